Background: an optimization exercise with open tools, aiming at small area, a short achievable clock period and few clock cycles per item. Do not read the settings as production practice.
Only simulation tests tie the RTL to the original design; equivalence was not proved.
Order is by start time. A run may have started before the one above it ended, and the first run may already hold edits.
Not every run is shown, and edits may drop behaviour that the tests do not exercise.

--- design/flow/run.sh ---
#!/bin/bash
# synth_recipe.tcl (not shown) runs the flow's synth.tcl, then flattens the netlist and writes it again
# the make line also repeats each setting of config.mk as NAME=value (left out here)
make -C /OpenROAD-flow-scripts/flow DESIGN_CONFIG=/design/flow/config.mk WORK_HOME=/design/flow/orfs CLKGATE_MAP_FILE= SYNTH_SCRIPT=/design/flow/synth_recipe.tcl finish
--- design/flow/config.mk ---
export PLATFORM = sky130hd
export DESIGN_NAME = block_matmul_top
export DESIGN_NICKNAME = block_matmul_top
export VERILOG_FILES = /design/flow/design.v
export SDC_FILE = /design/flow/constraint.sdc
export NUM_CORES = 4
export LEC_CHECK = 0
export CAP_MARGIN = 20
export CORE_MARGIN = 2
export CORE_UTILIZATION = 40
export SLEW_MARGIN = 20
--- design/flow/constraint.sdc ---
create_clock -name core_clock -period 11.0 [get_ports {clk_i}]
set_input_delay 2.2000 -clock core_clock [delete_from_list [all_inputs] [get_ports {clk_i}]]
set_output_delay 2.2000 -clock core_clock [all_outputs]
set_load 0.01 [all_outputs]
--- design/flow/design.v ---
package mesh_pkg;
    typedef logic [32-1:0] data_t;
    typedef logic [$clog2((4 * 4))-1:0] mem_addr_t;
    typedef logic [$clog2((4 * 4)):0]   fill_t;
    typedef logic [((4 / 2) > 1 ? $clog2((4 / 2)) : 1)-1:0] tile_idx_t;
    typedef logic [(2 > 1 ? $clog2(2) : 1)-1:0] elem_idx_t;
    typedef enum logic {
        SCHED_IDLE,
        SCHED_ISSUE
    } sched_state_t;
endpackage
`timescale 1ns/1ps
module operand_store (
    input  logic                clk_i,
    input  logic                rstn_i,
    input  logic                wr_en_i,
    input  mesh_pkg::data_t     wr_data_i,
    input  logic                wr_reset_i,
    input  logic                rd_en_i,
    input  mesh_pkg::mem_addr_t rd_addr_i,
    output mesh_pkg::data_t     rd_data_o,
    output logic                empty_o,
    output logic                full_o
);
    mesh_pkg::data_t     mem [(4 * 4)];
    mesh_pkg::mem_addr_t wr_ptr;
    mesh_pkg::fill_t     fill_cnt;
    logic                wr_accept;
    assign wr_accept = wr_en_i && !full_o && !wr_reset_i;
    always_ff @(posedge clk_i or negedge rstn_i) begin
        if (!rstn_i) begin
            wr_ptr   <= '0;
            fill_cnt <= '0;
        end else if (wr_reset_i) begin
            wr_ptr   <= '0;
            fill_cnt <= '0;
        end else if (wr_accept) begin
            wr_ptr   <= wr_ptr + 1'b1;
            fill_cnt <= fill_cnt + 1'b1;
        end
    end
    always_ff @(posedge clk_i) begin
        if (wr_accept) begin
            mem[wr_ptr] <= wr_data_i;
        end
    end
    always_ff @(posedge clk_i) begin
        if (rd_en_i) begin
            rd_data_o <= mem[rd_addr_i];
        end
    end
    assign empty_o = (fill_cnt == 0);
    assign full_o  = (fill_cnt == (4 * 4));
endmodule
`timescale 1ns/1ps
module block_scheduler (
    input  logic                clk_i,
    input  logic                rstn_i,
    input  logic                start_i,
    input  logic                a_full_i,
    input  logic                b_full_i,
    output logic                clear_o,
    output logic                rd_en_o,
    output mesh_pkg::mem_addr_t a_addr_o,
    output mesh_pkg::mem_addr_t b_addr_o,
    output mesh_pkg::mem_addr_t c_addr_o,
    output logic                first_m_o,
    output logic                last_m_o,
    output logic                first_k_o,
    output logic                last_beat_o,
    output logic                alloc_done_o
);
    mesh_pkg::sched_state_t state_q;
    mesh_pkg::tile_idx_t    i_q, j_q, k_q;
    mesh_pkg::elem_idx_t    r_q, c_q, m_q;
    logic start_ok;
    logic issue;
    logic i_last, j_last, k_last;
    logic r_last, c_last, m_last;
    logic final_beat;
    function automatic logic [$clog2((4 * 4))-1:0] rm_addr(input int unsigned row,
                                                    input int unsigned col);
        int unsigned flat;
        flat = row * 4 + col;
        rm_addr = flat[$clog2((4 * 4))-1:0];
    endfunction
    assign start_ok = (state_q == mesh_pkg::SCHED_IDLE) && start_i && a_full_i && b_full_i;
    assign issue    = (state_q == mesh_pkg::SCHED_ISSUE);
    assign i_last = (i_q == (4 / 2) - 1);
    assign j_last = (j_q == (4 / 2) - 1);
    assign k_last = (k_q == (4 / 2) - 1);
    assign r_last = (r_q == 2 - 1);
    assign c_last = (c_q == 2 - 1);
    assign m_last = (m_q == 2 - 1);
    assign final_beat = i_last && j_last && k_last && r_last && c_last && m_last;
    always_ff @(posedge clk_i or negedge rstn_i) begin
        if (!rstn_i) begin
            state_q <= mesh_pkg::SCHED_IDLE;
        end else if (start_ok) begin
            state_q <= mesh_pkg::SCHED_ISSUE;
        end else if (issue && final_beat) begin
            state_q <= mesh_pkg::SCHED_IDLE;
        end
    end
    always_ff @(posedge clk_i or negedge rstn_i) begin
        if (!rstn_i) begin
            i_q <= '0;
            j_q <= '0;
            k_q <= '0;
            r_q <= '0;
            c_q <= '0;
            m_q <= '0;
        end else if (issue) begin
            m_q <= m_last ? '0 : m_q + 1'b1;
            if (m_last) begin
                c_q <= c_last ? '0 : c_q + 1'b1;
                if (c_last) begin
                    r_q <= r_last ? '0 : r_q + 1'b1;
                    if (r_last) begin
                        k_q <= k_last ? '0 : k_q + 1'b1;
                        if (k_last) begin
                            j_q <= j_last ? '0 : j_q + 1'b1;
                            if (j_last) begin
                                i_q <= i_last ? '0 : i_q + 1'b1;
                            end
                        end
                    end
                end
            end
        end
    end
    always_ff @(posedge clk_i or negedge rstn_i) begin
        if (!rstn_i) begin
            clear_o      <= 1'b0;
            rd_en_o      <= 1'b0;
            last_beat_o  <= 1'b0;
            alloc_done_o <= 1'b0;
        end else begin
            clear_o     <= start_ok;
            rd_en_o     <= issue;
            last_beat_o <= issue && final_beat;
            if (start_ok) begin
                alloc_done_o <= 1'b0;
            end else if (last_beat_o) begin
                alloc_done_o <= 1'b1;
            end
        end
    end
    always_ff @(posedge clk_i) begin
        a_addr_o  <= rm_addr(i_q * 2 + r_q, k_q * 2 + m_q);
        b_addr_o  <= rm_addr(k_q * 2 + m_q, j_q * 2 + c_q);
        c_addr_o  <= rm_addr(i_q * 2 + r_q, j_q * 2 + c_q);
        first_m_o <= (m_q == 0);
        last_m_o  <= m_last;
        first_k_o <= (k_q == 0);
    end
endmodule
`timescale 1ns/1ps
module tile_mac (
    input  logic                clk_i,
    input  logic                rstn_i,
    input  logic                valid_i,
    input  mesh_pkg::data_t     a_i,
    input  mesh_pkg::data_t     b_i,
    input  mesh_pkg::mem_addr_t c_addr_i,
    input  logic                first_m_i,
    input  logic                last_m_i,
    input  logic                first_k_i,
    input  logic                last_beat_i,
    output logic                sum_valid_o,
    output mesh_pkg::data_t     sum_o,
    output mesh_pkg::mem_addr_t sum_addr_o,
    output logic                sum_first_k_o,
    output logic                sum_last_o
);
    logic                valid_q;
    mesh_pkg::mem_addr_t c_addr_q;
    logic                first_m_q, last_m_q, first_k_q, last_beat_q;
    mesh_pkg::data_t     product;
    mesh_pkg::data_t     acc_q;
    mesh_pkg::data_t     acc_next;
    always_ff @(posedge clk_i or negedge rstn_i) begin
        if (!rstn_i) begin
            valid_q <= 1'b0;
        end else begin
            valid_q <= valid_i;
        end
    end
    always_ff @(posedge clk_i) begin
        c_addr_q    <= c_addr_i;
        first_m_q   <= first_m_i;
        last_m_q    <= last_m_i;
        first_k_q   <= first_k_i;
        last_beat_q <= last_beat_i;
    end
    assign product  = a_i * b_i;
    assign acc_next = first_m_q ? product : acc_q + product;
    always_ff @(posedge clk_i or negedge rstn_i) begin
        if (!rstn_i) begin
            sum_valid_o <= 1'b0;
        end else begin
            sum_valid_o <= valid_q && last_m_q;
        end
    end
    always_ff @(posedge clk_i) begin
        if (valid_q) begin
            acc_q <= acc_next;
        end
        if (valid_q && last_m_q) begin
            sum_o         <= acc_next;
            sum_addr_o    <= c_addr_q;
            sum_first_k_o <= first_k_q;
            sum_last_o    <= last_beat_q;
        end
    end
endmodule
`timescale 1ns/1ps
module result_store (
    input  logic                clk_i,
    input  logic                rstn_i,
    input  logic                clear_i,
    input  logic                sum_valid_i,
    input  mesh_pkg::data_t     sum_i,
    input  mesh_pkg::mem_addr_t sum_addr_i,
    input  logic                sum_first_k_i,
    input  logic                sum_last_i,
    input  mesh_pkg::mem_addr_t rd_addr_i,
    output mesh_pkg::data_t     rd_data_o,
    output logic                done_o
);
    mesh_pkg::data_t c_mem [(4 * 4)];
    always_ff @(posedge clk_i) begin
        if (sum_valid_i) begin
            c_mem[sum_addr_i] <= sum_first_k_i ? sum_i : c_mem[sum_addr_i] + sum_i;
        end
        rd_data_o <= c_mem[rd_addr_i];
    end
    always_ff @(posedge clk_i or negedge rstn_i) begin
        if (!rstn_i) begin
            done_o <= 1'b0;
        end else if (clear_i) begin
            done_o <= 1'b0;
        end else if (sum_valid_i && sum_last_i) begin
            done_o <= 1'b1;
        end
    end
endmodule
`timescale 1ns/1ps
module block_matmul_top (
    input  logic                clk_i,
    input  logic                rstn_i,
    input  logic                start_i,
    input  logic                north_wr_en_i,
    input  mesh_pkg::data_t     north_wr_data_i,
    input  logic                north_wr_reset_i,
    input  logic                west_wr_en_i,
    input  mesh_pkg::data_t     west_wr_data_i,
    input  logic                west_wr_reset_i,
    input  mesh_pkg::mem_addr_t result_addr_i,
    output logic                north_empty_o,
    output logic                west_empty_o,
    output logic                alloc_done_o,
    output logic                mult_done_o,
    output mesh_pkg::data_t     result_data_o
);
    logic                a_full, b_full;
    logic                clear;
    logic                rd_en;
    mesh_pkg::mem_addr_t a_addr, b_addr, c_addr;
    logic                first_m, last_m, first_k, last_beat;
    mesh_pkg::data_t     a_data, b_data;
    logic                sum_valid;
    mesh_pkg::data_t     sum;
    mesh_pkg::mem_addr_t sum_addr;
    logic                sum_first_k, sum_last;
    operand_store west_store (
        .clk_i      (clk_i),
        .rstn_i     (rstn_i),
        .wr_en_i    (west_wr_en_i),
        .wr_data_i  (west_wr_data_i),
        .wr_reset_i (west_wr_reset_i),
        .rd_en_i    (rd_en),
        .rd_addr_i  (a_addr),
        .rd_data_o  (a_data),
        .empty_o    (west_empty_o),
        .full_o     (a_full)
    );
    operand_store north_store (
        .clk_i      (clk_i),
        .rstn_i     (rstn_i),
        .wr_en_i    (north_wr_en_i),
        .wr_data_i  (north_wr_data_i),
        .wr_reset_i (north_wr_reset_i),
        .rd_en_i    (rd_en),
        .rd_addr_i  (b_addr),
        .rd_data_o  (b_data),
        .empty_o    (north_empty_o),
        .full_o     (b_full)
    );
    block_scheduler u_sched (
        .clk_i        (clk_i),
        .rstn_i       (rstn_i),
        .start_i      (start_i),
        .a_full_i     (a_full),
        .b_full_i     (b_full),
        .clear_o      (clear),
        .rd_en_o      (rd_en),
        .a_addr_o     (a_addr),
        .b_addr_o     (b_addr),
        .c_addr_o     (c_addr),
        .first_m_o    (first_m),
        .last_m_o     (last_m),
        .first_k_o    (first_k),
        .last_beat_o  (last_beat),
        .alloc_done_o (alloc_done_o)
    );
    tile_mac u_mac (
        .clk_i         (clk_i),
        .rstn_i        (rstn_i),
        .valid_i       (rd_en),
        .a_i           (a_data),
        .b_i           (b_data),
        .c_addr_i      (c_addr),
        .first_m_i     (first_m),
        .last_m_i      (last_m),
        .first_k_i     (first_k),
        .last_beat_i   (last_beat),
        .sum_valid_o   (sum_valid),
        .sum_o         (sum),
        .sum_addr_o    (sum_addr),
        .sum_first_k_o (sum_first_k),
        .sum_last_o    (sum_last)
    );
    result_store u_result (
        .clk_i         (clk_i),
        .rstn_i        (rstn_i),
        .clear_i       (clear),
        .sum_valid_i   (sum_valid),
        .sum_i         (sum),
        .sum_addr_i    (sum_addr),
        .sum_first_k_i (sum_first_k),
        .sum_last_i    (sum_last),
        .rd_addr_i     (result_addr_i),
        .rd_data_o     (result_data_o),
        .done_o        (mult_done_o)
    );
endmodule
==> results of run 1 <==
[kinds of logic after synthesis]
family	count (synthesis)
muxes	652
xor gates and xnor gates	163
DFF	1754
buffers and inverters	677
AOI/OAI and AO/OA	285
adders and majority gates	609
and+or+nand+nor	878
[registers in the layout (all words and copies together), names as in the netlist, 32 cells and up, named ones only]
name / count
north_store.rd_data_o: 32
u_mac.sum_o: 32
north_store.mem: 512
u_result.rd_data_o: 32
west_store.rd_data_o: 32
west_store.mem: 512
u_result.c_mem: 512
u_mac.acc_q: 32
[routing by layer]
metal	GRT usage, %	share of wire [%]	wire [um]
met5	0	0.074	155
met4	5.41	2.7	5580
met3	3.65	5.8	12200
met2	31.3	49	103000
met1	26.0	42	88600
[metrics by stage]
stage	setup WS [ps]	cells
finish	1560	8172
global route	1110	8171
CTS	1580	8163
detailed placement	1660	7825
global placement	1760	7825
floorplan	2640	5018
[layout make-up]
cell class                 count  area (sq um)
fill                       18629        119000
inverter                     429          1610
antenna                        5          12.5
clock inverter               111          1160
sequential                  1754         52000
clock buffer                 227          4820
tap                         2854          3570
multi-input combinational   2587         33100
timing repair buffer         205          1860
[placed cells by master, fill, tap and decap left out, types with 35 or more instances in the layout]
master	Yosys	routed
sky130_fd_sc_hd__fa_1	410	410
sky130_fd_sc_hd__nor2_1	118	78
sky130_fd_sc_hd__buf_4	1	90
sky130_fd_sc_hd__edfxtp_1	1670	1670
sky130_fd_sc_hd__clkdlybuf4s50_1	0	105
sky130_fd_sc_hd__mux4_2	640	640
sky130_fd_sc_hd__xor2_1	63	62
sky130_fd_sc_hd__nor2_4	0	40
sky130_fd_sc_hd__clkbuf_16	0	182
sky130_fd_sc_hd__ha_1	199	199
sky130_fd_sc_hd__and2_1	282	282
sky130_fd_sc_hd__o21ai_0	44	42
sky130_fd_sc_hd__dfxtp_1	52	41
sky130_fd_sc_hd__clkbuf_1	196	35
sky130_fd_sc_hd__clkinv_2	0	41
sky130_fd_sc_hd__a21oi_1	77	76
sky130_fd_sc_hd__o21ai_1	42	36
sky130_fd_sc_hd__inv_1	429	428
sky130_fd_sc_hd__xnor2_1	100	100
sky130_fd_sc_hd__nand2_1	369	369
[cell usage after synthesis (17+ instances only)]
cell type                     n
sky130_fd_sc_hd__a21o_1      32
sky130_fd_sc_hd__a21oi_1     77
sky130_fd_sc_hd__and2_1     282
sky130_fd_sc_hd__buf_1       49
sky130_fd_sc_hd__clkbuf_1   196
sky130_fd_sc_hd__dfrtp_1     32
sky130_fd_sc_hd__dfxtp_1     52
sky130_fd_sc_hd__edfxtp_1  1670
sky130_fd_sc_hd__fa_1       410
sky130_fd_sc_hd__ha_1       199
sky130_fd_sc_hd__inv_1      429
sky130_fd_sc_hd__mux4_2     640
sky130_fd_sc_hd__nand2_1    369
sky130_fd_sc_hd__nand2b_1    17
sky130_fd_sc_hd__nor2_1     118
sky130_fd_sc_hd__nor3_1      21
sky130_fd_sc_hd__o21ai_0     44
sky130_fd_sc_hd__o21ai_1     42
sky130_fd_sc_hd__xnor2_1    100
sky130_fd_sc_hd__xor2_1      63
[final timing paths]
check	cells after the start	start	endpoint
worst min-delay path	0	u_sched.first_k_o$_DFF_P_	u_mac.first_k_q$_DFF_P_
worst max register to register	30	west_store.rd_data_o[13]$_DFFE_PP_	u_mac.acc_q[30]$_DFFE_PP_
worst max-delay path	30	west_store.rd_data_o[13]$_DFFE_PP_	u_mac.acc_q[30]$_DFFE_PP_
min in group asynchronous	2	rstn_i	north_store.fill_cnt[4]$_DFFE_PN0P_
worst min register to register	0	u_sched.first_k_o$_DFF_P_	u_mac.first_k_q$_DFF_P_
max in group asynchronous	2	rstn_i	u_sched.rd_en_o$_DFF_PN0_
==> impl_table.tex, run 1 <==
\begin{tabular}{lr}
\hline
Metric & Value \\
\hline
\multicolumn{2}{l}{\textbf{Run status}} \\
\quad Outcome & no timing/DRC/antenna violations \\
\multicolumn{2}{l}{\textbf{Floorplanning}} \\
\quad Floorplan die area & 222000 sq um \\
\quad Ports placed on the boundary & 111 \\
\quad Width of the chip & 471 um \\
\quad Die height & 471 um \\
\quad Core outline area & 217000 sq um \\
\quad Floorplan row count & 171 \\
\quad Initial cell density of the core & 40.2\% \\
\multicolumn{2}{l}{\textbf{CTS}} \\
\quad Number of resized instances in the post-cts repair step & 0 \\
\quad Clock tree sinks & 1754 \\
\quad Clock insertion delay at the later pin of the skew report & 850 ps \\
\quad Inserted Clock Buffers & 180 \\
\quad CTS tree & done \\
\quad H-tree depth reported by CTS & 4 \\
\quad Number of hold buffers added after cts & 0 \\
\quad Clock-pin slew of the registers on the worst-case setup and hold paths & 60 ps \\
\quad Post-CTS setup repair buffer count & 0 \\
\quad Buffer cell driving the clock tree root & sky130\_fd\_sc\_hd\_\_clkbuf\_16 \\
\quad Clock buffer depth & 3 \\
\multicolumn{2}{l}{\textbf{Synthesis}} \\
\quad Area share of the largest cell type after synthesis & 57.5\% \\
\quad Async set or reset register ratio after synthesis & 1.82\% \\
\quad YS warnings & 4 \\
\quad Proportion of synthesized area in mux cells & 16.7\% \\
\quad Largest family of logic cells by synthesized area & multiplexers \\
\quad Number of synthesized flops with an enable pin & 1670 \\
\quad Instance count of the mapped netlist & 5018 \\
\quad Cell accounting for the most synthesized area & sky130\_fd\_sc\_hd\_\_edfxtp\_1 \\
\quad Fraction of the mapped netlist area in adder cells & 12.3\% \\
\quad Fraction of the mapped netlist area in compound gates & 2.04\% \\
\quad Area contributors post-synth & sky130\_fd\_sc\_hd\_\_edfxtp\_1, sky130\_fd\_sc\_hd\_\_mux4\_2, sky130\_fd\_sc\_hd\_\_fa\_1, sky130\_fd\_sc\_hd\_\_ha\_1, sky130\_fd\_sc\_hd\_\_and2\_1 \\
\quad Share of the synthesized netlist area taken by xor and xnor gates & 1.64\% \\
\quad Synthesized-area fraction occupied by and/or/nand/nor cells & 4.88\% \\
\quad Count of distinct cell types in the synthesized netlist & 65 \\
\quad Total standard cell area after synthesis & 87200 sq um \\
\quad Synthesized area per cell & 17.4 sq um \\
\quad Part of the Yosys area used for sequential elements & 59.6\% \\
\quad Post-synthesis register bit count & 1754 \\
\quad Post-synth top flop & sky130\_fd\_sc\_hd\_\_edfxtp\_1 \\
\quad Post-Synthesis Net Count & 5702 \\
\multicolumn{2}{l}{\textbf{Global routing}} \\
\quad Global route overflow & 0 \\
\quad Via count of the first global-routing pass & 47477 \\
\quad Tot GR Track Use & 19.1\% \\
\quad Maximum number of pins on one net before global-route repair & 103 \\
\quad Number of antenna violations at the first check in global routing & 29 \\
\quad First-pass GRT wire length & 314 mm \\
\multicolumn{2}{l}{\textbf{Drt}} \\
\quad Router iterations before antenna repair & 6 \\
\quad Routed WL per cell & 25.7 um \\
\quad Detailed Route WL & 210 mm \\
\quad Via/cell ratio & 5.49 \\
\quad Starting DRT DRC Count & 3884 \\
\quad Final antenna-violating net count & 0 \\
\quad Via count of the routed design & 44848 \\
\quad Total DRC errors in the routed layout & 0 \\
\multicolumn{2}{l}{\textbf{Setup path}} \\
\quad WP data arrival & 9940 ps \\
\quad Gate family responsible for the most delay along the worst path & adder cells \\
\quad CP Class & flip-flop to flip-flop \\
\quad Critical path's slowest cell & sky130\_fd\_sc\_hd\_\_edfxtp\_1 \\
\quad Biggest fanout along the worst timing path & 19 \\
\quad Worst path required time & 11510 ps \\
\quad Slowest stage delay, CP & 1080 ps \\
\quad Nature of the critical path endpoint & flip-flop \\
\quad Count of buffer and inverter cells on the critical path & 2 \\
\quad Reg-to-reg setup timing slack & 1560 ps \\
\quad Worst Setup Start Kind & flip-flop \\
\quad Cell with the most instances on the worst path & sky130\_fd\_sc\_hd\_\_fa\_1 \\
\multicolumn{2}{l}{\textbf{Layout}} \\
\quad Number of nets at the end of the flow & 5841 \\
\quad Design area & 98100 sq um \\
\quad Core occupancy in the finished layout & 45.2\% \\
\quad Fraction of final layout cells with drive strength greater than 1 & 20.8\% \\
\quad Area growth, synth to finish & 12.5\% \\
\multicolumn{2}{l}{\textbf{Timing}} \\
\quad Number of setup violations in the final report & 0 \\
\quad Layout Skew & 86.4 ps \\
\quad Slew at the pin closest to its max-slew limit & 1130 ps \\
\quad Worst hold margin & 327 ps \\
\quad Summed negative setup slack over all endpoints & 0 ps \\
\quad Setup repair after global routing missed its margin & false \\
\quad Final Cycle Share & 85.8\% \\
\quad Final-report max-slew violation count & 0 \\
\quad Tmin final & 9440 ps \\
\quad Achievable clock frequency & 106 MHz \\
\quad Hold Vio Cnt, Final & 0 \\
\quad Max-slew headroom at the worst pin & 24.4\% \\
\multicolumn{2}{l}{\textbf{Placed design}} \\
\quad Instance area after placement & 92100 sq um \\
\quad Half-perimeter wire length after detailed placement & 125 mm \\
\quad Routability congestion estimate & 0.841 \\
\quad IO Port Bufs & 110 \\
\multicolumn{2}{l}{\textbf{Job}} \\
\quad Max-cap check violation count & 0 \\
\multicolumn{2}{l}{\textbf{Hold path}} \\
\quad Class of the tightest hold or removal check & flip-flop to flip-flop \\
\hline
\end{tabular}
Testbench counts, summed over its fixed seeds: cycles 5,440, items 64.
Power of run 1 is not shown: the default activity estimate is doubtful for this run.
==> run 2, diff against run 1 <==
==> design/flow/design.v (replaced) <==
package mesh_pkg;
    typedef logic [32-1:0] data_t;
    typedef logic [$clog2((4 * 4))-1:0] mem_addr_t;
    typedef logic [$clog2((4 * 4)):0]   fill_t;
    typedef logic [((4 / 2) > 1 ? $clog2((4 / 2)) : 1)-1:0] tile_idx_t;
    typedef logic [(2 > 1 ? $clog2(2) : 1)-1:0] elem_idx_t;
    typedef enum logic {
        SCHED_IDLE,
        SCHED_ISSUE
    } sched_state_t;
endpackage
`timescale 1ns/1ps
module operand_store (
    input  logic              clk_i,
    input  logic              rstn_i,
    input  logic              wr_en_i,
    input  logic [31:0]       wr_data_i,
    input  logic              wr_reset_i,
    output logic [15:0][31:0] mem_o,
    output logic [4:0]        fill_o,
    output logic              empty_o,
    output logic              full_o
);
    logic [15:0][31:0] mem_q;
    logic [4:0]        fill_q;
    logic              wr_accept;
    assign wr_accept = wr_en_i && !fill_q[4] && !wr_reset_i;
    always_ff @(posedge clk_i or negedge rstn_i) begin
        if (!rstn_i) begin
            fill_q <= '0;
        end else if (wr_reset_i) begin
            fill_q <= '0;
        end else if (wr_accept) begin
            fill_q <= fill_q + 5'd1;
        end
    end
    always_ff @(posedge clk_i) begin
        for (int n = 0; n < 16; n++) begin
            if (wr_accept && fill_q[3:0] == n) begin
                mem_q[n] <= wr_data_i;
            end
        end
    end
    assign mem_o   = mem_q;
    assign fill_o  = fill_q;
    assign empty_o = (fill_q == 5'd0);
    assign full_o  = fill_q[4];
endmodule
`timescale 1ns/1ps
module block_scheduler (
    input  logic       clk_i,
    input  logic       rstn_i,
    input  logic [4:0] fill_a_i,
    input  logic [4:0] fill_b_i,
    input  logic       restart_i,
    output logic       issue_o,
    output logic [1:0] i_o,
    output logic [1:0] k_o,
    output logic       last_o,
    output logic       seq_done_o
);
    logic [3:0] step_q;
    logic       seq_done_q;
    logic       ready;
    always_comb begin
        case (step_q)
            4'd0:    begin i_o = 2'd0; k_o = 2'd0; end
            4'd1:    begin i_o = 2'd1; k_o = 2'd0; end
            4'd2:    begin i_o = 2'd0; k_o = 2'd1; end
            4'd3:    begin i_o = 2'd1; k_o = 2'd1; end
            4'd4:    begin i_o = 2'd2; k_o = 2'd0; end
            4'd5:    begin i_o = 2'd2; k_o = 2'd1; end
            4'd6:    begin i_o = 2'd0; k_o = 2'd2; end
            4'd7:    begin i_o = 2'd1; k_o = 2'd2; end
            4'd8:    begin i_o = 2'd2; k_o = 2'd2; end
            4'd9:    begin i_o = 2'd3; k_o = 2'd0; end
            4'd10:   begin i_o = 2'd3; k_o = 2'd1; end
            4'd11:   begin i_o = 2'd3; k_o = 2'd2; end
            4'd12:   begin i_o = 2'd0; k_o = 2'd3; end
            4'd13:   begin i_o = 2'd1; k_o = 2'd3; end
            4'd14:   begin i_o = 2'd2; k_o = 2'd3; end
            default: begin i_o = 2'd3; k_o = 2'd3; end
        endcase
    end
    assign ready   = (fill_a_i > {1'b0, i_o, k_o}) && (fill_b_i > {1'b0, k_o, 2'b11});
    assign issue_o = !seq_done_q && ready && !restart_i;
    assign last_o  = (step_q == 4'd15);
    assign seq_done_o = seq_done_q;
    always_ff @(posedge clk_i or negedge rstn_i) begin
        if (!rstn_i) begin
            step_q     <= '0;
            seq_done_q <= 1'b0;
        end else if (restart_i) begin
            step_q     <= '0;
            seq_done_q <= 1'b0;
        end else if (issue_o) begin
            step_q <= step_q + 4'd1;
            if (last_o) begin
                seq_done_q <= 1'b1;
            end
        end
    end
endmodule
`timescale 1ns/1ps
module tile_mac (
    input  logic [15:0] one_i,
    input  logic [15:0] two_i,
    input  logic [15:0] neg_i,
    input  logic [31:0] b_i,
    output logic [31:0] s_o,
    output logic [31:0] c_o
);
    logic [16:0][31:0] r0;
    logic [11:0][31:0] r1;
    logic [7:0][31:0]  r2;
    logic [5:0][31:0]  r3;
    logic [3:0][31:0]  r4;
    logic [2:0][31:0]  r5;
    function automatic logic [31:0] maj(input logic [31:0] x, input logic [31:0] y,
                                        input logic [31:0] z);
        maj = (x & y) | (x & z) | (y & z);
    endfunction
    always_comb begin
        r0[16] = '0;
        for (int m = 0; m < 16; m++) begin
            r0[m] = ((({32{one_i[m]}} & b_i) | ({32{two_i[m]}} & {b_i[30:0], 1'b0}))
                     ^ {32{neg_i[m]}}) << (2 * m);
            r0[16][2 * m] = neg_i[m];
        end
        for (int g = 0; g < 5; g++) begin
            r1[2 * g]     = r0[3 * g] ^ r0[3 * g + 1] ^ r0[3 * g + 2];
            r1[2 * g + 1] = maj(r0[3 * g], r0[3 * g + 1], r0[3 * g + 2]) << 1;
        end
        r1[10] = r0[15];
        r1[11] = r0[16];
        for (int g = 0; g < 4; g++) begin
            r2[2 * g]     = r1[3 * g] ^ r1[3 * g + 1] ^ r1[3 * g + 2];
            r2[2 * g + 1] = maj(r1[3 * g], r1[3 * g + 1], r1[3 * g + 2]) << 1;
        end
        for (int g = 0; g < 2; g++) begin
            r3[2 * g]     = r2[3 * g] ^ r2[3 * g + 1] ^ r2[3 * g + 2];
            r3[2 * g + 1] = maj(r2[3 * g], r2[3 * g + 1], r2[3 * g + 2]) << 1;
        end
        r3[4] = r2[6];
        r3[5] = r2[7];
        for (int g = 0; g < 2; g++) begin
            r4[2 * g]     = r3[3 * g] ^ r3[3 * g + 1] ^ r3[3 * g + 2];
            r4[2 * g + 1] = maj(r3[3 * g], r3[3 * g + 1], r3[3 * g + 2]) << 1;
        end
        r5[0] = r4[0] ^ r4[1] ^ r4[2];
        r5[1] = maj(r4[0], r4[1], r4[2]) << 1;
        r5[2] = r4[3];
        s_o = r5[0] ^ r5[1] ^ r5[2];
        c_o = maj(r5[0], r5[1], r5[2]) << 1;
    end
endmodule
`timescale 1ns/1ps
module result_store (
    input  logic             clk_i,
    input  logic             valid_i,
    input  logic [1:0]       row_i,
    input  logic             init_i,
    input  logic [3:0][31:0] s_i,
    input  logic [3:0][31:0] c_i,
    input  logic             copy_i,
    input  logic             copy_pipe_i,
    input  logic [3:0]       rd_addr_i,
    output logic [31:0]      rd_data_o
);
    logic [3:0][3:0][31:0] acc_q;
    logic [15:0][31:0]     res_q;
    logic [3:0][31:0]      sum;
    always_comb begin
        for (int j = 0; j < 4; j++) begin
            logic [31:0] x, y, z;
            x = init_i ? 32'd0 : acc_q[row_i][j];
            y = x ^ s_i[j] ^ c_i[j];
            z = ((x & s_i[j]) | (x & c_i[j]) | (s_i[j] & c_i[j])) << 1;
            sum[j] = y + z;
        end
    end
    always_ff @(posedge clk_i) begin
        if (valid_i) begin
            acc_q[row_i] <= sum;
        end
        if (copy_i) begin
            for (int n = 0; n < 12; n++) begin
                res_q[n] <= acc_q[n / 4][n % 4];
            end
            for (int j = 0; j < 4; j++) begin
                res_q[12 + j] <= copy_pipe_i ? sum[j] : acc_q[3][j];
            end
        end
        rd_data_o <= res_q[rd_addr_i];
    end
endmodule
`timescale 1ns/1ps
module block_matmul_top (
    input  logic                clk_i,
    input  logic                rstn_i,
    input  logic                start_i,
    input  logic                north_wr_en_i,
    input  mesh_pkg::data_t     north_wr_data_i,
    input  logic                north_wr_reset_i,
    input  logic                west_wr_en_i,
    input  mesh_pkg::data_t     west_wr_data_i,
    input  logic                west_wr_reset_i,
    input  mesh_pkg::mem_addr_t result_addr_i,
    output logic                north_empty_o,
    output logic                west_empty_o,
    output logic                alloc_done_o,
    output logic                mult_done_o,
    output mesh_pkg::data_t     result_data_o
);
    logic [15:0][31:0] a_mem, b_mem;
    logic [4:0]        a_fill, b_fill;
    logic              a_full, b_full;
    logic              restart;
    logic              issue, last, seq_done;
    logic [1:0]        gi, gk;
    logic              start_ok;
    logic              pending_q, complete_q;
    logic [15:0]       one_q, two_q, neg_q;
    logic [3:0][31:0]  b_q;
    logic              v1_q, last1_q, fresh1_q, init1_q;
    logic [1:0]        row1_q;
    logic [3:0][31:0]  s_d, c_d, s_q, c_q;
    logic              v2_q, last2_q, fresh2_q, init2_q;
    logic [1:0]        row2_q;
    logic              copy, copy_pipe;
    operand_store west_store (
        .clk_i      (clk_i),
        .rstn_i     (rstn_i),
        .wr_en_i    (west_wr_en_i),
        .wr_data_i  (west_wr_data_i),
        .wr_reset_i (west_wr_reset_i),
        .mem_o      (a_mem),
        .fill_o     (a_fill),
        .empty_o    (west_empty_o),
        .full_o     (a_full)
    );
    operand_store north_store (
        .clk_i      (clk_i),
        .rstn_i     (rstn_i),
        .wr_en_i    (north_wr_en_i),
        .wr_data_i  (north_wr_data_i),
        .wr_reset_i (north_wr_reset_i),
        .mem_o      (b_mem),
        .fill_o     (b_fill),
        .empty_o    (north_empty_o),
        .full_o     (b_full)
    );
    assign restart = west_wr_reset_i || north_wr_reset_i;
    block_scheduler u_sched (
        .clk_i      (clk_i),
        .rstn_i     (rstn_i),
        .fill_a_i   (a_fill),
        .fill_b_i   (b_fill),
        .restart_i  (restart),
        .issue_o    (issue),
        .i_o        (gi),
        .k_o        (gk),
        .last_o     (last),
        .seq_done_o (seq_done)
    );
    always_ff @(posedge clk_i) begin
        logic [31:0] a;
        a = a_mem[{gi, gk}];
        for (int m = 0; m < 16; m++) begin
            logic a2, a1, a0;
            a2 = a[2 * m + 1];
            a1 = a[2 * m];
            a0 = (m == 0) ? 1'b0 : a[2 * m - 1];
            one_q[m] <= a1 ^ a0;
            two_q[m] <= (a2 & !a1 & !a0) | (!a2 & a1 & a0);
            neg_q[m] <= a2;
        end
        for (int j = 0; j < 4; j++) begin
            b_q[j] <= b_mem[{gk, 2'(j)}];
        end
        last1_q <= last;
        init1_q <= (gk == 2'd0);
        row1_q  <= gi;
    end
    for (genvar j = 0; j < 4; j++) begin : g_mul
        tile_mac u_mac (
            .one_i (one_q),
            .two_i (two_q),
            .neg_i (neg_q),
            .b_i   (b_q[j]),
            .s_o   (s_d[j]),
            .c_o   (c_d[j])
        );
    end
    always_ff @(posedge clk_i) begin
        s_q     <= s_d;
        c_q     <= c_d;
        last2_q <= last1_q;
        init2_q <= init1_q;
        row2_q  <= row1_q;
    end
    always_ff @(posedge clk_i or negedge rstn_i) begin
        if (!rstn_i) begin
            v1_q     <= 1'b0;
            fresh1_q <= 1'b0;
            v2_q     <= 1'b0;
            fresh2_q <= 1'b0;
        end else begin
            v1_q     <= issue;
            fresh1_q <= issue;
            v2_q     <= v1_q;
            fresh2_q <= fresh1_q && !restart;
        end
    end
    assign copy_pipe = pending_q && v2_q && last2_q;
    assign copy      = copy_pipe || (pending_q && complete_q);
    result_store u_result (
        .clk_i       (clk_i),
        .valid_i     (v2_q),
        .row_i       (row2_q),
        .init_i      (init2_q),
        .s_i         (s_q),
        .c_i         (c_q),
        .copy_i      (copy),
        .copy_pipe_i (copy_pipe),
        .rd_addr_i   (result_addr_i),
        .rd_data_o   (result_data_o)
    );
    assign start_ok = start_i && a_full && b_full && !pending_q;
    always_ff @(posedge clk_i or negedge rstn_i) begin
        if (!rstn_i) begin
            complete_q   <= 1'b0;
            pending_q    <= 1'b0;
            alloc_done_o <= 1'b0;
            mult_done_o  <= 1'b0;
        end else begin
            if (restart) begin
                complete_q <= 1'b0;
            end else if (v2_q && last2_q && fresh2_q) begin
                complete_q <= 1'b1;
            end
            if (start_ok) begin
                pending_q    <= 1'b1;
                alloc_done_o <= 1'b0;
                mult_done_o  <= 1'b0;
            end else begin
                if (pending_q && seq_done) begin
                    alloc_done_o <= 1'b1;
                end
                if (copy) begin
                    pending_q   <= 1'b0;
                    mult_done_o <= 1'b1;
                end
            end
        end
    end
endmodule
==> impl_table.tex, run 2 <==
\begin{tabular}{lr}
\hline
Metric & Value \\
\hline
\multicolumn{2}{l}{\textbf{Floorplanning}} \\
\quad Floorplan die area & 379000 sq um (+71\%) \\
\quad Width of the chip & 615 um (+31\%) \\
\quad Floorplan row count & 224 (+31\%) \\
\quad Initial cell density of the core & 40.2\% (-0.041 points) \\
\quad Core outline area & 372000 sq um (+72\%) \\
\quad Die height & 615 um (+31\%) \\
\quad Ports placed on the boundary & 111 (unchanged) \\
\multicolumn{2}{l}{\textbf{Synthesis}} \\
\quad Post-synthesis register bit count & 2522 (+44\%) \\
\quad Number of synthesized flops with an enable pin & 2048 (+23\%) \\
\quad Area share of the largest cell type after synthesis & 41.1\% (-16 points) \\
\quad Area contributors post-synth & sky130\_fd\_sc\_hd\_\_edfxtp\_1, sky130\_fd\_sc\_hd\_\_fa\_1, sky130\_fd\_sc\_hd\_\_dfxtp\_1, sky130\_fd\_sc\_hd\_\_a22oi\_1, sky130\_fd\_sc\_hd\_\_xnor2\_1 \\
\quad Total standard cell area after synthesis & 150000 sq um (+71\%) \\
\quad YS warnings & 5 (+1) \\
\quad Count of distinct cell types in the synthesized netlist & 95 (+46\%) \\
\quad Post-synth top flop & sky130\_fd\_sc\_hd\_\_edfxtp\_1 \\
\quad Part of the Yosys area used for sequential elements & 47.5\% (-12 points) \\
\quad Cell accounting for the most synthesized area & sky130\_fd\_sc\_hd\_\_edfxtp\_1 \\
\quad Instance count of the mapped netlist & 12315 (+150\%) \\
\quad Synthesized area per cell & 12.1 sq um (-30\%) \\
\quad Async set or reset register ratio after synthesis & 0.872\% (-0.95 points) \\
\quad Most frequent cells after synthesis & sky130\_fd\_sc\_hd\_\_edfxtp\_1, sky130\_fd\_sc\_hd\_\_inv\_1, sky130\_fd\_sc\_hd\_\_nand2\_1 \\
\quad Most frequent cell after synthesis & sky130\_fd\_sc\_hd\_\_edfxtp\_1 \\
\quad Post-Synthesis Net Count & 13747 (+140\%) \\
\multicolumn{2}{l}{\textbf{Timing}} \\
\quad Number of setup violations in the final report & 0 (unchanged) \\
\quad Hold Vio Cnt, Final & 0 (unchanged) \\
\quad Final Cycle Share & 56.5\% (-29 points) \\
\quad Layout Skew & 39.7 ps (-46.7 ps) \\
\quad Setup repair after global routing missed its margin & false \\
\quad Max-slew headroom at the worst pin & 17.3\% (-7.1 points) \\
\quad Slew at the pin closest to its max-slew limit & 1240 ps (+102 ps) \\
\quad Achievable clock frequency & 161 MHz (+52\%) \\
\quad Tmin final & 6210 ps (-3220 ps) \\
\quad Final-report max-slew violation count & 0 (unchanged) \\
\multicolumn{2}{l}{\textbf{CTS}} \\
\quad Post-CTS setup repair buffer count & 0 (unchanged) \\
\quad Number of resized instances in the post-cts repair step & 0 (unchanged) \\
\quad Clock insertion delay at the later pin of the skew report & 920 ps (+70 ps) \\
\quad Clock tree sinks & 2522 (+44\%) \\
\quad Clock-pin slew of the registers on the worst-case setup and hold paths & 60 ps (about the same) \\
\quad H-tree depth reported by CTS & 5 (+1) \\
\quad Number of hold buffers added after cts & 0 (unchanged) \\
\quad Inserted Clock Buffers & 279 (+55\%) \\
\quad Clock buffer depth & 4 (+1) \\
\quad CTS tree & done \\
\quad Buffer cell driving the clock tree root & sky130\_fd\_sc\_hd\_\_clkbuf\_16 \\
\multicolumn{2}{l}{\textbf{Drt}} \\
\quad Total DRC errors in the routed layout & 0 (unchanged) \\
\quad Routed WL per cell & 27.1 um (+5.5\%) \\
\quad Starting DRT DRC Count & 11928 (+210\%) \\
\quad Final antenna-violating net count & 0 (unchanged) \\
\quad Router iterations before antenna repair & 7 (+1) \\
\quad Via/cell ratio & 5.83 (+6.2\%) \\
\quad Detailed Route WL & 464 mm (+120\%) \\
\quad Via count of the routed design & 99840 (+120\%) \\
\multicolumn{2}{l}{\textbf{Hold path}} \\
\quad End point of the worst hold path & last2\_q\$\_DFF\_P\_ \\
\quad Instance count along the most critical hold path & 0 (unchanged) \\
\quad Startpoint of the worst hold path & last1\_q\$\_DFF\_P\_ \\
\quad Class of the tightest hold or removal check & flip-flop to flip-flop \\
\multicolumn{2}{l}{\textbf{Placed design}} \\
\quad Half-perimeter wire length after detailed placement & 296 mm (+140\%) \\
\quad Routability congestion estimate & 0.902 (+7.3\%) \\
\quad IO Port Bufs & 110 (unchanged) \\
\multicolumn{2}{l}{\textbf{Layout}} \\
\quad Most frequent cells in the layout & sky130\_fd\_sc\_hd\_\_edfxtp\_1, sky130\_fd\_sc\_hd\_\_inv\_1, sky130\_fd\_sc\_hd\_\_nand2\_1 \\
\quad Area occupied by multi-input gates & 70100 sq um (+110\%) \\
\quad Area growth, synth to finish & 9.93\% \\
\quad Most common cell after layout, fill and taps aside & sky130\_fd\_sc\_hd\_\_edfxtp\_1 \\
\quad Core occupancy in the finished layout & 44.2\% (-1.1 points) \\
\quad Combined flip-flop and latch cell area & 71200 sq um (+37\%) \\
\quad Fraction of final layout cells with drive strength greater than 1 & 8.83\% (-12 points) \\
\quad Number of nets at the end of the flow & 13363 (+130\%) \\
\quad Filler Cell Count & 34318 (+84\%) \\
\multicolumn{2}{l}{\textbf{Setup path}} \\
\quad CP Class & flip-flop to flip-flop \\
\quad Nature of the critical path endpoint & flip-flop \\
\quad Worst Setup Start Kind & flip-flop \\
\quad Origin of the critical flop-to-flop path & row2\_q[0]\$\_DFF\_P\_ \\
\quad Reg-to-reg setup timing slack & 4790 ps (+3220 ps) \\
\quad Biggest fanout along the worst timing path & 85 (+66) \\
\quad Depth of the worst register-to-register path & 14 (-53\%) \\
\quad Worst R2R End & u\_result.res\_q[415]\$\_DFFE\_PP\_ \\
\quad Worst path required time & 11650 ps (+140 ps) \\
\quad WP data arrival & 6860 ps (-3080 ps) \\
\multicolumn{2}{l}{\textbf{Global routing}} \\
\quad Number of antenna violations at the first check in global routing & 34 (+17\%) \\
\quad Tot GR Track Use & 24.1\% (+5.0 points) \\
\quad Maximum number of pins on one net before global-route repair & 165 (+60\%) \\
\quad Global route overflow & 0 (unchanged) \\
\quad First-pass GRT wire length & 684 mm (+120\%) \\
\quad Via count of the first global-routing pass & 99400 (+110\%) \\
\multicolumn{2}{l}{\textbf{Run status}} \\
\quad Outcome & no timing/DRC/antenna violations \\
\multicolumn{2}{l}{\textbf{Job}} \\
\quad Max-cap check violation count & 0 (unchanged) \\
\hline
\end{tabular}
run 2: cell types whose count changed in the layout (fill, tap and decap cells not counted), moves of 254 or more:
cell / previous run / this run
sky130_fd_sc_hd__dfxtp_1: 41 / 399
sky130_fd_sc_hd__edfxtp_1: 1670 / 2048
sky130_fd_sc_hd__a22oi_1: 0 / 1022
sky130_fd_sc_hd__xor2_1: 62 / 425
sky130_fd_sc_hd__and2_1: 282 / 17
sky130_fd_sc_hd__inv_1: 428 / 1267
sky130_fd_sc_hd__ha_1: 199 / 453
sky130_fd_sc_hd__xnor2_1: 100 / 851
sky130_fd_sc_hd__o2bb2ai_1: 0 / 400
sky130_fd_sc_hd__mux4_2: 640 / 288
sky130_fd_sc_hd__nand2_1: 369 / 1257
sky130_fd_sc_hd__fa_1: 410 / 904
run 2: layer usage:
metal	wire length [um]	track usage, %	vias up
li1	-	-	42810
met1	194000	33.7	50731
met2	208000	37.2	5291
met3	43400	4.66	978
met4	18200	8.62	30
met5	192	0	-
run 2: critical path: stages, from the launching register on:
cell and delay, ps:
sky130_fd_sc_hd__dfxtp_4 750, sky130_fd_sc_hd__buf_12 530, sky130_fd_sc_hd__mux4_2 620, sky130_fd_sc_hd__nand2b_1 100, sky130_fd_sc_hd__fa_1 410, sky130_fd_sc_hd__inv_1 70, sky130_fd_sc_hd__ha_1 270, sky130_fd_sc_hd__a21oi_1 310
sky130_fd_sc_hd__o211ai_1 140, sky130_fd_sc_hd__a221oi_1 680, sky130_fd_sc_hd__a21oi_1 340, sky130_fd_sc_hd__o21ai_1 640, sky130_fd_sc_hd__nor2_1 120, sky130_fd_sc_hd__nor3_1 520, sky130_fd_sc_hd__o21ai_0 170
run 2: final cells by class:
type | instances | share of cell area, %
antenna | 8 | 0.0122
clock buffer | 364 | 4.62
clock inverter | 143 | 0.920
inverter | 1278 | 2.94
multi-input combinational | 7532 | 42.7
sequential | 2522 | 43.3
tap | 4972 | 3.78
timing repair buffer | 318 | 1.72
run 2: cells by family (layout without fill, tap and decap cells):
family,count (synthesis),count (layout),synth area share [%]
DFF,2522,2522,47.5
AOI/OAI and AO/OA,2346,2346,11.8
buffers and inverters,2261,2103,5.76
and+or+nand+nor,2159,2159,6.49
adders and majority gates,1357,1357,15.9
xor gates and xnor gates,1278,1278,7.49
muxes,392,392,5.03
other,0,8,0
run 2: worst max-delay path by stage:
stage	from	to	slack (ps)
3_3_place_gp	row2_q[0]$_DFF_P_	u_result.res_q[413]$_DFFE_PP_	4800
3_5_place_dp	row2_q[0]$_DFF_P_	u_result.acc_q[61]$_DFFE_PP_	4770
5_1_grt	row2_q[0]$_DFF_P_	u_result.res_q[415]$_DFFE_PP_	4410
4_1_cts	row2_q[0]$_DFF_P_	u_result.acc_q[189]$_DFFE_PP_	4740
2_1_floorplan	v2_q$_DFF_PN0_	u_result.res_q[0]$_DFFE_PP_	-1700
6_report	row2_q[0]$_DFF_P_	u_result.res_q[415]$_DFFE_PP_	4790
run 2: through the flow:
step                setup slack (ps)  hold slack [ps]  instance area (sq um)  cells  setup TNS [ps]
floorplan                      -1700              310                 150000  12315         -870600
global placement                4800              329                 155000  16622               0
detailed placement              4770              316                 155000  16622               0
CTS                             4740              343                 164000  17129               0
global route                    4410              375                 164000  17132               0
finish                          4790              340                 164000  17137               0
Testbench counts for the RTL of run 2, summed over its fixed seeds: cycles 1,600, items 64.
Power of run 2 is not shown: the default activity estimate is doubtful for this run.
==> run 3, diff against run 2 <==
--- a/design/flow/design.v
+++ b/design/flow/design.v
@@ -24,18 +24,26 @@
     logic [15:0][31:0] mem_q;
     logic [4:0]        fill_q;
+    logic [15:0]       wr_sel_q;
+    logic              empty_q;
     logic              wr_accept;
     assign wr_accept = wr_en_i && !fill_q[4] && !wr_reset_i;
     always_ff @(posedge clk_i or negedge rstn_i) begin
         if (!rstn_i) begin
-            fill_q <= '0;
+            fill_q   <= '0;
+            wr_sel_q <= 16'd1;
+            empty_q  <= 1'b1;
         end else if (wr_reset_i) begin
-            fill_q <= '0;
+            fill_q   <= '0;
+            wr_sel_q <= 16'd1;
+            empty_q  <= 1'b1;
         end else if (wr_accept) begin
-            fill_q <= fill_q + 5'd1;
+            fill_q   <= fill_q + 5'd1;
+            wr_sel_q <= {wr_sel_q[14:0], wr_sel_q[15]};
+            empty_q  <= 1'b0;
         end
     end
     always_ff @(posedge clk_i) begin
         for (int n = 0; n < 16; n++) begin
-            if (wr_accept && fill_q[3:0] == n) begin
+            if (wr_accept && wr_sel_q[n]) begin
                 mem_q[n] <= wr_data_i;
             end
@@ -44,5 +52,5 @@
     assign mem_o   = mem_q;
     assign fill_o  = fill_q;
-    assign empty_o = (fill_q == 5'd0);
+    assign empty_o = empty_q;
     assign full_o  = fill_q[4];
 endmodule
@@ -61,39 +69,51 @@
 );
     logic [3:0] step_q;
+    logic [1:0] i_q, k_q;
     logic       seq_done_q;
     logic       ready;
+    logic [3:0] step_nx;
+    logic [1:0] i_nx, k_nx;
+    assign step_nx = step_q + 4'd1;
     always_comb begin
-        case (step_q)
-            4'd0:    begin i_o = 2'd0; k_o = 2'd0; end
-            4'd1:    begin i_o = 2'd1; k_o = 2'd0; end
-            4'd2:    begin i_o = 2'd0; k_o = 2'd1; end
-            4'd3:    begin i_o = 2'd1; k_o = 2'd1; end
-            4'd4:    begin i_o = 2'd2; k_o = 2'd0; end
-            4'd5:    begin i_o = 2'd2; k_o = 2'd1; end
-            4'd6:    begin i_o = 2'd0; k_o = 2'd2; end
-            4'd7:    begin i_o = 2'd1; k_o = 2'd2; end
-            4'd8:    begin i_o = 2'd2; k_o = 2'd2; end
-            4'd9:    begin i_o = 2'd3; k_o = 2'd0; end
-            4'd10:   begin i_o = 2'd3; k_o = 2'd1; end
-            4'd11:   begin i_o = 2'd3; k_o = 2'd2; end
-            4'd12:   begin i_o = 2'd0; k_o = 2'd3; end
-            4'd13:   begin i_o = 2'd1; k_o = 2'd3; end
-            4'd14:   begin i_o = 2'd2; k_o = 2'd3; end
-            default: begin i_o = 2'd3; k_o = 2'd3; end
+        case (step_nx)
+            4'd0:    begin i_nx = 2'd0; k_nx = 2'd0; end
+            4'd1:    begin i_nx = 2'd1; k_nx = 2'd0; end
+            4'd2:    begin i_nx = 2'd0; k_nx = 2'd1; end
+            4'd3:    begin i_nx = 2'd1; k_nx = 2'd1; end
+            4'd4:    begin i_nx = 2'd2; k_nx = 2'd0; end
+            4'd5:    begin i_nx = 2'd2; k_nx = 2'd1; end
+            4'd6:    begin i_nx = 2'd0; k_nx = 2'd2; end
+            4'd7:    begin i_nx = 2'd1; k_nx = 2'd2; end
+            4'd8:    begin i_nx = 2'd2; k_nx = 2'd2; end
+            4'd9:    begin i_nx = 2'd3; k_nx = 2'd0; end
+            4'd10:   begin i_nx = 2'd3; k_nx = 2'd1; end
+            4'd11:   begin i_nx = 2'd3; k_nx = 2'd2; end
+            4'd12:   begin i_nx = 2'd0; k_nx = 2'd3; end
+            4'd13:   begin i_nx = 2'd1; k_nx = 2'd3; end
+            4'd14:   begin i_nx = 2'd2; k_nx = 2'd3; end
+            default: begin i_nx = 2'd3; k_nx = 2'd3; end
         endcase
     end
-    assign ready   = (fill_a_i > {1'b0, i_o, k_o}) && (fill_b_i > {1'b0, k_o, 2'b11});
-    assign issue_o = !seq_done_q && ready && !restart_i;
-    assign last_o  = (step_q == 4'd15);
+    assign ready      = (fill_a_i > {1'b0, i_q, k_q}) && (fill_b_i > {1'b0, k_q, 2'b11});
+    assign issue_o    = !seq_done_q && ready && !restart_i;
+    assign last_o     = (step_q == 4'd15);
+    assign i_o        = i_q;
+    assign k_o        = k_q;
     assign seq_done_o = seq_done_q;
     always_ff @(posedge clk_i or negedge rstn_i) begin
         if (!rstn_i) begin
             step_q     <= '0;
+            i_q        <= '0;
+            k_q        <= '0;
             seq_done_q <= 1'b0;
         end else if (restart_i) begin
             step_q     <= '0;
+            i_q        <= '0;
+            k_q        <= '0;
             seq_done_q <= 1'b0;
         end else if (issue_o) begin
-            step_q <= step_q + 4'd1;
+            step_q <= step_nx;
+            i_q    <= i_nx;
+            k_q    <= k_nx;
             if (last_o) begin
                 seq_done_q <= 1'b1;
@@ -111,47 +131,742 @@
     output logic [31:0] c_o
 );
-    logic [16:0][31:0] r0;
-    logic [11:0][31:0] r1;
-    logic [7:0][31:0]  r2;
-    logic [5:0][31:0]  r3;
-    logic [3:0][31:0]  r4;
-    logic [2:0][31:0]  r5;
-    function automatic logic [31:0] maj(input logic [31:0] x, input logic [31:0] y,
-                                        input logic [31:0] z);
-        maj = (x & y) | (x & z) | (y & z);
-    endfunction
-    always_comb begin
-        r0[16] = '0;
-        for (int m = 0; m < 16; m++) begin
-            r0[m] = ((({32{one_i[m]}} & b_i) | ({32{two_i[m]}} & {b_i[30:0], 1'b0}))
-                     ^ {32{neg_i[m]}}) << (2 * m);
-            r0[16][2 * m] = neg_i[m];
-        end
-        for (int g = 0; g < 5; g++) begin
-            r1[2 * g]     = r0[3 * g] ^ r0[3 * g + 1] ^ r0[3 * g + 2];
-            r1[2 * g + 1] = maj(r0[3 * g], r0[3 * g + 1], r0[3 * g + 2]) << 1;
-        end
-        r1[10] = r0[15];
-        r1[11] = r0[16];
-        for (int g = 0; g < 4; g++) begin
-            r2[2 * g]     = r1[3 * g] ^ r1[3 * g + 1] ^ r1[3 * g + 2];
-            r2[2 * g + 1] = maj(r1[3 * g], r1[3 * g + 1], r1[3 * g + 2]) << 1;
-        end
-        for (int g = 0; g < 2; g++) begin
-            r3[2 * g]     = r2[3 * g] ^ r2[3 * g + 1] ^ r2[3 * g + 2];
-            r3[2 * g + 1] = maj(r2[3 * g], r2[3 * g + 1], r2[3 * g + 2]) << 1;
-        end
-        r3[4] = r2[6];
-        r3[5] = r2[7];
-        for (int g = 0; g < 2; g++) begin
-            r4[2 * g]     = r3[3 * g] ^ r3[3 * g + 1] ^ r3[3 * g + 2];
-            r4[2 * g + 1] = maj(r3[3 * g], r3[3 * g + 1], r3[3 * g + 2]) << 1;
-        end
-        r5[0] = r4[0] ^ r4[1] ^ r4[2];
-        r5[1] = maj(r4[0], r4[1], r4[2]) << 1;
-        r5[2] = r4[3];
-        s_o = r5[0] ^ r5[1] ^ r5[2];
-        c_o = maj(r5[0], r5[1], r5[2]) << 1;
-    end
+    logic w0, w1, w2, w3, w4, w5, w6, w7, w8, w9, w10, w11, w12, w13, w14, w15, w16, w17, w18, w19, w20, w21, w22, w23, w24, w25, w26, w27, w28, w29, w30, w31, w32, w33, w34, w35, w36, w37, w38, w39, w40, w41, w42, w43, w44, w45, w46, w47, w48, w49, w50, w51, w52, w53, w54, w55, w56, w57, w58, w59, w60, w61, w62, w63, w64, w65, w66, w67, w68, w69, w70, w71, w72, w73, w74, w75, w76, w77, w78, w79, w80, w81, w82, w83, w84, w85, w86, w87, w88, w89, w90, w91, w92, w93, w94, w95, w96, w97, w98, w99, w100, w101, w102, w103, w104, w105, w106, w107, w108, w109, w110, w111, w112, w113, w114, w115, w116, w117, w118, w119, w120, w121, w122, w123, w124, w125, w126, w127, w128, w129, w130, w131, w132, w133, w134, w135, w136, w137, w138, w139, w140, w141, w142, w143, w144, w145, w146, w147, w148, w149, w150, w151, w152, w153, w154, w155, w156, w157, w158, w159, w160, w161, w162, w163, w164, w165, w166, w167, w168, w169, w170, w171, w172, w173, w174, w175, w176, w177, w178, w179, w180, w181, w182, w183, w184, w185, w186, w187, w188, w189, w190, w191, w192, w193, w194, w195, w196, w197, w198, w199, w200, w201, w202, w203, w204, w205, w206, w207, w208, w209, w210, w211, w212, w213, w214, w215, w216, w217, w218, w219, w220, w221, w222, w223, w224, w225, w226, w227, w228, w229, w230, w231, w232, w233, w234, w235, w236, w237, w238, w239, w240, w241, w242, w243, w244, w245, w246, w247, w248, w249, w250, w251, w252, w253, w254, w255, w256, w257, w258, w259, w260, w261, w262, w263, w264, w265, w266, w267, w268, w269, w270, w271, w272, w273, w274, w275, w276, w277, w278, w279, w280, w281, w282, w283, w284, w285, w286, w287, w288, w289, w290, w291, w292, w293, w294, w295, w296, w297, w298, w299, w300, w301, w302, w303, w304, w305, w306, w307, w308, w309, w310, w311, w312, w313, w314, w315, w316, w317, w318, w319, w320, w321, w322, w323, w324, w325, w326, w327, w328, w329, w330, w331, w332, w333, w334, w335, w336, w337, w338, w339, w340, w341, w342, w343, w344, w345, w346, w347, w348, w349, w350, w351, w352, w353, w354, w355, w356, w357, w358, w359, w360, w361, w362, w363, w364, w365, w366, w367, w368, w369, w370, w371, w372, w373, w374, w375, w376, w377, w378, w379, w380, w381, w382, w383, w384, w385, w386, w387, w388, w389, w390, w391, w392, w393, w394, w395, w396, w397, w398, w399, w400, w401, w402, w403, w404, w405, w406, w407, w408, w409, w410, w411, w412, w413, w414, w415, w416, w417, w418, w419, w420, w421, w422, w423, w424, w425, w426, w427, w428, w429, w430, w431, w432, w433, w434, w435, w436, w437, w438, w439, w440, w441, w442, w443, w444, w445, w446, w447, w448, w449, w450, w451, w452, w453, w454, w455, w456, w457, w458, w459, w460, w461, w462, w463, w464, w465, w466, w467, w468, w469, w470, w471, w472, w473, w474, w475, w476, w477, w478, w479, w480, w481, w482, w483, w484, w485, w486, w487, w488, w489, w490, w491, w492, w493, w494, w495, w496, w497, w498, w499, w500, w501, w502, w503, w504, w505, w506, w507, w508, w509, w510, w511, w512, w513, w514, w515, w516, w517, w518, w519, w520, w521, w522, w523, w524, w525, w526, w527, w528, w529, w530, w531, w532, w533, w534, w535, w536, w537, w538, w539, w540, w541, w542, w543, w544, w545, w546, w547, w548, w549, w550, w551, w552, w553, w554, w555, w556, w557, w558, w559, w560, w561, w562, w563, w564, w565, w566, w567, w568, w569, w570, w571, w572, w573, w574, w575, w576, w577, w578, w579, w580, w581, w582, w583, w584, w585, w586, w587, w588, w589, w590, w591, w592, w593, w594, w595, w596, w597, w598, w599, w600, w601, w602, w603, w604, w605, w606, w607, w608, w609, w610, w611, w612, w613, w614, w615, w616, w617, w618, w619, w620, w621, w622, w623, w624, w625, w626, w627, w628, w629, w630, w631, w632, w633, w634, w635, w636, w637, w638, w639, w640, w641, w642, w643, w644, w645, w646, w647, w648, w649, w650, w651, w652, w653, w654, w655, w656, w657, w658, w659, w660, w661, w662, w663, w664, w665, w666, w667, w668, w669, w670, w671, w672, w673, w674, w675, w676, w677, w678, w679, w680, w681, w682, w683, w684, w685, w686, w687, w688, w689, w690, w691, w692, w693, w694, w695, w696, w697, w698, w699, w700, w701, w702, w703, w704, w705, w706, w707, w708, w709, w710, w711, w712, w713, w714, w715, w716, w717, w718, w719, w720, w721, w722, w723, w724, w725, w726, w727, w728, w729, w730, w731, w732, w733, w734;
+    assign w0 = ((one_i[0] & b_i[0]) ^ neg_i[0]);
+    assign w1 = (((one_i[0] & b_i[1]) | (two_i[0] & b_i[0])) ^ neg_i[0]);
+    assign w2 = (((one_i[0] & b_i[2]) | (two_i[0] & b_i[1])) ^ neg_i[0]);
+    assign w3 = (((one_i[0] & b_i[3]) | (two_i[0] & b_i[2])) ^ neg_i[0]);
+    assign w4 = (((one_i[0] & b_i[4]) | (two_i[0] & b_i[3])) ^ neg_i[0]);
+    assign w5 = (((one_i[0] & b_i[5]) | (two_i[0] & b_i[4])) ^ neg_i[0]);
+    assign w6 = (((one_i[0] & b_i[6]) | (two_i[0] & b_i[5])) ^ neg_i[0]);
+    assign w7 = (((one_i[0] & b_i[7]) | (two_i[0] & b_i[6])) ^ neg_i[0]);
+    assign w8 = (((one_i[0] & b_i[8]) | (two_i[0] & b_i[7])) ^ neg_i[0]);
+    assign w9 = (((one_i[0] & b_i[9]) | (two_i[0] & b_i[8])) ^ neg_i[0]);
+    assign w10 = (((one_i[0] & b_i[10]) | (two_i[0] & b_i[9])) ^ neg_i[0]);
+    assign w11 = (((one_i[0] & b_i[11]) | (two_i[0] & b_i[10])) ^ neg_i[0]);
+    assign w12 = (((one_i[0] & b_i[12]) | (two_i[0] & b_i[11])) ^ neg_i[0]);
+    assign w13 = (((one_i[0] & b_i[13]) | (two_i[0] & b_i[12])) ^ neg_i[0]);
+    assign w14 = (((one_i[0] & b_i[14]) | (two_i[0] & b_i[13])) ^ neg_i[0]);
+    assign w15 = (((one_i[0] & b_i[15]) | (two_i[0] & b_i[14])) ^ neg_i[0]);
+    assign w16 = (((one_i[0] & b_i[16]) | (two_i[0] & b_i[15])) ^ neg_i[0]);
+    assign w17 = (((one_i[0] & b_i[17]) | (two_i[0] & b_i[16])) ^ neg_i[0]);
+    assign w18 = (((one_i[0] & b_i[18]) | (two_i[0] & b_i[17])) ^ neg_i[0]);
+    assign w19 = (((one_i[0] & b_i[19]) | (two_i[0] & b_i[18])) ^ neg_i[0]);
+    assign w20 = (((one_i[0] & b_i[20]) | (two_i[0] & b_i[19])) ^ neg_i[0]);
+    assign w21 = (((one_i[0] & b_i[21]) | (two_i[0] & b_i[20])) ^ neg_i[0]);
+    assign w22 = (((one_i[0] & b_i[22]) | (two_i[0] & b_i[21])) ^ neg_i[0]);
+    assign w23 = (((one_i[0] & b_i[23]) | (two_i[0] & b_i[22])) ^ neg_i[0]);
+    assign w24 = (((one_i[0] & b_i[24]) | (two_i[0] & b_i[23])) ^ neg_i[0]);
+    assign w25 = (((one_i[0] & b_i[25]) | (two_i[0] & b_i[24])) ^ neg_i[0]);
+    assign w26 = (((one_i[0] & b_i[26]) | (two_i[0] & b_i[25])) ^ neg_i[0]);
+    assign w27 = (((one_i[0] & b_i[27]) | (two_i[0] & b_i[26])) ^ neg_i[0]);
+    assign w28 = (((one_i[0] & b_i[28]) | (two_i[0] & b_i[27])) ^ neg_i[0]);
+    assign w29 = (((one_i[0] & b_i[29]) | (two_i[0] & b_i[28])) ^ neg_i[0]);
+    assign w30 = (((one_i[0] & b_i[30]) | (two_i[0] & b_i[29])) ^ neg_i[0]);
+    assign w31 = (((one_i[0] & b_i[31]) | (two_i[0] & b_i[30])) ^ neg_i[0]);
+    assign w32 = ((one_i[1] & b_i[0]) ^ neg_i[1]);
+    assign w33 = (((one_i[1] & b_i[1]) | (two_i[1] & b_i[0])) ^ neg_i[1]);
+    assign w34 = (((one_i[1] & b_i[2]) | (two_i[1] & b_i[1])) ^ neg_i[1]);
+    assign w35 = (((one_i[1] & b_i[3]) | (two_i[1] & b_i[2])) ^ neg_i[1]);
+    assign w36 = (((one_i[1] & b_i[4]) | (two_i[1] & b_i[3])) ^ neg_i[1]);
+    assign w37 = (((one_i[1] & b_i[5]) | (two_i[1] & b_i[4])) ^ neg_i[1]);
+    assign w38 = (((one_i[1] & b_i[6]) | (two_i[1] & b_i[5])) ^ neg_i[1]);
+    assign w39 = (((one_i[1] & b_i[7]) | (two_i[1] & b_i[6])) ^ neg_i[1]);
+    assign w40 = (((one_i[1] & b_i[8]) | (two_i[1] & b_i[7])) ^ neg_i[1]);
+    assign w41 = (((one_i[1] & b_i[9]) | (two_i[1] & b_i[8])) ^ neg_i[1]);
+    assign w42 = (((one_i[1] & b_i[10]) | (two_i[1] & b_i[9])) ^ neg_i[1]);
+    assign w43 = (((one_i[1] & b_i[11]) | (two_i[1] & b_i[10])) ^ neg_i[1]);
+    assign w44 = (((one_i[1] & b_i[12]) | (two_i[1] & b_i[11])) ^ neg_i[1]);
+    assign w45 = (((one_i[1] & b_i[13]) | (two_i[1] & b_i[12])) ^ neg_i[1]);
+    assign w46 = (((one_i[1] & b_i[14]) | (two_i[1] & b_i[13])) ^ neg_i[1]);
+    assign w47 = (((one_i[1] & b_i[15]) | (two_i[1] & b_i[14])) ^ neg_i[1]);
+    assign w48 = (((one_i[1] & b_i[16]) | (two_i[1] & b_i[15])) ^ neg_i[1]);
+    assign w49 = (((one_i[1] & b_i[17]) | (two_i[1] & b_i[16])) ^ neg_i[1]);
+    assign w50 = (((one_i[1] & b_i[18]) | (two_i[1] & b_i[17])) ^ neg_i[1]);
+    assign w51 = (((one_i[1] & b_i[19]) | (two_i[1] & b_i[18])) ^ neg_i[1]);
+    assign w52 = (((one_i[1] & b_i[20]) | (two_i[1] & b_i[19])) ^ neg_i[1]);
+    assign w53 = (((one_i[1] & b_i[21]) | (two_i[1] & b_i[20])) ^ neg_i[1]);
+    assign w54 = (((one_i[1] & b_i[22]) | (two_i[1] & b_i[21])) ^ neg_i[1]);
+    assign w55 = (((one_i[1] & b_i[23]) | (two_i[1] & b_i[22])) ^ neg_i[1]);
+    assign w56 = (((one_i[1] & b_i[24]) | (two_i[1] & b_i[23])) ^ neg_i[1]);
+    assign w57 = (((one_i[1] & b_i[25]) | (two_i[1] & b_i[24])) ^ neg_i[1]);
+    assign w58 = (((one_i[1] & b_i[26]) | (two_i[1] & b_i[25])) ^ neg_i[1]);
+    assign w59 = (((one_i[1] & b_i[27]) | (two_i[1] & b_i[26])) ^ neg_i[1]);
+    assign w60 = (((one_i[1] & b_i[28]) | (two_i[1] & b_i[27])) ^ neg_i[1]);
+    assign w61 = (((one_i[1] & b_i[29]) | (two_i[1] & b_i[28])) ^ neg_i[1]);
+    assign w62 = ((one_i[2] & b_i[0]) ^ neg_i[2]);
+    assign w63 = (((one_i[2] & b_i[1]) | (two_i[2] & b_i[0])) ^ neg_i[2]);
+    assign w64 = (((one_i[2] & b_i[2]) | (two_i[2] & b_i[1])) ^ neg_i[2]);
+    assign w65 = (((one_i[2] & b_i[3]) | (two_i[2] & b_i[2])) ^ neg_i[2]);
+    assign w66 = (((one_i[2] & b_i[4]) | (two_i[2] & b_i[3])) ^ neg_i[2]);
+    assign w67 = (((one_i[2] & b_i[5]) | (two_i[2] & b_i[4])) ^ neg_i[2]);
+    assign w68 = (((one_i[2] & b_i[6]) | (two_i[2] & b_i[5])) ^ neg_i[2]);
+    assign w69 = (((one_i[2] & b_i[7]) | (two_i[2] & b_i[6])) ^ neg_i[2]);
+    assign w70 = (((one_i[2] & b_i[8]) | (two_i[2] & b_i[7])) ^ neg_i[2]);
+    assign w71 = (((one_i[2] & b_i[9]) | (two_i[2] & b_i[8])) ^ neg_i[2]);
+    assign w72 = (((one_i[2] & b_i[10]) | (two_i[2] & b_i[9])) ^ neg_i[2]);
+    assign w73 = (((one_i[2] & b_i[11]) | (two_i[2] & b_i[10])) ^ neg_i[2]);
+    assign w74 = (((one_i[2] & b_i[12]) | (two_i[2] & b_i[11])) ^ neg_i[2]);
+    assign w75 = (((one_i[2] & b_i[13]) | (two_i[2] & b_i[12])) ^ neg_i[2]);
+    assign w76 = (((one_i[2] & b_i[14]) | (two_i[2] & b_i[13])) ^ neg_i[2]);
+    assign w77 = (((one_i[2] & b_i[15]) | (two_i[2] & b_i[14])) ^ neg_i[2]);
+    assign w78 = (((one_i[2] & b_i[16]) | (two_i[2] & b_i[15])) ^ neg_i[2]);
+    assign w79 = (((one_i[2] & b_i[17]) | (two_i[2] & b_i[16])) ^ neg_i[2]);
+    assign w80 = (((one_i[2] & b_i[18]) | (two_i[2] & b_i[17])) ^ neg_i[2]);
+    assign w81 = (((one_i[2] & b_i[19]) | (two_i[2] & b_i[18])) ^ neg_i[2]);
+    assign w82 = (((one_i[2] & b_i[20]) | (two_i[2] & b_i[19])) ^ neg_i[2]);
+    assign w83 = (((one_i[2] & b_i[21]) | (two_i[2] & b_i[20])) ^ neg_i[2]);
+    assign w84 = (((one_i[2] & b_i[22]) | (two_i[2] & b_i[21])) ^ neg_i[2]);
+    assign w85 = (((one_i[2] & b_i[23]) | (two_i[2] & b_i[22])) ^ neg_i[2]);
+    assign w86 = (((one_i[2] & b_i[24]) | (two_i[2] & b_i[23])) ^ neg_i[2]);
+    assign w87 = (((one_i[2] & b_i[25]) | (two_i[2] & b_i[24])) ^ neg_i[2]);
+    assign w88 = (((one_i[2] & b_i[26]) | (two_i[2] & b_i[25])) ^ neg_i[2]);
+    assign w89 = (((one_i[2] & b_i[27]) | (two_i[2] & b_i[26])) ^ neg_i[2]);
+    assign w90 = ((one_i[3] & b_i[0]) ^ neg_i[3]);
+    assign w91 = (((one_i[3] & b_i[1]) | (two_i[3] & b_i[0])) ^ neg_i[3]);
+    assign w92 = (((one_i[3] & b_i[2]) | (two_i[3] & b_i[1])) ^ neg_i[3]);
+    assign w93 = (((one_i[3] & b_i[3]) | (two_i[3] & b_i[2])) ^ neg_i[3]);
+    assign w94 = (((one_i[3] & b_i[4]) | (two_i[3] & b_i[3])) ^ neg_i[3]);
+    assign w95 = (((one_i[3] & b_i[5]) | (two_i[3] & b_i[4])) ^ neg_i[3]);
+    assign w96 = (((one_i[3] & b_i[6]) | (two_i[3] & b_i[5])) ^ neg_i[3]);
+    assign w97 = (((one_i[3] & b_i[7]) | (two_i[3] & b_i[6])) ^ neg_i[3]);
+    assign w98 = (((one_i[3] & b_i[8]) | (two_i[3] & b_i[7])) ^ neg_i[3]);
+    assign w99 = (((one_i[3] & b_i[9]) | (two_i[3] & b_i[8])) ^ neg_i[3]);
+    assign w100 = (((one_i[3] & b_i[10]) | (two_i[3] & b_i[9])) ^ neg_i[3]);
+    assign w101 = (((one_i[3] & b_i[11]) | (two_i[3] & b_i[10])) ^ neg_i[3]);
+    assign w102 = (((one_i[3] & b_i[12]) | (two_i[3] & b_i[11])) ^ neg_i[3]);
+    assign w103 = (((one_i[3] & b_i[13]) | (two_i[3] & b_i[12])) ^ neg_i[3]);
+    assign w104 = (((one_i[3] & b_i[14]) | (two_i[3] & b_i[13])) ^ neg_i[3]);
+    assign w105 = (((one_i[3] & b_i[15]) | (two_i[3] & b_i[14])) ^ neg_i[3]);
+    assign w106 = (((one_i[3] & b_i[16]) | (two_i[3] & b_i[15])) ^ neg_i[3]);
+    assign w107 = (((one_i[3] & b_i[17]) | (two_i[3] & b_i[16])) ^ neg_i[3]);
+    assign w108 = (((one_i[3] & b_i[18]) | (two_i[3] & b_i[17])) ^ neg_i[3]);
+    assign w109 = (((one_i[3] & b_i[19]) | (two_i[3] & b_i[18])) ^ neg_i[3]);
+    assign w110 = (((one_i[3] & b_i[20]) | (two_i[3] & b_i[19])) ^ neg_i[3]);
+    assign w111 = (((one_i[3] & b_i[21]) | (two_i[3] & b_i[20])) ^ neg_i[3]);
+    assign w112 = (((one_i[3] & b_i[22]) | (two_i[3] & b_i[21])) ^ neg_i[3]);
+    assign w113 = (((one_i[3] & b_i[23]) | (two_i[3] & b_i[22])) ^ neg_i[3]);
+    assign w114 = (((one_i[3] & b_i[24]) | (two_i[3] & b_i[23])) ^ neg_i[3]);
+    assign w115 = (((one_i[3] & b_i[25]) | (two_i[3] & b_i[24])) ^ neg_i[3]);
+    assign w116 = ((one_i[4] & b_i[0]) ^ neg_i[4]);
+    assign w117 = (((one_i[4] & b_i[1]) | (two_i[4] & b_i[0])) ^ neg_i[4]);
+    assign w118 = (((one_i[4] & b_i[2]) | (two_i[4] & b_i[1])) ^ neg_i[4]);
+    assign w119 = (((one_i[4] & b_i[3]) | (two_i[4] & b_i[2])) ^ neg_i[4]);
+    assign w120 = (((one_i[4] & b_i[4]) | (two_i[4] & b_i[3])) ^ neg_i[4]);
+    assign w121 = (((one_i[4] & b_i[5]) | (two_i[4] & b_i[4])) ^ neg_i[4]);
+    assign w122 = (((one_i[4] & b_i[6]) | (two_i[4] & b_i[5])) ^ neg_i[4]);
+    assign w123 = (((one_i[4] & b_i[7]) | (two_i[4] & b_i[6])) ^ neg_i[4]);
+    assign w124 = (((one_i[4] & b_i[8]) | (two_i[4] & b_i[7])) ^ neg_i[4]);
+    assign w125 = (((one_i[4] & b_i[9]) | (two_i[4] & b_i[8])) ^ neg_i[4]);
+    assign w126 = (((one_i[4] & b_i[10]) | (two_i[4] & b_i[9])) ^ neg_i[4]);
+    assign w127 = (((one_i[4] & b_i[11]) | (two_i[4] & b_i[10])) ^ neg_i[4]);
+    assign w128 = (((one_i[4] & b_i[12]) | (two_i[4] & b_i[11])) ^ neg_i[4]);
+    assign w129 = (((one_i[4] & b_i[13]) | (two_i[4] & b_i[12])) ^ neg_i[4]);
+    assign w130 = (((one_i[4] & b_i[14]) | (two_i[4] & b_i[13])) ^ neg_i[4]);
+    assign w131 = (((one_i[4] & b_i[15]) | (two_i[4] & b_i[14])) ^ neg_i[4]);
+    assign w132 = (((one_i[4] & b_i[16]) | (two_i[4] & b_i[15])) ^ neg_i[4]);
+    assign w133 = (((one_i[4] & b_i[17]) | (two_i[4] & b_i[16])) ^ neg_i[4]);
+    assign w134 = (((one_i[4] & b_i[18]) | (two_i[4] & b_i[17])) ^ neg_i[4]);
+    assign w135 = (((one_i[4] & b_i[19]) | (two_i[4] & b_i[18])) ^ neg_i[4]);
+    assign w136 = (((one_i[4] & b_i[20]) | (two_i[4] & b_i[19])) ^ neg_i[4]);
+    assign w137 = (((one_i[4] & b_i[21]) | (two_i[4] & b_i[20])) ^ neg_i[4]);
+    assign w138 = (((one_i[4] & b_i[22]) | (two_i[4] & b_i[21])) ^ neg_i[4]);
+    assign w139 = (((one_i[4] & b_i[23]) | (two_i[4] & b_i[22])) ^ neg_i[4]);
+    assign w140 = ((one_i[5] & b_i[0]) ^ neg_i[5]);
+    assign w141 = (((one_i[5] & b_i[1]) | (two_i[5] & b_i[0])) ^ neg_i[5]);
+    assign w142 = (((one_i[5] & b_i[2]) | (two_i[5] & b_i[1])) ^ neg_i[5]);
+    assign w143 = (((one_i[5] & b_i[3]) | (two_i[5] & b_i[2])) ^ neg_i[5]);
+    assign w144 = (((one_i[5] & b_i[4]) | (two_i[5] & b_i[3])) ^ neg_i[5]);
+    assign w145 = (((one_i[5] & b_i[5]) | (two_i[5] & b_i[4])) ^ neg_i[5]);
+    assign w146 = (((one_i[5] & b_i[6]) | (two_i[5] & b_i[5])) ^ neg_i[5]);
+    assign w147 = (((one_i[5] & b_i[7]) | (two_i[5] & b_i[6])) ^ neg_i[5]);
+    assign w148 = (((one_i[5] & b_i[8]) | (two_i[5] & b_i[7])) ^ neg_i[5]);
+    assign w149 = (((one_i[5] & b_i[9]) | (two_i[5] & b_i[8])) ^ neg_i[5]);
+    assign w150 = (((one_i[5] & b_i[10]) | (two_i[5] & b_i[9])) ^ neg_i[5]);
+    assign w151 = (((one_i[5] & b_i[11]) | (two_i[5] & b_i[10])) ^ neg_i[5]);
+    assign w152 = (((one_i[5] & b_i[12]) | (two_i[5] & b_i[11])) ^ neg_i[5]);
+    assign w153 = (((one_i[5] & b_i[13]) | (two_i[5] & b_i[12])) ^ neg_i[5]);
+    assign w154 = (((one_i[5] & b_i[14]) | (two_i[5] & b_i[13])) ^ neg_i[5]);
+    assign w155 = (((one_i[5] & b_i[15]) | (two_i[5] & b_i[14])) ^ neg_i[5]);
+    assign w156 = (((one_i[5] & b_i[16]) | (two_i[5] & b_i[15])) ^ neg_i[5]);
+    assign w157 = (((one_i[5] & b_i[17]) | (two_i[5] & b_i[16])) ^ neg_i[5]);
+    assign w158 = (((one_i[5] & b_i[18]) | (two_i[5] & b_i[17])) ^ neg_i[5]);
+    assign w159 = (((one_i[5] & b_i[19]) | (two_i[5] & b_i[18])) ^ neg_i[5]);
+    assign w160 = (((one_i[5] & b_i[20]) | (two_i[5] & b_i[19])) ^ neg_i[5]);
+    assign w161 = (((one_i[5] & b_i[21]) | (two_i[5] & b_i[20])) ^ neg_i[5]);
+    assign w162 = ((one_i[6] & b_i[0]) ^ neg_i[6]);
+    assign w163 = (((one_i[6] & b_i[1]) | (two_i[6] & b_i[0])) ^ neg_i[6]);
+    assign w164 = (((one_i[6] & b_i[2]) | (two_i[6] & b_i[1])) ^ neg_i[6]);
+    assign w165 = (((one_i[6] & b_i[3]) | (two_i[6] & b_i[2])) ^ neg_i[6]);
+    assign w166 = (((one_i[6] & b_i[4]) | (two_i[6] & b_i[3])) ^ neg_i[6]);
+    assign w167 = (((one_i[6] & b_i[5]) | (two_i[6] & b_i[4])) ^ neg_i[6]);
+    assign w168 = (((one_i[6] & b_i[6]) | (two_i[6] & b_i[5])) ^ neg_i[6]);
+    assign w169 = (((one_i[6] & b_i[7]) | (two_i[6] & b_i[6])) ^ neg_i[6]);
+    assign w170 = (((one_i[6] & b_i[8]) | (two_i[6] & b_i[7])) ^ neg_i[6]);
+    assign w171 = (((one_i[6] & b_i[9]) | (two_i[6] & b_i[8])) ^ neg_i[6]);
+    assign w172 = (((one_i[6] & b_i[10]) | (two_i[6] & b_i[9])) ^ neg_i[6]);
+    assign w173 = (((one_i[6] & b_i[11]) | (two_i[6] & b_i[10])) ^ neg_i[6]);
+    assign w174 = (((one_i[6] & b_i[12]) | (two_i[6] & b_i[11])) ^ neg_i[6]);
+    assign w175 = (((one_i[6] & b_i[13]) | (two_i[6] & b_i[12])) ^ neg_i[6]);
+    assign w176 = (((one_i[6] & b_i[14]) | (two_i[6] & b_i[13])) ^ neg_i[6]);
+    assign w177 = (((one_i[6] & b_i[15]) | (two_i[6] & b_i[14])) ^ neg_i[6]);
+    assign w178 = (((one_i[6] & b_i[16]) | (two_i[6] & b_i[15])) ^ neg_i[6]);
+    assign w179 = (((one_i[6] & b_i[17]) | (two_i[6] & b_i[16])) ^ neg_i[6]);
+    assign w180 = (((one_i[6] & b_i[18]) | (two_i[6] & b_i[17])) ^ neg_i[6]);
+    assign w181 = (((one_i[6] & b_i[19]) | (two_i[6] & b_i[18])) ^ neg_i[6]);
+    assign w182 = ((one_i[7] & b_i[0]) ^ neg_i[7]);
+    assign w183 = (((one_i[7] & b_i[1]) | (two_i[7] & b_i[0])) ^ neg_i[7]);
+    assign w184 = (((one_i[7] & b_i[2]) | (two_i[7] & b_i[1])) ^ neg_i[7]);
+    assign w185 = (((one_i[7] & b_i[3]) | (two_i[7] & b_i[2])) ^ neg_i[7]);
+    assign w186 = (((one_i[7] & b_i[4]) | (two_i[7] & b_i[3])) ^ neg_i[7]);
+    assign w187 = (((one_i[7] & b_i[5]) | (two_i[7] & b_i[4])) ^ neg_i[7]);
+    assign w188 = (((one_i[7] & b_i[6]) | (two_i[7] & b_i[5])) ^ neg_i[7]);
+    assign w189 = (((one_i[7] & b_i[7]) | (two_i[7] & b_i[6])) ^ neg_i[7]);
+    assign w190 = (((one_i[7] & b_i[8]) | (two_i[7] & b_i[7])) ^ neg_i[7]);
+    assign w191 = (((one_i[7] & b_i[9]) | (two_i[7] & b_i[8])) ^ neg_i[7]);
+    assign w192 = (((one_i[7] & b_i[10]) | (two_i[7] & b_i[9])) ^ neg_i[7]);
+    assign w193 = (((one_i[7] & b_i[11]) | (two_i[7] & b_i[10])) ^ neg_i[7]);
+    assign w194 = (((one_i[7] & b_i[12]) | (two_i[7] & b_i[11])) ^ neg_i[7]);
+    assign w195 = (((one_i[7] & b_i[13]) | (two_i[7] & b_i[12])) ^ neg_i[7]);
+    assign w196 = (((one_i[7] & b_i[14]) | (two_i[7] & b_i[13])) ^ neg_i[7]);
+    assign w197 = (((one_i[7] & b_i[15]) | (two_i[7] & b_i[14])) ^ neg_i[7]);
+    assign w198 = (((one_i[7] & b_i[16]) | (two_i[7] & b_i[15])) ^ neg_i[7]);
+    assign w199 = (((one_i[7] & b_i[17]) | (two_i[7] & b_i[16])) ^ neg_i[7]);
+    assign w200 = ((one_i[8] & b_i[0]) ^ neg_i[8]);
+    assign w201 = (((one_i[8] & b_i[1]) | (two_i[8] & b_i[0])) ^ neg_i[8]);
+    assign w202 = (((one_i[8] & b_i[2]) | (two_i[8] & b_i[1])) ^ neg_i[8]);
+    assign w203 = (((one_i[8] & b_i[3]) | (two_i[8] & b_i[2])) ^ neg_i[8]);
+    assign w204 = (((one_i[8] & b_i[4]) | (two_i[8] & b_i[3])) ^ neg_i[8]);
+    assign w205 = (((one_i[8] & b_i[5]) | (two_i[8] & b_i[4])) ^ neg_i[8]);
+    assign w206 = (((one_i[8] & b_i[6]) | (two_i[8] & b_i[5])) ^ neg_i[8]);
+    assign w207 = (((one_i[8] & b_i[7]) | (two_i[8] & b_i[6])) ^ neg_i[8]);
+    assign w208 = (((one_i[8] & b_i[8]) | (two_i[8] & b_i[7])) ^ neg_i[8]);
+    assign w209 = (((one_i[8] & b_i[9]) | (two_i[8] & b_i[8])) ^ neg_i[8]);
+    assign w210 = (((one_i[8] & b_i[10]) | (two_i[8] & b_i[9])) ^ neg_i[8]);
+    assign w211 = (((one_i[8] & b_i[11]) | (two_i[8] & b_i[10])) ^ neg_i[8]);
+    assign w212 = (((one_i[8] & b_i[12]) | (two_i[8] & b_i[11])) ^ neg_i[8]);
+    assign w213 = (((one_i[8] & b_i[13]) | (two_i[8] & b_i[12])) ^ neg_i[8]);
+    assign w214 = (((one_i[8] & b_i[14]) | (two_i[8] & b_i[13])) ^ neg_i[8]);
+    assign w215 = (((one_i[8] & b_i[15]) | (two_i[8] & b_i[14])) ^ neg_i[8]);
+    assign w216 = ((one_i[9] & b_i[0]) ^ neg_i[9]);
+    assign w217 = (((one_i[9] & b_i[1]) | (two_i[9] & b_i[0])) ^ neg_i[9]);
+    assign w218 = (((one_i[9] & b_i[2]) | (two_i[9] & b_i[1])) ^ neg_i[9]);
+    assign w219 = (((one_i[9] & b_i[3]) | (two_i[9] & b_i[2])) ^ neg_i[9]);
+    assign w220 = (((one_i[9] & b_i[4]) | (two_i[9] & b_i[3])) ^ neg_i[9]);
+    assign w221 = (((one_i[9] & b_i[5]) | (two_i[9] & b_i[4])) ^ neg_i[9]);
+    assign w222 = (((one_i[9] & b_i[6]) | (two_i[9] & b_i[5])) ^ neg_i[9]);
+    assign w223 = (((one_i[9] & b_i[7]) | (two_i[9] & b_i[6])) ^ neg_i[9]);
+    assign w224 = (((one_i[9] & b_i[8]) | (two_i[9] & b_i[7])) ^ neg_i[9]);
+    assign w225 = (((one_i[9] & b_i[9]) | (two_i[9] & b_i[8])) ^ neg_i[9]);
+    assign w226 = (((one_i[9] & b_i[10]) | (two_i[9] & b_i[9])) ^ neg_i[9]);
+    assign w227 = (((one_i[9] & b_i[11]) | (two_i[9] & b_i[10])) ^ neg_i[9]);
+    assign w228 = (((one_i[9] & b_i[12]) | (two_i[9] & b_i[11])) ^ neg_i[9]);
+    assign w229 = (((one_i[9] & b_i[13]) | (two_i[9] & b_i[12])) ^ neg_i[9]);
+    assign w230 = ((one_i[10] & b_i[0]) ^ neg_i[10]);
+    assign w231 = (((one_i[10] & b_i[1]) | (two_i[10] & b_i[0])) ^ neg_i[10]);
+    assign w232 = (((one_i[10] & b_i[2]) | (two_i[10] & b_i[1])) ^ neg_i[10]);
+    assign w233 = (((one_i[10] & b_i[3]) | (two_i[10] & b_i[2])) ^ neg_i[10]);
+    assign w234 = (((one_i[10] & b_i[4]) | (two_i[10] & b_i[3])) ^ neg_i[10]);
+    assign w235 = (((one_i[10] & b_i[5]) | (two_i[10] & b_i[4])) ^ neg_i[10]);
+    assign w236 = (((one_i[10] & b_i[6]) | (two_i[10] & b_i[5])) ^ neg_i[10]);
+    assign w237 = (((one_i[10] & b_i[7]) | (two_i[10] & b_i[6])) ^ neg_i[10]);
+    assign w238 = (((one_i[10] & b_i[8]) | (two_i[10] & b_i[7])) ^ neg_i[10]);
+    assign w239 = (((one_i[10] & b_i[9]) | (two_i[10] & b_i[8])) ^ neg_i[10]);
+    assign w240 = (((one_i[10] & b_i[10]) | (two_i[10] & b_i[9])) ^ neg_i[10]);
+    assign w241 = (((one_i[10] & b_i[11]) | (two_i[10] & b_i[10])) ^ neg_i[10]);
+    assign w242 = ((one_i[11] & b_i[0]) ^ neg_i[11]);
+    assign w243 = (((one_i[11] & b_i[1]) | (two_i[11] & b_i[0])) ^ neg_i[11]);
+    assign w244 = (((one_i[11] & b_i[2]) | (two_i[11] & b_i[1])) ^ neg_i[11]);
+    assign w245 = (((one_i[11] & b_i[3]) | (two_i[11] & b_i[2])) ^ neg_i[11]);
+    assign w246 = (((one_i[11] & b_i[4]) | (two_i[11] & b_i[3])) ^ neg_i[11]);
+    assign w247 = (((one_i[11] & b_i[5]) | (two_i[11] & b_i[4])) ^ neg_i[11]);
+    assign w248 = (((one_i[11] & b_i[6]) | (two_i[11] & b_i[5])) ^ neg_i[11]);
+    assign w249 = (((one_i[11] & b_i[7]) | (two_i[11] & b_i[6])) ^ neg_i[11]);
+    assign w250 = (((one_i[11] & b_i[8]) | (two_i[11] & b_i[7])) ^ neg_i[11]);
+    assign w251 = (((one_i[11] & b_i[9]) | (two_i[11] & b_i[8])) ^ neg_i[11]);
+    assign w252 = ((one_i[12] & b_i[0]) ^ neg_i[12]);
+    assign w253 = (((one_i[12] & b_i[1]) | (two_i[12] & b_i[0])) ^ neg_i[12]);
+    assign w254 = (((one_i[12] & b_i[2]) | (two_i[12] & b_i[1])) ^ neg_i[12]);
+    assign w255 = (((one_i[12] & b_i[3]) | (two_i[12] & b_i[2])) ^ neg_i[12]);
+    assign w256 = (((one_i[12] & b_i[4]) | (two_i[12] & b_i[3])) ^ neg_i[12]);
+    assign w257 = (((one_i[12] & b_i[5]) | (two_i[12] & b_i[4])) ^ neg_i[12]);
+    assign w258 = (((one_i[12] & b_i[6]) | (two_i[12] & b_i[5])) ^ neg_i[12]);
+    assign w259 = (((one_i[12] & b_i[7]) | (two_i[12] & b_i[6])) ^ neg_i[12]);
+    assign w260 = ((one_i[13] & b_i[0]) ^ neg_i[13]);
+    assign w261 = (((one_i[13] & b_i[1]) | (two_i[13] & b_i[0])) ^ neg_i[13]);
+    assign w262 = (((one_i[13] & b_i[2]) | (two_i[13] & b_i[1])) ^ neg_i[13]);
+    assign w263 = (((one_i[13] & b_i[3]) | (two_i[13] & b_i[2])) ^ neg_i[13]);
+    assign w264 = (((one_i[13] & b_i[4]) | (two_i[13] & b_i[3])) ^ neg_i[13]);
+    assign w265 = (((one_i[13] & b_i[5]) | (two_i[13] & b_i[4])) ^ neg_i[13]);
+    assign w266 = ((one_i[14] & b_i[0]) ^ neg_i[14]);
+    assign w267 = (((one_i[14] & b_i[1]) | (two_i[14] & b_i[0])) ^ neg_i[14]);
+    assign w268 = (((one_i[14] & b_i[2]) | (two_i[14] & b_i[1])) ^ neg_i[14]);
+    assign w269 = (((one_i[14] & b_i[3]) | (two_i[14] & b_i[2])) ^ neg_i[14]);
+    assign w270 = (one_i[15] & b_i[0]);
+    assign w271 = ((one_i[15] & b_i[1]) | (two_i[15] & b_i[0]));
+    assign w272 = (w271 ^ (neg_i[15] & w270));
+    assign w273 = w24 ^ w54;
+    assign w274 = w24 & w54;
+    assign w275 = w25 ^ w55;
+    assign w276 = w25 & w55;
+    assign w277 = w26 ^ w56 ^ w84;
+    assign w278 = (w26 & w56) | (w26 & w84) | (w56 & w84);
+    assign w279 = w110 ^ w134;
+    assign w280 = w110 & w134;
+    assign w281 = w27 ^ w57 ^ w85;
+    assign w282 = (w27 & w57) | (w27 & w85) | (w57 & w85);
+    assign w283 = w111 ^ w135;
+    assign w284 = w111 & w135;
+    assign w285 = w28 ^ w58 ^ w86;
+    assign w286 = (w28 & w58) | (w28 & w86) | (w58 & w86);
+    assign w287 = w112 ^ w136 ^ w158;
+    assign w288 = (w112 & w136) | (w112 & w158) | (w136 & w158);
+    assign w289 = w178 ^ w196;
+    assign w290 = w178 & w196;
+    assign w291 = w29 ^ w59 ^ w87;
+    assign w292 = (w29 & w59) | (w29 & w87) | (w59 & w87);
+    assign w293 = w113 ^ w137 ^ w159;
+    assign w294 = (w113 & w137) | (w113 & w159) | (w137 & w159);
+    assign w295 = w179 ^ w197;
+    assign w296 = w179 & w197;
+    assign w297 = w30 ^ w60 ^ w88;
+    assign w298 = (w30 & w60) | (w30 & w88) | (w60 & w88);
+    assign w299 = w114 ^ w138 ^ w160;
+    assign w300 = (w114 & w138) | (w114 & w160) | (w138 & w160);
+    assign w301 = w180 ^ w198 ^ w214;
+    assign w302 = (w180 & w198) | (w180 & w214) | (w198 & w214);
+    assign w303 = w31 ^ w61 ^ w89;
+    assign w304 = w115 ^ w139 ^ w161;
+    assign w305 = w181 ^ w199 ^ w215;
+    assign w306 = w16 ^ w46;
+    assign w307 = w16 & w46;
+    assign w308 = w17 ^ w47;
+    assign w309 = w17 & w47;
+    assign w310 = w18 ^ w48 ^ w76;
+    assign w311 = (w18 & w48) | (w18 & w76) | (w48 & w76);
+    assign w312 = w102 ^ w126;
+    assign w313 = w102 & w126;
+    assign w314 = w19 ^ w49 ^ w77;
+    assign w315 = (w19 & w49) | (w19 & w77) | (w49 & w77);
+    assign w316 = w103 ^ w127;
+    assign w317 = w103 & w127;
+    assign w318 = w20 ^ w50 ^ w78;
+    assign w319 = (w20 & w50) | (w20 & w78) | (w50 & w78);
+    assign w320 = w104 ^ w128 ^ w150;
+    assign w321 = (w104 & w128) | (w104 & w150) | (w128 & w150);
+    assign w322 = w170 ^ w188;
+    assign w323 = w170 & w188;
+    assign w324 = w21 ^ w51 ^ w79;
+    assign w325 = (w21 & w51) | (w21 & w79) | (w51 & w79);
+    assign w326 = w105 ^ w129 ^ w151;
+    assign w327 = (w105 & w129) | (w105 & w151) | (w129 & w151);
+    assign w328 = w171 ^ w189;
+    assign w329 = w171 & w189;
+    assign w330 = w22 ^ w52 ^ w80;
+    assign w331 = (w22 & w52) | (w22 & w80) | (w52 & w80);
+    assign w332 = w106 ^ w130 ^ w152;
+    assign w333 = (w106 & w130) | (w106 & w152) | (w130 & w152);
+    assign w334 = w172 ^ w190 ^ w206;
+    assign w335 = (w172 & w190) | (w172 & w206) | (w190 & w206);
+    assign w336 = w220 ^ w232;
+    assign w337 = w220 & w232;
+    assign w338 = w23 ^ w53 ^ w81;
+    assign w339 = (w23 & w53) | (w23 & w81) | (w53 & w81);
+    assign w340 = w107 ^ w131 ^ w153;
+    assign w341 = (w107 & w131) | (w107 & w153) | (w131 & w153);
+    assign w342 = w173 ^ w191 ^ w207;
+    assign w343 = (w173 & w191) | (w173 & w207) | (w191 & w207);
+    assign w344 = w221 ^ w233;
+    assign w345 = w221 & w233;
+    assign w346 = w273 ^ w82 ^ w108;
+    assign w347 = (w273 & w82) | (w273 & w108) | (w82 & w108);
+    assign w348 = w132 ^ w154 ^ w174;
+    assign w349 = (w132 & w154) | (w132 & w174) | (w154 & w174);
+    assign w350 = w192 ^ w208 ^ w222;
+    assign w351 = (w192 & w208) | (w192 & w222) | (w208 & w222);
+    assign w352 = w234 ^ w244 ^ w252;
+    assign w353 = (w234 & w244) | (w234 & w252) | (w244 & w252);
+    assign w354 = w274 ^ w275 ^ w83;
+    assign w355 = (w274 & w275) | (w274 & w83) | (w275 & w83);
+    assign w356 = w109 ^ w133 ^ w155;
+    assign w357 = (w109 & w133) | (w109 & w155) | (w133 & w155);
+    assign w358 = w175 ^ w193 ^ w209;
+    assign w359 = (w175 & w193) | (w175 & w209) | (w193 & w209);
+    assign w360 = w223 ^ w235 ^ w245;
+    assign w361 = (w223 & w235) | (w223 & w245) | (w235 & w245);
+    assign w362 = w276 ^ w277 ^ w279;
+    assign w363 = (w276 & w277) | (w276 & w279) | (w277 & w279);
+    assign w364 = w156 ^ w176 ^ w194;
+    assign w365 = (w156 & w176) | (w156 & w194) | (w176 & w194);
+    assign w366 = w210 ^ w224 ^ w236;
+    assign w367 = (w210 & w224) | (w210 & w236) | (w224 & w236);
+    assign w368 = w246 ^ w254 ^ w260;
+    assign w369 = (w246 & w254) | (w246 & w260) | (w254 & w260);
+    assign w370 = w278 ^ w280 ^ w281;
+    assign w371 = (w278 & w280) | (w278 & w281) | (w280 & w281);
+    assign w372 = w283 ^ w157 ^ w177;
+    assign w373 = (w283 & w157) | (w283 & w177) | (w157 & w177);
+    assign w374 = w195 ^ w211 ^ w225;
+    assign w375 = (w195 & w211) | (w195 & w225) | (w211 & w225);
+    assign w376 = w237 ^ w247 ^ w255;
+    assign w377 = (w237 & w247) | (w237 & w255) | (w247 & w255);
+    assign w378 = w282 ^ w284 ^ w285;
+    assign w379 = (w282 & w284) | (w282 & w285) | (w284 & w285);
+    assign w380 = w287 ^ w289 ^ w212;
+    assign w381 = (w287 & w289) | (w287 & w212) | (w289 & w212);
+    assign w382 = w226 ^ w238 ^ w248;
+    assign w383 = (w226 & w238) | (w226 & w248) | (w238 & w248);
+    assign w384 = w256 ^ w262 ^ w266;
+    assign w385 = (w256 & w262) | (w256 & w266) | (w262 & w266);
+    assign w386 = w286 ^ w288 ^ w290;
+    assign w387 = (w286 & w288) | (w286 & w290) | (w288 & w290);
+    assign w388 = w291 ^ w293 ^ w295;
+    assign w389 = (w291 & w293) | (w291 & w295) | (w293 & w295);
+    assign w390 = w213 ^ w227 ^ w239;
+    assign w391 = (w213 & w227) | (w213 & w239) | (w227 & w239);
+    assign w392 = w249 ^ w257 ^ w263;
+    assign w393 = (w249 & w257) | (w249 & w263) | (w257 & w263);
+    assign w394 = w292 ^ w294 ^ w296;
+    assign w395 = (w292 & w294) | (w292 & w296) | (w294 & w296);
+    assign w396 = w297 ^ w299 ^ w301;
+    assign w397 = (w297 & w299) | (w297 & w301) | (w299 & w301);
+    assign w398 = w228 ^ w240 ^ w250;
+    assign w399 = (w228 & w240) | (w228 & w250) | (w240 & w250);
+    assign w400 = w258 ^ w264 ^ w268;
+    assign w401 = (w258 & w264) | (w258 & w268) | (w264 & w268);
+    assign w402 = w298 ^ w300 ^ w302;
+    assign w403 = w303 ^ w304 ^ w305;
+    assign w404 = w229 ^ w241 ^ w251;
+    assign w405 = w259 ^ w265 ^ w269;
+    assign w406 = w10 ^ w40;
+    assign w407 = w10 & w40;
+    assign w408 = w11 ^ w41;
+    assign w409 = w11 & w41;
+    assign w410 = w12 ^ w42 ^ w70;
+    assign w411 = (w12 & w42) | (w12 & w70) | (w42 & w70);
+    assign w412 = w96 ^ w120;
+    assign w413 = w96 & w120;
+    assign w414 = w13 ^ w43 ^ w71;
+    assign w415 = (w13 & w43) | (w13 & w71) | (w43 & w71);
+    assign w416 = w97 ^ w121;
+    assign w417 = w97 & w121;
+    assign w418 = w14 ^ w44 ^ w72;
+    assign w419 = (w14 & w44) | (w14 & w72) | (w44 & w72);
+    assign w420 = w98 ^ w122 ^ w144;
+    assign w421 = (w98 & w122) | (w98 & w144) | (w122 & w144);
+    assign w422 = w164 ^ w182;
+    assign w423 = w164 & w182;
+    assign w424 = w15 ^ w45 ^ w73;
+    assign w425 = (w15 & w45) | (w15 & w73) | (w45 & w73);
+    assign w426 = w99 ^ w123 ^ w145;
+    assign w427 = (w99 & w123) | (w99 & w145) | (w123 & w145);
+    assign w428 = w165 ^ w183;
+    assign w429 = w165 & w183;
+    assign w430 = w306 ^ w74 ^ w100;
+    assign w431 = (w306 & w74) | (w306 & w100) | (w74 & w100);
+    assign w432 = w124 ^ w146 ^ w166;
+    assign w433 = (w124 & w146) | (w124 & w166) | (w146 & w166);
+    assign w434 = w184 ^ w200 ^ neg_i[8];
+    assign w435 = (w184 & w200) | (w184 & neg_i[8]) | (w200 & neg_i[8]);
+    assign w436 = w307 ^ w308 ^ w75;
+    assign w437 = (w307 & w308) | (w307 & w75) | (w308 & w75);
+    assign w438 = w101 ^ w125 ^ w147;
+    assign w439 = (w101 & w125) | (w101 & w147) | (w125 & w147);
+    assign w440 = w167 ^ w185 ^ w201;
+    assign w441 = (w167 & w185) | (w167 & w201) | (w185 & w201);
+    assign w442 = w309 ^ w310 ^ w312;
+    assign w443 = (w309 & w310) | (w309 & w312) | (w310 & w312);
+    assign w444 = w148 ^ w168 ^ w186;
+    assign w445 = (w148 & w168) | (w148 & w186) | (w168 & w186);
+    assign w446 = w202 ^ w216 ^ neg_i[9];
+    assign w447 = (w202 & w216) | (w202 & neg_i[9]) | (w216 & neg_i[9]);
+    assign w448 = w311 ^ w313 ^ w314;
+    assign w449 = (w311 & w313) | (w311 & w314) | (w313 & w314);
+    assign w450 = w316 ^ w149 ^ w169;
+    assign w451 = (w316 & w149) | (w316 & w169) | (w149 & w169);
+    assign w452 = w187 ^ w203 ^ w217;
+    assign w453 = (w187 & w203) | (w187 & w217) | (w203 & w217);
+    assign w454 = w315 ^ w317 ^ w318;
+    assign w455 = (w315 & w317) | (w315 & w318) | (w317 & w318);
+    assign w456 = w320 ^ w322 ^ w204;
+    assign w457 = (w320 & w322) | (w320 & w204) | (w322 & w204);
+    assign w458 = w218 ^ w230 ^ neg_i[10];
+    assign w459 = (w218 & w230) | (w218 & neg_i[10]) | (w230 & neg_i[10]);
+    assign w460 = w319 ^ w321 ^ w323;
+    assign w461 = (w319 & w321) | (w319 & w323) | (w321 & w323);
+    assign w462 = w324 ^ w326 ^ w328;
+    assign w463 = (w324 & w326) | (w324 & w328) | (w326 & w328);
+    assign w464 = w205 ^ w219 ^ w231;
+    assign w465 = (w205 & w219) | (w205 & w231) | (w219 & w231);
+    assign w466 = w325 ^ w327 ^ w329;
+    assign w467 = (w325 & w327) | (w325 & w329) | (w327 & w329);
+    assign w468 = w330 ^ w332 ^ w334;
+    assign w469 = (w330 & w332) | (w330 & w334) | (w332 & w334);
+    assign w470 = w336 ^ w242 ^ neg_i[11];
+    assign w471 = (w336 & w242) | (w336 & neg_i[11]) | (w242 & neg_i[11]);
+    assign w472 = w331 ^ w333 ^ w335;
+    assign w473 = (w331 & w333) | (w331 & w335) | (w333 & w335);
+    assign w474 = w337 ^ w338 ^ w340;
+    assign w475 = (w337 & w338) | (w337 & w340) | (w338 & w340);
+    assign w476 = w342 ^ w344 ^ w243;
+    assign w477 = (w342 & w344) | (w342 & w243) | (w344 & w243);
+    assign w478 = w339 ^ w341 ^ w343;
+    assign w479 = (w339 & w341) | (w339 & w343) | (w341 & w343);
+    assign w480 = w345 ^ w346 ^ w348;
+    assign w481 = (w345 & w346) | (w345 & w348) | (w346 & w348);
+    assign w482 = w350 ^ w352 ^ neg_i[12];
+    assign w483 = (w350 & w352) | (w350 & neg_i[12]) | (w352 & neg_i[12]);
+    assign w484 = w347 ^ w349 ^ w351;
+    assign w485 = (w347 & w349) | (w347 & w351) | (w349 & w351);
+    assign w486 = w353 ^ w354 ^ w356;
+    assign w487 = (w353 & w354) | (w353 & w356) | (w354 & w356);
+    assign w488 = w358 ^ w360 ^ w253;
+    assign w489 = (w358 & w360) | (w358 & w253) | (w360 & w253);
+    assign w490 = w355 ^ w357 ^ w359;
+    assign w491 = (w355 & w357) | (w355 & w359) | (w357 & w359);
+    assign w492 = w361 ^ w362 ^ w364;
+    assign w493 = (w361 & w362) | (w361 & w364) | (w362 & w364);
+    assign w494 = w366 ^ w368 ^ neg_i[13];
+    assign w495 = (w366 & w368) | (w366 & neg_i[13]) | (w368 & neg_i[13]);
+    assign w496 = w363 ^ w365 ^ w367;
+    assign w497 = (w363 & w365) | (w363 & w367) | (w365 & w367);
+    assign w498 = w369 ^ w370 ^ w372;
+    assign w499 = (w369 & w370) | (w369 & w372) | (w370 & w372);
+    assign w500 = w374 ^ w376 ^ w261;
+    assign w501 = (w374 & w376) | (w374 & w261) | (w376 & w261);
+    assign w502 = w371 ^ w373 ^ w375;
+    assign w503 = (w371 & w373) | (w371 & w375) | (w373 & w375);
+    assign w504 = w377 ^ w378 ^ w380;
+    assign w505 = (w377 & w378) | (w377 & w380) | (w378 & w380);
+    assign w506 = w382 ^ w384 ^ neg_i[14];
+    assign w507 = (w382 & w384) | (w382 & neg_i[14]) | (w384 & neg_i[14]);
+    assign w508 = w379 ^ w381 ^ w383;
+    assign w509 = (w379 & w381) | (w379 & w383) | (w381 & w383);
+    assign w510 = w385 ^ w386 ^ w388;
+    assign w511 = (w385 & w386) | (w385 & w388) | (w386 & w388);
+    assign w512 = w390 ^ w392 ^ w267;
+    assign w513 = (w390 & w392) | (w390 & w267) | (w392 & w267);
+    assign w514 = w387 ^ w389 ^ w391;
+    assign w515 = (w387 & w389) | (w387 & w391) | (w389 & w391);
+    assign w516 = w393 ^ w394 ^ w396;
+    assign w517 = (w393 & w394) | (w393 & w396) | (w394 & w396);
+    assign w518 = w398 ^ w400 ^ w270;
+    assign w519 = (w398 & w400) | (w398 & w270) | (w400 & w270);
+    assign w520 = w395 ^ w397 ^ w399;
+    assign w521 = w401 ^ w402 ^ w403;
+    assign w522 = w404 ^ w405 ^ w272;
+    assign w523 = w6 ^ w36;
+    assign w524 = w6 & w36;
+    assign w525 = w7 ^ w37;
+    assign w526 = w7 & w37;
+    assign w527 = w8 ^ w38 ^ w66;
+    assign w528 = (w8 & w38) | (w8 & w66) | (w38 & w66);
+    assign w529 = w92 ^ w116;
+    assign w530 = w92 & w116;
+    assign w531 = w9 ^ w39 ^ w67;
+    assign w532 = (w9 & w39) | (w9 & w67) | (w39 & w67);
+    assign w533 = w93 ^ w117;
+    assign w534 = w93 & w117;
+    assign w535 = w406 ^ w68 ^ w94;
+    assign w536 = (w406 & w68) | (w406 & w94) | (w68 & w94);
+    assign w537 = w118 ^ w140 ^ neg_i[5];
+    assign w538 = (w118 & w140) | (w118 & neg_i[5]) | (w140 & neg_i[5]);
+    assign w539 = w407 ^ w408 ^ w69;
+    assign w540 = (w407 & w408) | (w407 & w69) | (w408 & w69);
+    assign w541 = w95 ^ w119 ^ w141;
+    assign w542 = (w95 & w119) | (w95 & w141) | (w119 & w141);
+    assign w543 = w409 ^ w410 ^ w412;
+    assign w544 = (w409 & w410) | (w409 & w412) | (w410 & w412);
+    assign w545 = w142 ^ w162 ^ neg_i[6];
+    assign w546 = (w142 & w162) | (w142 & neg_i[6]) | (w162 & neg_i[6]);
+    assign w547 = w411 ^ w413 ^ w414;
+    assign w548 = (w411 & w413) | (w411 & w414) | (w413 & w414);
+    assign w549 = w416 ^ w143 ^ w163;
+    assign w550 = (w416 & w143) | (w416 & w163) | (w143 & w163);
+    assign w551 = w415 ^ w417 ^ w418;
+    assign w552 = (w415 & w417) | (w415 & w418) | (w417 & w418);
+    assign w553 = w420 ^ w422 ^ neg_i[7];
+    assign w554 = (w420 & w422) | (w420 & neg_i[7]) | (w422 & neg_i[7]);
+    assign w555 = w419 ^ w421 ^ w423;
+    assign w556 = (w419 & w421) | (w419 & w423) | (w421 & w423);
+    assign w557 = w424 ^ w426 ^ w428;
+    assign w558 = (w424 & w426) | (w424 & w428) | (w426 & w428);
+    assign w559 = w425 ^ w427 ^ w429;
+    assign w560 = (w425 & w427) | (w425 & w429) | (w427 & w429);
+    assign w561 = w430 ^ w432 ^ w434;
+    assign w562 = (w430 & w432) | (w430 & w434) | (w432 & w434);
+    assign w563 = w431 ^ w433 ^ w435;
+    assign w564 = (w431 & w433) | (w431 & w435) | (w433 & w435);
+    assign w565 = w436 ^ w438 ^ w440;
+    assign w566 = (w436 & w438) | (w436 & w440) | (w438 & w440);
+    assign w567 = w437 ^ w439 ^ w441;
+    assign w568 = (w437 & w439) | (w437 & w441) | (w439 & w441);
+    assign w569 = w442 ^ w444 ^ w446;
+    assign w570 = (w442 & w444) | (w442 & w446) | (w444 & w446);
+    assign w571 = w443 ^ w445 ^ w447;
+    assign w572 = (w443 & w445) | (w443 & w447) | (w445 & w447);
+    assign w573 = w448 ^ w450 ^ w452;
+    assign w574 = (w448 & w450) | (w448 & w452) | (w450 & w452);
+    assign w575 = w449 ^ w451 ^ w453;
+    assign w576 = (w449 & w451) | (w449 & w453) | (w451 & w453);
+    assign w577 = w454 ^ w456 ^ w458;
+    assign w578 = (w454 & w456) | (w454 & w458) | (w456 & w458);
+    assign w579 = w455 ^ w457 ^ w459;
+    assign w580 = (w455 & w457) | (w455 & w459) | (w457 & w459);
+    assign w581 = w460 ^ w462 ^ w464;
+    assign w582 = (w460 & w462) | (w460 & w464) | (w462 & w464);
+    assign w583 = w461 ^ w463 ^ w465;
+    assign w584 = (w461 & w463) | (w461 & w465) | (w463 & w465);
+    assign w585 = w466 ^ w468 ^ w470;
+    assign w586 = (w466 & w468) | (w466 & w470) | (w468 & w470);
+    assign w587 = w467 ^ w469 ^ w471;
+    assign w588 = (w467 & w469) | (w467 & w471) | (w469 & w471);
+    assign w589 = w472 ^ w474 ^ w476;
+    assign w590 = (w472 & w474) | (w472 & w476) | (w474 & w476);
+    assign w591 = w473 ^ w475 ^ w477;
+    assign w592 = (w473 & w475) | (w473 & w477) | (w475 & w477);
+    assign w593 = w478 ^ w480 ^ w482;
+    assign w594 = (w478 & w480) | (w478 & w482) | (w480 & w482);
+    assign w595 = w479 ^ w481 ^ w483;
+    assign w596 = (w479 & w481) | (w479 & w483) | (w481 & w483);
+    assign w597 = w484 ^ w486 ^ w488;
+    assign w598 = (w484 & w486) | (w484 & w488) | (w486 & w488);
+    assign w599 = w485 ^ w487 ^ w489;
+    assign w600 = (w485 & w487) | (w485 & w489) | (w487 & w489);
+    assign w601 = w490 ^ w492 ^ w494;
+    assign w602 = (w490 & w492) | (w490 & w494) | (w492 & w494);
+    assign w603 = w491 ^ w493 ^ w495;
+    assign w604 = (w491 & w493) | (w491 & w495) | (w493 & w495);
+    assign w605 = w496 ^ w498 ^ w500;
+    assign w606 = (w496 & w498) | (w496 & w500) | (w498 & w500);
+    assign w607 = w497 ^ w499 ^ w501;
+    assign w608 = (w497 & w499) | (w497 & w501) | (w499 & w501);
+    assign w609 = w502 ^ w504 ^ w506;
+    assign w610 = (w502 & w504) | (w502 & w506) | (w504 & w506);
+    assign w611 = w503 ^ w505 ^ w507;
+    assign w612 = (w503 & w505) | (w503 & w507) | (w505 & w507);
+    assign w613 = w508 ^ w510 ^ w512;
+    assign w614 = (w508 & w510) | (w508 & w512) | (w510 & w512);
+    assign w615 = w509 ^ w511 ^ w513;
+    assign w616 = (w509 & w511) | (w509 & w513) | (w511 & w513);
+    assign w617 = w514 ^ w516 ^ w518;
+    assign w618 = (w514 & w516) | (w514 & w518) | (w516 & w518);
+    assign w619 = w515 ^ w517 ^ w519;
+    assign w620 = w520 ^ w521 ^ w522;
+    assign w621 = w4 ^ w34;
+    assign w622 = w4 & w34;
+    assign w623 = w5 ^ w35;
+    assign w624 = w5 & w35;
+    assign w625 = w523 ^ w64 ^ w90;
+    assign w626 = (w523 & w64) | (w523 & w90) | (w64 & w90);
+    assign w627 = w524 ^ w525 ^ w65;
+    assign w628 = (w524 & w525) | (w524 & w65) | (w525 & w65);
+    assign w629 = w526 ^ w527 ^ w529;
+    assign w630 = (w526 & w527) | (w526 & w529) | (w527 & w529);
+    assign w631 = w528 ^ w530 ^ w531;
+    assign w632 = (w528 & w530) | (w528 & w531) | (w530 & w531);
+    assign w633 = w532 ^ w534 ^ w535;
+    assign w634 = (w532 & w534) | (w532 & w535) | (w534 & w535);
+    assign w635 = w536 ^ w538 ^ w539;
+    assign w636 = (w536 & w538) | (w536 & w539) | (w538 & w539);
+    assign w637 = w540 ^ w542 ^ w543;
+    assign w638 = (w540 & w542) | (w540 & w543) | (w542 & w543);
+    assign w639 = w544 ^ w546 ^ w547;
+    assign w640 = (w544 & w546) | (w544 & w547) | (w546 & w547);
+    assign w641 = w548 ^ w550 ^ w551;
+    assign w642 = (w548 & w550) | (w548 & w551) | (w550 & w551);
+    assign w643 = w552 ^ w554 ^ w555;
+    assign w644 = (w552 & w554) | (w552 & w555) | (w554 & w555);
+    assign w645 = w556 ^ w558 ^ w559;
+    assign w646 = (w556 & w558) | (w556 & w559) | (w558 & w559);
+    assign w647 = w560 ^ w562 ^ w563;
+    assign w648 = (w560 & w562) | (w560 & w563) | (w562 & w563);
+    assign w649 = w564 ^ w566 ^ w567;
+    assign w650 = (w564 & w566) | (w564 & w567) | (w566 & w567);
+    assign w651 = w568 ^ w570 ^ w571;
+    assign w652 = (w568 & w570) | (w568 & w571) | (w570 & w571);
+    assign w653 = w572 ^ w574 ^ w575;
+    assign w654 = (w572 & w574) | (w572 & w575) | (w574 & w575);
+    assign w655 = w576 ^ w578 ^ w579;
+    assign w656 = (w576 & w578) | (w576 & w579) | (w578 & w579);
+    assign w657 = w580 ^ w582 ^ w583;
+    assign w658 = (w580 & w582) | (w580 & w583) | (w582 & w583);
+    assign w659 = w584 ^ w586 ^ w587;
+    assign w660 = (w584 & w586) | (w584 & w587) | (w586 & w587);
+    assign w661 = w588 ^ w590 ^ w591;
+    assign w662 = (w588 & w590) | (w588 & w591) | (w590 & w591);
+    assign w663 = w592 ^ w594 ^ w595;
+    assign w664 = (w592 & w594) | (w592 & w595) | (w594 & w595);
+    assign w665 = w596 ^ w598 ^ w599;
+    assign w666 = (w596 & w598) | (w596 & w599) | (w598 & w599);
+    assign w667 = w600 ^ w602 ^ w603;
+    assign w668 = (w600 & w602) | (w600 & w603) | (w602 & w603);
+    assign w669 = w604 ^ w606 ^ w607;
+    assign w670 = (w604 & w606) | (w604 & w607) | (w606 & w607);
+    assign w671 = w608 ^ w610 ^ w611;
+    assign w672 = (w608 & w610) | (w608 & w611) | (w610 & w611);
+    assign w673 = w612 ^ w614 ^ w615;
+    assign w674 = (w612 & w614) | (w612 & w615) | (w614 & w615);
+    assign w675 = w616 ^ w618 ^ w619;
+    assign w676 = w2 ^ w32;
+    assign w677 = w2 & w32;
+    assign w678 = w3 ^ w33;
+    assign w679 = w3 & w33;
+    assign w680 = w621 ^ w62 ^ neg_i[2];
+    assign w681 = (w621 & w62) | (w621 & neg_i[2]) | (w62 & neg_i[2]);
+    assign w682 = w622 ^ w623 ^ w63;
+    assign w683 = (w622 & w623) | (w622 & w63) | (w623 & w63);
+    assign w684 = w624 ^ w625 ^ neg_i[3];
+    assign w685 = (w624 & w625) | (w624 & neg_i[3]) | (w625 & neg_i[3]);
+    assign w686 = w626 ^ w627 ^ w91;
+    assign w687 = (w626 & w627) | (w626 & w91) | (w627 & w91);
+    assign w688 = w628 ^ w629 ^ neg_i[4];
+    assign w689 = (w628 & w629) | (w628 & neg_i[4]) | (w629 & neg_i[4]);
+    assign w690 = w630 ^ w631 ^ w533;
+    assign w691 = (w630 & w631) | (w630 & w533) | (w631 & w533);
+    assign w692 = w632 ^ w633 ^ w537;
+    assign w693 = (w632 & w633) | (w632 & w537) | (w633 & w537);
+    assign w694 = w634 ^ w635 ^ w541;
+    assign w695 = (w634 & w635) | (w634 & w541) | (w635 & w541);
+    assign w696 = w636 ^ w637 ^ w545;
+    assign w697 = (w636 & w637) | (w636 & w545) | (w637 & w545);
+    assign w698 = w638 ^ w639 ^ w549;
+    assign w699 = (w638 & w639) | (w638 & w549) | (w639 & w549);
+    assign w700 = w640 ^ w641 ^ w553;
+    assign w701 = (w640 & w641) | (w640 & w553) | (w641 & w553);
+    assign w702 = w642 ^ w643 ^ w557;
+    assign w703 = (w642 & w643) | (w642 & w557) | (w643 & w557);
+    assign w704 = w644 ^ w645 ^ w561;
+    assign w705 = (w644 & w645) | (w644 & w561) | (w645 & w561);
+    assign w706 = w646 ^ w647 ^ w565;
+    assign w707 = (w646 & w647) | (w646 & w565) | (w647 & w565);
+    assign w708 = w648 ^ w649 ^ w569;
+    assign w709 = (w648 & w649) | (w648 & w569) | (w649 & w569);
+    assign w710 = w650 ^ w651 ^ w573;
+    assign w711 = (w650 & w651) | (w650 & w573) | (w651 & w573);
+    assign w712 = w652 ^ w653 ^ w577;
+    assign w713 = (w652 & w653) | (w652 & w577) | (w653 & w577);
+    assign w714 = w654 ^ w655 ^ w581;
+    assign w715 = (w654 & w655) | (w654 & w581) | (w655 & w581);
+    assign w716 = w656 ^ w657 ^ w585;
+    assign w717 = (w656 & w657) | (w656 & w585) | (w657 & w585);
+    assign w718 = w658 ^ w659 ^ w589;
+    assign w719 = (w658 & w659) | (w658 & w589) | (w659 & w589);
+    assign w720 = w660 ^ w661 ^ w593;
+    assign w721 = (w660 & w661) | (w660 & w593) | (w661 & w593);
+    assign w722 = w662 ^ w663 ^ w597;
+    assign w723 = (w662 & w663) | (w662 & w597) | (w663 & w597);
+    assign w724 = w664 ^ w665 ^ w601;
+    assign w725 = (w664 & w665) | (w664 & w601) | (w665 & w601);
+    assign w726 = w666 ^ w667 ^ w605;
+    assign w727 = (w666 & w667) | (w666 & w605) | (w667 & w605);
+    assign w728 = w668 ^ w669 ^ w609;
+    assign w729 = (w668 & w669) | (w668 & w609) | (w669 & w609);
+    assign w730 = w670 ^ w671 ^ w613;
+    assign w731 = (w670 & w671) | (w670 & w613) | (w671 & w613);
+    assign w732 = w672 ^ w673 ^ w617;
+    assign w733 = (w672 & w673) | (w672 & w617) | (w673 & w617);
+    assign w734 = w674 ^ w675 ^ w620;
+    assign s_o = {w733, w731, w729, w727, w725, w723, w721, w719, w717, w715, w713, w711, w709, w707, w705, w703, w701, w699, w697, w695, w693, w691, w689, w687, w685, w683, w681, w679, w677, w676, w1, w0};
+    assign c_o = {w734, w732, w730, w728, w726, w724, w722, w720, w718, w716, w714, w712, w710, w708, w706, w704, w702, w700, w698, w696, w694, w692, w690, w688, w686, w684, w682, w680, w678, neg_i[1], 1'b0, neg_i[0]};
 endmodule
 `timescale 1ns/1ps
@@ -160,5 +875,6 @@
     input  logic             valid_i,
     input  logic [1:0]       row_i,
-    input  logic             init_i,
+    input  logic [1:0]       next_row_i,
+    input  logic             next_init_i,
     input  logic [3:0][31:0] s_i,
     input  logic [3:0][31:0] c_i,
@@ -171,8 +887,9 @@
     logic [15:0][31:0]     res_q;
     logic [3:0][31:0]      sum;
+    logic [3:0][31:0]      accin_q;
     always_comb begin
         for (int j = 0; j < 4; j++) begin
             logic [31:0] x, y, z;
-            x = init_i ? 32'd0 : acc_q[row_i][j];
+            x = accin_q[j];
             y = x ^ s_i[j] ^ c_i[j];
             z = ((x & s_i[j]) | (x & c_i[j]) | (s_i[j] & c_i[j])) << 1;
@@ -181,4 +898,15 @@
     end
     always_ff @(posedge clk_i) begin
+        for (int j = 0; j < 4; j++) begin
+            if (next_init_i) begin
+                accin_q[j] <= '0;
+            end else if (valid_i && row_i == next_row_i) begin
+                accin_q[j] <= sum[j];
+            end else begin
+                accin_q[j] <= acc_q[next_row_i][j];
+            end
+        end
+    end
+    always_ff @(posedge clk_i) begin
         if (valid_i) begin
             acc_q[row_i] <= sum;
@@ -226,5 +954,5 @@
     logic [1:0]        row1_q;
     logic [3:0][31:0]  s_d, c_d, s_q, c_q;
-    logic              v2_q, last2_q, fresh2_q, init2_q;
+    logic              v2_q, last2_q, fresh2_q;
     logic [1:0]        row2_q;
     logic              copy, copy_pipe;
@@ -297,5 +1025,4 @@
         c_q     <= c_d;
         last2_q <= last1_q;
-        init2_q <= init1_q;
         row2_q  <= row1_q;
     end
@@ -319,5 +1046,6 @@
         .valid_i     (v2_q),
         .row_i       (row2_q),
-        .init_i      (init2_q),
+        .next_row_i  (row1_q),
+        .next_init_i (init1_q),
         .s_i         (s_q),
         .c_i         (c_q),
==> impl_table.tex, run 3 <==
\begin{tabular}{lr}
\hline
Metric & Value \\
\hline
\multicolumn{2}{l}{\textbf{Run status}} \\
\quad Outcome & no timing/DRC/antenna violations \\
\multicolumn{2}{l}{\textbf{Hold path}} \\
\quad Class of the tightest hold or removal check & flip-flop to flip-flop \\
\quad Instance count along the most critical hold path & 0 (unchanged) \\
\multicolumn{2}{l}{\textbf{CTS}} \\
\quad Inserted Clock Buffers & 297 (+6.5\%) \\
\quad Post-CTS setup repair buffer count & 0 (unchanged) \\
\quad Clock insertion delay at the later pin of the skew report & 950 ps (+30 ps) \\
\quad Number of resized instances in the post-cts repair step & 0 (unchanged) \\
\quad H-tree depth reported by CTS & 5 (unchanged) \\
\quad Clock-pin slew of the registers on the worst-case setup and hold paths & 60 ps (about the same) \\
\quad Number of hold buffers added after cts & 0 (unchanged) \\
\quad Buffer cell driving the clock tree root & sky130\_fd\_sc\_hd\_\_clkbuf\_16 \\
\quad Clock tree sinks & 2697 (+6.9\%) \\
\quad Clock buffer depth & 4 (unchanged) \\
\quad CTS tree & done \\
\multicolumn{2}{l}{\textbf{Setup path}} \\
\quad Cell with the most instances on the worst path & sky130\_fd\_sc\_hd\_\_xnor2\_1 \\
\quad Ordered list of cells on the worst path & buf\_4 -> buf\_4 -> xnor2\_1 -> fa\_1 -> fa\_1 -> fa\_1 -> inv\_1 -> fa\_1 -> fa\_1 -> xor2\_1 -> xnor2\_1 -> xnor2\_1 -> xnor2\_1 -> xnor2\_1 -> xnor2\_1 -> xnor2\_1 \\
\quad CP Class & flip-flop to flip-flop \\
\quad Path length in cells of the critical path & 16 (+2) \\
\quad Biggest fanout along the worst timing path & 49 (-42\%) \\
\quad Gate family responsible for the most delay along the worst path & adder cells \\
\quad Worst R2R End & c\_q[95]\$\_DFF\_P\_ \\
\quad Depth of the worst register-to-register path & 16 (+2) \\
\quad Worst Setup Start Kind & flip-flop \\
\quad Critical path endpoint & c\_q[95]\$\_DFF\_P\_ \\
\quad Critical path's slowest cell & sky130\_fd\_sc\_hd\_\_dfxtp\_4 \\
\quad Nature of the critical path endpoint & flip-flop \\
\quad Critical Path Source & neg\_q[2]\$\_DFF\_P\_ \\
\quad Origin of the critical flop-to-flop path & neg\_q[2]\$\_DFF\_P\_ \\
\quad Reg-to-reg setup timing slack & 4890 ps (+100 ps) \\
\quad Slowest stage delay, CP & 850 ps (+100 ps) \\
\quad WP data arrival & 6890 ps (+30 ps) \\
\quad Count of buffer and inverter cells on the critical path & 3 (+1) \\
\quad Worst path required time & 11770 ps (+120 ps) \\
\multicolumn{2}{l}{\textbf{Drt}} \\
\quad Post-route met1 wirelength & 188 mm (-3.0\%) \\
\quad Router iterations before antenna repair & 7 (unchanged) \\
\quad Total DRC errors in the routed layout & 0 (unchanged) \\
\quad Final antenna-violating net count & 0 (unchanged) \\
\quad Via/cell ratio & 5.91 (+1.5\%) \\
\quad Via count of the routed design & 94000 (-5.8\%) \\
\quad Detailed Route WL & 461 mm (-0.67\%) \\
\quad Starting DRT DRC Count & 12268 (+2.9\%) \\
\quad Routed WL per cell & 29.0 um (+7.1\%) \\
\quad Top routing layer in use & met5 \\
\quad Met3 WL & 45.1 mm (+3.9\%) \\
\quad Routed wire length on met2 & 208 mm (about the same) \\
\multicolumn{2}{l}{\textbf{Synthesis}} \\
\quad Post-Synthesis Net Count & 12311 (-10\%) \\
\quad Async set or reset register ratio after synthesis & 2.22\% (+1.4 points) \\
\quad Post-synth top flop & sky130\_fd\_sc\_hd\_\_edfxtp\_1 \\
\quad Post-synthesis register bit count & 2697 (+6.9\%) \\
\quad Synthesized area per cell & 13.3 sq um (+9.6\%) \\
\quad Area contributors post-synth & sky130\_fd\_sc\_hd\_\_edfxtp\_1, sky130\_fd\_sc\_hd\_\_fa\_1, sky130\_fd\_sc\_hd\_\_mux4\_2, sky130\_fd\_sc\_hd\_\_dfxtp\_1, sky130\_fd\_sc\_hd\_\_a22oi\_1 \\
\quad Most frequent cell after synthesis & sky130\_fd\_sc\_hd\_\_edfxtp\_1 \\
\quad Instance count of the mapped netlist & 11104 (-9.8\%) \\
\quad YS warnings & 4 (-1) \\
\quad Part of the Yosys area used for sequential elements & 50.6\% (+3.1 points) \\
\quad Total standard cell area after synthesis & 148000 sq um (-1.2\%) \\
\quad Most frequent cells after synthesis & sky130\_fd\_sc\_hd\_\_edfxtp\_1, sky130\_fd\_sc\_hd\_\_inv\_1, sky130\_fd\_sc\_hd\_\_a22oi\_1 \\
\quad Cell accounting for the most synthesized area & sky130\_fd\_sc\_hd\_\_edfxtp\_1 \\
\quad Count of distinct cell types in the synthesized netlist & 83 (-13\%) \\
\quad Number of synthesized flops with an enable pin & 2048 (unchanged) \\
\quad Area share of the largest cell type after synthesis & 41.6\% (+0.49 points) \\
\multicolumn{2}{l}{\textbf{Layout}} \\
\quad Filler Cell Count & 32665 (-4.8\%) \\
\quad Most common cell after layout, fill and taps aside & sky130\_fd\_sc\_hd\_\_edfxtp\_1 \\
\quad Most frequent cells in the layout & sky130\_fd\_sc\_hd\_\_edfxtp\_1, sky130\_fd\_sc\_hd\_\_inv\_1, sky130\_fd\_sc\_hd\_\_a22oi\_1 \\
\quad Design area & 163000 sq um (-0.62\%) \\
\quad Combined flip-flop and latch cell area & 74900 sq um (+5.2\%) \\
\quad Core occupancy in the finished layout & 44.4\% (+0.19 points) \\
\quad Number of nets at the end of the flow & 12011 (-10\%) \\
\quad Fraction of final layout cells with drive strength greater than 1 & 12.5\% (+3.6 points) \\
\quad Area occupied by multi-input gates & 64900 sq um (-7.4\%) \\
\quad Area growth, synth to finish & 10.5\% \\
\multicolumn{2}{l}{\textbf{Global routing}} \\
\quad Global route overflow & 0 (unchanged) \\
\quad Number of antenna violations at the first check in global routing & 37 (+8.8\%) \\
\quad Maximum number of pins on one net before global-route repair & 185 (+12\%) \\
\quad Tot GR Track Use & 24.3\% (+0.20 points) \\
\quad First-pass GRT wire length & 672 mm (-1.8\%) \\
\quad Via count of the first global-routing pass & 97015 (-2.4\%) \\
\multicolumn{2}{l}{\textbf{Timing}} \\
\quad Number of setup violations in the final report & 0 (unchanged) \\
\quad Hold Vio Cnt, Final & 0 (unchanged) \\
\quad Final Cycle Share & 55.6\% (-0.93 points) \\
\quad Final-report max-slew violation count & 0 (unchanged) \\
\quad Max-slew headroom at the worst pin & 18.0\% (+0.66 points) \\
\quad Layout Skew & 76.3 ps (+36.7 ps) \\
\quad Tmin final & 6110 ps (-102 ps) \\
\quad Setup repair after global routing missed its margin & false \\
\quad Slew at the pin closest to its max-slew limit & 1230 ps (-7.33 ps) \\
\quad Final setup margin & 4890 ps (+102 ps) \\
\quad Achievable clock frequency & 164 MHz (+1.7\%) \\
\multicolumn{2}{l}{\textbf{Placed design}} \\
\quad Routability congestion estimate & 0.919 (+1.8\%) \\
\quad Post-placement setup slack & 4970 ps (+199 ps) \\
\quad Half-perimeter wire length after detailed placement & 294 mm (-0.60\%) \\
\quad Instance area after placement & 153000 sq um (-1.2\%) \\
\quad IO Port Bufs & 110 (unchanged) \\
\multicolumn{2}{l}{\textbf{Floorplanning}} \\
\quad Ports placed on the boundary & 111 (unchanged) \\
\quad Die height & 612 um (-0.58\%) \\
\quad Floorplan row count & 223 (-0.45\%) \\
\quad Floorplan die area & 374000 sq um (-1.2\%) \\
\quad Width of the chip & 612 um (-0.58\%) \\
\quad Initial cell density of the core & 40.1\% (-0.052 points) \\
\quad Core outline area & 368000 sq um (-1.0\%) \\
\multicolumn{2}{l}{\textbf{Job}} \\
\quad Max-cap check violation count & 0 (unchanged) \\
\hline
\end{tabular}
run 3: cell count changes after synthesis, moves of 82 or more:
cell / delta
sky130_fd_sc_hd__nand2_1: -834
sky130_fd_sc_hd__o22ai_1: +476
sky130_fd_sc_hd__o2bb2ai_1: -399
sky130_fd_sc_hd__mux4_2: +288
sky130_fd_sc_hd__ha_1: -201
sky130_fd_sc_hd__and3_1: -158
sky130_fd_sc_hd__nand3_1: -145
sky130_fd_sc_hd__dfxtp_1: +137
sky130_fd_sc_hd__a31oi_1: -136
sky130_fd_sc_hd__nand2b_1: -134
sky130_fd_sc_hd__nor2_1: +100
sky130_fd_sc_hd__xor2_1: +97
sky130_fd_sc_hd__o21ai_0: +82
sky130_fd_sc_hd__xnor2_1: -82
run 3: kinds of logic (layout without fill, tap and decap cells):
| kind of cell | after synthesis | after routing | share of synthesized area (%) |
|---|---|---|---|
| compound gates | 2235 | 2235 | 10.2 |
| xor+xnor | 1293 | 1293 | 7.67 |
| fa+ha+maj | 1132 | 1132 | 14.1 |
| buf+inv | 2175 | 2119 | 5.54 |
| flops | 2697 | 2697 | 50.6 |
| mux | 618 | 618 | 9.07 |
| other cells | 0 | 12 | 0 |
| simple gates | 954 | 954 | 2.86 |
run 3: how the worst min path moves through the flow:
stage | startpoint | to
after detailed placement | last1_q$_DFF_P_ | last2_q$_DFF_P_
final | last1_q$_DFF_P_ | last2_q$_DFF_P_
after floorplan | last1_q$_DFF_P_ | last2_q$_DFF_P_
after global placement | last1_q$_DFF_P_ | last2_q$_DFF_P_
after CTS | last1_q$_DFF_P_ | last2_q$_DFF_P_
after global routing | last1_q$_DFF_P_ | last2_q$_DFF_P_
run 3: per-layer routing:
metal / up-vias / track usage, %
li1: 39223 / -
met1: 48378 / 33.5
met2: 5346 / 37.6
met3: 1029 / 5.16
met4: 24 / 9.15
met5: - / 0.0258
run 3: cell type report:
| type | instances | share of cell area, % |
|---|---|---|
| Multi-Input combinational cell | 6232 | 39.8 |
| Inverter | 1263 | 2.90 |
| Timing Repair Buffer | 313 | 1.68 |
| Antenna cell | 12 | 0.0184 |
| Tap cell | 4837 | 3.70 |
| Sequential cell | 2697 | 45.9 |
| Clock buffer | 401 | 5.01 |
| Clock inverter | 142 | 1.05 |
run 3: metrics by stage:
stage,std cells,TNS (ps),hold slack (ps)
global route,15888,0,342
CTS,15882,0,336
global placement,15338,0,319
finish,15897,0,334
detailed placement,15339,0,322
floorplan,11104,-873630,310
Testbench counts for the RTL of run 3, summed over its fixed seeds: cycles 1,600, items 64.
Power of run 3 is not shown: the default activity estimate is doubtful for this run.
==> run 4, diff against run 3 <==
--- a/design/flow/design.v
+++ b/design/flow/design.v
@@ -19,4 +19,5 @@
     output logic [15:0][31:0] mem_o,
     output logic [4:0]        fill_o,
+    output logic              wr_accept_o,
     output logic              empty_o,
     output logic              full_o
@@ -50,4 +51,5 @@
         end
     end
+    assign wr_accept_o = wr_accept;
     assign mem_o   = mem_q;
     assign fill_o  = fill_q;
@@ -61,4 +63,5 @@
     input  logic [4:0] fill_a_i,
     input  logic [4:0] fill_b_i,
+    input  logic       wr_b_i,
     input  logic       restart_i,
     output logic       issue_o,
@@ -95,5 +98,7 @@
         endcase
     end
-    assign ready      = (fill_a_i > {1'b0, i_q, k_q}) && (fill_b_i > {1'b0, k_q, 2'b11});
+    assign ready      = (fill_a_i > {1'b0, i_q, k_q}) &&
+                        ((fill_b_i > {1'b0, k_q, 2'b11}) ||
+                         (wr_b_i && fill_b_i == {1'b0, k_q, 2'b11}));
     assign issue_o    = !seq_done_q && ready && !restart_i;
     assign last_o     = (step_q == 4'd15);
@@ -944,4 +949,5 @@
     logic [4:0]        a_fill, b_fill;
     logic              a_full, b_full;
+    logic              a_wr, b_wr;
     logic              restart;
     logic              issue, last, seq_done;
@@ -965,4 +971,5 @@
         .mem_o      (a_mem),
         .fill_o     (a_fill),
+        .wr_accept_o(a_wr),
         .empty_o    (west_empty_o),
         .full_o     (a_full)
@@ -976,4 +983,5 @@
         .mem_o      (b_mem),
         .fill_o     (b_fill),
+        .wr_accept_o(b_wr),
         .empty_o    (north_empty_o),
         .full_o     (b_full)
@@ -985,4 +993,5 @@
         .fill_a_i   (a_fill),
         .fill_b_i   (b_fill),
+        .wr_b_i     (b_wr),
         .restart_i  (restart),
         .issue_o    (issue),
@@ -1004,7 +1013,12 @@
             neg_q[m] <= a2;
         end
-        for (int j = 0; j < 4; j++) begin
+        for (int j = 0; j < 3; j++) begin
             b_q[j] <= b_mem[{gk, 2'(j)}];
         end
+        if (b_wr && b_fill == {1'b0, gk, 2'b11}) begin
+            b_q[3] <= north_wr_data_i;
+        end else begin
+            b_q[3] <= b_mem[{gk, 2'b11}];
+        end
         last1_q <= last;
         init1_q <= (gk == 2'd0);
==> design/flow/flow/run.sh (new file) <==
#!/bin/bash
set -o pipefail
export SETUP_SLACK_MARGIN=6.5
bash standard.sh > standard.log 2>&1
==> design/flow/standard.sh (new file) <==
#!/bin/bash
# synth_recipe.tcl (not shown) runs the flow's synth.tcl, then flattens the netlist and writes it again
# the make line also repeats each setting of config.mk as NAME=value (left out here)
make -C /OpenROAD-flow-scripts/flow DESIGN_CONFIG=/design/flow/config.mk WORK_HOME=/design/flow/orfs CLKGATE_MAP_FILE= SYNTH_SCRIPT=/design/flow/synth_recipe.tcl "${@:-finish}"
removed: design/flow/run.sh
==> impl_table.tex, run 4 <==
\begin{tabular}{lr}
\hline
Metric & Value \\
\hline
\multicolumn{2}{l}{\textbf{Synthesis}} \\
\quad Count of distinct cell types in the synthesized netlist & 81 (-2.4\%) \\
\quad Proportion of synthesized area in mux cells & 8.82\% (-0.25 points) \\
\quad Instance count of the mapped netlist & 11225 (+1.1\%) \\
\quad Part of the Yosys area used for sequential elements & 50.6\% (-0.053 points) \\
\quad Area share of the largest cell type after synthesis & 41.6\% (-0.043 points) \\
\quad Most frequent cells after synthesis & sky130\_fd\_sc\_hd\_\_edfxtp\_1, sky130\_fd\_sc\_hd\_\_inv\_1, sky130\_fd\_sc\_hd\_\_a22oi\_1 \\
\quad Largest family of logic cells by synthesized area & adder cells \\
\quad Share of the synthesized netlist area taken by xor and xnor gates & 7.72\% (+0.051 points) \\
\quad Total standard cell area after synthesis & 148000 sq um (+0.10\%) \\
\quad Post-Synthesis Net Count & 12432 (+0.98\%) \\
\quad Synthesized area per cell & 13.2 sq um (-0.97\%) \\
\quad YS warnings & 4 (unchanged) \\
\quad Most frequent cell after synthesis & sky130\_fd\_sc\_hd\_\_edfxtp\_1 \\
\quad Post-synthesis register bit count & 2697 (unchanged) \\
\quad Number of synthesized flops with an enable pin & 2048 (unchanged) \\
\quad Fraction of the mapped netlist area in compound gates & 10.2\% (+0.055 points) \\
\quad Cell accounting for the most synthesized area & sky130\_fd\_sc\_hd\_\_edfxtp\_1 \\
\quad Fraction of the mapped netlist area in adder cells & 14.0\% (-0.015 points) \\
\quad Area contributors post-synth & sky130\_fd\_sc\_hd\_\_edfxtp\_1, sky130\_fd\_sc\_hd\_\_fa\_1, sky130\_fd\_sc\_hd\_\_mux4\_2, sky130\_fd\_sc\_hd\_\_dfxtp\_1, sky130\_fd\_sc\_hd\_\_a22oi\_1 \\
\quad Async set or reset register ratio after synthesis & 2.22\% (unchanged) \\
\quad Synthesized-area fraction occupied by and/or/nand/nor cells & 3.04\% (+0.18 points) \\
\quad Post-synth top flop & sky130\_fd\_sc\_hd\_\_edfxtp\_1 \\
\multicolumn{2}{l}{\textbf{Timing}} \\
\quad Hold Vio Cnt, Final & 0 (unchanged) \\
\quad Worst hold margin & 329 ps (-4.29 ps) \\
\quad Final-report max-slew violation count & 0 (unchanged) \\
\quad Achievable clock frequency & 217 MHz (+33\%) \\
\quad Tmin final & 4610 ps (-1500 ps) \\
\quad Summed negative setup slack over all endpoints & 0 ps (unchanged) \\
\quad Slew at the pin closest to its max-slew limit & 1170 ps (-57.3 ps) \\
\quad Setup repair after global routing missed its margin & true \\
\quad Max-slew headroom at the worst pin & 21.4\% (+3.4 points) \\
\quad Layout Skew & 52.7 ps (-23.7 ps) \\
\quad Number of setup violations in the final report & 0 (unchanged) \\
\quad Final Cycle Share & 41.9\% (-14 points) \\
\multicolumn{2}{l}{\textbf{Setup path}} \\
\quad Nature of the critical path endpoint & flip-flop \\
\quad Reg-to-reg setup timing slack & 6390 ps (+1500 ps) \\
\quad Worst path required time & 11780 ps (about the same) \\
\quad Ordered list of cells on the worst path & buf\_6 -> buf\_4 -> a22oi\_1 -> xor2\_1 -> fa\_1 -> fa\_1 -> fa\_1 -> fa\_2 -> xor2\_2 -> xnor2\_1 -> xnor2\_1 -> xnor2\_1 -> xnor2\_1 -> xnor2\_1 -> xnor2\_1 \\
\quad Slowest stage delay, CP & 520 ps (-330 ps) \\
\quad Biggest fanout along the worst timing path & 32 (-35\%) \\
\quad Gate family responsible for the most delay along the worst path & adder cells \\
\quad CP Class & flip-flop to flip-flop \\
\quad Count of buffer and inverter cells on the critical path & 2 (-1) \\
\quad Depth of the worst register-to-register path & 15 (-1) \\
\quad Cell with the most instances on the worst path & sky130\_fd\_sc\_hd\_\_xnor2\_1 \\
\quad Worst Setup Start Kind & flip-flop \\
\quad Critical path's slowest cell & sky130\_fd\_sc\_hd\_\_fa\_1 \\
\quad WP data arrival & 5390 ps (-1500 ps) \\
\quad Origin of the critical flop-to-flop path & two\_q[9]\$\_DFF\_P\_ \\
\quad Worst R2R End & c\_q[95]\$\_DFF\_P\_ \\
\multicolumn{2}{l}{\textbf{CTS}} \\
\quad Clock insertion delay at the later pin of the skew report & 930 ps (-20 ps) \\
\quad Clock tree sinks & 2697 (unchanged) \\
\quad Clock-pin slew of the registers on the worst-case setup and hold paths & 60 ps (about the same) \\
\quad Clock buffer depth & 4 (unchanged) \\
\quad Inserted Clock Buffers & 297 (unchanged) \\
\quad H-tree depth reported by CTS & 5 (unchanged) \\
\quad Number of hold buffers added after cts & 0 (unchanged) \\
\quad Buffer cell driving the clock tree root & sky130\_fd\_sc\_hd\_\_clkbuf\_16 \\
\quad CTS tree & done \\
\multicolumn{2}{l}{\textbf{Layout}} \\
\quad Number of nets at the end of the flow & 12279 (+2.2\%) \\
\quad Area growth, synth to finish & 12.8\% \\
\quad Most common cell after layout, fill and taps aside & sky130\_fd\_sc\_hd\_\_edfxtp\_1 \\
\quad Most frequent cells in the layout & sky130\_fd\_sc\_hd\_\_edfxtp\_1, sky130\_fd\_sc\_hd\_\_inv\_1, sky130\_fd\_sc\_hd\_\_a22oi\_1 \\
\quad Fraction of final layout cells with drive strength greater than 1 & 14.5\% (+2.1 points) \\
\quad Post-Layout Cell Count & 16279 (+2.4\%) \\
\multicolumn{2}{l}{\textbf{Global routing}} \\
\quad First-pass GRT wire length & 695 mm (+3.5\%) \\
\quad Global route overflow & 0 (unchanged) \\
\quad Via count of the first global-routing pass & 98217 (+1.2\%) \\
\quad Maximum number of pins on one net before global-route repair & 181 (-2.2\%) \\
\quad Tot GR Track Use & 25.3\% (+1.0 points) \\
\quad Number of antenna violations at the first check in global routing & 22 (-41\%) \\
\multicolumn{2}{l}{\textbf{Drt}} \\
\quad Routed WL per cell & 29.7 um (+2.5\%) \\
\quad Final antenna-violating net count & 0 (unchanged) \\
\quad Via/cell ratio & 5.91 (about the same) \\
\quad Router iterations before antenna repair & 10 (+3) \\
\quad Detailed Route WL & 484 mm (+5.0\%) \\
\quad Total DRC errors in the routed layout & 0 (unchanged) \\
\quad Starting DRT DRC Count & 12187 (-0.66\%) \\
\quad Via count of the routed design & 96207 (+2.3\%) \\
\multicolumn{2}{l}{\textbf{Floorplanning}} \\
\quad Core outline area & 369000 sq um (about the same) \\
\quad Floorplan die area & 375000 sq um (+0.10\%) \\
\quad Initial cell density of the core & 40.1\% (about the same) \\
\quad Die height & 612 um (about the same) \\
\quad Width of the chip & 612 um (about the same) \\
\quad Ports placed on the boundary & 111 (unchanged) \\
\quad Floorplan row count & 223 (unchanged) \\
\multicolumn{2}{l}{\textbf{Job}} \\
\quad Max-cap check violation count & 0 (unchanged) \\
\multicolumn{2}{l}{\textbf{Placed design}} \\
\quad Routability congestion estimate & 0.907 (-1.3\%) \\
\quad IO Port Bufs & 110 (unchanged) \\
\quad Placed instance count & 15595 (+1.7\%) \\
\quad Half-perimeter wire length after detailed placement & 299 mm (+1.7\%) \\
\multicolumn{2}{l}{\textbf{Hold path}} \\
\quad Startpoint of the worst hold path & last1\_q\$\_DFF\_P\_ \\
\quad Instance count along the most critical hold path & 0 (unchanged) \\
\quad End point of the worst hold path & last2\_q\$\_DFF\_P\_ \\
\quad Class of the tightest hold or removal check & flip-flop to flip-flop \\
\multicolumn{2}{l}{\textbf{Run status}} \\
\quad Outcome & no timing/DRC/antenna violations \\
\hline
\end{tabular}
-- run 4: changes by cell type after synthesis, sizes merged, moves of 26 or more --
cell and change:
clkbuf -28, mux4 -32, mux2 +32, o21ai -32
buf +33, a31oi +29, and3 +30, nand2 +137
o22ai +26
-- run 4: area by class of cell --
type | count | area, sq um
Fill cell | 32633 | 202000
Sequential cell | 2697 | 75000
Multi-Input combinational cell | 6346 | 65500
Clock buffer | 388 | 8160
Tap cell | 4950 | 6190
Timing Repair Buffer | 465 | 5360
Inverter | 1265 | 4750
Clock inverter | 158 | 1840
Antenna cell | 10 | 25.0
-- run 4: how the worst max path moves through the flow --
stage / to / cells past startpoint / start
4_1_cts: c_q[63]$_DFF_P_ / 16 / two_q[4]$_DFF_P_
3_5_place_dp: c_q[63]$_DFF_P_ / 16 / one_q[2]$_DFF_P_
2_1_floorplan: u_result.res_q[0]$_DFFE_PP_ / 2 / v2_q$_DFF_PN0_
6_report: c_q[95]$_DFF_P_ / 15 / two_q[9]$_DFF_P_
5_1_grt: c_q[63]$_DFF_P_ / 16 / two_q[4]$_DFF_P_
3_3_place_gp: c_q[63]$_DFF_P_ / 16 / one_q[2]$_DFF_P_
-- run 4: cells by family after synthesis --
| kind of cell | count (synthesis) |
|---|---|
| flip-flops | 2697 |
| AO/OA/AOI/OAI | 2251 |
| buffers and inverters | 2182 |
| XOR/XNOR | 1303 |
| adder cells (fa/ha/maj) | 1132 |
| AND/OR/NAND/NOR | 1042 |
| multiplexers | 618 |
-- run 4: metal layers --
| metal | share of wire [%] | global-route usage (%) | wire length, um |
|---|---|---|---|
| met1 | 40 | 34.7 | 195000 |
| met5 | 0.025 | 0 | 120 |
| met2 | 45 | 39.0 | 217000 |
| met4 | 5.0 | 10.7 | 24000 |
| met3 | 9.8 | 5.12 | 47600 |
-- run 4: timing repair --
item / CTS / global route
pin swaps: 21 / 65
cloned: 13 / 9
setup endpoints to repair: 386 / 411
endpoints found under the hold margin: 0 / 0
setup buffers: 77 / 28
resized for setup: 192 / 100
-- run 4: worst register-to-register path: cells and delay by family, from the launching register on --
| family | cells | cell delay, ps |
|---|---|---|
| AO/OA/AOI/OAI | 1 | 200 |
| XOR/XNOR | 8 | 1250 |
| adder cells (fa/ha/maj) | 4 | 1850 |
| buffers and inverters | 2 | 890 |
| flip-flops | 1 | 320 |
-- run 4: per-stage QoR --
stage | instance area [sq um] | utilization, % | setup WS [ps]
floorplan | 148000 | - | -1710
global placement | 154000 | 41.7 | 5360
detailed placement | 154000 | 41.7 | 5340
CTS | 166000 | 45.0 | 6270
global route | 167000 | 45.3 | 6240
finish | 167000 | 45.3 | 6390
Testbench counts for the RTL of run 4, summed over its fixed seeds: cycles 1,536, items 64.
Power of run 4 is not shown: the default activity estimate is doubtful for this run.
==> run 5, diff against run 4 <==
--- a/design/flow/design.v
+++ b/design/flow/design.v
@@ -129,12 +129,11 @@
 `timescale 1ns/1ps
 module tile_mac (
-    input  logic [15:0] one_i,
-    input  logic [15:0] two_i,
-    input  logic [15:0] neg_i,
-    input  logic [31:0] b_i,
-    output logic [31:0] s_o,
-    output logic [31:0] c_o
+    input  logic [15:0]           one_i,
+    input  logic [15:0]           two_i,
+    input  logic [15:0]           neg_i,
+    input  logic [31:0]           b_i,
+    output logic [2:0][31:0] r_o
 );
-    logic w0, w1, w2, w3, w4, w5, w6, w7, w8, w9, w10, w11, w12, w13, w14, w15, w16, w17, w18, w19, w20, w21, w22, w23, w24, w25, w26, w27, w28, w29, w30, w31, w32, w33, w34, w35, w36, w37, w38, w39, w40, w41, w42, w43, w44, w45, w46, w47, w48, w49, w50, w51, w52, w53, w54, w55, w56, w57, w58, w59, w60, w61, w62, w63, w64, w65, w66, w67, w68, w69, w70, w71, w72, w73, w74, w75, w76, w77, w78, w79, w80, w81, w82, w83, w84, w85, w86, w87, w88, w89, w90, w91, w92, w93, w94, w95, w96, w97, w98, w99, w100, w101, w102, w103, w104, w105, w106, w107, w108, w109, w110, w111, w112, w113, w114, w115, w116, w117, w118, w119, w120, w121, w122, w123, w124, w125, w126, w127, w128, w129, w130, w131, w132, w133, w134, w135, w136, w137, w138, w139, w140, w141, w142, w143, w144, w145, w146, w147, w148, w149, w150, w151, w152, w153, w154, w155, w156, w157, w158, w159, w160, w161, w162, w163, w164, w165, w166, w167, w168, w169, w170, w171, w172, w173, w174, w175, w176, w177, w178, w179, w180, w181, w182, w183, w184, w185, w186, w187, w188, w189, w190, w191, w192, w193, w194, w195, w196, w197, w198, w199, w200, w201, w202, w203, w204, w205, w206, w207, w208, w209, w210, w211, w212, w213, w214, w215, w216, w217, w218, w219, w220, w221, w222, w223, w224, w225, w226, w227, w228, w229, w230, w231, w232, w233, w234, w235, w236, w237, w238, w239, w240, w241, w242, w243, w244, w245, w246, w247, w248, w249, w250, w251, w252, w253, w254, w255, w256, w257, w258, w259, w260, w261, w262, w263, w264, w265, w266, w267, w268, w269, w270, w271, w272, w273, w274, w275, w276, w277, w278, w279, w280, w281, w282, w283, w284, w285, w286, w287, w288, w289, w290, w291, w292, w293, w294, w295, w296, w297, w298, w299, w300, w301, w302, w303, w304, w305, w306, w307, w308, w309, w310, w311, w312, w313, w314, w315, w316, w317, w318, w319, w320, w321, w322, w323, w324, w325, w326, w327, w328, w329, w330, w331, w332, w333, w334, w335, w336, w337, w338, w339, w340, w341, w342, w343, w344, w345, w346, w347, w348, w349, w350, w351, w352, w353, w354, w355, w356, w357, w358, w359, w360, w361, w362, w363, w364, w365, w366, w367, w368, w369, w370, w371, w372, w373, w374, w375, w376, w377, w378, w379, w380, w381, w382, w383, w384, w385, w386, w387, w388, w389, w390, w391, w392, w393, w394, w395, w396, w397, w398, w399, w400, w401, w402, w403, w404, w405, w406, w407, w408, w409, w410, w411, w412, w413, w414, w415, w416, w417, w418, w419, w420, w421, w422, w423, w424, w425, w426, w427, w428, w429, w430, w431, w432, w433, w434, w435, w436, w437, w438, w439, w440, w441, w442, w443, w444, w445, w446, w447, w448, w449, w450, w451, w452, w453, w454, w455, w456, w457, w458, w459, w460, w461, w462, w463, w464, w465, w466, w467, w468, w469, w470, w471, w472, w473, w474, w475, w476, w477, w478, w479, w480, w481, w482, w483, w484, w485, w486, w487, w488, w489, w490, w491, w492, w493, w494, w495, w496, w497, w498, w499, w500, w501, w502, w503, w504, w505, w506, w507, w508, w509, w510, w511, w512, w513, w514, w515, w516, w517, w518, w519, w520, w521, w522, w523, w524, w525, w526, w527, w528, w529, w530, w531, w532, w533, w534, w535, w536, w537, w538, w539, w540, w541, w542, w543, w544, w545, w546, w547, w548, w549, w550, w551, w552, w553, w554, w555, w556, w557, w558, w559, w560, w561, w562, w563, w564, w565, w566, w567, w568, w569, w570, w571, w572, w573, w574, w575, w576, w577, w578, w579, w580, w581, w582, w583, w584, w585, w586, w587, w588, w589, w590, w591, w592, w593, w594, w595, w596, w597, w598, w599, w600, w601, w602, w603, w604, w605, w606, w607, w608, w609, w610, w611, w612, w613, w614, w615, w616, w617, w618, w619, w620, w621, w622, w623, w624, w625, w626, w627, w628, w629, w630, w631, w632, w633, w634, w635, w636, w637, w638, w639, w640, w641, w642, w643, w644, w645, w646, w647, w648, w649, w650, w651, w652, w653, w654, w655, w656, w657, w658, w659, w660, w661, w662, w663, w664, w665, w666, w667, w668, w669, w670, w671, w672, w673, w674, w675, w676, w677, w678, w679, w680, w681, w682, w683, w684, w685, w686, w687, w688, w689, w690, w691, w692, w693, w694, w695, w696, w697, w698, w699, w700, w701, w702, w703, w704, w705, w706, w707, w708, w709, w710, w711, w712, w713, w714, w715, w716, w717, w718, w719, w720, w721, w722, w723, w724, w725, w726, w727, w728, w729, w730, w731, w732, w733, w734;
+    logic w0, w1, w2, w3, w4, w5, w6, w7, w8, w9, w10, w11, w12, w13, w14, w15, w16, w17, w18, w19, w20, w21, w22, w23, w24, w25, w26, w27, w28, w29, w30, w31, w32, w33, w34, w35, w36, w37, w38, w39, w40, w41, w42, w43, w44, w45, w46, w47, w48, w49, w50, w51, w52, w53, w54, w55, w56, w57, w58, w59, w60, w61, w62, w63, w64, w65, w66, w67, w68, w69, w70, w71, w72, w73, w74, w75, w76, w77, w78, w79, w80, w81, w82, w83, w84, w85, w86, w87, w88, w89, w90, w91, w92, w93, w94, w95, w96, w97, w98, w99, w100, w101, w102, w103, w104, w105, w106, w107, w108, w109, w110, w111, w112, w113, w114, w115, w116, w117, w118, w119, w120, w121, w122, w123, w124, w125, w126, w127, w128, w129, w130, w131, w132, w133, w134, w135, w136, w137, w138, w139, w140, w141, w142, w143, w144, w145, w146, w147, w148, w149, w150, w151, w152, w153, w154, w155, w156, w157, w158, w159, w160, w161, w162, w163, w164, w165, w166, w167, w168, w169, w170, w171, w172, w173, w174, w175, w176, w177, w178, w179, w180, w181, w182, w183, w184, w185, w186, w187, w188, w189, w190, w191, w192, w193, w194, w195, w196, w197, w198, w199, w200, w201, w202, w203, w204, w205, w206, w207, w208, w209, w210, w211, w212, w213, w214, w215, w216, w217, w218, w219, w220, w221, w222, w223, w224, w225, w226, w227, w228, w229, w230, w231, w232, w233, w234, w235, w236, w237, w238, w239, w240, w241, w242, w243, w244, w245, w246, w247, w248, w249, w250, w251, w252, w253, w254, w255, w256, w257, w258, w259, w260, w261, w262, w263, w264, w265, w266, w267, w268, w269, w270, w271, w272, w273, w274, w275, w276, w277, w278, w279, w280, w281, w282, w283, w284, w285, w286, w287, w288, w289, w290, w291, w292, w293, w294, w295, w296, w297, w298, w299, w300, w301, w302, w303, w304, w305, w306, w307, w308, w309, w310, w311, w312, w313, w314, w315, w316, w317, w318, w319, w320, w321, w322, w323, w324, w325, w326, w327, w328, w329, w330, w331, w332, w333, w334, w335, w336, w337, w338, w339, w340, w341, w342, w343, w344, w345, w346, w347, w348, w349, w350, w351, w352, w353, w354, w355, w356, w357, w358, w359, w360, w361, w362, w363, w364, w365, w366, w367, w368, w369, w370, w371, w372, w373, w374, w375, w376, w377, w378, w379, w380, w381, w382, w383, w384, w385, w386, w387, w388, w389, w390, w391, w392, w393, w394, w395, w396, w397, w398, w399, w400, w401, w402, w403, w404, w405, w406, w407, w408, w409, w410, w411, w412, w413, w414, w415, w416, w417, w418, w419, w420, w421, w422, w423, w424, w425, w426, w427, w428, w429, w430, w431, w432, w433, w434, w435, w436, w437, w438, w439, w440, w441, w442, w443, w444, w445, w446, w447, w448, w449, w450, w451, w452, w453, w454, w455, w456, w457, w458, w459, w460, w461, w462, w463, w464, w465, w466, w467, w468, w469, w470, w471, w472, w473, w474, w475, w476, w477, w478, w479, w480, w481, w482, w483, w484, w485, w486, w487, w488, w489, w490, w491, w492, w493, w494, w495, w496, w497, w498, w499, w500, w501, w502, w503, w504, w505, w506, w507, w508, w509, w510, w511, w512, w513, w514, w515, w516, w517, w518, w519, w520, w521, w522, w523, w524, w525, w526, w527, w528, w529, w530, w531, w532, w533, w534, w535, w536, w537, w538, w539, w540, w541, w542, w543, w544, w545, w546, w547, w548, w549, w550, w551, w552, w553, w554, w555, w556, w557, w558, w559, w560, w561, w562, w563, w564, w565, w566, w567, w568, w569, w570, w571, w572, w573, w574, w575, w576, w577, w578, w579, w580, w581, w582, w583, w584, w585, w586, w587, w588, w589, w590, w591, w592, w593, w594, w595, w596, w597, w598, w599, w600, w601, w602, w603, w604, w605, w606, w607, w608, w609, w610, w611, w612, w613, w614, w615, w616, w617, w618, w619, w620, w621, w622, w623, w624, w625, w626, w627, w628, w629, w630, w631, w632, w633, w634, w635, w636, w637, w638, w639, w640, w641, w642, w643, w644, w645, w646, w647, w648, w649, w650, w651, w652, w653, w654, w655, w656, w657, w658, w659, w660, w661, w662, w663, w664, w665, w666, w667, w668, w669, w670, w671, w672, w673, w674, w675, w676;
     assign w0 = ((one_i[0] & b_i[0]) ^ neg_i[0]);
     assign w1 = (((one_i[0] & b_i[1]) | (two_i[0] & b_i[0])) ^ neg_i[0]);
@@ -410,22 +409,22 @@
     assign w271 = ((one_i[15] & b_i[1]) | (two_i[15] & b_i[0]));
     assign w272 = (w271 ^ (neg_i[15] & w270));
-    assign w273 = w24 ^ w54;
-    assign w274 = w24 & w54;
+    assign w273 = neg_i[12] ^ w24;
+    assign w274 = neg_i[12] & w24;
     assign w275 = w25 ^ w55;
     assign w276 = w25 & w55;
-    assign w277 = w26 ^ w56 ^ w84;
-    assign w278 = (w26 & w56) | (w26 & w84) | (w56 & w84);
-    assign w279 = w110 ^ w134;
-    assign w280 = w110 & w134;
+    assign w277 = neg_i[13] ^ w26 ^ w56;
+    assign w278 = (neg_i[13] & w26) | (neg_i[13] & w56) | (w26 & w56);
+    assign w279 = w84 ^ w110;
+    assign w280 = w84 & w110;
     assign w281 = w27 ^ w57 ^ w85;
     assign w282 = (w27 & w57) | (w27 & w85) | (w57 & w85);
     assign w283 = w111 ^ w135;
     assign w284 = w111 & w135;
-    assign w285 = w28 ^ w58 ^ w86;
-    assign w286 = (w28 & w58) | (w28 & w86) | (w58 & w86);
-    assign w287 = w112 ^ w136 ^ w158;
-    assign w288 = (w112 & w136) | (w112 & w158) | (w136 & w158);
-    assign w289 = w178 ^ w196;
-    assign w290 = w178 & w196;
+    assign w285 = neg_i[14] ^ w28 ^ w58;
+    assign w286 = (neg_i[14] & w28) | (neg_i[14] & w58) | (w28 & w58);
+    assign w287 = w86 ^ w112 ^ w136;
+    assign w288 = (w86 & w112) | (w86 & w136) | (w112 & w136);
+    assign w289 = w158 ^ w178;
+    assign w290 = w158 & w178;
     assign w291 = w29 ^ w59 ^ w87;
     assign w292 = (w29 & w59) | (w29 & w87) | (w59 & w87);
@@ -434,444 +433,387 @@
     assign w295 = w179 ^ w197;
     assign w296 = w179 & w197;
-    assign w297 = w30 ^ w60 ^ w88;
-    assign w298 = (w30 & w60) | (w30 & w88) | (w60 & w88);
-    assign w299 = w114 ^ w138 ^ w160;
-    assign w300 = (w114 & w138) | (w114 & w160) | (w138 & w160);
-    assign w301 = w180 ^ w198 ^ w214;
-    assign w302 = (w180 & w198) | (w180 & w214) | (w198 & w214);
-    assign w303 = w31 ^ w61 ^ w89;
-    assign w304 = w115 ^ w139 ^ w161;
-    assign w305 = w181 ^ w199 ^ w215;
-    assign w306 = w16 ^ w46;
-    assign w307 = w16 & w46;
-    assign w308 = w17 ^ w47;
-    assign w309 = w17 & w47;
-    assign w310 = w18 ^ w48 ^ w76;
-    assign w311 = (w18 & w48) | (w18 & w76) | (w48 & w76);
-    assign w312 = w102 ^ w126;
-    assign w313 = w102 & w126;
-    assign w314 = w19 ^ w49 ^ w77;
-    assign w315 = (w19 & w49) | (w19 & w77) | (w49 & w77);
-    assign w316 = w103 ^ w127;
-    assign w317 = w103 & w127;
-    assign w318 = w20 ^ w50 ^ w78;
-    assign w319 = (w20 & w50) | (w20 & w78) | (w50 & w78);
-    assign w320 = w104 ^ w128 ^ w150;
-    assign w321 = (w104 & w128) | (w104 & w150) | (w128 & w150);
-    assign w322 = w170 ^ w188;
-    assign w323 = w170 & w188;
-    assign w324 = w21 ^ w51 ^ w79;
-    assign w325 = (w21 & w51) | (w21 & w79) | (w51 & w79);
-    assign w326 = w105 ^ w129 ^ w151;
-    assign w327 = (w105 & w129) | (w105 & w151) | (w129 & w151);
-    assign w328 = w171 ^ w189;
-    assign w329 = w171 & w189;
-    assign w330 = w22 ^ w52 ^ w80;
-    assign w331 = (w22 & w52) | (w22 & w80) | (w52 & w80);
-    assign w332 = w106 ^ w130 ^ w152;
-    assign w333 = (w106 & w130) | (w106 & w152) | (w130 & w152);
-    assign w334 = w172 ^ w190 ^ w206;
-    assign w335 = (w172 & w190) | (w172 & w206) | (w190 & w206);
-    assign w336 = w220 ^ w232;
-    assign w337 = w220 & w232;
-    assign w338 = w23 ^ w53 ^ w81;
-    assign w339 = (w23 & w53) | (w23 & w81) | (w53 & w81);
-    assign w340 = w107 ^ w131 ^ w153;
-    assign w341 = (w107 & w131) | (w107 & w153) | (w131 & w153);
-    assign w342 = w173 ^ w191 ^ w207;
-    assign w343 = (w173 & w191) | (w173 & w207) | (w191 & w207);
-    assign w344 = w221 ^ w233;
-    assign w345 = w221 & w233;
-    assign w346 = w273 ^ w82 ^ w108;
-    assign w347 = (w273 & w82) | (w273 & w108) | (w82 & w108);
-    assign w348 = w132 ^ w154 ^ w174;
-    assign w349 = (w132 & w154) | (w132 & w174) | (w154 & w174);
-    assign w350 = w192 ^ w208 ^ w222;
-    assign w351 = (w192 & w208) | (w192 & w222) | (w208 & w222);
-    assign w352 = w234 ^ w244 ^ w252;
-    assign w353 = (w234 & w244) | (w234 & w252) | (w244 & w252);
-    assign w354 = w274 ^ w275 ^ w83;
-    assign w355 = (w274 & w275) | (w274 & w83) | (w275 & w83);
-    assign w356 = w109 ^ w133 ^ w155;
-    assign w357 = (w109 & w133) | (w109 & w155) | (w133 & w155);
-    assign w358 = w175 ^ w193 ^ w209;
-    assign w359 = (w175 & w193) | (w175 & w209) | (w193 & w209);
-    assign w360 = w223 ^ w235 ^ w245;
-    assign w361 = (w223 & w235) | (w223 & w245) | (w235 & w245);
-    assign w362 = w276 ^ w277 ^ w279;
-    assign w363 = (w276 & w277) | (w276 & w279) | (w277 & w279);
-    assign w364 = w156 ^ w176 ^ w194;
-    assign w365 = (w156 & w176) | (w156 & w194) | (w176 & w194);
-    assign w366 = w210 ^ w224 ^ w236;
-    assign w367 = (w210 & w224) | (w210 & w236) | (w224 & w236);
-    assign w368 = w246 ^ w254 ^ w260;
-    assign w369 = (w246 & w254) | (w246 & w260) | (w254 & w260);
-    assign w370 = w278 ^ w280 ^ w281;
-    assign w371 = (w278 & w280) | (w278 & w281) | (w280 & w281);
-    assign w372 = w283 ^ w157 ^ w177;
-    assign w373 = (w283 & w157) | (w283 & w177) | (w157 & w177);
-    assign w374 = w195 ^ w211 ^ w225;
-    assign w375 = (w195 & w211) | (w195 & w225) | (w211 & w225);
-    assign w376 = w237 ^ w247 ^ w255;
-    assign w377 = (w237 & w247) | (w237 & w255) | (w247 & w255);
-    assign w378 = w282 ^ w284 ^ w285;
-    assign w379 = (w282 & w284) | (w282 & w285) | (w284 & w285);
-    assign w380 = w287 ^ w289 ^ w212;
-    assign w381 = (w287 & w289) | (w287 & w212) | (w289 & w212);
-    assign w382 = w226 ^ w238 ^ w248;
-    assign w383 = (w226 & w238) | (w226 & w248) | (w238 & w248);
-    assign w384 = w256 ^ w262 ^ w266;
-    assign w385 = (w256 & w262) | (w256 & w266) | (w262 & w266);
-    assign w386 = w286 ^ w288 ^ w290;
-    assign w387 = (w286 & w288) | (w286 & w290) | (w288 & w290);
-    assign w388 = w291 ^ w293 ^ w295;
-    assign w389 = (w291 & w293) | (w291 & w295) | (w293 & w295);
-    assign w390 = w213 ^ w227 ^ w239;
-    assign w391 = (w213 & w227) | (w213 & w239) | (w227 & w239);
-    assign w392 = w249 ^ w257 ^ w263;
-    assign w393 = (w249 & w257) | (w249 & w263) | (w257 & w263);
-    assign w394 = w292 ^ w294 ^ w296;
-    assign w395 = (w292 & w294) | (w292 & w296) | (w294 & w296);
-    assign w396 = w297 ^ w299 ^ w301;
-    assign w397 = (w297 & w299) | (w297 & w301) | (w299 & w301);
-    assign w398 = w228 ^ w240 ^ w250;
-    assign w399 = (w228 & w240) | (w228 & w250) | (w240 & w250);
-    assign w400 = w258 ^ w264 ^ w268;
-    assign w401 = (w258 & w264) | (w258 & w268) | (w264 & w268);
-    assign w402 = w298 ^ w300 ^ w302;
-    assign w403 = w303 ^ w304 ^ w305;
-    assign w404 = w229 ^ w241 ^ w251;
-    assign w405 = w259 ^ w265 ^ w269;
-    assign w406 = w10 ^ w40;
-    assign w407 = w10 & w40;
-    assign w408 = w11 ^ w41;
-    assign w409 = w11 & w41;
-    assign w410 = w12 ^ w42 ^ w70;
-    assign w411 = (w12 & w42) | (w12 & w70) | (w42 & w70);
-    assign w412 = w96 ^ w120;
-    assign w413 = w96 & w120;
-    assign w414 = w13 ^ w43 ^ w71;
-    assign w415 = (w13 & w43) | (w13 & w71) | (w43 & w71);
-    assign w416 = w97 ^ w121;
-    assign w417 = w97 & w121;
-    assign w418 = w14 ^ w44 ^ w72;
-    assign w419 = (w14 & w44) | (w14 & w72) | (w44 & w72);
-    assign w420 = w98 ^ w122 ^ w144;
-    assign w421 = (w98 & w122) | (w98 & w144) | (w122 & w144);
-    assign w422 = w164 ^ w182;
-    assign w423 = w164 & w182;
-    assign w424 = w15 ^ w45 ^ w73;
-    assign w425 = (w15 & w45) | (w15 & w73) | (w45 & w73);
-    assign w426 = w99 ^ w123 ^ w145;
-    assign w427 = (w99 & w123) | (w99 & w145) | (w123 & w145);
-    assign w428 = w165 ^ w183;
-    assign w429 = w165 & w183;
-    assign w430 = w306 ^ w74 ^ w100;
-    assign w431 = (w306 & w74) | (w306 & w100) | (w74 & w100);
-    assign w432 = w124 ^ w146 ^ w166;
-    assign w433 = (w124 & w146) | (w124 & w166) | (w146 & w166);
-    assign w434 = w184 ^ w200 ^ neg_i[8];
-    assign w435 = (w184 & w200) | (w184 & neg_i[8]) | (w200 & neg_i[8]);
-    assign w436 = w307 ^ w308 ^ w75;
-    assign w437 = (w307 & w308) | (w307 & w75) | (w308 & w75);
-    assign w438 = w101 ^ w125 ^ w147;
-    assign w439 = (w101 & w125) | (w101 & w147) | (w125 & w147);
-    assign w440 = w167 ^ w185 ^ w201;
-    assign w441 = (w167 & w185) | (w167 & w201) | (w185 & w201);
-    assign w442 = w309 ^ w310 ^ w312;
-    assign w443 = (w309 & w310) | (w309 & w312) | (w310 & w312);
-    assign w444 = w148 ^ w168 ^ w186;
-    assign w445 = (w148 & w168) | (w148 & w186) | (w168 & w186);
-    assign w446 = w202 ^ w216 ^ neg_i[9];
-    assign w447 = (w202 & w216) | (w202 & neg_i[9]) | (w216 & neg_i[9]);
-    assign w448 = w311 ^ w313 ^ w314;
-    assign w449 = (w311 & w313) | (w311 & w314) | (w313 & w314);
-    assign w450 = w316 ^ w149 ^ w169;
-    assign w451 = (w316 & w149) | (w316 & w169) | (w149 & w169);
-    assign w452 = w187 ^ w203 ^ w217;
-    assign w453 = (w187 & w203) | (w187 & w217) | (w203 & w217);
-    assign w454 = w315 ^ w317 ^ w318;
-    assign w455 = (w315 & w317) | (w315 & w318) | (w317 & w318);
-    assign w456 = w320 ^ w322 ^ w204;
-    assign w457 = (w320 & w322) | (w320 & w204) | (w322 & w204);
-    assign w458 = w218 ^ w230 ^ neg_i[10];
-    assign w459 = (w218 & w230) | (w218 & neg_i[10]) | (w230 & neg_i[10]);
-    assign w460 = w319 ^ w321 ^ w323;
-    assign w461 = (w319 & w321) | (w319 & w323) | (w321 & w323);
-    assign w462 = w324 ^ w326 ^ w328;
-    assign w463 = (w324 & w326) | (w324 & w328) | (w326 & w328);
-    assign w464 = w205 ^ w219 ^ w231;
-    assign w465 = (w205 & w219) | (w205 & w231) | (w219 & w231);
-    assign w466 = w325 ^ w327 ^ w329;
-    assign w467 = (w325 & w327) | (w325 & w329) | (w327 & w329);
-    assign w468 = w330 ^ w332 ^ w334;
-    assign w469 = (w330 & w332) | (w330 & w334) | (w332 & w334);
-    assign w470 = w336 ^ w242 ^ neg_i[11];
-    assign w471 = (w336 & w242) | (w336 & neg_i[11]) | (w242 & neg_i[11]);
-    assign w472 = w331 ^ w333 ^ w335;
-    assign w473 = (w331 & w333) | (w331 & w335) | (w333 & w335);
-    assign w474 = w337 ^ w338 ^ w340;
-    assign w475 = (w337 & w338) | (w337 & w340) | (w338 & w340);
-    assign w476 = w342 ^ w344 ^ w243;
-    assign w477 = (w342 & w344) | (w342 & w243) | (w344 & w243);
-    assign w478 = w339 ^ w341 ^ w343;
-    assign w479 = (w339 & w341) | (w339 & w343) | (w341 & w343);
-    assign w480 = w345 ^ w346 ^ w348;
-    assign w481 = (w345 & w346) | (w345 & w348) | (w346 & w348);
-    assign w482 = w350 ^ w352 ^ neg_i[12];
-    assign w483 = (w350 & w352) | (w350 & neg_i[12]) | (w352 & neg_i[12]);
-    assign w484 = w347 ^ w349 ^ w351;
-    assign w485 = (w347 & w349) | (w347 & w351) | (w349 & w351);
-    assign w486 = w353 ^ w354 ^ w356;
-    assign w487 = (w353 & w354) | (w353 & w356) | (w354 & w356);
-    assign w488 = w358 ^ w360 ^ w253;
-    assign w489 = (w358 & w360) | (w358 & w253) | (w360 & w253);
-    assign w490 = w355 ^ w357 ^ w359;
-    assign w491 = (w355 & w357) | (w355 & w359) | (w357 & w359);
-    assign w492 = w361 ^ w362 ^ w364;
-    assign w493 = (w361 & w362) | (w361 & w364) | (w362 & w364);
-    assign w494 = w366 ^ w368 ^ neg_i[13];
-    assign w495 = (w366 & w368) | (w366 & neg_i[13]) | (w368 & neg_i[13]);
-    assign w496 = w363 ^ w365 ^ w367;
-    assign w497 = (w363 & w365) | (w363 & w367) | (w365 & w367);
-    assign w498 = w369 ^ w370 ^ w372;
-    assign w499 = (w369 & w370) | (w369 & w372) | (w370 & w372);
-    assign w500 = w374 ^ w376 ^ w261;
-    assign w501 = (w374 & w376) | (w374 & w261) | (w376 & w261);
-    assign w502 = w371 ^ w373 ^ w375;
-    assign w503 = (w371 & w373) | (w371 & w375) | (w373 & w375);
-    assign w504 = w377 ^ w378 ^ w380;
-    assign w505 = (w377 & w378) | (w377 & w380) | (w378 & w380);
-    assign w506 = w382 ^ w384 ^ neg_i[14];
-    assign w507 = (w382 & w384) | (w382 & neg_i[14]) | (w384 & neg_i[14]);
-    assign w508 = w379 ^ w381 ^ w383;
-    assign w509 = (w379 & w381) | (w379 & w383) | (w381 & w383);
-    assign w510 = w385 ^ w386 ^ w388;
-    assign w511 = (w385 & w386) | (w385 & w388) | (w386 & w388);
-    assign w512 = w390 ^ w392 ^ w267;
-    assign w513 = (w390 & w392) | (w390 & w267) | (w392 & w267);
-    assign w514 = w387 ^ w389 ^ w391;
-    assign w515 = (w387 & w389) | (w387 & w391) | (w389 & w391);
-    assign w516 = w393 ^ w394 ^ w396;
-    assign w517 = (w393 & w394) | (w393 & w396) | (w394 & w396);
-    assign w518 = w398 ^ w400 ^ w270;
-    assign w519 = (w398 & w400) | (w398 & w270) | (w400 & w270);
-    assign w520 = w395 ^ w397 ^ w399;
-    assign w521 = w401 ^ w402 ^ w403;
-    assign w522 = w404 ^ w405 ^ w272;
-    assign w523 = w6 ^ w36;
-    assign w524 = w6 & w36;
-    assign w525 = w7 ^ w37;
-    assign w526 = w7 & w37;
-    assign w527 = w8 ^ w38 ^ w66;
-    assign w528 = (w8 & w38) | (w8 & w66) | (w38 & w66);
-    assign w529 = w92 ^ w116;
-    assign w530 = w92 & w116;
-    assign w531 = w9 ^ w39 ^ w67;
-    assign w532 = (w9 & w39) | (w9 & w67) | (w39 & w67);
-    assign w533 = w93 ^ w117;
-    assign w534 = w93 & w117;
-    assign w535 = w406 ^ w68 ^ w94;
-    assign w536 = (w406 & w68) | (w406 & w94) | (w68 & w94);
-    assign w537 = w118 ^ w140 ^ neg_i[5];
-    assign w538 = (w118 & w140) | (w118 & neg_i[5]) | (w140 & neg_i[5]);
-    assign w539 = w407 ^ w408 ^ w69;
-    assign w540 = (w407 & w408) | (w407 & w69) | (w408 & w69);
-    assign w541 = w95 ^ w119 ^ w141;
-    assign w542 = (w95 & w119) | (w95 & w141) | (w119 & w141);
-    assign w543 = w409 ^ w410 ^ w412;
-    assign w544 = (w409 & w410) | (w409 & w412) | (w410 & w412);
-    assign w545 = w142 ^ w162 ^ neg_i[6];
-    assign w546 = (w142 & w162) | (w142 & neg_i[6]) | (w162 & neg_i[6]);
-    assign w547 = w411 ^ w413 ^ w414;
-    assign w548 = (w411 & w413) | (w411 & w414) | (w413 & w414);
-    assign w549 = w416 ^ w143 ^ w163;
-    assign w550 = (w416 & w143) | (w416 & w163) | (w143 & w163);
-    assign w551 = w415 ^ w417 ^ w418;
-    assign w552 = (w415 & w417) | (w415 & w418) | (w417 & w418);
-    assign w553 = w420 ^ w422 ^ neg_i[7];
-    assign w554 = (w420 & w422) | (w420 & neg_i[7]) | (w422 & neg_i[7]);
-    assign w555 = w419 ^ w421 ^ w423;
-    assign w556 = (w419 & w421) | (w419 & w423) | (w421 & w423);
-    assign w557 = w424 ^ w426 ^ w428;
-    assign w558 = (w424 & w426) | (w424 & w428) | (w426 & w428);
-    assign w559 = w425 ^ w427 ^ w429;
-    assign w560 = (w425 & w427) | (w425 & w429) | (w427 & w429);
-    assign w561 = w430 ^ w432 ^ w434;
-    assign w562 = (w430 & w432) | (w430 & w434) | (w432 & w434);
-    assign w563 = w431 ^ w433 ^ w435;
-    assign w564 = (w431 & w433) | (w431 & w435) | (w433 & w435);
-    assign w565 = w436 ^ w438 ^ w440;
-    assign w566 = (w436 & w438) | (w436 & w440) | (w438 & w440);
-    assign w567 = w437 ^ w439 ^ w441;
-    assign w568 = (w437 & w439) | (w437 & w441) | (w439 & w441);
-    assign w569 = w442 ^ w444 ^ w446;
-    assign w570 = (w442 & w444) | (w442 & w446) | (w444 & w446);
-    assign w571 = w443 ^ w445 ^ w447;
-    assign w572 = (w443 & w445) | (w443 & w447) | (w445 & w447);
-    assign w573 = w448 ^ w450 ^ w452;
-    assign w574 = (w448 & w450) | (w448 & w452) | (w450 & w452);
-    assign w575 = w449 ^ w451 ^ w453;
-    assign w576 = (w449 & w451) | (w449 & w453) | (w451 & w453);
-    assign w577 = w454 ^ w456 ^ w458;
-    assign w578 = (w454 & w456) | (w454 & w458) | (w456 & w458);
-    assign w579 = w455 ^ w457 ^ w459;
-    assign w580 = (w455 & w457) | (w455 & w459) | (w457 & w459);
-    assign w581 = w460 ^ w462 ^ w464;
-    assign w582 = (w460 & w462) | (w460 & w464) | (w462 & w464);
-    assign w583 = w461 ^ w463 ^ w465;
-    assign w584 = (w461 & w463) | (w461 & w465) | (w463 & w465);
-    assign w585 = w466 ^ w468 ^ w470;
-    assign w586 = (w466 & w468) | (w466 & w470) | (w468 & w470);
-    assign w587 = w467 ^ w469 ^ w471;
-    assign w588 = (w467 & w469) | (w467 & w471) | (w469 & w471);
-    assign w589 = w472 ^ w474 ^ w476;
-    assign w590 = (w472 & w474) | (w472 & w476) | (w474 & w476);
-    assign w591 = w473 ^ w475 ^ w477;
-    assign w592 = (w473 & w475) | (w473 & w477) | (w475 & w477);
-    assign w593 = w478 ^ w480 ^ w482;
-    assign w594 = (w478 & w480) | (w478 & w482) | (w480 & w482);
-    assign w595 = w479 ^ w481 ^ w483;
-    assign w596 = (w479 & w481) | (w479 & w483) | (w481 & w483);
-    assign w597 = w484 ^ w486 ^ w488;
-    assign w598 = (w484 & w486) | (w484 & w488) | (w486 & w488);
-    assign w599 = w485 ^ w487 ^ w489;
-    assign w600 = (w485 & w487) | (w485 & w489) | (w487 & w489);
-    assign w601 = w490 ^ w492 ^ w494;
-    assign w602 = (w490 & w492) | (w490 & w494) | (w492 & w494);
-    assign w603 = w491 ^ w493 ^ w495;
-    assign w604 = (w491 & w493) | (w491 & w495) | (w493 & w495);
-    assign w605 = w496 ^ w498 ^ w500;
-    assign w606 = (w496 & w498) | (w496 & w500) | (w498 & w500);
-    assign w607 = w497 ^ w499 ^ w501;
-    assign w608 = (w497 & w499) | (w497 & w501) | (w499 & w501);
-    assign w609 = w502 ^ w504 ^ w506;
-    assign w610 = (w502 & w504) | (w502 & w506) | (w504 & w506);
-    assign w611 = w503 ^ w505 ^ w507;
-    assign w612 = (w503 & w505) | (w503 & w507) | (w505 & w507);
-    assign w613 = w508 ^ w510 ^ w512;
-    assign w614 = (w508 & w510) | (w508 & w512) | (w510 & w512);
-    assign w615 = w509 ^ w511 ^ w513;
-    assign w616 = (w509 & w511) | (w509 & w513) | (w511 & w513);
-    assign w617 = w514 ^ w516 ^ w518;
-    assign w618 = (w514 & w516) | (w514 & w518) | (w516 & w518);
-    assign w619 = w515 ^ w517 ^ w519;
-    assign w620 = w520 ^ w521 ^ w522;
-    assign w621 = w4 ^ w34;
-    assign w622 = w4 & w34;
-    assign w623 = w5 ^ w35;
-    assign w624 = w5 & w35;
-    assign w625 = w523 ^ w64 ^ w90;
-    assign w626 = (w523 & w64) | (w523 & w90) | (w64 & w90);
-    assign w627 = w524 ^ w525 ^ w65;
-    assign w628 = (w524 & w525) | (w524 & w65) | (w525 & w65);
-    assign w629 = w526 ^ w527 ^ w529;
-    assign w630 = (w526 & w527) | (w526 & w529) | (w527 & w529);
-    assign w631 = w528 ^ w530 ^ w531;
-    assign w632 = (w528 & w530) | (w528 & w531) | (w530 & w531);
-    assign w633 = w532 ^ w534 ^ w535;
-    assign w634 = (w532 & w534) | (w532 & w535) | (w534 & w535);
-    assign w635 = w536 ^ w538 ^ w539;
-    assign w636 = (w536 & w538) | (w536 & w539) | (w538 & w539);
-    assign w637 = w540 ^ w542 ^ w543;
-    assign w638 = (w540 & w542) | (w540 & w543) | (w542 & w543);
-    assign w639 = w544 ^ w546 ^ w547;
-    assign w640 = (w544 & w546) | (w544 & w547) | (w546 & w547);
-    assign w641 = w548 ^ w550 ^ w551;
-    assign w642 = (w548 & w550) | (w548 & w551) | (w550 & w551);
-    assign w643 = w552 ^ w554 ^ w555;
-    assign w644 = (w552 & w554) | (w552 & w555) | (w554 & w555);
-    assign w645 = w556 ^ w558 ^ w559;
-    assign w646 = (w556 & w558) | (w556 & w559) | (w558 & w559);
-    assign w647 = w560 ^ w562 ^ w563;
-    assign w648 = (w560 & w562) | (w560 & w563) | (w562 & w563);
-    assign w649 = w564 ^ w566 ^ w567;
-    assign w650 = (w564 & w566) | (w564 & w567) | (w566 & w567);
-    assign w651 = w568 ^ w570 ^ w571;
-    assign w652 = (w568 & w570) | (w568 & w571) | (w570 & w571);
-    assign w653 = w572 ^ w574 ^ w575;
-    assign w654 = (w572 & w574) | (w572 & w575) | (w574 & w575);
-    assign w655 = w576 ^ w578 ^ w579;
-    assign w656 = (w576 & w578) | (w576 & w579) | (w578 & w579);
-    assign w657 = w580 ^ w582 ^ w583;
-    assign w658 = (w580 & w582) | (w580 & w583) | (w582 & w583);
-    assign w659 = w584 ^ w586 ^ w587;
-    assign w660 = (w584 & w586) | (w584 & w587) | (w586 & w587);
-    assign w661 = w588 ^ w590 ^ w591;
-    assign w662 = (w588 & w590) | (w588 & w591) | (w590 & w591);
-    assign w663 = w592 ^ w594 ^ w595;
-    assign w664 = (w592 & w594) | (w592 & w595) | (w594 & w595);
-    assign w665 = w596 ^ w598 ^ w599;
-    assign w666 = (w596 & w598) | (w596 & w599) | (w598 & w599);
-    assign w667 = w600 ^ w602 ^ w603;
-    assign w668 = (w600 & w602) | (w600 & w603) | (w602 & w603);
-    assign w669 = w604 ^ w606 ^ w607;
-    assign w670 = (w604 & w606) | (w604 & w607) | (w606 & w607);
-    assign w671 = w608 ^ w610 ^ w611;
-    assign w672 = (w608 & w610) | (w608 & w611) | (w610 & w611);
-    assign w673 = w612 ^ w614 ^ w615;
-    assign w674 = (w612 & w614) | (w612 & w615) | (w614 & w615);
-    assign w675 = w616 ^ w618 ^ w619;
-    assign w676 = w2 ^ w32;
-    assign w677 = w2 & w32;
-    assign w678 = w3 ^ w33;
-    assign w679 = w3 & w33;
-    assign w680 = w621 ^ w62 ^ neg_i[2];
-    assign w681 = (w621 & w62) | (w621 & neg_i[2]) | (w62 & neg_i[2]);
-    assign w682 = w622 ^ w623 ^ w63;
-    assign w683 = (w622 & w623) | (w622 & w63) | (w623 & w63);
-    assign w684 = w624 ^ w625 ^ neg_i[3];
-    assign w685 = (w624 & w625) | (w624 & neg_i[3]) | (w625 & neg_i[3]);
-    assign w686 = w626 ^ w627 ^ w91;
-    assign w687 = (w626 & w627) | (w626 & w91) | (w627 & w91);
-    assign w688 = w628 ^ w629 ^ neg_i[4];
-    assign w689 = (w628 & w629) | (w628 & neg_i[4]) | (w629 & neg_i[4]);
-    assign w690 = w630 ^ w631 ^ w533;
-    assign w691 = (w630 & w631) | (w630 & w533) | (w631 & w533);
-    assign w692 = w632 ^ w633 ^ w537;
-    assign w693 = (w632 & w633) | (w632 & w537) | (w633 & w537);
-    assign w694 = w634 ^ w635 ^ w541;
-    assign w695 = (w634 & w635) | (w634 & w541) | (w635 & w541);
-    assign w696 = w636 ^ w637 ^ w545;
-    assign w697 = (w636 & w637) | (w636 & w545) | (w637 & w545);
-    assign w698 = w638 ^ w639 ^ w549;
-    assign w699 = (w638 & w639) | (w638 & w549) | (w639 & w549);
-    assign w700 = w640 ^ w641 ^ w553;
-    assign w701 = (w640 & w641) | (w640 & w553) | (w641 & w553);
-    assign w702 = w642 ^ w643 ^ w557;
-    assign w703 = (w642 & w643) | (w642 & w557) | (w643 & w557);
-    assign w704 = w644 ^ w645 ^ w561;
-    assign w705 = (w644 & w645) | (w644 & w561) | (w645 & w561);
-    assign w706 = w646 ^ w647 ^ w565;
-    assign w707 = (w646 & w647) | (w646 & w565) | (w647 & w565);
-    assign w708 = w648 ^ w649 ^ w569;
-    assign w709 = (w648 & w649) | (w648 & w569) | (w649 & w569);
-    assign w710 = w650 ^ w651 ^ w573;
-    assign w711 = (w650 & w651) | (w650 & w573) | (w651 & w573);
-    assign w712 = w652 ^ w653 ^ w577;
-    assign w713 = (w652 & w653) | (w652 & w577) | (w653 & w577);
-    assign w714 = w654 ^ w655 ^ w581;
-    assign w715 = (w654 & w655) | (w654 & w581) | (w655 & w581);
-    assign w716 = w656 ^ w657 ^ w585;
-    assign w717 = (w656 & w657) | (w656 & w585) | (w657 & w585);
-    assign w718 = w658 ^ w659 ^ w589;
-    assign w719 = (w658 & w659) | (w658 & w589) | (w659 & w589);
-    assign w720 = w660 ^ w661 ^ w593;
-    assign w721 = (w660 & w661) | (w660 & w593) | (w661 & w593);
-    assign w722 = w662 ^ w663 ^ w597;
-    assign w723 = (w662 & w663) | (w662 & w597) | (w663 & w597);
-    assign w724 = w664 ^ w665 ^ w601;
-    assign w725 = (w664 & w665) | (w664 & w601) | (w665 & w601);
-    assign w726 = w666 ^ w667 ^ w605;
-    assign w727 = (w666 & w667) | (w666 & w605) | (w667 & w605);
-    assign w728 = w668 ^ w669 ^ w609;
-    assign w729 = (w668 & w669) | (w668 & w609) | (w669 & w609);
-    assign w730 = w670 ^ w671 ^ w613;
-    assign w731 = (w670 & w671) | (w670 & w613) | (w671 & w613);
-    assign w732 = w672 ^ w673 ^ w617;
-    assign w733 = (w672 & w673) | (w672 & w617) | (w673 & w617);
-    assign w734 = w674 ^ w675 ^ w620;
-    assign s_o = {w733, w731, w729, w727, w725, w723, w721, w719, w717, w715, w713, w711, w709, w707, w705, w703, w701, w699, w697, w695, w693, w691, w689, w687, w685, w683, w681, w679, w677, w676, w1, w0};
-    assign c_o = {w734, w732, w730, w728, w726, w724, w722, w720, w718, w716, w714, w712, w710, w708, w706, w704, w702, w700, w698, w696, w694, w692, w690, w688, w686, w684, w682, w680, w678, neg_i[1], 1'b0, neg_i[0]};
+    assign w297 = w270 ^ w30 ^ w60;
+    assign w298 = (w270 & w30) | (w270 & w60) | (w30 & w60);
+    assign w299 = w88 ^ w114 ^ w138;
+    assign w300 = (w88 & w114) | (w88 & w138) | (w114 & w138);
+    assign w301 = w160 ^ w180 ^ w198;
+    assign w302 = (w160 & w180) | (w160 & w198) | (w180 & w198);
+    assign w303 = neg_i[8] ^ w16;
+    assign w304 = neg_i[8] & w16;
+    assign w305 = w17 ^ w47;
+    assign w306 = w17 & w47;
+    assign w307 = neg_i[9] ^ w18 ^ w48;
+    assign w308 = (neg_i[9] & w18) | (neg_i[9] & w48) | (w18 & w48);
+    assign w309 = w76 ^ w102;
+    assign w310 = w76 & w102;
+    assign w311 = w19 ^ w49 ^ w77;
+    assign w312 = (w19 & w49) | (w19 & w77) | (w49 & w77);
+    assign w313 = w103 ^ w127;
+    assign w314 = w103 & w127;
+    assign w315 = neg_i[10] ^ w20 ^ w50;
+    assign w316 = (neg_i[10] & w20) | (neg_i[10] & w50) | (w20 & w50);
+    assign w317 = w78 ^ w104 ^ w128;
+    assign w318 = (w78 & w104) | (w78 & w128) | (w104 & w128);
+    assign w319 = w150 ^ w170;
+    assign w320 = w150 & w170;
+    assign w321 = w21 ^ w51 ^ w79;
+    assign w322 = (w21 & w51) | (w21 & w79) | (w51 & w79);
+    assign w323 = w105 ^ w129 ^ w151;
+    assign w324 = (w105 & w129) | (w105 & w151) | (w129 & w151);
+    assign w325 = w171 ^ w189;
+    assign w326 = w171 & w189;
+    assign w327 = neg_i[11] ^ w22 ^ w52;
+    assign w328 = (neg_i[11] & w22) | (neg_i[11] & w52) | (w22 & w52);
+    assign w329 = w80 ^ w106 ^ w130;
+    assign w330 = (w80 & w106) | (w80 & w130) | (w106 & w130);
+    assign w331 = w152 ^ w172 ^ w190;
+    assign w332 = (w152 & w172) | (w152 & w190) | (w172 & w190);
+    assign w333 = w206 ^ w220;
+    assign w334 = w206 & w220;
+    assign w335 = w23 ^ w53 ^ w81;
+    assign w336 = (w23 & w53) | (w23 & w81) | (w53 & w81);
+    assign w337 = w107 ^ w131 ^ w153;
+    assign w338 = (w107 & w131) | (w107 & w153) | (w131 & w153);
+    assign w339 = w173 ^ w191 ^ w207;
+    assign w340 = (w173 & w191) | (w173 & w207) | (w191 & w207);
+    assign w341 = w221 ^ w233;
+    assign w342 = w221 & w233;
+    assign w343 = w54 ^ w82 ^ w108;
+    assign w344 = (w54 & w82) | (w54 & w108) | (w82 & w108);
+    assign w345 = w132 ^ w154 ^ w174;
+    assign w346 = (w132 & w154) | (w132 & w174) | (w154 & w174);
+    assign w347 = w192 ^ w208 ^ w222;
+    assign w348 = (w192 & w208) | (w192 & w222) | (w208 & w222);
+    assign w349 = w234 ^ w244 ^ w252;
+    assign w350 = (w234 & w244) | (w234 & w252) | (w244 & w252);
+    assign w351 = w83 ^ w109 ^ w133;
+    assign w352 = (w83 & w109) | (w83 & w133) | (w109 & w133);
+    assign w353 = w155 ^ w175 ^ w193;
+    assign w354 = (w155 & w175) | (w155 & w193) | (w175 & w193);
+    assign w355 = w209 ^ w223 ^ w235;
+    assign w356 = (w209 & w223) | (w209 & w235) | (w223 & w235);
+    assign w357 = w245 ^ w253 ^ w274;
+    assign w358 = (w245 & w253) | (w245 & w274) | (w253 & w274);
+    assign w359 = w134 ^ w156 ^ w176;
+    assign w360 = (w134 & w156) | (w134 & w176) | (w156 & w176);
+    assign w361 = w194 ^ w210 ^ w224;
+    assign w362 = (w194 & w210) | (w194 & w224) | (w210 & w224);
+    assign w363 = w236 ^ w246 ^ w254;
+    assign w364 = (w236 & w246) | (w236 & w254) | (w246 & w254);
+    assign w365 = w260 ^ w276 ^ w279;
+    assign w366 = (w260 & w276) | (w260 & w279) | (w276 & w279);
+    assign w367 = w157 ^ w177 ^ w195;
+    assign w368 = (w157 & w177) | (w157 & w195) | (w177 & w195);
+    assign w369 = w211 ^ w225 ^ w237;
+    assign w370 = (w211 & w225) | (w211 & w237) | (w225 & w237);
+    assign w371 = w247 ^ w255 ^ w261;
+    assign w372 = (w247 & w255) | (w247 & w261) | (w255 & w261);
+    assign w373 = w280 ^ w283 ^ w278;
+    assign w374 = (w280 & w283) | (w280 & w278) | (w283 & w278);
+    assign w375 = w196 ^ w212 ^ w226;
+    assign w376 = (w196 & w212) | (w196 & w226) | (w212 & w226);
+    assign w377 = w238 ^ w248 ^ w256;
+    assign w378 = (w238 & w248) | (w238 & w256) | (w248 & w256);
+    assign w379 = w262 ^ w266 ^ w284;
+    assign w380 = (w262 & w266) | (w262 & w284) | (w266 & w284);
+    assign w381 = w289 ^ w282 ^ w285;
+    assign w382 = (w289 & w282) | (w289 & w285) | (w282 & w285);
+    assign w383 = w213 ^ w227 ^ w239;
+    assign w384 = (w213 & w227) | (w213 & w239) | (w227 & w239);
+    assign w385 = w249 ^ w257 ^ w263;
+    assign w386 = (w249 & w257) | (w249 & w263) | (w257 & w263);
+    assign w387 = w267 ^ w290 ^ w295;
+    assign w388 = (w267 & w290) | (w267 & w295) | (w290 & w295);
+    assign w389 = w286 ^ w288 ^ w291;
+    assign w390 = (w286 & w288) | (w286 & w291) | (w288 & w291);
+    assign w391 = w214 ^ w228 ^ w240;
+    assign w392 = (w214 & w228) | (w214 & w240) | (w228 & w240);
+    assign w393 = w250 ^ w258 ^ w264;
+    assign w394 = (w250 & w258) | (w250 & w264) | (w258 & w264);
+    assign w395 = w268 ^ w296 ^ w292;
+    assign w396 = (w268 & w296) | (w268 & w292) | (w296 & w292);
+    assign w397 = w294 ^ w297 ^ w299;
+    assign w398 = (w294 & w297) | (w294 & w299) | (w297 & w299);
+    assign w399 = neg_i[5] ^ w10;
+    assign w400 = neg_i[5] & w10;
+    assign w401 = w11 ^ w41;
+    assign w402 = w11 & w41;
+    assign w403 = neg_i[6] ^ w12 ^ w42;
+    assign w404 = (neg_i[6] & w12) | (neg_i[6] & w42) | (w12 & w42);
+    assign w405 = w70 ^ w96;
+    assign w406 = w70 & w96;
+    assign w407 = w13 ^ w43 ^ w71;
+    assign w408 = (w13 & w43) | (w13 & w71) | (w43 & w71);
+    assign w409 = w97 ^ w121;
+    assign w410 = w97 & w121;
+    assign w411 = neg_i[7] ^ w14 ^ w44;
+    assign w412 = (neg_i[7] & w14) | (neg_i[7] & w44) | (w14 & w44);
+    assign w413 = w72 ^ w98 ^ w122;
+    assign w414 = (w72 & w98) | (w72 & w122) | (w98 & w122);
+    assign w415 = w144 ^ w164;
+    assign w416 = w144 & w164;
+    assign w417 = w15 ^ w45 ^ w73;
+    assign w418 = (w15 & w45) | (w15 & w73) | (w45 & w73);
+    assign w419 = w99 ^ w123 ^ w145;
+    assign w420 = (w99 & w123) | (w99 & w145) | (w123 & w145);
+    assign w421 = w165 ^ w183;
+    assign w422 = w165 & w183;
+    assign w423 = w46 ^ w74 ^ w100;
+    assign w424 = (w46 & w74) | (w46 & w100) | (w74 & w100);
+    assign w425 = w124 ^ w146 ^ w166;
+    assign w426 = (w124 & w146) | (w124 & w166) | (w146 & w166);
+    assign w427 = w184 ^ w200 ^ w303;
+    assign w428 = (w184 & w200) | (w184 & w303) | (w200 & w303);
+    assign w429 = w75 ^ w101 ^ w125;
+    assign w430 = (w75 & w101) | (w75 & w125) | (w101 & w125);
+    assign w431 = w147 ^ w167 ^ w185;
+    assign w432 = (w147 & w167) | (w147 & w185) | (w167 & w185);
+    assign w433 = w201 ^ w304 ^ w305;
+    assign w434 = (w201 & w304) | (w201 & w305) | (w304 & w305);
+    assign w435 = w126 ^ w148 ^ w168;
+    assign w436 = (w126 & w148) | (w126 & w168) | (w148 & w168);
+    assign w437 = w186 ^ w202 ^ w216;
+    assign w438 = (w186 & w202) | (w186 & w216) | (w202 & w216);
+    assign w439 = w306 ^ w309 ^ w307;
+    assign w440 = (w306 & w309) | (w306 & w307) | (w309 & w307);
+    assign w441 = w149 ^ w169 ^ w187;
+    assign w442 = (w149 & w169) | (w149 & w187) | (w169 & w187);
+    assign w443 = w203 ^ w217 ^ w310;
+    assign w444 = (w203 & w217) | (w203 & w310) | (w217 & w310);
+    assign w445 = w313 ^ w308 ^ w311;
+    assign w446 = (w313 & w308) | (w313 & w311) | (w308 & w311);
+    assign w447 = w188 ^ w204 ^ w218;
+    assign w448 = (w188 & w204) | (w188 & w218) | (w204 & w218);
+    assign w449 = w230 ^ w314 ^ w319;
+    assign w450 = (w230 & w314) | (w230 & w319) | (w314 & w319);
+    assign w451 = w312 ^ w315 ^ w317;
+    assign w452 = (w312 & w315) | (w312 & w317) | (w315 & w317);
+    assign w453 = w205 ^ w219 ^ w231;
+    assign w454 = (w205 & w219) | (w205 & w231) | (w219 & w231);
+    assign w455 = w320 ^ w325 ^ w316;
+    assign w456 = (w320 & w325) | (w320 & w316) | (w325 & w316);
+    assign w457 = w318 ^ w321 ^ w323;
+    assign w458 = (w318 & w321) | (w318 & w323) | (w321 & w323);
+    assign w459 = w232 ^ w242 ^ w326;
+    assign w460 = (w232 & w242) | (w232 & w326) | (w242 & w326);
+    assign w461 = w333 ^ w322 ^ w324;
+    assign w462 = (w333 & w322) | (w333 & w324) | (w322 & w324);
+    assign w463 = w327 ^ w329 ^ w331;
+    assign w464 = (w327 & w329) | (w327 & w331) | (w329 & w331);
+    assign w465 = w243 ^ w334 ^ w341;
+    assign w466 = (w243 & w334) | (w243 & w341) | (w334 & w341);
+    assign w467 = w328 ^ w330 ^ w332;
+    assign w468 = (w328 & w330) | (w328 & w332) | (w330 & w332);
+    assign w469 = w335 ^ w337 ^ w339;
+    assign w470 = (w335 & w337) | (w335 & w339) | (w337 & w339);
+    assign w471 = w342 ^ w273 ^ w336;
+    assign w472 = (w342 & w273) | (w342 & w336) | (w273 & w336);
+    assign w473 = w338 ^ w340 ^ w343;
+    assign w474 = (w338 & w340) | (w338 & w343) | (w340 & w343);
+    assign w475 = w345 ^ w347 ^ w349;
+    assign w476 = (w345 & w347) | (w345 & w349) | (w347 & w349);
+    assign w477 = w275 ^ w344 ^ w346;
+    assign w478 = (w275 & w344) | (w275 & w346) | (w344 & w346);
+    assign w479 = w348 ^ w350 ^ w351;
+    assign w480 = (w348 & w350) | (w348 & w351) | (w350 & w351);
+    assign w481 = w353 ^ w355 ^ w357;
+    assign w482 = (w353 & w355) | (w353 & w357) | (w355 & w357);
+    assign w483 = w352 ^ w354 ^ w356;
+    assign w484 = (w352 & w354) | (w352 & w356) | (w354 & w356);
+    assign w485 = w359 ^ w361 ^ w363;
+    assign w486 = (w359 & w361) | (w359 & w363) | (w361 & w363);
+    assign w487 = w277 ^ w358 ^ w365;
+    assign w488 = (w277 & w358) | (w277 & w365) | (w358 & w365);
+    assign w489 = w360 ^ w362 ^ w364;
+    assign w490 = (w360 & w362) | (w360 & w364) | (w362 & w364);
+    assign w491 = w367 ^ w369 ^ w371;
+    assign w492 = (w367 & w369) | (w367 & w371) | (w369 & w371);
+    assign w493 = w281 ^ w366 ^ w373;
+    assign w494 = (w281 & w366) | (w281 & w373) | (w366 & w373);
+    assign w495 = w368 ^ w370 ^ w372;
+    assign w496 = (w368 & w370) | (w368 & w372) | (w370 & w372);
+    assign w497 = w375 ^ w377 ^ w287;
+    assign w498 = (w375 & w377) | (w375 & w287) | (w377 & w287);
+    assign w499 = w379 ^ w374 ^ w381;
+    assign w500 = (w379 & w374) | (w379 & w381) | (w374 & w381);
+    assign w501 = w376 ^ w378 ^ w383;
+    assign w502 = (w376 & w378) | (w376 & w383) | (w378 & w383);
+    assign w503 = w385 ^ w293 ^ w380;
+    assign w504 = (w385 & w293) | (w385 & w380) | (w293 & w380);
+    assign w505 = w387 ^ w382 ^ w389;
+    assign w506 = (w387 & w382) | (w387 & w389) | (w382 & w389);
+    assign w507 = w384 ^ w386 ^ w391;
+    assign w508 = (w384 & w386) | (w384 & w391) | (w386 & w391);
+    assign w509 = w393 ^ w301 ^ w388;
+    assign w510 = (w393 & w301) | (w393 & w388) | (w301 & w388);
+    assign w511 = w390 ^ w395 ^ w397;
+    assign w512 = (w390 & w395) | (w390 & w397) | (w395 & w397);
+    assign w513 = neg_i[3] ^ w6;
+    assign w514 = neg_i[3] & w6;
+    assign w515 = w7 ^ w37;
+    assign w516 = w7 & w37;
+    assign w517 = neg_i[4] ^ w8 ^ w38;
+    assign w518 = (neg_i[4] & w8) | (neg_i[4] & w38) | (w8 & w38);
+    assign w519 = w66 ^ w92;
+    assign w520 = w66 & w92;
+    assign w521 = w9 ^ w39 ^ w67;
+    assign w522 = (w9 & w39) | (w9 & w67) | (w39 & w67);
+    assign w523 = w93 ^ w117;
+    assign w524 = w93 & w117;
+    assign w525 = w40 ^ w68 ^ w94;
+    assign w526 = (w40 & w68) | (w40 & w94) | (w68 & w94);
+    assign w527 = w118 ^ w140 ^ w399;
+    assign w528 = (w118 & w140) | (w118 & w399) | (w140 & w399);
+    assign w529 = w69 ^ w95 ^ w119;
+    assign w530 = (w69 & w95) | (w69 & w119) | (w95 & w119);
+    assign w531 = w141 ^ w400 ^ w401;
+    assign w532 = (w141 & w400) | (w141 & w401) | (w400 & w401);
+    assign w533 = w120 ^ w142 ^ w162;
+    assign w534 = (w120 & w142) | (w120 & w162) | (w142 & w162);
+    assign w535 = w402 ^ w405 ^ w403;
+    assign w536 = (w402 & w405) | (w402 & w403) | (w405 & w403);
+    assign w537 = w143 ^ w163 ^ w406;
+    assign w538 = (w143 & w163) | (w143 & w406) | (w163 & w406);
+    assign w539 = w409 ^ w404 ^ w407;
+    assign w540 = (w409 & w404) | (w409 & w407) | (w404 & w407);
+    assign w541 = w182 ^ w410 ^ w415;
+    assign w542 = (w182 & w410) | (w182 & w415) | (w410 & w415);
+    assign w543 = w408 ^ w411 ^ w413;
+    assign w544 = (w408 & w411) | (w408 & w413) | (w411 & w413);
+    assign w545 = w416 ^ w421 ^ w412;
+    assign w546 = (w416 & w421) | (w416 & w412) | (w421 & w412);
+    assign w547 = w414 ^ w417 ^ w419;
+    assign w548 = (w414 & w417) | (w414 & w419) | (w417 & w419);
+    assign w549 = w422 ^ w418 ^ w420;
+    assign w550 = (w422 & w418) | (w422 & w420) | (w418 & w420);
+    assign w551 = w423 ^ w425 ^ w427;
+    assign w552 = (w423 & w425) | (w423 & w427) | (w425 & w427);
+    assign w553 = w424 ^ w426 ^ w429;
+    assign w554 = (w424 & w426) | (w424 & w429) | (w426 & w429);
+    assign w555 = w431 ^ w428 ^ w433;
+    assign w556 = (w431 & w428) | (w431 & w433) | (w428 & w433);
+    assign w557 = w430 ^ w432 ^ w435;
+    assign w558 = (w430 & w432) | (w430 & w435) | (w432 & w435);
+    assign w559 = w437 ^ w434 ^ w439;
+    assign w560 = (w437 & w434) | (w437 & w439) | (w434 & w439);
+    assign w561 = w436 ^ w438 ^ w441;
+    assign w562 = (w436 & w438) | (w436 & w441) | (w438 & w441);
+    assign w563 = w443 ^ w440 ^ w445;
+    assign w564 = (w443 & w440) | (w443 & w445) | (w440 & w445);
+    assign w565 = w442 ^ w447 ^ w444;
+    assign w566 = (w442 & w447) | (w442 & w444) | (w447 & w444);
+    assign w567 = w449 ^ w446 ^ w451;
+    assign w568 = (w449 & w446) | (w449 & w451) | (w446 & w451);
+    assign w569 = w448 ^ w453 ^ w450;
+    assign w570 = (w448 & w453) | (w448 & w450) | (w453 & w450);
+    assign w571 = w452 ^ w455 ^ w457;
+    assign w572 = (w452 & w455) | (w452 & w457) | (w455 & w457);
+    assign w573 = w454 ^ w459 ^ w456;
+    assign w574 = (w454 & w459) | (w454 & w456) | (w459 & w456);
+    assign w575 = w458 ^ w461 ^ w463;
+    assign w576 = (w458 & w461) | (w458 & w463) | (w461 & w463);
+    assign w577 = w460 ^ w465 ^ w462;
+    assign w578 = (w460 & w465) | (w460 & w462) | (w465 & w462);
+    assign w579 = w464 ^ w467 ^ w469;
+    assign w580 = (w464 & w467) | (w464 & w469) | (w467 & w469);
+    assign w581 = w466 ^ w468 ^ w470;
+    assign w582 = (w466 & w468) | (w466 & w470) | (w468 & w470);
+    assign w583 = w471 ^ w473 ^ w475;
+    assign w584 = (w471 & w473) | (w471 & w475) | (w473 & w475);
+    assign w585 = w472 ^ w474 ^ w476;
+    assign w586 = (w472 & w474) | (w472 & w476) | (w474 & w476);
+    assign w587 = w477 ^ w479 ^ w481;
+    assign w588 = (w477 & w479) | (w477 & w481) | (w479 & w481);
+    assign w589 = w478 ^ w480 ^ w483;
+    assign w590 = (w478 & w480) | (w478 & w483) | (w480 & w483);
+    assign w591 = w485 ^ w482 ^ w487;
+    assign w592 = (w485 & w482) | (w485 & w487) | (w482 & w487);
+    assign w593 = w484 ^ w486 ^ w489;
+    assign w594 = (w484 & w486) | (w484 & w489) | (w486 & w489);
+    assign w595 = w491 ^ w488 ^ w493;
+    assign w596 = (w491 & w488) | (w491 & w493) | (w488 & w493);
+    assign w597 = w490 ^ w492 ^ w495;
+    assign w598 = (w490 & w492) | (w490 & w495) | (w492 & w495);
+    assign w599 = w497 ^ w494 ^ w499;
+    assign w600 = (w497 & w494) | (w497 & w499) | (w494 & w499);
+    assign w601 = w496 ^ w498 ^ w501;
+    assign w602 = (w496 & w498) | (w496 & w501) | (w498 & w501);
+    assign w603 = w503 ^ w500 ^ w505;
+    assign w604 = (w503 & w500) | (w503 & w505) | (w500 & w505);
+    assign w605 = w502 ^ w507 ^ w504;
+    assign w606 = (w502 & w507) | (w502 & w504) | (w507 & w504);
+    assign w607 = w509 ^ w506 ^ w511;
+    assign w608 = (w509 & w506) | (w509 & w511) | (w506 & w511);
+    assign w609 = neg_i[2] ^ w4;
+    assign w610 = neg_i[2] & w4;
+    assign w611 = w5 ^ w35;
+    assign w612 = w5 & w35;
+    assign w613 = w36 ^ w64 ^ w90;
+    assign w614 = (w36 & w64) | (w36 & w90) | (w64 & w90);
+    assign w615 = w65 ^ w91 ^ w514;
+    assign w616 = (w65 & w91) | (w65 & w514) | (w91 & w514);
+    assign w617 = w116 ^ w516 ^ w519;
+    assign w618 = (w116 & w516) | (w116 & w519) | (w516 & w519);
+    assign w619 = w520 ^ w523 ^ w518;
+    assign w620 = (w520 & w523) | (w520 & w518) | (w523 & w518);
+    assign w621 = w524 ^ w522 ^ w525;
+    assign w622 = (w524 & w522) | (w524 & w525) | (w522 & w525);
+    assign w623 = w526 ^ w529 ^ w528;
+    assign w624 = (w526 & w529) | (w526 & w528) | (w529 & w528);
+    assign w625 = w530 ^ w533 ^ w532;
+    assign w626 = (w530 & w533) | (w530 & w532) | (w533 & w532);
+    assign w627 = w534 ^ w537 ^ w536;
+    assign w628 = (w534 & w537) | (w534 & w536) | (w537 & w536);
+    assign w629 = w538 ^ w541 ^ w540;
+    assign w630 = (w538 & w541) | (w538 & w540) | (w541 & w540);
+    assign w631 = w542 ^ w544 ^ w545;
+    assign w632 = (w542 & w544) | (w542 & w545) | (w544 & w545);
+    assign w633 = w546 ^ w548 ^ w549;
+    assign w634 = (w546 & w548) | (w546 & w549) | (w548 & w549);
+    assign w635 = w550 ^ w553 ^ w552;
+    assign w636 = (w550 & w553) | (w550 & w552) | (w553 & w552);
+    assign w637 = w554 ^ w557 ^ w556;
+    assign w638 = (w554 & w557) | (w554 & w556) | (w557 & w556);
+    assign w639 = w558 ^ w561 ^ w560;
+    assign w640 = (w558 & w561) | (w558 & w560) | (w561 & w560);
+    assign w641 = w562 ^ w565 ^ w564;
+    assign w642 = (w562 & w565) | (w562 & w564) | (w565 & w564);
+    assign w643 = w566 ^ w569 ^ w568;
+    assign w644 = (w566 & w569) | (w566 & w568) | (w569 & w568);
+    assign w645 = w570 ^ w572 ^ w573;
+    assign w646 = (w570 & w572) | (w570 & w573) | (w572 & w573);
+    assign w647 = w574 ^ w576 ^ w577;
+    assign w648 = (w574 & w576) | (w574 & w577) | (w576 & w577);
+    assign w649 = w578 ^ w580 ^ w581;
+    assign w650 = (w578 & w580) | (w578 & w581) | (w580 & w581);
+    assign w651 = w582 ^ w584 ^ w585;
+    assign w652 = (w582 & w584) | (w582 & w585) | (w584 & w585);
+    assign w653 = w586 ^ w589 ^ w588;
+    assign w654 = (w586 & w589) | (w586 & w588) | (w589 & w588);
+    assign w655 = w590 ^ w593 ^ w592;
+    assign w656 = (w590 & w593) | (w590 & w592) | (w593 & w592);
+    assign w657 = w594 ^ w597 ^ w596;
+    assign w658 = (w594 & w597) | (w594 & w596) | (w597 & w596);
+    assign w659 = w598 ^ w601 ^ w600;
+    assign w660 = (w598 & w601) | (w598 & w600) | (w601 & w600);
+    assign w661 = w602 ^ w605 ^ w604;
+    assign w662 = (w602 & w605) | (w602 & w604) | (w605 & w604);
+    assign w663 = w31 ^ w61 ^ w89;
+    assign w664 = w115 ^ w139 ^ w161;
+    assign w665 = w181 ^ w199 ^ w215;
+    assign w666 = w229 ^ w241 ^ w251;
+    assign w667 = w259 ^ w265 ^ w269;
+    assign w668 = w272 ^ w663 ^ w664;
+    assign w669 = w665 ^ w666 ^ w667;
+    assign w670 = w668 ^ w669;
+    assign w671 = w392 ^ w394 ^ w298;
+    assign w672 = w300 ^ w302 ^ w508;
+    assign w673 = w396 ^ w398 ^ w671;
+    assign w674 = w670 ^ w510 ^ w512;
+    assign w675 = w672 ^ w673 ^ w606;
+    assign w676 = w608 ^ w674;
+    assign r_o[0] = {w675, w660, w658, w656, w654, w652, w650, w648, w646, w644, w642, w640, w638, w636, w634, w632, w630, w628, w626, w624, w622, w620, w618, w616, w614, w612, w610, w609, w3, neg_i[1], w1, neg_i[0]};
+    assign r_o[1] = {w676, w661, w659, w657, w655, w653, w651, w649, w647, w645, w643, w641, w639, w637, w635, w633, w631, w629, w627, w625, w623, w621, w619, w617, w615, w613, w611, w34, w33, w2, 1'b0, w0};
+    assign r_o[2] = {w662, w607, w603, w599, w595, w591, w587, w583, w579, w575, w571, w567, w563, w559, w555, w551, w547, w543, w539, w535, w531, w527, w521, w517, w515, w513, w63, w62, 1'b0, w32, 1'b0, 1'b0};
 endmodule
 `timescale 1ns/1ps
@@ -882,6 +824,5 @@
     input  logic [1:0]       next_row_i,
     input  logic             next_init_i,
-    input  logic [3:0][31:0] s_i,
-    input  logic [3:0][31:0] c_i,
+    input  logic [3:0][2:0][31:0] r_i,
     input  logic             copy_i,
     input  logic             copy_pipe_i,
@@ -893,11 +834,16 @@
     logic [3:0][31:0]      sum;
     logic [3:0][31:0]      accin_q;
+    function automatic logic [31:0] maj(input logic [31:0] x, input logic [31:0] y,
+                                        input logic [31:0] z);
+        maj = (x & y) | (x & z) | (y & z);
+    endfunction
     always_comb begin
         for (int j = 0; j < 4; j++) begin
-            logic [31:0] x, y, z;
-            x = accin_q[j];
-            y = x ^ s_i[j] ^ c_i[j];
-            z = ((x & s_i[j]) | (x & c_i[j]) | (s_i[j] & c_i[j])) << 1;
-            sum[j] = y + z;
+            logic [31:0] x0, x1, x2, x3;
+            x0 = accin_q[j] ^ r_i[j][0] ^ r_i[j][1];
+            x1 = maj(accin_q[j], r_i[j][0], r_i[j][1]) << 1;
+            x2 = r_i[j][2] ^ x0 ^ x1;
+            x3 = maj(r_i[j][2], x0, x1) << 1;
+            sum[j] = x2 + x3;
         end
     end
@@ -959,5 +905,5 @@
     logic              v1_q, last1_q, fresh1_q, init1_q;
     logic [1:0]        row1_q;
-    logic [3:0][31:0]  s_d, c_d, s_q, c_q;
+    logic [3:0][2:0][31:0] r_d, r_q;
     logic              v2_q, last2_q, fresh2_q;
     logic [1:0]        row2_q;
@@ -1031,11 +977,9 @@
             .neg_i (neg_q),
             .b_i   (b_q[j]),
-            .s_o   (s_d[j]),
-            .c_o   (c_d[j])
+            .r_o   (r_d[j])
         );
     end
     always_ff @(posedge clk_i) begin
-        s_q     <= s_d;
-        c_q     <= c_d;
+        r_q     <= r_d;
         last2_q <= last1_q;
         row2_q  <= row1_q;
@@ -1062,6 +1006,5 @@
         .next_row_i  (row1_q),
         .next_init_i (init1_q),
-        .s_i         (s_q),
-        .c_i         (c_q),
+        .r_i         (r_q),
         .copy_i      (copy),
         .copy_pipe_i (copy_pipe),
==> design/flow/flow/run.sh (replaced) <==
#!/bin/bash
set -o pipefail
export SETUP_SLACK_MARGIN=6.6
bash standard.sh MATCH_CELL_FOOTPRINT=0 "BUFFER_PORTS_ARGS=-buffer_cell sky130_fd_sc_hd__buf_4" finish > standard.log 2>&1
--- a/design/flow/config.mk
+++ b/design/flow/config.mk
@@ -8,4 +8,4 @@
 export CAP_MARGIN = 20
 export CORE_MARGIN = 2
-export CORE_UTILIZATION = 40
+export CORE_UTILIZATION = 50
 export SLEW_MARGIN = 20
==> impl_table.tex, run 5 <==
\begin{tabular}{lr}
\hline
Metric & Value \\
\hline
\multicolumn{2}{l}{\textbf{Run status}} \\
\quad Outcome & no timing/DRC/antenna violations \\
\multicolumn{2}{l}{\textbf{Setup path}} \\
\quad Origin of the critical flop-to-flop path & u\_result.accin\_q[34]\$\_SDFF\_PP0\_ \\
\quad Worst R2R End & u\_result.acc\_q[318]\$\_DFFE\_PP\_ \\
\quad WP data arrival & 5030 ps (-360 ps) \\
\quad Critical Path Source & u\_result.accin\_q[34]\$\_SDFF\_PP0\_ \\
\quad Slowest stage delay, CP & 520 ps (about the same) \\
\quad Depth of the worst register-to-register path & 18 (+3) \\
\quad Biggest fanout along the worst timing path & 5 (-84\%) \\
\quad Ordered list of cells on the worst path & inv\_2 -> fa\_1 -> fa\_1 -> inv\_1 -> ha\_2 -> inv\_2 -> fa\_2 -> nor2b\_1 -> o21a\_2 -> o21ai\_1 -> buf\_4 -> a211o\_4 -> nand3\_4 -> a41oi\_4 -> o41a\_1 -> xnor2\_2 -> buf\_6 -> o22ai\_1 \\
\quad Worst path required time & 11610 ps (-170 ps) \\
\quad Critical path's slowest cell & sky130\_fd\_sc\_hd\_\_fa\_1 \\
\quad Worst Setup Start Kind & flip-flop \\
\quad CP Class & flip-flop to flip-flop \\
\quad Nature of the critical path endpoint & flip-flop \\
\quad Critical path endpoint & u\_result.acc\_q[318]\$\_DFFE\_PP\_ \\
\quad Reg-to-reg setup timing slack & 6580 ps (+180 ps) \\
\multicolumn{2}{l}{\textbf{Layout}} \\
\quad Area growth, synth to finish & 11.0\% \\
\quad Most common cell after layout, fill and taps aside & sky130\_fd\_sc\_hd\_\_edfxtp\_1 \\
\quad Filler Cell Count & 24929 (-24\%) \\
\quad Area occupied by multi-input gates & 66200 sq um (+1.1\%) \\
\quad Number of nets at the end of the flow & 12884 (+4.9\%) \\
\quad Most frequent cells in the layout & sky130\_fd\_sc\_hd\_\_edfxtp\_1, sky130\_fd\_sc\_hd\_\_inv\_1, sky130\_fd\_sc\_hd\_\_a22oi\_1 \\
\quad Fraction of final layout cells with drive strength greater than 1 & 14.8\% (+0.24 points) \\
\quad Combined flip-flop and latch cell area & 77300 sq um (+3.1\%) \\
\multicolumn{2}{l}{\textbf{Synthesis}} \\
\quad Instance count of the mapped netlist & 11848 (+5.6\%) \\
\quad Cell accounting for the most synthesized area & sky130\_fd\_sc\_hd\_\_edfxtp\_1 \\
\quad Part of the Yosys area used for sequential elements & 50.4\% (-0.15 points) \\
\quad YS warnings & 4 (unchanged) \\
\quad Post-synthesis register bit count & 2813 (+4.3\%) \\
\quad Area contributors post-synth & sky130\_fd\_sc\_hd\_\_edfxtp\_1, sky130\_fd\_sc\_hd\_\_fa\_1, sky130\_fd\_sc\_hd\_\_dfxtp\_1, sky130\_fd\_sc\_hd\_\_mux4\_2, sky130\_fd\_sc\_hd\_\_a22oi\_1 \\
\quad Most frequent cells after synthesis & sky130\_fd\_sc\_hd\_\_edfxtp\_1, sky130\_fd\_sc\_hd\_\_inv\_1, sky130\_fd\_sc\_hd\_\_a22oi\_1 \\
\quad Synthesized area per cell & 12.9 sq um (-2.0\%) \\
\quad Area share of the largest cell type after synthesis & 40.2\% (-1.4 points) \\
\quad Count of distinct cell types in the synthesized netlist & 88 (+8.6\%) \\
\quad Post-Synthesis Net Count & 13083 (+5.2\%) \\
\quad Most frequent cell after synthesis & sky130\_fd\_sc\_hd\_\_edfxtp\_1 \\
\quad Post-synth top flop & sky130\_fd\_sc\_hd\_\_edfxtp\_1 \\
\quad Total standard cell area after synthesis & 153000 sq um (+3.4\%) \\
\quad Number of synthesized flops with an enable pin & 2048 (unchanged) \\
\quad Async set or reset register ratio after synthesis & 2.13\% (-0.092 points) \\
\multicolumn{2}{l}{\textbf{Timing}} \\
\quad Hold Vio Cnt, Final & 0 (unchanged) \\
\quad Max-slew headroom at the worst pin & 16.4\% (-5.0 points) \\
\quad Worst hold margin & 345 ps (+16.1 ps) \\
\quad Achievable clock frequency & 226 MHz (+4.2\%) \\
\quad Layout Skew & 82.5 ps (+29.8 ps) \\
\quad Final Cycle Share & 40.2\% (-1.7 points) \\
\quad Setup repair after global routing missed its margin & true \\
\quad Number of setup violations in the final report & 0 (unchanged) \\
\quad Tmin final & 4420 ps (-184 ps) \\
\quad Slew at the pin closest to its max-slew limit & 1250 ps (+82.9 ps) \\
\quad Final-report max-slew violation count & 0 (unchanged) \\
\multicolumn{2}{l}{\textbf{Global routing}} \\
\quad First-pass GRT wire length & 693 mm (-0.28\%) \\
\quad Via count of the first global-routing pass & 99952 (+1.8\%) \\
\quad Tot GR Track Use & 30.6\% (+5.3 points) \\
\quad Global route overflow & 0 (unchanged) \\
\quad Maximum number of pins on one net before global-route repair & 161 (-11\%) \\
\quad Number of antenna violations at the first check in global routing & 27 (+23\%) \\
\multicolumn{2}{l}{\textbf{CTS}} \\
\quad Clock buffer depth & 4 (unchanged) \\
\quad Clock-pin slew of the registers on the worst-case setup and hold paths & 60 ps (about the same) \\
\quad H-tree depth reported by CTS & 5 (unchanged) \\
\quad Clock insertion delay at the later pin of the skew report & 940 ps (about the same) \\
\quad CTS tree & done \\
\quad Inserted Clock Buffers & 306 (+3.0\%) \\
\quad Buffer cell driving the clock tree root & sky130\_fd\_sc\_hd\_\_clkbuf\_16 \\
\quad Clock tree sinks & 2813 (+4.3\%) \\
\quad Number of hold buffers added after cts & 0 (unchanged) \\
\multicolumn{2}{l}{\textbf{Placed design}} \\
\quad Half-perimeter wire length after detailed placement & 303 mm (+1.5\%) \\
\quad Routability congestion estimate & 0.944 (+4.1\%) \\
\quad IO Port Bufs & 110 (unchanged) \\
\multicolumn{2}{l}{\textbf{Drt}} \\
\quad Starting DRT DRC Count & 12103 (-0.69\%) \\
\quad Detailed Route WL & 480 mm (-0.71\%) \\
\quad Routed WL per cell & 30.0 um (+0.93\%) \\
\quad Via count of the routed design & 98050 (+1.9\%) \\
\quad Total DRC errors in the routed layout & 0 (unchanged) \\
\quad Final antenna-violating net count & 0 (unchanged) \\
\quad Via/cell ratio & 6.12 (+3.6\%) \\
\quad Router iterations before antenna repair & 6 (-4) \\
\multicolumn{2}{l}{\textbf{Floorplanning}} \\
\quad Core outline area & 305000 sq um (-17\%) \\
\quad Floorplan row count & 203 (-9.0\%) \\
\quad Floorplan die area & 310000 sq um (-17\%) \\
\quad Initial cell density of the core & 50.1\% (+10 points) \\
\quad Die height & 557 um (-9.0\%) \\
\quad Ports placed on the boundary & 111 (unchanged) \\
\quad Width of the chip & 557 um (-9.0\%) \\
\multicolumn{2}{l}{\textbf{Job}} \\
\quad Max-cap check violation count & 0 (unchanged) \\
\multicolumn{2}{l}{\textbf{Hold path}} \\
\quad Startpoint of the worst hold path & last1\_q\$\_DFF\_P\_ \\
\quad Class of the tightest hold or removal check & flip-flop to flip-flop \\
\hline
\end{tabular}
run 5: metrics by stage:
stage	TNS [ps]	cells	setup slack, ps	utilization, %	instance area, sq um
2_1_floorplan	-873610	11848	-1710	-	153000
3_5_place_dp	0	15375	5860	51.7	158000
3_3_place_gp	0	15375	5990	51.7	158000
5_1_grt	0	16010	6430	55.6	170000
4_1_cts	0	15976	6510	55.3	169000
6_report	0	16015	6580	55.7	170000
run 5: timing repair:
action                                  in CTS  in global routing
endpoints found under the setup margin     397                298
resized for setup                          142                106
cloned                                       0                  5
pin swaps                                   34                 36
setup buffers                               33                 27
run 5: metal layers:
layer	global-route usage (%)	routed length [um]	part of all wire, %
met1	42.7	195000	41
met2	47.4	219000	45
met3	5.99	45500	9.5
met4	11.6	21400	4.5
met5	0	53	0.011
run 5: kinds of logic after synthesis:
| family | share of synthesized area (%) |
|---|---|
| xor gates and xnor gates | 7.34 |
| muxes | 8.85 |
| adders and majority gates | 14.0 |
| and+or+nand+nor | 2.79 |
| buffers and inverters | 6.89 |
| AOI/OAI and AO/OA | 9.76 |
| DFF | 50.4 |
run 5: cell type report:
class	instances	share of cell area [%]
clock buffer	399	4.95
inverter	1890	4.18
tap	4100	3.02
multi-input combinational	6239	39.0
clock inverter	169	1.04
antenna	6	0.00884
sequential	2813	45.5
timing repair buffer	399	2.24
run 5: worst min path at each step:
| stage | endpoint | cells past startpoint |
|---|---|---|
| CTS | last2_q$_DFF_P_ | 0 |
| finish | last2_q$_DFF_P_ | 0 |
| detailed placement | last2_q$_DFF_P_ | 0 |
| global placement | last2_q$_DFF_P_ | 0 |
| floorplan | last2_q$_DFF_P_ | 0 |
| global route | last2_q$_DFF_P_ | 0 |
run 5: critical path: cells and delay by family, from the launching register on:
| kind | cells | cell delay [ps] |
|---|---|---|
| compound gates | 6 | 1390 |
| xor+xnor | 1 | 190 |
| fa+ha+maj | 4 | 1480 |
| buf+inv | 5 | 460 |
| flops | 1 | 330 |
| simple gates | 2 | 230 |
Testbench counts for the RTL of run 5, summed over its fixed seeds: cycles 1,536, items 64.
Power of run 5 is not shown: the default activity estimate is doubtful for this run.
==> run 6, diff against run 5 <==
--- a/design/flow/design.v
+++ b/design/flow/design.v
@@ -62,4 +62,5 @@
     input  logic       rstn_i,
     input  logic [4:0] fill_a_i,
+    input  logic       wr_a_i,
     input  logic [4:0] fill_b_i,
     input  logic       wr_b_i,
@@ -83,14 +84,14 @@
             4'd1:    begin i_nx = 2'd1; k_nx = 2'd0; end
             4'd2:    begin i_nx = 2'd0; k_nx = 2'd1; end
-            4'd3:    begin i_nx = 2'd1; k_nx = 2'd1; end
-            4'd4:    begin i_nx = 2'd2; k_nx = 2'd0; end
+            4'd3:    begin i_nx = 2'd2; k_nx = 2'd0; end
+            4'd4:    begin i_nx = 2'd1; k_nx = 2'd1; end
             4'd5:    begin i_nx = 2'd2; k_nx = 2'd1; end
             4'd6:    begin i_nx = 2'd0; k_nx = 2'd2; end
             4'd7:    begin i_nx = 2'd1; k_nx = 2'd2; end
-            4'd8:    begin i_nx = 2'd2; k_nx = 2'd2; end
-            4'd9:    begin i_nx = 2'd3; k_nx = 2'd0; end
+            4'd8:    begin i_nx = 2'd3; k_nx = 2'd0; end
+            4'd9:    begin i_nx = 2'd2; k_nx = 2'd2; end
             4'd10:   begin i_nx = 2'd3; k_nx = 2'd1; end
-            4'd11:   begin i_nx = 2'd3; k_nx = 2'd2; end
-            4'd12:   begin i_nx = 2'd0; k_nx = 2'd3; end
+            4'd11:   begin i_nx = 2'd0; k_nx = 2'd3; end
+            4'd12:   begin i_nx = 2'd3; k_nx = 2'd2; end
             4'd13:   begin i_nx = 2'd1; k_nx = 2'd3; end
             4'd14:   begin i_nx = 2'd2; k_nx = 2'd3; end
@@ -98,5 +99,6 @@
         endcase
     end
-    assign ready      = (fill_a_i > {1'b0, i_q, k_q}) &&
+    assign ready      = ((fill_a_i > {1'b0, i_q, k_q}) ||
+                         (wr_a_i && fill_a_i == {1'b0, i_q, k_q})) &&
                         ((fill_b_i > {1'b0, k_q, 2'b11}) ||
                          (wr_b_i && fill_b_i == {1'b0, k_q, 2'b11}));
@@ -133,7 +135,8 @@
     input  logic [15:0]           neg_i,
     input  logic [31:0]           b_i,
+    input  logic [31:0]           acc_i,
     output logic [2:0][31:0] r_o
 );
-    logic w0, w1, w2, w3, w4, w5, w6, w7, w8, w9, w10, w11, w12, w13, w14, w15, w16, w17, w18, w19, w20, w21, w22, w23, w24, w25, w26, w27, w28, w29, w30, w31, w32, w33, w34, w35, w36, w37, w38, w39, w40, w41, w42, w43, w44, w45, w46, w47, w48, w49, w50, w51, w52, w53, w54, w55, w56, w57, w58, w59, w60, w61, w62, w63, w64, w65, w66, w67, w68, w69, w70, w71, w72, w73, w74, w75, w76, w77, w78, w79, w80, w81, w82, w83, w84, w85, w86, w87, w88, w89, w90, w91, w92, w93, w94, w95, w96, w97, w98, w99, w100, w101, w102, w103, w104, w105, w106, w107, w108, w109, w110, w111, w112, w113, w114, w115, w116, w117, w118, w119, w120, w121, w122, w123, w124, w125, w126, w127, w128, w129, w130, w131, w132, w133, w134, w135, w136, w137, w138, w139, w140, w141, w142, w143, w144, w145, w146, w147, w148, w149, w150, w151, w152, w153, w154, w155, w156, w157, w158, w159, w160, w161, w162, w163, w164, w165, w166, w167, w168, w169, w170, w171, w172, w173, w174, w175, w176, w177, w178, w179, w180, w181, w182, w183, w184, w185, w186, w187, w188, w189, w190, w191, w192, w193, w194, w195, w196, w197, w198, w199, w200, w201, w202, w203, w204, w205, w206, w207, w208, w209, w210, w211, w212, w213, w214, w215, w216, w217, w218, w219, w220, w221, w222, w223, w224, w225, w226, w227, w228, w229, w230, w231, w232, w233, w234, w235, w236, w237, w238, w239, w240, w241, w242, w243, w244, w245, w246, w247, w248, w249, w250, w251, w252, w253, w254, w255, w256, w257, w258, w259, w260, w261, w262, w263, w264, w265, w266, w267, w268, w269, w270, w271, w272, w273, w274, w275, w276, w277, w278, w279, w280, w281, w282, w283, w284, w285, w286, w287, w288, w289, w290, w291, w292, w293, w294, w295, w296, w297, w298, w299, w300, w301, w302, w303, w304, w305, w306, w307, w308, w309, w310, w311, w312, w313, w314, w315, w316, w317, w318, w319, w320, w321, w322, w323, w324, w325, w326, w327, w328, w329, w330, w331, w332, w333, w334, w335, w336, w337, w338, w339, w340, w341, w342, w343, w344, w345, w346, w347, w348, w349, w350, w351, w352, w353, w354, w355, w356, w357, w358, w359, w360, w361, w362, w363, w364, w365, w366, w367, w368, w369, w370, w371, w372, w373, w374, w375, w376, w377, w378, w379, w380, w381, w382, w383, w384, w385, w386, w387, w388, w389, w390, w391, w392, w393, w394, w395, w396, w397, w398, w399, w400, w401, w402, w403, w404, w405, w406, w407, w408, w409, w410, w411, w412, w413, w414, w415, w416, w417, w418, w419, w420, w421, w422, w423, w424, w425, w426, w427, w428, w429, w430, w431, w432, w433, w434, w435, w436, w437, w438, w439, w440, w441, w442, w443, w444, w445, w446, w447, w448, w449, w450, w451, w452, w453, w454, w455, w456, w457, w458, w459, w460, w461, w462, w463, w464, w465, w466, w467, w468, w469, w470, w471, w472, w473, w474, w475, w476, w477, w478, w479, w480, w481, w482, w483, w484, w485, w486, w487, w488, w489, w490, w491, w492, w493, w494, w495, w496, w497, w498, w499, w500, w501, w502, w503, w504, w505, w506, w507, w508, w509, w510, w511, w512, w513, w514, w515, w516, w517, w518, w519, w520, w521, w522, w523, w524, w525, w526, w527, w528, w529, w530, w531, w532, w533, w534, w535, w536, w537, w538, w539, w540, w541, w542, w543, w544, w545, w546, w547, w548, w549, w550, w551, w552, w553, w554, w555, w556, w557, w558, w559, w560, w561, w562, w563, w564, w565, w566, w567, w568, w569, w570, w571, w572, w573, w574, w575, w576, w577, w578, w579, w580, w581, w582, w583, w584, w585, w586, w587, w588, w589, w590, w591, w592, w593, w594, w595, w596, w597, w598, w599, w600, w601, w602, w603, w604, w605, w606, w607, w608, w609, w610, w611, w612, w613, w614, w615, w616, w617, w618, w619, w620, w621, w622, w623, w624, w625, w626, w627, w628, w629, w630, w631, w632, w633, w634, w635, w636, w637, w638, w639, w640, w641, w642, w643, w644, w645, w646, w647, w648, w649, w650, w651, w652, w653, w654, w655, w656, w657, w658, w659, w660, w661, w662, w663, w664, w665, w666, w667, w668, w669, w670, w671, w672, w673, w674, w675, w676;
+    logic w0, w1, w2, w3, w4, w5, w6, w7, w8, w9, w10, w11, w12, w13, w14, w15, w16, w17, w18, w19, w20, w21, w22, w23, w24, w25, w26, w27, w28, w29, w30, w31, w32, w33, w34, w35, w36, w37, w38, w39, w40, w41, w42, w43, w44, w45, w46, w47, w48, w49, w50, w51, w52, w53, w54, w55, w56, w57, w58, w59, w60, w61, w62, w63, w64, w65, w66, w67, w68, w69, w70, w71, w72, w73, w74, w75, w76, w77, w78, w79, w80, w81, w82, w83, w84, w85, w86, w87, w88, w89, w90, w91, w92, w93, w94, w95, w96, w97, w98, w99, w100, w101, w102, w103, w104, w105, w106, w107, w108, w109, w110, w111, w112, w113, w114, w115, w116, w117, w118, w119, w120, w121, w122, w123, w124, w125, w126, w127, w128, w129, w130, w131, w132, w133, w134, w135, w136, w137, w138, w139, w140, w141, w142, w143, w144, w145, w146, w147, w148, w149, w150, w151, w152, w153, w154, w155, w156, w157, w158, w159, w160, w161, w162, w163, w164, w165, w166, w167, w168, w169, w170, w171, w172, w173, w174, w175, w176, w177, w178, w179, w180, w181, w182, w183, w184, w185, w186, w187, w188, w189, w190, w191, w192, w193, w194, w195, w196, w197, w198, w199, w200, w201, w202, w203, w204, w205, w206, w207, w208, w209, w210, w211, w212, w213, w214, w215, w216, w217, w218, w219, w220, w221, w222, w223, w224, w225, w226, w227, w228, w229, w230, w231, w232, w233, w234, w235, w236, w237, w238, w239, w240, w241, w242, w243, w244, w245, w246, w247, w248, w249, w250, w251, w252, w253, w254, w255, w256, w257, w258, w259, w260, w261, w262, w263, w264, w265, w266, w267, w268, w269, w270, w271, w272, w273, w274, w275, w276, w277, w278, w279, w280, w281, w282, w283, w284, w285, w286, w287, w288, w289, w290, w291, w292, w293, w294, w295, w296, w297, w298, w299, w300, w301, w302, w303, w304, w305, w306, w307, w308, w309, w310, w311, w312, w313, w314, w315, w316, w317, w318, w319, w320, w321, w322, w323, w324, w325, w326, w327, w328, w329, w330, w331, w332, w333, w334, w335, w336, w337, w338, w339, w340, w341, w342, w343, w344, w345, w346, w347, w348, w349, w350, w351, w352, w353, w354, w355, w356, w357, w358, w359, w360, w361, w362, w363, w364, w365, w366, w367, w368, w369, w370, w371, w372, w373, w374, w375, w376, w377, w378, w379, w380, w381, w382, w383, w384, w385, w386, w387, w388, w389, w390, w391, w392, w393, w394, w395, w396, w397, w398, w399, w400, w401, w402, w403, w404, w405, w406, w407, w408, w409, w410, w411, w412, w413, w414, w415, w416, w417, w418, w419, w420, w421, w422, w423, w424, w425, w426, w427, w428, w429, w430, w431, w432, w433, w434, w435, w436, w437, w438, w439, w440, w441, w442, w443, w444, w445, w446, w447, w448, w449, w450, w451, w452, w453, w454, w455, w456, w457, w458, w459, w460, w461, w462, w463, w464, w465, w466, w467, w468, w469, w470, w471, w472, w473, w474, w475, w476, w477, w478, w479, w480, w481, w482, w483, w484, w485, w486, w487, w488, w489, w490, w491, w492, w493, w494, w495, w496, w497, w498, w499, w500, w501, w502, w503, w504, w505, w506, w507, w508, w509, w510, w511, w512, w513, w514, w515, w516, w517, w518, w519, w520, w521, w522, w523, w524, w525, w526, w527, w528, w529, w530, w531, w532, w533, w534, w535, w536, w537, w538, w539, w540, w541, w542, w543, w544, w545, w546, w547, w548, w549, w550, w551, w552, w553, w554, w555, w556, w557, w558, w559, w560, w561, w562, w563, w564, w565, w566, w567, w568, w569, w570, w571, w572, w573, w574, w575, w576, w577, w578, w579, w580, w581, w582, w583, w584, w585, w586, w587, w588, w589, w590, w591, w592, w593, w594, w595, w596, w597, w598, w599, w600, w601, w602, w603, w604, w605, w606, w607, w608, w609, w610, w611, w612, w613, w614, w615, w616, w617, w618, w619, w620, w621, w622, w623, w624, w625, w626, w627, w628, w629, w630, w631, w632, w633, w634, w635, w636, w637, w638, w639, w640, w641, w642, w643, w644, w645, w646, w647, w648, w649, w650, w651, w652, w653, w654, w655, w656, w657, w658, w659, w660, w661, w662, w663, w664, w665, w666, w667, w668, w669, w670, w671, w672, w673, w674, w675, w676, w677, w678, w679, w680, w681, w682, w683, w684, w685, w686, w687, w688, w689, w690, w691, w692, w693, w694, w695, w696, w697, w698, w699, w700, w701, w702, w703, w704, w705, w706, w707, w708, w709, w710, w711, w712, w713, w714, w715, w716, w717, w718, w719, w720, w721, w722, w723, w724, w725, w726, w727, w728, w729, w730, w731, w732, w733, w734;
     assign w0 = ((one_i[0] & b_i[0]) ^ neg_i[0]);
     assign w1 = (((one_i[0] & b_i[1]) | (two_i[0] & b_i[0])) ^ neg_i[0]);
@@ -409,411 +412,469 @@
     assign w271 = ((one_i[15] & b_i[1]) | (two_i[15] & b_i[0]));
     assign w272 = (w271 ^ (neg_i[15] & w270));
-    assign w273 = neg_i[12] ^ w24;
-    assign w274 = neg_i[12] & w24;
-    assign w275 = w25 ^ w55;
-    assign w276 = w25 & w55;
-    assign w277 = neg_i[13] ^ w26 ^ w56;
-    assign w278 = (neg_i[13] & w26) | (neg_i[13] & w56) | (w26 & w56);
-    assign w279 = w84 ^ w110;
-    assign w280 = w84 & w110;
-    assign w281 = w27 ^ w57 ^ w85;
-    assign w282 = (w27 & w57) | (w27 & w85) | (w57 & w85);
-    assign w283 = w111 ^ w135;
-    assign w284 = w111 & w135;
-    assign w285 = neg_i[14] ^ w28 ^ w58;
-    assign w286 = (neg_i[14] & w28) | (neg_i[14] & w58) | (w28 & w58);
-    assign w287 = w86 ^ w112 ^ w136;
-    assign w288 = (w86 & w112) | (w86 & w136) | (w112 & w136);
-    assign w289 = w158 ^ w178;
-    assign w290 = w158 & w178;
-    assign w291 = w29 ^ w59 ^ w87;
-    assign w292 = (w29 & w59) | (w29 & w87) | (w59 & w87);
-    assign w293 = w113 ^ w137 ^ w159;
-    assign w294 = (w113 & w137) | (w113 & w159) | (w137 & w159);
-    assign w295 = w179 ^ w197;
-    assign w296 = w179 & w197;
-    assign w297 = w270 ^ w30 ^ w60;
-    assign w298 = (w270 & w30) | (w270 & w60) | (w30 & w60);
-    assign w299 = w88 ^ w114 ^ w138;
-    assign w300 = (w88 & w114) | (w88 & w138) | (w114 & w138);
-    assign w301 = w160 ^ w180 ^ w198;
-    assign w302 = (w160 & w180) | (w160 & w198) | (w180 & w198);
-    assign w303 = neg_i[8] ^ w16;
-    assign w304 = neg_i[8] & w16;
-    assign w305 = w17 ^ w47;
-    assign w306 = w17 & w47;
-    assign w307 = neg_i[9] ^ w18 ^ w48;
-    assign w308 = (neg_i[9] & w18) | (neg_i[9] & w48) | (w18 & w48);
-    assign w309 = w76 ^ w102;
-    assign w310 = w76 & w102;
-    assign w311 = w19 ^ w49 ^ w77;
-    assign w312 = (w19 & w49) | (w19 & w77) | (w49 & w77);
-    assign w313 = w103 ^ w127;
-    assign w314 = w103 & w127;
-    assign w315 = neg_i[10] ^ w20 ^ w50;
-    assign w316 = (neg_i[10] & w20) | (neg_i[10] & w50) | (w20 & w50);
-    assign w317 = w78 ^ w104 ^ w128;
-    assign w318 = (w78 & w104) | (w78 & w128) | (w104 & w128);
-    assign w319 = w150 ^ w170;
-    assign w320 = w150 & w170;
-    assign w321 = w21 ^ w51 ^ w79;
-    assign w322 = (w21 & w51) | (w21 & w79) | (w51 & w79);
-    assign w323 = w105 ^ w129 ^ w151;
-    assign w324 = (w105 & w129) | (w105 & w151) | (w129 & w151);
-    assign w325 = w171 ^ w189;
-    assign w326 = w171 & w189;
-    assign w327 = neg_i[11] ^ w22 ^ w52;
-    assign w328 = (neg_i[11] & w22) | (neg_i[11] & w52) | (w22 & w52);
-    assign w329 = w80 ^ w106 ^ w130;
-    assign w330 = (w80 & w106) | (w80 & w130) | (w106 & w130);
-    assign w331 = w152 ^ w172 ^ w190;
-    assign w332 = (w152 & w172) | (w152 & w190) | (w172 & w190);
-    assign w333 = w206 ^ w220;
-    assign w334 = w206 & w220;
-    assign w335 = w23 ^ w53 ^ w81;
-    assign w336 = (w23 & w53) | (w23 & w81) | (w53 & w81);
-    assign w337 = w107 ^ w131 ^ w153;
-    assign w338 = (w107 & w131) | (w107 & w153) | (w131 & w153);
-    assign w339 = w173 ^ w191 ^ w207;
-    assign w340 = (w173 & w191) | (w173 & w207) | (w191 & w207);
-    assign w341 = w221 ^ w233;
-    assign w342 = w221 & w233;
-    assign w343 = w54 ^ w82 ^ w108;
-    assign w344 = (w54 & w82) | (w54 & w108) | (w82 & w108);
-    assign w345 = w132 ^ w154 ^ w174;
-    assign w346 = (w132 & w154) | (w132 & w174) | (w154 & w174);
-    assign w347 = w192 ^ w208 ^ w222;
-    assign w348 = (w192 & w208) | (w192 & w222) | (w208 & w222);
-    assign w349 = w234 ^ w244 ^ w252;
-    assign w350 = (w234 & w244) | (w234 & w252) | (w244 & w252);
-    assign w351 = w83 ^ w109 ^ w133;
-    assign w352 = (w83 & w109) | (w83 & w133) | (w109 & w133);
-    assign w353 = w155 ^ w175 ^ w193;
-    assign w354 = (w155 & w175) | (w155 & w193) | (w175 & w193);
-    assign w355 = w209 ^ w223 ^ w235;
-    assign w356 = (w209 & w223) | (w209 & w235) | (w223 & w235);
-    assign w357 = w245 ^ w253 ^ w274;
-    assign w358 = (w245 & w253) | (w245 & w274) | (w253 & w274);
-    assign w359 = w134 ^ w156 ^ w176;
-    assign w360 = (w134 & w156) | (w134 & w176) | (w156 & w176);
-    assign w361 = w194 ^ w210 ^ w224;
-    assign w362 = (w194 & w210) | (w194 & w224) | (w210 & w224);
-    assign w363 = w236 ^ w246 ^ w254;
-    assign w364 = (w236 & w246) | (w236 & w254) | (w246 & w254);
-    assign w365 = w260 ^ w276 ^ w279;
-    assign w366 = (w260 & w276) | (w260 & w279) | (w276 & w279);
-    assign w367 = w157 ^ w177 ^ w195;
-    assign w368 = (w157 & w177) | (w157 & w195) | (w177 & w195);
-    assign w369 = w211 ^ w225 ^ w237;
-    assign w370 = (w211 & w225) | (w211 & w237) | (w225 & w237);
-    assign w371 = w247 ^ w255 ^ w261;
-    assign w372 = (w247 & w255) | (w247 & w261) | (w255 & w261);
-    assign w373 = w280 ^ w283 ^ w278;
-    assign w374 = (w280 & w283) | (w280 & w278) | (w283 & w278);
-    assign w375 = w196 ^ w212 ^ w226;
-    assign w376 = (w196 & w212) | (w196 & w226) | (w212 & w226);
-    assign w377 = w238 ^ w248 ^ w256;
-    assign w378 = (w238 & w248) | (w238 & w256) | (w248 & w256);
-    assign w379 = w262 ^ w266 ^ w284;
-    assign w380 = (w262 & w266) | (w262 & w284) | (w266 & w284);
-    assign w381 = w289 ^ w282 ^ w285;
-    assign w382 = (w289 & w282) | (w289 & w285) | (w282 & w285);
-    assign w383 = w213 ^ w227 ^ w239;
-    assign w384 = (w213 & w227) | (w213 & w239) | (w227 & w239);
-    assign w385 = w249 ^ w257 ^ w263;
-    assign w386 = (w249 & w257) | (w249 & w263) | (w257 & w263);
-    assign w387 = w267 ^ w290 ^ w295;
-    assign w388 = (w267 & w290) | (w267 & w295) | (w290 & w295);
-    assign w389 = w286 ^ w288 ^ w291;
-    assign w390 = (w286 & w288) | (w286 & w291) | (w288 & w291);
-    assign w391 = w214 ^ w228 ^ w240;
-    assign w392 = (w214 & w228) | (w214 & w240) | (w228 & w240);
-    assign w393 = w250 ^ w258 ^ w264;
-    assign w394 = (w250 & w258) | (w250 & w264) | (w258 & w264);
-    assign w395 = w268 ^ w296 ^ w292;
-    assign w396 = (w268 & w296) | (w268 & w292) | (w296 & w292);
-    assign w397 = w294 ^ w297 ^ w299;
-    assign w398 = (w294 & w297) | (w294 & w299) | (w297 & w299);
-    assign w399 = neg_i[5] ^ w10;
-    assign w400 = neg_i[5] & w10;
-    assign w401 = w11 ^ w41;
-    assign w402 = w11 & w41;
-    assign w403 = neg_i[6] ^ w12 ^ w42;
-    assign w404 = (neg_i[6] & w12) | (neg_i[6] & w42) | (w12 & w42);
-    assign w405 = w70 ^ w96;
-    assign w406 = w70 & w96;
-    assign w407 = w13 ^ w43 ^ w71;
-    assign w408 = (w13 & w43) | (w13 & w71) | (w43 & w71);
-    assign w409 = w97 ^ w121;
-    assign w410 = w97 & w121;
-    assign w411 = neg_i[7] ^ w14 ^ w44;
-    assign w412 = (neg_i[7] & w14) | (neg_i[7] & w44) | (w14 & w44);
-    assign w413 = w72 ^ w98 ^ w122;
-    assign w414 = (w72 & w98) | (w72 & w122) | (w98 & w122);
-    assign w415 = w144 ^ w164;
-    assign w416 = w144 & w164;
-    assign w417 = w15 ^ w45 ^ w73;
-    assign w418 = (w15 & w45) | (w15 & w73) | (w45 & w73);
-    assign w419 = w99 ^ w123 ^ w145;
-    assign w420 = (w99 & w123) | (w99 & w145) | (w123 & w145);
-    assign w421 = w165 ^ w183;
-    assign w422 = w165 & w183;
-    assign w423 = w46 ^ w74 ^ w100;
-    assign w424 = (w46 & w74) | (w46 & w100) | (w74 & w100);
-    assign w425 = w124 ^ w146 ^ w166;
-    assign w426 = (w124 & w146) | (w124 & w166) | (w146 & w166);
-    assign w427 = w184 ^ w200 ^ w303;
-    assign w428 = (w184 & w200) | (w184 & w303) | (w200 & w303);
-    assign w429 = w75 ^ w101 ^ w125;
-    assign w430 = (w75 & w101) | (w75 & w125) | (w101 & w125);
-    assign w431 = w147 ^ w167 ^ w185;
-    assign w432 = (w147 & w167) | (w147 & w185) | (w167 & w185);
-    assign w433 = w201 ^ w304 ^ w305;
-    assign w434 = (w201 & w304) | (w201 & w305) | (w304 & w305);
-    assign w435 = w126 ^ w148 ^ w168;
-    assign w436 = (w126 & w148) | (w126 & w168) | (w148 & w168);
-    assign w437 = w186 ^ w202 ^ w216;
-    assign w438 = (w186 & w202) | (w186 & w216) | (w202 & w216);
-    assign w439 = w306 ^ w309 ^ w307;
-    assign w440 = (w306 & w309) | (w306 & w307) | (w309 & w307);
-    assign w441 = w149 ^ w169 ^ w187;
-    assign w442 = (w149 & w169) | (w149 & w187) | (w169 & w187);
-    assign w443 = w203 ^ w217 ^ w310;
-    assign w444 = (w203 & w217) | (w203 & w310) | (w217 & w310);
-    assign w445 = w313 ^ w308 ^ w311;
-    assign w446 = (w313 & w308) | (w313 & w311) | (w308 & w311);
-    assign w447 = w188 ^ w204 ^ w218;
-    assign w448 = (w188 & w204) | (w188 & w218) | (w204 & w218);
-    assign w449 = w230 ^ w314 ^ w319;
-    assign w450 = (w230 & w314) | (w230 & w319) | (w314 & w319);
-    assign w451 = w312 ^ w315 ^ w317;
-    assign w452 = (w312 & w315) | (w312 & w317) | (w315 & w317);
-    assign w453 = w205 ^ w219 ^ w231;
-    assign w454 = (w205 & w219) | (w205 & w231) | (w219 & w231);
-    assign w455 = w320 ^ w325 ^ w316;
-    assign w456 = (w320 & w325) | (w320 & w316) | (w325 & w316);
-    assign w457 = w318 ^ w321 ^ w323;
-    assign w458 = (w318 & w321) | (w318 & w323) | (w321 & w323);
-    assign w459 = w232 ^ w242 ^ w326;
-    assign w460 = (w232 & w242) | (w232 & w326) | (w242 & w326);
-    assign w461 = w333 ^ w322 ^ w324;
-    assign w462 = (w333 & w322) | (w333 & w324) | (w322 & w324);
-    assign w463 = w327 ^ w329 ^ w331;
-    assign w464 = (w327 & w329) | (w327 & w331) | (w329 & w331);
-    assign w465 = w243 ^ w334 ^ w341;
-    assign w466 = (w243 & w334) | (w243 & w341) | (w334 & w341);
-    assign w467 = w328 ^ w330 ^ w332;
-    assign w468 = (w328 & w330) | (w328 & w332) | (w330 & w332);
-    assign w469 = w335 ^ w337 ^ w339;
-    assign w470 = (w335 & w337) | (w335 & w339) | (w337 & w339);
-    assign w471 = w342 ^ w273 ^ w336;
-    assign w472 = (w342 & w273) | (w342 & w336) | (w273 & w336);
-    assign w473 = w338 ^ w340 ^ w343;
-    assign w474 = (w338 & w340) | (w338 & w343) | (w340 & w343);
-    assign w475 = w345 ^ w347 ^ w349;
-    assign w476 = (w345 & w347) | (w345 & w349) | (w347 & w349);
-    assign w477 = w275 ^ w344 ^ w346;
-    assign w478 = (w275 & w344) | (w275 & w346) | (w344 & w346);
-    assign w479 = w348 ^ w350 ^ w351;
-    assign w480 = (w348 & w350) | (w348 & w351) | (w350 & w351);
-    assign w481 = w353 ^ w355 ^ w357;
-    assign w482 = (w353 & w355) | (w353 & w357) | (w355 & w357);
-    assign w483 = w352 ^ w354 ^ w356;
-    assign w484 = (w352 & w354) | (w352 & w356) | (w354 & w356);
-    assign w485 = w359 ^ w361 ^ w363;
-    assign w486 = (w359 & w361) | (w359 & w363) | (w361 & w363);
-    assign w487 = w277 ^ w358 ^ w365;
-    assign w488 = (w277 & w358) | (w277 & w365) | (w358 & w365);
-    assign w489 = w360 ^ w362 ^ w364;
-    assign w490 = (w360 & w362) | (w360 & w364) | (w362 & w364);
-    assign w491 = w367 ^ w369 ^ w371;
-    assign w492 = (w367 & w369) | (w367 & w371) | (w369 & w371);
-    assign w493 = w281 ^ w366 ^ w373;
-    assign w494 = (w281 & w366) | (w281 & w373) | (w366 & w373);
-    assign w495 = w368 ^ w370 ^ w372;
-    assign w496 = (w368 & w370) | (w368 & w372) | (w370 & w372);
-    assign w497 = w375 ^ w377 ^ w287;
-    assign w498 = (w375 & w377) | (w375 & w287) | (w377 & w287);
-    assign w499 = w379 ^ w374 ^ w381;
-    assign w500 = (w379 & w374) | (w379 & w381) | (w374 & w381);
-    assign w501 = w376 ^ w378 ^ w383;
-    assign w502 = (w376 & w378) | (w376 & w383) | (w378 & w383);
-    assign w503 = w385 ^ w293 ^ w380;
-    assign w504 = (w385 & w293) | (w385 & w380) | (w293 & w380);
-    assign w505 = w387 ^ w382 ^ w389;
-    assign w506 = (w387 & w382) | (w387 & w389) | (w382 & w389);
-    assign w507 = w384 ^ w386 ^ w391;
-    assign w508 = (w384 & w386) | (w384 & w391) | (w386 & w391);
-    assign w509 = w393 ^ w301 ^ w388;
-    assign w510 = (w393 & w301) | (w393 & w388) | (w301 & w388);
-    assign w511 = w390 ^ w395 ^ w397;
-    assign w512 = (w390 & w395) | (w390 & w397) | (w395 & w397);
-    assign w513 = neg_i[3] ^ w6;
-    assign w514 = neg_i[3] & w6;
-    assign w515 = w7 ^ w37;
-    assign w516 = w7 & w37;
-    assign w517 = neg_i[4] ^ w8 ^ w38;
-    assign w518 = (neg_i[4] & w8) | (neg_i[4] & w38) | (w8 & w38);
-    assign w519 = w66 ^ w92;
-    assign w520 = w66 & w92;
-    assign w521 = w9 ^ w39 ^ w67;
-    assign w522 = (w9 & w39) | (w9 & w67) | (w39 & w67);
-    assign w523 = w93 ^ w117;
-    assign w524 = w93 & w117;
-    assign w525 = w40 ^ w68 ^ w94;
-    assign w526 = (w40 & w68) | (w40 & w94) | (w68 & w94);
-    assign w527 = w118 ^ w140 ^ w399;
-    assign w528 = (w118 & w140) | (w118 & w399) | (w140 & w399);
-    assign w529 = w69 ^ w95 ^ w119;
-    assign w530 = (w69 & w95) | (w69 & w119) | (w95 & w119);
-    assign w531 = w141 ^ w400 ^ w401;
-    assign w532 = (w141 & w400) | (w141 & w401) | (w400 & w401);
-    assign w533 = w120 ^ w142 ^ w162;
-    assign w534 = (w120 & w142) | (w120 & w162) | (w142 & w162);
-    assign w535 = w402 ^ w405 ^ w403;
-    assign w536 = (w402 & w405) | (w402 & w403) | (w405 & w403);
-    assign w537 = w143 ^ w163 ^ w406;
-    assign w538 = (w143 & w163) | (w143 & w406) | (w163 & w406);
-    assign w539 = w409 ^ w404 ^ w407;
-    assign w540 = (w409 & w404) | (w409 & w407) | (w404 & w407);
-    assign w541 = w182 ^ w410 ^ w415;
-    assign w542 = (w182 & w410) | (w182 & w415) | (w410 & w415);
-    assign w543 = w408 ^ w411 ^ w413;
-    assign w544 = (w408 & w411) | (w408 & w413) | (w411 & w413);
-    assign w545 = w416 ^ w421 ^ w412;
-    assign w546 = (w416 & w421) | (w416 & w412) | (w421 & w412);
-    assign w547 = w414 ^ w417 ^ w419;
-    assign w548 = (w414 & w417) | (w414 & w419) | (w417 & w419);
-    assign w549 = w422 ^ w418 ^ w420;
-    assign w550 = (w422 & w418) | (w422 & w420) | (w418 & w420);
-    assign w551 = w423 ^ w425 ^ w427;
-    assign w552 = (w423 & w425) | (w423 & w427) | (w425 & w427);
-    assign w553 = w424 ^ w426 ^ w429;
-    assign w554 = (w424 & w426) | (w424 & w429) | (w426 & w429);
-    assign w555 = w431 ^ w428 ^ w433;
-    assign w556 = (w431 & w428) | (w431 & w433) | (w428 & w433);
-    assign w557 = w430 ^ w432 ^ w435;
-    assign w558 = (w430 & w432) | (w430 & w435) | (w432 & w435);
-    assign w559 = w437 ^ w434 ^ w439;
-    assign w560 = (w437 & w434) | (w437 & w439) | (w434 & w439);
-    assign w561 = w436 ^ w438 ^ w441;
-    assign w562 = (w436 & w438) | (w436 & w441) | (w438 & w441);
-    assign w563 = w443 ^ w440 ^ w445;
-    assign w564 = (w443 & w440) | (w443 & w445) | (w440 & w445);
-    assign w565 = w442 ^ w447 ^ w444;
-    assign w566 = (w442 & w447) | (w442 & w444) | (w447 & w444);
-    assign w567 = w449 ^ w446 ^ w451;
-    assign w568 = (w449 & w446) | (w449 & w451) | (w446 & w451);
-    assign w569 = w448 ^ w453 ^ w450;
-    assign w570 = (w448 & w453) | (w448 & w450) | (w453 & w450);
-    assign w571 = w452 ^ w455 ^ w457;
-    assign w572 = (w452 & w455) | (w452 & w457) | (w455 & w457);
-    assign w573 = w454 ^ w459 ^ w456;
-    assign w574 = (w454 & w459) | (w454 & w456) | (w459 & w456);
-    assign w575 = w458 ^ w461 ^ w463;
-    assign w576 = (w458 & w461) | (w458 & w463) | (w461 & w463);
-    assign w577 = w460 ^ w465 ^ w462;
-    assign w578 = (w460 & w465) | (w460 & w462) | (w465 & w462);
-    assign w579 = w464 ^ w467 ^ w469;
-    assign w580 = (w464 & w467) | (w464 & w469) | (w467 & w469);
-    assign w581 = w466 ^ w468 ^ w470;
-    assign w582 = (w466 & w468) | (w466 & w470) | (w468 & w470);
-    assign w583 = w471 ^ w473 ^ w475;
-    assign w584 = (w471 & w473) | (w471 & w475) | (w473 & w475);
-    assign w585 = w472 ^ w474 ^ w476;
-    assign w586 = (w472 & w474) | (w472 & w476) | (w474 & w476);
-    assign w587 = w477 ^ w479 ^ w481;
-    assign w588 = (w477 & w479) | (w477 & w481) | (w479 & w481);
-    assign w589 = w478 ^ w480 ^ w483;
-    assign w590 = (w478 & w480) | (w478 & w483) | (w480 & w483);
-    assign w591 = w485 ^ w482 ^ w487;
-    assign w592 = (w485 & w482) | (w485 & w487) | (w482 & w487);
-    assign w593 = w484 ^ w486 ^ w489;
-    assign w594 = (w484 & w486) | (w484 & w489) | (w486 & w489);
-    assign w595 = w491 ^ w488 ^ w493;
-    assign w596 = (w491 & w488) | (w491 & w493) | (w488 & w493);
-    assign w597 = w490 ^ w492 ^ w495;
-    assign w598 = (w490 & w492) | (w490 & w495) | (w492 & w495);
-    assign w599 = w497 ^ w494 ^ w499;
-    assign w600 = (w497 & w494) | (w497 & w499) | (w494 & w499);
-    assign w601 = w496 ^ w498 ^ w501;
-    assign w602 = (w496 & w498) | (w496 & w501) | (w498 & w501);
-    assign w603 = w503 ^ w500 ^ w505;
-    assign w604 = (w503 & w500) | (w503 & w505) | (w500 & w505);
-    assign w605 = w502 ^ w507 ^ w504;
-    assign w606 = (w502 & w507) | (w502 & w504) | (w507 & w504);
-    assign w607 = w509 ^ w506 ^ w511;
-    assign w608 = (w509 & w506) | (w509 & w511) | (w506 & w511);
-    assign w609 = neg_i[2] ^ w4;
-    assign w610 = neg_i[2] & w4;
-    assign w611 = w5 ^ w35;
-    assign w612 = w5 & w35;
-    assign w613 = w36 ^ w64 ^ w90;
-    assign w614 = (w36 & w64) | (w36 & w90) | (w64 & w90);
-    assign w615 = w65 ^ w91 ^ w514;
-    assign w616 = (w65 & w91) | (w65 & w514) | (w91 & w514);
-    assign w617 = w116 ^ w516 ^ w519;
-    assign w618 = (w116 & w516) | (w116 & w519) | (w516 & w519);
-    assign w619 = w520 ^ w523 ^ w518;
-    assign w620 = (w520 & w523) | (w520 & w518) | (w523 & w518);
-    assign w621 = w524 ^ w522 ^ w525;
-    assign w622 = (w524 & w522) | (w524 & w525) | (w522 & w525);
-    assign w623 = w526 ^ w529 ^ w528;
-    assign w624 = (w526 & w529) | (w526 & w528) | (w529 & w528);
-    assign w625 = w530 ^ w533 ^ w532;
-    assign w626 = (w530 & w533) | (w530 & w532) | (w533 & w532);
-    assign w627 = w534 ^ w537 ^ w536;
-    assign w628 = (w534 & w537) | (w534 & w536) | (w537 & w536);
-    assign w629 = w538 ^ w541 ^ w540;
-    assign w630 = (w538 & w541) | (w538 & w540) | (w541 & w540);
-    assign w631 = w542 ^ w544 ^ w545;
-    assign w632 = (w542 & w544) | (w542 & w545) | (w544 & w545);
-    assign w633 = w546 ^ w548 ^ w549;
-    assign w634 = (w546 & w548) | (w546 & w549) | (w548 & w549);
-    assign w635 = w550 ^ w553 ^ w552;
-    assign w636 = (w550 & w553) | (w550 & w552) | (w553 & w552);
-    assign w637 = w554 ^ w557 ^ w556;
-    assign w638 = (w554 & w557) | (w554 & w556) | (w557 & w556);
-    assign w639 = w558 ^ w561 ^ w560;
-    assign w640 = (w558 & w561) | (w558 & w560) | (w561 & w560);
-    assign w641 = w562 ^ w565 ^ w564;
-    assign w642 = (w562 & w565) | (w562 & w564) | (w565 & w564);
-    assign w643 = w566 ^ w569 ^ w568;
-    assign w644 = (w566 & w569) | (w566 & w568) | (w569 & w568);
-    assign w645 = w570 ^ w572 ^ w573;
-    assign w646 = (w570 & w572) | (w570 & w573) | (w572 & w573);
-    assign w647 = w574 ^ w576 ^ w577;
-    assign w648 = (w574 & w576) | (w574 & w577) | (w576 & w577);
-    assign w649 = w578 ^ w580 ^ w581;
-    assign w650 = (w578 & w580) | (w578 & w581) | (w580 & w581);
-    assign w651 = w582 ^ w584 ^ w585;
-    assign w652 = (w582 & w584) | (w582 & w585) | (w584 & w585);
-    assign w653 = w586 ^ w589 ^ w588;
-    assign w654 = (w586 & w589) | (w586 & w588) | (w589 & w588);
-    assign w655 = w590 ^ w593 ^ w592;
-    assign w656 = (w590 & w593) | (w590 & w592) | (w593 & w592);
-    assign w657 = w594 ^ w597 ^ w596;
-    assign w658 = (w594 & w597) | (w594 & w596) | (w597 & w596);
-    assign w659 = w598 ^ w601 ^ w600;
-    assign w660 = (w598 & w601) | (w598 & w600) | (w601 & w600);
-    assign w661 = w602 ^ w605 ^ w604;
-    assign w662 = (w602 & w605) | (w602 & w604) | (w605 & w604);
-    assign w663 = w31 ^ w61 ^ w89;
-    assign w664 = w115 ^ w139 ^ w161;
-    assign w665 = w181 ^ w199 ^ w215;
-    assign w666 = w229 ^ w241 ^ w251;
-    assign w667 = w259 ^ w265 ^ w269;
-    assign w668 = w272 ^ w663 ^ w664;
-    assign w669 = w665 ^ w666 ^ w667;
-    assign w670 = w668 ^ w669;
-    assign w671 = w392 ^ w394 ^ w298;
-    assign w672 = w300 ^ w302 ^ w508;
-    assign w673 = w396 ^ w398 ^ w671;
-    assign w674 = w670 ^ w510 ^ w512;
-    assign w675 = w672 ^ w673 ^ w606;
-    assign w676 = w608 ^ w674;
-    assign r_o[0] = {w675, w660, w658, w656, w654, w652, w650, w648, w646, w644, w642, w640, w638, w636, w634, w632, w630, w628, w626, w624, w622, w620, w618, w616, w614, w612, w610, w609, w3, neg_i[1], w1, neg_i[0]};
-    assign r_o[1] = {w676, w661, w659, w657, w655, w653, w651, w649, w647, w645, w643, w641, w639, w637, w635, w633, w631, w629, w627, w625, w623, w621, w619, w617, w615, w613, w611, w34, w33, w2, 1'b0, w0};
-    assign r_o[2] = {w662, w607, w603, w599, w595, w591, w587, w583, w579, w575, w571, w567, w563, w559, w555, w551, w547, w543, w539, w535, w531, w527, w521, w517, w515, w513, w63, w62, 1'b0, w32, 1'b0, 1'b0};
+    assign w273 = neg_i[11] ^ acc_i[22];
+    assign w274 = neg_i[11] & acc_i[22];
+    assign w275 = acc_i[23] ^ w23;
+    assign w276 = acc_i[23] & w23;
+    assign w277 = neg_i[12] ^ acc_i[24] ^ w24;
+    assign w278 = (neg_i[12] & acc_i[24]) | (neg_i[12] & w24) | (acc_i[24] & w24);
+    assign w279 = w54 ^ w82;
+    assign w280 = w54 & w82;
+    assign w281 = acc_i[25] ^ w25 ^ w55;
+    assign w282 = (acc_i[25] & w25) | (acc_i[25] & w55) | (w25 & w55);
+    assign w283 = w83 ^ w109;
+    assign w284 = w83 & w109;
+    assign w285 = neg_i[13] ^ acc_i[26] ^ w26;
+    assign w286 = (neg_i[13] & acc_i[26]) | (neg_i[13] & w26) | (acc_i[26] & w26);
+    assign w287 = w56 ^ w84 ^ w110;
+    assign w288 = (w56 & w84) | (w56 & w110) | (w84 & w110);
+    assign w289 = w134 ^ w156;
+    assign w290 = w134 & w156;
+    assign w291 = acc_i[27] ^ w27 ^ w57;
+    assign w292 = (acc_i[27] & w27) | (acc_i[27] & w57) | (w27 & w57);
+    assign w293 = w85 ^ w111 ^ w135;
+    assign w294 = (w85 & w111) | (w85 & w135) | (w111 & w135);
+    assign w295 = w157 ^ w177;
+    assign w296 = w157 & w177;
+    assign w297 = neg_i[14] ^ acc_i[28] ^ w28;
+    assign w298 = (neg_i[14] & acc_i[28]) | (neg_i[14] & w28) | (acc_i[28] & w28);
+    assign w299 = w58 ^ w86 ^ w112;
+    assign w300 = (w58 & w86) | (w58 & w112) | (w86 & w112);
+    assign w301 = w136 ^ w158 ^ w178;
+    assign w302 = (w136 & w158) | (w136 & w178) | (w158 & w178);
+    assign w303 = w196 ^ w212;
+    assign w304 = w196 & w212;
+    assign w305 = acc_i[29] ^ w29 ^ w59;
+    assign w306 = (acc_i[29] & w29) | (acc_i[29] & w59) | (w29 & w59);
+    assign w307 = w87 ^ w113 ^ w137;
+    assign w308 = (w87 & w113) | (w87 & w137) | (w113 & w137);
+    assign w309 = w159 ^ w179 ^ w197;
+    assign w310 = (w159 & w179) | (w159 & w197) | (w179 & w197);
+    assign w311 = w213 ^ w227;
+    assign w312 = w213 & w227;
+    assign w313 = acc_i[30] ^ w270 ^ w30;
+    assign w314 = (acc_i[30] & w270) | (acc_i[30] & w30) | (w270 & w30);
+    assign w315 = w60 ^ w88 ^ w114;
+    assign w316 = (w60 & w88) | (w60 & w114) | (w88 & w114);
+    assign w317 = w138 ^ w160 ^ w180;
+    assign w318 = (w138 & w160) | (w138 & w180) | (w160 & w180);
+    assign w319 = w198 ^ w214 ^ w228;
+    assign w320 = (w198 & w214) | (w198 & w228) | (w214 & w228);
+    assign w321 = neg_i[7] ^ acc_i[14];
+    assign w322 = neg_i[7] & acc_i[14];
+    assign w323 = acc_i[15] ^ w15;
+    assign w324 = acc_i[15] & w15;
+    assign w325 = neg_i[8] ^ acc_i[16] ^ w16;
+    assign w326 = (neg_i[8] & acc_i[16]) | (neg_i[8] & w16) | (acc_i[16] & w16);
+    assign w327 = w46 ^ w74;
+    assign w328 = w46 & w74;
+    assign w329 = acc_i[17] ^ w17 ^ w47;
+    assign w330 = (acc_i[17] & w17) | (acc_i[17] & w47) | (w17 & w47);
+    assign w331 = w75 ^ w101;
+    assign w332 = w75 & w101;
+    assign w333 = neg_i[9] ^ acc_i[18] ^ w18;
+    assign w334 = (neg_i[9] & acc_i[18]) | (neg_i[9] & w18) | (acc_i[18] & w18);
+    assign w335 = w48 ^ w76 ^ w102;
+    assign w336 = (w48 & w76) | (w48 & w102) | (w76 & w102);
+    assign w337 = w126 ^ w148;
+    assign w338 = w126 & w148;
+    assign w339 = acc_i[19] ^ w19 ^ w49;
+    assign w340 = (acc_i[19] & w19) | (acc_i[19] & w49) | (w19 & w49);
+    assign w341 = w77 ^ w103 ^ w127;
+    assign w342 = (w77 & w103) | (w77 & w127) | (w103 & w127);
+    assign w343 = w149 ^ w169;
+    assign w344 = w149 & w169;
+    assign w345 = neg_i[10] ^ acc_i[20] ^ w20;
+    assign w346 = (neg_i[10] & acc_i[20]) | (neg_i[10] & w20) | (acc_i[20] & w20);
+    assign w347 = w50 ^ w78 ^ w104;
+    assign w348 = (w50 & w78) | (w50 & w104) | (w78 & w104);
+    assign w349 = w128 ^ w150 ^ w170;
+    assign w350 = (w128 & w150) | (w128 & w170) | (w150 & w170);
+    assign w351 = w188 ^ w204;
+    assign w352 = w188 & w204;
+    assign w353 = acc_i[21] ^ w21 ^ w51;
+    assign w354 = (acc_i[21] & w21) | (acc_i[21] & w51) | (w21 & w51);
+    assign w355 = w79 ^ w105 ^ w129;
+    assign w356 = (w79 & w105) | (w79 & w129) | (w105 & w129);
+    assign w357 = w151 ^ w171 ^ w189;
+    assign w358 = (w151 & w171) | (w151 & w189) | (w171 & w189);
+    assign w359 = w205 ^ w219;
+    assign w360 = w205 & w219;
+    assign w361 = w273 ^ w22 ^ w52;
+    assign w362 = (w273 & w22) | (w273 & w52) | (w22 & w52);
+    assign w363 = w80 ^ w106 ^ w130;
+    assign w364 = (w80 & w106) | (w80 & w130) | (w106 & w130);
+    assign w365 = w152 ^ w172 ^ w190;
+    assign w366 = (w152 & w172) | (w152 & w190) | (w172 & w190);
+    assign w367 = w206 ^ w220 ^ w232;
+    assign w368 = (w206 & w220) | (w206 & w232) | (w220 & w232);
+    assign w369 = w274 ^ w53 ^ w81;
+    assign w370 = (w274 & w53) | (w274 & w81) | (w53 & w81);
+    assign w371 = w107 ^ w131 ^ w153;
+    assign w372 = (w107 & w131) | (w107 & w153) | (w131 & w153);
+    assign w373 = w173 ^ w191 ^ w207;
+    assign w374 = (w173 & w191) | (w173 & w207) | (w191 & w207);
+    assign w375 = w221 ^ w233 ^ w243;
+    assign w376 = (w221 & w233) | (w221 & w243) | (w233 & w243);
+    assign w377 = w108 ^ w132 ^ w154;
+    assign w378 = (w108 & w132) | (w108 & w154) | (w132 & w154);
+    assign w379 = w174 ^ w192 ^ w208;
+    assign w380 = (w174 & w192) | (w174 & w208) | (w192 & w208);
+    assign w381 = w222 ^ w234 ^ w244;
+    assign w382 = (w222 & w234) | (w222 & w244) | (w234 & w244);
+    assign w383 = w252 ^ w276 ^ w279;
+    assign w384 = (w252 & w276) | (w252 & w279) | (w276 & w279);
+    assign w385 = w133 ^ w155 ^ w175;
+    assign w386 = (w133 & w155) | (w133 & w175) | (w155 & w175);
+    assign w387 = w193 ^ w209 ^ w223;
+    assign w388 = (w193 & w209) | (w193 & w223) | (w209 & w223);
+    assign w389 = w235 ^ w245 ^ w253;
+    assign w390 = (w235 & w245) | (w235 & w253) | (w245 & w253);
+    assign w391 = w280 ^ w283 ^ w278;
+    assign w392 = (w280 & w283) | (w280 & w278) | (w283 & w278);
+    assign w393 = w176 ^ w194 ^ w210;
+    assign w394 = (w176 & w194) | (w176 & w210) | (w194 & w210);
+    assign w395 = w224 ^ w236 ^ w246;
+    assign w396 = (w224 & w236) | (w224 & w246) | (w236 & w246);
+    assign w397 = w254 ^ w260 ^ w284;
+    assign w398 = (w254 & w260) | (w254 & w284) | (w260 & w284);
+    assign w399 = w289 ^ w282 ^ w285;
+    assign w400 = (w289 & w282) | (w289 & w285) | (w282 & w285);
+    assign w401 = w195 ^ w211 ^ w225;
+    assign w402 = (w195 & w211) | (w195 & w225) | (w211 & w225);
+    assign w403 = w237 ^ w247 ^ w255;
+    assign w404 = (w237 & w247) | (w237 & w255) | (w247 & w255);
+    assign w405 = w261 ^ w290 ^ w295;
+    assign w406 = (w261 & w290) | (w261 & w295) | (w290 & w295);
+    assign w407 = w286 ^ w288 ^ w291;
+    assign w408 = (w286 & w288) | (w286 & w291) | (w288 & w291);
+    assign w409 = w226 ^ w238 ^ w248;
+    assign w410 = (w226 & w238) | (w226 & w248) | (w238 & w248);
+    assign w411 = w256 ^ w262 ^ w266;
+    assign w412 = (w256 & w262) | (w256 & w266) | (w262 & w266);
+    assign w413 = w296 ^ w303 ^ w292;
+    assign w414 = (w296 & w303) | (w296 & w292) | (w303 & w292);
+    assign w415 = w294 ^ w297 ^ w299;
+    assign w416 = (w294 & w297) | (w294 & w299) | (w297 & w299);
+    assign w417 = w239 ^ w249 ^ w257;
+    assign w418 = (w239 & w249) | (w239 & w257) | (w249 & w257);
+    assign w419 = w263 ^ w267 ^ w304;
+    assign w420 = (w263 & w267) | (w263 & w304) | (w267 & w304);
+    assign w421 = w311 ^ w298 ^ w300;
+    assign w422 = (w311 & w298) | (w311 & w300) | (w298 & w300);
+    assign w423 = w302 ^ w305 ^ w307;
+    assign w424 = (w302 & w305) | (w302 & w307) | (w305 & w307);
+    assign w425 = w240 ^ w250 ^ w258;
+    assign w426 = (w240 & w250) | (w240 & w258) | (w250 & w258);
+    assign w427 = w264 ^ w268 ^ w312;
+    assign w428 = (w264 & w268) | (w264 & w312) | (w268 & w312);
+    assign w429 = w306 ^ w308 ^ w310;
+    assign w430 = (w306 & w308) | (w306 & w310) | (w308 & w310);
+    assign w431 = w313 ^ w315 ^ w317;
+    assign w432 = (w313 & w315) | (w313 & w317) | (w315 & w317);
+    assign w433 = neg_i[4] ^ acc_i[8];
+    assign w434 = neg_i[4] & acc_i[8];
+    assign w435 = acc_i[9] ^ w9;
+    assign w436 = acc_i[9] & w9;
+    assign w437 = neg_i[5] ^ acc_i[10] ^ w10;
+    assign w438 = (neg_i[5] & acc_i[10]) | (neg_i[5] & w10) | (acc_i[10] & w10);
+    assign w439 = w40 ^ w68;
+    assign w440 = w40 & w68;
+    assign w441 = acc_i[11] ^ w11 ^ w41;
+    assign w442 = (acc_i[11] & w11) | (acc_i[11] & w41) | (w11 & w41);
+    assign w443 = w69 ^ w95;
+    assign w444 = w69 & w95;
+    assign w445 = neg_i[6] ^ acc_i[12] ^ w12;
+    assign w446 = (neg_i[6] & acc_i[12]) | (neg_i[6] & w12) | (acc_i[12] & w12);
+    assign w447 = w42 ^ w70 ^ w96;
+    assign w448 = (w42 & w70) | (w42 & w96) | (w70 & w96);
+    assign w449 = w120 ^ w142;
+    assign w450 = w120 & w142;
+    assign w451 = acc_i[13] ^ w13 ^ w43;
+    assign w452 = (acc_i[13] & w13) | (acc_i[13] & w43) | (w13 & w43);
+    assign w453 = w71 ^ w97 ^ w121;
+    assign w454 = (w71 & w97) | (w71 & w121) | (w97 & w121);
+    assign w455 = w143 ^ w163;
+    assign w456 = w143 & w163;
+    assign w457 = w321 ^ w14 ^ w44;
+    assign w458 = (w321 & w14) | (w321 & w44) | (w14 & w44);
+    assign w459 = w72 ^ w98 ^ w122;
+    assign w460 = (w72 & w98) | (w72 & w122) | (w98 & w122);
+    assign w461 = w144 ^ w164 ^ w182;
+    assign w462 = (w144 & w164) | (w144 & w182) | (w164 & w182);
+    assign w463 = w322 ^ w45 ^ w73;
+    assign w464 = (w322 & w45) | (w322 & w73) | (w45 & w73);
+    assign w465 = w99 ^ w123 ^ w145;
+    assign w466 = (w99 & w123) | (w99 & w145) | (w123 & w145);
+    assign w467 = w165 ^ w183 ^ w323;
+    assign w468 = (w165 & w183) | (w165 & w323) | (w183 & w323);
+    assign w469 = w100 ^ w124 ^ w146;
+    assign w470 = (w100 & w124) | (w100 & w146) | (w124 & w146);
+    assign w471 = w166 ^ w184 ^ w200;
+    assign w472 = (w166 & w184) | (w166 & w200) | (w184 & w200);
+    assign w473 = w324 ^ w327 ^ w325;
+    assign w474 = (w324 & w327) | (w324 & w325) | (w327 & w325);
+    assign w475 = w125 ^ w147 ^ w167;
+    assign w476 = (w125 & w147) | (w125 & w167) | (w147 & w167);
+    assign w477 = w185 ^ w201 ^ w328;
+    assign w478 = (w185 & w201) | (w185 & w328) | (w201 & w328);
+    assign w479 = w331 ^ w326 ^ w329;
+    assign w480 = (w331 & w326) | (w331 & w329) | (w326 & w329);
+    assign w481 = w168 ^ w186 ^ w202;
+    assign w482 = (w168 & w186) | (w168 & w202) | (w186 & w202);
+    assign w483 = w216 ^ w332 ^ w337;
+    assign w484 = (w216 & w332) | (w216 & w337) | (w332 & w337);
+    assign w485 = w330 ^ w333 ^ w335;
+    assign w486 = (w330 & w333) | (w330 & w335) | (w333 & w335);
+    assign w487 = w187 ^ w203 ^ w217;
+    assign w488 = (w187 & w203) | (w187 & w217) | (w203 & w217);
+    assign w489 = w338 ^ w343 ^ w334;
+    assign w490 = (w338 & w343) | (w338 & w334) | (w343 & w334);
+    assign w491 = w336 ^ w339 ^ w341;
+    assign w492 = (w336 & w339) | (w336 & w341) | (w339 & w341);
+    assign w493 = w218 ^ w230 ^ w344;
+    assign w494 = (w218 & w230) | (w218 & w344) | (w230 & w344);
+    assign w495 = w351 ^ w340 ^ w342;
+    assign w496 = (w351 & w340) | (w351 & w342) | (w340 & w342);
+    assign w497 = w345 ^ w347 ^ w349;
+    assign w498 = (w345 & w347) | (w345 & w349) | (w347 & w349);
+    assign w499 = w231 ^ w352 ^ w359;
+    assign w500 = (w231 & w352) | (w231 & w359) | (w352 & w359);
+    assign w501 = w346 ^ w348 ^ w350;
+    assign w502 = (w346 & w348) | (w346 & w350) | (w348 & w350);
+    assign w503 = w353 ^ w355 ^ w357;
+    assign w504 = (w353 & w355) | (w353 & w357) | (w355 & w357);
+    assign w505 = w242 ^ w360 ^ w354;
+    assign w506 = (w242 & w360) | (w242 & w354) | (w360 & w354);
+    assign w507 = w356 ^ w358 ^ w361;
+    assign w508 = (w356 & w358) | (w356 & w361) | (w358 & w361);
+    assign w509 = w363 ^ w365 ^ w367;
+    assign w510 = (w363 & w365) | (w363 & w367) | (w365 & w367);
+    assign w511 = w275 ^ w362 ^ w364;
+    assign w512 = (w275 & w362) | (w275 & w364) | (w362 & w364);
+    assign w513 = w366 ^ w368 ^ w369;
+    assign w514 = (w366 & w368) | (w366 & w369) | (w368 & w369);
+    assign w515 = w371 ^ w373 ^ w375;
+    assign w516 = (w371 & w373) | (w371 & w375) | (w373 & w375);
+    assign w517 = w370 ^ w372 ^ w374;
+    assign w518 = (w370 & w372) | (w370 & w374) | (w372 & w374);
+    assign w519 = w376 ^ w377 ^ w379;
+    assign w520 = (w376 & w377) | (w376 & w379) | (w377 & w379);
+    assign w521 = w381 ^ w277 ^ w383;
+    assign w522 = (w381 & w277) | (w381 & w383) | (w277 & w383);
+    assign w523 = w378 ^ w380 ^ w382;
+    assign w524 = (w378 & w380) | (w378 & w382) | (w380 & w382);
+    assign w525 = w385 ^ w387 ^ w389;
+    assign w526 = (w385 & w387) | (w385 & w389) | (w387 & w389);
+    assign w527 = w281 ^ w384 ^ w391;
+    assign w528 = (w281 & w384) | (w281 & w391) | (w384 & w391);
+    assign w529 = w386 ^ w388 ^ w390;
+    assign w530 = (w386 & w388) | (w386 & w390) | (w388 & w390);
+    assign w531 = w393 ^ w395 ^ w287;
+    assign w532 = (w393 & w395) | (w393 & w287) | (w395 & w287);
+    assign w533 = w397 ^ w392 ^ w399;
+    assign w534 = (w397 & w392) | (w397 & w399) | (w392 & w399);
+    assign w535 = w394 ^ w396 ^ w401;
+    assign w536 = (w394 & w396) | (w394 & w401) | (w396 & w401);
+    assign w537 = w403 ^ w293 ^ w398;
+    assign w538 = (w403 & w293) | (w403 & w398) | (w293 & w398);
+    assign w539 = w405 ^ w400 ^ w407;
+    assign w540 = (w405 & w400) | (w405 & w407) | (w400 & w407);
+    assign w541 = w402 ^ w404 ^ w409;
+    assign w542 = (w402 & w404) | (w402 & w409) | (w404 & w409);
+    assign w543 = w411 ^ w301 ^ w406;
+    assign w544 = (w411 & w301) | (w411 & w406) | (w301 & w406);
+    assign w545 = w408 ^ w413 ^ w415;
+    assign w546 = (w408 & w413) | (w408 & w415) | (w413 & w415);
+    assign w547 = w410 ^ w412 ^ w417;
+    assign w548 = (w410 & w412) | (w410 & w417) | (w412 & w417);
+    assign w549 = w309 ^ w419 ^ w414;
+    assign w550 = (w309 & w419) | (w309 & w414) | (w419 & w414);
+    assign w551 = w416 ^ w421 ^ w423;
+    assign w552 = (w416 & w421) | (w416 & w423) | (w421 & w423);
+    assign w553 = w418 ^ w425 ^ w319;
+    assign w554 = (w418 & w425) | (w418 & w319) | (w425 & w319);
+    assign w555 = w420 ^ w427 ^ w422;
+    assign w556 = (w420 & w427) | (w420 & w422) | (w427 & w422);
+    assign w557 = w424 ^ w429 ^ w431;
+    assign w558 = (w424 & w429) | (w424 & w431) | (w429 & w431);
+    assign w559 = neg_i[2] ^ acc_i[4];
+    assign w560 = neg_i[2] & acc_i[4];
+    assign w561 = acc_i[5] ^ w5;
+    assign w562 = acc_i[5] & w5;
+    assign w563 = neg_i[3] ^ acc_i[6] ^ w6;
+    assign w564 = (neg_i[3] & acc_i[6]) | (neg_i[3] & w6) | (acc_i[6] & w6);
+    assign w565 = w36 ^ w64;
+    assign w566 = w36 & w64;
+    assign w567 = acc_i[7] ^ w7 ^ w37;
+    assign w568 = (acc_i[7] & w7) | (acc_i[7] & w37) | (w7 & w37);
+    assign w569 = w65 ^ w91;
+    assign w570 = w65 & w91;
+    assign w571 = w433 ^ w8 ^ w38;
+    assign w572 = (w433 & w8) | (w433 & w38) | (w8 & w38);
+    assign w573 = w66 ^ w92 ^ w116;
+    assign w574 = (w66 & w92) | (w66 & w116) | (w92 & w116);
+    assign w575 = w434 ^ w39 ^ w67;
+    assign w576 = (w434 & w39) | (w434 & w67) | (w39 & w67);
+    assign w577 = w93 ^ w117 ^ w435;
+    assign w578 = (w93 & w117) | (w93 & w435) | (w117 & w435);
+    assign w579 = w94 ^ w118 ^ w140;
+    assign w580 = (w94 & w118) | (w94 & w140) | (w118 & w140);
+    assign w581 = w436 ^ w439 ^ w437;
+    assign w582 = (w436 & w439) | (w436 & w437) | (w439 & w437);
+    assign w583 = w119 ^ w141 ^ w440;
+    assign w584 = (w119 & w141) | (w119 & w440) | (w141 & w440);
+    assign w585 = w443 ^ w438 ^ w441;
+    assign w586 = (w443 & w438) | (w443 & w441) | (w438 & w441);
+    assign w587 = w162 ^ w444 ^ w449;
+    assign w588 = (w162 & w444) | (w162 & w449) | (w444 & w449);
+    assign w589 = w442 ^ w445 ^ w447;
+    assign w590 = (w442 & w445) | (w442 & w447) | (w445 & w447);
+    assign w591 = w450 ^ w455 ^ w446;
+    assign w592 = (w450 & w455) | (w450 & w446) | (w455 & w446);
+    assign w593 = w448 ^ w451 ^ w453;
+    assign w594 = (w448 & w451) | (w448 & w453) | (w451 & w453);
+    assign w595 = w456 ^ w452 ^ w454;
+    assign w596 = (w456 & w452) | (w456 & w454) | (w452 & w454);
+    assign w597 = w457 ^ w459 ^ w461;
+    assign w598 = (w457 & w459) | (w457 & w461) | (w459 & w461);
+    assign w599 = w458 ^ w460 ^ w462;
+    assign w600 = (w458 & w460) | (w458 & w462) | (w460 & w462);
+    assign w601 = w463 ^ w465 ^ w467;
+    assign w602 = (w463 & w465) | (w463 & w467) | (w465 & w467);
+    assign w603 = w464 ^ w466 ^ w469;
+    assign w604 = (w464 & w466) | (w464 & w469) | (w466 & w469);
+    assign w605 = w471 ^ w468 ^ w473;
+    assign w606 = (w471 & w468) | (w471 & w473) | (w468 & w473);
+    assign w607 = w470 ^ w472 ^ w475;
+    assign w608 = (w470 & w472) | (w470 & w475) | (w472 & w475);
+    assign w609 = w477 ^ w474 ^ w479;
+    assign w610 = (w477 & w474) | (w477 & w479) | (w474 & w479);
+    assign w611 = w476 ^ w481 ^ w478;
+    assign w612 = (w476 & w481) | (w476 & w478) | (w481 & w478);
+    assign w613 = w483 ^ w480 ^ w485;
+    assign w614 = (w483 & w480) | (w483 & w485) | (w480 & w485);
+    assign w615 = w482 ^ w487 ^ w484;
+    assign w616 = (w482 & w487) | (w482 & w484) | (w487 & w484);
+    assign w617 = w486 ^ w489 ^ w491;
+    assign w618 = (w486 & w489) | (w486 & w491) | (w489 & w491);
+    assign w619 = w488 ^ w493 ^ w490;
+    assign w620 = (w488 & w493) | (w488 & w490) | (w493 & w490);
+    assign w621 = w492 ^ w495 ^ w497;
+    assign w622 = (w492 & w495) | (w492 & w497) | (w495 & w497);
+    assign w623 = w494 ^ w499 ^ w496;
+    assign w624 = (w494 & w499) | (w494 & w496) | (w499 & w496);
+    assign w625 = w498 ^ w501 ^ w503;
+    assign w626 = (w498 & w501) | (w498 & w503) | (w501 & w503);
+    assign w627 = w500 ^ w502 ^ w504;
+    assign w628 = (w500 & w502) | (w500 & w504) | (w502 & w504);
+    assign w629 = w505 ^ w507 ^ w509;
+    assign w630 = (w505 & w507) | (w505 & w509) | (w507 & w509);
+    assign w631 = w506 ^ w508 ^ w510;
+    assign w632 = (w506 & w508) | (w506 & w510) | (w508 & w510);
+    assign w633 = w511 ^ w513 ^ w515;
+    assign w634 = (w511 & w513) | (w511 & w515) | (w513 & w515);
+    assign w635 = w512 ^ w514 ^ w516;
+    assign w636 = (w512 & w514) | (w512 & w516) | (w514 & w516);
+    assign w637 = w517 ^ w519 ^ w521;
+    assign w638 = (w517 & w519) | (w517 & w521) | (w519 & w521);
+    assign w639 = w518 ^ w520 ^ w523;
+    assign w640 = (w518 & w520) | (w518 & w523) | (w520 & w523);
+    assign w641 = w525 ^ w522 ^ w527;
+    assign w642 = (w525 & w522) | (w525 & w527) | (w522 & w527);
+    assign w643 = w524 ^ w526 ^ w529;
+    assign w644 = (w524 & w526) | (w524 & w529) | (w526 & w529);
+    assign w645 = w531 ^ w528 ^ w533;
+    assign w646 = (w531 & w528) | (w531 & w533) | (w528 & w533);
+    assign w647 = w530 ^ w532 ^ w535;
+    assign w648 = (w530 & w532) | (w530 & w535) | (w532 & w535);
+    assign w649 = w537 ^ w534 ^ w539;
+    assign w650 = (w537 & w534) | (w537 & w539) | (w534 & w539);
+    assign w651 = w536 ^ w541 ^ w538;
+    assign w652 = (w536 & w541) | (w536 & w538) | (w541 & w538);
+    assign w653 = w543 ^ w540 ^ w545;
+    assign w654 = (w543 & w540) | (w543 & w545) | (w540 & w545);
+    assign w655 = w542 ^ w547 ^ w544;
+    assign w656 = (w542 & w547) | (w542 & w544) | (w547 & w544);
+    assign w657 = w546 ^ w549 ^ w551;
+    assign w658 = (w546 & w549) | (w546 & w551) | (w549 & w551);
+    assign w659 = w548 ^ w553 ^ w550;
+    assign w660 = (w548 & w553) | (w548 & w550) | (w553 & w550);
+    assign w661 = w552 ^ w555 ^ w557;
+    assign w662 = (w552 & w555) | (w552 & w557) | (w555 & w557);
+    assign w663 = neg_i[1] ^ acc_i[2];
+    assign w664 = neg_i[1] & acc_i[2];
+    assign w665 = acc_i[3] ^ w3;
+    assign w666 = acc_i[3] & w3;
+    assign w667 = w559 ^ w4 ^ w34;
+    assign w668 = (w559 & w4) | (w559 & w34) | (w4 & w34);
+    assign w669 = w560 ^ w35 ^ w63;
+    assign w670 = (w560 & w35) | (w560 & w63) | (w35 & w63);
+    assign w671 = w90 ^ w562 ^ w565;
+    assign w672 = (w90 & w562) | (w90 & w565) | (w562 & w565);
+    assign w673 = w566 ^ w569 ^ w564;
+    assign w674 = (w566 & w569) | (w566 & w564) | (w569 & w564);
+    assign w675 = w570 ^ w568 ^ w571;
+    assign w676 = (w570 & w568) | (w570 & w571) | (w568 & w571);
+    assign w677 = w572 ^ w574 ^ w575;
+    assign w678 = (w572 & w574) | (w572 & w575) | (w574 & w575);
+    assign w679 = w576 ^ w579 ^ w578;
+    assign w680 = (w576 & w579) | (w576 & w578) | (w579 & w578);
+    assign w681 = w580 ^ w583 ^ w582;
+    assign w682 = (w580 & w583) | (w580 & w582) | (w583 & w582);
+    assign w683 = w584 ^ w587 ^ w586;
+    assign w684 = (w584 & w587) | (w584 & w586) | (w587 & w586);
+    assign w685 = w588 ^ w590 ^ w591;
+    assign w686 = (w588 & w590) | (w588 & w591) | (w590 & w591);
+    assign w687 = w592 ^ w594 ^ w595;
+    assign w688 = (w592 & w594) | (w592 & w595) | (w594 & w595);
+    assign w689 = w596 ^ w598 ^ w599;
+    assign w690 = (w596 & w598) | (w596 & w599) | (w598 & w599);
+    assign w691 = w600 ^ w603 ^ w602;
+    assign w692 = (w600 & w603) | (w600 & w602) | (w603 & w602);
+    assign w693 = w604 ^ w607 ^ w606;
+    assign w694 = (w604 & w607) | (w604 & w606) | (w607 & w606);
+    assign w695 = w608 ^ w611 ^ w610;
+    assign w696 = (w608 & w611) | (w608 & w610) | (w611 & w610);
+    assign w697 = w612 ^ w615 ^ w614;
+    assign w698 = (w612 & w615) | (w612 & w614) | (w615 & w614);
+    assign w699 = w616 ^ w618 ^ w619;
+    assign w700 = (w616 & w618) | (w616 & w619) | (w618 & w619);
+    assign w701 = w620 ^ w622 ^ w623;
+    assign w702 = (w620 & w622) | (w620 & w623) | (w622 & w623);
+    assign w703 = w624 ^ w626 ^ w627;
+    assign w704 = (w624 & w626) | (w624 & w627) | (w626 & w627);
+    assign w705 = w628 ^ w630 ^ w631;
+    assign w706 = (w628 & w630) | (w628 & w631) | (w630 & w631);
+    assign w707 = w632 ^ w634 ^ w635;
+    assign w708 = (w632 & w634) | (w632 & w635) | (w634 & w635);
+    assign w709 = w636 ^ w639 ^ w638;
+    assign w710 = (w636 & w639) | (w636 & w638) | (w639 & w638);
+    assign w711 = w640 ^ w643 ^ w642;
+    assign w712 = (w640 & w643) | (w640 & w642) | (w643 & w642);
+    assign w713 = w644 ^ w647 ^ w646;
+    assign w714 = (w644 & w647) | (w644 & w646) | (w647 & w646);
+    assign w715 = w648 ^ w651 ^ w650;
+    assign w716 = (w648 & w651) | (w648 & w650) | (w651 & w650);
+    assign w717 = w652 ^ w655 ^ w654;
+    assign w718 = (w652 & w655) | (w652 & w654) | (w655 & w654);
+    assign w719 = w656 ^ w658 ^ w659;
+    assign w720 = (w656 & w658) | (w656 & w659) | (w658 & w659);
+    assign w721 = acc_i[31] ^ w31 ^ w61;
+    assign w722 = w89 ^ w115 ^ w139;
+    assign w723 = w161 ^ w181 ^ w199;
+    assign w724 = w215 ^ w229 ^ w241;
+    assign w725 = w251 ^ w259 ^ w265;
+    assign w726 = w269 ^ w272 ^ w721;
+    assign w727 = w722 ^ w723 ^ w724;
+    assign w728 = w725 ^ w726 ^ w727;
+    assign w729 = w426 ^ w314 ^ w316;
+    assign w730 = w318 ^ w320 ^ w428;
+    assign w731 = w554 ^ w430 ^ w432;
+    assign w732 = w729 ^ w730 ^ w728;
+    assign w733 = w556 ^ w558 ^ w731;
+    assign w734 = w660 ^ w662 ^ w732;
+    assign r_o[0] = {w733, w718, w716, w714, w712, w710, w708, w706, w704, w702, w700, w698, w696, w694, w692, w690, w688, w686, w684, w682, w680, w678, w676, w674, w672, w670, w668, w666, w664, w663, acc_i[1], neg_i[0]};
+    assign r_o[1] = {w720, w719, w717, w715, w713, w711, w709, w707, w705, w703, w701, w699, w697, w695, w693, w691, w689, w687, w685, w683, w681, w679, w677, w675, w673, w671, w669, w667, w665, w2, w1, acc_i[0]};
+    assign r_o[2] = {w734, w661, w657, w653, w649, w645, w641, w637, w633, w629, w625, w621, w617, w613, w609, w605, w601, w597, w593, w589, w585, w581, w577, w573, w567, w563, w561, w62, w33, w32, 1'b0, w0};
 endmodule
 `timescale 1ns/1ps
@@ -824,4 +885,5 @@
     input  logic [1:0]       next_row_i,
     input  logic             next_init_i,
+    output logic [3:0][31:0] accin_o,
     input  logic [3:0][2:0][31:0] r_i,
     input  logic             copy_i,
@@ -840,10 +902,8 @@
     always_comb begin
         for (int j = 0; j < 4; j++) begin
-            logic [31:0] x0, x1, x2, x3;
-            x0 = accin_q[j] ^ r_i[j][0] ^ r_i[j][1];
-            x1 = maj(accin_q[j], r_i[j][0], r_i[j][1]) << 1;
-            x2 = r_i[j][2] ^ x0 ^ x1;
-            x3 = maj(r_i[j][2], x0, x1) << 1;
-            sum[j] = x2 + x3;
+            logic [31:0] x0, x1;
+            x0 = r_i[j][0] ^ r_i[j][1] ^ r_i[j][2];
+            x1 = maj(r_i[j][0], r_i[j][1], r_i[j][2]) << 1;
+            sum[j] = x0 + x1;
         end
     end
@@ -859,4 +919,5 @@
         end
     end
+    assign accin_o = accin_q;
     always_ff @(posedge clk_i) begin
         if (valid_i) begin
@@ -902,6 +963,8 @@
     logic              pending_q, complete_q;
     logic [15:0]       one_q, two_q, neg_q;
+    logic [15:0]       one_n_q, two_n_q, neg_n_q;
     logic [3:0][31:0]  b_q;
-    logic              v1_q, last1_q, fresh1_q, init1_q;
+    logic              v1_q, last1_q, fresh1_q;
+    logic [3:0][31:0]  accin;
     logic [1:0]        row1_q;
     logic [3:0][2:0][31:0] r_d, r_q;
@@ -938,4 +1001,5 @@
         .rstn_i     (rstn_i),
         .fill_a_i   (a_fill),
+        .wr_a_i     (a_wr),
         .fill_b_i   (b_fill),
         .wr_b_i     (b_wr),
@@ -949,5 +1013,9 @@
     always_ff @(posedge clk_i) begin
         logic [31:0] a;
-        a = a_mem[{gi, gk}];
+        if (a_wr && a_fill == {1'b0, gi, gk}) begin
+            a = west_wr_data_i;
+        end else begin
+            a = a_mem[{gi, gk}];
+        end
         for (int m = 0; m < 16; m++) begin
             logic a2, a1, a0;
@@ -958,4 +1026,7 @@
             two_q[m] <= (a2 & !a1 & !a0) | (!a2 & a1 & a0);
             neg_q[m] <= a2;
+            one_n_q[m] <= !(a1 ^ a0);
+            two_n_q[m] <= !((a2 & !a1 & !a0) | (!a2 & a1 & a0));
+            neg_n_q[m] <= !a2;
         end
         for (int j = 0; j < 3; j++) begin
@@ -968,13 +1039,13 @@
         end
         last1_q <= last;
-        init1_q <= (gk == 2'd0);
         row1_q  <= gi;
     end
     for (genvar j = 0; j < 4; j++) begin : g_mul
         tile_mac u_mac (
-            .one_i (one_q),
-            .two_i (two_q),
-            .neg_i (neg_q),
+            .one_i (j < 2 ? one_q : ~one_n_q),
+            .two_i (j < 2 ? two_q : ~two_n_q),
+            .neg_i (j < 2 ? neg_q : ~neg_n_q),
             .b_i   (b_q[j]),
+            .acc_i (accin[j]),
             .r_o   (r_d[j])
         );
@@ -1004,6 +1075,7 @@
         .valid_i     (v2_q),
         .row_i       (row2_q),
-        .next_row_i  (row1_q),
-        .next_init_i (init1_q),
+        .next_row_i  (gi),
+        .next_init_i (gk == 2'd0),
+        .accin_o     (accin),
         .r_i         (r_q),
         .copy_i      (copy),
==> design/flow/flow/run.sh (replaced) <==
#!/bin/bash
set -o pipefail
export SETUP_SLACK_MARGIN=6.9
bash standard.sh MATCH_CELL_FOOTPRINT=0 "BUFFER_PORTS_ARGS=-buffer_cell sky130_fd_sc_hd__buf_4" finish > standard.log 2>&1
==> impl_table.tex, run 6 <==
\begin{tabular}{lr}
\hline
Metric & Value \\
\hline
\multicolumn{2}{l}{\textbf{Run status}} \\
\quad Outcome & no timing/DRC/antenna violations \\
\multicolumn{2}{l}{\textbf{Synthesis}} \\
\quad Count of distinct cell types in the synthesized netlist & 88 (unchanged) \\
\quad Total standard cell area after synthesis & 153000 sq um (-0.26\%) \\
\quad Post-synthesis register bit count & 2876 (+2.2\%) \\
\quad Post-synth top flop & sky130\_fd\_sc\_hd\_\_edfxtp\_1 \\
\quad Area contributors post-synth & sky130\_fd\_sc\_hd\_\_edfxtp\_1, sky130\_fd\_sc\_hd\_\_fa\_1, sky130\_fd\_sc\_hd\_\_dfxtp\_1, sky130\_fd\_sc\_hd\_\_mux4\_2, sky130\_fd\_sc\_hd\_\_xnor2\_1 \\
\quad Area share of the largest cell type after synthesis & 40.3\% (+0.10 points) \\
\quad Post-Synthesis Net Count & 12911 (-1.3\%) \\
\quad Part of the Yosys area used for sequential elements & 51.4\% (+0.96 points) \\
\quad Most frequent cells after synthesis & sky130\_fd\_sc\_hd\_\_edfxtp\_1, sky130\_fd\_sc\_hd\_\_inv\_1, sky130\_fd\_sc\_hd\_\_xnor2\_1 \\
\quad Most frequent cell after synthesis & sky130\_fd\_sc\_hd\_\_edfxtp\_1 \\
\quad YS warnings & 4 (unchanged) \\
\quad Synthesized area per cell & 13.1 sq um (+1.2\%) \\
\quad Cell accounting for the most synthesized area & sky130\_fd\_sc\_hd\_\_edfxtp\_1 \\
\quad Number of synthesized flops with an enable pin & 2048 (unchanged) \\
\quad Instance count of the mapped netlist & 11673 (-1.5\%) \\
\quad Async set or reset register ratio after synthesis & 2.09\% (-0.047 points) \\
\multicolumn{2}{l}{\textbf{Placed design}} \\
\quad Post-placement setup slack & 5380 ps (-488 ps) \\
\quad Half-perimeter wire length after detailed placement & 317 mm (+4.7\%) \\
\quad Routability congestion estimate & 0.947 (+0.25\%) \\
\quad IO Port Bufs & 110 (unchanged) \\
\quad Instance area after placement & 157000 sq um (-0.36\%) \\
\multicolumn{2}{l}{\textbf{Drt}} \\
\quad Router iterations before antenna repair & 8 (+2) \\
\quad Starting DRT DRC Count & 12860 (+6.3\%) \\
\quad Via count of the routed design & 100471 (+2.5\%) \\
\quad Detailed Route WL & 513 mm (+6.9\%) \\
\quad Via/cell ratio & 6.34 (+3.5\%) \\
\quad Total DRC errors in the routed layout & 0 (unchanged) \\
\quad Final antenna-violating net count & 0 (unchanged) \\
\quad Routed WL per cell & 32.4 um (+8.0\%) \\
\multicolumn{2}{l}{\textbf{Floorplanning}} \\
\quad Width of the chip & 556 um (-0.13\%) \\
\quad Floorplan row count & 202 (-0.49\%) \\
\quad Core outline area & 303000 sq um (-0.58\%) \\
\quad Floorplan die area & 310000 sq um (-0.26\%) \\
\quad Initial cell density of the core & 50.3\% (+0.16 points) \\
\quad Die height & 556 um (-0.13\%) \\
\quad Ports placed on the boundary & 111 (unchanged) \\
\multicolumn{2}{l}{\textbf{Setup path}} \\
\quad Slowest stage delay, CP & 590 ps (+70 ps) \\
\quad Critical path endpoint & r\_q[383]\$\_DFF\_P\_ \\
\quad Ordered list of cells on the worst path & buf\_12 -> o22ai\_1 -> xnor2\_2 -> fa\_1 -> fa\_1 -> fa\_1 -> fa\_1 -> xnor2\_2 -> xnor2\_2 -> xnor2\_1 -> xnor2\_1 -> xnor2\_1 -> xnor2\_1 \\
\quad Nature of the critical path endpoint & flip-flop \\
\quad Worst path required time & 11830 ps (+220 ps) \\
\quad Worst R2R End & r\_q[383]\$\_DFF\_P\_ \\
\quad Critical Path Source & two\_n\_q[1]\$\_DFF\_P\_ \\
\quad Biggest fanout along the worst timing path & 15 (+10) \\
\quad WP data arrival & 5010 ps (-20 ps) \\
\quad Worst Setup Start Kind & flip-flop \\
\quad CP Class & flip-flop to flip-flop \\
\quad Reg-to-reg setup timing slack & 6820 ps (+240 ps) \\
\quad Depth of the worst register-to-register path & 13 (-5) \\
\quad Critical path's slowest cell & sky130\_fd\_sc\_hd\_\_fa\_1 \\
\quad Origin of the critical flop-to-flop path & two\_n\_q[1]\$\_DFF\_P\_ \\
\multicolumn{2}{l}{\textbf{CTS}} \\
\quad Clock insertion delay at the later pin of the skew report & 920 ps (-20 ps) \\
\quad CTS tree & done \\
\quad Clock tree sinks & 2876 (+2.2\%) \\
\quad Buffer cell driving the clock tree root & sky130\_fd\_sc\_hd\_\_clkbuf\_16 \\
\quad Clock buffer depth & 4 (unchanged) \\
\quad Inserted Clock Buffers & 310 (+1.3\%) \\
\quad H-tree depth reported by CTS & 5 (unchanged) \\
\quad Clock-pin slew of the registers on the worst-case setup and hold paths & 60 ps (about the same) \\
\multicolumn{2}{l}{\textbf{Timing}} \\
\quad Slew at the pin closest to its max-slew limit & 1210 ps (-47.7 ps) \\
\quad Final setup margin & 6820 ps (+244 ps) \\
\quad Number of setup violations in the final report & 0 (unchanged) \\
\quad Layout Skew & 65.7 ps (-16.7 ps) \\
\quad Achievable clock frequency & 239 MHz (+5.8\%) \\
\quad Max-slew headroom at the worst pin & 19.6\% (+3.2 points) \\
\quad Final-report max-slew violation count & 0 (unchanged) \\
\quad Hold Vio Cnt, Final & 0 (unchanged) \\
\quad Final Cycle Share & 38.0\% (-2.2 points) \\
\quad Setup repair after global routing missed its margin & true \\
\quad Tmin final & 4180 ps (-244 ps) \\
\multicolumn{2}{l}{\textbf{Global routing}} \\
\quad Tot GR Track Use & 32.4\% (+1.9 points) \\
\quad Number of antenna violations at the first check in global routing & 22 (-19\%) \\
\quad Maximum number of pins on one net before global-route repair & 192 (+19\%) \\
\quad Via count of the first global-routing pass & 101619 (+1.7\%) \\
\quad Global route overflow & 0 (unchanged) \\
\quad First-pass GRT wire length & 725 mm (+4.5\%) \\
\multicolumn{2}{l}{\textbf{Layout}} \\
\quad Most frequent cells in the layout & sky130\_fd\_sc\_hd\_\_edfxtp\_1, sky130\_fd\_sc\_hd\_\_inv\_1, sky130\_fd\_sc\_hd\_\_o22ai\_1 \\
\quad Most common cell after layout, fill and taps aside & sky130\_fd\_sc\_hd\_\_edfxtp\_1 \\
\quad Number of nets at the end of the flow & 12834 (-0.39\%) \\
\quad Area growth, synth to finish & 12.5\% \\
\quad Fraction of final layout cells with drive strength greater than 1 & 16.0\% (+1.2 points) \\
\quad Design area & 172000 sq um (+1.1\%) \\
\multicolumn{2}{l}{\textbf{Hold path}} \\
\quad Class of the tightest hold or removal check & flip-flop to flip-flop \\
\quad Instance count along the most critical hold path & 0 (unchanged) \\
\multicolumn{2}{l}{\textbf{Job}} \\
\quad Max-cap check violation count & 0 (unchanged) \\
\hline
\end{tabular}
==> run 6: cell count changes after synthesis, moves of 25 or more <==
cell                       before   now
sky130_fd_sc_hd__a21oi_1      233   258
sky130_fd_sc_hd__clkbuf_1     700   646
sky130_fd_sc_hd__o21ai_0      274   226
sky130_fd_sc_hd__dfxtp_1      705   768
sky130_fd_sc_hd__nand2_1      451   513
sky130_fd_sc_hd__xor2_1       521   285
sky130_fd_sc_hd__xnor2_1      761  1022
sky130_fd_sc_hd__mux4_2       576   547
sky130_fd_sc_hd__and3_1        12    41
sky130_fd_sc_hd__nor2_1       222   278
sky130_fd_sc_hd__inv_1       1887  1496
sky130_fd_sc_hd__a22oi_1     1023   512
sky130_fd_sc_hd__o22ai_1      466  1010
==> run 6: what timing repair did <==
item                                    in CTS  in global routing
endpoints found under the setup margin     377                777
hold buffers                                 0                  0
setup buffers                               66                 66
pin swaps                                   10                 37
gates resized for setup                    285                183
gates cloned                                15                 17
==> run 6: worst min path at each step <==
stage / from / to / slack, ps
floorplan: last1_q$_DFF_P_ / last2_q$_DFF_P_ / 310
global placement: row1_q[1]$_DFF_P_ / row2_q[1]$_DFF_P_ / 310
detailed placement: row1_q[0]$_DFF_P_ / row2_q[0]$_DFF_P_ / 310
CTS: row1_q[0]$_DFF_P_ / row2_q[0]$_DFF_P_ / 330
global route: row1_q[1]$_DFF_P_ / row2_q[1]$_DFF_P_ / 340
finish: last1_q$_DFF_P_ / last2_q$_DFF_P_ / 330
==> run 6: cell families (layout without fill, tap and decap cells) <==
group,count (synthesis),after routing,synth area share (%)
compound gates,2280,2280,9.64
xor+xnor,1309,1309,7.52
fa+ha+maj,1163,1163,14.0
buf+inv,2407,2586,5.99
flops,2876,2876,51.4
mux,622,622,8.62
other cells,0,20,0
simple gates,1016,1016,2.85
==> run 6: worst max-delay path, delay by kind of cell, from the launching register on <==
kind / cells / cell delay [ps]
AO/OA/AOI/OAI: 1 / 140
buffers and inverters: 1 / 200
flip-flops: 1 / 460
XOR/XNOR: 7 / 1240
adder cells (fa/ha/maj): 4 / 2020
==> run 6: area by class of cell <==
| class | count | area [sq um] |
|---|---|---|
| tap | 3978 | 4980 |
| clock inverter | 130 | 1670 |
| inverter | 1531 | 5880 |
| multi-input combinational | 6390 | 66100 |
| antenna | 20 | 50.0 |
| fill | 24313 | 132000 |
| timing repair buffer | 487 | 5490 |
| sequential | 2876 | 78700 |
| clock buffer | 438 | 8830 |
==> run 6: metal layers <==
layer,GRT usage [%],vias up,routed length [um]
met5,0,-,79
met4,19.9,12,39200
met3,6.87,1674,52000
met2,50.2,6231,231000
met1,42.0,51347,190000
li1,-,41207,-
==> run 6: through the flow <==
step           util [%]  hold WS [ps]  setup TNS, ps  cells
4_1_cts            56.0           326              0  15745
6_report           56.6           326              0  15850
3_5_place_dp       51.8           312              0  15096
3_3_place_gp       51.8           312              0  15093
5_1_grt            56.6           342              0  15840
2_1_floorplan         -           310        -873630  11673
Testbench counts for the RTL of run 6, summed over its fixed seeds: cycles 1,536, items 64.
Power of run 6 is not shown: the default activity estimate is doubtful for this run.
==> run 7, diff against run 6 <==
--- a/design/flow/design.v
+++ b/design/flow/design.v
@@ -136,7 +136,8 @@
     input  logic [31:0]           b_i,
     input  logic [31:0]           acc_i,
-    output logic [2:0][31:0] r_o
+    output logic [2:0][31:0] r_o,
+    output logic [5:0]       top_o
 );
-    logic w0, w1, w2, w3, w4, w5, w6, w7, w8, w9, w10, w11, w12, w13, w14, w15, w16, w17, w18, w19, w20, w21, w22, w23, w24, w25, w26, w27, w28, w29, w30, w31, w32, w33, w34, w35, w36, w37, w38, w39, w40, w41, w42, w43, w44, w45, w46, w47, w48, w49, w50, w51, w52, w53, w54, w55, w56, w57, w58, w59, w60, w61, w62, w63, w64, w65, w66, w67, w68, w69, w70, w71, w72, w73, w74, w75, w76, w77, w78, w79, w80, w81, w82, w83, w84, w85, w86, w87, w88, w89, w90, w91, w92, w93, w94, w95, w96, w97, w98, w99, w100, w101, w102, w103, w104, w105, w106, w107, w108, w109, w110, w111, w112, w113, w114, w115, w116, w117, w118, w119, w120, w121, w122, w123, w124, w125, w126, w127, w128, w129, w130, w131, w132, w133, w134, w135, w136, w137, w138, w139, w140, w141, w142, w143, w144, w145, w146, w147, w148, w149, w150, w151, w152, w153, w154, w155, w156, w157, w158, w159, w160, w161, w162, w163, w164, w165, w166, w167, w168, w169, w170, w171, w172, w173, w174, w175, w176, w177, w178, w179, w180, w181, w182, w183, w184, w185, w186, w187, w188, w189, w190, w191, w192, w193, w194, w195, w196, w197, w198, w199, w200, w201, w202, w203, w204, w205, w206, w207, w208, w209, w210, w211, w212, w213, w214, w215, w216, w217, w218, w219, w220, w221, w222, w223, w224, w225, w226, w227, w228, w229, w230, w231, w232, w233, w234, w235, w236, w237, w238, w239, w240, w241, w242, w243, w244, w245, w246, w247, w248, w249, w250, w251, w252, w253, w254, w255, w256, w257, w258, w259, w260, w261, w262, w263, w264, w265, w266, w267, w268, w269, w270, w271, w272, w273, w274, w275, w276, w277, w278, w279, w280, w281, w282, w283, w284, w285, w286, w287, w288, w289, w290, w291, w292, w293, w294, w295, w296, w297, w298, w299, w300, w301, w302, w303, w304, w305, w306, w307, w308, w309, w310, w311, w312, w313, w314, w315, w316, w317, w318, w319, w320, w321, w322, w323, w324, w325, w326, w327, w328, w329, w330, w331, w332, w333, w334, w335, w336, w337, w338, w339, w340, w341, w342, w343, w344, w345, w346, w347, w348, w349, w350, w351, w352, w353, w354, w355, w356, w357, w358, w359, w360, w361, w362, w363, w364, w365, w366, w367, w368, w369, w370, w371, w372, w373, w374, w375, w376, w377, w378, w379, w380, w381, w382, w383, w384, w385, w386, w387, w388, w389, w390, w391, w392, w393, w394, w395, w396, w397, w398, w399, w400, w401, w402, w403, w404, w405, w406, w407, w408, w409, w410, w411, w412, w413, w414, w415, w416, w417, w418, w419, w420, w421, w422, w423, w424, w425, w426, w427, w428, w429, w430, w431, w432, w433, w434, w435, w436, w437, w438, w439, w440, w441, w442, w443, w444, w445, w446, w447, w448, w449, w450, w451, w452, w453, w454, w455, w456, w457, w458, w459, w460, w461, w462, w463, w464, w465, w466, w467, w468, w469, w470, w471, w472, w473, w474, w475, w476, w477, w478, w479, w480, w481, w482, w483, w484, w485, w486, w487, w488, w489, w490, w491, w492, w493, w494, w495, w496, w497, w498, w499, w500, w501, w502, w503, w504, w505, w506, w507, w508, w509, w510, w511, w512, w513, w514, w515, w516, w517, w518, w519, w520, w521, w522, w523, w524, w525, w526, w527, w528, w529, w530, w531, w532, w533, w534, w535, w536, w537, w538, w539, w540, w541, w542, w543, w544, w545, w546, w547, w548, w549, w550, w551, w552, w553, w554, w555, w556, w557, w558, w559, w560, w561, w562, w563, w564, w565, w566, w567, w568, w569, w570, w571, w572, w573, w574, w575, w576, w577, w578, w579, w580, w581, w582, w583, w584, w585, w586, w587, w588, w589, w590, w591, w592, w593, w594, w595, w596, w597, w598, w599, w600, w601, w602, w603, w604, w605, w606, w607, w608, w609, w610, w611, w612, w613, w614, w615, w616, w617, w618, w619, w620, w621, w622, w623, w624, w625, w626, w627, w628, w629, w630, w631, w632, w633, w634, w635, w636, w637, w638, w639, w640, w641, w642, w643, w644, w645, w646, w647, w648, w649, w650, w651, w652, w653, w654, w655, w656, w657, w658, w659, w660, w661, w662, w663, w664, w665, w666, w667, w668, w669, w670, w671, w672, w673, w674, w675, w676, w677, w678, w679, w680, w681, w682, w683, w684, w685, w686, w687, w688, w689, w690, w691, w692, w693, w694, w695, w696, w697, w698, w699, w700, w701, w702, w703, w704, w705, w706, w707, w708, w709, w710, w711, w712, w713, w714, w715, w716, w717, w718, w719, w720, w721, w722, w723, w724, w725, w726, w727, w728, w729, w730, w731, w732, w733, w734;
+    logic w0, w1, w2, w3, w4, w5, w6, w7, w8, w9, w10, w11, w12, w13, w14, w15, w16, w17, w18, w19, w20, w21, w22, w23, w24, w25, w26, w27, w28, w29, w30, w31, w32, w33, w34, w35, w36, w37, w38, w39, w40, w41, w42, w43, w44, w45, w46, w47, w48, w49, w50, w51, w52, w53, w54, w55, w56, w57, w58, w59, w60, w61, w62, w63, w64, w65, w66, w67, w68, w69, w70, w71, w72, w73, w74, w75, w76, w77, w78, w79, w80, w81, w82, w83, w84, w85, w86, w87, w88, w89, w90, w91, w92, w93, w94, w95, w96, w97, w98, w99, w100, w101, w102, w103, w104, w105, w106, w107, w108, w109, w110, w111, w112, w113, w114, w115, w116, w117, w118, w119, w120, w121, w122, w123, w124, w125, w126, w127, w128, w129, w130, w131, w132, w133, w134, w135, w136, w137, w138, w139, w140, w141, w142, w143, w144, w145, w146, w147, w148, w149, w150, w151, w152, w153, w154, w155, w156, w157, w158, w159, w160, w161, w162, w163, w164, w165, w166, w167, w168, w169, w170, w171, w172, w173, w174, w175, w176, w177, w178, w179, w180, w181, w182, w183, w184, w185, w186, w187, w188, w189, w190, w191, w192, w193, w194, w195, w196, w197, w198, w199, w200, w201, w202, w203, w204, w205, w206, w207, w208, w209, w210, w211, w212, w213, w214, w215, w216, w217, w218, w219, w220, w221, w222, w223, w224, w225, w226, w227, w228, w229, w230, w231, w232, w233, w234, w235, w236, w237, w238, w239, w240, w241, w242, w243, w244, w245, w246, w247, w248, w249, w250, w251, w252, w253, w254, w255, w256, w257, w258, w259, w260, w261, w262, w263, w264, w265, w266, w267, w268, w269, w270, w271, w272, w273, w274, w275, w276, w277, w278, w279, w280, w281, w282, w283, w284, w285, w286, w287, w288, w289, w290, w291, w292, w293, w294, w295, w296, w297, w298, w299, w300, w301, w302, w303, w304, w305, w306, w307, w308, w309, w310, w311, w312, w313, w314, w315, w316, w317, w318, w319, w320, w321, w322, w323, w324, w325, w326, w327, w328, w329, w330, w331, w332, w333, w334, w335, w336, w337, w338, w339, w340, w341, w342, w343, w344, w345, w346, w347, w348, w349, w350, w351, w352, w353, w354, w355, w356, w357, w358, w359, w360, w361, w362, w363, w364, w365, w366, w367, w368, w369, w370, w371, w372, w373, w374, w375, w376, w377, w378, w379, w380, w381, w382, w383, w384, w385, w386, w387, w388, w389, w390, w391, w392, w393, w394, w395, w396, w397, w398, w399, w400, w401, w402, w403, w404, w405, w406, w407, w408, w409, w410, w411, w412, w413, w414, w415, w416, w417, w418, w419, w420, w421, w422, w423, w424, w425, w426, w427, w428, w429, w430, w431, w432, w433, w434, w435, w436, w437, w438, w439, w440, w441, w442, w443, w444, w445, w446, w447, w448, w449, w450, w451, w452, w453, w454, w455, w456, w457, w458, w459, w460, w461, w462, w463, w464, w465, w466, w467, w468, w469, w470, w471, w472, w473, w474, w475, w476, w477, w478, w479, w480, w481, w482, w483, w484, w485, w486, w487, w488, w489, w490, w491, w492, w493, w494, w495, w496, w497, w498, w499, w500, w501, w502, w503, w504, w505, w506, w507, w508, w509, w510, w511, w512, w513, w514, w515, w516, w517, w518, w519, w520, w521, w522, w523, w524, w525, w526, w527, w528, w529, w530, w531, w532, w533, w534, w535, w536, w537, w538, w539, w540, w541, w542, w543, w544, w545, w546, w547, w548, w549, w550, w551, w552, w553, w554, w555, w556, w557, w558, w559, w560, w561, w562, w563, w564, w565, w566, w567, w568, w569, w570, w571, w572, w573, w574, w575, w576, w577, w578, w579, w580, w581, w582, w583, w584, w585, w586, w587, w588, w589, w590, w591, w592, w593, w594, w595, w596, w597, w598, w599, w600, w601, w602, w603, w604, w605, w606, w607, w608, w609, w610, w611, w612, w613, w614, w615, w616, w617, w618, w619, w620, w621, w622, w623, w624, w625, w626, w627, w628, w629, w630, w631, w632, w633, w634, w635, w636, w637, w638, w639, w640, w641, w642, w643, w644, w645, w646, w647, w648, w649, w650, w651, w652, w653, w654, w655, w656, w657, w658, w659, w660, w661, w662, w663, w664, w665, w666, w667, w668, w669, w670, w671, w672, w673, w674, w675, w676, w677, w678, w679, w680, w681, w682, w683, w684, w685, w686, w687, w688, w689, w690, w691, w692, w693, w694, w695, w696, w697, w698, w699, w700, w701, w702, w703, w704, w705, w706, w707, w708, w709, w710, w711, w712, w713, w714, w715, w716, w717, w718, w719, w720, w721, w722, w723, w724, w725, w726, w727, w728, w729, w730, w731;
     assign w0 = ((one_i[0] & b_i[0]) ^ neg_i[0]);
     assign w1 = (((one_i[0] & b_i[1]) | (two_i[0] & b_i[0])) ^ neg_i[0]);
@@ -865,16 +866,14 @@
     assign w724 = w215 ^ w229 ^ w241;
     assign w725 = w251 ^ w259 ^ w265;
-    assign w726 = w269 ^ w272 ^ w721;
-    assign w727 = w722 ^ w723 ^ w724;
-    assign w728 = w725 ^ w726 ^ w727;
-    assign w729 = w426 ^ w314 ^ w316;
-    assign w730 = w318 ^ w320 ^ w428;
-    assign w731 = w554 ^ w430 ^ w432;
-    assign w732 = w729 ^ w730 ^ w728;
-    assign w733 = w556 ^ w558 ^ w731;
-    assign w734 = w660 ^ w662 ^ w732;
-    assign r_o[0] = {w733, w718, w716, w714, w712, w710, w708, w706, w704, w702, w700, w698, w696, w694, w692, w690, w688, w686, w684, w682, w680, w678, w676, w674, w672, w670, w668, w666, w664, w663, acc_i[1], neg_i[0]};
-    assign r_o[1] = {w720, w719, w717, w715, w713, w711, w709, w707, w705, w703, w701, w699, w697, w695, w693, w691, w689, w687, w685, w683, w681, w679, w677, w675, w673, w671, w669, w667, w665, w2, w1, acc_i[0]};
-    assign r_o[2] = {w734, w661, w657, w653, w649, w645, w641, w637, w633, w629, w625, w621, w617, w613, w609, w605, w601, w597, w593, w589, w585, w581, w577, w573, w567, w563, w561, w62, w33, w32, 1'b0, w0};
+    assign w726 = w269 ^ w272 ^ w426;
+    assign w727 = w314 ^ w316 ^ w318;
+    assign w728 = w320 ^ w721 ^ w722;
+    assign w729 = w723 ^ w724 ^ w725;
+    assign w730 = w428 ^ w726 ^ w727;
+    assign w731 = w728 ^ w729 ^ w730;
+    assign r_o[0] = {w731, w718, w716, w714, w712, w710, w708, w706, w704, w702, w700, w698, w696, w694, w692, w690, w688, w686, w684, w682, w680, w678, w676, w674, w672, w670, w668, w666, w664, w663, acc_i[1], neg_i[0]};
+    assign r_o[1] = {w554, w719, w717, w715, w713, w711, w709, w707, w705, w703, w701, w699, w697, w695, w693, w691, w689, w687, w685, w683, w681, w679, w677, w675, w673, w671, w669, w667, w665, w2, w1, acc_i[0]};
+    assign r_o[2] = {w430, w661, w657, w653, w649, w645, w641, w637, w633, w629, w625, w621, w617, w613, w609, w605, w601, w597, w593, w589, w585, w581, w577, w573, w567, w563, w561, w62, w33, w32, 1'b0, w0};
+    assign top_o = {w720, w662, w660, w558, w556, w432};
 endmodule
 `timescale 1ns/1ps
@@ -887,4 +886,5 @@
     output logic [3:0][31:0] accin_o,
     input  logic [3:0][2:0][31:0] r_i,
+    input  logic [3:0][5:0]  top_i,
     input  logic             copy_i,
     input  logic             copy_pipe_i,
@@ -903,5 +903,5 @@
         for (int j = 0; j < 4; j++) begin
             logic [31:0] x0, x1;
-            x0 = r_i[j][0] ^ r_i[j][1] ^ r_i[j][2];
+            x0 = r_i[j][0] ^ r_i[j][1] ^ r_i[j][2] ^ {^top_i[j], 31'd0};
             x1 = maj(r_i[j][0], r_i[j][1], r_i[j][2]) << 1;
             sum[j] = x0 + x1;
@@ -969,4 +969,5 @@
     logic [1:0]        row1_q;
     logic [3:0][2:0][31:0] r_d, r_q;
+    logic [3:0][5:0]       t_d, t_q;
     logic              v2_q, last2_q, fresh2_q;
     logic [1:0]        row2_q;
@@ -1048,9 +1049,11 @@
             .b_i   (b_q[j]),
             .acc_i (accin[j]),
-            .r_o   (r_d[j])
+            .r_o   (r_d[j]),
+            .top_o (t_d[j])
         );
     end
     always_ff @(posedge clk_i) begin
         r_q     <= r_d;
+        t_q     <= t_d;
         last2_q <= last1_q;
         row2_q  <= row1_q;
@@ -1079,4 +1082,5 @@
         .accin_o     (accin),
         .r_i         (r_q),
+        .top_i       (t_q),
         .copy_i      (copy),
         .copy_pipe_i (copy_pipe),
--- a/design/flow/config.mk
+++ b/design/flow/config.mk
@@ -9,3 +9,4 @@
 export CORE_MARGIN = 2
 export CORE_UTILIZATION = 50
+export CTS_CLUSTER_SIZE = 30
 export SLEW_MARGIN = 20
==> impl_table.tex, run 7 <==
\begin{tabular}{lr}
\hline
Metric & Value \\
\hline
\multicolumn{2}{l}{\textbf{Run status}} \\
\quad Outcome & no timing/DRC/antenna violations \\
\multicolumn{2}{l}{\textbf{Global routing}} \\
\quad First-pass GRT wire length & 704 mm (-2.9\%) \\
\quad Via count of the first global-routing pass & 101933 (+0.31\%) \\
\quad Maximum number of pins on one net before global-route repair & 158 (-18\%) \\
\quad Global route overflow & 0 (unchanged) \\
\quad Number of antenna violations at the first check in global routing & 14 (-36\%) \\
\quad Tot GR Track Use & 31.1\% (-1.3 points) \\
\multicolumn{2}{l}{\textbf{Synthesis}} \\
\quad Cell accounting for the most synthesized area & sky130\_fd\_sc\_hd\_\_edfxtp\_1 \\
\quad Area share of the largest cell type after synthesis & 40.1\% (-0.18 points) \\
\quad Count of distinct cell types in the synthesized netlist & 91 (+3.4\%) \\
\quad Part of the Yosys area used for sequential elements & 51.5\% (+0.088 points) \\
\quad Post-synth top flop & sky130\_fd\_sc\_hd\_\_edfxtp\_1 \\
\quad YS warnings & 4 (unchanged) \\
\quad Post-synthesis register bit count & 2900 (+0.83\%) \\
\quad Async set or reset register ratio after synthesis & 2.07\% (-0.017 points) \\
\quad Synthesized area per cell & 13.1 sq um (about the same) \\
\quad Area contributors post-synth & sky130\_fd\_sc\_hd\_\_edfxtp\_1, sky130\_fd\_sc\_hd\_\_fa\_1, sky130\_fd\_sc\_hd\_\_dfxtp\_1, sky130\_fd\_sc\_hd\_\_mux4\_2, sky130\_fd\_sc\_hd\_\_xnor2\_1 \\
\quad Most frequent cells after synthesis & sky130\_fd\_sc\_hd\_\_edfxtp\_1, sky130\_fd\_sc\_hd\_\_inv\_1, sky130\_fd\_sc\_hd\_\_xnor2\_1 \\
\quad Instance count of the mapped netlist & 11727 (+0.46\%) \\
\quad Most frequent cell after synthesis & sky130\_fd\_sc\_hd\_\_edfxtp\_1 \\
\quad Total standard cell area after synthesis & 153000 sq um (+0.44\%) \\
\quad Post-Synthesis Net Count & 12965 (+0.42\%) \\
\quad Number of synthesized flops with an enable pin & 2048 (unchanged) \\
\multicolumn{2}{l}{\textbf{Setup path}} \\
\quad Critical Path Source & v2\_q\$\_DFF\_PN0\_ \\
\quad Depth of the worst register-to-register path & 6 (-7) \\
\quad Critical path endpoint & u\_result.accin\_q[80]\$\_SDFF\_PN0\_ \\
\quad Nature of the critical path endpoint & flip-flop \\
\quad Worst R2R End & u\_result.accin\_q[80]\$\_SDFF\_PN0\_ \\
\quad Ordered list of cells on the worst path & buf\_6 -> nand3\_4 -> buf\_12 -> buf\_4 -> o21a\_1 -> nor2\_1 \\
\quad Origin of the critical flop-to-flop path & v2\_q\$\_DFF\_PN0\_ \\
\quad WP data arrival & 4870 ps (-140 ps) \\
\quad Worst path required time & 11740 ps (-90 ps) \\
\quad CP Class & flip-flop to flip-flop \\
\quad Worst Setup Start Kind & flip-flop \\
\quad Reg-to-reg setup timing slack & 6870 ps (+50 ps) \\
\quad Biggest fanout along the worst timing path & 131 (+116) \\
\quad Critical path's slowest cell & sky130\_fd\_sc\_hd\_\_dfrtp\_4 \\
\quad Slowest stage delay, CP & 640 ps (+50 ps) \\
\multicolumn{2}{l}{\textbf{Layout}} \\
\quad Most frequent cells in the layout & sky130\_fd\_sc\_hd\_\_edfxtp\_1, sky130\_fd\_sc\_hd\_\_inv\_1, sky130\_fd\_sc\_hd\_\_xnor2\_1 \\
\quad Most common cell after layout, fill and taps aside & sky130\_fd\_sc\_hd\_\_edfxtp\_1 \\
\quad Number of nets at the end of the flow & 12794 (-0.31\%) \\
\quad Area growth, synth to finish & 10.8\% \\
\quad Design area & 170000 sq um (-1.1\%) \\
\quad Fraction of final layout cells with drive strength greater than 1 & 14.3\% (-1.6 points) \\
\multicolumn{2}{l}{\textbf{Drt}} \\
\quad Detailed Route WL & 487 mm (-5.1\%) \\
\quad Via count of the routed design & 98962 (-1.5\%) \\
\quad Routed WL per cell & 30.6 um (-5.6\%) \\
\quad Via/cell ratio & 6.21 (-2.0\%) \\
\quad Starting DRT DRC Count & 12397 (-3.6\%) \\
\quad Final antenna-violating net count & 0 (unchanged) \\
\quad Router iterations before antenna repair & 6 (-2) \\
\quad Total DRC errors in the routed layout & 0 (unchanged) \\
\multicolumn{2}{l}{\textbf{Timing}} \\
\quad Slew at the pin closest to its max-slew limit & 1250 ps (+47.6 ps) \\
\quad Final setup margin & 6870 ps (+54.6 ps) \\
\quad Achievable clock frequency & 242 MHz (+1.3\%) \\
\quad Setup repair after global routing missed its margin & true \\
\quad Worst hold margin & 314 ps (-11.8 ps) \\
\quad Layout Skew & 74.1 ps (+8.33 ps) \\
\quad Final-report max-slew violation count & 0 (unchanged) \\
\quad Number of setup violations in the final report & 0 (unchanged) \\
\quad Tmin final & 4130 ps (-54.6 ps) \\
\quad Final Cycle Share & 37.5\% (-0.50 points) \\
\quad Hold Vio Cnt, Final & 0 (unchanged) \\
\quad Max-slew headroom at the worst pin & 16.4\% (-3.2 points) \\
\multicolumn{2}{l}{\textbf{Hold path}} \\
\quad Class of the tightest hold or removal check & flip-flop to flip-flop \\
\multicolumn{2}{l}{\textbf{CTS}} \\
\quad CTS tree & done \\
\quad Clock-pin slew of the registers on the worst-case setup and hold paths & 60 ps (about the same) \\
\quad Inserted Clock Buffers & 315 (+1.6\%) \\
\quad Clock buffer depth & 4 (unchanged) \\
\quad Number of hold buffers added after cts & 0 (unchanged) \\
\quad Clock insertion delay at the later pin of the skew report & 960 ps (+40 ps) \\
\quad H-tree depth reported by CTS & 5 (unchanged) \\
\quad Buffer cell driving the clock tree root & sky130\_fd\_sc\_hd\_\_clkbuf\_16 \\
\quad Clock tree sinks & 2900 (+0.83\%) \\
\multicolumn{2}{l}{\textbf{Floorplanning}} \\
\quad Core outline area & 305000 sq um (+0.66\%) \\
\quad Width of the chip & 558 um (+0.22\%) \\
\quad Floorplan die area & 311000 sq um (+0.44\%) \\
\quad Die height & 558 um (+0.22\%) \\
\quad Floorplan row count & 203 (+0.50\%) \\
\quad Ports placed on the boundary & 111 (unchanged) \\
\quad Initial cell density of the core & 50.2\% (-0.11 points) \\
\multicolumn{2}{l}{\textbf{Placed design}} \\
\quad Instance area after placement & 158000 sq um (+0.40\%) \\
\quad Half-perimeter wire length after detailed placement & 311 mm (-2.1\%) \\
\quad IO Port Bufs & 110 (unchanged) \\
\quad Post-placement setup slack & 5450 ps (+72.2 ps) \\
\quad Routability congestion estimate & 0.924 (-2.4\%) \\
\multicolumn{2}{l}{\textbf{Job}} \\
\quad Max-cap check violation count & 0 (unchanged) \\
\hline
\end{tabular}
==> run 7: how the worst min path moves through the flow <==
stage	startpoint	endpoint	slack [ps]	cells past startpoint
6_report	u_result.accin_q[97]$_SDFF_PN0_	r_q[289]$_DFF_P_	310	0
5_1_grt	u_result.accin_q[97]$_SDFF_PN0_	r_q[289]$_DFF_P_	330	0
4_1_cts	u_result.accin_q[97]$_SDFF_PN0_	r_q[289]$_DFF_P_	320	0
3_5_place_dp	u_result.accin_q[32]$_SDFF_PN0_	r_q[128]$_DFF_P_	310	0
3_3_place_gp	row1_q[0]$_DFF_P_	row2_q[0]$_DFF_P_	310	0
2_1_floorplan	last1_q$_DFF_P_	last2_q$_DFF_P_	310	0
==> run 7: layout make-up <==
class,instances,area (sq um)
timing repair inverter,2,15.0
fill,25028,135000
tap,4100,5130
clock buffer,429,8650
clock inverter,152,1640
timing repair buffer,394,3770
sequential,2900,79000
inverter,1556,5930
multi-input combinational,6387,65700
antenna,5,12.5
==> run 7: per-layer routing <==
metal / routed length (um) / up-vias / share of wire [%] / GRT usage [%]
li1: - / 41151 / - / -
met1: 184000 / 51214 / 38 / 40.3
met2: 223000 / 5434 / 46 / 48.3
met3: 45400 / 1147 / 9.3 / 6.48
met4: 34100 / 16 / 7.0 / 19.0
met5: 182 / - / 0.037 / 0.108
==> run 7: worst max-delay path: cells and delay by family (launching register included) <==
| kind | cells | cell delay [ps] |
|---|---|---|
| flops | 1 | 640 |
| compound gates | 1 | 320 |
| buf+inv | 3 | 1500 |
| simple gates | 2 | 1010 |
==> run 7: metrics by stage <==
step | TNS, ps | instances | util, %
finish | 0 | 15925 | 55.6
global route | 0 | 15921 | 55.6
CTS | 0 | 15860 | 55.3
detailed placement | 0 | 15258 | 51.7
global placement | 0 | 15256 | 51.6
floorplan | -873610 | 11727 | -
==> run 7: timing repair <==
action	CTS	global route
setup endpoints to repair	356	440
setup buffers	18	55
endpoints found under the hold margin	0	0
resized for setup	105	139
cloned	3	4
pin swaps	6	8
==> run 7: logic make-up after synthesis <==
kind of cell               synth area share (%)
DFF                                        51.5
buffers and inverters                      6.05
AOI/OAI and AO/OA                          9.51
xor gates and xnor gates                   7.51
adders and majority gates                  13.9
and+or+nand+nor                            2.91
muxes                                      8.62
Testbench counts for the RTL of run 7, summed over its fixed seeds: cycles 1,536, items 64.
Power of run 7 is not shown: the default activity estimate is doubtful for this run.
==> run 8, diff against run 7 <==
==> design/flow/flow/run.sh (replaced) <==
#!/bin/bash
set -o pipefail
export SETUP_SLACK_MARGIN=7.2
bash standard.sh MATCH_CELL_FOOTPRINT=0 "BUFFER_PORTS_ARGS=-buffer_cell sky130_fd_sc_hd__buf_4" finish > standard.log 2>&1
--- a/design/flow/config.mk
+++ b/design/flow/config.mk
@@ -8,5 +8,4 @@
 export CAP_MARGIN = 20
 export CORE_MARGIN = 2
-export CORE_UTILIZATION = 50
-export CTS_CLUSTER_SIZE = 30
+export CORE_UTILIZATION = 55
 export SLEW_MARGIN = 20
==> impl_table.tex, run 8 <==
\begin{tabular}{lr}
\hline
Metric & Value \\
\hline
\multicolumn{2}{l}{\textbf{CTS}} \\
\quad CTS tree & done \\
\quad Clock-pin slew of the registers on the worst-case setup and hold paths & 70 ps (about the same) \\
\quad Inserted Clock Buffers & 313 (-0.63\%) \\
\quad Number of hold buffers added after cts & 0 (unchanged) \\
\quad H-tree depth reported by CTS & 5 (unchanged) \\
\quad Clock tree sinks & 2900 (unchanged) \\
\quad Clock buffer depth & 4 (unchanged) \\
\quad Clock insertion delay at the later pin of the skew report & 950 ps (about the same) \\
\quad Buffer cell driving the clock tree root & sky130\_fd\_sc\_hd\_\_clkbuf\_16 \\
\multicolumn{2}{l}{\textbf{Layout}} \\
\quad Most common cell after layout, fill and taps aside & sky130\_fd\_sc\_hd\_\_edfxtp\_1 \\
\quad Area growth, synth to finish & 13.1\% \\
\quad Most frequent cells in the layout & sky130\_fd\_sc\_hd\_\_edfxtp\_1, sky130\_fd\_sc\_hd\_\_inv\_1, sky130\_fd\_sc\_hd\_\_xnor2\_1 \\
\quad Number of nets at the end of the flow & 12983 (+1.5\%) \\
\quad Fraction of final layout cells with drive strength greater than 1 & 17.2\% (+2.9 points) \\
\quad Core occupancy in the finished layout & 62.6\% (+7.0 points) \\
\multicolumn{2}{l}{\textbf{Global routing}} \\
\quad Maximum number of pins on one net before global-route repair & 174 (+10\%) \\
\quad Tot GR Track Use & 35.9\% (+4.8 points) \\
\quad First-pass GRT wire length & 733 mm (+4.2\%) \\
\quad Global route overflow & 0 (unchanged) \\
\quad Number of antenna violations at the first check in global routing & 24 (+10) \\
\quad Via count of the first global-routing pass & 102225 (+0.29\%) \\
\multicolumn{2}{l}{\textbf{Setup path}} \\
\quad CP Class & flip-flop to flip-flop \\
\quad Worst Setup Start Kind & flip-flop \\
\quad Biggest fanout along the worst timing path & 6 (-95\%) \\
\quad Nature of the critical path endpoint & flip-flop \\
\quad Origin of the critical flop-to-flop path & r\_q[162]\$\_DFF\_P\_ \\
\quad Slowest stage delay, CP & 530 ps (-110 ps) \\
\quad Reg-to-reg setup timing slack & 7130 ps (+260 ps) \\
\quad Ordered list of cells on the worst path & fa\_1 -> fa\_2 -> a21o\_1 -> a311o\_1 -> and4\_4 -> o31ai\_4 -> a21oi\_2 -> o22a\_1 -> or4\_4 -> nand3\_4 -> o22ai\_2 \\
\quad Depth of the worst register-to-register path & 11 (+5) \\
\quad Worst R2R End & u\_result.acc\_q[447]\$\_DFFE\_PP\_ \\
\quad Critical path's slowest cell & sky130\_fd\_sc\_hd\_\_fa\_1 \\
\quad WP data arrival & 4510 ps (-360 ps) \\
\quad Worst path required time & 11640 ps (-100 ps) \\
\multicolumn{2}{l}{\textbf{Synthesis}} \\
\quad Async set or reset register ratio after synthesis & 2.07\% (unchanged) \\
\quad Number of synthesized flops with an enable pin & 2048 (unchanged) \\
\quad Post-synth top flop & sky130\_fd\_sc\_hd\_\_edfxtp\_1 \\
\quad Total standard cell area after synthesis & 153000 sq um (unchanged) \\
\quad Area share of the largest cell type after synthesis & 40.1\% (unchanged) \\
\quad Largest family of logic cells by synthesized area & adder cells \\
\quad Fraction of the mapped netlist area in compound gates & 9.51\% (unchanged) \\
\quad Instance count of the mapped netlist & 11727 (unchanged) \\
\quad Area contributors post-synth & sky130\_fd\_sc\_hd\_\_edfxtp\_1, sky130\_fd\_sc\_hd\_\_fa\_1, sky130\_fd\_sc\_hd\_\_dfxtp\_1, sky130\_fd\_sc\_hd\_\_mux4\_2, sky130\_fd\_sc\_hd\_\_xnor2\_1 \\
\quad Cell accounting for the most synthesized area & sky130\_fd\_sc\_hd\_\_edfxtp\_1 \\
\quad Most frequent cells after synthesis & sky130\_fd\_sc\_hd\_\_edfxtp\_1, sky130\_fd\_sc\_hd\_\_inv\_1, sky130\_fd\_sc\_hd\_\_xnor2\_1 \\
\quad Share of the synthesized netlist area taken by xor and xnor gates & 7.51\% (unchanged) \\
\quad Synthesized area per cell & 13.1 sq um (unchanged) \\
\quad Proportion of synthesized area in mux cells & 8.62\% (unchanged) \\
\quad Post-Synthesis Net Count & 12965 (unchanged) \\
\quad Synthesized-area fraction occupied by and/or/nand/nor cells & 2.91\% (unchanged) \\
\quad YS warnings & 4 (unchanged) \\
\quad Count of distinct cell types in the synthesized netlist & 91 (unchanged) \\
\quad Post-synthesis register bit count & 2900 (unchanged) \\
\quad Most frequent cell after synthesis & sky130\_fd\_sc\_hd\_\_edfxtp\_1 \\
\quad Part of the Yosys area used for sequential elements & 51.5\% (unchanged) \\
\quad Fraction of the mapped netlist area in adder cells & 13.9\% (unchanged) \\
\multicolumn{2}{l}{\textbf{Drt}} \\
\quad Via/cell ratio & 6.45 (+3.8\%) \\
\quad Routed WL per cell & 32.9 um (+7.5\%) \\
\quad Via count of the routed design & 101437 (+2.5\%) \\
\quad Starting DRT DRC Count & 14020 (+13\%) \\
\quad Total DRC errors in the routed layout & 0 (unchanged) \\
\quad Final antenna-violating net count & 0 (unchanged) \\
\quad Router iterations before antenna repair & 7 (+1) \\
\quad Detailed Route WL & 517 mm (+6.2\%) \\
\multicolumn{2}{l}{\textbf{Timing}} \\
\quad Achievable clock frequency & 259 MHz (+6.7\%) \\
\quad Layout Skew & 61.9 ps (-12.1 ps) \\
\quad Worst hold margin & 320 ps (+5.42 ps) \\
\quad Max-slew headroom at the worst pin & 21.3\% (+4.9 points) \\
\quad Summed negative setup slack over all endpoints & 0 ps (unchanged) \\
\quad Slew at the pin closest to its max-slew limit & 1180 ps (-72.9 ps) \\
\quad Final Cycle Share & 35.1\% (-2.4 points) \\
\quad Setup repair after global routing missed its margin & true \\
\quad Tmin final & 3870 ps (-260 ps) \\
\quad Final setup margin & 7130 ps (+260 ps) \\
\quad Number of setup violations in the final report & 0 (unchanged) \\
\quad Hold Vio Cnt, Final & 0 (unchanged) \\
\quad Final-report max-slew violation count & 0 (unchanged) \\
\multicolumn{2}{l}{\textbf{Hold path}} \\
\quad Startpoint of the worst hold path & last1\_q\$\_DFF\_P\_ \\
\quad End point of the worst hold path & last2\_q\$\_DFF\_P\_ \\
\quad Instance count along the most critical hold path & 0 (unchanged) \\
\quad Class of the tightest hold or removal check & flip-flop to flip-flop \\
\multicolumn{2}{l}{\textbf{Run status}} \\
\quad Outcome & no timing/DRC/antenna violations \\
\multicolumn{2}{l}{\textbf{Floorplanning}} \\
\quad Initial cell density of the core & 55.4\% (+5.2 points) \\
\quad Die height & 532 um (-4.6\%) \\
\quad Ports placed on the boundary & 111 (unchanged) \\
\quad Core outline area & 277000 sq um (-9.4\%) \\
\quad Width of the chip & 532 um (-4.6\%) \\
\quad Floorplan row count & 193 (-4.9\%) \\
\quad Floorplan die area & 283000 sq um (-9.0\%) \\
\multicolumn{2}{l}{\textbf{Placed design}} \\
\quad Routability congestion estimate & 0.928 (+0.42\%) \\
\quad Half-perimeter wire length after detailed placement & 320 mm (+3.1\%) \\
\quad Post-placement setup slack & 5690 ps (+238 ps) \\
\quad IO Port Bufs & 110 (unchanged) \\
\multicolumn{2}{l}{\textbf{Job}} \\
\quad Max-cap check violation count & 0 (unchanged) \\
\hline
\end{tabular}
[run 8: cell counts after synthesis]
Identical to the previous run, type by type.
[run 8: layer usage]
metal	GRT usage, %	vias up	routed length, um
met5	0	-	85
met4	21.6	12	38000
met3	8.34	1529	56700
met2	55.0	6705	234000
met1	46.8	51656	189000
li1	-	41535	-
[run 8: timing repair]
action,4_1_cts,5_1_grt
cloned,29,13
gates resized for setup,384,203
setup buffers,127,101
pin swaps,18,55
endpoints found under the setup margin,1382,854
[run 8: kinds of logic after synthesis]
family / count (synthesis)
multiplexers: 627
AO/OA/AOI/OAI: 2256
adder cells (fa/ha/maj): 1163
AND/OR/NAND/NOR: 1025
XOR/XNOR: 1313
flip-flops: 2900
buffers and inverters: 2443
[run 8: through the flow]
| step | cell area (sq um) | cells |
|---|---|---|
| 6_report | 173000 | 15732 |
| 5_1_grt | 173000 | 15726 |
| 4_1_cts | 171000 | 15595 |
| 3_5_place_dp | 157000 | 14865 |
| 3_3_place_gp | 157000 | 14865 |
| 2_1_floorplan | 153000 | 11727 |
[run 8: worst max-delay path by stage]
stage                                             to              from  slack (ps)  cells past startpoint
floorplan                u_result.res_q[0]$_DFFE_PP_    v2_q$_DFF_PN0_       -1710                      2
global placement                    two_q[4]$_DFF_P_      west_wr_en_i        5720                     10
detailed placement                  two_q[3]$_DFF_P_      west_wr_en_i        5690                     10
CTS                 u_result.accin_q[120]$_SDFF_PN0_  r_q[304]$_DFF_P_        7160                     11
global route                        r_q[350]$_DFF_P_  b_q[120]$_DFF_P_        7060                     12
finish                 u_result.acc_q[447]$_DFFE_PP_  r_q[162]$_DFF_P_        7130                     11
[run 8: area by class of cell]
class | count | area [sq um]
Timing Repair inverter | 3 | 22.5
Clock inverter | 139 | 1700
Clock buffer | 435 | 8830
Inverter | 1556 | 6020
Sequential cell | 2900 | 79100
Tap cell | 3705 | 4640
Antenna cell | 23 | 57.6
Fill cell | 21116 | 103000
Multi-Input combinational cell | 6384 | 66500
Timing Repair Buffer | 587 | 6430
[run 8: critical path, delay by kind of cell (launching register included)]
kind / cells / cell delay (ps)
compound gates: 6 / 1450
fa+ha+maj: 2 / 950
flops: 1 / 330
simple gates: 3 / 850
Power of run 8 is not shown: the default activity estimate is doubtful for this run.
==> run 9, diff against run 8 <==
--- a/design/flow/config.mk
+++ b/design/flow/config.mk
@@ -8,4 +8,4 @@
 export CAP_MARGIN = 20
 export CORE_MARGIN = 2
-export CORE_UTILIZATION = 55
+export CORE_UTILIZATION = 62
 export SLEW_MARGIN = 20
==> impl_table.tex, run 9 <==
\begin{tabular}{lr}
\hline
Metric & Value \\
\hline
\multicolumn{2}{l}{\textbf{Run status}} \\
\quad Outcome & no timing/DRC/antenna violations \\
\multicolumn{2}{l}{\textbf{Setup path}} \\
\quad Gate family responsible for the most delay along the worst path & flip-flops \\
\quad Nature of the critical path endpoint & output pin \\
\quad CP Class & flip-flop to output pin \\
\quad WP data arrival & 1670 ps (-2840 ps) \\
\quad Slowest stage delay, CP & 540 ps (about the same) \\
\quad Worst path required time & 8800 ps (-2840 ps) \\
\quad Count of buffer and inverter cells on the critical path & 1 (+1) \\
\quad Worst Setup Start Kind & flip-flop \\
\quad Ordered list of cells on the worst path & buf\_6 \\
\quad Critical path's slowest cell & sky130\_fd\_sc\_hd\_\_dfstp\_2 \\
\quad Biggest fanout along the worst timing path & 2 (-4) \\
\multicolumn{2}{l}{\textbf{Drt}} \\
\quad Total DRC errors in the routed layout & 0 (unchanged) \\
\quad Starting DRT DRC Count & 14969 (+6.8\%) \\
\quad Routed WL per cell & 33.9 um (+3.3\%) \\
\quad Via/cell ratio & 6.73 (+4.3\%) \\
\quad Router iterations before antenna repair & 9 (+2) \\
\quad Final antenna-violating net count & 0 (unchanged) \\
\quad Via count of the routed design & 102484 (+1.0\%) \\
\quad Detailed Route WL & 517 mm (about the same) \\
\multicolumn{2}{l}{\textbf{Global routing}} \\
\quad Number of antenna violations at the first check in global routing & 21 (-13\%) \\
\quad Via count of the first global-routing pass & 103176 (+0.93\%) \\
\quad Maximum number of pins on one net before global-route repair & 178 (+2.3\%) \\
\quad Global route overflow & 0 (unchanged) \\
\quad First-pass GRT wire length & 729 mm (-0.48\%) \\
\quad Tot GR Track Use & 40.6\% (+4.8 points) \\
\multicolumn{2}{l}{\textbf{Synthesis}} \\
\quad Most frequent cell after synthesis & sky130\_fd\_sc\_hd\_\_edfxtp\_1 \\
\quad Number of synthesized flops with an enable pin & 2048 (unchanged) \\
\quad Post-synthesis register bit count & 2900 (unchanged) \\
\quad Total standard cell area after synthesis & 153000 sq um (unchanged) \\
\quad Synthesized area per cell & 13.1 sq um (unchanged) \\
\quad Post-Synthesis Net Count & 12965 (unchanged) \\
\quad Instance count of the mapped netlist & 11727 (unchanged) \\
\quad YS warnings & 4 (unchanged) \\
\quad Area contributors post-synth & sky130\_fd\_sc\_hd\_\_edfxtp\_1, sky130\_fd\_sc\_hd\_\_fa\_1, sky130\_fd\_sc\_hd\_\_dfxtp\_1, sky130\_fd\_sc\_hd\_\_mux4\_2, sky130\_fd\_sc\_hd\_\_xnor2\_1 \\
\quad Count of distinct cell types in the synthesized netlist & 91 (unchanged) \\
\quad Cell accounting for the most synthesized area & sky130\_fd\_sc\_hd\_\_edfxtp\_1 \\
\quad Post-synth top flop & sky130\_fd\_sc\_hd\_\_edfxtp\_1 \\
\quad Part of the Yosys area used for sequential elements & 51.5\% (unchanged) \\
\quad Async set or reset register ratio after synthesis & 2.07\% (unchanged) \\
\quad Area share of the largest cell type after synthesis & 40.1\% (unchanged) \\
\quad Most frequent cells after synthesis & sky130\_fd\_sc\_hd\_\_edfxtp\_1, sky130\_fd\_sc\_hd\_\_inv\_1, sky130\_fd\_sc\_hd\_\_xnor2\_1 \\
\multicolumn{2}{l}{\textbf{Layout}} \\
\quad Post-Layout Cell Count & 15237 (-3.1\%) \\
\quad Area growth, synth to finish & 12.3\% \\
\quad Fraction of final layout cells with drive strength greater than 1 & 17.1\% (-0.13 points) \\
\quad Most common cell after layout, fill and taps aside & sky130\_fd\_sc\_hd\_\_edfxtp\_1 \\
\quad Most frequent cells in the layout & sky130\_fd\_sc\_hd\_\_edfxtp\_1, sky130\_fd\_sc\_hd\_\_inv\_1, sky130\_fd\_sc\_hd\_\_xnor2\_1 \\
\quad Filler Cell Count & 16968 (-20\%) \\
\quad Number of nets at the end of the flow & 12977 (-0.046\%) \\
\quad Core occupancy in the finished layout & 70.0\% (+7.4 points) \\
\multicolumn{2}{l}{\textbf{Timing}} \\
\quad Max-slew headroom at the worst pin & 16.4\% (-4.9 points) \\
\quad Tmin final & 3870 ps (+6.99 ps) \\
\quad Achievable clock frequency & 258 MHz (-0.18\%) \\
\quad Final-report max-slew violation count & 0 (unchanged) \\
\quad Final Cycle Share & 35.2\% (+0.064 points) \\
\quad Layout Skew & 124 ps (+61.6 ps) \\
\quad Slew at the pin closest to its max-slew limit & 1250 ps (+72.9 ps) \\
\quad Setup repair after global routing missed its margin & true \\
\quad Number of setup violations in the final report & 0 (unchanged) \\
\quad Hold Vio Cnt, Final & 0 (unchanged) \\
\multicolumn{2}{l}{\textbf{CTS}} \\
\quad Inserted Clock Buffers & 322 (+2.9\%) \\
\quad H-tree depth reported by CTS & 5 (unchanged) \\
\quad Clock buffer depth & 4 (unchanged) \\
\quad Clock-pin slew of the registers on the worst-case setup and hold paths & 60 ps (about the same) \\
\quad Clock insertion delay at the later pin of the skew report & 1030 ps (+80 ps) \\
\quad Buffer cell driving the clock tree root & sky130\_fd\_sc\_hd\_\_clkbuf\_16 \\
\quad CTS tree & done \\
\quad Number of hold buffers added after cts & 0 (unchanged) \\
\quad Clock tree sinks & 2900 (unchanged) \\
\multicolumn{2}{l}{\textbf{Placed design}} \\
\quad Routability congestion estimate & 0.935 (+0.73\%) \\
\quad Placed instance count & 14376 (-3.3\%) \\
\quad IO Port Bufs & 110 (unchanged) \\
\quad Half-perimeter wire length after detailed placement & 314 mm (-1.9\%) \\
\multicolumn{2}{l}{\textbf{Floorplanning}} \\
\quad Initial cell density of the core & 62.3\% (+6.9 points) \\
\quad Ports placed on the boundary & 111 (unchanged) \\
\quad Core outline area & 246000 sq um (-11\%) \\
\quad Die height & 501 um (-5.8\%) \\
\quad Width of the chip & 501 um (-5.8\%) \\
\quad Floorplan die area & 251000 sq um (-11\%) \\
\quad Floorplan row count & 182 (-5.7\%) \\
\multicolumn{2}{l}{\textbf{Hold path}} \\
\quad Class of the tightest hold or removal check & flip-flop to flip-flop \\
\multicolumn{2}{l}{\textbf{Job}} \\
\quad Max-cap check violation count & 0 (unchanged) \\
\hline
\end{tabular}
==> run 9: changes by cell type in the layout (fill, tap and decap cells not counted), sizes merged <==
| cell | change |
|---|---|
| buf | -12 |
| clkinv | -3 |
| clkinvlp | +9 |
| or3 | +1 |
| diode | +7 |
| clkbuf | -9 |
| bufinv | -3 |
==> run 9: metal layers <==
| layer | vias up | GRT usage [%] | wire length (um) |
|---|---|---|---|
| met1 | 52004 | 52.7 | 183000 |
| met2 | 7263 | 60.7 | 228000 |
| met5 | - | 0.772 | 292 |
| li1 | 41516 | - | - |
| met3 | 1689 | 11.0 | 62700 |
| met4 | 12 | 26.5 | 43100 |
==> run 9: logic make-up after synthesis <==
kind of cell,after synthesis,share of synthesized area (%)
xor+xnor,1313,7.51
fa+ha+maj,1163,13.9
buf+inv,2443,6.05
simple gates,1025,2.91
flops,2900,51.5
compound gates,2256,9.51
mux,627,8.62
==> run 9: metrics by stage <==
stage / hold WS [ps] / setup TNS [ps] / cell area [sq um] / setup WS, ps
2_1_floorplan: 310 / -873610 / 153000 / -1710
3_3_place_gp: 310 / 0 / 157000 / 5940
3_5_place_dp: 312 / 0 / 157000 / 5830
4_1_cts: 325 / 0 / 170000 / 7080
5_1_grt: 332 / 0 / 172000 / 7060
6_report: 325 / 0 / 172000 / 7130
==> run 9: final cells by class <==
type	instances	area (sq um)	share of cell area (%)
Clock buffer	431	8880	5.16
Sequential cell	2900	79100	46.0
Timing Repair inverter	4	30.0	0.0174
Multi-Input combinational cell	6385	66400	38.6
Timing Repair Buffer	570	6150	3.57
Clock inverter	141	1420	0.827
Tap cell	3220	4030	2.34
Antenna cell	30	75.1	0.0436
Inverter	1556	6040	3.51
==> run 9: timing repair <==
item	4_1_cts	5_1_grt
resized for setup	371	216
setup endpoints to repair	1139	1274
setup buffers	113	107
pin swaps	22	44
gates cloned	23	15
==> run 9: worst paths after layout <==
| kind | startpoint | to | slack (ps) | depth (start not counted) |
|---|---|---|---|---|
| worst min register to register | row1_q[0]$_DFF_P_ | row2_q[0]$_DFF_P_ | 330 | 0 |
| worst max-delay path | north_store.empty_q$_DFFE_PN1P_ | north_empty_o | 7130 | 1 |
| min in group asynchronous | rstn_i | north_store.wr_sel_q[1]$_DFFE_PN0P_ | 1220 | 1 |
| worst min-delay path | row1_q[0]$_DFF_P_ | row2_q[0]$_DFF_P_ | 330 | 0 |
| max in group asynchronous | rstn_i | u_sched.k_q[1]$_DFFE_PN0P_ | 9110 | 1 |
| worst max register to register | b_q[70]$_DFF_P_ | r_q[252]$_DFF_P_ | 7180 | 8 |
Power of run 9 is not shown: the default activity estimate is doubtful for this run.
==> run 10, diff against run 9 <==
--- a/design/flow/config.mk
+++ b/design/flow/config.mk
@@ -8,4 +8,6 @@
 export CAP_MARGIN = 20
 export CORE_MARGIN = 2
-export CORE_UTILIZATION = 62
+export CORE_UTILIZATION = 55
+export CTS_CLUSTER_DIAMETER = 100
+export CTS_CLUSTER_SIZE = 20
 export SLEW_MARGIN = 20
==> impl_table.tex, run 10 <==
\begin{tabular}{lr}
\hline
Metric & Value \\
\hline
\multicolumn{2}{l}{\textbf{Floorplanning}} \\
\quad Width of the chip & 532 um (+6.1\%) \\
\quad Floorplan die area & 283000 sq um (+13\%) \\
\quad Ports placed on the boundary & 111 (unchanged) \\
\quad Die height & 532 um (+6.1\%) \\
\quad Initial cell density of the core & 55.4\% (-6.9 points) \\
\quad Floorplan row count & 193 (+6.0\%) \\
\quad Core outline area & 277000 sq um (+13\%) \\
\multicolumn{2}{l}{\textbf{Setup path}} \\
\quad Nature of the critical path endpoint & flip-flop \\
\quad CP Class & flip-flop to flip-flop \\
\quad Worst Setup Start Kind & flip-flop \\
\quad WP data arrival & 4640 ps (+2970 ps) \\
\quad Worst path required time & 11730 ps (+2930 ps) \\
\quad Biggest fanout along the worst timing path & 6 (+4) \\
\multicolumn{2}{l}{\textbf{Timing}} \\
\quad Final-report max-slew violation count & 0 (unchanged) \\
\quad Achievable clock frequency & 255 MHz (-1.1\%) \\
\quad Max-slew headroom at the worst pin & 16.6\% (+0.17 points) \\
\quad Worst hold margin & 335 ps (+9.43 ps) \\
\quad Setup repair after global routing missed its margin & true \\
\quad Slew at the pin closest to its max-slew limit & 1250 ps (-6.73 ps) \\
\quad Final Cycle Share & 35.6\% (+0.40 points) \\
\quad Tmin final & 3920 ps (+43.9 ps) \\
\quad Layout Skew & 60.8 ps (-62.8 ps) \\
\quad Hold Vio Cnt, Final & 0 (unchanged) \\
\quad Number of setup violations in the final report & 0 (unchanged) \\
\multicolumn{2}{l}{\textbf{Synthesis}} \\
\quad Count of distinct cell types in the synthesized netlist & 91 (unchanged) \\
\quad Total standard cell area after synthesis & 153000 sq um (unchanged) \\
\quad Async set or reset register ratio after synthesis & 2.07\% (unchanged) \\
\quad Post-Synthesis Net Count & 12965 (unchanged) \\
\quad Most frequent cell after synthesis & sky130\_fd\_sc\_hd\_\_edfxtp\_1 \\
\quad Post-synthesis register bit count & 2900 (unchanged) \\
\quad Post-synth top flop & sky130\_fd\_sc\_hd\_\_edfxtp\_1 \\
\quad Number of synthesized flops with an enable pin & 2048 (unchanged) \\
\quad YS warnings & 4 (unchanged) \\
\quad Instance count of the mapped netlist & 11727 (unchanged) \\
\quad Synthesized area per cell & 13.1 sq um (unchanged) \\
\quad Cell accounting for the most synthesized area & sky130\_fd\_sc\_hd\_\_edfxtp\_1 \\
\quad Part of the Yosys area used for sequential elements & 51.5\% (unchanged) \\
\quad Area contributors post-synth & sky130\_fd\_sc\_hd\_\_edfxtp\_1, sky130\_fd\_sc\_hd\_\_fa\_1, sky130\_fd\_sc\_hd\_\_dfxtp\_1, sky130\_fd\_sc\_hd\_\_mux4\_2, sky130\_fd\_sc\_hd\_\_xnor2\_1 \\
\quad Area share of the largest cell type after synthesis & 40.1\% (unchanged) \\
\quad Most frequent cells after synthesis & sky130\_fd\_sc\_hd\_\_edfxtp\_1, sky130\_fd\_sc\_hd\_\_inv\_1, sky130\_fd\_sc\_hd\_\_xnor2\_1 \\
\multicolumn{2}{l}{\textbf{Drt}} \\
\quad Via count of the routed design & 100361 (-2.1\%) \\
\quad Total DRC errors in the routed layout & 0 (unchanged) \\
\quad Via/cell ratio & 6.47 (-3.7\%) \\
\quad Final antenna-violating net count & 0 (unchanged) \\
\quad Detailed Route WL & 517 mm (about the same) \\
\quad Routed WL per cell & 33.3 um (-1.8\%) \\
\quad Starting DRT DRC Count & 14231 (-4.9\%) \\
\quad Router iterations before antenna repair & 9 (unchanged) \\
\multicolumn{2}{l}{\textbf{Layout}} \\
\quad Most common cell after layout, fill and taps aside & sky130\_fd\_sc\_hd\_\_edfxtp\_1 \\
\quad Fraction of final layout cells with drive strength greater than 1 & 15.6\% (-1.5 points) \\
\quad Post-Layout Cell Count & 15501 (+1.7\%) \\
\quad Core occupancy in the finished layout & 60.9\% (-9.1 points) \\
\quad Most frequent cells in the layout & sky130\_fd\_sc\_hd\_\_edfxtp\_1, sky130\_fd\_sc\_hd\_\_inv\_1, sky130\_fd\_sc\_hd\_\_xnor2\_1 \\
\quad Number of nets at the end of the flow & 12875 (-0.79\%) \\
\quad Area growth, synth to finish & 9.89\% \\
\quad Design area & 168000 sq um (-2.2\%) \\
\multicolumn{2}{l}{\textbf{Placed design}} \\
\quad Placed instance count & 14865 (+3.4\%) \\
\quad Instance area after placement & 157000 sq um (+0.43\%) \\
\quad IO Port Bufs & 110 (unchanged) \\
\quad Half-perimeter wire length after detailed placement & 320 mm (+2.0\%) \\
\quad Routability congestion estimate & 0.928 (-0.73\%) \\
\multicolumn{2}{l}{\textbf{Global routing}} \\
\quad Number of antenna violations at the first check in global routing & 27 (+29\%) \\
\quad Maximum number of pins on one net before global-route repair & 174 (-2.2\%) \\
\quad First-pass GRT wire length & 728 mm (-0.24\%) \\
\quad Global route overflow & 0 (unchanged) \\
\quad Via count of the first global-routing pass & 100573 (-2.5\%) \\
\quad Tot GR Track Use & 35.7\% (-4.9 points) \\
\multicolumn{2}{l}{\textbf{Hold path}} \\
\quad Class of the tightest hold or removal check & flip-flop to flip-flop \\
\multicolumn{2}{l}{\textbf{CTS}} \\
\quad CTS tree & done \\
\quad Number of hold buffers added after cts & 0 (unchanged) \\
\quad Clock-pin slew of the registers on the worst-case setup and hold paths & 90 ps (+30 ps) \\
\quad Clock tree sinks & 2900 (unchanged) \\
\quad Buffer cell driving the clock tree root & sky130\_fd\_sc\_hd\_\_clkbuf\_16 \\
\quad Inserted Clock Buffers & 175 (-46\%) \\
\quad Clock buffer depth & 4 (unchanged) \\
\quad H-tree depth reported by CTS & 4 (-1) \\
\quad Clock insertion delay at the later pin of the skew report & 920 ps (-110 ps) \\
\multicolumn{2}{l}{\textbf{Job}} \\
\quad Max-cap check violation count & 0 (unchanged) \\
\multicolumn{2}{l}{\textbf{Run status}} \\
\quad Outcome & no timing/DRC/antenna violations \\
\hline
\end{tabular}
## run 10: changes by cell type in the layout (fill, tap and decap cells not counted), sizes merged
cell      change
buf          +42
bufinv       -24
clkbuf      -136
clkinv       -75
clkinvlp     -18
diode         -8
inv           -1
or3           -1
## run 10: cell type report
cell class,count,area [sq um]
Timing Repair inverter,3,22.5
Fill cell,21632,108000
Clock buffer,290,4910
Multi-Input combinational cell,6384,66500
Sequential cell,2900,79100
Clock inverter,24,337
Antenna cell,22,55.1
Timing Repair Buffer,617,6810
Inverter,1556,6030
Tap cell,3705,4640
## run 10: kinds of logic (layout without fill, tap and decap cells)
group                      count (synthesis)  after routing  share of synthesized area [%]
DFF                                     2900           2900                           51.5
xor gates and xnor gates                1313           1313                           7.51
muxes                                    627            627                           8.62
and+or+nand+nor                         1025           1025                           2.91
other                                      0             22                              0
AOI/OAI and AO/OA                       2256           2256                           9.51
adders and majority gates               1163           1163                           13.9
buffers and inverters                   2443           2490                           6.05
## run 10: worst max-delay path: stages, from the launching register on
cell	delay (ps)
sky130_fd_sc_hd__dfxtp_2	340
sky130_fd_sc_hd__fa_1	530
sky130_fd_sc_hd__fa_2	420
sky130_fd_sc_hd__a21o_1	190
sky130_fd_sc_hd__a311o_1	390
sky130_fd_sc_hd__and4_4	230
sky130_fd_sc_hd__o31ai_4	390
sky130_fd_sc_hd__a21oi_2	120
sky130_fd_sc_hd__o22a_1	270
sky130_fd_sc_hd__or4_4	440
sky130_fd_sc_hd__nand3_4	170
sky130_fd_sc_hd__o21ai_1	230
## run 10: routing by layer
metal  vias up  track usage (%)  wire length (um)  share of wire [%]
met2      6393             54.8            232000                 45
met4        12             20.7             39400                7.6
li1      41181                -                 -                  -
met3      1432             8.43             56300                 11
met5         -                0               238              0.046
met1     51343             46.7            189000                 37
## run 10: per-stage QoR
step / setup TNS [ps] / setup slack [ps]
2_1_floorplan: -873610 / -1710
3_3_place_gp: 0 / 5720
3_5_place_dp: 0 / 5690
4_1_cts: 0 / 6920
5_1_grt: 0 / 7060
6_report: 0 / 7080
## run 10: path summary, 6_finish.rpt
kind                              startpoint                              endpoint  slack (ps)  cells past startpoint
min                        row1_q[1]$_DFF_P_                     row2_q[1]$_DFF_P_         330                      0
max                         r_q[162]$_DFF_P_       u_result.accin_q[63]$_SDFF_PN0_        7080                     11
min reg2reg                row1_q[1]$_DFF_P_                     row2_q[1]$_DFF_P_         330                      0
max reg2reg                 r_q[162]$_DFF_P_       u_result.accin_q[63]$_SDFF_PN0_        7080                     11
min in group asynchronous             rstn_i  north_store.wr_sel_q[12]$_DFFE_PN0P_        1360                      1
max in group asynchronous             rstn_i            u_sched.i_q[1]$_DFFE_PN0P_        9070                      1
## run 10: timing repair
action	4_1_cts	5_1_grt
gates cloned	29	18
hold endpoints to repair	0	0
resized for setup	394	226
setup endpoints to repair	1452	673
setup buffers	130	122
pin swaps	16	68
Power of run 10 is not shown: the default activity estimate is doubtful for this run.
==> run 11, diff against run 10 <==
--- a/design/flow/config.mk
+++ b/design/flow/config.mk
@@ -8,5 +8,5 @@
 export CAP_MARGIN = 20
 export CORE_MARGIN = 2
-export CORE_UTILIZATION = 55
+export CORE_UTILIZATION = 62
 export CTS_CLUSTER_DIAMETER = 100
 export CTS_CLUSTER_SIZE = 20
==> impl_table.tex, run 11 <==
\begin{tabular}{lr}
\hline
Metric & Value \\
\hline
\multicolumn{2}{l}{\textbf{Run status}} \\
\quad Outcome & no timing/DRC/antenna violations \\
\multicolumn{2}{l}{\textbf{Timing}} \\
\quad Slew at the pin closest to its max-slew limit & 1220 ps (-27.6 ps) \\
\quad Layout Skew & 74.1 ps (+13.3 ps) \\
\quad Final Cycle Share & 35.1\% (-0.55 points) \\
\quad Max-slew headroom at the worst pin & 18.7\% (+2.1 points) \\
\quad Setup repair after global routing missed its margin & true \\
\quad Final-report max-slew violation count & 0 (unchanged) \\
\quad Tmin final & 3860 ps (-60.3 ps) \\
\quad Achievable clock frequency & 259 MHz (+1.6\%) \\
\quad Hold Vio Cnt, Final & 0 (unchanged) \\
\quad Number of setup violations in the final report & 0 (unchanged) \\
\quad Final setup margin & 7140 ps (+60.3 ps) \\
\multicolumn{2}{l}{\textbf{Floorplanning}} \\
\quad Die height & 501 um (-5.8\%) \\
\quad Core outline area & 246000 sq um (-11\%) \\
\quad Floorplan row count & 182 (-5.7\%) \\
\quad Floorplan die area & 251000 sq um (-11\%) \\
\quad Ports placed on the boundary & 111 (unchanged) \\
\quad Initial cell density of the core & 62.3\% (+6.9 points) \\
\quad Width of the chip & 501 um (-5.8\%) \\
\multicolumn{2}{l}{\textbf{Drt}} \\
\quad Final antenna-violating net count & 0 (unchanged) \\
\quad Via count of the routed design & 101257 (+0.89\%) \\
\quad Router iterations before antenna repair & 8 (-1) \\
\quad Via/cell ratio & 6.75 (+4.2\%) \\
\quad Routed WL per cell & 34.0 um (+2.1\%) \\
\quad Starting DRT DRC Count & 15013 (+5.5\%) \\
\quad Total DRC errors in the routed layout & 0 (unchanged) \\
\quad Detailed Route WL & 510 mm (-1.2\%) \\
\multicolumn{2}{l}{\textbf{Setup path}} \\
\quad Depth of the worst register-to-register path & 14 (+3) \\
\quad Count of buffer and inverter cells on the critical path & 2 (+2) \\
\quad Gate family responsible for the most delay along the worst path & compound AO/OA/AOI/OAI gates \\
\quad WP data arrival & 4470 ps (-170 ps) \\
\quad Origin of the critical flop-to-flop path & r\_q[96]\$\_DFF\_P\_ \\
\quad Nature of the critical path endpoint & flip-flop \\
\quad Critical Path Source & r\_q[96]\$\_DFF\_P\_ \\
\quad Path length in cells of the critical path & 14 (+3) \\
\quad Critical path's slowest cell & sky130\_fd\_sc\_hd\_\_or4\_4 \\
\quad Slowest stage delay, CP & 440 ps (-90 ps) \\
\quad Worst Setup Start Kind & flip-flop \\
\quad Ordered list of cells on the worst path & inv\_2 -> fa\_2 -> inv\_1 -> ha\_2 -> fa\_2 -> a21o\_1 -> a311o\_1 -> and4\_4 -> o31ai\_4 -> a21oi\_2 -> o22a\_2 -> or4\_4 -> nand3\_4 -> o22ai\_2 \\
\quad Biggest fanout along the worst timing path & 6 (unchanged) \\
\quad Worst path required time & 11610 ps (-120 ps) \\
\quad Cell with the most instances on the worst path & sky130\_fd\_sc\_hd\_\_fa\_2 \\
\quad CP Class & flip-flop to flip-flop \\
\multicolumn{2}{l}{\textbf{Synthesis}} \\
\quad Synthesized area per cell & 13.1 sq um (unchanged) \\
\quad Part of the Yosys area used for sequential elements & 51.5\% (unchanged) \\
\quad Fraction of the mapped netlist area in adder cells & 13.9\% (unchanged) \\
\quad Post-synth top flop & sky130\_fd\_sc\_hd\_\_edfxtp\_1 \\
\quad Post-Synthesis Net Count & 12965 (unchanged) \\
\quad YS warnings & 4 (unchanged) \\
\quad Count of distinct cell types in the synthesized netlist & 91 (unchanged) \\
\quad Total standard cell area after synthesis & 153000 sq um (unchanged) \\
\quad Cell accounting for the most synthesized area & sky130\_fd\_sc\_hd\_\_edfxtp\_1 \\
\quad Instance count of the mapped netlist & 11727 (unchanged) \\
\quad Number of synthesized flops with an enable pin & 2048 (unchanged) \\
\quad Most frequent cells after synthesis & sky130\_fd\_sc\_hd\_\_edfxtp\_1, sky130\_fd\_sc\_hd\_\_inv\_1, sky130\_fd\_sc\_hd\_\_xnor2\_1 \\
\quad Share of the synthesized netlist area taken by xor and xnor gates & 7.51\% (unchanged) \\
\quad Proportion of synthesized area in mux cells & 8.62\% (unchanged) \\
\quad Largest family of logic cells by synthesized area & adder cells \\
\quad Async set or reset register ratio after synthesis & 2.07\% (unchanged) \\
\quad Synthesized-area fraction occupied by and/or/nand/nor cells & 2.91\% (unchanged) \\
\quad Most frequent cell after synthesis & sky130\_fd\_sc\_hd\_\_edfxtp\_1 \\
\quad Post-synthesis register bit count & 2900 (unchanged) \\
\quad Fraction of the mapped netlist area in compound gates & 9.51\% (unchanged) \\
\quad Area contributors post-synth & sky130\_fd\_sc\_hd\_\_edfxtp\_1, sky130\_fd\_sc\_hd\_\_fa\_1, sky130\_fd\_sc\_hd\_\_dfxtp\_1, sky130\_fd\_sc\_hd\_\_mux4\_2, sky130\_fd\_sc\_hd\_\_xnor2\_1 \\
\quad Area share of the largest cell type after synthesis & 40.1\% (unchanged) \\
\multicolumn{2}{l}{\textbf{CTS}} \\
\quad Inserted Clock Buffers & 169 (-3.4\%) \\
\quad Number of hold buffers added after cts & 0 (unchanged) \\
\quad Clock insertion delay at the later pin of the skew report & 910 ps (about the same) \\
\quad Clock buffer depth & 3 (-1) \\
\quad H-tree depth reported by CTS & 4 (unchanged) \\
\quad CTS tree & done \\
\quad Clock-pin slew of the registers on the worst-case setup and hold paths & 90 ps (about the same) \\
\quad Buffer cell driving the clock tree root & sky130\_fd\_sc\_hd\_\_clkbuf\_16 \\
\quad Clock tree sinks & 2900 (unchanged) \\
\multicolumn{2}{l}{\textbf{Global routing}} \\
\quad Maximum number of pins on one net before global-route repair & 178 (+2.3\%) \\
\quad First-pass GRT wire length & 722 mm (-0.79\%) \\
\quad Tot GR Track Use & 40.3\% (+4.6 points) \\
\quad Via count of the first global-routing pass & 101441 (+0.86\%) \\
\quad Number of antenna violations at the first check in global routing & 21 (-22\%) \\
\quad Global route overflow & 0 (unchanged) \\
\multicolumn{2}{l}{\textbf{Hold path}} \\
\quad Class of the tightest hold or removal check & flip-flop to flip-flop \\
\quad Startpoint of the worst hold path & row1\_q[0]\$\_DFF\_P\_ \\
\quad Instance count along the most critical hold path & 0 (unchanged) \\
\multicolumn{2}{l}{\textbf{Layout}} \\
\quad Fraction of final layout cells with drive strength greater than 1 & 15.5\% (-0.11 points) \\
\quad Most common cell after layout, fill and taps aside & sky130\_fd\_sc\_hd\_\_edfxtp\_1 \\
\quad Filler Cell Count & 17517 (-19\%) \\
\quad Area growth, synth to finish & 9.24\% \\
\quad Most frequent cells in the layout & sky130\_fd\_sc\_hd\_\_edfxtp\_1, sky130\_fd\_sc\_hd\_\_inv\_1, sky130\_fd\_sc\_hd\_\_xnor2\_1 \\
\quad Number of nets at the end of the flow & 12850 (-0.19\%) \\
\multicolumn{2}{l}{\textbf{Placed design}} \\
\quad IO Port Bufs & 110 (unchanged) \\
\quad Routability congestion estimate & 0.935 (+0.73\%) \\
\quad Half-perimeter wire length after detailed placement & 314 mm (-1.9\%) \\
\quad Post-placement setup slack & 5830 ps (+148 ps) \\
\multicolumn{2}{l}{\textbf{Job}} \\
\quad Max-cap check violation count & 0 (unchanged) \\
\hline
\end{tabular}
-- run 11: metrics by stage --
stage / hold WS (ps) / std cells / utilization, % / instance area (sq um) / TNS (ps)
after floorplan: 310 / 11727 / - / 153000 / -873610
after global placement: 310 / 14374 / 63.7 / 157000 / 0
after detailed placement: 312 / 14376 / 63.7 / 157000 / 0
after CTS: 333 / 14834 / 67.2 / 165000 / 0
after global routing: 337 / 14986 / 68.1 / 167000 / 0
final: 333 / 15004 / 68.1 / 167000 / 0
-- run 11: final cells by class --
type / instances / area (sq um) / share of cell area [%]
sequential: 2900 / 79100 / 47.3
multi-input combinational: 6385 / 66400 / 39.7
timing repair buffer: 595 / 6370 / 3.80
inverter: 1556 / 6050 / 3.61
clock buffer: 284 / 4690 / 2.80
tap: 3220 / 4030 / 2.41
clock inverter: 30 / 598 / 0.357
antenna: 29 / 72.6 / 0.0433
timing repair inverter: 5 / 37.5 / 0.0224
-- run 11: repair_timing --
item,in CTS,in global routing
gates resized for setup,378,206
setup buffers,118,128
cloned,26,12
endpoints found under the setup margin,1297,1391
pin swaps,25,51
-- run 11: worst paths after layout --
path | endpoint | slack, ps
max | u_result.acc_q[63]$_DFFE_PP_ | 7140
min | row2_q[0]$_DFF_P_ | 330
max reg2reg | u_result.acc_q[63]$_DFFE_PP_ | 7140
min reg2reg | row2_q[0]$_DFF_P_ | 330
max in group asynchronous | u_sched.k_q[1]$_DFFE_PN0P_ | 9030
min in group asynchronous | north_store.wr_sel_q[1]$_DFFE_PN0P_ | 1350
-- run 11: kinds of logic after synthesis --
logic type,after synthesis
AO/OA/AOI/OAI,2256
adder cells (fa/ha/maj),1163
XOR/XNOR,1313
multiplexers,627
flip-flops,2900
AND/OR/NAND/NOR,1025
buffers and inverters,2443
-- run 11: metal layers --
layer | up-vias | share of wire (%) | track usage [%] | wire length [um]
met4 | 14 | 8.1 | 25.3 | 41200
li1 | 41104 | - | - | -
met5 | - | 0.063 | 0.0772 | 324
met1 | 51619 | 36 | 52.8 | 183000
met2 | 6922 | 44 | 60.3 | 226000
met3 | 1598 | 12 | 10.4 | 60100
-- run 11: worst reg2reg max path, stage by stage (launching register included) --
cell	delay, ps
sky130_fd_sc_hd__dfxtp_1	320
sky130_fd_sc_hd__inv_2	70
sky130_fd_sc_hd__fa_2	220
sky130_fd_sc_hd__inv_1	70
sky130_fd_sc_hd__ha_2	210
sky130_fd_sc_hd__fa_2	370
sky130_fd_sc_hd__a21o_1	210
sky130_fd_sc_hd__a311o_1	380
sky130_fd_sc_hd__and4_4	230
sky130_fd_sc_hd__o31ai_4	360
sky130_fd_sc_hd__a21oi_2	130
sky130_fd_sc_hd__o22a_2	270
sky130_fd_sc_hd__or4_4	440
sky130_fd_sc_hd__nand3_4	190
sky130_fd_sc_hd__o22ai_2	100
Power of run 11 is not shown: the default activity estimate is doubtful for this run.
==> run 12, diff against run 11 <==
==> design/flow/flow/run.sh (replaced) <==
#!/bin/bash
set -o pipefail
export SETUP_SLACK_MARGIN=7.3
bash standard.sh MATCH_CELL_FOOTPRINT=0 "BUFFER_PORTS_ARGS=-buffer_cell sky130_fd_sc_hd__buf_4" finish > standard.log 2>&1
--- a/design/flow/config.mk
+++ b/design/flow/config.mk
@@ -8,5 +8,5 @@
 export CAP_MARGIN = 20
 export CORE_MARGIN = 2
-export CORE_UTILIZATION = 62
+export CORE_UTILIZATION = 55
 export CTS_CLUSTER_DIAMETER = 100
 export CTS_CLUSTER_SIZE = 20
==> impl_table.tex, run 12 <==
\begin{tabular}{lr}
\hline
Metric & Value \\
\hline
\multicolumn{2}{l}{\textbf{Run status}} \\
\quad Outcome & no timing/DRC/antenna violations \\
\multicolumn{2}{l}{\textbf{Synthesis}} \\
\quad Total standard cell area after synthesis & 153000 sq um (unchanged) \\
\quad Post-synthesis register bit count & 2900 (unchanged) \\
\quad Proportion of synthesized area in mux cells & 8.62\% (unchanged) \\
\quad Count of distinct cell types in the synthesized netlist & 91 (unchanged) \\
\quad Fraction of the mapped netlist area in compound gates & 9.51\% (unchanged) \\
\quad Async set or reset register ratio after synthesis & 2.07\% (unchanged) \\
\quad Synthesized area per cell & 13.1 sq um (unchanged) \\
\quad Part of the Yosys area used for sequential elements & 51.5\% (unchanged) \\
\quad Instance count of the mapped netlist & 11727 (unchanged) \\
\quad Share of the synthesized netlist area taken by xor and xnor gates & 7.51\% (unchanged) \\
\quad Area contributors post-synth & sky130\_fd\_sc\_hd\_\_edfxtp\_1, sky130\_fd\_sc\_hd\_\_fa\_1, sky130\_fd\_sc\_hd\_\_dfxtp\_1, sky130\_fd\_sc\_hd\_\_mux4\_2, sky130\_fd\_sc\_hd\_\_xnor2\_1 \\
\quad Fraction of the mapped netlist area in adder cells & 13.9\% (unchanged) \\
\quad Post-synth top flop & sky130\_fd\_sc\_hd\_\_edfxtp\_1 \\
\quad Synthesized-area fraction occupied by and/or/nand/nor cells & 2.91\% (unchanged) \\
\quad Number of synthesized flops with an enable pin & 2048 (unchanged) \\
\quad Post-Synthesis Net Count & 12965 (unchanged) \\
\quad Largest family of logic cells by synthesized area & adder cells \\
\quad Most frequent cells after synthesis & sky130\_fd\_sc\_hd\_\_edfxtp\_1, sky130\_fd\_sc\_hd\_\_inv\_1, sky130\_fd\_sc\_hd\_\_xnor2\_1 \\
\quad Most frequent cell after synthesis & sky130\_fd\_sc\_hd\_\_edfxtp\_1 \\
\quad YS warnings & 4 (unchanged) \\
\quad Area share of the largest cell type after synthesis & 40.1\% (unchanged) \\
\quad Cell accounting for the most synthesized area & sky130\_fd\_sc\_hd\_\_edfxtp\_1 \\
\multicolumn{2}{l}{\textbf{Drt}} \\
\quad Router iterations before antenna repair & 8 (unchanged) \\
\quad Via/cell ratio & 6.52 (-3.4\%) \\
\quad Final antenna-violating net count & 0 (unchanged) \\
\quad Total DRC errors in the routed layout & 0 (unchanged) \\
\quad Via count of the routed design & 101313 (+0.055\%) \\
\quad Routed WL per cell & 33.8 um (-0.70\%) \\
\quad Starting DRT DRC Count & 14213 (-5.3\%) \\
\quad Detailed Route WL & 525 mm (+2.9\%) \\
\multicolumn{2}{l}{\textbf{Placed design}} \\
\quad Routability congestion estimate & 0.928 (-0.73\%) \\
\quad IO Port Bufs & 110 (unchanged) \\
\quad Half-perimeter wire length after detailed placement & 320 mm (+2.0\%) \\
\multicolumn{2}{l}{\textbf{Setup path}} \\
\quad Worst path required time & 11770 ps (+160 ps) \\
\quad Nature of the critical path endpoint & flip-flop \\
\quad WP data arrival & 4560 ps (+90 ps) \\
\quad Cell with the most instances on the worst path & sky130\_fd\_sc\_hd\_\_fa\_1 \\
\quad Ordered list of cells on the worst path & clkinvlp\_4 -> o22ai\_1 -> xnor2\_1 -> fa\_1 -> inv\_1 -> fa\_1 -> fa\_1 -> inv\_1 -> fa\_1 -> inv\_1 -> fa\_1 \\
\quad Critical path's slowest cell & sky130\_fd\_sc\_hd\_\_fa\_1 \\
\quad Depth of the worst register-to-register path & 11 (-3) \\
\quad Origin of the critical flop-to-flop path & b\_q[125]\$\_DFF\_P\_ \\
\quad Slowest stage delay, CP & 500 ps (+60 ps) \\
\quad Worst Setup Start Kind & flip-flop \\
\quad Biggest fanout along the worst timing path & 3 (-3) \\
\quad CP Class & flip-flop to flip-flop \\
\quad Worst R2R End & r\_q[350]\$\_DFF\_P\_ \\
\quad Reg-to-reg setup timing slack & 7210 ps (+70 ps) \\
\multicolumn{2}{l}{\textbf{CTS}} \\
\quad Number of hold buffers added after cts & 0 (unchanged) \\
\quad Buffer cell driving the clock tree root & sky130\_fd\_sc\_hd\_\_clkbuf\_16 \\
\quad H-tree depth reported by CTS & 4 (unchanged) \\
\quad Inserted Clock Buffers & 175 (+3.6\%) \\
\quad Clock-pin slew of the registers on the worst-case setup and hold paths & 90 ps (about the same) \\
\quad CTS tree & done \\
\quad Clock buffer depth & 4 (+1) \\
\quad Clock insertion delay at the later pin of the skew report & 920 ps (about the same) \\
\quad Clock tree sinks & 2900 (unchanged) \\
\multicolumn{2}{l}{\textbf{Global routing}} \\
\quad Via count of the first global-routing pass & 101400 (-0.040\%) \\
\quad Number of antenna violations at the first check in global routing & 24 (+14\%) \\
\quad Maximum number of pins on one net before global-route repair & 166 (-6.7\%) \\
\quad Tot GR Track Use & 36.3\% (-3.9 points) \\
\quad Global route overflow & 0 (unchanged) \\
\quad First-pass GRT wire length & 738 mm (+2.2\%) \\
\multicolumn{2}{l}{\textbf{Timing}} \\
\quad Max-slew headroom at the worst pin & 15.6\% (-3.1 points) \\
\quad Slew at the pin closest to its max-slew limit & 1230 ps (+11.9 ps) \\
\quad Tmin final & 3790 ps (-68.3 ps) \\
\quad Summed negative setup slack over all endpoints & 0 ps (unchanged) \\
\quad Worst hold margin & 334 ps (+0.263 ps) \\
\quad Achievable clock frequency & 264 MHz (+1.8\%) \\
\quad Number of setup violations in the final report & 0 (unchanged) \\
\quad Hold Vio Cnt, Final & 0 (unchanged) \\
\quad Final-report max-slew violation count & 0 (unchanged) \\
\quad Setup repair after global routing missed its margin & true \\
\quad Layout Skew & 63.9 ps (-10.2 ps) \\
\quad Final Cycle Share & 34.4\% (-0.62 points) \\
\multicolumn{2}{l}{\textbf{Layout}} \\
\quad Most frequent cells in the layout & sky130\_fd\_sc\_hd\_\_edfxtp\_1, sky130\_fd\_sc\_hd\_\_inv\_1, sky130\_fd\_sc\_hd\_\_xnor2\_1 \\
\quad Most common cell after layout, fill and taps aside & sky130\_fd\_sc\_hd\_\_edfxtp\_1 \\
\quad Area growth, synth to finish & 10.8\% \\
\quad Fraction of final layout cells with drive strength greater than 1 & 16.9\% (+1.3 points) \\
\quad Number of nets at the end of the flow & 12914 (+0.50\%) \\
\multicolumn{2}{l}{\textbf{Job}} \\
\quad Max-cap check violation count & 0 (unchanged) \\
\multicolumn{2}{l}{\textbf{Floorplanning}} \\
\quad Initial cell density of the core & 55.4\% (-6.9 points) \\
\quad Floorplan die area & 283000 sq um (+13\%) \\
\quad Width of the chip & 532 um (+6.1\%) \\
\quad Die height & 532 um (+6.1\%) \\
\quad Core outline area & 277000 sq um (+13\%) \\
\quad Floorplan row count & 193 (+6.0\%) \\
\quad Ports placed on the boundary & 111 (unchanged) \\
\multicolumn{2}{l}{\textbf{Hold path}} \\
\quad Instance count along the most critical hold path & 0 (unchanged) \\
\quad Class of the tightest hold or removal check & flip-flop to flip-flop \\
\quad Startpoint of the worst hold path & row1\_q[1]\$\_DFF\_P\_ \\
\quad End point of the worst hold path & row2\_q[1]\$\_DFF\_P\_ \\
\hline
\end{tabular}
-- run 12: cell count changes in the layout (fill, tap and decap cells not counted), moves of 11 or more --
cell	previous run	this run
sky130_fd_sc_hd__dfxtp_4	44	70
sky130_fd_sc_hd__inv_1	1492	1477
sky130_fd_sc_hd__dfxtp_1	674	656
sky130_fd_sc_hd__fa_2	14	30
sky130_fd_sc_hd__clkbuf_16	203	234
sky130_fd_sc_hd__ha_1	239	228
sky130_fd_sc_hd__buf_12	55	73
sky130_fd_sc_hd__buf_6	35	60
sky130_fd_sc_hd__fa_1	894	878
-- run 12: timing repair --
action	4_1_cts	5_1_grt
resized for setup	546	280
gates cloned	47	11
pin swaps	43	104
setup endpoints to repair	1589	937
endpoints found under the hold margin	0	0
setup buffers	196	85
-- run 12: cells by family (layout without fill, tap and decap cells) --
group                    after synthesis  in the layout
adder cells (fa/ha/maj)             1163           1163
AND/OR/NAND/NOR                     1025           1025
buffers and inverters               2443           2529
XOR/XNOR                            1313           1313
multiplexers                         627            627
AO/OA/AOI/OAI                       2256           2256
flip-flops                          2900           2900
other                                  0             26
-- run 12: routing by layer --
layer	wire (um)	vias to the layer above	global-route usage [%]	part of all wire (%)
li1	-	41281	-	-
met1	191000	51932	47.5	36
met2	235000	6578	55.2	45
met3	59000	1514	8.86	11
met4	40400	8	21.9	7.7
met5	57	-	0	0.011
-- run 12: worst max-delay path: cells and delay by family, from the launching register on --
family | cells | cell delay [ps]
adders and majority gates | 5 | 2220
buffers and inverters | 4 | 570
DFF | 1 | 370
AOI/OAI and AO/OA | 1 | 300
xor gates and xnor gates | 1 | 160
-- run 12: how the worst max path moves through the flow --
stage | start | endpoint | depth (start not counted)
2_1_floorplan | v2_q$_DFF_PN0_ | u_result.res_q[0]$_DFFE_PP_ | 2
3_3_place_gp | west_wr_en_i | two_q[4]$_DFF_P_ | 10
3_5_place_dp | west_wr_en_i | two_q[3]$_DFF_P_ | 10
4_1_cts | west_store.empty_q$_DFFE_PN1P_ | west_empty_o | 1
5_1_grt | b_q[121]$_DFF_P_ | r_q[350]$_DFF_P_ | 12
6_report | b_q[125]$_DFF_P_ | r_q[350]$_DFF_P_ | 11
-- run 12: cell type report --
type,count,area (sq um)
timing repair inverter,3,22.5
tap,3705,4640
multi-input combinational,6384,67000
clock inverter,24,337
clock buffer,290,4910
timing repair buffer,656,7550
inverter,1556,6050
fill,21441,107000
sequential,2900,79200
antenna,26,65.1
-- run 12: through the flow --
stage          utilization (%)  setup WS (ps)  instance area, sq um  instances
6_report                  61.4           7210                170000      15544
5_1_grt                   61.4           7110                170000      15534
4_1_cts                   60.6           7170                168000      15422
3_5_place_dp              56.9           5690                157000      14865
3_3_place_gp              56.8           5720                157000      14865
2_1_floorplan                -          -1710                153000      11727
Power of run 12 is not shown: the default activity estimate is doubtful for this run.

## separate check: timing with driven ports
Ports are ideal in the flow. The routed layouts listed here were re-timed in OpenROAD.
Step 1 assumes that a clkbuf_16 drives the clock port and a buf_2 every other input.
Step 2 moves the port delays by t, midway between the first and last clock arrival at a register: inputs arrive t later, outputs are due t later. That takes back most of the time a late clock gives input paths.
Slacks: no drivers / after step 1 / after step 2; pairs: no drivers / after step 1.
run	shift t [ns]	setup WS [ns]	hold slack, ns
run 1	0.895	1.564 / 1.564 / 1.564	0.327 / 0.327 / 0.327
run 2	1.010	4.786 / 4.786 / 4.786	0.340 / 0.340 / 0.340
run 3	1.018	4.888 / 4.888 / 4.888	0.334 / 0.334 / 0.334
run 4	1.005	6.391 / 6.391 / 5.876	0.329 / 0.329 / 0.329
run 5	1.000	6.575 / 6.575 / 6.124	0.345 / 0.345 / 0.345
run 6	1.006	6.820 / 6.820 / 6.084	0.326 / 0.326 / 0.326
run 7	1.021	6.874 / 6.874 / 6.152	0.314 / 0.314 / 0.314
run 8	1.026	7.134 / 7.134 / 6.423	0.320 / 0.320 / 0.320
run 9	1.056	7.127 / 7.041 / 6.343	0.325 / 0.325 / 0.325
run 10	1.003	7.083 / 7.083 / 6.399	0.335 / 0.335 / 0.335
run 11	0.973	7.143 / 7.143 / 6.424	0.333 / 0.333 / 0.333
run 12	0.992	7.212 / 7.141 / 6.380	0.334 / 0.334 / 0.334
After both steps setup and hold are still met in every run listed. For run 12, which loses most, drivers alone change the setup slack by -0.071 ns; drivers and shift together by -0.832 ns.
